Context: an optimization exercise on an open-source flow, tuned for small area, a short achievable clock period and few clock cycles. The choices shown serve that exercise and are no tape-out recipe. RTL that was checked went through simulation tests only; none was proved equivalent to the original. Order is by start time. A run may have started before the one above it ended, and the first run may already hold edits. Some runs may be left out. An edit can pass the tests and still lose a function that they never use. Function not checked in runs 2 to 10: the RTL went through the layout flow alone. Power figures rest on the tool's default switching activity, not on a simulated workload.

==> flow/design.v <==
`default_nettype none
package conv_pkg;
  localparam int DATA_W = 16;
  localparam int ACC_W = 32;
  localparam int WINDOW_DIM = 3;
  localparam int TAP_COUNT = 9;
  localparam int TAP_W = 4;
  localparam int TILES_PER_SIDE = 4;
  localparam int TILE_COUNT = 16;
  localparam int TILE_W = 4;
  localparam int IMAGE_ADDR_W = 8;
  localparam int FILTER_ADDR_W = 4;
  localparam int OUTPUT_ADDR_W = 4;
endpackage
`default_nettype wire
`timescale 1ns/1ps
`default_nettype none
module window_sequencer (
  input  wire logic                    clock,
  input  wire logic                    rst_n,
  input  wire logic                    go,
  input  wire logic                    finish,
  output logic [conv_pkg::IMAGE_ADDR_W-1:0]      image_address,
  output logic                         image_enable,
  output logic                         tap_valid,
  output logic [conv_pkg::TAP_W-1:0]             tap_index,
  output logic                         tap_first,
  output logic                         tap_last
);
  logic running;
  logic draining;
  logic start;
  logic issue;
  logic [conv_pkg::TILE_W-1:0] tile;
  logic [1:0]        row_off;
  logic [1:0]        col_off;
  logic col_end;
  logic row_end;
  logic tile_end;
  logic last_tap;
  logic [conv_pkg::IMAGE_ADDR_W/2-1:0] row_base;
  logic [conv_pkg::IMAGE_ADDR_W/2-1:0] col_base;
  logic [conv_pkg::IMAGE_ADDR_W/2-1:0] row;
  logic [conv_pkg::IMAGE_ADDR_W/2-1:0] col;
  assign start = go && !running && (!draining || finish);
  assign issue = start || running;
  assign col_end  = (col_off == 2'(conv_pkg::WINDOW_DIM - 1));
  assign row_end  = (row_off == 2'(conv_pkg::WINDOW_DIM - 1));
  assign tile_end = (tile == conv_pkg::TILE_W'(conv_pkg::TILE_COUNT - 1));
  assign last_tap = col_end && row_end && tile_end;
  assign row_base = (conv_pkg::IMAGE_ADDR_W/2)'((tile / conv_pkg::TILES_PER_SIDE) * conv_pkg::WINDOW_DIM);
  assign col_base = (conv_pkg::IMAGE_ADDR_W/2)'((tile % conv_pkg::TILES_PER_SIDE) * conv_pkg::WINDOW_DIM);
  assign row = row_base + (conv_pkg::IMAGE_ADDR_W/2)'(row_off);
  assign col = col_base + (conv_pkg::IMAGE_ADDR_W/2)'(col_off);
  always_ff @(posedge clock) begin
    if (!rst_n) begin
      running      <= 1'b0;
      draining     <= 1'b0;
      image_enable <= 1'b0;
      tap_valid    <= 1'b0;
      tap_first    <= 1'b0;
      tap_last     <= 1'b0;
      tile         <= '0;
      row_off      <= '0;
      col_off      <= '0;
    end else begin
      image_enable <= issue;
      tap_valid    <= issue;
      tap_first    <= issue && (row_off == 2'd0) && (col_off == 2'd0);
      tap_last     <= issue && row_end && col_end;
      if (issue) begin
        running <= !last_tap;
        if (col_end) begin
          col_off <= '0;
          if (row_end) begin
            row_off <= '0;
            tile    <= tile + 1'b1;
          end else begin
            row_off <= row_off + 1'b1;
          end
        end else begin
          col_off <= col_off + 1'b1;
        end
      end
      if (issue && last_tap) begin
        draining <= 1'b1;
      end else if (finish) begin
        draining <= 1'b0;
      end
    end
  end
  always_ff @(posedge clock) begin
    if (issue) begin
      image_address <= {row, col};
      tap_index     <= conv_pkg::TAP_W'(row_off * conv_pkg::WINDOW_DIM + col_off);
    end
  end
endmodule
`default_nettype wire
`timescale 1ns/1ps
`default_nettype none
module filter_cache (
  input  wire logic                     clock,
  input  wire logic                     rst_n,
  input  wire logic                     tap_valid,
  input  wire logic [conv_pkg::TAP_W-1:0]         tap_index,
  input  wire logic [conv_pkg::DATA_W-1:0]        filter_data,
  output logic [conv_pkg::FILTER_ADDR_W-1:0]      filter_address,
  output logic                          filter_enable,
  output logic [conv_pkg::DATA_W-1:0]             filter_tap
);
  logic [conv_pkg::DATA_W-1:0] tap_file [conv_pkg::TAP_COUNT];
  logic              filled;
  logic              fetch_d;
  logic [conv_pkg::TAP_W-1:0]  index_d;
  logic [conv_pkg::DATA_W-1:0] read_q;
  assign filter_enable  = tap_valid && !filled;
  assign filter_address = conv_pkg::FILTER_ADDR_W'(tap_index);
  assign filter_tap = fetch_d ? filter_data : read_q;
  always_ff @(posedge clock) begin
    if (!rst_n) begin
      fetch_d <= 1'b0;
      filled  <= 1'b0;
    end else begin
      fetch_d <= filter_enable;
      if (filter_enable && (tap_index == conv_pkg::TAP_W'(conv_pkg::TAP_COUNT - 1))) begin
        filled <= 1'b1;
      end
    end
  end
  always_ff @(posedge clock) begin
    index_d <= tap_index;
    if (fetch_d) begin
      tap_file[index_d] <= filter_data;
    end
    if (tap_valid && filled) begin
      read_q <= tap_file[tap_index];
    end
  end
endmodule
`default_nettype wire
`timescale 1ns/1ps
`default_nettype none
module tile_mac (
  input  wire logic                      clock,
  input  wire logic                      rst_n,
  input  wire logic                      tap_valid,
  input  wire logic                      tap_first,
  input  wire logic                      tap_last,
  input  wire logic signed [conv_pkg::DATA_W-1:0]  image_data,
  input  wire logic signed [conv_pkg::DATA_W-1:0]  filter_tap,
  output logic [conv_pkg::DATA_W-1:0]              result,
  output logic                           result_valid
);
  logic valid_d;
  logic first_d;
  logic last_d;
  logic signed [conv_pkg::ACC_W-1:0] product;
  logic signed [conv_pkg::ACC_W-1:0] acc;
  logic signed [conv_pkg::ACC_W-1:0] sum;
  assign product = image_data * filter_tap;
  assign sum = first_d ? product : acc + product;
  always_ff @(posedge clock) begin
    if (!rst_n) begin
      valid_d      <= 1'b0;
      first_d      <= 1'b0;
      last_d       <= 1'b0;
      result_valid <= 1'b0;
    end else begin
      valid_d      <= tap_valid;
      first_d      <= tap_valid && tap_first;
      last_d       <= tap_valid && tap_last;
      result_valid <= valid_d && last_d;
    end
  end
  always_ff @(posedge clock) begin
    if (valid_d) begin
      acc <= sum;
    end
    if (valid_d && last_d) begin
      result <= sum[conv_pkg::ACC_W-1] ? '0 : sum[conv_pkg::ACC_W-1 -: conv_pkg::DATA_W];
    end
  end
endmodule
`default_nettype wire
`timescale 1ns/1ps
`default_nettype none
module output_writer (
  input  wire logic                     clock,
  input  wire logic                     rst_n,
  input  wire logic                     go,
  input  wire logic [conv_pkg::DATA_W-1:0]        result,
  input  wire logic                     result_valid,
  output logic [conv_pkg::OUTPUT_ADDR_W-1:0]      output_address,
  output logic [conv_pkg::DATA_W-1:0]             output_data,
  output logic                          output_write,
  output logic                          finish
);
  logic [conv_pkg::TILE_W-1:0] tile_count;
  always_ff @(posedge clock) begin
    if (!rst_n) begin
      output_write   <= 1'b0;
      output_address <= '0;
      tile_count     <= '0;
      finish         <= 1'b0;
    end else begin
      output_write <= result_valid;
      if (result_valid) begin
        output_address <= conv_pkg::OUTPUT_ADDR_W'(tile_count);
        tile_count     <= tile_count + 1'b1;
      end
      if (output_write && (output_address == conv_pkg::OUTPUT_ADDR_W'(conv_pkg::TILE_COUNT - 1))) begin
        finish <= 1'b1;
      end else if (go) begin
        finish <= 1'b0;
      end
    end
  end
  always_ff @(posedge clock) begin
    if (result_valid) begin
      output_data <= result;
    end
  end
endmodule
`default_nettype wire
`timescale 1ns/1ps
`default_nettype none
module conv_top (
  input  wire logic                     clock,
  input  wire logic                     rst_n,
  input  wire logic                     go,
  output logic                          finish,
  output logic [conv_pkg::IMAGE_ADDR_W-1:0]       image_address,
  output logic                          image_enable,
  input  wire logic [conv_pkg::DATA_W-1:0]        image_data,
  output logic [conv_pkg::FILTER_ADDR_W-1:0]      filter_address,
  output logic                          filter_enable,
  input  wire logic [conv_pkg::DATA_W-1:0]        filter_data,
  output logic [conv_pkg::OUTPUT_ADDR_W-1:0]      output_address,
  output logic [conv_pkg::DATA_W-1:0]             output_data,
  output logic                          output_write
);
  logic             tap_valid;
  logic [conv_pkg::TAP_W-1:0] tap_index;
  logic             tap_first;
  logic             tap_last;
  logic [conv_pkg::DATA_W-1:0] filter_tap;
  logic [conv_pkg::DATA_W-1:0] result;
  logic              result_valid;
  window_sequencer u_sequencer (
    .clock         (clock),
    .rst_n         (rst_n),
    .go            (go),
    .finish        (finish),
    .image_address (image_address),
    .image_enable  (image_enable),
    .tap_valid     (tap_valid),
    .tap_index     (tap_index),
    .tap_first     (tap_first),
    .tap_last      (tap_last)
  );
  filter_cache u_filter_cache (
    .clock          (clock),
    .rst_n          (rst_n),
    .tap_valid      (tap_valid),
    .tap_index      (tap_index),
    .filter_data    (filter_data),
    .filter_address (filter_address),
    .filter_enable  (filter_enable),
    .filter_tap     (filter_tap)
  );
  tile_mac u_tile_mac (
    .clock        (clock),
    .rst_n        (rst_n),
    .tap_valid    (tap_valid),
    .tap_first    (tap_first),
    .tap_last     (tap_last),
    .image_data   (image_data),
    .filter_tap   (filter_tap),
    .result       (result),
    .result_valid (result_valid)
  );
  output_writer u_output_writer (
    .clock          (clock),
    .rst_n          (rst_n),
    .go             (go),
    .result         (result),
    .result_valid   (result_valid),
    .output_address (output_address),
    .output_data    (output_data),
    .output_write   (output_write),
    .finish         (finish)
  );
endmodule
`default_nettype wire
==> flow/run.sh <==
#!/bin/bash
# synth_recipe.tcl (not shown) runs the flow's synth.tcl, then flattens the netlist and writes it again
# the make line also repeats each setting of config.mk as NAME=value (left out here)
make -C /OpenROAD-flow-scripts/flow DESIGN_CONFIG=/design/flow/config.mk WORK_HOME=/design/flow/orfs CLKGATE_MAP_FILE= SYNTH_SCRIPT=/design/flow/synth_recipe.tcl finish
==> flow/config.mk <==
export PLATFORM = sky130hd
export DESIGN_NAME = conv_top
export DESIGN_NICKNAME = conv_top
export VERILOG_FILES = /design/flow/design.v
export SDC_FILE = /design/flow/constraint.sdc
export NUM_CORES = 4
export LEC_CHECK = 0
export CAP_MARGIN = 20
export CORE_MARGIN = 2
export CORE_UTILIZATION = 40
export SLEW_MARGIN = 20
==> flow/constraint.sdc <==
create_clock -name core_clock -period 11.0 [get_ports {clock}]
set_input_delay 2.2000 -clock core_clock [delete_from_list [all_inputs] [get_ports {clock}]]
set_output_delay 2.2000 -clock core_clock [all_outputs]
set_load 0.01 [all_outputs]
==> flow_summary.ini, run 1 <==
[sta]
fin_crit_sh_pct = 94.9
rsz0062_at_grt = false
post-route-min-period_ns = 10.43
setup_tns_ns = 0
tightest_slew_ns = 1.04
finClkSkew_ns = 0.0452
timing.slew.headroom_pct = 30.9
setup_viol = 0
fmax_ghz = 0.0958
slew_viol_final = 0
hold_viol_final = 0

[worst_hold_path]
hp-start = u_tile_mac.result[0]
hold_depth = 0
min-delay-path-class = flip-flop to flip-flop
min_to = u_output_writer.output_data[0]

[drt]
drtIter0Drc = 757
drc = 0
dr.pass1.iters = 7
wl_um = 49800
vias_per_cell = 5.10
ant_nets = 0
vias = 14100
wire_per_inst_um = 18.0

[synth]
synth_top_flop_cell = edfxtp_1
synth_area_leaders = edfxtp_1 (32%), fa_1 (25%), ha_1 (7.3%), inv_1 (5.6%), nand2_1 (3.3%)
synthTopCellsByCount = inv_1 (327), fa_1 (269), edfxtp_1 (234), nand2_1 (193), ha_1 (128)
synth_top_area_cell = edfxtp_1
ys_ff_latch = 267
synth_edf_count = 234
syn_nets = 2350
synth_warnings = 4
ys_types = 74
seq_area_frac_synth_pct = 35.0
syn-mean-instance-area_um2 = 11.4
synth_top_area_share_pct = 32.0
syn_area_um2 = 21900
synthArstFlopShare_pct = 0
yosysMostFrequentCell = inv_1
synth_cells = 1918

[clocking]
clock_latency_ns = 0.58
post_cts_buffers = 0
clkTransAtPathRegs_ns = 0.06
cts_tree = built
ctsHoldBuffers = 0
htreeDepth = 1
cts_buffer_depth = 3
cts.sinks = 267
cts_buffers = 28
ctsRootBufferMaster = clkbuf_16

[critical_path]
critical_path_class = input pin to flip-flop
crit_buf_inv = 5
arrival_ns = 10.70
critPathMaxFanout = 14
reg2reg_setup_slack_ns = 1.66
reg2reg_to = u_tile_mac.result[4]
cpMaxStageDelayCell = clkdlybuf4s50_1
start_kind = input pin
end_kind = flip-flop
cpMostUsedCell = fa_1
max_stage_delay_ns = 0.67
reg2reg_depth = 32
critPathRequiredTime_ns = 11.26
crit_family = adder cells
r2r-start = u_filter_cache.fetch_d

[grt]
grt_max_degree = 48
track_usage_pct = 18.1
grt_pass1_vias = 15000
grt_pass1_wl_um = 80600
grt-ovfl-total = 0
antenna_found_initial = 1

[placed_design]
hpwl_um = 38800
gp_congestion = 0.885
io_buffers = 69

[floorplanning]
dieWidth_um = 238
initial_utilization_pct = 40.6
rows = 85
die_area_um2 = 56700
core_area_um2 = 54000
boundaryPins = 71
die_y_um = 238

[cells_and_area]
fillCellCount = 4997
diodes = 0
final_nets = 2479
syn_to_final_growth_pct = 13.5
drive_above_1_share_pct = 10.7

[status]
status = finished clean

[flow_run]
max_cap_violations = 0
cell usage in the layout, fill, tap and decap left out, types with 32 or more instances in the layout:
cell type        Yosys  layout
inv_1              327     327
fa_1               269     269
edfxtp_1           234     234
nand2_1            193     193
ha_1               128     128
buf_4                1      90
and2_1              85      85
nor2b_1             73      73
clkdlybuf4s50_1      0      69
nor2_1              60      60
o21ai_0             54      54
a21oi_1             51      51
xnor2_1             44      44
mux4_2              32      32
dfxtp_1             33      32
worst max path at each step:
stage | start | cells past startpoint | endpoint | slack, ns
floorplan | filter_data[4] | 33 | u_tile_mac.result[5] | 0.87
global placement | filter_data[1] | 31 | u_tile_mac.result[4] | 0.24
detailed placement | filter_data[11] | 33 | u_tile_mac.result[4] | 0.03
CTS | filter_data[11] | 33 | u_tile_mac.result[4] | 0.58
global route | filter_data[3] | 33 | u_tile_mac.result[14] | 0.05
finish | filter_data[2] | 31 | u_tile_mac.result[4] | 0.57
state kept, by name (all words and copies together) (netlist names), 4 cells and up:
signal,cells
u_output_writer.output_address,4
u_sequencer.tile,4
u_output_writer.tile_count,4
u_filter_cache.index_d,4
u_tile_mac.result,15
u_output_writer.output_data,15
u_sequencer.image_address,8
u_filter_cache.tap_file,144
u_sequencer.tap_index,4
u_filter_cache.read_q,16
u_tile_mac.acc,32
timing repair:
action | 4_1_cts | 5_1_grt
resized for setup | 0 | 2
setup endpoints to repair | 0 | 5
hold endpoints to repair | 0 | 0
layer usage:
metal  up-vias  track usage [%]  share of wire [%]
met2       280             32.8                 52
met1      7164             22.6                 41
met3        76             2.15                3.8
met5         -                0                  0
li1       6560                -                  -
met4         0             5.76                3.1
layout make-up:
type | instances | area (µm²) | share of cell area, %
multi-input cells | 1261 | 12800 | 51.4
clock inverters | 10 | 110 | 0.442
flip-flops and latches | 267 | 7690 | 30.9
inverters | 327 | 1230 | 4.93
repair buffers | 162 | 1430 | 5.73
well taps | 696 | 871 | 3.50
clock buffers | 40 | 766 | 3.08
metrics by stage:
step                cells  utilization, %  worst slack, ns  area (µm²)  hold slack [ns]
finish               2763            46.1            0.565       24900            0.417
global route         2763            46.1           0.0521       24900            0.423
CTS                  2763            46.0            0.580       24900            0.419
detailed placement   2713            44.4           0.0276       24000            0.405
global placement     2713            44.4            0.242       24000            0.408
floorplan            1918               -            0.867       21900            0.400
cells by family after synthesis:
kind of cell,count (synthesis),share of synthesized area (%)
flip-flops,267,35.0
AND/OR/NAND/NOR,503,11.5
AO/OA/AOI/OAI,213,6.50
other,1,0.0171
adder cells (fa/ha/maj),397,31.9
multiplexers,80,5.57
buffers and inverters,390,6.77
XOR/XNOR,67,2.71
Testbench counts, summed over its fixed seeds: cycles 14,208.
Power of run 1 is left out: the tool's default activity adds up to more than one toggle a clock period on the data nets, which glitch-free logic cannot reach.
==> run 2, diff against run 1 <==
==> flow/design.v (replaced) <==
`default_nettype none
package conv_pkg;
  localparam int DATA_W = 16;
  localparam int ACC_W = 32;
  localparam int WINDOW_DIM = 3;
  localparam int TAP_COUNT = 9;
  localparam int TAP_W = 4;
  localparam int TILES_PER_SIDE = 4;
  localparam int TILE_COUNT = 16;
  localparam int TILE_W = 4;
  localparam int IMAGE_ADDR_W = 8;
  localparam int FILTER_ADDR_W = 4;
  localparam int OUTPUT_ADDR_W = 4;
endpackage
`default_nettype wire
`timescale 1ns/1ps
`default_nettype none
module window_sequencer (
  input  wire logic                    clock,
  input  wire logic                    rst_n,
  input  wire logic                    go,
  output logic [1:0]                   ph_r,
  output logic [1:0]                   ph_c,
  output logic                         running,
  output logic [conv_pkg::TILE_W-1:0]  tile,
  output logic [conv_pkg::IMAGE_ADDR_W-1:0] image_address,
  output logic                         image_enable,
  output logic                         mac_first,
  output logic                         mac_last
);
  logic [1:0] end_r;
  logic [1:0] end_c;
  logic       tile_end;
  logic       run_d1;
  logic       run_d2;
  logic       run_d3;
  logic [1:0] first_r;
  logic [3:0] row;
  logic [3:0] col;
  assign tile_end = (ph_r == end_r) && (ph_c == end_c);
  assign row = {tile[3:2], 1'b0} + {2'b00, tile[3:2]} + {2'b00, ph_r};
  assign col = {tile[1:0], 1'b0} + {2'b00, tile[1:0]} + {2'b00, ph_c};
  assign image_address = {row, col};
  assign image_enable  = running;
  assign first_r   = (end_r == 2'd2) ? 2'd0 : end_r + 2'd1;
  assign mac_first = (ph_r == first_r) && (ph_c == end_c);
  assign mac_last  = run_d3 && mac_first;
  always_ff @(posedge clock) begin
    if (!rst_n) begin
      ph_r    <= '0;
      ph_c    <= '0;
      running <= 1'b0;
      tile    <= '0;
      run_d1  <= 1'b0;
      run_d2  <= 1'b0;
      run_d3  <= 1'b0;
    end else begin
      ph_c <= (ph_c == 2'd2) ? 2'd0 : ph_c + 2'd1;
      if (ph_c == 2'd2) ph_r <= (ph_r == 2'd2) ? 2'd0 : ph_r + 2'd1;
      run_d1 <= running;
      run_d2 <= run_d1;
      run_d3 <= run_d2;
      if (go) begin
        running <= 1'b1;
      end else if (running && tile_end) begin
        tile <= tile + 1'b1;
        if (tile == conv_pkg::TILE_W'(conv_pkg::TILE_COUNT - 1)) running <= 1'b0;
      end
    end
  end
  always_ff @(posedge clock) begin
    if (go) begin
      end_r <= ph_r;
      end_c <= ph_c;
    end
  end
endmodule
`default_nettype wire
`timescale 1ns/1ps
`default_nettype none
module filter_cache (
  input  wire logic                     clock,
  input  wire logic                     rst_n,
  input  wire logic [1:0]               ph_r,
  input  wire logic [1:0]               ph_c,
  input  wire logic                     running,
  input  wire logic [conv_pkg::TILE_W-1:0] tile,
  input  wire logic                     mac_last,
  input  wire logic [conv_pkg::DATA_W-1:0]        filter_data,
  output logic [conv_pkg::FILTER_ADDR_W-1:0]      filter_address,
  output logic                          filter_enable,
  output logic [conv_pkg::DATA_W-1:0]             filter_tap
);
  logic [conv_pkg::DATA_W-1:0] ring [conv_pkg::TAP_COUNT];
  logic filled;
  logic fetch_d;
  assign filter_enable  = running && !filled && (tile == '0);
  assign filter_address = {ph_r, 1'b0} + {2'b00, ph_r} + {2'b00, ph_c};
  assign filter_tap     = ring[conv_pkg::TAP_COUNT-1];
  always_ff @(posedge clock) begin
    if (!rst_n) begin
      filled  <= 1'b0;
      fetch_d <= 1'b0;
    end else begin
      fetch_d <= filter_enable;
      if (mac_last) filled <= 1'b1;
    end
  end
  always_ff @(posedge clock) begin
    for (int i = 0; i < conv_pkg::TAP_COUNT - 1; i++) ring[i] <= ring[i+1];
    ring[conv_pkg::TAP_COUNT-1] <= fetch_d ? filter_data : ring[0];
  end
endmodule
`default_nettype wire
`timescale 1ns/1ps
`default_nettype none
module tile_mac (
  input  wire logic                      clock,
  input  wire logic [conv_pkg::DATA_W-1:0] image_data,
  input  wire logic [conv_pkg::DATA_W-1:0] filter_tap,
  input  wire logic                      first,
  output logic [conv_pkg::DATA_W-1:0]    pixel,
  output logic [conv_pkg::ACC_W-1:0]     acc
);
  always_ff @(posedge clock) begin
    pixel <= image_data;
    acc   <= (first ? '0 : acc) + conv_pkg::ACC_W'($signed(pixel) * $signed(filter_tap));
  end
endmodule
`default_nettype wire
`timescale 1ns/1ps
`default_nettype none
module output_writer (
  input  wire logic                     clock,
  input  wire logic                     rst_n,
  input  wire logic                     go,
  input  wire logic                     mac_last,
  input  wire logic [conv_pkg::TILE_W-1:0] tile,
  input  wire logic [conv_pkg::ACC_W-1:0] acc,
  output logic [conv_pkg::OUTPUT_ADDR_W-1:0]      output_address,
  output logic [conv_pkg::DATA_W-1:0]             output_data,
  output logic                          output_write,
  output logic                          finish
);
  assign output_address = tile - 1'b1;
  assign output_write   = mac_last;
  assign output_data    = acc[conv_pkg::ACC_W-1] ? '0 : acc[conv_pkg::ACC_W-1 -: conv_pkg::DATA_W];
  always_ff @(posedge clock) begin
    if (!rst_n) begin
      finish <= 1'b0;
    end else if (output_write && (tile == '0)) begin
      finish <= 1'b1;
    end else if (go) begin
      finish <= 1'b0;
    end
  end
endmodule
`default_nettype wire
`timescale 1ns/1ps
`default_nettype none
module conv_top (
  input  wire logic                     clock,
  input  wire logic                     rst_n,
  input  wire logic                     go,
  output logic                          finish,
  output logic [conv_pkg::IMAGE_ADDR_W-1:0]       image_address,
  output logic                          image_enable,
  input  wire logic [conv_pkg::DATA_W-1:0]        image_data,
  output logic [conv_pkg::FILTER_ADDR_W-1:0]      filter_address,
  output logic                          filter_enable,
  input  wire logic [conv_pkg::DATA_W-1:0]        filter_data,
  output logic [conv_pkg::OUTPUT_ADDR_W-1:0]      output_address,
  output logic [conv_pkg::DATA_W-1:0]             output_data,
  output logic                          output_write
);
  logic [1:0]                  ph_r;
  logic [1:0]                  ph_c;
  logic                        running;
  logic [conv_pkg::TILE_W-1:0] tile;
  logic                        mac_first;
  logic                        mac_last;
  logic [conv_pkg::DATA_W-1:0] filter_tap;
  logic [conv_pkg::DATA_W-1:0] pixel;
  logic [conv_pkg::ACC_W-1:0]  acc;
  window_sequencer u_sequencer (
    .clock         (clock),
    .rst_n         (rst_n),
    .go            (go),
    .ph_r          (ph_r),
    .ph_c          (ph_c),
    .running       (running),
    .tile          (tile),
    .image_address (image_address),
    .image_enable  (image_enable),
    .mac_first     (mac_first),
    .mac_last      (mac_last)
  );
  filter_cache u_filter_cache (
    .clock          (clock),
    .rst_n          (rst_n),
    .ph_r           (ph_r),
    .ph_c           (ph_c),
    .running        (running),
    .tile           (tile),
    .mac_last       (mac_last),
    .filter_data    (filter_data),
    .filter_address (filter_address),
    .filter_enable  (filter_enable),
    .filter_tap     (filter_tap)
  );
  tile_mac u_tile_mac (
    .clock      (clock),
    .image_data (image_data),
    .filter_tap (filter_tap),
    .first      (mac_first),
    .pixel      (pixel),
    .acc        (acc)
  );
  output_writer u_output_writer (
    .clock          (clock),
    .rst_n          (rst_n),
    .go             (go),
    .mac_last       (mac_last),
    .tile           (tile),
    .acc            (acc),
    .output_address (output_address),
    .output_data    (output_data),
    .output_write   (output_write),
    .finish         (finish)
  );
endmodule
`default_nettype wire
==> flow_summary.ini, run 2 <==
[status]
status = finished clean

[worst_hold_path]
min_to = u_filter_cache.ring[4][1]
min-delay-path-class = flip-flop to flip-flop
hold_depth = 0
hp-start = u_filter_cache.ring[5][1]

[cells_and_area]
multiInputGateArea_um2 = 10400
syn_to_final_growth_pct = 13.2
fillCellCount = 3769
layout_commonest_cell = inv_1
drive_above_1_share_pct = 4.58
top_register = u_filter_cache.ring
largest_reg_flops = 144
reg.largest.list = u_filter_cache.ring x144, u_tile_mac.acc x32, u_tile_mac.pixel x16
sequential_cell_area_um2 = 4260
final_nets = 2038
layout_common_cells = inv_1 (359), fa_1 (298), dfxtp_1 (207)

[grt]
antenna_found_initial = 0
grt_max_degree = 35
track_usage_pct = 17.2
grt-ovfl-total = 0
grt_pass1_wl_um = 57200
grt_pass1_vias = 10900

[floorplanning]
dieWidth_um = 205
die_area_um2 = 42100
initial_utilization_pct = 40.7
core_area_um2 = 39800
die_y_um = 205
rows = 73
boundaryPins = 71

[critical_path]
critPathMaxFanout = 17
reg2reg_setup_slack_ns = 4.49
start_kind = flip-flop
reg2reg_depth = 20
r2r-start = u_filter_cache.ring[8][1]
critPathRequiredTime_ns = 11.48
arrival_ns = 6.98
end_kind = flip-flop
reg2reg_to = u_tile_mac.acc[31]
critical_path_class = flip-flop to flip-flop

[clocking]
cts.sinks = 211
ctsRootBufferMaster = clkbuf_16
ctsResizeCount = 0
cts_buffers = 26
cts_tree = built
clock_latency_ns = 0.55
htreeDepth = 1
clkTransAtPathRegs_ns = 0.06
post_cts_buffers = 0
ctsHoldBuffers = 0
cts_buffer_depth = 3

[sta]
hold_viol_final = 0
tightest_slew_ns = 0.878
fin_crit_sh_pct = 59.1
timing.slew.headroom_pct = 41.4
finClkSkew_ns = 0.0234
setup_viol = 0
rsz0062_at_grt = false
slew_viol_final = 0
post-route-min-period_ns = 6.51
fmax_ghz = 0.154
setup_tns_ns = 0
postLayoutSetupSlackWorst_ns = 4.49

[placed_design]
hpwl_um = 26500
gp_congestion = 0.794
io_buffers = 69
place_ws_ns = 4.51

[synth]
syn_nets = 1981
synthArstFlopShare_pct = 0
synthTopCellsByCount = inv_1 (359), fa_1 (298), dfxtp_1 (207), and2_1 (162), nand2_1 (135)
ys_types = 51
yosysMostFrequentCell = inv_1
synth_top_flop_cell = dfxtp_1
syn-mean-instance-area_um2 = 10.5
seq_area_frac_synth_pct = 26.3
syn_area_um2 = 16200
synth_cells = 1539
ys_ff_latch = 211
synth_edf_count = 4
synth_top_area_share_pct = 36.8
synth_top_area_cell = fa_1
synth_area_leaders = fa_1 (37%), dfxtp_1 (26%), ha_1 (8.4%), inv_1 (8.3%), and2_1 (6.3%)
synth_warnings = 5

[drt]
ant_nets = 0
drt-met1-wl_um = 16800
top_layer_used = met4
vias = 9742
wl_met2_um = 14400
wl_um = 33000
dr.pass1.iters = 5
drc = 0
drtIter0Drc = 415
dr_wl_met3_um = 1400
wire_per_inst_um = 15.4
vias_per_cell = 4.55

[flow_run]
max_cap_violations = 0
[run 2: cell count changes after synthesis, sizes merged, moves of 30 or more]
cell    delta
inv       +32
mux4      -32
nor2b     -55
nor2      -32
a21oi     -34
and2      +79
nand2     -58
o21ai     -39
edfxtp   -230
dfxtp    +174
mux2i     -30
[run 2: layout make-up]
cell class,count,share of cell area [%]
diodes,1,0.0136
clock buffers,34,3.99
clock inverters,14,1.14
inverters,359,7.35
multi-input cells,928,56.9
flip-flops and latches,211,23.3
well taps,525,3.58
repair buffers,70,3.81
[run 2: cells by family (layout without fill, tap and decap cells)]
kind of cell	Yosys count	in the layout	synth area share, %
compound gates	71	71	3.00
xor+xnor	49	49	2.65
fa+ha+maj	407	407	45.3
buf+inv	400	477	9.30
flops	211	211	26.3
mux	17	17	1.17
other cells	1	2	0.0232
simple gates	383	383	12.3
[run 2: metrics by stage]
| stage | cells | util (%) | area [µm²] | hold slack, ns |
|---|---|---|---|---|
| 3_5_place_dp | 2093 | 43.7 | 17400 | 0.312 |
| 2_1_floorplan | 1539 | - | 16200 | 0.310 |
| 6_report | 2142 | 46.0 | 18300 | 0.316 |
| 3_3_place_gp | 2093 | 43.7 | 17400 | 0.310 |
| 5_1_grt | 2141 | 46.0 | 18300 | 0.321 |
| 4_1_cts | 2141 | 46.0 | 18300 | 0.315 |
[run 2: metal layers]
metal / up-vias / GRT usage [%]
met1: 4905 / 26.3
met2: 173 / 26.3
met3: 30 / 2.36
li1: 4634 / -
met4: 0 / 2.80
met5: - / 0
[run 2: worst max-delay path by stage]
stage                                    from                  to  slack (ns)  cells past startpoint
finish              u_filter_cache.ring[8][1]  u_tile_mac.acc[31]        4.49                     20
global route        u_filter_cache.ring[8][1]  u_tile_mac.acc[31]        4.01                     20
CTS                 u_filter_cache.ring[8][1]  u_tile_mac.acc[31]        4.45                     20
detailed placement  u_filter_cache.ring[8][1]  u_tile_mac.acc[31]        4.51                     20
global placement    u_filter_cache.ring[8][1]  u_tile_mac.acc[31]        4.58                     20
floorplan                u_tile_mac.pixel[15]  u_tile_mac.acc[31]        4.95                     21
[run 2: worst max-delay path, cell delays in order, from the launching register on]
cell,delay (ns)
dfxtp_1,0.48
nand2_1,0.23
inv_1,0.08
fa_1,0.72
inv_1,0.12
fa_1,0.69
inv_1,0.19
fa_1,0.49
fa_1,0.51
fa_1,0.50
inv_1,0.05
fa_1,0.48
inv_1,0.04
ha_1,0.33
a21o_4,0.24
a211oi_2,0.33
o21ai_1,0.14
a211o_1,0.31
a31o_1,0.23
a21oi_2,0.14
xnor2_1,0.12
Power of run 2 is left out for the same reason.
==> run 3, diff against run 2 <==
==> flow/design.v (replaced) <==
`default_nettype none
package conv_pkg;
  localparam int DATA_W = 16;
  localparam int ACC_W = 32;
  localparam int WINDOW_DIM = 3;
  localparam int TAP_COUNT = 9;
  localparam int TAP_W = 4;
  localparam int TILES_PER_SIDE = 4;
  localparam int TILE_COUNT = 16;
  localparam int TILE_W = 4;
  localparam int IMAGE_ADDR_W = 8;
  localparam int FILTER_ADDR_W = 4;
  localparam int OUTPUT_ADDR_W = 4;
endpackage
`default_nettype wire
`timescale 1ns/1ps
`default_nettype none
module window_sequencer (
  input  wire logic                    clock,
  input  wire logic                    rst_n,
  input  wire logic                    go,
  output logic                         running,
  output logic                         tile_end,
  output logic [conv_pkg::TILE_W-1:0]  tile,
  output logic [conv_pkg::IMAGE_ADDR_W-1:0]  image_address,
  output logic                         image_enable,
  output logic [conv_pkg::FILTER_ADDR_W-1:0] filter_address,
  output logic                         mac_first,
  output logic                         result_ready
);
  logic [3:0] phase;
  logic [3:0] phase_nxt;
  logic [3:0] start;
  logic [conv_pkg::TILE_W-1:0] tile_nxt;
  logic [1:0] r_nxt;
  logic [1:0] c_nxt;
  logic [3:0] row_nxt;
  logic [3:0] col_nxt;
  logic       end_d1;
  logic       end_d2;
  logic       end_d3;
  logic       go_d1;
  logic       go_d2;
  assign filter_address = phase;
  assign image_enable   = 1'b1;
  assign phase_nxt = (phase == 4'd8) ? 4'd0 : phase + 4'd1;
  assign tile_end  = running && (phase_nxt == start);
  assign tile_nxt  = tile + conv_pkg::TILE_W'(tile_end);
  always_comb begin
    case (phase_nxt)
      4'd0: begin r_nxt = 2'd0; c_nxt = 2'd0; end
      4'd1: begin r_nxt = 2'd0; c_nxt = 2'd1; end
      4'd2: begin r_nxt = 2'd0; c_nxt = 2'd2; end
      4'd3: begin r_nxt = 2'd1; c_nxt = 2'd0; end
      4'd4: begin r_nxt = 2'd1; c_nxt = 2'd1; end
      4'd5: begin r_nxt = 2'd1; c_nxt = 2'd2; end
      4'd6: begin r_nxt = 2'd2; c_nxt = 2'd0; end
      4'd7: begin r_nxt = 2'd2; c_nxt = 2'd1; end
      default: begin r_nxt = 2'd2; c_nxt = 2'd2; end
    endcase
  end
  assign row_nxt = {tile_nxt[3:2], 1'b0} + {2'b00, tile_nxt[3:2]} + {2'b00, r_nxt};
  assign col_nxt = {tile_nxt[1:0], 1'b0} + {2'b00, tile_nxt[1:0]} + {2'b00, c_nxt};
  assign mac_first    = end_d3 || go_d2;
  assign result_ready = end_d3;
  always_ff @(posedge clock) begin
    if (!rst_n) begin
      phase         <= '0;
      running       <= 1'b0;
      tile          <= '0;
      image_address <= '0;
      end_d1        <= 1'b0;
      end_d2        <= 1'b0;
      end_d3        <= 1'b0;
    end else begin
      phase         <= phase_nxt;
      tile          <= tile_nxt;
      image_address <= {row_nxt, col_nxt};
      end_d1        <= tile_end;
      end_d2        <= end_d1;
      end_d3        <= end_d2;
      if (go) begin
        running <= 1'b1;
      end else if (tile_end && (tile == conv_pkg::TILE_W'(conv_pkg::TILE_COUNT - 1))) begin
        running <= 1'b0;
      end
    end
  end
  always_ff @(posedge clock) begin
    go_d1 <= go;
    go_d2 <= go_d1;
    if (go) start <= phase;
  end
endmodule
`default_nettype wire
`timescale 1ns/1ps
`default_nettype none
module filter_cache (
  input  wire logic                     clock,
  input  wire logic                     rst_n,
  input  wire logic                     running,
  input  wire logic                     tile_end,
  input  wire logic [conv_pkg::TILE_W-1:0] tile,
  input  wire logic [conv_pkg::DATA_W-1:0] filter_data,
  output logic                          filter_enable,
  output logic [conv_pkg::DATA_W-1:0]   filter_tap
);
  logic [conv_pkg::DATA_W-1:0] ring [conv_pkg::TAP_COUNT];
  logic fetch_d;
  assign filter_tap = ring[conv_pkg::TAP_COUNT-1];
  always_ff @(posedge clock) begin
    if (!rst_n) begin
      filter_enable <= 1'b1;
    end else if (tile_end && (tile == '0)) begin
      filter_enable <= 1'b0;
    end
  end
  always_ff @(posedge clock) begin
    fetch_d <= filter_enable;
    for (int i = 0; i < conv_pkg::TAP_COUNT - 1; i++) ring[i] <= ring[i+1];
    ring[conv_pkg::TAP_COUNT-1] <= fetch_d ? filter_data : ring[0];
  end
endmodule
`default_nettype wire
`timescale 1ns/1ps
`default_nettype none
module tile_mac (
  input  wire logic                        clock,
  input  wire logic [conv_pkg::DATA_W-1:0] image_data,
  input  wire logic [conv_pkg::DATA_W-1:0] filter_tap,
  input  wire logic                        first,
  output logic [conv_pkg::DATA_W-1:0]      result
);
  logic [7:0] dn, d1, d2;
  logic [7:0] dn_nxt, d1_nxt, d2_nxt;
  logic [conv_pkg::DATA_W:0] x;
  logic [conv_pkg::ACC_W-1:0] acc_s;
  logic [conv_pkg::ACC_W-1:0] acc_c;
  logic [conv_pkg::ACC_W-1:0] nxt_s;
  logic [conv_pkg::ACC_W-1:0] nxt_c;
  logic [conv_pkg::ACC_W-1:0] total;
  assign x = {image_data, 1'b0};
  always_comb begin
    for (int i = 0; i < 8; i++) begin
      d1_nxt[i] = x[2*i+1] ^ x[2*i];
      d2_nxt[i] = (x[2*i+2] & ~x[2*i+1] & ~x[2*i]) | (~x[2*i+2] & x[2*i+1] & x[2*i]);
      dn_nxt[i] = x[2*i+2] & ~(x[2*i+1] & x[2*i]);
    end
  end
  logic pp1;
  logic pp2;
  logic pp3;
  logic pp4;
  logic pp5;
  logic pp6;
  logic pp7;
  logic pp8;
  logic pp9;
  logic pp10;
  logic pp11;
  logic pp12;
  logic pp13;
  logic pp14;
  logic pp15;
  logic pp16;
  logic pp17;
  logic pp18;
  logic pp19;
  logic pp20;
  logic pp21;
  logic pp22;
  logic pp23;
  logic pp24;
  logic pp25;
  logic pp26;
  logic pp27;
  logic pp28;
  logic pp29;
  logic pp30;
  logic pp31;
  logic pp32;
  logic pp33;
  logic pp34;
  logic pp35;
  logic pp36;
  logic pp37;
  logic pp38;
  logic pp39;
  logic pp40;
  logic pp41;
  logic pp42;
  logic pp43;
  logic pp44;
  logic pp45;
  logic pp46;
  logic pp47;
  logic pp48;
  logic pp49;
  logic pp50;
  logic pp51;
  logic pp52;
  logic pp53;
  logic pp54;
  logic pp55;
  logic pp56;
  logic pp57;
  logic pp58;
  logic pp59;
  logic pp60;
  logic pp61;
  logic pp62;
  logic pp63;
  logic pp64;
  logic pp65;
  logic pp66;
  logic pp67;
  logic pp68;
  logic pp69;
  logic pp70;
  logic pp71;
  logic pp72;
  logic pp73;
  logic pp74;
  logic pp75;
  logic pp76;
  logic pp77;
  logic pp78;
  logic pp79;
  logic pp80;
  logic pp81;
  logic pp82;
  logic pp83;
  logic pp84;
  logic pp85;
  logic pp86;
  logic pp87;
  logic pp88;
  logic pp89;
  logic pp90;
  logic pp91;
  logic pp92;
  logic pp93;
  logic pp94;
  logic pp95;
  logic pp96;
  logic pp97;
  logic pp98;
  logic pp99;
  logic pp100;
  logic pp101;
  logic pp102;
  logic pp103;
  logic pp104;
  logic pp105;
  logic pp106;
  logic pp107;
  logic pp108;
  logic pp109;
  logic pp110;
  logic pp111;
  logic pp112;
  logic pp113;
  logic pp114;
  logic pp115;
  logic pp116;
  logic pp117;
  logic pp118;
  logic pp119;
  logic pp120;
  logic pp121;
  logic pp122;
  logic pp123;
  logic pp124;
  logic pp125;
  logic pp126;
  logic pp127;
  logic pp128;
  logic pp129;
  logic pp130;
  logic pp131;
  logic pp132;
  logic pp133;
  logic pp134;
  logic pp135;
  logic pp136;
  logic sg137;
  logic sg138;
  logic cg139;
  logic sg140;
  logic cg141;
  logic sg142;
  logic cg143;
  logic sg144;
  logic cg145;
  logic sg146;
  logic cg147;
  logic sg148;
  logic cg149;
  logic sg150;
  logic cg151;
  logic sg152;
  logic cg153;
  logic sg154;
  logic cg155;
  logic sg156;
  logic cg157;
  logic sg158;
  logic cg159;
  logic sg160;
  logic cg161;
  logic sg162;
  logic cg163;
  logic sg164;
  logic cg165;
  logic sg166;
  logic cg167;
  logic sg168;
  logic cg169;
  logic sg170;
  logic cg171;
  logic sg172;
  logic cg173;
  logic sg174;
  logic cg175;
  logic sg176;
  logic cg177;
  logic sg178;
  logic cg179;
  logic sg180;
  logic cg181;
  logic sg182;
  logic cg183;
  logic sg184;
  logic cg185;
  logic sg186;
  logic cg187;
  logic sg188;
  logic cg189;
  logic sg190;
  logic cg191;
  logic sg192;
  logic cg193;
  logic sg194;
  logic cg195;
  logic sg196;
  logic cg197;
  logic sg198;
  logic cg199;
  logic hs200;
  logic hc201;
  logic hs202;
  logic hc203;
  logic fs204;
  logic fc205;
  logic hs206;
  logic hc207;
  logic fs208;
  logic fc209;
  logic hs210;
  logic hc211;
  logic fs212;
  logic fc213;
  logic hs214;
  logic hc215;
  logic fs216;
  logic fc217;
  logic hs218;
  logic hc219;
  logic hs220;
  logic hc221;
  logic hs222;
  logic hc223;
  logic fs224;
  logic fc225;
  logic hs226;
  logic hc227;
  logic fs228;
  logic fc229;
  logic hs230;
  logic hc231;
  logic fs232;
  logic fc233;
  logic fs234;
  logic fc235;
  logic hs236;
  logic hc237;
  logic fs238;
  logic fc239;
  logic fs240;
  logic fc241;
  logic hs242;
  logic hc243;
  logic fs244;
  logic fc245;
  logic fs246;
  logic fc247;
  logic fs248;
  logic fc249;
  logic fs250;
  logic fc251;
  logic fs252;
  logic fc253;
  logic fs254;
  logic fc255;
  logic fs256;
  logic fc257;
  logic fs258;
  logic fc259;
  logic fs260;
  logic fc261;
  logic fs262;
  logic fc263;
  logic fs264;
  logic fc265;
  logic fs266;
  logic fc267;
  logic fs268;
  logic fc269;
  logic fs270;
  logic fc271;
  logic fs272;
  logic fc273;
  logic fs274;
  logic fc275;
  logic fs276;
  logic fc277;
  logic fs278;
  logic fc279;
  logic fs280;
  logic fc281;
  logic fs282;
  logic fc283;
  logic fs284;
  logic fc285;
  logic fs286;
  logic fc287;
  logic fs288;
  logic fc289;
  logic fs290;
  logic fc291;
  logic fs292;
  logic fc293;
  logic fs294;
  logic fc295;
  logic hs296;
  logic hc297;
  logic fs298;
  logic fc299;
  logic fs300;
  logic fc301;
  logic fs302;
  logic fc303;
  logic hs304;
  logic hc305;
  logic fs306;
  logic fc307;
  logic hs308;
  logic hc309;
  logic hs310;
  logic hc311;
  logic hs312;
  logic hc313;
  logic fs314;
  logic fc315;
  logic hs316;
  logic hc317;
  logic fs318;
  logic fc319;
  logic hs320;
  logic hc321;
  logic fs322;
  logic fc323;
  logic fs324;
  logic fc325;
  logic fs326;
  logic fc327;
  logic fs328;
  logic fc329;
  logic fs330;
  logic fc331;
  logic fs332;
  logic fc333;
  logic fs334;
  logic fc335;
  logic fs336;
  logic fc337;
  logic fs338;
  logic fc339;
  logic fs340;
  logic fc341;
  logic fs342;
  logic fc343;
  logic fs344;
  logic fc345;
  logic fs346;
  logic fc347;
  logic fs348;
  logic fc349;
  logic fs350;
  logic fc351;
  logic fs352;
  logic fc353;
  logic fs354;
  logic fc355;
  logic fs356;
  logic fc357;
  logic fs358;
  logic fc359;
  logic fs360;
  logic fc361;
  logic fs362;
  logic fc363;
  logic fs364;
  logic fc365;
  logic fs366;
  logic fc367;
  logic fs368;
  logic fc369;
  logic fs370;
  logic fc371;
  logic fs372;
  logic fc373;
  logic fs374;
  logic fc375;
  logic fs376;
  logic fc377;
  logic fs378;
  logic fc379;
  logic fs380;
  logic fc381;
  logic fs382;
  logic fc383;
  logic fs384;
  logic fc385;
  logic fs386;
  logic fc387;
  logic fs388;
  logic fc389;
  logic fs390;
  logic fc391;
  logic fs392;
  logic fc393;
  logic fs394;
  logic fc395;
  logic fs396;
  logic fc397;
  logic fs398;
  logic fc399;
  logic fs400;
  logic fc401;
  logic fs402;
  logic fc403;
  logic hs404;
  logic hc405;
  logic fs406;
  logic fc407;
  logic hs408;
  logic hc409;
  logic hs410;
  logic hc411;
  logic fs412;
  logic fc413;
  logic fs414;
  logic fc415;
  logic fs416;
  logic fc417;
  logic fs418;
  logic fc419;
  logic fs420;
  logic fc421;
  logic fs422;
  logic fc423;
  logic fs424;
  logic fc425;
  logic fs426;
  logic fc427;
  logic fs428;
  logic fc429;
  logic fs430;
  logic fc431;
  logic fs432;
  logic fc433;
  logic fs434;
  logic fc435;
  logic fs436;
  logic fc437;
  logic fs438;
  logic fc439;
  logic fs440;
  logic fc441;
  logic fs442;
  logic fc443;
  logic fs444;
  logic fc445;
  logic fs446;
  logic fc447;
  logic fs448;
  logic fc449;
  logic fs450;
  logic fc451;
  logic fs452;
  logic fc453;
  logic fs454;
  logic fc455;
  logic fs456;
  logic fc457;
  logic fs458;
  logic fc459;
  logic fs460;
  logic fc461;
  logic fs462;
  logic fc463;
  logic fs464;
  logic fc465;
  logic hs466;
  logic hc467;
  logic hs468;
  logic hc469;
  logic fs470;
  logic fc471;
  logic fs472;
  logic fc473;
  logic fs474;
  logic fc475;
  logic fs476;
  logic fc477;
  logic fs478;
  logic fc479;
  logic fs480;
  logic fc481;
  logic fs482;
  logic fc483;
  logic fs484;
  logic fc485;
  logic fs486;
  logic fc487;
  logic fs488;
  logic fc489;
  logic fs490;
  logic fc491;
  logic fs492;
  logic fc493;
  logic fs494;
  logic fc495;
  logic fs496;
  logic fc497;
  logic fs498;
  logic fc499;
  logic fs500;
  logic fc501;
  logic fs502;
  logic fc503;
  logic fs504;
  logic fc505;
  logic fs506;
  logic fc507;
  logic fs508;
  logic fc509;
  logic fs510;
  logic fc511;
  logic fs512;
  logic fc513;
  logic fs514;
  logic fc515;
  logic fs516;
  logic fc517;
  logic fs518;
  logic fc519;
  logic fs520;
  logic fc521;
  logic fs522;
  logic fc523;
  logic fs524;
  logic fc525;
  logic fs526;
  logic fc527;
  logic fs528;
  logic fc529;
  logic fs530;
  logic fc531;
  assign pp1 = ((d1[0] & filter_tap[0]) ^ dn[0]);
  assign pp2 = (((d1[0] & filter_tap[1]) | (d2[0] & filter_tap[0])) ^ dn[0]);
  assign pp3 = (((d1[0] & filter_tap[2]) | (d2[0] & filter_tap[1])) ^ dn[0]);
  assign pp4 = (((d1[0] & filter_tap[3]) | (d2[0] & filter_tap[2])) ^ dn[0]);
  assign pp5 = (((d1[0] & filter_tap[4]) | (d2[0] & filter_tap[3])) ^ dn[0]);
  assign pp6 = (((d1[0] & filter_tap[5]) | (d2[0] & filter_tap[4])) ^ dn[0]);
  assign pp7 = (((d1[0] & filter_tap[6]) | (d2[0] & filter_tap[5])) ^ dn[0]);
  assign pp8 = (((d1[0] & filter_tap[7]) | (d2[0] & filter_tap[6])) ^ dn[0]);
  assign pp9 = (((d1[0] & filter_tap[8]) | (d2[0] & filter_tap[7])) ^ dn[0]);
  assign pp10 = (((d1[0] & filter_tap[9]) | (d2[0] & filter_tap[8])) ^ dn[0]);
  assign pp11 = (((d1[0] & filter_tap[10]) | (d2[0] & filter_tap[9])) ^ dn[0]);
  assign pp12 = (((d1[0] & filter_tap[11]) | (d2[0] & filter_tap[10])) ^ dn[0]);
  assign pp13 = (((d1[0] & filter_tap[12]) | (d2[0] & filter_tap[11])) ^ dn[0]);
  assign pp14 = (((d1[0] & filter_tap[13]) | (d2[0] & filter_tap[12])) ^ dn[0]);
  assign pp15 = (((d1[0] & filter_tap[14]) | (d2[0] & filter_tap[13])) ^ dn[0]);
  assign pp16 = (((d1[0] & filter_tap[15]) | (d2[0] & filter_tap[14])) ^ dn[0]);
  assign pp17 = ~(((d1[0] & filter_tap[15]) | (d2[0] & filter_tap[15])) ^ dn[0]);
  assign pp18 = ((d1[1] & filter_tap[0]) ^ dn[1]);
  assign pp19 = (((d1[1] & filter_tap[1]) | (d2[1] & filter_tap[0])) ^ dn[1]);
  assign pp20 = (((d1[1] & filter_tap[2]) | (d2[1] & filter_tap[1])) ^ dn[1]);
  assign pp21 = (((d1[1] & filter_tap[3]) | (d2[1] & filter_tap[2])) ^ dn[1]);
  assign pp22 = (((d1[1] & filter_tap[4]) | (d2[1] & filter_tap[3])) ^ dn[1]);
  assign pp23 = (((d1[1] & filter_tap[5]) | (d2[1] & filter_tap[4])) ^ dn[1]);
  assign pp24 = (((d1[1] & filter_tap[6]) | (d2[1] & filter_tap[5])) ^ dn[1]);
  assign pp25 = (((d1[1] & filter_tap[7]) | (d2[1] & filter_tap[6])) ^ dn[1]);
  assign pp26 = (((d1[1] & filter_tap[8]) | (d2[1] & filter_tap[7])) ^ dn[1]);
  assign pp27 = (((d1[1] & filter_tap[9]) | (d2[1] & filter_tap[8])) ^ dn[1]);
  assign pp28 = (((d1[1] & filter_tap[10]) | (d2[1] & filter_tap[9])) ^ dn[1]);
  assign pp29 = (((d1[1] & filter_tap[11]) | (d2[1] & filter_tap[10])) ^ dn[1]);
  assign pp30 = (((d1[1] & filter_tap[12]) | (d2[1] & filter_tap[11])) ^ dn[1]);
  assign pp31 = (((d1[1] & filter_tap[13]) | (d2[1] & filter_tap[12])) ^ dn[1]);
  assign pp32 = (((d1[1] & filter_tap[14]) | (d2[1] & filter_tap[13])) ^ dn[1]);
  assign pp33 = (((d1[1] & filter_tap[15]) | (d2[1] & filter_tap[14])) ^ dn[1]);
  assign pp34 = ~(((d1[1] & filter_tap[15]) | (d2[1] & filter_tap[15])) ^ dn[1]);
  assign pp35 = ((d1[2] & filter_tap[0]) ^ dn[2]);
  assign pp36 = (((d1[2] & filter_tap[1]) | (d2[2] & filter_tap[0])) ^ dn[2]);
  assign pp37 = (((d1[2] & filter_tap[2]) | (d2[2] & filter_tap[1])) ^ dn[2]);
  assign pp38 = (((d1[2] & filter_tap[3]) | (d2[2] & filter_tap[2])) ^ dn[2]);
  assign pp39 = (((d1[2] & filter_tap[4]) | (d2[2] & filter_tap[3])) ^ dn[2]);
  assign pp40 = (((d1[2] & filter_tap[5]) | (d2[2] & filter_tap[4])) ^ dn[2]);
  assign pp41 = (((d1[2] & filter_tap[6]) | (d2[2] & filter_tap[5])) ^ dn[2]);
  assign pp42 = (((d1[2] & filter_tap[7]) | (d2[2] & filter_tap[6])) ^ dn[2]);
  assign pp43 = (((d1[2] & filter_tap[8]) | (d2[2] & filter_tap[7])) ^ dn[2]);
  assign pp44 = (((d1[2] & filter_tap[9]) | (d2[2] & filter_tap[8])) ^ dn[2]);
  assign pp45 = (((d1[2] & filter_tap[10]) | (d2[2] & filter_tap[9])) ^ dn[2]);
  assign pp46 = (((d1[2] & filter_tap[11]) | (d2[2] & filter_tap[10])) ^ dn[2]);
  assign pp47 = (((d1[2] & filter_tap[12]) | (d2[2] & filter_tap[11])) ^ dn[2]);
  assign pp48 = (((d1[2] & filter_tap[13]) | (d2[2] & filter_tap[12])) ^ dn[2]);
  assign pp49 = (((d1[2] & filter_tap[14]) | (d2[2] & filter_tap[13])) ^ dn[2]);
  assign pp50 = (((d1[2] & filter_tap[15]) | (d2[2] & filter_tap[14])) ^ dn[2]);
  assign pp51 = ~(((d1[2] & filter_tap[15]) | (d2[2] & filter_tap[15])) ^ dn[2]);
  assign pp52 = ((d1[3] & filter_tap[0]) ^ dn[3]);
  assign pp53 = (((d1[3] & filter_tap[1]) | (d2[3] & filter_tap[0])) ^ dn[3]);
  assign pp54 = (((d1[3] & filter_tap[2]) | (d2[3] & filter_tap[1])) ^ dn[3]);
  assign pp55 = (((d1[3] & filter_tap[3]) | (d2[3] & filter_tap[2])) ^ dn[3]);
  assign pp56 = (((d1[3] & filter_tap[4]) | (d2[3] & filter_tap[3])) ^ dn[3]);
  assign pp57 = (((d1[3] & filter_tap[5]) | (d2[3] & filter_tap[4])) ^ dn[3]);
  assign pp58 = (((d1[3] & filter_tap[6]) | (d2[3] & filter_tap[5])) ^ dn[3]);
  assign pp59 = (((d1[3] & filter_tap[7]) | (d2[3] & filter_tap[6])) ^ dn[3]);
  assign pp60 = (((d1[3] & filter_tap[8]) | (d2[3] & filter_tap[7])) ^ dn[3]);
  assign pp61 = (((d1[3] & filter_tap[9]) | (d2[3] & filter_tap[8])) ^ dn[3]);
  assign pp62 = (((d1[3] & filter_tap[10]) | (d2[3] & filter_tap[9])) ^ dn[3]);
  assign pp63 = (((d1[3] & filter_tap[11]) | (d2[3] & filter_tap[10])) ^ dn[3]);
  assign pp64 = (((d1[3] & filter_tap[12]) | (d2[3] & filter_tap[11])) ^ dn[3]);
  assign pp65 = (((d1[3] & filter_tap[13]) | (d2[3] & filter_tap[12])) ^ dn[3]);
  assign pp66 = (((d1[3] & filter_tap[14]) | (d2[3] & filter_tap[13])) ^ dn[3]);
  assign pp67 = (((d1[3] & filter_tap[15]) | (d2[3] & filter_tap[14])) ^ dn[3]);
  assign pp68 = ~(((d1[3] & filter_tap[15]) | (d2[3] & filter_tap[15])) ^ dn[3]);
  assign pp69 = ((d1[4] & filter_tap[0]) ^ dn[4]);
  assign pp70 = (((d1[4] & filter_tap[1]) | (d2[4] & filter_tap[0])) ^ dn[4]);
  assign pp71 = (((d1[4] & filter_tap[2]) | (d2[4] & filter_tap[1])) ^ dn[4]);
  assign pp72 = (((d1[4] & filter_tap[3]) | (d2[4] & filter_tap[2])) ^ dn[4]);
  assign pp73 = (((d1[4] & filter_tap[4]) | (d2[4] & filter_tap[3])) ^ dn[4]);
  assign pp74 = (((d1[4] & filter_tap[5]) | (d2[4] & filter_tap[4])) ^ dn[4]);
  assign pp75 = (((d1[4] & filter_tap[6]) | (d2[4] & filter_tap[5])) ^ dn[4]);
  assign pp76 = (((d1[4] & filter_tap[7]) | (d2[4] & filter_tap[6])) ^ dn[4]);
  assign pp77 = (((d1[4] & filter_tap[8]) | (d2[4] & filter_tap[7])) ^ dn[4]);
  assign pp78 = (((d1[4] & filter_tap[9]) | (d2[4] & filter_tap[8])) ^ dn[4]);
  assign pp79 = (((d1[4] & filter_tap[10]) | (d2[4] & filter_tap[9])) ^ dn[4]);
  assign pp80 = (((d1[4] & filter_tap[11]) | (d2[4] & filter_tap[10])) ^ dn[4]);
  assign pp81 = (((d1[4] & filter_tap[12]) | (d2[4] & filter_tap[11])) ^ dn[4]);
  assign pp82 = (((d1[4] & filter_tap[13]) | (d2[4] & filter_tap[12])) ^ dn[4]);
  assign pp83 = (((d1[4] & filter_tap[14]) | (d2[4] & filter_tap[13])) ^ dn[4]);
  assign pp84 = (((d1[4] & filter_tap[15]) | (d2[4] & filter_tap[14])) ^ dn[4]);
  assign pp85 = ~(((d1[4] & filter_tap[15]) | (d2[4] & filter_tap[15])) ^ dn[4]);
  assign pp86 = ((d1[5] & filter_tap[0]) ^ dn[5]);
  assign pp87 = (((d1[5] & filter_tap[1]) | (d2[5] & filter_tap[0])) ^ dn[5]);
  assign pp88 = (((d1[5] & filter_tap[2]) | (d2[5] & filter_tap[1])) ^ dn[5]);
  assign pp89 = (((d1[5] & filter_tap[3]) | (d2[5] & filter_tap[2])) ^ dn[5]);
  assign pp90 = (((d1[5] & filter_tap[4]) | (d2[5] & filter_tap[3])) ^ dn[5]);
  assign pp91 = (((d1[5] & filter_tap[5]) | (d2[5] & filter_tap[4])) ^ dn[5]);
  assign pp92 = (((d1[5] & filter_tap[6]) | (d2[5] & filter_tap[5])) ^ dn[5]);
  assign pp93 = (((d1[5] & filter_tap[7]) | (d2[5] & filter_tap[6])) ^ dn[5]);
  assign pp94 = (((d1[5] & filter_tap[8]) | (d2[5] & filter_tap[7])) ^ dn[5]);
  assign pp95 = (((d1[5] & filter_tap[9]) | (d2[5] & filter_tap[8])) ^ dn[5]);
  assign pp96 = (((d1[5] & filter_tap[10]) | (d2[5] & filter_tap[9])) ^ dn[5]);
  assign pp97 = (((d1[5] & filter_tap[11]) | (d2[5] & filter_tap[10])) ^ dn[5]);
  assign pp98 = (((d1[5] & filter_tap[12]) | (d2[5] & filter_tap[11])) ^ dn[5]);
  assign pp99 = (((d1[5] & filter_tap[13]) | (d2[5] & filter_tap[12])) ^ dn[5]);
  assign pp100 = (((d1[5] & filter_tap[14]) | (d2[5] & filter_tap[13])) ^ dn[5]);
  assign pp101 = (((d1[5] & filter_tap[15]) | (d2[5] & filter_tap[14])) ^ dn[5]);
  assign pp102 = ~(((d1[5] & filter_tap[15]) | (d2[5] & filter_tap[15])) ^ dn[5]);
  assign pp103 = ((d1[6] & filter_tap[0]) ^ dn[6]);
  assign pp104 = (((d1[6] & filter_tap[1]) | (d2[6] & filter_tap[0])) ^ dn[6]);
  assign pp105 = (((d1[6] & filter_tap[2]) | (d2[6] & filter_tap[1])) ^ dn[6]);
  assign pp106 = (((d1[6] & filter_tap[3]) | (d2[6] & filter_tap[2])) ^ dn[6]);
  assign pp107 = (((d1[6] & filter_tap[4]) | (d2[6] & filter_tap[3])) ^ dn[6]);
  assign pp108 = (((d1[6] & filter_tap[5]) | (d2[6] & filter_tap[4])) ^ dn[6]);
  assign pp109 = (((d1[6] & filter_tap[6]) | (d2[6] & filter_tap[5])) ^ dn[6]);
  assign pp110 = (((d1[6] & filter_tap[7]) | (d2[6] & filter_tap[6])) ^ dn[6]);
  assign pp111 = (((d1[6] & filter_tap[8]) | (d2[6] & filter_tap[7])) ^ dn[6]);
  assign pp112 = (((d1[6] & filter_tap[9]) | (d2[6] & filter_tap[8])) ^ dn[6]);
  assign pp113 = (((d1[6] & filter_tap[10]) | (d2[6] & filter_tap[9])) ^ dn[6]);
  assign pp114 = (((d1[6] & filter_tap[11]) | (d2[6] & filter_tap[10])) ^ dn[6]);
  assign pp115 = (((d1[6] & filter_tap[12]) | (d2[6] & filter_tap[11])) ^ dn[6]);
  assign pp116 = (((d1[6] & filter_tap[13]) | (d2[6] & filter_tap[12])) ^ dn[6]);
  assign pp117 = (((d1[6] & filter_tap[14]) | (d2[6] & filter_tap[13])) ^ dn[6]);
  assign pp118 = (((d1[6] & filter_tap[15]) | (d2[6] & filter_tap[14])) ^ dn[6]);
  assign pp119 = ~(((d1[6] & filter_tap[15]) | (d2[6] & filter_tap[15])) ^ dn[6]);
  assign pp120 = ((d1[7] & filter_tap[0]) ^ dn[7]);
  assign pp121 = (((d1[7] & filter_tap[1]) | (d2[7] & filter_tap[0])) ^ dn[7]);
  assign pp122 = (((d1[7] & filter_tap[2]) | (d2[7] & filter_tap[1])) ^ dn[7]);
  assign pp123 = (((d1[7] & filter_tap[3]) | (d2[7] & filter_tap[2])) ^ dn[7]);
  assign pp124 = (((d1[7] & filter_tap[4]) | (d2[7] & filter_tap[3])) ^ dn[7]);
  assign pp125 = (((d1[7] & filter_tap[5]) | (d2[7] & filter_tap[4])) ^ dn[7]);
  assign pp126 = (((d1[7] & filter_tap[6]) | (d2[7] & filter_tap[5])) ^ dn[7]);
  assign pp127 = (((d1[7] & filter_tap[7]) | (d2[7] & filter_tap[6])) ^ dn[7]);
  assign pp128 = (((d1[7] & filter_tap[8]) | (d2[7] & filter_tap[7])) ^ dn[7]);
  assign pp129 = (((d1[7] & filter_tap[9]) | (d2[7] & filter_tap[8])) ^ dn[7]);
  assign pp130 = (((d1[7] & filter_tap[10]) | (d2[7] & filter_tap[9])) ^ dn[7]);
  assign pp131 = (((d1[7] & filter_tap[11]) | (d2[7] & filter_tap[10])) ^ dn[7]);
  assign pp132 = (((d1[7] & filter_tap[12]) | (d2[7] & filter_tap[11])) ^ dn[7]);
  assign pp133 = (((d1[7] & filter_tap[13]) | (d2[7] & filter_tap[12])) ^ dn[7]);
  assign pp134 = (((d1[7] & filter_tap[14]) | (d2[7] & filter_tap[13])) ^ dn[7]);
  assign pp135 = (((d1[7] & filter_tap[15]) | (d2[7] & filter_tap[14])) ^ dn[7]);
  assign pp136 = ~(((d1[7] & filter_tap[15]) | (d2[7] & filter_tap[15])) ^ dn[7]);
  assign sg137 = ~first & acc_s[0];
  assign sg138 = ~first & acc_s[1];
  assign cg139 = ~first & acc_c[1];
  assign sg140 = ~first & acc_s[2];
  assign cg141 = ~first & acc_c[2];
  assign sg142 = ~first & acc_s[3];
  assign cg143 = ~first & acc_c[3];
  assign sg144 = ~first & acc_s[4];
  assign cg145 = ~first & acc_c[4];
  assign sg146 = ~first & acc_s[5];
  assign cg147 = ~first & acc_c[5];
  assign sg148 = ~first & acc_s[6];
  assign cg149 = ~first & acc_c[6];
  assign sg150 = ~first & acc_s[7];
  assign cg151 = ~first & acc_c[7];
  assign sg152 = ~first & acc_s[8];
  assign cg153 = ~first & acc_c[8];
  assign sg154 = ~first & acc_s[9];
  assign cg155 = ~first & acc_c[9];
  assign sg156 = ~first & acc_s[10];
  assign cg157 = ~first & acc_c[10];
  assign sg158 = ~first & acc_s[11];
  assign cg159 = ~first & acc_c[11];
  assign sg160 = ~first & acc_s[12];
  assign cg161 = ~first & acc_c[12];
  assign sg162 = ~first & acc_s[13];
  assign cg163 = ~first & acc_c[13];
  assign sg164 = ~first & acc_s[14];
  assign cg165 = ~first & acc_c[14];
  assign sg166 = ~first & acc_s[15];
  assign cg167 = ~first & acc_c[15];
  assign sg168 = first | acc_s[16];
  assign cg169 = ~first & acc_c[16];
  assign sg170 = first | acc_s[17];
  assign cg171 = ~first & acc_c[17];
  assign sg172 = ~first & acc_s[18];
  assign cg173 = ~first & acc_c[18];
  assign sg174 = ~first & acc_s[19];
  assign cg175 = ~first & acc_c[19];
  assign sg176 = ~first & acc_s[20];
  assign cg177 = ~first & acc_c[20];
  assign sg178 = ~first & acc_s[21];
  assign cg179 = ~first & acc_c[21];
  assign sg180 = ~first & acc_s[22];
  assign cg181 = ~first & acc_c[22];
  assign sg182 = ~first & acc_s[23];
  assign cg183 = ~first & acc_c[23];
  assign sg184 = ~first & acc_s[24];
  assign cg185 = ~first & acc_c[24];
  assign sg186 = ~first & acc_s[25];
  assign cg187 = ~first & acc_c[25];
  assign sg188 = ~first & acc_s[26];
  assign cg189 = ~first & acc_c[26];
  assign sg190 = ~first & acc_s[27];
  assign cg191 = ~first & acc_c[27];
  assign sg192 = ~first & acc_s[28];
  assign cg193 = ~first & acc_c[28];
  assign sg194 = ~first & acc_s[29];
  assign cg195 = ~first & acc_c[29];
  assign sg196 = ~first & acc_s[30];
  assign cg197 = ~first & acc_c[30];
  assign sg198 = ~first & acc_s[31];
  assign cg199 = ~first & acc_c[31];
  mac_ha u_hs200 (.a(dn[6]), .b(cg161), .s(hs200), .co(hc201));
  mac_ha u_hs202 (.a(cg163), .b(sg162), .s(hs202), .co(hc203));
  mac_fa u_fs204 (.a(dn[7]), .b(cg165), .c(sg164), .s(fs204), .co(fc205));
  mac_ha u_hs206 (.a(pp105), .b(pp120), .s(hs206), .co(hc207));
  mac_fa u_fs208 (.a(cg167), .b(sg166), .c(pp106), .s(fs208), .co(fc209));
  mac_ha u_hs210 (.a(pp121), .b(pp16), .s(hs210), .co(hc211));
  mac_fa u_fs212 (.a(cg169), .b(sg168), .c(pp107), .s(fs212), .co(fc213));
  mac_ha u_hs214 (.a(pp122), .b(pp17), .s(hs214), .co(hc215));
  mac_fa u_fs216 (.a(cg171), .b(sg170), .c(pp108), .s(fs216), .co(fc217));
  mac_ha u_hs218 (.a(cg173), .b(sg172), .s(hs218), .co(hc219));
  mac_ha u_hs220 (.a(dn[3]), .b(cg149), .s(hs220), .co(hc221));
  mac_ha u_hs222 (.a(cg151), .b(sg150), .s(hs222), .co(hc223));
  mac_fa u_fs224 (.a(dn[4]), .b(cg153), .c(sg152), .s(fs224), .co(fc225));
  mac_ha u_hs226 (.a(pp24), .b(pp39), .s(hs226), .co(hc227));
  mac_fa u_fs228 (.a(cg155), .b(sg154), .c(pp10), .s(fs228), .co(fc229));
  mac_ha u_hs230 (.a(pp25), .b(pp40), .s(hs230), .co(hc231));
  mac_fa u_fs232 (.a(dn[5]), .b(cg157), .c(sg156), .s(fs232), .co(fc233));
  mac_fa u_fs234 (.a(pp11), .b(pp26), .c(pp41), .s(fs234), .co(fc235));
  mac_ha u_hs236 (.a(pp56), .b(pp71), .s(hs236), .co(hc237));
  mac_fa u_fs238 (.a(cg159), .b(sg158), .c(pp12), .s(fs238), .co(fc239));
  mac_fa u_fs240 (.a(pp27), .b(pp42), .c(pp57), .s(fs240), .co(fc241));
  mac_ha u_hs242 (.a(pp72), .b(pp87), .s(hs242), .co(hc243));
  mac_fa u_fs244 (.a(sg160), .b(pp103), .c(pp13), .s(fs244), .co(fc245));
  mac_fa u_fs246 (.a(pp28), .b(pp43), .c(pp58), .s(fs246), .co(fc247));
  mac_fa u_fs248 (.a(pp73), .b(pp88), .c(hs200), .s(fs248), .co(fc249));
  mac_fa u_fs250 (.a(pp104), .b(pp14), .c(pp29), .s(fs250), .co(fc251));
  mac_fa u_fs252 (.a(pp44), .b(pp59), .c(pp74), .s(fs252), .co(fc253));
  mac_fa u_fs254 (.a(pp89), .b(hc201), .c(hs202), .s(fs254), .co(fc255));
  mac_fa u_fs256 (.a(pp15), .b(pp30), .c(pp45), .s(fs256), .co(fc257));
  mac_fa u_fs258 (.a(pp60), .b(pp75), .c(pp90), .s(fs258), .co(fc259));
  mac_fa u_fs260 (.a(hc203), .b(fs204), .c(hs206), .s(fs260), .co(fc261));
  mac_fa u_fs262 (.a(pp31), .b(pp46), .c(pp61), .s(fs262), .co(fc263));
  mac_fa u_fs264 (.a(pp76), .b(pp91), .c(fc205), .s(fs264), .co(fc265));
  mac_fa u_fs266 (.a(hc207), .b(hs210), .c(fs208), .s(fs266), .co(fc267));
  mac_fa u_fs268 (.a(pp32), .b(pp47), .c(pp62), .s(fs268), .co(fc269));
  mac_fa u_fs270 (.a(pp77), .b(pp92), .c(hc211), .s(fs270), .co(fc271));
  mac_fa u_fs272 (.a(hs214), .b(fc209), .c(fs212), .s(fs272), .co(fc273));
  mac_fa u_fs274 (.a(pp123), .b(pp33), .c(pp48), .s(fs274), .co(fc275));
  mac_fa u_fs276 (.a(pp63), .b(pp78), .c(pp93), .s(fs276), .co(fc277));
  mac_fa u_fs278 (.a(hc215), .b(fc213), .c(fs216), .s(fs278), .co(fc279));
  mac_fa u_fs280 (.a(pp109), .b(pp124), .c(pp34), .s(fs280), .co(fc281));
  mac_fa u_fs282 (.a(pp49), .b(pp64), .c(pp79), .s(fs282), .co(fc283));
  mac_fa u_fs284 (.a(pp94), .b(hs218), .c(fc217), .s(fs284), .co(fc285));
  mac_fa u_fs286 (.a(cg175), .b(sg174), .c(pp110), .s(fs286), .co(fc287));
  mac_fa u_fs288 (.a(pp125), .b(pp50), .c(pp65), .s(fs288), .co(fc289));
  mac_fa u_fs290 (.a(pp80), .b(pp95), .c(hc219), .s(fs290), .co(fc291));
  mac_fa u_fs292 (.a(cg177), .b(sg176), .c(pp111), .s(fs292), .co(fc293));
  mac_fa u_fs294 (.a(pp126), .b(pp51), .c(pp66), .s(fs294), .co(fc295));
  mac_ha u_hs296 (.a(pp81), .b(pp96), .s(hs296), .co(hc297));
  mac_fa u_fs298 (.a(cg179), .b(sg178), .c(pp112), .s(fs298), .co(fc299));
  mac_fa u_fs300 (.a(pp127), .b(pp67), .c(pp82), .s(fs300), .co(fc301));
  mac_fa u_fs302 (.a(cg181), .b(sg180), .c(pp113), .s(fs302), .co(fc303));
  mac_ha u_hs304 (.a(pp128), .b(pp68), .s(hs304), .co(hc305));
  mac_fa u_fs306 (.a(cg183), .b(sg182), .c(pp114), .s(fs306), .co(fc307));
  mac_ha u_hs308 (.a(cg185), .b(sg184), .s(hs308), .co(hc309));
  mac_ha u_hs310 (.a(dn[1]), .b(cg141), .s(hs310), .co(hc311));
  mac_ha u_hs312 (.a(cg143), .b(sg142), .s(hs312), .co(hc313));
  mac_fa u_fs314 (.a(dn[2]), .b(cg145), .c(sg144), .s(fs314), .co(fc315));
  mac_ha u_hs316 (.a(pp20), .b(pp35), .s(hs316), .co(hc317));
  mac_fa u_fs318 (.a(cg147), .b(sg146), .c(pp21), .s(fs318), .co(fc319));
  mac_ha u_hs320 (.a(pp36), .b(pp6), .s(hs320), .co(hc321));
  mac_fa u_fs322 (.a(sg148), .b(pp22), .c(pp37), .s(fs322), .co(fc323));
  mac_fa u_fs324 (.a(pp52), .b(pp7), .c(hs220), .s(fs324), .co(fc325));
  mac_fa u_fs326 (.a(pp23), .b(pp38), .c(pp53), .s(fs326), .co(fc327));
  mac_fa u_fs328 (.a(pp8), .b(hc221), .c(hs222), .s(fs328), .co(fc329));
  mac_fa u_fs330 (.a(pp54), .b(pp69), .c(pp9), .s(fs330), .co(fc331));
  mac_fa u_fs332 (.a(hc223), .b(fs224), .c(hs226), .s(fs332), .co(fc333));
  mac_fa u_fs334 (.a(pp55), .b(pp70), .c(fc225), .s(fs334), .co(fc335));
  mac_fa u_fs336 (.a(hc227), .b(hs230), .c(fs228), .s(fs336), .co(fc337));
  mac_fa u_fs338 (.a(pp86), .b(hc231), .c(fs232), .s(fs338), .co(fc339));
  mac_fa u_fs340 (.a(hs236), .b(fc229), .c(fs234), .s(fs340), .co(fc341));
  mac_fa u_fs342 (.a(fc233), .b(hc237), .c(hs242), .s(fs342), .co(fc343));
  mac_fa u_fs344 (.a(fc235), .b(fs238), .c(fs240), .s(fs344), .co(fc345));
  mac_fa u_fs346 (.a(hc243), .b(fc239), .c(fc241), .s(fs346), .co(fc347));
  mac_fa u_fs348 (.a(fs244), .b(fs246), .c(fs248), .s(fs348), .co(fc349));
  mac_fa u_fs350 (.a(fc245), .b(fc247), .c(fs250), .s(fs350), .co(fc351));
  mac_fa u_fs352 (.a(fs252), .b(fc249), .c(fs254), .s(fs352), .co(fc353));
  mac_fa u_fs354 (.a(fc251), .b(fc253), .c(fs256), .s(fs354), .co(fc355));
  mac_fa u_fs356 (.a(fs258), .b(fc255), .c(fs260), .s(fs356), .co(fc357));
  mac_fa u_fs358 (.a(fc257), .b(fc259), .c(fs262), .s(fs358), .co(fc359));
  mac_fa u_fs360 (.a(fc261), .b(fs264), .c(fs266), .s(fs360), .co(fc361));
  mac_fa u_fs362 (.a(fc263), .b(fs268), .c(fc265), .s(fs362), .co(fc363));
  mac_fa u_fs364 (.a(fs270), .b(fc267), .c(fs272), .s(fs364), .co(fc365));
  mac_fa u_fs366 (.a(fc269), .b(fs274), .c(fs276), .s(fs366), .co(fc367));
  mac_fa u_fs368 (.a(fc271), .b(fc273), .c(fs278), .s(fs368), .co(fc369));
  mac_fa u_fs370 (.a(fc275), .b(fc277), .c(fs280), .s(fs370), .co(fc371));
  mac_fa u_fs372 (.a(fs282), .b(fc279), .c(fs284), .s(fs372), .co(fc373));
  mac_fa u_fs374 (.a(fc281), .b(fc283), .c(fs286), .s(fs374), .co(fc375));
  mac_fa u_fs376 (.a(fs288), .b(fs290), .c(fc285), .s(fs376), .co(fc377));
  mac_fa u_fs378 (.a(hs296), .b(fc287), .c(fc289), .s(fs378), .co(fc379));
  mac_fa u_fs380 (.a(fc291), .b(fs292), .c(fs294), .s(fs380), .co(fc381));
  mac_fa u_fs382 (.a(pp97), .b(hc297), .c(fc293), .s(fs382), .co(fc383));
  mac_fa u_fs384 (.a(fc295), .b(fs298), .c(fs300), .s(fs384), .co(fc385));
  mac_fa u_fs386 (.a(pp83), .b(pp98), .c(hs304), .s(fs386), .co(fc387));
  mac_fa u_fs388 (.a(fc299), .b(fc301), .c(fs302), .s(fs388), .co(fc389));
  mac_fa u_fs390 (.a(pp129), .b(pp84), .c(pp99), .s(fs390), .co(fc391));
  mac_fa u_fs392 (.a(hc305), .b(fc303), .c(fs306), .s(fs392), .co(fc393));
  mac_fa u_fs394 (.a(pp100), .b(pp115), .c(pp130), .s(fs394), .co(fc395));
  mac_fa u_fs396 (.a(pp85), .b(hs308), .c(fc307), .s(fs396), .co(fc397));
  mac_fa u_fs398 (.a(cg187), .b(sg186), .c(pp101), .s(fs398), .co(fc399));
  mac_fa u_fs400 (.a(pp116), .b(pp131), .c(hc309), .s(fs400), .co(fc401));
  mac_fa u_fs402 (.a(cg189), .b(sg188), .c(pp102), .s(fs402), .co(fc403));
  mac_ha u_hs404 (.a(pp117), .b(pp132), .s(hs404), .co(hc405));
  mac_fa u_fs406 (.a(cg191), .b(sg190), .c(pp118), .s(fs406), .co(fc407));
  mac_ha u_hs408 (.a(cg193), .b(sg192), .s(hs408), .co(hc409));
  mac_ha u_hs410 (.a(sg140), .b(pp18), .s(hs410), .co(hc411));
  mac_fa u_fs412 (.a(pp19), .b(pp4), .c(hc311), .s(fs412), .co(fc413));
  mac_fa u_fs414 (.a(pp5), .b(hc313), .c(fs314), .s(fs414), .co(fc415));
  mac_fa u_fs416 (.a(fc315), .b(hc317), .c(hs320), .s(fs416), .co(fc417));
  mac_fa u_fs418 (.a(hc321), .b(fc319), .c(fs322), .s(fs418), .co(fc419));
  mac_fa u_fs420 (.a(fc323), .b(fs326), .c(fc325), .s(fs420), .co(fc421));
  mac_fa u_fs422 (.a(fc327), .b(fs330), .c(fc329), .s(fs422), .co(fc423));
  mac_fa u_fs424 (.a(fc331), .b(fc333), .c(fs334), .s(fs424), .co(fc425));
  mac_fa u_fs426 (.a(fc335), .b(fs338), .c(fc337), .s(fs426), .co(fc427));
  mac_fa u_fs428 (.a(fc339), .b(fs342), .c(fc341), .s(fs428), .co(fc429));
  mac_fa u_fs430 (.a(fc343), .b(fc345), .c(fs346), .s(fs430), .co(fc431));
  mac_fa u_fs432 (.a(fc347), .b(fs350), .c(fc349), .s(fs432), .co(fc433));
  mac_fa u_fs434 (.a(fc351), .b(fs354), .c(fc353), .s(fs434), .co(fc435));
  mac_fa u_fs436 (.a(fc355), .b(fs358), .c(fc357), .s(fs436), .co(fc437));
  mac_fa u_fs438 (.a(fc359), .b(fs362), .c(fc361), .s(fs438), .co(fc439));
  mac_fa u_fs440 (.a(fs366), .b(fc363), .c(fc365), .s(fs440), .co(fc441));
  mac_fa u_fs442 (.a(fc367), .b(fs370), .c(fc369), .s(fs442), .co(fc443));
  mac_fa u_fs444 (.a(fc371), .b(fs374), .c(fc373), .s(fs444), .co(fc445));
  mac_fa u_fs446 (.a(fc375), .b(fs378), .c(fs380), .s(fs446), .co(fc447));
  mac_fa u_fs448 (.a(fc379), .b(fc381), .c(fs382), .s(fs448), .co(fc449));
  mac_fa u_fs450 (.a(fs386), .b(fc383), .c(fc385), .s(fs450), .co(fc451));
  mac_fa u_fs452 (.a(fs390), .b(fc387), .c(fc389), .s(fs452), .co(fc453));
  mac_fa u_fs454 (.a(fc391), .b(fs394), .c(fc393), .s(fs454), .co(fc455));
  mac_fa u_fs456 (.a(fc395), .b(fs398), .c(fs400), .s(fs456), .co(fc457));
  mac_fa u_fs458 (.a(hs404), .b(fc399), .c(fc401), .s(fs458), .co(fc459));
  mac_fa u_fs460 (.a(pp133), .b(hc405), .c(fc403), .s(fs460), .co(fc461));
  mac_fa u_fs462 (.a(pp119), .b(pp134), .c(hs408), .s(fs462), .co(fc463));
  mac_fa u_fs464 (.a(cg195), .b(sg194), .c(pp135), .s(fs464), .co(fc465));
  mac_ha u_hs466 (.a(cg197), .b(sg196), .s(hs466), .co(hc467));
  mac_ha u_hs468 (.a(dn[0]), .b(sg137), .s(hs468), .co(hc469));
  mac_fa u_fs470 (.a(cg139), .b(sg138), .c(pp2), .s(fs470), .co(fc471));
  mac_fa u_fs472 (.a(pp3), .b(hs310), .c(hs410), .s(fs472), .co(fc473));
  mac_fa u_fs474 (.a(hs312), .b(hc411), .c(fs412), .s(fs474), .co(fc475));
  mac_fa u_fs476 (.a(hs316), .b(fc413), .c(fs414), .s(fs476), .co(fc477));
  mac_fa u_fs478 (.a(fs318), .b(fc415), .c(fs416), .s(fs478), .co(fc479));
  mac_fa u_fs480 (.a(fs324), .b(fc417), .c(fs418), .s(fs480), .co(fc481));
  mac_fa u_fs482 (.a(fs328), .b(fc419), .c(fs420), .s(fs482), .co(fc483));
  mac_fa u_fs484 (.a(fs332), .b(fc421), .c(fs422), .s(fs484), .co(fc485));
  mac_fa u_fs486 (.a(fc423), .b(fs336), .c(fs424), .s(fs486), .co(fc487));
  mac_fa u_fs488 (.a(fs340), .b(fc425), .c(fs426), .s(fs488), .co(fc489));
  mac_fa u_fs490 (.a(fs344), .b(fc427), .c(fs428), .s(fs490), .co(fc491));
  mac_fa u_fs492 (.a(fs348), .b(fc429), .c(fs430), .s(fs492), .co(fc493));
  mac_fa u_fs494 (.a(fs352), .b(fc431), .c(fs432), .s(fs494), .co(fc495));
  mac_fa u_fs496 (.a(fs356), .b(fc433), .c(fs434), .s(fs496), .co(fc497));
  mac_fa u_fs498 (.a(fc435), .b(fs360), .c(fs436), .s(fs498), .co(fc499));
  mac_fa u_fs500 (.a(fs364), .b(fc437), .c(fs438), .s(fs500), .co(fc501));
  mac_fa u_fs502 (.a(fs368), .b(fc439), .c(fs440), .s(fs502), .co(fc503));
  mac_fa u_fs504 (.a(fs372), .b(fc441), .c(fs442), .s(fs504), .co(fc505));
  mac_fa u_fs506 (.a(fs376), .b(fc443), .c(fs444), .s(fs506), .co(fc507));
  mac_fa u_fs508 (.a(fc377), .b(fs446), .c(fc445), .s(fs508), .co(fc509));
  mac_fa u_fs510 (.a(fs384), .b(fc447), .c(fs448), .s(fs510), .co(fc511));
  mac_fa u_fs512 (.a(fs388), .b(fc449), .c(fs450), .s(fs512), .co(fc513));
  mac_fa u_fs514 (.a(fs392), .b(fc451), .c(fs452), .s(fs514), .co(fc515));
  mac_fa u_fs516 (.a(fs396), .b(fc453), .c(fs454), .s(fs516), .co(fc517));
  mac_fa u_fs518 (.a(fc397), .b(fs456), .c(fc455), .s(fs518), .co(fc519));
  mac_fa u_fs520 (.a(fs402), .b(fc457), .c(fs458), .s(fs520), .co(fc521));
  mac_fa u_fs522 (.a(fs406), .b(fc459), .c(fs460), .s(fs522), .co(fc523));
  mac_fa u_fs524 (.a(fc407), .b(fs462), .c(fc461), .s(fs524), .co(fc525));
  mac_fa u_fs526 (.a(hc409), .b(fs464), .c(fc463), .s(fs526), .co(fc527));
  mac_fa u_fs528 (.a(pp136), .b(hs466), .c(fc465), .s(fs528), .co(fc529));
  mac_fa u_fs530 (.a(cg199), .b(sg198), .c(hc467), .s(fs530), .co(fc531));
  assign nxt_s[0] = hs468;
  assign nxt_c[0] = pp1;
  assign nxt_s[1] = hc469;
  assign nxt_c[1] = fs470;
  assign nxt_s[2] = fc471;
  assign nxt_c[2] = fs472;
  assign nxt_s[3] = fc473;
  assign nxt_c[3] = fs474;
  assign nxt_s[4] = fc475;
  assign nxt_c[4] = fs476;
  assign nxt_s[5] = fc477;
  assign nxt_c[5] = fs478;
  assign nxt_s[6] = fc479;
  assign nxt_c[6] = fs480;
  assign nxt_s[7] = fc481;
  assign nxt_c[7] = fs482;
  assign nxt_s[8] = fc483;
  assign nxt_c[8] = fs484;
  assign nxt_s[9] = fc485;
  assign nxt_c[9] = fs486;
  assign nxt_s[10] = fc487;
  assign nxt_c[10] = fs488;
  assign nxt_s[11] = fc489;
  assign nxt_c[11] = fs490;
  assign nxt_s[12] = fc491;
  assign nxt_c[12] = fs492;
  assign nxt_s[13] = fc493;
  assign nxt_c[13] = fs494;
  assign nxt_s[14] = fc495;
  assign nxt_c[14] = fs496;
  assign nxt_s[15] = fc497;
  assign nxt_c[15] = fs498;
  assign nxt_s[16] = fc499;
  assign nxt_c[16] = fs500;
  assign nxt_s[17] = fc501;
  assign nxt_c[17] = fs502;
  assign nxt_s[18] = fc503;
  assign nxt_c[18] = fs504;
  assign nxt_s[19] = fc505;
  assign nxt_c[19] = fs506;
  assign nxt_s[20] = fc507;
  assign nxt_c[20] = fs508;
  assign nxt_s[21] = fc509;
  assign nxt_c[21] = fs510;
  assign nxt_s[22] = fc511;
  assign nxt_c[22] = fs512;
  assign nxt_s[23] = fc513;
  assign nxt_c[23] = fs514;
  assign nxt_s[24] = fc515;
  assign nxt_c[24] = fs516;
  assign nxt_s[25] = fc517;
  assign nxt_c[25] = fs518;
  assign nxt_s[26] = fc519;
  assign nxt_c[26] = fs520;
  assign nxt_s[27] = fc521;
  assign nxt_c[27] = fs522;
  assign nxt_s[28] = fc523;
  assign nxt_c[28] = fs524;
  assign nxt_s[29] = fc525;
  assign nxt_c[29] = fs526;
  assign nxt_s[30] = fc527;
  assign nxt_c[30] = fs528;
  assign nxt_s[31] = fc529;
  assign nxt_c[31] = fs530;
  logic [31:0] g0, p0;
  assign g0 = acc_s & acc_c;
  assign p0 = acc_s ^ acc_c;
  logic bg1, bp1;
  assign bg1 = g0[1] | (p0[1] & g0[0]);
  assign bp1 = p0[1] & p0[0];
  logic bg2, bp2;
  assign bg2 = g0[3] | (p0[3] & g0[2]);
  assign bp2 = p0[3] & p0[2];
  logic bg3, bp3;
  assign bg3 = g0[5] | (p0[5] & g0[4]);
  assign bp3 = p0[5] & p0[4];
  logic bg4, bp4;
  assign bg4 = g0[7] | (p0[7] & g0[6]);
  assign bp4 = p0[7] & p0[6];
  logic bg5, bp5;
  assign bg5 = g0[9] | (p0[9] & g0[8]);
  assign bp5 = p0[9] & p0[8];
  logic bg6, bp6;
  assign bg6 = g0[11] | (p0[11] & g0[10]);
  assign bp6 = p0[11] & p0[10];
  logic bg7, bp7;
  assign bg7 = g0[13] | (p0[13] & g0[12]);
  assign bp7 = p0[13] & p0[12];
  logic bg8, bp8;
  assign bg8 = g0[15] | (p0[15] & g0[14]);
  assign bp8 = p0[15] & p0[14];
  logic bg9, bp9;
  assign bg9 = g0[17] | (p0[17] & g0[16]);
  assign bp9 = p0[17] & p0[16];
  logic bg10, bp10;
  assign bg10 = g0[19] | (p0[19] & g0[18]);
  assign bp10 = p0[19] & p0[18];
  logic bg11, bp11;
  assign bg11 = g0[21] | (p0[21] & g0[20]);
  assign bp11 = p0[21] & p0[20];
  logic bg12, bp12;
  assign bg12 = g0[23] | (p0[23] & g0[22]);
  assign bp12 = p0[23] & p0[22];
  logic bg13, bp13;
  assign bg13 = g0[25] | (p0[25] & g0[24]);
  assign bp13 = p0[25] & p0[24];
  logic bg14, bp14;
  assign bg14 = g0[27] | (p0[27] & g0[26]);
  assign bp14 = p0[27] & p0[26];
  logic bg15, bp15;
  assign bg15 = g0[29] | (p0[29] & g0[28]);
  assign bp15 = p0[29] & p0[28];
  logic bg16, bp16;
  assign bg16 = g0[31] | (p0[31] & g0[30]);
  assign bp16 = p0[31] & p0[30];
  logic bg17, bp17;
  assign bg17 = bg2 | (bp2 & bg1);
  assign bp17 = bp2 & bp1;
  logic bg18, bp18;
  assign bg18 = bg4 | (bp4 & bg3);
  assign bp18 = bp4 & bp3;
  logic bg19, bp19;
  assign bg19 = bg6 | (bp6 & bg5);
  assign bp19 = bp6 & bp5;
  logic bg20, bp20;
  assign bg20 = bg8 | (bp8 & bg7);
  assign bp20 = bp8 & bp7;
  logic bg21, bp21;
  assign bg21 = bg10 | (bp10 & bg9);
  assign bp21 = bp10 & bp9;
  logic bg22, bp22;
  assign bg22 = bg12 | (bp12 & bg11);
  assign bp22 = bp12 & bp11;
  logic bg23, bp23;
  assign bg23 = bg14 | (bp14 & bg13);
  assign bp23 = bp14 & bp13;
  logic bg24, bp24;
  assign bg24 = bg16 | (bp16 & bg15);
  assign bp24 = bp16 & bp15;
  logic bg25, bp25;
  assign bg25 = bg18 | (bp18 & bg17);
  assign bp25 = bp18 & bp17;
  logic bg26, bp26;
  assign bg26 = bg20 | (bp20 & bg19);
  assign bp26 = bp20 & bp19;
  logic bg27, bp27;
  assign bg27 = bg22 | (bp22 & bg21);
  assign bp27 = bp22 & bp21;
  logic bg28, bp28;
  assign bg28 = bg24 | (bp24 & bg23);
  assign bp28 = bp24 & bp23;
  logic bg29, bp29;
  assign bg29 = bg26 | (bp26 & bg25);
  assign bp29 = bp26 & bp25;
  logic bg30, bp30;
  assign bg30 = bg28 | (bp28 & bg27);
  assign bp30 = bp28 & bp27;
  logic bg31, bp31;
  assign bg31 = bg30 | (bp30 & bg29);
  assign bp31 = bp30 & bp29;
  logic bg32, bp32;
  assign bg32 = bg27 | (bp27 & bg29);
  assign bp32 = bp27 & bp29;
  logic bg33, bp33;
  assign bg33 = bg19 | (bp19 & bg25);
  assign bp33 = bp19 & bp25;
  logic bg34, bp34;
  assign bg34 = bg21 | (bp21 & bg29);
  assign bp34 = bp21 & bp29;
  logic bg35, bp35;
  assign bg35 = bg23 | (bp23 & bg32);
  assign bp35 = bp23 & bp32;
  logic bg36, bp36;
  assign bg36 = bg3 | (bp3 & bg17);
  assign bp36 = bp3 & bp17;
  logic bg37, bp37;
  assign bg37 = bg5 | (bp5 & bg25);
  assign bp37 = bp5 & bp25;
  logic bg38, bp38;
  assign bg38 = bg7 | (bp7 & bg33);
  assign bp38 = bp7 & bp33;
  logic bg39, bp39;
  assign bg39 = bg9 | (bp9 & bg29);
  assign bp39 = bp9 & bp29;
  logic bg40, bp40;
  assign bg40 = bg11 | (bp11 & bg34);
  assign bp40 = bp11 & bp34;
  logic bg41, bp41;
  assign bg41 = bg13 | (bp13 & bg32);
  assign bp41 = bp13 & bp32;
  logic bg42, bp42;
  assign bg42 = bg15 | (bp15 & bg35);
  assign bp42 = bp15 & bp35;
  logic bg43, bp43;
  assign bg43 = g0[2] | (p0[2] & bg1);
  assign bp43 = p0[2] & bp1;
  logic bg44, bp44;
  assign bg44 = g0[4] | (p0[4] & bg17);
  assign bp44 = p0[4] & bp17;
  logic bg45, bp45;
  assign bg45 = g0[6] | (p0[6] & bg36);
  assign bp45 = p0[6] & bp36;
  logic bg46, bp46;
  assign bg46 = g0[8] | (p0[8] & bg25);
  assign bp46 = p0[8] & bp25;
  logic bg47, bp47;
  assign bg47 = g0[10] | (p0[10] & bg37);
  assign bp47 = p0[10] & bp37;
  logic bg48, bp48;
  assign bg48 = g0[12] | (p0[12] & bg33);
  assign bp48 = p0[12] & bp33;
  logic bg49, bp49;
  assign bg49 = g0[14] | (p0[14] & bg38);
  assign bp49 = p0[14] & bp38;
  logic bg50, bp50;
  assign bg50 = g0[16] | (p0[16] & bg29);
  assign bp50 = p0[16] & bp29;
  logic bg51, bp51;
  assign bg51 = g0[18] | (p0[18] & bg39);
  assign bp51 = p0[18] & bp39;
  logic bg52, bp52;
  assign bg52 = g0[20] | (p0[20] & bg34);
  assign bp52 = p0[20] & bp34;
  logic bg53, bp53;
  assign bg53 = g0[22] | (p0[22] & bg40);
  assign bp53 = p0[22] & bp40;
  logic bg54, bp54;
  assign bg54 = g0[24] | (p0[24] & bg32);
  assign bp54 = p0[24] & bp32;
  logic bg55, bp55;
  assign bg55 = g0[26] | (p0[26] & bg41);
  assign bp55 = p0[26] & bp41;
  logic bg56, bp56;
  assign bg56 = g0[28] | (p0[28] & bg35);
  assign bp56 = p0[28] & bp35;
  logic bg57, bp57;
  assign bg57 = g0[30] | (p0[30] & bg42);
  assign bp57 = p0[30] & bp42;
  assign total[0] = p0[0];
  assign total[1] = p0[1] ^ g0[0];
  assign total[2] = p0[2] ^ bg1;
  assign total[3] = p0[3] ^ bg43;
  assign total[4] = p0[4] ^ bg17;
  assign total[5] = p0[5] ^ bg44;
  assign total[6] = p0[6] ^ bg36;
  assign total[7] = p0[7] ^ bg45;
  assign total[8] = p0[8] ^ bg25;
  assign total[9] = p0[9] ^ bg46;
  assign total[10] = p0[10] ^ bg37;
  assign total[11] = p0[11] ^ bg47;
  assign total[12] = p0[12] ^ bg33;
  assign total[13] = p0[13] ^ bg48;
  assign total[14] = p0[14] ^ bg38;
  assign total[15] = p0[15] ^ bg49;
  assign total[16] = p0[16] ^ bg29;
  assign total[17] = p0[17] ^ bg50;
  assign total[18] = p0[18] ^ bg39;
  assign total[19] = p0[19] ^ bg51;
  assign total[20] = p0[20] ^ bg34;
  assign total[21] = p0[21] ^ bg52;
  assign total[22] = p0[22] ^ bg40;
  assign total[23] = p0[23] ^ bg53;
  assign total[24] = p0[24] ^ bg32;
  assign total[25] = p0[25] ^ bg54;
  assign total[26] = p0[26] ^ bg41;
  assign total[27] = p0[27] ^ bg55;
  assign total[28] = p0[28] ^ bg35;
  assign total[29] = p0[29] ^ bg56;
  assign total[30] = p0[30] ^ bg42;
  assign total[31] = p0[31] ^ bg57;
  always_ff @(posedge clock) begin
    dn     <= dn_nxt;
    d1     <= d1_nxt;
    d2     <= d2_nxt;
    acc_s  <= nxt_s;
    acc_c  <= nxt_c;
    result <= total[conv_pkg::ACC_W-1] ? '0 : total[conv_pkg::ACC_W-1 -: conv_pkg::DATA_W];
  end
endmodule
module mac_fa (
  input  wire logic a,
  input  wire logic b,
  input  wire logic c,
  output logic      s,
  output logic      co
);
  assign s  = a ^ b ^ c;
  assign co = (a & b) | (c & (a ^ b));
endmodule
module mac_ha (
  input  wire logic a,
  input  wire logic b,
  output logic      s,
  output logic      co
);
  assign s  = a ^ b;
  assign co = a & b;
endmodule
`default_nettype wire
`timescale 1ns/1ps
`default_nettype none
module output_writer (
  input  wire logic                     clock,
  input  wire logic                     rst_n,
  input  wire logic                     go,
  input  wire logic                     result_ready,
  input  wire logic [conv_pkg::TILE_W-1:0] tile,
  input  wire logic [conv_pkg::DATA_W-1:0] result,
  output logic [conv_pkg::OUTPUT_ADDR_W-1:0]      output_address,
  output logic [conv_pkg::DATA_W-1:0]             output_data,
  output logic                          output_write,
  output logic                          finish
);
  assign output_data = result;
  always_ff @(posedge clock) begin
    if (!rst_n) begin
      output_write <= 1'b0;
      finish       <= 1'b0;
    end else begin
      output_write <= result_ready;
      if (output_write && (output_address == conv_pkg::OUTPUT_ADDR_W'(conv_pkg::TILE_COUNT - 1))) begin
        finish <= 1'b1;
      end else if (go) begin
        finish <= 1'b0;
      end
    end
  end
  always_ff @(posedge clock) begin
    output_address <= conv_pkg::OUTPUT_ADDR_W'(tile - 1'b1);
  end
endmodule
`default_nettype wire
`timescale 1ns/1ps
`default_nettype none
module conv_top (
  input  wire logic                     clock,
  input  wire logic                     rst_n,
  input  wire logic                     go,
  output logic                          finish,
  output logic [conv_pkg::IMAGE_ADDR_W-1:0]       image_address,
  output logic                          image_enable,
  input  wire logic [conv_pkg::DATA_W-1:0]        image_data,
  output logic [conv_pkg::FILTER_ADDR_W-1:0]      filter_address,
  output logic                          filter_enable,
  input  wire logic [conv_pkg::DATA_W-1:0]        filter_data,
  output logic [conv_pkg::OUTPUT_ADDR_W-1:0]      output_address,
  output logic [conv_pkg::DATA_W-1:0]             output_data,
  output logic                          output_write
);
  logic                        running;
  logic                        tile_end;
  logic [conv_pkg::TILE_W-1:0] tile;
  logic                        mac_first;
  logic                        result_ready;
  logic [conv_pkg::DATA_W-1:0] filter_tap;
  logic [conv_pkg::DATA_W-1:0] result;
  window_sequencer u_sequencer (
    .clock          (clock),
    .rst_n          (rst_n),
    .go             (go),
    .running        (running),
    .tile_end       (tile_end),
    .tile           (tile),
    .image_address  (image_address),
    .image_enable   (image_enable),
    .filter_address (filter_address),
    .mac_first      (mac_first),
    .result_ready   (result_ready)
  );
  filter_cache u_filter_cache (
    .clock         (clock),
    .rst_n         (rst_n),
    .running       (running),
    .tile_end      (tile_end),
    .tile          (tile),
    .filter_data   (filter_data),
    .filter_enable (filter_enable),
    .filter_tap    (filter_tap)
  );
  tile_mac u_tile_mac (
    .clock      (clock),
    .image_data (image_data),
    .filter_tap (filter_tap),
    .first      (mac_first),
    .result     (result)
  );
  output_writer u_output_writer (
    .clock          (clock),
    .rst_n          (rst_n),
    .go             (go),
    .result_ready   (result_ready),
    .tile           (tile),
    .result         (result),
    .output_address (output_address),
    .output_data    (output_data),
    .output_write   (output_write),
    .finish         (finish)
  );
endmodule
`default_nettype wire
--- a/flow/config.mk
+++ b/flow/config.mk
@@ -9,3 +9,4 @@
 export CORE_MARGIN = 2
 export CORE_UTILIZATION = 40
 export SLEW_MARGIN = 20
+export SYNTH_HIERARCHICAL = 1
==> flow_summary.ini, run 3 <==
[sta]
rsz0062_at_grt = false
whs_ns = 0.320
post-route-min-period_ns = 4.16
slew_viol_final = 0
hold_viol_final = 0
fin_crit_sh_pct = 37.8
finClkSkew_ns = 0.00954
timing.slew.headroom_pct = 25.3
setup_viol = 0
postLayoutSetupSlackWorst_ns = 6.84
tightest_slew_ns = 1.12
fmax_ghz = 0.240
setup_tns_ns = 0

[synth]
seq_area_frac_synth_pct = 39.9
ys_types = 52
synth_warnings = 11
synth_top_area_cell = dfxtp_1
synth_edf_count = 4
synthTopCellsByCount = dfxtp_1 (277), fa_1 (152), xnor2_1 (140), a22oi_1 (120), clkbuf_1 (75)
synth_top_area_share_pct = 39.1
synthArstFlopShare_pct = 0
syn-mean-instance-area_um2 = 12.2
synth_top_flop_cell = dfxtp_1
synth_cells = 1167
syn_nets = 1428
yosysMostFrequentCell = dfxtp_1
syn_area_um2 = 14200
ys_ff_latch = 281
synth_area_leaders = dfxtp_1 (39%), fa_1 (21%), xnor2_1 (8.6%), ha_1 (6.5%), a22oi_1 (6.3%)

[cells_and_area]
diodes = 0
layout_commonest_cell = dfxtp_1
syn_to_final_growth_pct = 13.4
layout_common_cells = dfxtp_1 (277), fa_1 (152), xnor2_1 (140)
largest_reg_flops = 144
top_register = u_filter_cache.ring
multiInputGateArea_um2 = 7970
final_util_pct = 46.4
drive_above_1_share_pct = 7.68
reg.largest.list = u_filter_cache.ring x144, u_tile_mac.acc_c x32, u_tile_mac.acc_s x32
sequential_cell_area_um2 = 5670
fillCellCount = 3196
final_nets = 1436

[clocking]
clkTransAtPathRegs_ns = 0.06
ctsHoldBuffers = 0
ctsRootBufferMaster = clkbuf_16
cts.sinks = 281
clock_latency_ns = 0.56
cts_buffers = 29
post_cts_buffers = 0
cts_tree = built
ctsResizeCount = 0
cts_buffer_depth = 3
htreeDepth = 1

[worst_hold_path]
min_to = u_filter_cache.ring[6][15]
hold_depth = 0
min-delay-path-class = flip-flop to flip-flop
hp-start = u_filter_cache.ring[7][15]

[drt]
vias = 8185
drc = 0
wire_per_inst_um = 17.3
drtIter0Drc = 494
ant_nets = 0
wl_um = 28700
dr.pass1.iters = 6
vias_per_cell = 4.95

[pwr]
p_leak_nw = 6.45
power.density_nw_per_um2 = 275
finalPower_mw = 4.42
max-vdd-ir-drop_mv = 0.162

[placed_design]
io_buffers = 68
place_ws_ns = 6.86
gp_congestion = 0.812
hpwl_um = 20100

[status]
status = finished clean

[critical_path]
start_kind = flip-flop
critical_path_class = flip-flop to flip-flop
r2r-start = u_sequencer.phase[0]
reg2reg_setup_slack_ns = 6.84
end_kind = flip-flop
reg2reg_depth = 17
critPathRequiredTime_ns = 11.46
critPathMaxFanout = 7
arrival_ns = 4.62
reg2reg_to = u_sequencer.image_address[6]

[floorplanning]
boundaryPins = 71
core_area_um2 = 34700
initial_utilization_pct = 40.9
die_area_um2 = 37000
rows = 68
dieWidth_um = 192
die_y_um = 192

[grt]
track_usage_pct = 16.2
met3_usage_pct = 3.00
met2_usage_pct = 26.8
grt_pass1_vias = 8800
busiest_layer = met2
antenna_found_initial = 1
grt_pass1_wl_um = 47000
grtUsageMet1_pct = 21.7
grt-ovfl-total = 0
grt_max_degree = 64

[flow_run]
max_cap_violations = 0
[run 3: cell type report]
cell class | instances | area share [%]
Multi-Input combinational cell | 765 | 49.6
Sequential cell | 281 | 35.2
Clock buffer | 36 | 4.92
Timing Repair Buffer | 80 | 4.79
Tap cell | 455 | 3.54
Clock inverter | 18 | 1.57
Inverter | 18 | 0.420
[run 3: metrics by stage]
step,instances,cell area (µm²)
finish,1653,16100
detailed placement,1599,15000
floorplan,1167,14200
CTS,1653,16100
global placement,1599,15000
global route,1653,16100
[run 3: worst max-delay path, cell delays in order (launching register included)]
cell and delay, ns:
dfxtp_1 0.44, inv_1 0.11, ha_1 0.24, nor3b_1 0.37
a211oi_4 0.09, xnor2_1 0.18, nor4_4 0.33, ha_1 0.29
ha_1 0.32, xor2_1 0.23, xnor2_1 0.11, ha_1 0.27
nor3b_1 0.25, a211oi_1 0.09, a41o_1 0.23, a31oi_1 0.14
ha_1 0.24, and2_1 0.13
[run 3: worst max-delay path by stage]
stage / start / endpoint / slack [ns] / depth (start not counted)
finish: u_sequencer.phase[0] / u_sequencer.image_address[6] / 6.84 / 17
global placement: u_sequencer.phase[0] / u_sequencer.image_address[6] / 7.11 / 17
detailed placement: u_sequencer.phase[0] / u_sequencer.image_address[6] / 6.86 / 17
floorplan: u_sequencer.phase[0] / u_sequencer.image_address[6] / 7.18 / 18
CTS: u_sequencer.phase[0] / u_sequencer.image_address[6] / 6.83 / 17
global route: u_sequencer.phase[0] / u_sequencer.image_address[6] / 6.55 / 17
[run 3: per-layer routing]
layer	up-vias	part of all wire, %
li1	3892	-
met1	4086	45
met2	172	48
met3	35	5.4
met4	0	1.5
met5	-	0
[run 3: modules after synthesis, one instance, submodules excluded, a selection]
module / copies in the design / flops+latches / cells / cell area, µm²
tile_mac: 1 / 103 / 675 / 6240
filter_cache: 1 / 146 / 168 / 3200
window_sequencer: 1 / 26 / 124 / 1290
output_writer: 1 / 6 / 34 / 320
mac_fa: 142 / 0 / 1 / 20.0
mac_ha: 24 / 0 / 1 / 12.5
[run 3: kinds of logic after synthesis]
family	Yosys count	synth area share [%]
AOI/OAI and AO/OA	183	9.36
xor gates and xnor gates	156	9.63
adders and majority gates	226	28.0
buffers and inverters	121	3.91
DFF	281	39.9
muxes	18	1.67
other	2	0.0529
and+or+nand+nor	180	7.50
[run 3: report_power, final]
group | switching [mW] | total (mW) | internal, mW | leakage (nW)
clock network | 0.416 | 1.05 | 0.634 | 0.507
registers | 0.153 | 1.43 | 1.28 | 2.37
logic | 0.986 | 1.94 | 0.956 | 3.57
total | 1.56 | 4.42 | 2.87 | 6.45
==> run 4, diff against run 3 <==
--- a/flow/config.mk
+++ b/flow/config.mk
@@ -5,6 +5,7 @@
 export SDC_FILE = /design/flow/constraint.sdc
 export NUM_CORES = 4
 export LEC_CHECK = 0
+export ABC_AREA = 1
 export CAP_MARGIN = 20
 export CORE_MARGIN = 2
 export CORE_UTILIZATION = 40
==> flow_summary.ini, run 4 <==
[status]
status = finished clean

[drt]
wl_um = 28800
drtIter0Drc = 587
drc = 0
vias_per_cell = 4.81
vias = 8832
wire_per_inst_um = 15.7
dr.pass1.iters = 5
ant_nets = 0

[synth]
synth_area_leaders = dfxtp_1 (39%), fa_1 (22%), xor2_1 (8.3%), ha_1 (6.6%), o22ai_1 (5.3%)
syn_nets = 1585
seq_area_frac_synth_pct = 40.1
synth_top_area_cell = dfxtp_1
ys_ff_latch = 281
syn_area_um2 = 14100
synthArstFlopShare_pct = 0
synthTopCellsByCount = dfxtp_1 (277), inv_1 (167), fa_1 (152), xor2_1 (134), o22ai_1 (120)
yosysMostFrequentCell = dfxtp_1
synth_edf_count = 4
synth_top_flop_cell = dfxtp_1
ys_types = 36
synth_warnings = 11
syn-mean-instance-area_um2 = 10.7
synth_top_area_share_pct = 39.3
synth_cells = 1324

[clocking]
ctsHoldBuffers = 0
cts.sinks = 281
ctsResizeCount = 0
cts_tree = built
cts_buffers = 31
ctsRootBufferMaster = clkbuf_16
post_cts_buffers = 0
clkTransAtPathRegs_ns = 0.07
cts_buffer_depth = 3
clock_latency_ns = 0.57
htreeDepth = 1

[floorplanning]
die_area_um2 = 36800
dieWidth_um = 192
die_y_um = 192
rows = 68
boundaryPins = 71
core_area_um2 = 34600
initial_utilization_pct = 40.8

[critical_path]
critical_path_class = flip-flop to output port
max_stage_delay_ns = 0.61
critPathMaxFanout = 8
end_kind = output port
cpMaxStageDelayCell = clkdlybuf4s50_1
crit_buf_inv = 1
path_cells = clkdlybuf4s50_1
crit_family = buffers and inverters
arrival_ns = 1.66
start_kind = flip-flop
critPathRequiredTime_ns = 8.80

[grt]
grt_max_degree = 64
track_usage_pct = 16.4
grt_pass1_vias = 9251
grt_pass1_wl_um = 47500
grt-ovfl-total = 0
antenna_found_initial = 1

[cells_and_area]
reg.largest.list = u_filter_cache.ring x144, u_tile_mac.acc_c x32, u_tile_mac.acc_s x32
layout_common_cells = dfxtp_1 (277), inv_1 (167), fa_1 (152)
final_nets = 1617
layout_commonest_cell = dfxtp_1
syn_to_final_growth_pct = 14.5
diodes = 0
top_register = u_filter_cache.ring
fillCellCount = 3254
drive_above_1_share_pct = 6.81
final_util_pct = 46.7
largest_reg_flops = 144

[sta]
setup_viol = 0
tightest_slew_ns = 1.05
fin_crit_sh_pct = 35.1
slew_viol_final = 0
post-route-min-period_ns = 3.86
setup_tns_ns = 0
timing.slew.headroom_pct = 29.7
hold_viol_final = 0
fmax_ghz = 0.259
finClkSkew_ns = 0.0123
rsz0062_at_grt = false

[pwr]
max-vdd-ir-drop_mv = 0.188
finalPower_mw = 4.53
p_leak_nw = 7.42
power.density_nw_per_um2 = 280

[flow_run]
max_cap_violations = 0

[placed_design]
hpwl_um = 20800
gp_congestion = 0.826
io_buffers = 68

[worst_hold_path]
min-delay-path-class = flip-flop to flip-flop
-- run 4: cell type report --
class	instances	area (µm²)	share of cell area [%]
sequential	281	5670	35.0
clock inverter	19	290	1.80
tap	455	569	3.52
clock buffer	39	846	5.23
multi-input combinational	796	7410	45.9
timing repair buffer	76	741	4.58
inverter	170	638	3.95
-- run 4: final timing paths --
kind | start | end | slack [ns] | depth (start not counted)
max reg2reg | u_sequencer.go_d2 | u_tile_mac.acc_c[17] | 7.31 | 8
min | u_filter_cache.ring[7][2] | u_filter_cache.ring[6][2] | 0.32 | 0
max | u_sequencer.phase[2] | filter_address[2] | 7.14 | 1
min reg2reg | u_filter_cache.ring[7][2] | u_filter_cache.ring[6][2] | 0.32 | 0
-- run 4: kinds of logic after synthesis --
kind of cell	count (synthesis)	share of synthesized area [%]
compound gates	174	7.52
flops	281	40.1
xor+xnor	151	9.37
buf+inv	247	7.38
other cells	2	0.0532
fa+ha+maj	226	28.1
simple gates	243	7.42
-- run 4: routing by layer --
layer	GRT usage (%)	part of all wire [%]	wire, µm	vias up
met5	0	0	0	-
met4	4.44	2.1	591	0
met3	3.07	6.1	1760	42
met2	27.1	47	13500	235
met1	22.0	45	12900	4308
li1	-	-	-	4247
-- run 4: Yosys stat by module (local to each module, per instance), a selection --
module	flip-flops and latches	cells	cell area, µm²
tile_mac	103	772	6180
filter_cache	146	202	3190
window_sequencer	26	144	1270
output_writer	6	40	328
mac_fa	0	1	20.0
mac_ha	0	1	12.5
-- run 4: through the flow --
| step | area, µm² | hold WS (ns) | instances | worst slack, ns |
|---|---|---|---|---|
| 2_1_floorplan | 14100 | 0.310 | 1324 | 7.60 |
| 3_3_place_gp | 15000 | 0.310 | 1778 | 7.29 |
| 3_5_place_dp | 15000 | 0.312 | 1778 | 7.25 |
| 4_1_cts | 16200 | 0.323 | 1836 | 7.10 |
| 5_1_grt | 16200 | 0.329 | 1836 | 7.05 |
| 6_report | 16200 | 0.318 | 1836 | 7.14 |
-- run 4: where the power goes --
group | internal, mW | switching [mW]
Sequential | 1.29 | 0.113
Combinational | 0.920 | 1.10
Clock | 0.692 | 0.428
Total | 2.90 | 1.64
==> run 5, diff against run 4 <==
--- a/flow/design.v
+++ b/flow/design.v
@@ -28,68 +28,61 @@
   output logic                         mac_first,
   output logic                         result_ready
 );
-  logic [3:0] phase;
   logic [3:0] phase_nxt;
-  logic [3:0] start;
-  logic [conv_pkg::TILE_W-1:0] tile_nxt;
   logic [1:0] r_nxt;
   logic [1:0] c_nxt;
+  logic [3:0] count;
+  logic [conv_pkg::TILE_W-1:0] tile_nxt;
   logic [3:0] row_nxt;
   logic [3:0] col_nxt;
-  logic       end_d1;
-  logic       end_d2;
-  logic       end_d3;
-  logic       go_d1;
-  logic       go_d2;
-  assign filter_address = phase;
-  assign image_enable   = 1'b1;
-  assign phase_nxt = (phase == 4'd8) ? 4'd0 : phase + 4'd1;
-  assign tile_end  = running && (phase_nxt == start);
+  logic       busy;
+  assign image_enable = 1'b1;
+  assign phase_nxt = (filter_address == 4'd8) ? 4'd0 : filter_address + 4'd1;
+  assign tile_end  = running && (count == 4'd8);
   assign tile_nxt  = tile + conv_pkg::TILE_W'(tile_end);
   always_comb begin
     case (phase_nxt)
-      4'd0: begin r_nxt = 2'd0; c_nxt = 2'd0; end
-      4'd1: begin r_nxt = 2'd0; c_nxt = 2'd1; end
-      4'd2: begin r_nxt = 2'd0; c_nxt = 2'd2; end
-      4'd3: begin r_nxt = 2'd1; c_nxt = 2'd0; end
-      4'd4: begin r_nxt = 2'd1; c_nxt = 2'd1; end
-      4'd5: begin r_nxt = 2'd1; c_nxt = 2'd2; end
-      4'd6: begin r_nxt = 2'd2; c_nxt = 2'd0; end
-      4'd7: begin r_nxt = 2'd2; c_nxt = 2'd1; end
+      4'd0:    begin r_nxt = 2'd0; c_nxt = 2'd0; end
+      4'd1:    begin r_nxt = 2'd0; c_nxt = 2'd1; end
+      4'd2:    begin r_nxt = 2'd0; c_nxt = 2'd2; end
+      4'd3:    begin r_nxt = 2'd1; c_nxt = 2'd0; end
+      4'd4:    begin r_nxt = 2'd1; c_nxt = 2'd1; end
+      4'd5:    begin r_nxt = 2'd1; c_nxt = 2'd2; end
+      4'd6:    begin r_nxt = 2'd2; c_nxt = 2'd0; end
+      4'd7:    begin r_nxt = 2'd2; c_nxt = 2'd1; end
       default: begin r_nxt = 2'd2; c_nxt = 2'd2; end
     endcase
   end
   assign row_nxt = {tile_nxt[3:2], 1'b0} + {2'b00, tile_nxt[3:2]} + {2'b00, r_nxt};
   assign col_nxt = {tile_nxt[1:0], 1'b0} + {2'b00, tile_nxt[1:0]} + {2'b00, c_nxt};
-  assign mac_first    = end_d3 || go_d2;
-  assign result_ready = end_d3;
+  assign result_ready = mac_first && busy && ((tile != '0) || !running);
   always_ff @(posedge clock) begin
     if (!rst_n) begin
-      phase         <= '0;
-      running       <= 1'b0;
-      tile          <= '0;
-      image_address <= '0;
-      end_d1        <= 1'b0;
-      end_d2        <= 1'b0;
-      end_d3        <= 1'b0;
+      filter_address <= '0;
+      running        <= 1'b0;
+      busy           <= 1'b0;
+      tile           <= '0;
+      image_address  <= '0;
     end else begin
-      phase         <= phase_nxt;
-      tile          <= tile_nxt;
-      image_address <= {row_nxt, col_nxt};
-      end_d1        <= tile_end;
-      end_d2        <= end_d1;
-      end_d3        <= end_d2;
+      filter_address <= phase_nxt;
+      tile           <= tile_nxt;
+      image_address  <= {row_nxt, col_nxt};
       if (go) begin
         running <= 1'b1;
       end else if (tile_end && (tile == conv_pkg::TILE_W'(conv_pkg::TILE_COUNT - 1))) begin
         running <= 1'b0;
       end
+      if (go) begin
+        busy <= 1'b1;
+      end else if (result_ready && !running) begin
+        busy <= 1'b0;
+      end
     end
   end
   always_ff @(posedge clock) begin
-    go_d1 <= go;
-    go_d2 <= go_d1;
-    if (go) start <= phase;
+    if (go) count <= 4'd1;
+    else    count <= (count == 4'd8) ? 4'd0 : count + 4'd1;
+    mac_first <= !go && (count == 4'd1);
   end
 endmodule
 `default_nettype wire
==> flow/flow/run.sh (new file) <==
#!/bin/bash
# Own layout flow: the standard ORFS flow (its standard synthesis
# included) with the settings in flow/params.sh: a setup-slack target for
# the timing repair, buf_2 port buffers and the clock tree options.
# ORFS writes each tool's log under orfs/logs; standard.log has the rest.
set -uo pipefail
source flow/params.sh
bash standard.sh > standard.log 2>&1
==> flow/flow/params.sh (new file) <==
export SETUP_SLACK_MARGIN=7.8
export BUFFER_PORTS_ARGS="-buffer_cell sky130_fd_sc_hd__buf_2"
export CTS_ARGS="-sink_clustering_enable -repair_clock_nets -dont_use_dummy_load -sink_clustering_size 30 -sink_clustering_max_diameter 150"
==> flow/standard.sh (new file) <==
#!/bin/bash
# synth_recipe.tcl (not shown) runs the flow's synth.tcl, then flattens the netlist and writes it again
# the make line also repeats each setting of config.mk as NAME=value (left out here)
make -C /OpenROAD-flow-scripts/flow DESIGN_CONFIG=/design/flow/config.mk WORK_HOME=/design/flow/orfs CLKGATE_MAP_FILE= SYNTH_SCRIPT=/design/flow/synth_recipe.tcl "${@:-finish}"
--- a/flow/config.mk
+++ b/flow/config.mk
@@ -5,7 +5,6 @@
 export SDC_FILE = /design/flow/constraint.sdc
 export NUM_CORES = 4
 export LEC_CHECK = 0
-export ABC_AREA = 1
 export CAP_MARGIN = 20
 export CORE_MARGIN = 2
 export CORE_UTILIZATION = 40
removed: flow/run.sh
==> flow_summary.ini, run 5 <==
[floorplanning]
die_area_um2 = 36700
dieWidth_um = 192
boundaryPins = 71
core_area_um2 = 34500
initial_utilization_pct = 40.7
die_y_um = 192
rows = 68

[placed_design]
io_buffers = 68
gp_congestion = 0.774
hpwl_um = 20300

[synth]
synth_top_area_cell = dfxtp_1
synth_comb_area_leader = adder cells
synth_mux_area_share_pct = 1.62
synthTopCellsByCount = dfxtp_1 (278), fa_1 (154), xnor2_1 (137), a22oi_1 (120)
synthArstFlopShare_pct = 0
ys_ff_latch = 278
synth_simple_gate_area_share_pct = 7.53
synthAdderAreaFrac_pct = 28.6
synth_compound_area_share_pct = 9.19
synth_cells = 1159
synth_area_leaders = dfxtp_1 (40%), fa_1 (22%), xnor2_1 (8.5%), ha_1 (6.7%), a22oi_1 (6.4%)
ys_types = 50
seq_area_frac_synth_pct = 39.6
synth_top_area_share_pct = 39.6
syn-mean-instance-area_um2 = 12.1
synth_edf_count = 0
yosysMostFrequentCell = dfxtp_1
synth_top_flop_cell = dfxtp_1
syn_nets = 1423
synth_warnings = 11
synth-xor-area-share_pct = 9.47
syn_area_um2 = 14100

[critical_path]
max_stage_delay_ns = 0.40
start_kind = flip-flop
crit_buf_inv = 1
arrival_ns = 1.01
path_cells = buf_6
critical_path_class = flip-flop to output port
end_kind = output port
critPathRequiredTime_ns = 8.80
cpMaxStageDelayCell = dfxtp_4
critPathMaxFanout = 6
crit_family = flip-flops

[cells_and_area]
diodes = 0
top_register = u_filter_cache.ring
reg.largest.list = u_filter_cache.ring x144, u_tile_mac.acc_c x32, u_tile_mac.acc_s x32
drive_above_1_share_pct = 18.7
syn_to_final_growth_pct = 10.3
layout_commonest_cell = dfxtp_1
largest_reg_flops = 144
final_nets = 1451
layout_common_cells = dfxtp_1 (229), fa_1 (150), xnor2_1 (134)

[status]
status = finished clean

[grt]
grt_max_degree = 34
grt-ovfl-total = 0
grt_pass1_wl_um = 46000
grt_pass1_vias = 8477
track_usage_pct = 16.0
antenna_found_initial = 1

[clocking]
cts_buffers = 13
ctsRootBufferMaster = clkbuf_16
cts_buffer_depth = 3
cts.sinks = 278
clock_latency_ns = 0.50
cts_tree = built
htreeDepth = 1
clkTransAtPathRegs_ns = 0.10
ctsHoldBuffers = 0

[sta]
slew_viol_final = 0
whs_ns = 0.310
fmax_ghz = 0.312
timing.slew.headroom_pct = 30.8
post-route-min-period_ns = 3.21
tightest_slew_ns = 1.04
setup_viol = 0
finClkSkew_ns = 0.0525
rsz0062_at_grt = true
setup_tns_ns = 0
hold_viol_final = 0
fin_crit_sh_pct = 29.1

[pwr]
max-vdd-ir-drop_mv = 0.172
power.density_nw_per_um2 = 277
finalPower_mw = 4.29
p_leak_nw = 6.32

[drt]
vias_per_cell = 5.00
drc = 0
wl_um = 28700
wire_per_inst_um = 17.5
drtIter0Drc = 472
ant_nets = 0
vias = 8204
dr.pass1.iters = 5

[worst_hold_path]
min-delay-path-class = flip-flop to flip-flop

[flow_run]
max_cap_violations = 0
[run 5: changes by cell type in the layout (fill, tap and decap cells not counted), sizes merged, moves of 76 or more]
cell   before  now
inv       172   23
xor2      134   15
nor2      117   21
buf         8  109
xnor2      17  138
nor2b       0   76
a22oi       0  120
o22ai     120    0
[run 5: final timing paths]
kind	startpoint	endpoint	slack (ns)	cells after the start
max	u_sequencer.filter_address[0]	filter_address[0]	7.79	1
min	u_filter_cache.ring[6][1]	u_filter_cache.ring[5][1]	0.31	0
max reg2reg	u_sequencer.mac_first	u_tile_mac.acc_c[18]	7.86	7
min reg2reg	u_filter_cache.ring[6][1]	u_filter_cache.ring[5][1]	0.31	0
[run 5: cell families after synthesis]
family                     count (synthesis)
DFF                                      278
adders and majority gates                229
and+or+nand+nor                          181
AOI/OAI and AO/OA                        178
xor gates and xnor gates                 152
buffers and inverters                    122
muxes                                     17
other                                      2
[run 5: worst register-to-register path, delay by kind of cell (launching register included)]
family | cells | cell delay [ns]
fa+ha+maj | 5 | 2.26
simple gates | 1 | 0.27
flops | 1 | 0.37
buf+inv | 1 | 0.15
[run 5: where the power goes]
group | leakage, nW | internal (mW) | switching [mW]
combinational | 3.82 | 1.15 | 1.21
sequential | 2.35 | 1.27 | 0.153
clock | 0.160 | 0.214 | 0.293
total | 6.32 | 2.64 | 1.65
[run 5: through the flow]
step	instances	util, %	worst slack (ns)	cell area [µm²]
2_1_floorplan	1159	-	7.79	14200
3_3_place_gp	1592	42.2	7.39	14600
3_5_place_dp	1592	42.2	7.31	14600
4_1_cts	1613	43.8	7.73	15100
5_1_grt	1640	44.9	7.76	15500
6_report	1640	44.9	7.79	15500
[run 5: final cells by class]
cell class              instances  area, µm²
flip-flops and latches        278       5670
repair buffers                111        763
inverters                      23       86.3
well taps                     455        569
clock buffers                  13        325
fillers                      3238      19000
multi-input cells             760       8090
[run 5: what timing repair did]
action                                  in CTS  in global routing
resized for setup                           60                 40
endpoints found under the setup margin      55                 39
gates cloned                                 1                  2
pin swaps                                    2                 12
setup buffers                                7                 25
[run 5: per-module statistics from Yosys, one instance, submodules excluded, excerpt]
module | cells inside | flops+latches | copies in the design
output_writer | 34 | 6 | 1
filter_cache | 168 | 146 | 1
tile_mac | 675 | 103 | 1
mac_ha | 1 | 0 | 24
window_sequencer | 116 | 23 | 1
mac_fa | 1 | 0 | 142
[run 5: routing by layer]
metal / global-route usage, % / vias to the layer above / share of wire [%]
li1: - / 3867 / -
met1: 22.3 / 4103 / 46
met3: 1.63 / 40 / 4.0
met2: 26.4 / 192 / 48
met4: 4.26 / 2 / 2.4
met5: 0 / - / 0.038
==> run 6, diff against run 5 <==
==> flow/flow/params.sh (replaced) <==
export SETUP_SLACK_MARGIN=7.7
export BUFFER_PORTS_ARGS="-buffer_cell sky130_fd_sc_hd__buf_2"
export CTS_ARGS="-sink_clustering_enable -repair_clock_nets -dont_use_dummy_load -sink_clustering_size 30 -sink_clustering_max_diameter 150"
==> flow_summary.ini, run 6 <==
[critical_path]
reg2reg_depth = 7
path_cells = buf_12, or2_2, fa_2, fa_1, fa_2, fa_1, fa_1
start_kind = flip-flop
arrival_ns = 3.60
critical_path_class = flip-flop to flip-flop
critPathMaxFanout = 45
max_stage_delay_ns = 0.54
r2r-start = u_sequencer.mac_first
end_kind = flip-flop
reg2reg_to = u_tile_mac.acc_c[17]
reg2reg_setup_slack_ns = 7.75
critPathRequiredTime_ns = 11.35
cpMaxStageDelayCell = fa_2
cpMostUsedCell = fa_1

[sta]
finClkSkew_ns = 0.0327
fin_crit_sh_pct = 29.5
tightest_slew_ns = 1.04
rsz0062_at_grt = true
setup_tns_ns = 0
fmax_ghz = 0.308
slew_viol_final = 0
post-route-min-period_ns = 3.25
hold_viol_final = 0
timing.slew.headroom_pct = 30.3
setup_viol = 0

[pwr]
p_leak_nw = 6.16
pwr-share-comb_pct = 54.4
pwr-share-seq_pct = 33.5
clockPowerShare_pct = 12.1
max-vdd-ir-drop_mv = 0.139
p_int_mw = 2.61
p_sw_share_pct = 38.7
switchingPower_mw = 1.65
power.density_nw_per_um2 = 281

[clocking]
cts_tree = built
cts_buffer_depth = 3
ctsRootBufferMaster = clkbuf_16
clock_latency_ns = 0.50
ctsHoldBuffers = 0
htreeDepth = 1
cts.sinks = 278
clkTransAtPathRegs_ns = 0.11
cts_buffers = 13

[status]
status = finished clean

[synth]
seq_area_frac_synth_pct = 39.6
synthArstFlopShare_pct = 0
synth_top_flop_cell = dfxtp_1
syn_nets = 1423
yosysMostFrequentCell = dfxtp_1
synth_top_area_cell = dfxtp_1
synth_area_leaders = dfxtp_1 (40%), fa_1 (22%), xnor2_1 (8.5%), ha_1 (6.7%), a22oi_1 (6.4%)
syn_area_um2 = 14100
syn-mean-instance-area_um2 = 12.1
ys_types = 50
synthTopCellsByCount = dfxtp_1 (278), fa_1 (154), xnor2_1 (137), a22oi_1 (120)
synth_edf_count = 0
synth_cells = 1159
ys_ff_latch = 278
synth_top_area_share_pct = 39.6
synth_warnings = 11

[grt]
antenna_found_initial = 0
grt_pass1_wl_um = 46800
grt-ovfl-total = 0
grt_pass1_vias = 8594
grt_max_degree = 46
track_usage_pct = 16.3

[cells_and_area]
top_register = u_filter_cache.ring
final_nets = 1429
largest_reg_flops = 144
design_area_um2 = 15100
reg.largest.list = u_filter_cache.ring x144, u_tile_mac.acc_c x32, u_tile_mac.acc_s x32
layout_common_cells = dfxtp_1 (240), fa_1 (152), xnor2_1 (135)
syn_to_final_growth_pct = 7.57
drive_above_1_share_pct = 15.4
layout_commonest_cell = dfxtp_1
diodes = 0

[worst_hold_path]
min_to = u_filter_cache.ring[6][11]
min-delay-path-class = flip-flop to flip-flop
hold_depth = 0
hp-start = u_filter_cache.ring[7][11]

[drt]
vias = 8144
wire_per_inst_um = 17.7
ant_nets = 0
wl_um = 28600
dr.pass1.iters = 6
drtIter0Drc = 605
drc = 0
vias_per_cell = 5.03

[floorplanning]
die_y_um = 192
core_area_um2 = 34500
rows = 68
initial_utilization_pct = 40.7
die_area_um2 = 36700
dieWidth_um = 192
boundaryPins = 71

[placed_design]
hpwl_um = 20600
gp_congestion = 0.800
io_buffers = 68
dpl_cell_area_um2 = 14600

[flow_run]
max_cap_violations = 0
## run 6: changes by cell type in the layout (fill, tap and decap cells not counted), sizes merged
| cell | delta |
|---|---|
| bufbuf | -1 |
| clkbuf | -1 |
| xnor2 | -1 |
| buf | -19 |
## run 6: worst max-delay path by stage
stage / slack [ns] / to / depth (start not counted) / startpoint
4_1_cts: 7.69 / u_tile_mac.acc_c[17] / 6 / u_tile_mac.d1[5]
3_3_place_gp: 7.33 / u_tile_mac.acc_c[16] / 7 / u_filter_cache.ring[8][2]
6_report: 7.75 / u_tile_mac.acc_c[17] / 7 / u_sequencer.mac_first
5_1_grt: 7.63 / u_tile_mac.result[0] / 11 / u_tile_mac.acc_s[5]
2_1_floorplan: 7.71 / u_tile_mac.acc_c[17] / 8 / u_sequencer.mac_first
3_5_place_dp: 7.31 / u_tile_mac.acc_c[16] / 7 / u_sequencer.mac_first
## run 6: layer usage
metal	vias up	share of wire (%)	routed length [µm]	global-route usage (%)
li1	3813	-	-	-
met4	0	2.2	630	4.23
met2	228	47	13500	26.7
met1	4062	46	13000	22.9
met3	41	5.2	1490	1.78
met5	-	0	0	0
## run 6: kinds of logic (layout without fill, tap and decap cells)
family,Yosys count,count (layout),share of synthesized area (%)
muxes,17,17,1.62
buffers and inverters,122,126,3.98
and+or+nand+nor,181,181,7.53
xor gates and xnor gates,152,152,9.47
adders and majority gates,229,229,28.6
AOI/OAI and AO/OA,178,178,9.19
other,2,2,0.0534
DFF,278,278,39.6
## run 6: per-stage QoR
step | power [mW] | utilization (%) | instances | hold slack [ns] | setup slack (ns)
2_1_floorplan | 3.14 | - | 1159 | 0.310 | 7.71
3_3_place_gp | 3.71 | 42.2 | 1592 | 0.310 | 7.33
3_5_place_dp | 3.79 | 42.2 | 1592 | 0.312 | 7.31
4_1_cts | 4.32 | 43.4 | 1607 | 0.313 | 7.69
5_1_grt | 4.76 | 43.8 | 1618 | 0.326 | 7.63
6_report | 4.25 | 43.8 | 1618 | 0.311 | 7.75
## run 6: area by class of cell
class                           instances  area, µm²
Fill cell                            3281      19400
Multi-Input combinational cell        759       7990
Sequential cell                       278       5640
Tap cell                              455        569
Timing Repair Buffer                   90        515
Clock buffer                           13        325
Inverter                               23       86.3
## run 6: critical path: cells and delay by family (launching register included)
family / cells / cell delay (ns)
DFF: 1 / 0.37
and+or+nand+nor: 1 / 0.33
adders and majority gates: 5 / 2.23
buffers and inverters: 1 / 0.16
## run 6: repair_timing
action,in CTS,in global routing
setup buffers,2,11
resized for setup,42,19
endpoints found under the setup margin,23,29
## run 6: Yosys stat by module, one instance, submodules excluded, excerpt
module            copies in the design  flops+latches  cell area [µm²]  cells inside
filter_cache                         1            146             3200           168
mac_fa                             142              0             20.0             1
mac_ha                              24              0             12.5             1
output_writer                        1              6              320            34
tile_mac                             1            103             6240           675
window_sequencer                     1             23             1160           116
## run 6: power groups by stage
stage                     Clock (mW)  Combinational, mW  Sequential (mW)
after CTS                      0.529               2.37             1.42
after detailed placement           0               2.34             1.44
final                          0.515               2.31             1.42
after global placement             0               2.27             1.44
after global routing           0.565               2.75             1.45
after floorplan                    0               1.78             1.36
==> run 7, diff against run 6 <==
==> flow/flow/params.sh (replaced) <==
export SETUP_SLACK_MARGIN=7.8
export BUFFER_PORTS_ARGS="-buffer_cell sky130_fd_sc_hd__buf_2"
export CTS_ARGS="-sink_clustering_enable -repair_clock_nets -dont_use_dummy_load -sink_clustering_size 30 -sink_clustering_max_diameter 150"
--- a/flow/config.mk
+++ b/flow/config.mk
@@ -5,8 +5,8 @@
 export SDC_FILE = /design/flow/constraint.sdc
 export NUM_CORES = 4
 export LEC_CHECK = 0
-export CAP_MARGIN = 20
+export CAP_MARGIN = 0
 export CORE_MARGIN = 2
 export CORE_UTILIZATION = 40
-export SLEW_MARGIN = 20
+export SLEW_MARGIN = 0
 export SYNTH_HIERARCHICAL = 1
==> flow_summary.ini, run 7 <==
[synth]
synthArstFlopShare_pct = 0
seq_area_frac_synth_pct = 39.6
synthAdderAreaFrac_pct = 28.6
synth-xor-area-share_pct = 9.47
syn_area_um2 = 14100
synth_top_area_cell = dfxtp_1
synth_cells = 1159
synthTopCellsByCount = dfxtp_1 (278), fa_1 (154), xnor2_1 (137), a22oi_1 (120)
synth_top_flop_cell = dfxtp_1
ys_ff_latch = 278
synth_simple_gate_area_share_pct = 7.53
syn-mean-instance-area_um2 = 12.1
ys_types = 50
yosysMostFrequentCell = dfxtp_1
synth_comb_area_leader = adder cells
synth_area_leaders = dfxtp_1 (40%), fa_1 (22%), xnor2_1 (8.5%), ha_1 (6.7%), a22oi_1 (6.4%)
synth_warnings = 11
synth_compound_area_share_pct = 9.19
synth_edf_count = 0
syn_nets = 1423
synth_top_area_share_pct = 39.6
synth_mux_area_share_pct = 1.62

[drt]
dr.pass1.iters = 5
drc = 0
vias_per_cell = 5.00
wire_per_inst_um = 17.5
drtIter0Drc = 472
ant_nets = 0
wl_um = 28700
vias = 8204

[sta]
setup_tns_ns = 0
timing.slew.headroom_pct = 30.8
rsz0062_at_grt = true
setup_viol = 0
whs_ns = 0.310
post-route-min-period_ns = 3.21
finClkSkew_ns = 0.0525
fmax_ghz = 0.312
slew_viol_final = 0
tightest_slew_ns = 1.04
hold_viol_final = 0
fin_crit_sh_pct = 29.1

[pwr]
p_leak_nw = 6.32
power.density_nw_per_um2 = 277
max-vdd-ir-drop_mv = 0.172

[critical_path]
crit_family = flip-flops
reg2reg_setup_slack_ns = 7.86
start_kind = flip-flop
max_stage_delay_ns = 0.40
reg2reg_depth = 7
critPathMaxFanout = 6
r2r-start = u_sequencer.mac_first
path_cells = buf_6
critical_path_class = flip-flop to output port
critPathRequiredTime_ns = 8.80
end_kind = output port
crit_buf_inv = 1
arrival_ns = 1.01
reg2reg_to = u_tile_mac.acc_c[18]
cpMaxStageDelayCell = dfxtp_4

[clocking]
ctsRootBufferMaster = clkbuf_16
clock_latency_ns = 0.50
cts_tree = built
clkTransAtPathRegs_ns = 0.10
cts.sinks = 278
cts_buffers = 13
htreeDepth = 1
ctsHoldBuffers = 0
cts_buffer_depth = 3

[grt]
grt_max_degree = 34
track_usage_pct = 16.0
met2_usage_pct = 26.4
grt-ovfl-total = 0
antenna_found_initial = 1
busiest_layer = met2
grt_pass1_wl_um = 46000
grt_pass1_vias = 8477
grtUsageMet1_pct = 22.3
met3_usage_pct = 1.63

[worst_hold_path]
min-delay-path-class = flip-flop to flip-flop
hold_depth = 0
hp-start = u_filter_cache.ring[6][1]
min_to = u_filter_cache.ring[5][1]

[floorplanning]
core_area_um2 = 34500
die_area_um2 = 36700
rows = 68
initial_utilization_pct = 40.7
dieWidth_um = 192
boundaryPins = 71
die_y_um = 192

[cells_and_area]
drive_above_1_share_pct = 18.7
top_register = u_filter_cache.ring
reg.largest.list = u_filter_cache.ring x144, u_tile_mac.acc_c x32, u_tile_mac.acc_s x32
final_nets = 1451
largest_reg_flops = 144
layout_commonest_cell = dfxtp_1
layout_common_cells = dfxtp_1 (229), fa_1 (150), xnor2_1 (134)
diodes = 0
syn_to_final_growth_pct = 10.3

[flow_run]
max_cap_violations = 0

[placed_design]
hpwl_um = 20300
io_buffers = 68
gp_congestion = 0.774

[status]
status = finished clean
-- run 7: worst max path at each step --
stage	depth (start not counted)	end	slack, ns	startpoint
4_1_cts	1	filter_address[0]	7.73	u_sequencer.filter_address[0]
6_report	1	filter_address[0]	7.79	u_sequencer.filter_address[0]
3_3_place_gp	7	u_tile_mac.acc_c[18]	7.39	u_filter_cache.ring[8][4]
3_5_place_dp	6	u_tile_mac.acc_c[16]	7.31	u_tile_mac.dn[6]
5_1_grt	1	filter_address[0]	7.76	u_sequencer.filter_address[0]
2_1_floorplan	9	u_tile_mac.acc_c[17]	7.79	u_filter_cache.ring[8][4]
-- run 7: modules after synthesis (local to each module, per instance), a selection --
| module | area (µm²) | flip-flops and latches | cells inside |
|---|---|---|---|
| filter_cache | 3200 | 146 | 168 |
| mac_ha | 12.5 | 0 | 1 |
| mac_fa | 20.0 | 0 | 1 |
| window_sequencer | 1160 | 23 | 116 |
| tile_mac | 6240 | 103 | 675 |
| output_writer | 320 | 6 | 34 |
-- run 7: worst register-to-register path, cell delays in order (launching register included) --
cell and delay [ns]:
dfxtp_4 0.37, buf_12 0.15, or2_4 0.27, fa_1 0.55, fa_2 0.44, fa_2 0.35
fa_1 0.51, fa_1 0.41
-- run 7: power breakdown --
group | total (mW) | internal [mW] | switching, mW | leakage (nW)
Combinational | 2.36 | 1.15 | 1.21 | 3.82
Sequential | 1.43 | 1.27 | 0.153 | 2.35
Clock | 0.506 | 0.214 | 0.293 | 0.160
Total | 4.29 | 2.64 | 1.65 | 6.32
-- run 7: routing by layer --
layer,wire length (µm),vias up,share of wire (%)
met1,13100,4103,46
met4,693,2,2.4
met2,13700,192,48
met3,1140,40,4.0
li1,-,3867,-
met5,11,-,0.038
-- run 7: kinds of logic after synthesis --
kind of cell             after synthesis
other                                  2
XOR/XNOR                             152
adder cells (fa/ha/maj)              229
buffers and inverters                122
multiplexers                          17
flip-flops                           278
AND/OR/NAND/NOR                      181
AO/OA/AOI/OAI                        178
-- run 7: repair_timing --
item                       in CTS  in global routing
gates cloned                    1                  2
pin swaps                       2                 12
setup buffers                   7                 25
resized for setup              60                 40
setup endpoints to repair      55                 39
-- run 7: metrics by stage --
step | util [%] | instance area (µm²) | cells | setup WS (ns) | power, mW
floorplan | - | 14200 | 1159 | 7.79 | 3.15
global placement | 42.2 | 14600 | 1592 | 7.39 | 3.72
detailed placement | 42.2 | 14600 | 1592 | 7.31 | 3.76
CTS | 43.8 | 15100 | 1613 | 7.73 | 4.30
global route | 44.9 | 15500 | 1640 | 7.76 | 4.80
finish | 44.9 | 15500 | 1640 | 7.79 | 4.29
-- run 7: area by class of cell --
cell class / count / area [µm²]
Fill cell: 3238 / 19000
Multi-Input combinational cell: 760 / 8090
Sequential cell: 278 / 5670
Timing Repair Buffer: 111 / 763
Tap cell: 455 / 569
Clock buffer: 13 / 325
Inverter: 23 / 86.3
==> run 8, diff against run 7 <==
--- a/flow/design.v
+++ b/flow/design.v
@@ -38,7 +38,6 @@
   logic       busy;
   assign image_enable = 1'b1;
   assign phase_nxt = (filter_address == 4'd8) ? 4'd0 : filter_address + 4'd1;
-  assign tile_end  = running && (count == 4'd8);
   assign tile_nxt  = tile + conv_pkg::TILE_W'(tile_end);
   always_comb begin
     case (phase_nxt)
@@ -60,6 +59,7 @@
     if (!rst_n) begin
       filter_address <= '0;
       running        <= 1'b0;
+      tile_end       <= 1'b0;
       busy           <= 1'b0;
       tile           <= '0;
       image_address  <= '0;
@@ -67,6 +67,7 @@
       filter_address <= phase_nxt;
       tile           <= tile_nxt;
       image_address  <= {row_nxt, col_nxt};
+      tile_end       <= running && !go && (count == 4'd7);
       if (go) begin
         running <= 1'b1;
       end else if (tile_end && (tile == conv_pkg::TILE_W'(conv_pkg::TILE_COUNT - 1))) begin
@@ -341,48 +342,48 @@
   logic cg199;
   logic hs200;
   logic hc201;
-  logic hs202;
-  logic hc203;
+  logic fs202;
+  logic fc203;
   logic fs204;
   logic fc205;
-  logic hs206;
-  logic hc207;
+  logic fs206;
+  logic fc207;
   logic fs208;
   logic fc209;
-  logic hs210;
-  logic hc211;
+  logic fs210;
+  logic fc211;
   logic fs212;
   logic fc213;
-  logic hs214;
-  logic hc215;
+  logic fs214;
+  logic fc215;
   logic fs216;
   logic fc217;
-  logic hs218;
-  logic hc219;
-  logic hs220;
-  logic hc221;
-  logic hs222;
-  logic hc223;
+  logic fs218;
+  logic fc219;
+  logic fs220;
+  logic fc221;
+  logic fs222;
+  logic fc223;
   logic fs224;
   logic fc225;
-  logic hs226;
-  logic hc227;
+  logic fs226;
+  logic fc227;
   logic fs228;
   logic fc229;
-  logic hs230;
-  logic hc231;
+  logic fs230;
+  logic fc231;
   logic fs232;
   logic fc233;
   logic fs234;
   logic fc235;
-  logic hs236;
-  logic hc237;
+  logic fs236;
+  logic fc237;
   logic fs238;
   logic fc239;
   logic fs240;
   logic fc241;
-  logic hs242;
-  logic hc243;
+  logic fs242;
+  logic fc243;
   logic fs244;
   logic fc245;
   logic fs246;
@@ -435,32 +436,32 @@
   logic fc293;
   logic fs294;
   logic fc295;
-  logic hs296;
-  logic hc297;
+  logic fs296;
+  logic fc297;
   logic fs298;
   logic fc299;
   logic fs300;
   logic fc301;
   logic fs302;
   logic fc303;
-  logic hs304;
-  logic hc305;
+  logic fs304;
+  logic fc305;
   logic fs306;
   logic fc307;
-  logic hs308;
-  logic hc309;
-  logic hs310;
-  logic hc311;
-  logic hs312;
-  logic hc313;
+  logic fs308;
+  logic fc309;
+  logic fs310;
+  logic fc311;
+  logic fs312;
+  logic fc313;
   logic fs314;
   logic fc315;
-  logic hs316;
-  logic hc317;
+  logic fs316;
+  logic fc317;
   logic fs318;
   logic fc319;
-  logic hs320;
-  logic hc321;
+  logic fs320;
+  logic fc321;
   logic fs322;
   logic fc323;
   logic fs324;
@@ -513,8 +514,8 @@
   logic fc371;
   logic fs372;
   logic fc373;
-  logic fs374;
-  logic fc375;
+  logic hs374;
+  logic hc375;
   logic fs376;
   logic fc377;
   logic fs378;
@@ -529,8 +530,8 @@
   logic fc387;
   logic fs388;
   logic fc389;
-  logic fs390;
-  logic fc391;
+  logic hs390;
+  logic hc391;
   logic fs392;
   logic fc393;
   logic fs394;
@@ -543,22 +544,22 @@
   logic fc401;
   logic fs402;
   logic fc403;
-  logic hs404;
-  logic hc405;
+  logic fs404;
+  logic fc405;
   logic fs406;
   logic fc407;
-  logic hs408;
-  logic hc409;
-  logic hs410;
-  logic hc411;
+  logic fs408;
+  logic fc409;
+  logic fs410;
+  logic fc411;
   logic fs412;
   logic fc413;
   logic fs414;
   logic fc415;
   logic fs416;
   logic fc417;
-  logic fs418;
-  logic fc419;
+  logic hs418;
+  logic hc419;
   logic fs420;
   logic fc421;
   logic fs422;
@@ -581,8 +582,8 @@
   logic fc439;
   logic fs440;
   logic fc441;
-  logic fs442;
-  logic fc443;
+  logic hs442;
+  logic hc443;
   logic fs444;
   logic fc445;
   logic fs446;
@@ -601,14 +602,14 @@
   logic fc459;
   logic fs460;
   logic fc461;
-  logic fs462;
-  logic fc463;
+  logic hs462;
+  logic hc463;
   logic fs464;
   logic fc465;
-  logic hs466;
-  logic hc467;
-  logic hs468;
-  logic hc469;
+  logic fs466;
+  logic fc467;
+  logic fs468;
+  logic fc469;
   logic fs470;
   logic fc471;
   logic fs472;
@@ -617,8 +618,8 @@
   logic fc475;
   logic fs476;
   logic fc477;
-  logic fs478;
-  logic fc479;
+  logic hs478;
+  logic hc479;
   logic fs480;
   logic fc481;
   logic fs482;
@@ -629,48 +630,18 @@
   logic fc487;
   logic fs488;
   logic fc489;
-  logic fs490;
-  logic fc491;
+  logic hs490;
+  logic hc491;
   logic fs492;
   logic fc493;
   logic fs494;
   logic fc495;
   logic fs496;
   logic fc497;
-  logic fs498;
-  logic fc499;
+  logic hs498;
+  logic hc499;
   logic fs500;
   logic fc501;
-  logic fs502;
-  logic fc503;
-  logic fs504;
-  logic fc505;
-  logic fs506;
-  logic fc507;
-  logic fs508;
-  logic fc509;
-  logic fs510;
-  logic fc511;
-  logic fs512;
-  logic fc513;
-  logic fs514;
-  logic fc515;
-  logic fs516;
-  logic fc517;
-  logic fs518;
-  logic fc519;
-  logic fs520;
-  logic fc521;
-  logic fs522;
-  logic fc523;
-  logic fs524;
-  logic fc525;
-  logic fs526;
-  logic fc527;
-  logic fs528;
-  logic fc529;
-  logic fs530;
-  logic fc531;
   assign pp1 = ((d1[0] & filter_tap[0]) ^ dn[0]);
   assign pp2 = (((d1[0] & filter_tap[1]) | (d2[0] & filter_tap[0])) ^ dn[0]);
   assign pp3 = (((d1[0] & filter_tap[2]) | (d2[0] & filter_tap[1])) ^ dn[0]);
@@ -870,236 +841,221 @@
   assign cg197 = ~first & acc_c[30];
   assign sg198 = ~first & acc_s[31];
   assign cg199 = ~first & acc_c[31];
-  mac_ha u_hs200 (.a(dn[6]), .b(cg161), .s(hs200), .co(hc201));
-  mac_ha u_hs202 (.a(cg163), .b(sg162), .s(hs202), .co(hc203));
-  mac_fa u_fs204 (.a(dn[7]), .b(cg165), .c(sg164), .s(fs204), .co(fc205));
-  mac_ha u_hs206 (.a(pp105), .b(pp120), .s(hs206), .co(hc207));
-  mac_fa u_fs208 (.a(cg167), .b(sg166), .c(pp106), .s(fs208), .co(fc209));
-  mac_ha u_hs210 (.a(pp121), .b(pp16), .s(hs210), .co(hc211));
-  mac_fa u_fs212 (.a(cg169), .b(sg168), .c(pp107), .s(fs212), .co(fc213));
-  mac_ha u_hs214 (.a(pp122), .b(pp17), .s(hs214), .co(hc215));
-  mac_fa u_fs216 (.a(cg171), .b(sg170), .c(pp108), .s(fs216), .co(fc217));
-  mac_ha u_hs218 (.a(cg173), .b(sg172), .s(hs218), .co(hc219));
-  mac_ha u_hs220 (.a(dn[3]), .b(cg149), .s(hs220), .co(hc221));
-  mac_ha u_hs222 (.a(cg151), .b(sg150), .s(hs222), .co(hc223));
-  mac_fa u_fs224 (.a(dn[4]), .b(cg153), .c(sg152), .s(fs224), .co(fc225));
-  mac_ha u_hs226 (.a(pp24), .b(pp39), .s(hs226), .co(hc227));
-  mac_fa u_fs228 (.a(cg155), .b(sg154), .c(pp10), .s(fs228), .co(fc229));
-  mac_ha u_hs230 (.a(pp25), .b(pp40), .s(hs230), .co(hc231));
-  mac_fa u_fs232 (.a(dn[5]), .b(cg157), .c(sg156), .s(fs232), .co(fc233));
-  mac_fa u_fs234 (.a(pp11), .b(pp26), .c(pp41), .s(fs234), .co(fc235));
-  mac_ha u_hs236 (.a(pp56), .b(pp71), .s(hs236), .co(hc237));
-  mac_fa u_fs238 (.a(cg159), .b(sg158), .c(pp12), .s(fs238), .co(fc239));
-  mac_fa u_fs240 (.a(pp27), .b(pp42), .c(pp57), .s(fs240), .co(fc241));
-  mac_ha u_hs242 (.a(pp72), .b(pp87), .s(hs242), .co(hc243));
-  mac_fa u_fs244 (.a(sg160), .b(pp103), .c(pp13), .s(fs244), .co(fc245));
-  mac_fa u_fs246 (.a(pp28), .b(pp43), .c(pp58), .s(fs246), .co(fc247));
-  mac_fa u_fs248 (.a(pp73), .b(pp88), .c(hs200), .s(fs248), .co(fc249));
-  mac_fa u_fs250 (.a(pp104), .b(pp14), .c(pp29), .s(fs250), .co(fc251));
-  mac_fa u_fs252 (.a(pp44), .b(pp59), .c(pp74), .s(fs252), .co(fc253));
-  mac_fa u_fs254 (.a(pp89), .b(hc201), .c(hs202), .s(fs254), .co(fc255));
-  mac_fa u_fs256 (.a(pp15), .b(pp30), .c(pp45), .s(fs256), .co(fc257));
-  mac_fa u_fs258 (.a(pp60), .b(pp75), .c(pp90), .s(fs258), .co(fc259));
-  mac_fa u_fs260 (.a(hc203), .b(fs204), .c(hs206), .s(fs260), .co(fc261));
-  mac_fa u_fs262 (.a(pp31), .b(pp46), .c(pp61), .s(fs262), .co(fc263));
-  mac_fa u_fs264 (.a(pp76), .b(pp91), .c(fc205), .s(fs264), .co(fc265));
-  mac_fa u_fs266 (.a(hc207), .b(hs210), .c(fs208), .s(fs266), .co(fc267));
-  mac_fa u_fs268 (.a(pp32), .b(pp47), .c(pp62), .s(fs268), .co(fc269));
-  mac_fa u_fs270 (.a(pp77), .b(pp92), .c(hc211), .s(fs270), .co(fc271));
-  mac_fa u_fs272 (.a(hs214), .b(fc209), .c(fs212), .s(fs272), .co(fc273));
-  mac_fa u_fs274 (.a(pp123), .b(pp33), .c(pp48), .s(fs274), .co(fc275));
-  mac_fa u_fs276 (.a(pp63), .b(pp78), .c(pp93), .s(fs276), .co(fc277));
-  mac_fa u_fs278 (.a(hc215), .b(fc213), .c(fs216), .s(fs278), .co(fc279));
-  mac_fa u_fs280 (.a(pp109), .b(pp124), .c(pp34), .s(fs280), .co(fc281));
-  mac_fa u_fs282 (.a(pp49), .b(pp64), .c(pp79), .s(fs282), .co(fc283));
-  mac_fa u_fs284 (.a(pp94), .b(hs218), .c(fc217), .s(fs284), .co(fc285));
-  mac_fa u_fs286 (.a(cg175), .b(sg174), .c(pp110), .s(fs286), .co(fc287));
-  mac_fa u_fs288 (.a(pp125), .b(pp50), .c(pp65), .s(fs288), .co(fc289));
-  mac_fa u_fs290 (.a(pp80), .b(pp95), .c(hc219), .s(fs290), .co(fc291));
-  mac_fa u_fs292 (.a(cg177), .b(sg176), .c(pp111), .s(fs292), .co(fc293));
-  mac_fa u_fs294 (.a(pp126), .b(pp51), .c(pp66), .s(fs294), .co(fc295));
-  mac_ha u_hs296 (.a(pp81), .b(pp96), .s(hs296), .co(hc297));
-  mac_fa u_fs298 (.a(cg179), .b(sg178), .c(pp112), .s(fs298), .co(fc299));
-  mac_fa u_fs300 (.a(pp127), .b(pp67), .c(pp82), .s(fs300), .co(fc301));
-  mac_fa u_fs302 (.a(cg181), .b(sg180), .c(pp113), .s(fs302), .co(fc303));
-  mac_ha u_hs304 (.a(pp128), .b(pp68), .s(hs304), .co(hc305));
-  mac_fa u_fs306 (.a(cg183), .b(sg182), .c(pp114), .s(fs306), .co(fc307));
-  mac_ha u_hs308 (.a(cg185), .b(sg184), .s(hs308), .co(hc309));
-  mac_ha u_hs310 (.a(dn[1]), .b(cg141), .s(hs310), .co(hc311));
-  mac_ha u_hs312 (.a(cg143), .b(sg142), .s(hs312), .co(hc313));
-  mac_fa u_fs314 (.a(dn[2]), .b(cg145), .c(sg144), .s(fs314), .co(fc315));
-  mac_ha u_hs316 (.a(pp20), .b(pp35), .s(hs316), .co(hc317));
-  mac_fa u_fs318 (.a(cg147), .b(sg146), .c(pp21), .s(fs318), .co(fc319));
-  mac_ha u_hs320 (.a(pp36), .b(pp6), .s(hs320), .co(hc321));
-  mac_fa u_fs322 (.a(sg148), .b(pp22), .c(pp37), .s(fs322), .co(fc323));
-  mac_fa u_fs324 (.a(pp52), .b(pp7), .c(hs220), .s(fs324), .co(fc325));
-  mac_fa u_fs326 (.a(pp23), .b(pp38), .c(pp53), .s(fs326), .co(fc327));
-  mac_fa u_fs328 (.a(pp8), .b(hc221), .c(hs222), .s(fs328), .co(fc329));
-  mac_fa u_fs330 (.a(pp54), .b(pp69), .c(pp9), .s(fs330), .co(fc331));
-  mac_fa u_fs332 (.a(hc223), .b(fs224), .c(hs226), .s(fs332), .co(fc333));
-  mac_fa u_fs334 (.a(pp55), .b(pp70), .c(fc225), .s(fs334), .co(fc335));
-  mac_fa u_fs336 (.a(hc227), .b(hs230), .c(fs228), .s(fs336), .co(fc337));
-  mac_fa u_fs338 (.a(pp86), .b(hc231), .c(fs232), .s(fs338), .co(fc339));
-  mac_fa u_fs340 (.a(hs236), .b(fc229), .c(fs234), .s(fs340), .co(fc341));
-  mac_fa u_fs342 (.a(fc233), .b(hc237), .c(hs242), .s(fs342), .co(fc343));
-  mac_fa u_fs344 (.a(fc235), .b(fs238), .c(fs240), .s(fs344), .co(fc345));
-  mac_fa u_fs346 (.a(hc243), .b(fc239), .c(fc241), .s(fs346), .co(fc347));
-  mac_fa u_fs348 (.a(fs244), .b(fs246), .c(fs248), .s(fs348), .co(fc349));
-  mac_fa u_fs350 (.a(fc245), .b(fc247), .c(fs250), .s(fs350), .co(fc351));
-  mac_fa u_fs352 (.a(fs252), .b(fc249), .c(fs254), .s(fs352), .co(fc353));
-  mac_fa u_fs354 (.a(fc251), .b(fc253), .c(fs256), .s(fs354), .co(fc355));
-  mac_fa u_fs356 (.a(fs258), .b(fc255), .c(fs260), .s(fs356), .co(fc357));
-  mac_fa u_fs358 (.a(fc257), .b(fc259), .c(fs262), .s(fs358), .co(fc359));
-  mac_fa u_fs360 (.a(fc261), .b(fs264), .c(fs266), .s(fs360), .co(fc361));
-  mac_fa u_fs362 (.a(fc263), .b(fs268), .c(fc265), .s(fs362), .co(fc363));
-  mac_fa u_fs364 (.a(fs270), .b(fc267), .c(fs272), .s(fs364), .co(fc365));
-  mac_fa u_fs366 (.a(fc269), .b(fs274), .c(fs276), .s(fs366), .co(fc367));
-  mac_fa u_fs368 (.a(fc271), .b(fc273), .c(fs278), .s(fs368), .co(fc369));
-  mac_fa u_fs370 (.a(fc275), .b(fc277), .c(fs280), .s(fs370), .co(fc371));
-  mac_fa u_fs372 (.a(fs282), .b(fc279), .c(fs284), .s(fs372), .co(fc373));
-  mac_fa u_fs374 (.a(fc281), .b(fc283), .c(fs286), .s(fs374), .co(fc375));
-  mac_fa u_fs376 (.a(fs288), .b(fs290), .c(fc285), .s(fs376), .co(fc377));
-  mac_fa u_fs378 (.a(hs296), .b(fc287), .c(fc289), .s(fs378), .co(fc379));
-  mac_fa u_fs380 (.a(fc291), .b(fs292), .c(fs294), .s(fs380), .co(fc381));
-  mac_fa u_fs382 (.a(pp97), .b(hc297), .c(fc293), .s(fs382), .co(fc383));
-  mac_fa u_fs384 (.a(fc295), .b(fs298), .c(fs300), .s(fs384), .co(fc385));
-  mac_fa u_fs386 (.a(pp83), .b(pp98), .c(hs304), .s(fs386), .co(fc387));
-  mac_fa u_fs388 (.a(fc299), .b(fc301), .c(fs302), .s(fs388), .co(fc389));
-  mac_fa u_fs390 (.a(pp129), .b(pp84), .c(pp99), .s(fs390), .co(fc391));
-  mac_fa u_fs392 (.a(hc305), .b(fc303), .c(fs306), .s(fs392), .co(fc393));
-  mac_fa u_fs394 (.a(pp100), .b(pp115), .c(pp130), .s(fs394), .co(fc395));
-  mac_fa u_fs396 (.a(pp85), .b(hs308), .c(fc307), .s(fs396), .co(fc397));
-  mac_fa u_fs398 (.a(cg187), .b(sg186), .c(pp101), .s(fs398), .co(fc399));
-  mac_fa u_fs400 (.a(pp116), .b(pp131), .c(hc309), .s(fs400), .co(fc401));
-  mac_fa u_fs402 (.a(cg189), .b(sg188), .c(pp102), .s(fs402), .co(fc403));
-  mac_ha u_hs404 (.a(pp117), .b(pp132), .s(hs404), .co(hc405));
-  mac_fa u_fs406 (.a(cg191), .b(sg190), .c(pp118), .s(fs406), .co(fc407));
-  mac_ha u_hs408 (.a(cg193), .b(sg192), .s(hs408), .co(hc409));
-  mac_ha u_hs410 (.a(sg140), .b(pp18), .s(hs410), .co(hc411));
-  mac_fa u_fs412 (.a(pp19), .b(pp4), .c(hc311), .s(fs412), .co(fc413));
-  mac_fa u_fs414 (.a(pp5), .b(hc313), .c(fs314), .s(fs414), .co(fc415));
-  mac_fa u_fs416 (.a(fc315), .b(hc317), .c(hs320), .s(fs416), .co(fc417));
-  mac_fa u_fs418 (.a(hc321), .b(fc319), .c(fs322), .s(fs418), .co(fc419));
-  mac_fa u_fs420 (.a(fc323), .b(fs326), .c(fc325), .s(fs420), .co(fc421));
-  mac_fa u_fs422 (.a(fc327), .b(fs330), .c(fc329), .s(fs422), .co(fc423));
-  mac_fa u_fs424 (.a(fc331), .b(fc333), .c(fs334), .s(fs424), .co(fc425));
-  mac_fa u_fs426 (.a(fc335), .b(fs338), .c(fc337), .s(fs426), .co(fc427));
-  mac_fa u_fs428 (.a(fc339), .b(fs342), .c(fc341), .s(fs428), .co(fc429));
-  mac_fa u_fs430 (.a(fc343), .b(fc345), .c(fs346), .s(fs430), .co(fc431));
-  mac_fa u_fs432 (.a(fc347), .b(fs350), .c(fc349), .s(fs432), .co(fc433));
-  mac_fa u_fs434 (.a(fc351), .b(fs354), .c(fc353), .s(fs434), .co(fc435));
-  mac_fa u_fs436 (.a(fc355), .b(fs358), .c(fc357), .s(fs436), .co(fc437));
-  mac_fa u_fs438 (.a(fc359), .b(fs362), .c(fc361), .s(fs438), .co(fc439));
-  mac_fa u_fs440 (.a(fs366), .b(fc363), .c(fc365), .s(fs440), .co(fc441));
-  mac_fa u_fs442 (.a(fc367), .b(fs370), .c(fc369), .s(fs442), .co(fc443));
-  mac_fa u_fs444 (.a(fc371), .b(fs374), .c(fc373), .s(fs444), .co(fc445));
-  mac_fa u_fs446 (.a(fc375), .b(fs378), .c(fs380), .s(fs446), .co(fc447));
-  mac_fa u_fs448 (.a(fc379), .b(fc381), .c(fs382), .s(fs448), .co(fc449));
-  mac_fa u_fs450 (.a(fs386), .b(fc383), .c(fc385), .s(fs450), .co(fc451));
-  mac_fa u_fs452 (.a(fs390), .b(fc387), .c(fc389), .s(fs452), .co(fc453));
-  mac_fa u_fs454 (.a(fc391), .b(fs394), .c(fc393), .s(fs454), .co(fc455));
-  mac_fa u_fs456 (.a(fc395), .b(fs398), .c(fs400), .s(fs456), .co(fc457));
-  mac_fa u_fs458 (.a(hs404), .b(fc399), .c(fc401), .s(fs458), .co(fc459));
-  mac_fa u_fs460 (.a(pp133), .b(hc405), .c(fc403), .s(fs460), .co(fc461));
-  mac_fa u_fs462 (.a(pp119), .b(pp134), .c(hs408), .s(fs462), .co(fc463));
-  mac_fa u_fs464 (.a(cg195), .b(sg194), .c(pp135), .s(fs464), .co(fc465));
-  mac_ha u_hs466 (.a(cg197), .b(sg196), .s(hs466), .co(hc467));
-  mac_ha u_hs468 (.a(dn[0]), .b(sg137), .s(hs468), .co(hc469));
-  mac_fa u_fs470 (.a(cg139), .b(sg138), .c(pp2), .s(fs470), .co(fc471));
-  mac_fa u_fs472 (.a(pp3), .b(hs310), .c(hs410), .s(fs472), .co(fc473));
-  mac_fa u_fs474 (.a(hs312), .b(hc411), .c(fs412), .s(fs474), .co(fc475));
-  mac_fa u_fs476 (.a(hs316), .b(fc413), .c(fs414), .s(fs476), .co(fc477));
-  mac_fa u_fs478 (.a(fs318), .b(fc415), .c(fs416), .s(fs478), .co(fc479));
-  mac_fa u_fs480 (.a(fs324), .b(fc417), .c(fs418), .s(fs480), .co(fc481));
-  mac_fa u_fs482 (.a(fs328), .b(fc419), .c(fs420), .s(fs482), .co(fc483));
-  mac_fa u_fs484 (.a(fs332), .b(fc421), .c(fs422), .s(fs484), .co(fc485));
-  mac_fa u_fs486 (.a(fc423), .b(fs336), .c(fs424), .s(fs486), .co(fc487));
-  mac_fa u_fs488 (.a(fs340), .b(fc425), .c(fs426), .s(fs488), .co(fc489));
-  mac_fa u_fs490 (.a(fs344), .b(fc427), .c(fs428), .s(fs490), .co(fc491));
-  mac_fa u_fs492 (.a(fs348), .b(fc429), .c(fs430), .s(fs492), .co(fc493));
-  mac_fa u_fs494 (.a(fs352), .b(fc431), .c(fs432), .s(fs494), .co(fc495));
-  mac_fa u_fs496 (.a(fs356), .b(fc433), .c(fs434), .s(fs496), .co(fc497));
-  mac_fa u_fs498 (.a(fc435), .b(fs360), .c(fs436), .s(fs498), .co(fc499));
-  mac_fa u_fs500 (.a(fs364), .b(fc437), .c(fs438), .s(fs500), .co(fc501));
-  mac_fa u_fs502 (.a(fs368), .b(fc439), .c(fs440), .s(fs502), .co(fc503));
-  mac_fa u_fs504 (.a(fs372), .b(fc441), .c(fs442), .s(fs504), .co(fc505));
-  mac_fa u_fs506 (.a(fs376), .b(fc443), .c(fs444), .s(fs506), .co(fc507));
-  mac_fa u_fs508 (.a(fc377), .b(fs446), .c(fc445), .s(fs508), .co(fc509));
-  mac_fa u_fs510 (.a(fs384), .b(fc447), .c(fs448), .s(fs510), .co(fc511));
-  mac_fa u_fs512 (.a(fs388), .b(fc449), .c(fs450), .s(fs512), .co(fc513));
-  mac_fa u_fs514 (.a(fs392), .b(fc451), .c(fs452), .s(fs514), .co(fc515));
-  mac_fa u_fs516 (.a(fs396), .b(fc453), .c(fs454), .s(fs516), .co(fc517));
-  mac_fa u_fs518 (.a(fc397), .b(fs456), .c(fc455), .s(fs518), .co(fc519));
-  mac_fa u_fs520 (.a(fs402), .b(fc457), .c(fs458), .s(fs520), .co(fc521));
-  mac_fa u_fs522 (.a(fs406), .b(fc459), .c(fs460), .s(fs522), .co(fc523));
-  mac_fa u_fs524 (.a(fc407), .b(fs462), .c(fc461), .s(fs524), .co(fc525));
-  mac_fa u_fs526 (.a(hc409), .b(fs464), .c(fc463), .s(fs526), .co(fc527));
-  mac_fa u_fs528 (.a(pp136), .b(hs466), .c(fc465), .s(fs528), .co(fc529));
-  mac_fa u_fs530 (.a(cg199), .b(sg198), .c(hc467), .s(fs530), .co(fc531));
-  assign nxt_s[0] = hs468;
-  assign nxt_c[0] = pp1;
-  assign nxt_s[1] = hc469;
-  assign nxt_c[1] = fs470;
-  assign nxt_s[2] = fc471;
-  assign nxt_c[2] = fs472;
-  assign nxt_s[3] = fc473;
-  assign nxt_c[3] = fs474;
-  assign nxt_s[4] = fc475;
-  assign nxt_c[4] = fs476;
-  assign nxt_s[5] = fc477;
-  assign nxt_c[5] = fs478;
-  assign nxt_s[6] = fc479;
-  assign nxt_c[6] = fs480;
-  assign nxt_s[7] = fc481;
-  assign nxt_c[7] = fs482;
-  assign nxt_s[8] = fc483;
-  assign nxt_c[8] = fs484;
-  assign nxt_s[9] = fc485;
-  assign nxt_c[9] = fs486;
-  assign nxt_s[10] = fc487;
-  assign nxt_c[10] = fs488;
-  assign nxt_s[11] = fc489;
-  assign nxt_c[11] = fs490;
-  assign nxt_s[12] = fc491;
-  assign nxt_c[12] = fs492;
-  assign nxt_s[13] = fc493;
-  assign nxt_c[13] = fs494;
-  assign nxt_s[14] = fc495;
-  assign nxt_c[14] = fs496;
-  assign nxt_s[15] = fc497;
-  assign nxt_c[15] = fs498;
-  assign nxt_s[16] = fc499;
-  assign nxt_c[16] = fs500;
-  assign nxt_s[17] = fc501;
-  assign nxt_c[17] = fs502;
-  assign nxt_s[18] = fc503;
-  assign nxt_c[18] = fs504;
-  assign nxt_s[19] = fc505;
-  assign nxt_c[19] = fs506;
-  assign nxt_s[20] = fc507;
-  assign nxt_c[20] = fs508;
-  assign nxt_s[21] = fc509;
-  assign nxt_c[21] = fs510;
-  assign nxt_s[22] = fc511;
-  assign nxt_c[22] = fs512;
-  assign nxt_s[23] = fc513;
-  assign nxt_c[23] = fs514;
-  assign nxt_s[24] = fc515;
-  assign nxt_c[24] = fs516;
-  assign nxt_s[25] = fc517;
-  assign nxt_c[25] = fs518;
-  assign nxt_s[26] = fc519;
-  assign nxt_c[26] = fs520;
-  assign nxt_s[27] = fc521;
-  assign nxt_c[27] = fs522;
-  assign nxt_s[28] = fc523;
-  assign nxt_c[28] = fs524;
-  assign nxt_s[29] = fc525;
-  assign nxt_c[29] = fs526;
-  assign nxt_s[30] = fc527;
-  assign nxt_c[30] = fs528;
-  assign nxt_s[31] = fc529;
-  assign nxt_c[31] = fs530;
+  mac_ha u_hs200 (.a(dn[0]), .b(sg137), .s(hs200), .co(hc201));
+  mac_fa u_fs202 (.a(cg139), .b(sg138), .c(pp2), .s(fs202), .co(fc203));
+  mac_fa u_fs204 (.a(dn[1]), .b(cg141), .c(sg140), .s(fs204), .co(fc205));
+  mac_fa u_fs206 (.a(pp18), .b(pp3), .c(fs204), .s(fs206), .co(fc207));
+  mac_fa u_fs208 (.a(cg143), .b(sg142), .c(pp19), .s(fs208), .co(fc209));
+  mac_fa u_fs210 (.a(pp4), .b(fc205), .c(fs208), .s(fs210), .co(fc211));
+  mac_fa u_fs212 (.a(dn[2]), .b(cg145), .c(sg144), .s(fs212), .co(fc213));
+  mac_fa u_fs214 (.a(pp20), .b(pp35), .c(pp5), .s(fs214), .co(fc215));
+  mac_fa u_fs216 (.a(fs212), .b(fc209), .c(fs214), .s(fs216), .co(fc217));
+  mac_fa u_fs218 (.a(cg147), .b(sg146), .c(pp21), .s(fs218), .co(fc219));
+  mac_fa u_fs220 (.a(pp36), .b(pp6), .c(fc213), .s(fs220), .co(fc221));
+  mac_fa u_fs222 (.a(fc215), .b(fs218), .c(fs220), .s(fs222), .co(fc223));
+  mac_fa u_fs224 (.a(dn[3]), .b(cg149), .c(sg148), .s(fs224), .co(fc225));
+  mac_fa u_fs226 (.a(pp22), .b(pp37), .c(pp52), .s(fs226), .co(fc227));
+  mac_fa u_fs228 (.a(pp7), .b(fs224), .c(fc219), .s(fs228), .co(fc229));
+  mac_fa u_fs230 (.a(fs226), .b(fc221), .c(fs228), .s(fs230), .co(fc231));
+  mac_fa u_fs232 (.a(cg151), .b(sg150), .c(pp23), .s(fs232), .co(fc233));
+  mac_fa u_fs234 (.a(pp38), .b(pp53), .c(pp8), .s(fs234), .co(fc235));
+  mac_fa u_fs236 (.a(fc225), .b(fc227), .c(fs232), .s(fs236), .co(fc237));
+  mac_fa u_fs238 (.a(fs234), .b(fc229), .c(fs236), .s(fs238), .co(fc239));
+  mac_fa u_fs240 (.a(dn[4]), .b(cg153), .c(sg152), .s(fs240), .co(fc241));
+  mac_fa u_fs242 (.a(pp24), .b(pp39), .c(pp54), .s(fs242), .co(fc243));
+  mac_fa u_fs244 (.a(pp69), .b(pp9), .c(fs240), .s(fs244), .co(fc245));
+  mac_fa u_fs246 (.a(fc233), .b(fc235), .c(fs242), .s(fs246), .co(fc247));
+  mac_fa u_fs248 (.a(fs244), .b(fc237), .c(fs246), .s(fs248), .co(fc249));
+  mac_fa u_fs250 (.a(cg155), .b(sg154), .c(pp10), .s(fs250), .co(fc251));
+  mac_fa u_fs252 (.a(pp25), .b(pp40), .c(pp55), .s(fs252), .co(fc253));
+  mac_fa u_fs254 (.a(pp70), .b(fc241), .c(fc243), .s(fs254), .co(fc255));
+  mac_fa u_fs256 (.a(fs250), .b(fs252), .c(fc245), .s(fs256), .co(fc257));
+  mac_fa u_fs258 (.a(fc247), .b(fs254), .c(fs256), .s(fs258), .co(fc259));
+  mac_fa u_fs260 (.a(dn[5]), .b(cg157), .c(sg156), .s(fs260), .co(fc261));
+  mac_fa u_fs262 (.a(pp11), .b(pp26), .c(pp41), .s(fs262), .co(fc263));
+  mac_fa u_fs264 (.a(pp56), .b(pp71), .c(pp86), .s(fs264), .co(fc265));
+  mac_fa u_fs266 (.a(fs260), .b(fc251), .c(fc253), .s(fs266), .co(fc267));
+  mac_fa u_fs268 (.a(fs262), .b(fs264), .c(fc255), .s(fs268), .co(fc269));
+  mac_fa u_fs270 (.a(fs266), .b(fc257), .c(fs268), .s(fs270), .co(fc271));
+  mac_fa u_fs272 (.a(cg159), .b(sg158), .c(pp12), .s(fs272), .co(fc273));
+  mac_fa u_fs274 (.a(pp27), .b(pp42), .c(pp57), .s(fs274), .co(fc275));
+  mac_fa u_fs276 (.a(pp72), .b(pp87), .c(fc261), .s(fs276), .co(fc277));
+  mac_fa u_fs278 (.a(fc263), .b(fc265), .c(fs272), .s(fs278), .co(fc279));
+  mac_fa u_fs280 (.a(fs274), .b(fs276), .c(fc267), .s(fs280), .co(fc281));
+  mac_fa u_fs282 (.a(fs278), .b(fc269), .c(fs280), .s(fs282), .co(fc283));
+  mac_fa u_fs284 (.a(dn[6]), .b(cg161), .c(sg160), .s(fs284), .co(fc285));
+  mac_fa u_fs286 (.a(pp103), .b(pp13), .c(pp28), .s(fs286), .co(fc287));
+  mac_fa u_fs288 (.a(pp43), .b(pp58), .c(pp73), .s(fs288), .co(fc289));
+  mac_fa u_fs290 (.a(pp88), .b(fs284), .c(fc273), .s(fs290), .co(fc291));
+  mac_fa u_fs292 (.a(fc275), .b(fs286), .c(fs288), .s(fs292), .co(fc293));
+  mac_fa u_fs294 (.a(fc277), .b(fc279), .c(fs290), .s(fs294), .co(fc295));
+  mac_fa u_fs296 (.a(fs292), .b(fc281), .c(fs294), .s(fs296), .co(fc297));
+  mac_fa u_fs298 (.a(cg163), .b(sg162), .c(pp104), .s(fs298), .co(fc299));
+  mac_fa u_fs300 (.a(pp14), .b(pp29), .c(pp44), .s(fs300), .co(fc301));
+  mac_fa u_fs302 (.a(pp59), .b(pp74), .c(pp89), .s(fs302), .co(fc303));
+  mac_fa u_fs304 (.a(fc285), .b(fc287), .c(fc289), .s(fs304), .co(fc305));
+  mac_fa u_fs306 (.a(fs298), .b(fs300), .c(fs302), .s(fs306), .co(fc307));
+  mac_fa u_fs308 (.a(fc291), .b(fc293), .c(fs304), .s(fs308), .co(fc309));
+  mac_fa u_fs310 (.a(fs306), .b(fc295), .c(fs308), .s(fs310), .co(fc311));
+  mac_fa u_fs312 (.a(dn[7]), .b(cg165), .c(sg164), .s(fs312), .co(fc313));
+  mac_fa u_fs314 (.a(pp105), .b(pp120), .c(pp15), .s(fs314), .co(fc315));
+  mac_fa u_fs316 (.a(pp30), .b(pp45), .c(pp60), .s(fs316), .co(fc317));
+  mac_fa u_fs318 (.a(pp75), .b(pp90), .c(fs312), .s(fs318), .co(fc319));
+  mac_fa u_fs320 (.a(fc299), .b(fc301), .c(fc303), .s(fs320), .co(fc321));
+  mac_fa u_fs322 (.a(fs314), .b(fs316), .c(fs318), .s(fs322), .co(fc323));
+  mac_fa u_fs324 (.a(fc305), .b(fc307), .c(fs320), .s(fs324), .co(fc325));
+  mac_fa u_fs326 (.a(fs322), .b(fc309), .c(fs324), .s(fs326), .co(fc327));
+  mac_fa u_fs328 (.a(cg167), .b(sg166), .c(pp106), .s(fs328), .co(fc329));
+  mac_fa u_fs330 (.a(pp121), .b(pp16), .c(pp31), .s(fs330), .co(fc331));
+  mac_fa u_fs332 (.a(pp46), .b(pp61), .c(pp76), .s(fs332), .co(fc333));
+  mac_fa u_fs334 (.a(pp91), .b(fc313), .c(fc315), .s(fs334), .co(fc335));
+  mac_fa u_fs336 (.a(fc317), .b(fs328), .c(fs330), .s(fs336), .co(fc337));
+  mac_fa u_fs338 (.a(fs332), .b(fc319), .c(fc321), .s(fs338), .co(fc339));
+  mac_fa u_fs340 (.a(fs334), .b(fs336), .c(fc323), .s(fs340), .co(fc341));
+  mac_fa u_fs342 (.a(fc325), .b(fs338), .c(fs340), .s(fs342), .co(fc343));
+  mac_fa u_fs344 (.a(cg169), .b(sg168), .c(pp107), .s(fs344), .co(fc345));
+  mac_fa u_fs346 (.a(pp122), .b(pp17), .c(pp32), .s(fs346), .co(fc347));
+  mac_fa u_fs348 (.a(pp47), .b(pp62), .c(pp77), .s(fs348), .co(fc349));
+  mac_fa u_fs350 (.a(pp92), .b(fc329), .c(fc331), .s(fs350), .co(fc351));
+  mac_fa u_fs352 (.a(fc333), .b(fs344), .c(fs346), .s(fs352), .co(fc353));
+  mac_fa u_fs354 (.a(fs348), .b(fc335), .c(fc337), .s(fs354), .co(fc355));
+  mac_fa u_fs356 (.a(fs350), .b(fs352), .c(fc339), .s(fs356), .co(fc357));
+  mac_fa u_fs358 (.a(fs354), .b(fc341), .c(fs356), .s(fs358), .co(fc359));
+  mac_fa u_fs360 (.a(cg171), .b(sg170), .c(pp108), .s(fs360), .co(fc361));
+  mac_fa u_fs362 (.a(pp123), .b(pp33), .c(pp48), .s(fs362), .co(fc363));
+  mac_fa u_fs364 (.a(pp63), .b(pp78), .c(pp93), .s(fs364), .co(fc365));
+  mac_fa u_fs366 (.a(fc345), .b(fc347), .c(fc349), .s(fs366), .co(fc367));
+  mac_fa u_fs368 (.a(fs360), .b(fs362), .c(fs364), .s(fs368), .co(fc369));
+  mac_fa u_fs370 (.a(fc351), .b(fc353), .c(fs366), .s(fs370), .co(fc371));
+  mac_fa u_fs372 (.a(fs368), .b(fc355), .c(fs370), .s(fs372), .co(fc373));
+  mac_ha u_hs374 (.a(fc357), .b(fs372), .s(hs374), .co(hc375));
+  mac_fa u_fs376 (.a(cg173), .b(sg172), .c(pp109), .s(fs376), .co(fc377));
+  mac_fa u_fs378 (.a(pp124), .b(pp34), .c(pp49), .s(fs378), .co(fc379));
+  mac_fa u_fs380 (.a(pp64), .b(pp79), .c(pp94), .s(fs380), .co(fc381));
+  mac_fa u_fs382 (.a(fc361), .b(fc363), .c(fc365), .s(fs382), .co(fc383));
+  mac_fa u_fs384 (.a(fs376), .b(fs378), .c(fs380), .s(fs384), .co(fc385));
+  mac_fa u_fs386 (.a(fc367), .b(fc369), .c(fs382), .s(fs386), .co(fc387));
+  mac_fa u_fs388 (.a(fs384), .b(fc371), .c(fs386), .s(fs388), .co(fc389));
+  mac_ha u_hs390 (.a(fc373), .b(fs388), .s(hs390), .co(hc391));
+  mac_fa u_fs392 (.a(cg175), .b(sg174), .c(pp110), .s(fs392), .co(fc393));
+  mac_fa u_fs394 (.a(pp125), .b(pp50), .c(pp65), .s(fs394), .co(fc395));
+  mac_fa u_fs396 (.a(pp80), .b(pp95), .c(fc377), .s(fs396), .co(fc397));
+  mac_fa u_fs398 (.a(fc379), .b(fc381), .c(fs392), .s(fs398), .co(fc399));
+  mac_fa u_fs400 (.a(fs394), .b(fc383), .c(fc385), .s(fs400), .co(fc401));
+  mac_fa u_fs402 (.a(fs396), .b(fs398), .c(fc387), .s(fs402), .co(fc403));
+  mac_fa u_fs404 (.a(fs400), .b(fc389), .c(fs402), .s(fs404), .co(fc405));
+  mac_fa u_fs406 (.a(cg177), .b(sg176), .c(pp111), .s(fs406), .co(fc407));
+  mac_fa u_fs408 (.a(pp126), .b(pp51), .c(pp66), .s(fs408), .co(fc409));
+  mac_fa u_fs410 (.a(pp81), .b(pp96), .c(fc393), .s(fs410), .co(fc411));
+  mac_fa u_fs412 (.a(fc395), .b(fs406), .c(fs408), .s(fs412), .co(fc413));
+  mac_fa u_fs414 (.a(fc397), .b(fc399), .c(fs410), .s(fs414), .co(fc415));
+  mac_fa u_fs416 (.a(fs412), .b(fc401), .c(fs414), .s(fs416), .co(fc417));
+  mac_ha u_hs418 (.a(fc403), .b(fs416), .s(hs418), .co(hc419));
+  mac_fa u_fs420 (.a(cg179), .b(sg178), .c(pp112), .s(fs420), .co(fc421));
+  mac_fa u_fs422 (.a(pp127), .b(pp67), .c(pp82), .s(fs422), .co(fc423));
+  mac_fa u_fs424 (.a(pp97), .b(fc407), .c(fc409), .s(fs424), .co(fc425));
+  mac_fa u_fs426 (.a(fs420), .b(fs422), .c(fc411), .s(fs426), .co(fc427));
+  mac_fa u_fs428 (.a(fc413), .b(fs424), .c(fc415), .s(fs428), .co(fc429));
+  mac_fa u_fs430 (.a(fs426), .b(fc417), .c(fs428), .s(fs430), .co(fc431));
+  mac_fa u_fs432 (.a(cg181), .b(sg180), .c(pp113), .s(fs432), .co(fc433));
+  mac_fa u_fs434 (.a(pp128), .b(pp68), .c(pp83), .s(fs434), .co(fc435));
+  mac_fa u_fs436 (.a(pp98), .b(fc421), .c(fc423), .s(fs436), .co(fc437));
+  mac_fa u_fs438 (.a(fs432), .b(fs434), .c(fc425), .s(fs438), .co(fc439));
+  mac_fa u_fs440 (.a(fs436), .b(fc427), .c(fs438), .s(fs440), .co(fc441));
+  mac_ha u_hs442 (.a(fc429), .b(fs440), .s(hs442), .co(hc443));
+  mac_fa u_fs444 (.a(cg183), .b(sg182), .c(pp114), .s(fs444), .co(fc445));
+  mac_fa u_fs446 (.a(pp129), .b(pp84), .c(pp99), .s(fs446), .co(fc447));
+  mac_fa u_fs448 (.a(fc433), .b(fc435), .c(fs444), .s(fs448), .co(fc449));
+  mac_fa u_fs450 (.a(fs446), .b(fc437), .c(fs448), .s(fs450), .co(fc451));
+  mac_fa u_fs452 (.a(fc439), .b(fs450), .c(fc441), .s(fs452), .co(fc453));
+  mac_fa u_fs454 (.a(cg185), .b(sg184), .c(pp100), .s(fs454), .co(fc455));
+  mac_fa u_fs456 (.a(pp115), .b(pp130), .c(pp85), .s(fs456), .co(fc457));
+  mac_fa u_fs458 (.a(fc445), .b(fc447), .c(fs454), .s(fs458), .co(fc459));
+  mac_fa u_fs460 (.a(fs456), .b(fc449), .c(fs458), .s(fs460), .co(fc461));
+  mac_ha u_hs462 (.a(fc451), .b(fs460), .s(hs462), .co(hc463));
+  mac_fa u_fs464 (.a(cg187), .b(sg186), .c(pp101), .s(fs464), .co(fc465));
+  mac_fa u_fs466 (.a(pp116), .b(pp131), .c(fc455), .s(fs466), .co(fc467));
+  mac_fa u_fs468 (.a(fc457), .b(fs464), .c(fc459), .s(fs468), .co(fc469));
+  mac_fa u_fs470 (.a(fs466), .b(fc461), .c(fs468), .s(fs470), .co(fc471));
+  mac_fa u_fs472 (.a(cg189), .b(sg188), .c(pp102), .s(fs472), .co(fc473));
+  mac_fa u_fs474 (.a(pp117), .b(pp132), .c(fc465), .s(fs474), .co(fc475));
+  mac_fa u_fs476 (.a(fs472), .b(fc467), .c(fs474), .s(fs476), .co(fc477));
+  mac_ha u_hs478 (.a(fc469), .b(fs476), .s(hs478), .co(hc479));
+  mac_fa u_fs480 (.a(cg191), .b(sg190), .c(pp118), .s(fs480), .co(fc481));
+  mac_fa u_fs482 (.a(pp133), .b(fc473), .c(fs480), .s(fs482), .co(fc483));
+  mac_fa u_fs484 (.a(fc475), .b(fs482), .c(fc477), .s(fs484), .co(fc485));
+  mac_fa u_fs486 (.a(cg193), .b(sg192), .c(pp119), .s(fs486), .co(fc487));
+  mac_fa u_fs488 (.a(pp134), .b(fc481), .c(fs486), .s(fs488), .co(fc489));
+  mac_ha u_hs490 (.a(fc483), .b(fs488), .s(hs490), .co(hc491));
+  mac_fa u_fs492 (.a(cg195), .b(sg194), .c(pp135), .s(fs492), .co(fc493));
+  mac_fa u_fs494 (.a(fc487), .b(fs492), .c(fc489), .s(fs494), .co(fc495));
+  mac_fa u_fs496 (.a(cg197), .b(sg196), .c(pp136), .s(fs496), .co(fc497));
+  mac_ha u_hs498 (.a(fc493), .b(fs496), .s(hs498), .co(hc499));
+  mac_fa u_fs500 (.a(cg199), .b(sg198), .c(fc497), .s(fs500), .co(fc501));
+  assign nxt_s[0] = pp1;
+  assign nxt_c[0] = hs200;
+  assign nxt_s[1] = hc201;
+  assign nxt_c[1] = fs202;
+  assign nxt_s[2] = fc203;
+  assign nxt_c[2] = fs206;
+  assign nxt_s[3] = fc207;
+  assign nxt_c[3] = fs210;
+  assign nxt_s[4] = fc211;
+  assign nxt_c[4] = fs216;
+  assign nxt_s[5] = fc217;
+  assign nxt_c[5] = fs222;
+  assign nxt_s[6] = fc223;
+  assign nxt_c[6] = fs230;
+  assign nxt_s[7] = fc231;
+  assign nxt_c[7] = fs238;
+  assign nxt_s[8] = fc239;
+  assign nxt_c[8] = fs248;
+  assign nxt_s[9] = fc249;
+  assign nxt_c[9] = fs258;
+  assign nxt_s[10] = fc259;
+  assign nxt_c[10] = fs270;
+  assign nxt_s[11] = fc271;
+  assign nxt_c[11] = fs282;
+  assign nxt_s[12] = fc283;
+  assign nxt_c[12] = fs296;
+  assign nxt_s[13] = fc297;
+  assign nxt_c[13] = fs310;
+  assign nxt_s[14] = fc311;
+  assign nxt_c[14] = fs326;
+  assign nxt_s[15] = fc327;
+  assign nxt_c[15] = fs342;
+  assign nxt_s[16] = fc343;
+  assign nxt_c[16] = fs358;
+  assign nxt_s[17] = fc359;
+  assign nxt_c[17] = hs374;
+  assign nxt_s[18] = hc375;
+  assign nxt_c[18] = hs390;
+  assign nxt_s[19] = hc391;
+  assign nxt_c[19] = fs404;
+  assign nxt_s[20] = fc405;
+  assign nxt_c[20] = hs418;
+  assign nxt_s[21] = hc419;
+  assign nxt_c[21] = fs430;
+  assign nxt_s[22] = fc431;
+  assign nxt_c[22] = hs442;
+  assign nxt_s[23] = hc443;
+  assign nxt_c[23] = fs452;
+  assign nxt_s[24] = fc453;
+  assign nxt_c[24] = hs462;
+  assign nxt_s[25] = hc463;
+  assign nxt_c[25] = fs470;
+  assign nxt_s[26] = fc471;
+  assign nxt_c[26] = hs478;
+  assign nxt_s[27] = hc479;
+  assign nxt_c[27] = fs484;
+  assign nxt_s[28] = fc485;
+  assign nxt_c[28] = hs490;
+  assign nxt_s[29] = hc491;
+  assign nxt_c[29] = fs494;
+  assign nxt_s[30] = fc495;
+  assign nxt_c[30] = hs498;
+  assign nxt_s[31] = hc499;
+  assign nxt_c[31] = fs500;
   logic [31:0] g0, p0;
   assign g0 = acc_s & acc_c;
   assign p0 = acc_s ^ acc_c;
==> flow/flow/params.sh (replaced) <==
export SETUP_SLACK_MARGIN=7.75
export BUFFER_PORTS_ARGS="-buffer_cell sky130_fd_sc_hd__buf_2"
export CTS_ARGS="-sink_clustering_enable -repair_clock_nets -dont_use_dummy_load -sink_clustering_size 30 -sink_clustering_max_diameter 150"
export SETUP_MOVE_SEQUENCE=sizeup,swap
--- a/flow/config.mk
+++ b/flow/config.mk
@@ -5,8 +5,8 @@
 export SDC_FILE = /design/flow/constraint.sdc
 export NUM_CORES = 4
 export LEC_CHECK = 0
-export CAP_MARGIN = 0
+export CAP_MARGIN = 20
 export CORE_MARGIN = 2
 export CORE_UTILIZATION = 40
-export SLEW_MARGIN = 0
+export SLEW_MARGIN = 20
 export SYNTH_HIERARCHICAL = 1
==> flow_summary.ini, run 8 <==
[drt]
drt-met1-wl_um = 13200
dr_wl_met3_um = 1480
vias = 8013
vias_per_cell = 5.03
drtIter0Drc = 559
drc = 0
dr.pass1.iters = 6
wire_per_inst_um = 17.9
wl_um = 28600
ant_nets = 0
wl_met2_um = 13400
top_layer_used = met4

[worst_hold_path]
hold_depth = 0
hp-start = u_filter_cache.ring[2][12]
min-delay-path-class = flip-flop to flip-flop

[sta]
setup_viol = 0
postLayoutSetupSlackWorst_ns = 7.75
hold_viol_final = 0
post-route-min-period_ns = 3.25
timing.slew.headroom_pct = 59.5
finClkSkew_ns = 0.0410
setup_tns_ns = 0
tightest_slew_ns = 0.607
fin_crit_sh_pct = 29.5
rsz0062_at_grt = true
fmax_ghz = 0.308
slew_viol_final = 0

[pwr]
max-vdd-ir-drop_mv = 0.170
pwr-share-seq_pct = 33.9
p_sw_share_pct = 38.5
pwr-share-comb_pct = 53.7
clockPowerShare_pct = 12.3
switchingPower_mw = 1.61
p_leak_nw = 5.99
power.density_nw_per_um2 = 278
p_int_mw = 2.57

[critical_path]
reg2reg_depth = 7
r2r-start = u_filter_cache.ring[8][10]
critPathRequiredTime_ns = 11.38
critical_path_class = flip-flop to flip-flop
end_kind = flip-flop
worstSetupStartpoint = u_filter_cache.ring[8][10]
critPathMaxFanout = 17
start_kind = flip-flop
arrival_ns = 3.63

[synth]
synth_cells = 1143
synth_area_leaders = dfxtp_1 (40%), fa_1 (22%), xnor2_1 (8.6%), a22oi_1 (6.5%), ha_1 (5.4%)
ys_types = 59
synthArstFlopShare_pct = 0
synth_top_area_share_pct = 40.2
synth_warnings = 11
yosysMostFrequentCell = dfxtp_1
syn_nets = 1392
synth_top_flop_cell = dfxtp_1
syn_area_um2 = 13900
seq_area_frac_synth_pct = 40.2
synthTopCellsByCount = dfxtp_1 (279), fa_1 (154), xnor2_1 (137), a22oi_1 (120), clkbuf_1 (71)
ys_ff_latch = 279
syn-mean-instance-area_um2 = 12.2
synth_edf_count = 0
synth_top_area_cell = dfxtp_1

[placed_design]
hpwl_um = 20600
gp_congestion = 0.830
io_buffers = 68
place_ws_ns = 7.29

[clocking]
clock_latency_ns = 0.49
cts.sinks = 279
ctsRootBufferMaster = clkbuf_16
htreeDepth = 1
ctsHoldBuffers = 0
clkTransAtPathRegs_ns = 0.12
cts_buffers = 13
cts_buffer_depth = 3
cts_tree = built

[cells_and_area]
drive_above_1_share_pct = 16.5
syn_to_final_growth_pct = 8.21
layout_commonest_cell = dfxtp_1
final_nets = 1388
reg.largest.list = u_filter_cache.ring x144, u_tile_mac.acc_c x32, u_tile_mac.acc_s x32
top_register = u_filter_cache.ring
layout_common_cells = dfxtp_1 (243), fa_1 (137), xnor2_1 (134)
largest_reg_flops = 144

[floorplanning]
rows = 68
boundaryPins = 71
die_y_um = 190
dieWidth_um = 190
core_area_um2 = 34400
initial_utilization_pct = 40.5
die_area_um2 = 36300

[grt]
antenna_found_initial = 1
track_usage_pct = 16.5
grt-ovfl-total = 0
grt_pass1_wl_um = 46800
grt_max_degree = 51
grt_pass1_vias = 8432

[flow_run]
max_cap_violations = 0

[status]
status = finished clean
[run 8: logic make-up after synthesis]
| group | after synthesis | share of synthesized area, % |
|---|---|---|
| AND/OR/NAND/NOR | 179 | 7.57 |
| other | 2 | 0.0540 |
| buffers and inverters | 120 | 3.97 |
| AO/OA/AOI/OAI | 180 | 9.39 |
| multiplexers | 18 | 1.80 |
| adder cells (fa/ha/maj) | 214 | 27.6 |
| XOR/XNOR | 151 | 9.51 |
| flip-flops | 279 | 40.2 |
[run 8: path summary, 6_finish.rpt]
check,to,slack (ns)
worst max-delay path,u_tile_mac.acc_c[19],7.75
worst min-delay path,u_filter_cache.ring[1][12],0.28
worst max register to register,u_tile_mac.acc_c[19],7.75
worst min register to register,u_filter_cache.ring[1][12],0.28
[run 8: cell type report]
| class | instances | area [µm²] |
|---|---|---|
| Multi-Input combinational cell | 744 | 7920 |
| Inverter | 20 | 75.1 |
| Sequential cell | 279 | 5680 |
| Antenna cell | 1 | 2.50 |
| Fill cell | 3210 | 19300 |
| Tap cell | 455 | 569 |
| Clock buffer | 13 | 325 |
| Timing Repair Buffer | 81 | 479 |
[run 8: timing repair]
| item | CTS | global route |
|---|---|---|
| resized for setup | 66 | 28 |
| hold endpoints to repair | 0 | 0 |
| pin swaps | 0 | 9 |
| setup buffers | 0 | 0 |
| setup endpoints to repair | 45 | 34 |
[run 8: per-module statistics from Yosys, one instance, submodules excluded, a selection]
module | cells | cell area [µm²]
mac_fa | 1 | 20.0
mac_ha | 1 | 12.5
window_sequencer | 115 | 1190
tile_mac | 675 | 6250
output_writer | 34 | 320
filter_cache | 168 | 3200
[run 8: power by group through the flow]
stage	Sequential, mW	Combinational, mW	Clock, mW
floorplan	1.36	1.72	0
global placement	1.43	2.16	0
detailed placement	1.43	2.21	0
CTS	1.42	2.27	0.539
global route	1.44	2.68	0.574
finish	1.42	2.25	0.514
[run 8: critical path: stages, from the launching register on]
cell and delay [ns]:
dfxtp_2 0.59, a22oi_1 0.18, xnor2_1 0.17, fa_1 0.45, fa_1 0.51, fa_2 0.45, fa_2 0.35, fa_1 0.44
[run 8: per-layer routing]
metal | track usage (%) | vias up
met1 | 23.3 | 4020
met5 | 0 | -
met2 | 26.7 | 214
li1 | - | 3743
met3 | 2.52 | 36
met4 | 3.67 | 0
[run 8: per-stage QoR]
step	cell area (µm²)	utilization [%]	power (mW)	instances	hold WS (ns)
floorplan	14000	-	3.08	1143	0.310
global placement	14400	42.0	3.59	1579	0.310
detailed placement	14400	42.0	3.65	1579	0.312
CTS	14900	43.4	4.22	1592	0.289
global route	15100	43.8	4.70	1592	0.290
finish	15100	43.8	4.18	1593	0.283
==> run 9, diff against run 8 <==
--- a/flow/design.v
+++ b/flow/design.v
@@ -841,162 +841,162 @@
   assign cg197 = ~first & acc_c[30];
   assign sg198 = ~first & acc_s[31];
   assign cg199 = ~first & acc_c[31];
-  mac_ha u_hs200 (.a(dn[0]), .b(sg137), .s(hs200), .co(hc201));
-  mac_fa u_fs202 (.a(cg139), .b(sg138), .c(pp2), .s(fs202), .co(fc203));
-  mac_fa u_fs204 (.a(dn[1]), .b(cg141), .c(sg140), .s(fs204), .co(fc205));
-  mac_fa u_fs206 (.a(pp18), .b(pp3), .c(fs204), .s(fs206), .co(fc207));
-  mac_fa u_fs208 (.a(cg143), .b(sg142), .c(pp19), .s(fs208), .co(fc209));
-  mac_fa u_fs210 (.a(pp4), .b(fc205), .c(fs208), .s(fs210), .co(fc211));
-  mac_fa u_fs212 (.a(dn[2]), .b(cg145), .c(sg144), .s(fs212), .co(fc213));
-  mac_fa u_fs214 (.a(pp20), .b(pp35), .c(pp5), .s(fs214), .co(fc215));
-  mac_fa u_fs216 (.a(fs212), .b(fc209), .c(fs214), .s(fs216), .co(fc217));
-  mac_fa u_fs218 (.a(cg147), .b(sg146), .c(pp21), .s(fs218), .co(fc219));
-  mac_fa u_fs220 (.a(pp36), .b(pp6), .c(fc213), .s(fs220), .co(fc221));
+  mac_ha u_hs200 (.a(dn[0]), .b(pp1), .s(hs200), .co(hc201));
+  mac_fa u_fs202 (.a(pp2), .b(cg139), .c(sg138), .s(fs202), .co(fc203));
+  mac_fa u_fs204 (.a(dn[1]), .b(pp18), .c(pp3), .s(fs204), .co(fc205));
+  mac_fa u_fs206 (.a(cg141), .b(sg140), .c(fc203), .s(fs206), .co(fc207));
+  mac_fa u_fs208 (.a(pp19), .b(pp4), .c(cg143), .s(fs208), .co(fc209));
+  mac_fa u_fs210 (.a(sg142), .b(fc205), .c(fs208), .s(fs210), .co(fc211));
+  mac_fa u_fs212 (.a(dn[2]), .b(pp20), .c(pp35), .s(fs212), .co(fc213));
+  mac_fa u_fs214 (.a(pp5), .b(cg145), .c(sg144), .s(fs214), .co(fc215));
+  mac_fa u_fs216 (.a(fc209), .b(fs212), .c(fs214), .s(fs216), .co(fc217));
+  mac_fa u_fs218 (.a(pp21), .b(pp36), .c(pp6), .s(fs218), .co(fc219));
+  mac_fa u_fs220 (.a(cg147), .b(sg146), .c(fc213), .s(fs220), .co(fc221));
   mac_fa u_fs222 (.a(fc215), .b(fs218), .c(fs220), .s(fs222), .co(fc223));
-  mac_fa u_fs224 (.a(dn[3]), .b(cg149), .c(sg148), .s(fs224), .co(fc225));
-  mac_fa u_fs226 (.a(pp22), .b(pp37), .c(pp52), .s(fs226), .co(fc227));
-  mac_fa u_fs228 (.a(pp7), .b(fs224), .c(fc219), .s(fs228), .co(fc229));
+  mac_fa u_fs224 (.a(dn[3]), .b(pp22), .c(pp37), .s(fs224), .co(fc225));
+  mac_fa u_fs226 (.a(pp52), .b(pp7), .c(cg149), .s(fs226), .co(fc227));
+  mac_fa u_fs228 (.a(sg148), .b(fc219), .c(fs224), .s(fs228), .co(fc229));
   mac_fa u_fs230 (.a(fs226), .b(fc221), .c(fs228), .s(fs230), .co(fc231));
-  mac_fa u_fs232 (.a(cg151), .b(sg150), .c(pp23), .s(fs232), .co(fc233));
-  mac_fa u_fs234 (.a(pp38), .b(pp53), .c(pp8), .s(fs234), .co(fc235));
+  mac_fa u_fs232 (.a(pp23), .b(pp38), .c(pp53), .s(fs232), .co(fc233));
+  mac_fa u_fs234 (.a(pp8), .b(cg151), .c(sg150), .s(fs234), .co(fc235));
   mac_fa u_fs236 (.a(fc225), .b(fc227), .c(fs232), .s(fs236), .co(fc237));
   mac_fa u_fs238 (.a(fs234), .b(fc229), .c(fs236), .s(fs238), .co(fc239));
-  mac_fa u_fs240 (.a(dn[4]), .b(cg153), .c(sg152), .s(fs240), .co(fc241));
-  mac_fa u_fs242 (.a(pp24), .b(pp39), .c(pp54), .s(fs242), .co(fc243));
-  mac_fa u_fs244 (.a(pp69), .b(pp9), .c(fs240), .s(fs244), .co(fc245));
-  mac_fa u_fs246 (.a(fc233), .b(fc235), .c(fs242), .s(fs246), .co(fc247));
-  mac_fa u_fs248 (.a(fs244), .b(fc237), .c(fs246), .s(fs248), .co(fc249));
-  mac_fa u_fs250 (.a(cg155), .b(sg154), .c(pp10), .s(fs250), .co(fc251));
-  mac_fa u_fs252 (.a(pp25), .b(pp40), .c(pp55), .s(fs252), .co(fc253));
-  mac_fa u_fs254 (.a(pp70), .b(fc241), .c(fc243), .s(fs254), .co(fc255));
+  mac_fa u_fs240 (.a(dn[4]), .b(pp24), .c(pp39), .s(fs240), .co(fc241));
+  mac_fa u_fs242 (.a(pp54), .b(pp69), .c(pp9), .s(fs242), .co(fc243));
+  mac_fa u_fs244 (.a(cg153), .b(sg152), .c(fc233), .s(fs244), .co(fc245));
+  mac_fa u_fs246 (.a(fc235), .b(fs240), .c(fs242), .s(fs246), .co(fc247));
+  mac_fa u_fs248 (.a(fc237), .b(fs244), .c(fs246), .s(fs248), .co(fc249));
+  mac_fa u_fs250 (.a(pp10), .b(pp25), .c(pp40), .s(fs250), .co(fc251));
+  mac_fa u_fs252 (.a(pp55), .b(pp70), .c(cg155), .s(fs252), .co(fc253));
+  mac_fa u_fs254 (.a(sg154), .b(fc241), .c(fc243), .s(fs254), .co(fc255));
   mac_fa u_fs256 (.a(fs250), .b(fs252), .c(fc245), .s(fs256), .co(fc257));
   mac_fa u_fs258 (.a(fc247), .b(fs254), .c(fs256), .s(fs258), .co(fc259));
-  mac_fa u_fs260 (.a(dn[5]), .b(cg157), .c(sg156), .s(fs260), .co(fc261));
-  mac_fa u_fs262 (.a(pp11), .b(pp26), .c(pp41), .s(fs262), .co(fc263));
-  mac_fa u_fs264 (.a(pp56), .b(pp71), .c(pp86), .s(fs264), .co(fc265));
-  mac_fa u_fs266 (.a(fs260), .b(fc251), .c(fc253), .s(fs266), .co(fc267));
+  mac_fa u_fs260 (.a(dn[5]), .b(pp11), .c(pp26), .s(fs260), .co(fc261));
+  mac_fa u_fs262 (.a(pp41), .b(pp56), .c(pp71), .s(fs262), .co(fc263));
+  mac_fa u_fs264 (.a(pp86), .b(cg157), .c(sg156), .s(fs264), .co(fc265));
+  mac_fa u_fs266 (.a(fc251), .b(fc253), .c(fs260), .s(fs266), .co(fc267));
   mac_fa u_fs268 (.a(fs262), .b(fs264), .c(fc255), .s(fs268), .co(fc269));
   mac_fa u_fs270 (.a(fs266), .b(fc257), .c(fs268), .s(fs270), .co(fc271));
-  mac_fa u_fs272 (.a(cg159), .b(sg158), .c(pp12), .s(fs272), .co(fc273));
-  mac_fa u_fs274 (.a(pp27), .b(pp42), .c(pp57), .s(fs274), .co(fc275));
-  mac_fa u_fs276 (.a(pp72), .b(pp87), .c(fc261), .s(fs276), .co(fc277));
+  mac_fa u_fs272 (.a(pp12), .b(pp27), .c(pp42), .s(fs272), .co(fc273));
+  mac_fa u_fs274 (.a(pp57), .b(pp72), .c(pp87), .s(fs274), .co(fc275));
+  mac_fa u_fs276 (.a(cg159), .b(sg158), .c(fc261), .s(fs276), .co(fc277));
   mac_fa u_fs278 (.a(fc263), .b(fc265), .c(fs272), .s(fs278), .co(fc279));
-  mac_fa u_fs280 (.a(fs274), .b(fs276), .c(fc267), .s(fs280), .co(fc281));
+  mac_fa u_fs280 (.a(fs274), .b(fc267), .c(fs276), .s(fs280), .co(fc281));
   mac_fa u_fs282 (.a(fs278), .b(fc269), .c(fs280), .s(fs282), .co(fc283));
-  mac_fa u_fs284 (.a(dn[6]), .b(cg161), .c(sg160), .s(fs284), .co(fc285));
-  mac_fa u_fs286 (.a(pp103), .b(pp13), .c(pp28), .s(fs286), .co(fc287));
-  mac_fa u_fs288 (.a(pp43), .b(pp58), .c(pp73), .s(fs288), .co(fc289));
-  mac_fa u_fs290 (.a(pp88), .b(fs284), .c(fc273), .s(fs290), .co(fc291));
-  mac_fa u_fs292 (.a(fc275), .b(fs286), .c(fs288), .s(fs292), .co(fc293));
+  mac_fa u_fs284 (.a(dn[6]), .b(pp103), .c(pp13), .s(fs284), .co(fc285));
+  mac_fa u_fs286 (.a(pp28), .b(pp43), .c(pp58), .s(fs286), .co(fc287));
+  mac_fa u_fs288 (.a(pp73), .b(pp88), .c(cg161), .s(fs288), .co(fc289));
+  mac_fa u_fs290 (.a(sg160), .b(fc273), .c(fc275), .s(fs290), .co(fc291));
+  mac_fa u_fs292 (.a(fs284), .b(fs286), .c(fs288), .s(fs292), .co(fc293));
   mac_fa u_fs294 (.a(fc277), .b(fc279), .c(fs290), .s(fs294), .co(fc295));
   mac_fa u_fs296 (.a(fs292), .b(fc281), .c(fs294), .s(fs296), .co(fc297));
-  mac_fa u_fs298 (.a(cg163), .b(sg162), .c(pp104), .s(fs298), .co(fc299));
-  mac_fa u_fs300 (.a(pp14), .b(pp29), .c(pp44), .s(fs300), .co(fc301));
-  mac_fa u_fs302 (.a(pp59), .b(pp74), .c(pp89), .s(fs302), .co(fc303));
+  mac_fa u_fs298 (.a(pp104), .b(pp14), .c(pp29), .s(fs298), .co(fc299));
+  mac_fa u_fs300 (.a(pp44), .b(pp59), .c(pp74), .s(fs300), .co(fc301));
+  mac_fa u_fs302 (.a(pp89), .b(cg163), .c(sg162), .s(fs302), .co(fc303));
   mac_fa u_fs304 (.a(fc285), .b(fc287), .c(fc289), .s(fs304), .co(fc305));
   mac_fa u_fs306 (.a(fs298), .b(fs300), .c(fs302), .s(fs306), .co(fc307));
   mac_fa u_fs308 (.a(fc291), .b(fc293), .c(fs304), .s(fs308), .co(fc309));
   mac_fa u_fs310 (.a(fs306), .b(fc295), .c(fs308), .s(fs310), .co(fc311));
-  mac_fa u_fs312 (.a(dn[7]), .b(cg165), .c(sg164), .s(fs312), .co(fc313));
-  mac_fa u_fs314 (.a(pp105), .b(pp120), .c(pp15), .s(fs314), .co(fc315));
-  mac_fa u_fs316 (.a(pp30), .b(pp45), .c(pp60), .s(fs316), .co(fc317));
-  mac_fa u_fs318 (.a(pp75), .b(pp90), .c(fs312), .s(fs318), .co(fc319));
-  mac_fa u_fs320 (.a(fc299), .b(fc301), .c(fc303), .s(fs320), .co(fc321));
-  mac_fa u_fs322 (.a(fs314), .b(fs316), .c(fs318), .s(fs322), .co(fc323));
-  mac_fa u_fs324 (.a(fc305), .b(fc307), .c(fs320), .s(fs324), .co(fc325));
+  mac_fa u_fs312 (.a(dn[7]), .b(pp105), .c(pp120), .s(fs312), .co(fc313));
+  mac_fa u_fs314 (.a(pp15), .b(pp30), .c(pp45), .s(fs314), .co(fc315));
+  mac_fa u_fs316 (.a(pp60), .b(pp75), .c(pp90), .s(fs316), .co(fc317));
+  mac_fa u_fs318 (.a(cg165), .b(sg164), .c(fc299), .s(fs318), .co(fc319));
+  mac_fa u_fs320 (.a(fc301), .b(fc303), .c(fs312), .s(fs320), .co(fc321));
+  mac_fa u_fs322 (.a(fs314), .b(fs316), .c(fc305), .s(fs322), .co(fc323));
+  mac_fa u_fs324 (.a(fs318), .b(fc307), .c(fs320), .s(fs324), .co(fc325));
   mac_fa u_fs326 (.a(fs322), .b(fc309), .c(fs324), .s(fs326), .co(fc327));
-  mac_fa u_fs328 (.a(cg167), .b(sg166), .c(pp106), .s(fs328), .co(fc329));
-  mac_fa u_fs330 (.a(pp121), .b(pp16), .c(pp31), .s(fs330), .co(fc331));
-  mac_fa u_fs332 (.a(pp46), .b(pp61), .c(pp76), .s(fs332), .co(fc333));
-  mac_fa u_fs334 (.a(pp91), .b(fc313), .c(fc315), .s(fs334), .co(fc335));
+  mac_fa u_fs328 (.a(pp106), .b(pp121), .c(pp16), .s(fs328), .co(fc329));
+  mac_fa u_fs330 (.a(pp31), .b(pp46), .c(pp61), .s(fs330), .co(fc331));
+  mac_fa u_fs332 (.a(pp76), .b(pp91), .c(cg167), .s(fs332), .co(fc333));
+  mac_fa u_fs334 (.a(sg166), .b(fc313), .c(fc315), .s(fs334), .co(fc335));
   mac_fa u_fs336 (.a(fc317), .b(fs328), .c(fs330), .s(fs336), .co(fc337));
   mac_fa u_fs338 (.a(fs332), .b(fc319), .c(fc321), .s(fs338), .co(fc339));
   mac_fa u_fs340 (.a(fs334), .b(fs336), .c(fc323), .s(fs340), .co(fc341));
-  mac_fa u_fs342 (.a(fc325), .b(fs338), .c(fs340), .s(fs342), .co(fc343));
-  mac_fa u_fs344 (.a(cg169), .b(sg168), .c(pp107), .s(fs344), .co(fc345));
-  mac_fa u_fs346 (.a(pp122), .b(pp17), .c(pp32), .s(fs346), .co(fc347));
-  mac_fa u_fs348 (.a(pp47), .b(pp62), .c(pp77), .s(fs348), .co(fc349));
-  mac_fa u_fs350 (.a(pp92), .b(fc329), .c(fc331), .s(fs350), .co(fc351));
+  mac_fa u_fs342 (.a(fs338), .b(fc325), .c(fs340), .s(fs342), .co(fc343));
+  mac_fa u_fs344 (.a(pp107), .b(pp122), .c(pp17), .s(fs344), .co(fc345));
+  mac_fa u_fs346 (.a(pp32), .b(pp47), .c(pp62), .s(fs346), .co(fc347));
+  mac_fa u_fs348 (.a(pp77), .b(pp92), .c(cg169), .s(fs348), .co(fc349));
+  mac_fa u_fs350 (.a(sg168), .b(fc329), .c(fc331), .s(fs350), .co(fc351));
   mac_fa u_fs352 (.a(fc333), .b(fs344), .c(fs346), .s(fs352), .co(fc353));
   mac_fa u_fs354 (.a(fs348), .b(fc335), .c(fc337), .s(fs354), .co(fc355));
   mac_fa u_fs356 (.a(fs350), .b(fs352), .c(fc339), .s(fs356), .co(fc357));
   mac_fa u_fs358 (.a(fs354), .b(fc341), .c(fs356), .s(fs358), .co(fc359));
-  mac_fa u_fs360 (.a(cg171), .b(sg170), .c(pp108), .s(fs360), .co(fc361));
-  mac_fa u_fs362 (.a(pp123), .b(pp33), .c(pp48), .s(fs362), .co(fc363));
-  mac_fa u_fs364 (.a(pp63), .b(pp78), .c(pp93), .s(fs364), .co(fc365));
+  mac_fa u_fs360 (.a(pp108), .b(pp123), .c(pp33), .s(fs360), .co(fc361));
+  mac_fa u_fs362 (.a(pp48), .b(pp63), .c(pp78), .s(fs362), .co(fc363));
+  mac_fa u_fs364 (.a(pp93), .b(cg171), .c(sg170), .s(fs364), .co(fc365));
   mac_fa u_fs366 (.a(fc345), .b(fc347), .c(fc349), .s(fs366), .co(fc367));
   mac_fa u_fs368 (.a(fs360), .b(fs362), .c(fs364), .s(fs368), .co(fc369));
   mac_fa u_fs370 (.a(fc351), .b(fc353), .c(fs366), .s(fs370), .co(fc371));
   mac_fa u_fs372 (.a(fs368), .b(fc355), .c(fs370), .s(fs372), .co(fc373));
   mac_ha u_hs374 (.a(fc357), .b(fs372), .s(hs374), .co(hc375));
-  mac_fa u_fs376 (.a(cg173), .b(sg172), .c(pp109), .s(fs376), .co(fc377));
-  mac_fa u_fs378 (.a(pp124), .b(pp34), .c(pp49), .s(fs378), .co(fc379));
-  mac_fa u_fs380 (.a(pp64), .b(pp79), .c(pp94), .s(fs380), .co(fc381));
+  mac_fa u_fs376 (.a(pp109), .b(pp124), .c(pp34), .s(fs376), .co(fc377));
+  mac_fa u_fs378 (.a(pp49), .b(pp64), .c(pp79), .s(fs378), .co(fc379));
+  mac_fa u_fs380 (.a(pp94), .b(cg173), .c(sg172), .s(fs380), .co(fc381));
   mac_fa u_fs382 (.a(fc361), .b(fc363), .c(fc365), .s(fs382), .co(fc383));
   mac_fa u_fs384 (.a(fs376), .b(fs378), .c(fs380), .s(fs384), .co(fc385));
   mac_fa u_fs386 (.a(fc367), .b(fc369), .c(fs382), .s(fs386), .co(fc387));
   mac_fa u_fs388 (.a(fs384), .b(fc371), .c(fs386), .s(fs388), .co(fc389));
   mac_ha u_hs390 (.a(fc373), .b(fs388), .s(hs390), .co(hc391));
-  mac_fa u_fs392 (.a(cg175), .b(sg174), .c(pp110), .s(fs392), .co(fc393));
-  mac_fa u_fs394 (.a(pp125), .b(pp50), .c(pp65), .s(fs394), .co(fc395));
-  mac_fa u_fs396 (.a(pp80), .b(pp95), .c(fc377), .s(fs396), .co(fc397));
+  mac_fa u_fs392 (.a(pp110), .b(pp125), .c(pp50), .s(fs392), .co(fc393));
+  mac_fa u_fs394 (.a(pp65), .b(pp80), .c(pp95), .s(fs394), .co(fc395));
+  mac_fa u_fs396 (.a(cg175), .b(sg174), .c(fc377), .s(fs396), .co(fc397));
   mac_fa u_fs398 (.a(fc379), .b(fc381), .c(fs392), .s(fs398), .co(fc399));
-  mac_fa u_fs400 (.a(fs394), .b(fc383), .c(fc385), .s(fs400), .co(fc401));
-  mac_fa u_fs402 (.a(fs396), .b(fs398), .c(fc387), .s(fs402), .co(fc403));
-  mac_fa u_fs404 (.a(fs400), .b(fc389), .c(fs402), .s(fs404), .co(fc405));
-  mac_fa u_fs406 (.a(cg177), .b(sg176), .c(pp111), .s(fs406), .co(fc407));
-  mac_fa u_fs408 (.a(pp126), .b(pp51), .c(pp66), .s(fs408), .co(fc409));
-  mac_fa u_fs410 (.a(pp81), .b(pp96), .c(fc393), .s(fs410), .co(fc411));
+  mac_fa u_fs400 (.a(fs394), .b(fc383), .c(fs396), .s(fs400), .co(fc401));
+  mac_fa u_fs402 (.a(fc385), .b(fs398), .c(fs400), .s(fs402), .co(fc403));
+  mac_fa u_fs404 (.a(fc387), .b(fs402), .c(fc389), .s(fs404), .co(fc405));
+  mac_fa u_fs406 (.a(pp111), .b(pp126), .c(pp51), .s(fs406), .co(fc407));
+  mac_fa u_fs408 (.a(pp66), .b(pp81), .c(pp96), .s(fs408), .co(fc409));
+  mac_fa u_fs410 (.a(cg177), .b(sg176), .c(fc393), .s(fs410), .co(fc411));
   mac_fa u_fs412 (.a(fc395), .b(fs406), .c(fs408), .s(fs412), .co(fc413));
   mac_fa u_fs414 (.a(fc397), .b(fc399), .c(fs410), .s(fs414), .co(fc415));
   mac_fa u_fs416 (.a(fs412), .b(fc401), .c(fs414), .s(fs416), .co(fc417));
   mac_ha u_hs418 (.a(fc403), .b(fs416), .s(hs418), .co(hc419));
-  mac_fa u_fs420 (.a(cg179), .b(sg178), .c(pp112), .s(fs420), .co(fc421));
-  mac_fa u_fs422 (.a(pp127), .b(pp67), .c(pp82), .s(fs422), .co(fc423));
-  mac_fa u_fs424 (.a(pp97), .b(fc407), .c(fc409), .s(fs424), .co(fc425));
+  mac_fa u_fs420 (.a(pp112), .b(pp127), .c(pp67), .s(fs420), .co(fc421));
+  mac_fa u_fs422 (.a(pp82), .b(pp97), .c(cg179), .s(fs422), .co(fc423));
+  mac_fa u_fs424 (.a(sg178), .b(fc407), .c(fc409), .s(fs424), .co(fc425));
   mac_fa u_fs426 (.a(fs420), .b(fs422), .c(fc411), .s(fs426), .co(fc427));
   mac_fa u_fs428 (.a(fc413), .b(fs424), .c(fc415), .s(fs428), .co(fc429));
   mac_fa u_fs430 (.a(fs426), .b(fc417), .c(fs428), .s(fs430), .co(fc431));
-  mac_fa u_fs432 (.a(cg181), .b(sg180), .c(pp113), .s(fs432), .co(fc433));
-  mac_fa u_fs434 (.a(pp128), .b(pp68), .c(pp83), .s(fs434), .co(fc435));
-  mac_fa u_fs436 (.a(pp98), .b(fc421), .c(fc423), .s(fs436), .co(fc437));
+  mac_fa u_fs432 (.a(pp113), .b(pp128), .c(pp68), .s(fs432), .co(fc433));
+  mac_fa u_fs434 (.a(pp83), .b(pp98), .c(cg181), .s(fs434), .co(fc435));
+  mac_fa u_fs436 (.a(sg180), .b(fc421), .c(fc423), .s(fs436), .co(fc437));
   mac_fa u_fs438 (.a(fs432), .b(fs434), .c(fc425), .s(fs438), .co(fc439));
   mac_fa u_fs440 (.a(fs436), .b(fc427), .c(fs438), .s(fs440), .co(fc441));
   mac_ha u_hs442 (.a(fc429), .b(fs440), .s(hs442), .co(hc443));
-  mac_fa u_fs444 (.a(cg183), .b(sg182), .c(pp114), .s(fs444), .co(fc445));
-  mac_fa u_fs446 (.a(pp129), .b(pp84), .c(pp99), .s(fs446), .co(fc447));
+  mac_fa u_fs444 (.a(pp114), .b(pp129), .c(pp84), .s(fs444), .co(fc445));
+  mac_fa u_fs446 (.a(pp99), .b(cg183), .c(sg182), .s(fs446), .co(fc447));
   mac_fa u_fs448 (.a(fc433), .b(fc435), .c(fs444), .s(fs448), .co(fc449));
   mac_fa u_fs450 (.a(fs446), .b(fc437), .c(fs448), .s(fs450), .co(fc451));
   mac_fa u_fs452 (.a(fc439), .b(fs450), .c(fc441), .s(fs452), .co(fc453));
-  mac_fa u_fs454 (.a(cg185), .b(sg184), .c(pp100), .s(fs454), .co(fc455));
-  mac_fa u_fs456 (.a(pp115), .b(pp130), .c(pp85), .s(fs456), .co(fc457));
+  mac_fa u_fs454 (.a(pp100), .b(pp115), .c(pp130), .s(fs454), .co(fc455));
+  mac_fa u_fs456 (.a(pp85), .b(cg185), .c(sg184), .s(fs456), .co(fc457));
   mac_fa u_fs458 (.a(fc445), .b(fc447), .c(fs454), .s(fs458), .co(fc459));
   mac_fa u_fs460 (.a(fs456), .b(fc449), .c(fs458), .s(fs460), .co(fc461));
   mac_ha u_hs462 (.a(fc451), .b(fs460), .s(hs462), .co(hc463));
-  mac_fa u_fs464 (.a(cg187), .b(sg186), .c(pp101), .s(fs464), .co(fc465));
-  mac_fa u_fs466 (.a(pp116), .b(pp131), .c(fc455), .s(fs466), .co(fc467));
+  mac_fa u_fs464 (.a(pp101), .b(pp116), .c(pp131), .s(fs464), .co(fc465));
+  mac_fa u_fs466 (.a(cg187), .b(sg186), .c(fc455), .s(fs466), .co(fc467));
   mac_fa u_fs468 (.a(fc457), .b(fs464), .c(fc459), .s(fs468), .co(fc469));
-  mac_fa u_fs470 (.a(fs466), .b(fc461), .c(fs468), .s(fs470), .co(fc471));
-  mac_fa u_fs472 (.a(cg189), .b(sg188), .c(pp102), .s(fs472), .co(fc473));
-  mac_fa u_fs474 (.a(pp117), .b(pp132), .c(fc465), .s(fs474), .co(fc475));
+  mac_fa u_fs470 (.a(fs466), .b(fs468), .c(fc461), .s(fs470), .co(fc471));
+  mac_fa u_fs472 (.a(pp102), .b(pp117), .c(pp132), .s(fs472), .co(fc473));
+  mac_fa u_fs474 (.a(cg189), .b(sg188), .c(fc465), .s(fs474), .co(fc475));
   mac_fa u_fs476 (.a(fs472), .b(fc467), .c(fs474), .s(fs476), .co(fc477));
   mac_ha u_hs478 (.a(fc469), .b(fs476), .s(hs478), .co(hc479));
-  mac_fa u_fs480 (.a(cg191), .b(sg190), .c(pp118), .s(fs480), .co(fc481));
-  mac_fa u_fs482 (.a(pp133), .b(fc473), .c(fs480), .s(fs482), .co(fc483));
+  mac_fa u_fs480 (.a(pp118), .b(pp133), .c(cg191), .s(fs480), .co(fc481));
+  mac_fa u_fs482 (.a(sg190), .b(fc473), .c(fs480), .s(fs482), .co(fc483));
   mac_fa u_fs484 (.a(fc475), .b(fs482), .c(fc477), .s(fs484), .co(fc485));
-  mac_fa u_fs486 (.a(cg193), .b(sg192), .c(pp119), .s(fs486), .co(fc487));
-  mac_fa u_fs488 (.a(pp134), .b(fc481), .c(fs486), .s(fs488), .co(fc489));
+  mac_fa u_fs486 (.a(pp119), .b(pp134), .c(cg193), .s(fs486), .co(fc487));
+  mac_fa u_fs488 (.a(sg192), .b(fc481), .c(fs486), .s(fs488), .co(fc489));
   mac_ha u_hs490 (.a(fc483), .b(fs488), .s(hs490), .co(hc491));
-  mac_fa u_fs492 (.a(cg195), .b(sg194), .c(pp135), .s(fs492), .co(fc493));
+  mac_fa u_fs492 (.a(pp135), .b(cg195), .c(sg194), .s(fs492), .co(fc493));
   mac_fa u_fs494 (.a(fc487), .b(fs492), .c(fc489), .s(fs494), .co(fc495));
-  mac_fa u_fs496 (.a(cg197), .b(sg196), .c(pp136), .s(fs496), .co(fc497));
+  mac_fa u_fs496 (.a(pp136), .b(cg197), .c(sg196), .s(fs496), .co(fc497));
   mac_ha u_hs498 (.a(fc493), .b(fs496), .s(hs498), .co(hc499));
   mac_fa u_fs500 (.a(cg199), .b(sg198), .c(fc497), .s(fs500), .co(fc501));
-  assign nxt_s[0] = pp1;
+  assign nxt_s[0] = sg137;
   assign nxt_c[0] = hs200;
   assign nxt_s[1] = hc201;
   assign nxt_c[1] = fs202;
-  assign nxt_s[2] = fc203;
+  assign nxt_s[2] = fs204;
   assign nxt_c[2] = fs206;
   assign nxt_s[3] = fc207;
   assign nxt_c[3] = fs210;
==> flow_summary.ini, run 9 <==
[sta]
postLayoutSetupSlackWorst_ns = 7.76
setup_viol = 0
hold_viol_final = 0
tightest_slew_ns = 0.586
rsz0062_at_grt = true
fmax_ghz = 0.309
slew_viol_final = 0
setup_tns_ns = 0
post-route-min-period_ns = 3.24
timing.slew.headroom_pct = 60.9
finClkSkew_ns = 0.0590
fin_crit_sh_pct = 29.5

[cells_and_area]
layout_commonest_cell = dfxtp_1
syn_to_final_growth_pct = 9.32
largest_reg_flops = 144
layout_common_cells = dfxtp_1 (227), fa_1 (142), xnor2_1 (131)
final_util_pct = 44.2
reg.largest.list = u_filter_cache.ring x144, u_tile_mac.acc_c x32, u_tile_mac.acc_s x32
top_register = u_filter_cache.ring
final_nets = 1383
drive_above_1_share_pct = 18.5

[drt]
dr.pass1.iters = 5
vias_per_cell = 4.96
ant_nets = 0
wl_um = 27700
drtIter0Drc = 431
vias = 7878
wire_per_inst_um = 17.4
drc = 0

[synth]
ys_ff_latch = 279
synth_top_area_share_pct = 40.2
synth_area_leaders = dfxtp_1 (40%), fa_1 (22%), xnor2_1 (8.6%), a22oi_1 (6.5%), ha_1 (5.4%)
synth_warnings = 11
synthArstFlopShare_pct = 0
synthTopCellsByCount = dfxtp_1 (279), fa_1 (154), xnor2_1 (137), a22oi_1 (120), clkbuf_1 (71)
syn_area_um2 = 13900
ys_types = 59
syn_nets = 1392
yosysMostFrequentCell = dfxtp_1
seq_area_frac_synth_pct = 40.2
synth_top_flop_cell = dfxtp_1
synth_cells = 1143
synth_top_area_cell = dfxtp_1
syn-mean-instance-area_um2 = 12.2
synth_edf_count = 0

[grt]
track_usage_pct = 15.7
grt_max_degree = 66
grt_pass1_wl_um = 44800
grt-ovfl-total = 0
grt_pass1_vias = 8225
antenna_found_initial = 1

[clocking]
htreeDepth = 1
cts_buffers = 13
cts_tree = built
post_cts_buffers = 0
cts_buffer_depth = 3
cts.sinks = 279
clkTransAtPathRegs_ns = 0.11
ctsHoldBuffers = 0
clock_latency_ns = 0.50
ctsRootBufferMaster = clkbuf_16

[floorplanning]
initial_utilization_pct = 40.5
rows = 68
dieWidth_um = 190
boundaryPins = 71
die_y_um = 190
core_area_um2 = 34400
die_area_um2 = 36300

[critical_path]
critical_path_class = flip-flop to flip-flop
start_kind = flip-flop
cpMostUsedCell = fa_1
reg2reg_depth = 7
max_stage_delay_ns = 0.51
path_cells = a22oi_1, xnor2_1, fa_2, fa_2, fa_1, fa_1, fa_1
critPathRequiredTime_ns = 11.37
critPathMaxFanout = 16
end_kind = flip-flop
arrival_ns = 3.61
cpMaxStageDelayCell = fa_2

[pwr]
max-vdd-ir-drop_mv = 0.137
p_leak_nw = 6.01
power.density_nw_per_um2 = 264
finalPower_mw = 4.01

[placed_design]
place_ws_ns = 7.20
hpwl_um = 19900
gp_congestion = 0.853
io_buffers = 68

[worst_hold_path]
hold_depth = 0
min-delay-path-class = flip-flop to flip-flop

[flow_run]
max_cap_violations = 0

[status]
status = finished clean
-- run 9: cell counts after synthesis --
Identical to the previous run, type by type.
-- run 9: per-stage QoR --
| stage | cells | area, µm² | hold WS, ns |
|---|---|---|---|
| after global placement | 1574 | 14400 | 0.310 |
| after detailed placement | 1574 | 14400 | 0.312 |
| after global routing | 1587 | 15200 | 0.261 |
| final | 1588 | 15200 | 0.266 |
| after floorplan | 1143 | 14000 | 0.310 |
| after CTS | 1587 | 15000 | 0.267 |
-- run 9: modules after synthesis (local to each module, per instance), excerpt --
module,flops+latches,times used
filter_cache,146,1
mac_fa,0,142
mac_ha,0,9
output_writer,6,1
tile_mac,103,1
window_sequencer,24,1
-- run 9: timing repair --
item | 4_1_cts | 5_1_grt
setup endpoints to repair | 47 | 35
gates resized for setup | 82 | 63
pin swaps | 8 | 20
-- run 9: worst paths after layout --
path | start | end | slack [ns]
worst max-delay path | u_tile_mac.d2[2] | u_tile_mac.acc_c[19] | 7.76
worst min-delay path | u_filter_cache.ring[3][2] | u_filter_cache.ring[2][2] | 0.27
worst max register to register | u_tile_mac.d2[2] | u_tile_mac.acc_c[19] | 7.76
worst min register to register | u_filter_cache.ring[3][2] | u_filter_cache.ring[2][2] | 0.27
-- run 9: cell type report --
type	instances	area, µm²
sequential	279	5750
multi-input combinational	744	8020
tap	455	569
fill	3239	19200
inverter	20	75.1
clock buffer	13	325
antenna	1	2.50
timing repair buffer	76	465
-- run 9: power breakdown --
| group | internal [mW] | switching, mW | total [mW] |
|---|---|---|---|
| clock network | 0.214 | 0.299 | 0.513 |
| logic | 1.02 | 1.06 | 2.08 |
| registers | 1.26 | 0.158 | 1.42 |
-- run 9: metal layers --
layer | vias up | GRT usage [%] | share of wire [%] | wire, µm
met3 | 29 | 2.72 | 5.0 | 1380
met5 | - | 0 | 0.047 | 13
li1 | 3736 | - | - | -
met4 | 2 | 3.40 | 1.7 | 476
met1 | 3948 | 21.2 | 45 | 12500
met2 | 163 | 26.4 | 48 | 13300
-- run 9: logic make-up after synthesis --
| kind of cell | after synthesis | share of synthesized area, % |
|---|---|---|
| AO/OA/AOI/OAI | 180 | 9.39 |
| buffers and inverters | 120 | 3.97 |
| other | 2 | 0.0540 |
| flip-flops | 279 | 40.2 |
| AND/OR/NAND/NOR | 179 | 7.57 |
| XOR/XNOR | 151 | 9.51 |
| adder cells (fa/ha/maj) | 214 | 27.6 |
| multiplexers | 18 | 1.80 |
-- run 9: critical path, delay by kind of cell (launching register included) --
kind	cells	cell delay [ns]
adder cells (fa/ha/maj)	5	2.17
XOR/XNOR	1	0.31
AO/OA/AOI/OAI	1	0.13
flip-flops	1	0.49
==> run 10, diff against run 9 <==
--- a/flow/design.v
+++ b/flow/design.v
@@ -26,6 +26,7 @@
   output logic                         image_enable,
   output logic [conv_pkg::FILTER_ADDR_W-1:0] filter_address,
   output logic                         mac_first,
+  output logic                         mac_keep_c,
   output logic                         result_ready
 );
   logic [3:0] phase_nxt;
@@ -84,6 +85,7 @@
     if (go) count <= 4'd1;
     else    count <= (count == 4'd8) ? 4'd0 : count + 4'd1;
     mac_first <= !go && (count == 4'd1);
+    mac_keep_c <= go || (count != 4'd1);
   end
 endmodule
 `default_nettype wire
@@ -123,6 +125,7 @@
   input  wire logic [conv_pkg::DATA_W-1:0] image_data,
   input  wire logic [conv_pkg::DATA_W-1:0] filter_tap,
   input  wire logic                        first,
+  input  wire logic                        keep_c,
   output logic [conv_pkg::DATA_W-1:0]      result
 );
   logic [7:0] dn, d1, d2;
@@ -780,67 +783,67 @@
   assign pp136 = ~(((d1[7] & filter_tap[15]) | (d2[7] & filter_tap[15])) ^ dn[7]);
   assign sg137 = ~first & acc_s[0];
   assign sg138 = ~first & acc_s[1];
-  assign cg139 = ~first & acc_c[1];
+  assign cg139 = keep_c & acc_c[1];
   assign sg140 = ~first & acc_s[2];
-  assign cg141 = ~first & acc_c[2];
+  assign cg141 = keep_c & acc_c[2];
   assign sg142 = ~first & acc_s[3];
-  assign cg143 = ~first & acc_c[3];
+  assign cg143 = keep_c & acc_c[3];
   assign sg144 = ~first & acc_s[4];
-  assign cg145 = ~first & acc_c[4];
+  assign cg145 = keep_c & acc_c[4];
   assign sg146 = ~first & acc_s[5];
-  assign cg147 = ~first & acc_c[5];
+  assign cg147 = keep_c & acc_c[5];
   assign sg148 = ~first & acc_s[6];
-  assign cg149 = ~first & acc_c[6];
+  assign cg149 = keep_c & acc_c[6];
   assign sg150 = ~first & acc_s[7];
-  assign cg151 = ~first & acc_c[7];
+  assign cg151 = keep_c & acc_c[7];
   assign sg152 = ~first & acc_s[8];
-  assign cg153 = ~first & acc_c[8];
+  assign cg153 = keep_c & acc_c[8];
   assign sg154 = ~first & acc_s[9];
-  assign cg155 = ~first & acc_c[9];
+  assign cg155 = keep_c & acc_c[9];
   assign sg156 = ~first & acc_s[10];
-  assign cg157 = ~first & acc_c[10];
+  assign cg157 = keep_c & acc_c[10];
   assign sg158 = ~first & acc_s[11];
-  assign cg159 = ~first & acc_c[11];
+  assign cg159 = keep_c & acc_c[11];
   assign sg160 = ~first & acc_s[12];
-  assign cg161 = ~first & acc_c[12];
+  assign cg161 = keep_c & acc_c[12];
   assign sg162 = ~first & acc_s[13];
-  assign cg163 = ~first & acc_c[13];
+  assign cg163 = keep_c & acc_c[13];
   assign sg164 = ~first & acc_s[14];
-  assign cg165 = ~first & acc_c[14];
+  assign cg165 = keep_c & acc_c[14];
   assign sg166 = ~first & acc_s[15];
-  assign cg167 = ~first & acc_c[15];
+  assign cg167 = keep_c & acc_c[15];
   assign sg168 = first | acc_s[16];
-  assign cg169 = ~first & acc_c[16];
+  assign cg169 = keep_c & acc_c[16];
   assign sg170 = first | acc_s[17];
-  assign cg171 = ~first & acc_c[17];
+  assign cg171 = keep_c & acc_c[17];
   assign sg172 = ~first & acc_s[18];
-  assign cg173 = ~first & acc_c[18];
+  assign cg173 = keep_c & acc_c[18];
   assign sg174 = ~first & acc_s[19];
-  assign cg175 = ~first & acc_c[19];
+  assign cg175 = keep_c & acc_c[19];
   assign sg176 = ~first & acc_s[20];
-  assign cg177 = ~first & acc_c[20];
+  assign cg177 = keep_c & acc_c[20];
   assign sg178 = ~first & acc_s[21];
-  assign cg179 = ~first & acc_c[21];
+  assign cg179 = keep_c & acc_c[21];
   assign sg180 = ~first & acc_s[22];
-  assign cg181 = ~first & acc_c[22];
+  assign cg181 = keep_c & acc_c[22];
   assign sg182 = ~first & acc_s[23];
-  assign cg183 = ~first & acc_c[23];
+  assign cg183 = keep_c & acc_c[23];
   assign sg184 = ~first & acc_s[24];
-  assign cg185 = ~first & acc_c[24];
+  assign cg185 = keep_c & acc_c[24];
   assign sg186 = ~first & acc_s[25];
-  assign cg187 = ~first & acc_c[25];
+  assign cg187 = keep_c & acc_c[25];
   assign sg188 = ~first & acc_s[26];
-  assign cg189 = ~first & acc_c[26];
+  assign cg189 = keep_c & acc_c[26];
   assign sg190 = ~first & acc_s[27];
-  assign cg191 = ~first & acc_c[27];
+  assign cg191 = keep_c & acc_c[27];
   assign sg192 = ~first & acc_s[28];
-  assign cg193 = ~first & acc_c[28];
+  assign cg193 = keep_c & acc_c[28];
   assign sg194 = ~first & acc_s[29];
-  assign cg195 = ~first & acc_c[29];
+  assign cg195 = keep_c & acc_c[29];
   assign sg196 = ~first & acc_s[30];
-  assign cg197 = ~first & acc_c[30];
+  assign cg197 = keep_c & acc_c[30];
   assign sg198 = ~first & acc_s[31];
-  assign cg199 = ~first & acc_c[31];
+  assign cg199 = keep_c & acc_c[31];
   mac_ha u_hs200 (.a(dn[0]), .b(pp1), .s(hs200), .co(hc201));
   mac_fa u_fs202 (.a(pp2), .b(cg139), .c(sg138), .s(fs202), .co(fc203));
   mac_fa u_fs204 (.a(dn[1]), .b(pp18), .c(pp3), .s(fs204), .co(fc205));
@@ -1345,6 +1348,7 @@
   logic                        tile_end;
   logic [conv_pkg::TILE_W-1:0] tile;
   logic                        mac_first;
+  logic                        mac_keep_c;
   logic                        result_ready;
   logic [conv_pkg::DATA_W-1:0] filter_tap;
   logic [conv_pkg::DATA_W-1:0] result;
@@ -1359,6 +1363,7 @@
     .image_enable   (image_enable),
     .filter_address (filter_address),
     .mac_first      (mac_first),
+    .mac_keep_c     (mac_keep_c),
     .result_ready   (result_ready)
   );
   filter_cache u_filter_cache (
@@ -1376,6 +1381,7 @@
     .image_data (image_data),
     .filter_tap (filter_tap),
     .first      (mac_first),
+    .keep_c     (mac_keep_c),
     .result     (result)
   );
   output_writer u_output_writer (
==> flow_summary.ini, run 10 <==
[synth]
synth_top_area_share_pct = 40.3
syn_nets = 1392
ys_types = 54
seq_area_frac_synth_pct = 40.3
ys_ff_latch = 280
synth_cells = 1143
yosysMostFrequentCell = dfxtp_1
syn_area_um2 = 13900
synth_warnings = 11
syn-mean-instance-area_um2 = 12.2
synth_edf_count = 0
synth_top_area_cell = dfxtp_1
synthTopCellsByCount = dfxtp_1 (280), fa_1 (154), xnor2_1 (137), a22oi_1 (120), clkbuf_1 (68)
synthArstFlopShare_pct = 0
synth_area_leaders = dfxtp_1 (40%), fa_1 (22%), xnor2_1 (8.6%), a22oi_1 (6.5%), ha_1 (5.4%)
synth_top_flop_cell = dfxtp_1

[grt]
grt-ovfl-total = 0
grt_pass1_wl_um = 46300
track_usage_pct = 16.1
grt_pass1_vias = 8530
antenna_found_initial = 1
grt_max_degree = 32

[floorplanning]
die_area_um2 = 36300
initial_utilization_pct = 40.5
boundaryPins = 71
dieWidth_um = 191
rows = 68
core_area_um2 = 34400
die_y_um = 191

[pwr]
power.density_nw_per_um2 = 266
p_leak_nw = 6.06
p_int_mw = 2.51
p_sw_share_pct = 38.0
clockPowerShare_pct = 12.7
pwr-share-comb_pct = 52.1
finalPower_mw = 4.04
max-vdd-ir-drop_mv = 0.101
switchingPower_mw = 1.54
pwr-share-seq_pct = 35.2

[cells_and_area]
final_nets = 1387
syn_to_final_growth_pct = 9.31
design_area_um2 = 15200
diodes = 0
layout_commonest_cell = dfxtp_1
final_cells = 1591
reg.largest.list = u_filter_cache.ring x144, u_tile_mac.acc_c x32, u_tile_mac.acc_s x32
drive_above_1_share_pct = 18.0
fillCellCount = 3194
top_register = u_filter_cache.ring
layout_common_cells = dfxtp_1 (234), fa_1 (143), xnor2_1 (130)
largest_reg_flops = 144

[drt]
wl_um = 28100
ant_nets = 0
dr.pass1.iters = 5
vias_per_cell = 4.99
drtIter0Drc = 499
wire_per_inst_um = 17.7
vias = 7943
drc = 0

[sta]
hold_viol_final = 0
post-route-min-period_ns = 3.22
fin_crit_sh_pct = 29.2
slew_viol_final = 0
setup_tns_ns = 0
finClkSkew_ns = 0.0399
timing.slew.headroom_pct = 61.1
fmax_ghz = 0.311
tightest_slew_ns = 0.584
whs_ns = 0.282
setup_viol = 0
rsz0062_at_grt = true

[critical_path]
reg2reg_setup_slack_ns = 7.78
r2r-start = u_filter_cache.ring[8][3]
arrival_ns = 3.59
critical_path_class = flip-flop to flip-flop
end_kind = flip-flop
reg2reg_depth = 7
critPathMaxFanout = 17
reg2reg_to = u_tile_mac.acc_c[19]
critPathRequiredTime_ns = 11.38
start_kind = flip-flop

[placed_design]
dpl_cell_area_um2 = 14400
io_buffers = 68
gp_congestion = 0.828
hpwl_um = 20400
post-place-cells = 1578

[clocking]
cts_buffers = 13
clock_latency_ns = 0.50
cts.sinks = 280
ctsHoldBuffers = 0
cts_tree = built
clkTransAtPathRegs_ns = 0.11
ctsRootBufferMaster = clkbuf_16
htreeDepth = 1
cts_buffer_depth = 3

[worst_hold_path]
hold_depth = 0
hp-start = u_filter_cache.ring[4][9]
min_to = u_filter_cache.ring[3][9]
min-delay-path-class = flip-flop to flip-flop

[status]
status = finished clean

[flow_run]
max_cap_violations = 0
==> run 10: cells by family after synthesis <==
group / share of synthesized area [%]
flip-flops: 40.3
adder cells (fa/ha/maj): 27.5
AO/OA/AOI/OAI: 9.27
AND/OR/NAND/NOR: 7.43
XOR/XNOR: 9.56
buffers and inverters: 3.96
multiplexers: 1.91
other: 0.0540
==> run 10: how the worst max path moves through the flow <==
stage | start | to | slack [ns] | cells after the start
detailed placement | u_tile_mac.dn[2] | u_tile_mac.acc_c[19] | 7.25 | 6
finish | u_filter_cache.ring[8][3] | u_tile_mac.acc_c[19] | 7.78 | 7
global route | u_filter_cache.ring[8][2] | u_tile_mac.acc_c[16] | 7.71 | 8
global placement | u_tile_mac.dn[2] | u_tile_mac.acc_c[19] | 7.25 | 6
floorplan | u_tile_mac.dn[7] | u_tile_mac.acc_c[19] | 7.72 | 8
CTS | u_filter_cache.ring[8][5] | u_tile_mac.acc_c[19] | 7.71 | 7
==> run 10: power by group through the flow <==
stage               logic, mW  clock network (mW)  registers, mW
floorplan                1.61                   0           1.36
detailed placement       2.07                   0           1.43
global route             2.50               0.570           1.45
finish                   2.11               0.513           1.43
CTS                      2.11               0.534           1.41
global placement         2.00                   0           1.43
==> run 10: metal layers <==
layer | wire length (µm) | global-route usage, % | vias up | share of wire, %
li1 | - | - | 3743 | -
met2 | 13400 | 26.7 | 168 | 48
met1 | 13100 | 22.4 | 4007 | 47
met3 | 1240 | 2.25 | 25 | 4.4
met5 | 0 | 0 | - | 0
met4 | 435 | 3.61 | 0 | 1.5
==> run 10: modules after synthesis, one instance, submodules excluded, a selection <==
module            flip-flops and latches  cells inside  cell area (µm²)  copies in the design
mac_fa                                 0             1             20.0                   142
output_writer                          6            34              320                     1
tile_mac                             103           674             6240                     1
filter_cache                         146           168             3200                     1
window_sequencer                      25           116             1200                     1
mac_ha                                 0             1             12.5                     9
==> run 10: per-stage QoR <==
step | util [%] | worst slack (ns)
4_1_cts | 43.4 | 7.71
3_3_place_gp | 42.0 | 7.25
2_1_floorplan | - | 7.72
6_report | 44.3 | 7.78
5_1_grt | 44.3 | 7.71
3_5_place_dp | 42.0 | 7.25
==> run 10: area by class of cell <==
class	count	area, µm²	area share, %
Sequential cell	280	5750	37.8
Inverter	22	82.6	0.543
Tap cell	455	569	3.74
Clock buffer	13	325	2.14
Timing Repair Buffer	78	460	3.03
Multi-Input combinational cell	743	8020	52.7
==> run 10: repair_timing <==
action	CTS	global route
pin swaps	6	19
setup buffers	0	0
gates cloned	0	0
gates resized for setup	76	62
hold endpoints to repair	0	0
endpoints found under the setup margin	43	29
==> run 10: worst max-delay path, stage by stage (launching register included) <==
cell and delay, ns:
dfxtp_4 0.50, a22oi_2 0.12, xnor2_1 0.16, fa_2 0.42
fa_1 0.52, fa_1 0.43, fa_1 0.52, fa_1 0.41
==> run 11, diff against run 10 <==
--- a/flow/design.v
+++ b/flow/design.v
@@ -26,7 +26,6 @@
   output logic                         image_enable,
   output logic [conv_pkg::FILTER_ADDR_W-1:0] filter_address,
   output logic                         mac_first,
-  output logic                         mac_keep_c,
   output logic                         result_ready
 );
   logic [3:0] phase_nxt;
@@ -39,6 +38,7 @@
   logic       busy;
   assign image_enable = 1'b1;
   assign phase_nxt = (filter_address == 4'd8) ? 4'd0 : filter_address + 4'd1;
+  assign tile_end  = running && (count == 4'd8);
   assign tile_nxt  = tile + conv_pkg::TILE_W'(tile_end);
   always_comb begin
     case (phase_nxt)
@@ -60,7 +60,6 @@
     if (!rst_n) begin
       filter_address <= '0;
       running        <= 1'b0;
-      tile_end       <= 1'b0;
       busy           <= 1'b0;
       tile           <= '0;
       image_address  <= '0;
@@ -68,7 +67,6 @@
       filter_address <= phase_nxt;
       tile           <= tile_nxt;
       image_address  <= {row_nxt, col_nxt};
-      tile_end       <= running && !go && (count == 4'd7);
       if (go) begin
         running <= 1'b1;
       end else if (tile_end && (tile == conv_pkg::TILE_W'(conv_pkg::TILE_COUNT - 1))) begin
@@ -85,7 +83,6 @@
     if (go) count <= 4'd1;
     else    count <= (count == 4'd8) ? 4'd0 : count + 4'd1;
     mac_first <= !go && (count == 4'd1);
-    mac_keep_c <= go || (count != 4'd1);
   end
 endmodule
 `default_nettype wire
@@ -125,7 +122,6 @@
   input  wire logic [conv_pkg::DATA_W-1:0] image_data,
   input  wire logic [conv_pkg::DATA_W-1:0] filter_tap,
   input  wire logic                        first,
-  input  wire logic                        keep_c,
   output logic [conv_pkg::DATA_W-1:0]      result
 );
   logic [7:0] dn, d1, d2;
@@ -281,370 +277,371 @@
   logic pp135;
   logic pp136;
   logic sg137;
-  logic sg138;
-  logic cg139;
-  logic sg140;
-  logic cg141;
-  logic sg142;
-  logic cg143;
-  logic sg144;
-  logic cg145;
-  logic sg146;
-  logic cg147;
-  logic sg148;
-  logic cg149;
-  logic sg150;
-  logic cg151;
-  logic sg152;
-  logic cg153;
-  logic sg154;
-  logic cg155;
-  logic sg156;
-  logic cg157;
-  logic sg158;
-  logic cg159;
-  logic sg160;
-  logic cg161;
-  logic sg162;
-  logic cg163;
-  logic sg164;
-  logic cg165;
-  logic sg166;
-  logic cg167;
-  logic sg168;
-  logic cg169;
-  logic sg170;
-  logic cg171;
-  logic sg172;
-  logic cg173;
-  logic sg174;
-  logic cg175;
-  logic sg176;
-  logic cg177;
-  logic sg178;
-  logic cg179;
-  logic sg180;
-  logic cg181;
-  logic sg182;
-  logic cg183;
-  logic sg184;
-  logic cg185;
-  logic sg186;
-  logic cg187;
-  logic sg188;
-  logic cg189;
-  logic sg190;
-  logic cg191;
-  logic sg192;
-  logic cg193;
-  logic sg194;
-  logic cg195;
-  logic sg196;
-  logic cg197;
-  logic sg198;
-  logic cg199;
-  logic hs200;
-  logic hc201;
-  logic fs202;
-  logic fc203;
-  logic fs204;
-  logic fc205;
-  logic fs206;
-  logic fc207;
-  logic fs208;
-  logic fc209;
-  logic fs210;
-  logic fc211;
-  logic fs212;
-  logic fc213;
-  logic fs214;
-  logic fc215;
-  logic fs216;
-  logic fc217;
-  logic fs218;
-  logic fc219;
-  logic fs220;
-  logic fc221;
-  logic fs222;
-  logic fc223;
-  logic fs224;
-  logic fc225;
-  logic fs226;
-  logic fc227;
-  logic fs228;
-  logic fc229;
-  logic fs230;
-  logic fc231;
-  logic fs232;
-  logic fc233;
-  logic fs234;
-  logic fc235;
-  logic fs236;
-  logic fc237;
-  logic fs238;
-  logic fc239;
-  logic fs240;
-  logic fc241;
-  logic fs242;
-  logic fc243;
-  logic fs244;
-  logic fc245;
-  logic fs246;
-  logic fc247;
-  logic fs248;
-  logic fc249;
-  logic fs250;
-  logic fc251;
-  logic fs252;
-  logic fc253;
-  logic fs254;
-  logic fc255;
-  logic fs256;
-  logic fc257;
-  logic fs258;
-  logic fc259;
-  logic fs260;
-  logic fc261;
-  logic fs262;
-  logic fc263;
-  logic fs264;
-  logic fc265;
-  logic fs266;
-  logic fc267;
-  logic fs268;
-  logic fc269;
-  logic fs270;
-  logic fc271;
-  logic fs272;
-  logic fc273;
-  logic fs274;
-  logic fc275;
-  logic fs276;
-  logic fc277;
-  logic fs278;
-  logic fc279;
-  logic fs280;
-  logic fc281;
-  logic fs282;
-  logic fc283;
-  logic fs284;
-  logic fc285;
-  logic fs286;
-  logic fc287;
-  logic fs288;
-  logic fc289;
-  logic fs290;
-  logic fc291;
-  logic fs292;
-  logic fc293;
-  logic fs294;
-  logic fc295;
-  logic fs296;
-  logic fc297;
-  logic fs298;
-  logic fc299;
-  logic fs300;
-  logic fc301;
-  logic fs302;
-  logic fc303;
-  logic fs304;
-  logic fc305;
-  logic fs306;
-  logic fc307;
-  logic fs308;
-  logic fc309;
-  logic fs310;
-  logic fc311;
-  logic fs312;
-  logic fc313;
-  logic fs314;
-  logic fc315;
-  logic fs316;
-  logic fc317;
-  logic fs318;
-  logic fc319;
-  logic fs320;
-  logic fc321;
-  logic fs322;
-  logic fc323;
-  logic fs324;
-  logic fc325;
-  logic fs326;
-  logic fc327;
-  logic fs328;
-  logic fc329;
-  logic fs330;
-  logic fc331;
-  logic fs332;
-  logic fc333;
-  logic fs334;
-  logic fc335;
-  logic fs336;
-  logic fc337;
-  logic fs338;
-  logic fc339;
-  logic fs340;
-  logic fc341;
-  logic fs342;
-  logic fc343;
-  logic fs344;
-  logic fc345;
-  logic fs346;
-  logic fc347;
-  logic fs348;
-  logic fc349;
-  logic fs350;
-  logic fc351;
-  logic fs352;
-  logic fc353;
-  logic fs354;
-  logic fc355;
-  logic fs356;
-  logic fc357;
-  logic fs358;
-  logic fc359;
-  logic fs360;
-  logic fc361;
-  logic fs362;
-  logic fc363;
-  logic fs364;
-  logic fc365;
-  logic fs366;
-  logic fc367;
-  logic fs368;
-  logic fc369;
-  logic fs370;
-  logic fc371;
-  logic fs372;
-  logic fc373;
-  logic hs374;
-  logic hc375;
-  logic fs376;
-  logic fc377;
-  logic fs378;
-  logic fc379;
-  logic fs380;
-  logic fc381;
-  logic fs382;
-  logic fc383;
-  logic fs384;
-  logic fc385;
-  logic fs386;
-  logic fc387;
-  logic fs388;
-  logic fc389;
-  logic hs390;
-  logic hc391;
-  logic fs392;
-  logic fc393;
-  logic fs394;
-  logic fc395;
-  logic fs396;
-  logic fc397;
-  logic fs398;
-  logic fc399;
-  logic fs400;
-  logic fc401;
-  logic fs402;
-  logic fc403;
-  logic fs404;
-  logic fc405;
-  logic fs406;
-  logic fc407;
-  logic fs408;
-  logic fc409;
-  logic fs410;
-  logic fc411;
-  logic fs412;
-  logic fc413;
-  logic fs414;
-  logic fc415;
-  logic fs416;
-  logic fc417;
-  logic hs418;
-  logic hc419;
-  logic fs420;
-  logic fc421;
-  logic fs422;
-  logic fc423;
-  logic fs424;
-  logic fc425;
-  logic fs426;
-  logic fc427;
-  logic fs428;
-  logic fc429;
-  logic fs430;
-  logic fc431;
-  logic fs432;
-  logic fc433;
-  logic fs434;
-  logic fc435;
-  logic fs436;
-  logic fc437;
-  logic fs438;
-  logic fc439;
-  logic fs440;
-  logic fc441;
-  logic hs442;
-  logic hc443;
-  logic fs444;
-  logic fc445;
-  logic fs446;
-  logic fc447;
-  logic fs448;
-  logic fc449;
-  logic fs450;
-  logic fc451;
-  logic fs452;
-  logic fc453;
-  logic fs454;
-  logic fc455;
-  logic fs456;
-  logic fc457;
-  logic fs458;
-  logic fc459;
-  logic fs460;
-  logic fc461;
-  logic hs462;
-  logic hc463;
-  logic fs464;
-  logic fc465;
-  logic fs466;
-  logic fc467;
-  logic fs468;
-  logic fc469;
-  logic fs470;
-  logic fc471;
-  logic fs472;
-  logic fc473;
-  logic fs474;
-  logic fc475;
-  logic fs476;
-  logic fc477;
-  logic hs478;
-  logic hc479;
-  logic fs480;
-  logic fc481;
-  logic fs482;
-  logic fc483;
-  logic fs484;
-  logic fc485;
-  logic fs486;
-  logic fc487;
-  logic fs488;
-  logic fc489;
-  logic hs490;
-  logic hc491;
-  logic fs492;
-  logic fc493;
-  logic fs494;
-  logic fc495;
-  logic fs496;
-  logic fc497;
-  logic hs498;
-  logic hc499;
-  logic fs500;
-  logic fc501;
+  logic cg138;
+  logic sg139;
+  logic cg140;
+  logic sg141;
+  logic cg142;
+  logic sg143;
+  logic cg144;
+  logic sg145;
+  logic cg146;
+  logic sg147;
+  logic cg148;
+  logic sg149;
+  logic cg150;
+  logic sg151;
+  logic cg152;
+  logic sg153;
+  logic cg154;
+  logic sg155;
+  logic cg156;
+  logic sg157;
+  logic cg158;
+  logic sg159;
+  logic cg160;
+  logic sg161;
+  logic cg162;
+  logic sg163;
+  logic cg164;
+  logic sg165;
+  logic cg166;
+  logic sg167;
+  logic cg168;
+  logic sg169;
+  logic cg170;
+  logic sg171;
+  logic cg172;
+  logic sg173;
+  logic cg174;
+  logic sg175;
+  logic cg176;
+  logic sg177;
+  logic cg178;
+  logic sg179;
+  logic cg180;
+  logic sg181;
+  logic cg182;
+  logic sg183;
+  logic cg184;
+  logic sg185;
+  logic cg186;
+  logic sg187;
+  logic cg188;
+  logic sg189;
+  logic cg190;
+  logic sg191;
+  logic cg192;
+  logic sg193;
+  logic cg194;
+  logic sg195;
+  logic cg196;
+  logic sg197;
+  logic cg198;
+  logic sg199;
+  logic cg200;
+  logic fs201;
+  logic fc202;
+  logic fs203;
+  logic fc204;
+  logic fs205;
+  logic fc206;
+  logic fs207;
+  logic fc208;
+  logic fs209;
+  logic fc210;
+  logic fs211;
+  logic fc212;
+  logic fs213;
+  logic fc214;
+  logic fs215;
+  logic fc216;
+  logic fs217;
+  logic fc218;
+  logic fs219;
+  logic fc220;
+  logic fs221;
+  logic fc222;
+  logic fs223;
+  logic fc224;
+  logic fs225;
+  logic fc226;
+  logic fs227;
+  logic fc228;
+  logic fs229;
+  logic fc230;
+  logic fs231;
+  logic fc232;
+  logic fs233;
+  logic fc234;
+  logic fs235;
+  logic fc236;
+  logic fs237;
+  logic fc238;
+  logic fs239;
+  logic fc240;
+  logic fs241;
+  logic fc242;
+  logic fs243;
+  logic fc244;
+  logic fs245;
+  logic fc246;
+  logic fs247;
+  logic fc248;
+  logic fs249;
+  logic fc250;
+  logic fs251;
+  logic fc252;
+  logic fs253;
+  logic fc254;
+  logic fs255;
+  logic fc256;
+  logic fs257;
+  logic fc258;
+  logic fs259;
+  logic fc260;
+  logic fs261;
+  logic fc262;
+  logic fs263;
+  logic fc264;
+  logic fs265;
+  logic fc266;
+  logic fs267;
+  logic fc268;
+  logic fs269;
+  logic fc270;
+  logic fs271;
+  logic fc272;
+  logic fs273;
+  logic fc274;
+  logic fs275;
+  logic fc276;
+  logic fs277;
+  logic fc278;
+  logic fs279;
+  logic fc280;
+  logic fs281;
+  logic fc282;
+  logic fs283;
+  logic fc284;
+  logic fs285;
+  logic fc286;
+  logic fs287;
+  logic fc288;
+  logic fs289;
+  logic fc290;
+  logic fs291;
+  logic fc292;
+  logic fs293;
+  logic fc294;
+  logic fs295;
+  logic fc296;
+  logic fs297;
+  logic fc298;
+  logic fs299;
+  logic fc300;
+  logic fs301;
+  logic fc302;
+  logic fs303;
+  logic fc304;
+  logic fs305;
+  logic fc306;
+  logic fs307;
+  logic fc308;
+  logic fs309;
+  logic fc310;
+  logic fs311;
+  logic fc312;
+  logic fs313;
+  logic fc314;
+  logic fs315;
+  logic fc316;
+  logic fs317;
+  logic fc318;
+  logic fs319;
+  logic fc320;
+  logic fs321;
+  logic fc322;
+  logic fs323;
+  logic fc324;
+  logic fs325;
+  logic fc326;
+  logic fs327;
+  logic fc328;
+  logic fs329;
+  logic fc330;
+  logic fs331;
+  logic fc332;
+  logic fs333;
+  logic fc334;
+  logic fs335;
+  logic fc336;
+  logic fs337;
+  logic fc338;
+  logic fs339;
+  logic fc340;
+  logic fs341;
+  logic fc342;
+  logic fs343;
+  logic fc344;
+  logic fs345;
+  logic fc346;
+  logic fs347;
+  logic fc348;
+  logic fs349;
+  logic fc350;
+  logic fs351;
+  logic fc352;
+  logic fs353;
+  logic fc354;
+  logic fs355;
+  logic fc356;
+  logic fs357;
+  logic fc358;
+  logic fs359;
+  logic fc360;
+  logic fs361;
+  logic fc362;
+  logic fs363;
+  logic fc364;
+  logic fs365;
+  logic fc366;
+  logic fs367;
+  logic fc368;
+  logic fs369;
+  logic fc370;
+  logic fs371;
+  logic fc372;
+  logic fs373;
+  logic fc374;
+  logic hs375;
+  logic hc376;
+  logic fs377;
+  logic fc378;
+  logic fs379;
+  logic fc380;
+  logic fs381;
+  logic fc382;
+  logic fs383;
+  logic fc384;
+  logic fs385;
+  logic fc386;
+  logic fs387;
+  logic fc388;
+  logic fs389;
+  logic fc390;
+  logic hs391;
+  logic hc392;
+  logic fs393;
+  logic fc394;
+  logic fs395;
+  logic fc396;
+  logic fs397;
+  logic fc398;
+  logic fs399;
+  logic fc400;
+  logic fs401;
+  logic fc402;
+  logic fs403;
+  logic fc404;
+  logic fs405;
+  logic fc406;
+  logic fs407;
+  logic fc408;
+  logic fs409;
+  logic fc410;
+  logic fs411;
+  logic fc412;
+  logic fs413;
+  logic fc414;
+  logic fs415;
+  logic fc416;
+  logic fs417;
+  logic fc418;
+  logic hs419;
+  logic hc420;
+  logic fs421;
+  logic fc422;
+  logic fs423;
+  logic fc424;
+  logic fs425;
+  logic fc426;
+  logic fs427;
+  logic fc428;
+  logic fs429;
+  logic fc430;
+  logic fs431;
+  logic fc432;
+  logic fs433;
+  logic fc434;
+  logic fs435;
+  logic fc436;
+  logic fs437;
+  logic fc438;
+  logic fs439;
+  logic fc440;
+  logic fs441;
+  logic fc442;
+  logic hs443;
+  logic hc444;
+  logic fs445;
+  logic fc446;
+  logic fs447;
+  logic fc448;
+  logic fs449;
+  logic fc450;
+  logic fs451;
+  logic fc452;
+  logic fs453;
+  logic fc454;
+  logic fs455;
+  logic fc456;
+  logic fs457;
+  logic fc458;
+  logic fs459;
+  logic fc460;
+  logic fs461;
+  logic fc462;
+  logic hs463;
+  logic hc464;
+  logic fs465;
+  logic fc466;
+  logic fs467;
+  logic fc468;
+  logic fs469;
+  logic fc470;
+  logic fs471;
+  logic fc472;
+  logic fs473;
+  logic fc474;
+  logic fs475;
+  logic fc476;
+  logic fs477;
+  logic fc478;
+  logic hs479;
+  logic hc480;
+  logic fs481;
+  logic fc482;
+  logic fs483;
+  logic fc484;
+  logic fs485;
+  logic fc486;
+  logic fs487;
+  logic fc488;
+  logic fs489;
+  logic fc490;
+  logic hs491;
+  logic hc492;
+  logic fs493;
+  logic fc494;
+  logic fs495;
+  logic fc496;
+  logic fs497;
+  logic fc498;
+  logic hs499;
+  logic hc500;
+  logic fs501;
+  logic fc502;
   assign pp1 = ((d1[0] & filter_tap[0]) ^ dn[0]);
   assign pp2 = (((d1[0] & filter_tap[1]) | (d2[0] & filter_tap[0])) ^ dn[0]);
   assign pp3 = (((d1[0] & filter_tap[2]) | (d2[0] & filter_tap[1])) ^ dn[0]);
@@ -782,283 +779,284 @@
   assign pp135 = (((d1[7] & filter_tap[15]) | (d2[7] & filter_tap[14])) ^ dn[7]);
   assign pp136 = ~(((d1[7] & filter_tap[15]) | (d2[7] & filter_tap[15])) ^ dn[7]);
   assign sg137 = ~first & acc_s[0];
-  assign sg138 = ~first & acc_s[1];
-  assign cg139 = keep_c & acc_c[1];
-  assign sg140 = ~first & acc_s[2];
-  assign cg141 = keep_c & acc_c[2];
-  assign sg142 = ~first & acc_s[3];
-  assign cg143 = keep_c & acc_c[3];
-  assign sg144 = ~first & acc_s[4];
-  assign cg145 = keep_c & acc_c[4];
-  assign sg146 = ~first & acc_s[5];
-  assign cg147 = keep_c & acc_c[5];
-  assign sg148 = ~first & acc_s[6];
-  assign cg149 = keep_c & acc_c[6];
-  assign sg150 = ~first & acc_s[7];
-  assign cg151 = keep_c & acc_c[7];
-  assign sg152 = ~first & acc_s[8];
-  assign cg153 = keep_c & acc_c[8];
-  assign sg154 = ~first & acc_s[9];
-  assign cg155 = keep_c & acc_c[9];
-  assign sg156 = ~first & acc_s[10];
-  assign cg157 = keep_c & acc_c[10];
-  assign sg158 = ~first & acc_s[11];
-  assign cg159 = keep_c & acc_c[11];
-  assign sg160 = ~first & acc_s[12];
-  assign cg161 = keep_c & acc_c[12];
-  assign sg162 = ~first & acc_s[13];
-  assign cg163 = keep_c & acc_c[13];
-  assign sg164 = ~first & acc_s[14];
-  assign cg165 = keep_c & acc_c[14];
-  assign sg166 = ~first & acc_s[15];
-  assign cg167 = keep_c & acc_c[15];
-  assign sg168 = first | acc_s[16];
-  assign cg169 = keep_c & acc_c[16];
-  assign sg170 = first | acc_s[17];
-  assign cg171 = keep_c & acc_c[17];
-  assign sg172 = ~first & acc_s[18];
-  assign cg173 = keep_c & acc_c[18];
-  assign sg174 = ~first & acc_s[19];
-  assign cg175 = keep_c & acc_c[19];
-  assign sg176 = ~first & acc_s[20];
-  assign cg177 = keep_c & acc_c[20];
-  assign sg178 = ~first & acc_s[21];
-  assign cg179 = keep_c & acc_c[21];
-  assign sg180 = ~first & acc_s[22];
-  assign cg181 = keep_c & acc_c[22];
-  assign sg182 = ~first & acc_s[23];
-  assign cg183 = keep_c & acc_c[23];
-  assign sg184 = ~first & acc_s[24];
-  assign cg185 = keep_c & acc_c[24];
-  assign sg186 = ~first & acc_s[25];
-  assign cg187 = keep_c & acc_c[25];
-  assign sg188 = ~first & acc_s[26];
-  assign cg189 = keep_c & acc_c[26];
-  assign sg190 = ~first & acc_s[27];
-  assign cg191 = keep_c & acc_c[27];
-  assign sg192 = ~first & acc_s[28];
-  assign cg193 = keep_c & acc_c[28];
-  assign sg194 = ~first & acc_s[29];
-  assign cg195 = keep_c & acc_c[29];
-  assign sg196 = ~first & acc_s[30];
-  assign cg197 = keep_c & acc_c[30];
-  assign sg198 = ~first & acc_s[31];
-  assign cg199 = keep_c & acc_c[31];
-  mac_ha u_hs200 (.a(dn[0]), .b(pp1), .s(hs200), .co(hc201));
-  mac_fa u_fs202 (.a(pp2), .b(cg139), .c(sg138), .s(fs202), .co(fc203));
-  mac_fa u_fs204 (.a(dn[1]), .b(pp18), .c(pp3), .s(fs204), .co(fc205));
-  mac_fa u_fs206 (.a(cg141), .b(sg140), .c(fc203), .s(fs206), .co(fc207));
-  mac_fa u_fs208 (.a(pp19), .b(pp4), .c(cg143), .s(fs208), .co(fc209));
-  mac_fa u_fs210 (.a(sg142), .b(fc205), .c(fs208), .s(fs210), .co(fc211));
-  mac_fa u_fs212 (.a(dn[2]), .b(pp20), .c(pp35), .s(fs212), .co(fc213));
-  mac_fa u_fs214 (.a(pp5), .b(cg145), .c(sg144), .s(fs214), .co(fc215));
-  mac_fa u_fs216 (.a(fc209), .b(fs212), .c(fs214), .s(fs216), .co(fc217));
-  mac_fa u_fs218 (.a(pp21), .b(pp36), .c(pp6), .s(fs218), .co(fc219));
-  mac_fa u_fs220 (.a(cg147), .b(sg146), .c(fc213), .s(fs220), .co(fc221));
-  mac_fa u_fs222 (.a(fc215), .b(fs218), .c(fs220), .s(fs222), .co(fc223));
-  mac_fa u_fs224 (.a(dn[3]), .b(pp22), .c(pp37), .s(fs224), .co(fc225));
-  mac_fa u_fs226 (.a(pp52), .b(pp7), .c(cg149), .s(fs226), .co(fc227));
-  mac_fa u_fs228 (.a(sg148), .b(fc219), .c(fs224), .s(fs228), .co(fc229));
-  mac_fa u_fs230 (.a(fs226), .b(fc221), .c(fs228), .s(fs230), .co(fc231));
-  mac_fa u_fs232 (.a(pp23), .b(pp38), .c(pp53), .s(fs232), .co(fc233));
-  mac_fa u_fs234 (.a(pp8), .b(cg151), .c(sg150), .s(fs234), .co(fc235));
-  mac_fa u_fs236 (.a(fc225), .b(fc227), .c(fs232), .s(fs236), .co(fc237));
-  mac_fa u_fs238 (.a(fs234), .b(fc229), .c(fs236), .s(fs238), .co(fc239));
-  mac_fa u_fs240 (.a(dn[4]), .b(pp24), .c(pp39), .s(fs240), .co(fc241));
-  mac_fa u_fs242 (.a(pp54), .b(pp69), .c(pp9), .s(fs242), .co(fc243));
-  mac_fa u_fs244 (.a(cg153), .b(sg152), .c(fc233), .s(fs244), .co(fc245));
-  mac_fa u_fs246 (.a(fc235), .b(fs240), .c(fs242), .s(fs246), .co(fc247));
-  mac_fa u_fs248 (.a(fc237), .b(fs244), .c(fs246), .s(fs248), .co(fc249));
-  mac_fa u_fs250 (.a(pp10), .b(pp25), .c(pp40), .s(fs250), .co(fc251));
-  mac_fa u_fs252 (.a(pp55), .b(pp70), .c(cg155), .s(fs252), .co(fc253));
-  mac_fa u_fs254 (.a(sg154), .b(fc241), .c(fc243), .s(fs254), .co(fc255));
-  mac_fa u_fs256 (.a(fs250), .b(fs252), .c(fc245), .s(fs256), .co(fc257));
-  mac_fa u_fs258 (.a(fc247), .b(fs254), .c(fs256), .s(fs258), .co(fc259));
-  mac_fa u_fs260 (.a(dn[5]), .b(pp11), .c(pp26), .s(fs260), .co(fc261));
-  mac_fa u_fs262 (.a(pp41), .b(pp56), .c(pp71), .s(fs262), .co(fc263));
-  mac_fa u_fs264 (.a(pp86), .b(cg157), .c(sg156), .s(fs264), .co(fc265));
-  mac_fa u_fs266 (.a(fc251), .b(fc253), .c(fs260), .s(fs266), .co(fc267));
-  mac_fa u_fs268 (.a(fs262), .b(fs264), .c(fc255), .s(fs268), .co(fc269));
-  mac_fa u_fs270 (.a(fs266), .b(fc257), .c(fs268), .s(fs270), .co(fc271));
-  mac_fa u_fs272 (.a(pp12), .b(pp27), .c(pp42), .s(fs272), .co(fc273));
-  mac_fa u_fs274 (.a(pp57), .b(pp72), .c(pp87), .s(fs274), .co(fc275));
-  mac_fa u_fs276 (.a(cg159), .b(sg158), .c(fc261), .s(fs276), .co(fc277));
-  mac_fa u_fs278 (.a(fc263), .b(fc265), .c(fs272), .s(fs278), .co(fc279));
-  mac_fa u_fs280 (.a(fs274), .b(fc267), .c(fs276), .s(fs280), .co(fc281));
-  mac_fa u_fs282 (.a(fs278), .b(fc269), .c(fs280), .s(fs282), .co(fc283));
-  mac_fa u_fs284 (.a(dn[6]), .b(pp103), .c(pp13), .s(fs284), .co(fc285));
-  mac_fa u_fs286 (.a(pp28), .b(pp43), .c(pp58), .s(fs286), .co(fc287));
-  mac_fa u_fs288 (.a(pp73), .b(pp88), .c(cg161), .s(fs288), .co(fc289));
-  mac_fa u_fs290 (.a(sg160), .b(fc273), .c(fc275), .s(fs290), .co(fc291));
-  mac_fa u_fs292 (.a(fs284), .b(fs286), .c(fs288), .s(fs292), .co(fc293));
-  mac_fa u_fs294 (.a(fc277), .b(fc279), .c(fs290), .s(fs294), .co(fc295));
-  mac_fa u_fs296 (.a(fs292), .b(fc281), .c(fs294), .s(fs296), .co(fc297));
-  mac_fa u_fs298 (.a(pp104), .b(pp14), .c(pp29), .s(fs298), .co(fc299));
-  mac_fa u_fs300 (.a(pp44), .b(pp59), .c(pp74), .s(fs300), .co(fc301));
-  mac_fa u_fs302 (.a(pp89), .b(cg163), .c(sg162), .s(fs302), .co(fc303));
-  mac_fa u_fs304 (.a(fc285), .b(fc287), .c(fc289), .s(fs304), .co(fc305));
-  mac_fa u_fs306 (.a(fs298), .b(fs300), .c(fs302), .s(fs306), .co(fc307));
-  mac_fa u_fs308 (.a(fc291), .b(fc293), .c(fs304), .s(fs308), .co(fc309));
-  mac_fa u_fs310 (.a(fs306), .b(fc295), .c(fs308), .s(fs310), .co(fc311));
-  mac_fa u_fs312 (.a(dn[7]), .b(pp105), .c(pp120), .s(fs312), .co(fc313));
-  mac_fa u_fs314 (.a(pp15), .b(pp30), .c(pp45), .s(fs314), .co(fc315));
-  mac_fa u_fs316 (.a(pp60), .b(pp75), .c(pp90), .s(fs316), .co(fc317));
-  mac_fa u_fs318 (.a(cg165), .b(sg164), .c(fc299), .s(fs318), .co(fc319));
-  mac_fa u_fs320 (.a(fc301), .b(fc303), .c(fs312), .s(fs320), .co(fc321));
-  mac_fa u_fs322 (.a(fs314), .b(fs316), .c(fc305), .s(fs322), .co(fc323));
-  mac_fa u_fs324 (.a(fs318), .b(fc307), .c(fs320), .s(fs324), .co(fc325));
-  mac_fa u_fs326 (.a(fs322), .b(fc309), .c(fs324), .s(fs326), .co(fc327));
-  mac_fa u_fs328 (.a(pp106), .b(pp121), .c(pp16), .s(fs328), .co(fc329));
-  mac_fa u_fs330 (.a(pp31), .b(pp46), .c(pp61), .s(fs330), .co(fc331));
-  mac_fa u_fs332 (.a(pp76), .b(pp91), .c(cg167), .s(fs332), .co(fc333));
-  mac_fa u_fs334 (.a(sg166), .b(fc313), .c(fc315), .s(fs334), .co(fc335));
-  mac_fa u_fs336 (.a(fc317), .b(fs328), .c(fs330), .s(fs336), .co(fc337));
-  mac_fa u_fs338 (.a(fs332), .b(fc319), .c(fc321), .s(fs338), .co(fc339));
-  mac_fa u_fs340 (.a(fs334), .b(fs336), .c(fc323), .s(fs340), .co(fc341));
-  mac_fa u_fs342 (.a(fs338), .b(fc325), .c(fs340), .s(fs342), .co(fc343));
-  mac_fa u_fs344 (.a(pp107), .b(pp122), .c(pp17), .s(fs344), .co(fc345));
-  mac_fa u_fs346 (.a(pp32), .b(pp47), .c(pp62), .s(fs346), .co(fc347));
-  mac_fa u_fs348 (.a(pp77), .b(pp92), .c(cg169), .s(fs348), .co(fc349));
-  mac_fa u_fs350 (.a(sg168), .b(fc329), .c(fc331), .s(fs350), .co(fc351));
-  mac_fa u_fs352 (.a(fc333), .b(fs344), .c(fs346), .s(fs352), .co(fc353));
-  mac_fa u_fs354 (.a(fs348), .b(fc335), .c(fc337), .s(fs354), .co(fc355));
-  mac_fa u_fs356 (.a(fs350), .b(fs352), .c(fc339), .s(fs356), .co(fc357));
-  mac_fa u_fs358 (.a(fs354), .b(fc341), .c(fs356), .s(fs358), .co(fc359));
-  mac_fa u_fs360 (.a(pp108), .b(pp123), .c(pp33), .s(fs360), .co(fc361));
-  mac_fa u_fs362 (.a(pp48), .b(pp63), .c(pp78), .s(fs362), .co(fc363));
-  mac_fa u_fs364 (.a(pp93), .b(cg171), .c(sg170), .s(fs364), .co(fc365));
-  mac_fa u_fs366 (.a(fc345), .b(fc347), .c(fc349), .s(fs366), .co(fc367));
-  mac_fa u_fs368 (.a(fs360), .b(fs362), .c(fs364), .s(fs368), .co(fc369));
-  mac_fa u_fs370 (.a(fc351), .b(fc353), .c(fs366), .s(fs370), .co(fc371));
-  mac_fa u_fs372 (.a(fs368), .b(fc355), .c(fs370), .s(fs372), .co(fc373));
-  mac_ha u_hs374 (.a(fc357), .b(fs372), .s(hs374), .co(hc375));
-  mac_fa u_fs376 (.a(pp109), .b(pp124), .c(pp34), .s(fs376), .co(fc377));
-  mac_fa u_fs378 (.a(pp49), .b(pp64), .c(pp79), .s(fs378), .co(fc379));
-  mac_fa u_fs380 (.a(pp94), .b(cg173), .c(sg172), .s(fs380), .co(fc381));
-  mac_fa u_fs382 (.a(fc361), .b(fc363), .c(fc365), .s(fs382), .co(fc383));
-  mac_fa u_fs384 (.a(fs376), .b(fs378), .c(fs380), .s(fs384), .co(fc385));
-  mac_fa u_fs386 (.a(fc367), .b(fc369), .c(fs382), .s(fs386), .co(fc387));
-  mac_fa u_fs388 (.a(fs384), .b(fc371), .c(fs386), .s(fs388), .co(fc389));
-  mac_ha u_hs390 (.a(fc373), .b(fs388), .s(hs390), .co(hc391));
-  mac_fa u_fs392 (.a(pp110), .b(pp125), .c(pp50), .s(fs392), .co(fc393));
-  mac_fa u_fs394 (.a(pp65), .b(pp80), .c(pp95), .s(fs394), .co(fc395));
-  mac_fa u_fs396 (.a(cg175), .b(sg174), .c(fc377), .s(fs396), .co(fc397));
-  mac_fa u_fs398 (.a(fc379), .b(fc381), .c(fs392), .s(fs398), .co(fc399));
-  mac_fa u_fs400 (.a(fs394), .b(fc383), .c(fs396), .s(fs400), .co(fc401));
-  mac_fa u_fs402 (.a(fc385), .b(fs398), .c(fs400), .s(fs402), .co(fc403));
-  mac_fa u_fs404 (.a(fc387), .b(fs402), .c(fc389), .s(fs404), .co(fc405));
-  mac_fa u_fs406 (.a(pp111), .b(pp126), .c(pp51), .s(fs406), .co(fc407));
-  mac_fa u_fs408 (.a(pp66), .b(pp81), .c(pp96), .s(fs408), .co(fc409));
-  mac_fa u_fs410 (.a(cg177), .b(sg176), .c(fc393), .s(fs410), .co(fc411));
-  mac_fa u_fs412 (.a(fc395), .b(fs406), .c(fs408), .s(fs412), .co(fc413));
-  mac_fa u_fs414 (.a(fc397), .b(fc399), .c(fs410), .s(fs414), .co(fc415));
-  mac_fa u_fs416 (.a(fs412), .b(fc401), .c(fs414), .s(fs416), .co(fc417));
-  mac_ha u_hs418 (.a(fc403), .b(fs416), .s(hs418), .co(hc419));
-  mac_fa u_fs420 (.a(pp112), .b(pp127), .c(pp67), .s(fs420), .co(fc421));
-  mac_fa u_fs422 (.a(pp82), .b(pp97), .c(cg179), .s(fs422), .co(fc423));
-  mac_fa u_fs424 (.a(sg178), .b(fc407), .c(fc409), .s(fs424), .co(fc425));
-  mac_fa u_fs426 (.a(fs420), .b(fs422), .c(fc411), .s(fs426), .co(fc427));
-  mac_fa u_fs428 (.a(fc413), .b(fs424), .c(fc415), .s(fs428), .co(fc429));
-  mac_fa u_fs430 (.a(fs426), .b(fc417), .c(fs428), .s(fs430), .co(fc431));
-  mac_fa u_fs432 (.a(pp113), .b(pp128), .c(pp68), .s(fs432), .co(fc433));
-  mac_fa u_fs434 (.a(pp83), .b(pp98), .c(cg181), .s(fs434), .co(fc435));
-  mac_fa u_fs436 (.a(sg180), .b(fc421), .c(fc423), .s(fs436), .co(fc437));
-  mac_fa u_fs438 (.a(fs432), .b(fs434), .c(fc425), .s(fs438), .co(fc439));
-  mac_fa u_fs440 (.a(fs436), .b(fc427), .c(fs438), .s(fs440), .co(fc441));
-  mac_ha u_hs442 (.a(fc429), .b(fs440), .s(hs442), .co(hc443));
-  mac_fa u_fs444 (.a(pp114), .b(pp129), .c(pp84), .s(fs444), .co(fc445));
-  mac_fa u_fs446 (.a(pp99), .b(cg183), .c(sg182), .s(fs446), .co(fc447));
-  mac_fa u_fs448 (.a(fc433), .b(fc435), .c(fs444), .s(fs448), .co(fc449));
-  mac_fa u_fs450 (.a(fs446), .b(fc437), .c(fs448), .s(fs450), .co(fc451));
-  mac_fa u_fs452 (.a(fc439), .b(fs450), .c(fc441), .s(fs452), .co(fc453));
-  mac_fa u_fs454 (.a(pp100), .b(pp115), .c(pp130), .s(fs454), .co(fc455));
-  mac_fa u_fs456 (.a(pp85), .b(cg185), .c(sg184), .s(fs456), .co(fc457));
-  mac_fa u_fs458 (.a(fc445), .b(fc447), .c(fs454), .s(fs458), .co(fc459));
-  mac_fa u_fs460 (.a(fs456), .b(fc449), .c(fs458), .s(fs460), .co(fc461));
-  mac_ha u_hs462 (.a(fc451), .b(fs460), .s(hs462), .co(hc463));
-  mac_fa u_fs464 (.a(pp101), .b(pp116), .c(pp131), .s(fs464), .co(fc465));
-  mac_fa u_fs466 (.a(cg187), .b(sg186), .c(fc455), .s(fs466), .co(fc467));
-  mac_fa u_fs468 (.a(fc457), .b(fs464), .c(fc459), .s(fs468), .co(fc469));
-  mac_fa u_fs470 (.a(fs466), .b(fs468), .c(fc461), .s(fs470), .co(fc471));
-  mac_fa u_fs472 (.a(pp102), .b(pp117), .c(pp132), .s(fs472), .co(fc473));
-  mac_fa u_fs474 (.a(cg189), .b(sg188), .c(fc465), .s(fs474), .co(fc475));
-  mac_fa u_fs476 (.a(fs472), .b(fc467), .c(fs474), .s(fs476), .co(fc477));
-  mac_ha u_hs478 (.a(fc469), .b(fs476), .s(hs478), .co(hc479));
-  mac_fa u_fs480 (.a(pp118), .b(pp133), .c(cg191), .s(fs480), .co(fc481));
-  mac_fa u_fs482 (.a(sg190), .b(fc473), .c(fs480), .s(fs482), .co(fc483));
-  mac_fa u_fs484 (.a(fc475), .b(fs482), .c(fc477), .s(fs484), .co(fc485));
-  mac_fa u_fs486 (.a(pp119), .b(pp134), .c(cg193), .s(fs486), .co(fc487));
-  mac_fa u_fs488 (.a(sg192), .b(fc481), .c(fs486), .s(fs488), .co(fc489));
-  mac_ha u_hs490 (.a(fc483), .b(fs488), .s(hs490), .co(hc491));
-  mac_fa u_fs492 (.a(pp135), .b(cg195), .c(sg194), .s(fs492), .co(fc493));
-  mac_fa u_fs494 (.a(fc487), .b(fs492), .c(fc489), .s(fs494), .co(fc495));
-  mac_fa u_fs496 (.a(pp136), .b(cg197), .c(sg196), .s(fs496), .co(fc497));
-  mac_ha u_hs498 (.a(fc493), .b(fs496), .s(hs498), .co(hc499));
-  mac_fa u_fs500 (.a(cg199), .b(sg198), .c(fc497), .s(fs500), .co(fc501));
-  assign nxt_s[0] = sg137;
-  assign nxt_c[0] = hs200;
-  assign nxt_s[1] = hc201;
-  assign nxt_c[1] = fs202;
-  assign nxt_s[2] = fs204;
-  assign nxt_c[2] = fs206;
-  assign nxt_s[3] = fc207;
-  assign nxt_c[3] = fs210;
-  assign nxt_s[4] = fc211;
-  assign nxt_c[4] = fs216;
-  assign nxt_s[5] = fc217;
-  assign nxt_c[5] = fs222;
-  assign nxt_s[6] = fc223;
-  assign nxt_c[6] = fs230;
-  assign nxt_s[7] = fc231;
-  assign nxt_c[7] = fs238;
-  assign nxt_s[8] = fc239;
-  assign nxt_c[8] = fs248;
-  assign nxt_s[9] = fc249;
-  assign nxt_c[9] = fs258;
-  assign nxt_s[10] = fc259;
-  assign nxt_c[10] = fs270;
-  assign nxt_s[11] = fc271;
-  assign nxt_c[11] = fs282;
-  assign nxt_s[12] = fc283;
-  assign nxt_c[12] = fs296;
-  assign nxt_s[13] = fc297;
-  assign nxt_c[13] = fs310;
-  assign nxt_s[14] = fc311;
-  assign nxt_c[14] = fs326;
-  assign nxt_s[15] = fc327;
-  assign nxt_c[15] = fs342;
-  assign nxt_s[16] = fc343;
-  assign nxt_c[16] = fs358;
-  assign nxt_s[17] = fc359;
-  assign nxt_c[17] = hs374;
-  assign nxt_s[18] = hc375;
-  assign nxt_c[18] = hs390;
-  assign nxt_s[19] = hc391;
-  assign nxt_c[19] = fs404;
-  assign nxt_s[20] = fc405;
-  assign nxt_c[20] = hs418;
-  assign nxt_s[21] = hc419;
-  assign nxt_c[21] = fs430;
-  assign nxt_s[22] = fc431;
-  assign nxt_c[22] = hs442;
-  assign nxt_s[23] = hc443;
-  assign nxt_c[23] = fs452;
-  assign nxt_s[24] = fc453;
-  assign nxt_c[24] = hs462;
-  assign nxt_s[25] = hc463;
-  assign nxt_c[25] = fs470;
-  assign nxt_s[26] = fc471;
-  assign nxt_c[26] = hs478;
-  assign nxt_s[27] = hc479;
-  assign nxt_c[27] = fs484;
-  assign nxt_s[28] = fc485;
-  assign nxt_c[28] = hs490;
-  assign nxt_s[29] = hc491;
-  assign nxt_c[29] = fs494;
-  assign nxt_s[30] = fc495;
-  assign nxt_c[30] = hs498;
-  assign nxt_s[31] = hc499;
-  assign nxt_c[31] = fs500;
+  assign cg138 = ~first & acc_c[0];
+  assign sg139 = ~first & acc_s[1];
+  assign cg140 = ~first & acc_c[1];
+  assign sg141 = ~first & acc_s[2];
+  assign cg142 = ~first & acc_c[2];
+  assign sg143 = ~first & acc_s[3];
+  assign cg144 = ~first & acc_c[3];
+  assign sg145 = ~first & acc_s[4];
+  assign cg146 = ~first & acc_c[4];
+  assign sg147 = ~first & acc_s[5];
+  assign cg148 = ~first & acc_c[5];
+  assign sg149 = ~first & acc_s[6];
+  assign cg150 = ~first & acc_c[6];
+  assign sg151 = ~first & acc_s[7];
+  assign cg152 = ~first & acc_c[7];
+  assign sg153 = ~first & acc_s[8];
+  assign cg154 = ~first & acc_c[8];
+  assign sg155 = ~first & acc_s[9];
+  assign cg156 = ~first & acc_c[9];
+  assign sg157 = ~first & acc_s[10];
+  assign cg158 = ~first & acc_c[10];
+  assign sg159 = ~first & acc_s[11];
+  assign cg160 = ~first & acc_c[11];
+  assign sg161 = ~first & acc_s[12];
+  assign cg162 = ~first & acc_c[12];
+  assign sg163 = ~first & acc_s[13];
+  assign cg164 = ~first & acc_c[13];
+  assign sg165 = ~first & acc_s[14];
+  assign cg166 = ~first & acc_c[14];
+  assign sg167 = ~first & acc_s[15];
+  assign cg168 = ~first & acc_c[15];
+  assign sg169 = first | acc_s[16];
+  assign cg170 = ~first & acc_c[16];
+  assign sg171 = first | acc_s[17];
+  assign cg172 = ~first & acc_c[17];
+  assign sg173 = ~first & acc_s[18];
+  assign cg174 = ~first & acc_c[18];
+  assign sg175 = ~first & acc_s[19];
+  assign cg176 = ~first & acc_c[19];
+  assign sg177 = ~first & acc_s[20];
+  assign cg178 = ~first & acc_c[20];
+  assign sg179 = ~first & acc_s[21];
+  assign cg180 = ~first & acc_c[21];
+  assign sg181 = ~first & acc_s[22];
+  assign cg182 = ~first & acc_c[22];
+  assign sg183 = ~first & acc_s[23];
+  assign cg184 = ~first & acc_c[23];
+  assign sg185 = ~first & acc_s[24];
+  assign cg186 = ~first & acc_c[24];
+  assign sg187 = ~first & acc_s[25];
+  assign cg188 = ~first & acc_c[25];
+  assign sg189 = ~first & acc_s[26];
+  assign cg190 = ~first & acc_c[26];
+  assign sg191 = ~first & acc_s[27];
+  assign cg192 = ~first & acc_c[27];
+  assign sg193 = ~first & acc_s[28];
+  assign cg194 = ~first & acc_c[28];
+  assign sg195 = ~first & acc_s[29];
+  assign cg196 = ~first & acc_c[29];
+  assign sg197 = ~first & acc_s[30];
+  assign cg198 = ~first & acc_c[30];
+  assign sg199 = ~first & acc_s[31];
+  assign cg200 = ~first & acc_c[31];
+  mac_fa u_fs201 (.a(dn[0]), .b(cg138), .c(sg137), .s(fs201), .co(fc202));
+  mac_fa u_fs203 (.a(cg140), .b(sg139), .c(pp2), .s(fs203), .co(fc204));
+  mac_fa u_fs205 (.a(dn[1]), .b(cg142), .c(sg141), .s(fs205), .co(fc206));
+  mac_fa u_fs207 (.a(pp18), .b(pp3), .c(fs205), .s(fs207), .co(fc208));
+  mac_fa u_fs209 (.a(cg144), .b(sg143), .c(pp19), .s(fs209), .co(fc210));
+  mac_fa u_fs211 (.a(pp4), .b(fc206), .c(fs209), .s(fs211), .co(fc212));
+  mac_fa u_fs213 (.a(dn[2]), .b(cg146), .c(sg145), .s(fs213), .co(fc214));
+  mac_fa u_fs215 (.a(pp20), .b(pp35), .c(pp5), .s(fs215), .co(fc216));
+  mac_fa u_fs217 (.a(fs213), .b(fc210), .c(fs215), .s(fs217), .co(fc218));
+  mac_fa u_fs219 (.a(cg148), .b(sg147), .c(pp21), .s(fs219), .co(fc220));
+  mac_fa u_fs221 (.a(pp36), .b(pp6), .c(fc214), .s(fs221), .co(fc222));
+  mac_fa u_fs223 (.a(fc216), .b(fs219), .c(fs221), .s(fs223), .co(fc224));
+  mac_fa u_fs225 (.a(dn[3]), .b(cg150), .c(sg149), .s(fs225), .co(fc226));
+  mac_fa u_fs227 (.a(pp22), .b(pp37), .c(pp52), .s(fs227), .co(fc228));
+  mac_fa u_fs229 (.a(pp7), .b(fs225), .c(fc220), .s(fs229), .co(fc230));
+  mac_fa u_fs231 (.a(fs227), .b(fc222), .c(fs229), .s(fs231), .co(fc232));
+  mac_fa u_fs233 (.a(cg152), .b(sg151), .c(pp23), .s(fs233), .co(fc234));
+  mac_fa u_fs235 (.a(pp38), .b(pp53), .c(pp8), .s(fs235), .co(fc236));
+  mac_fa u_fs237 (.a(fc226), .b(fc228), .c(fs233), .s(fs237), .co(fc238));
+  mac_fa u_fs239 (.a(fs235), .b(fc230), .c(fs237), .s(fs239), .co(fc240));
+  mac_fa u_fs241 (.a(dn[4]), .b(cg154), .c(sg153), .s(fs241), .co(fc242));
+  mac_fa u_fs243 (.a(pp24), .b(pp39), .c(pp54), .s(fs243), .co(fc244));
+  mac_fa u_fs245 (.a(pp69), .b(pp9), .c(fs241), .s(fs245), .co(fc246));
+  mac_fa u_fs247 (.a(fc234), .b(fc236), .c(fs243), .s(fs247), .co(fc248));
+  mac_fa u_fs249 (.a(fs245), .b(fc238), .c(fs247), .s(fs249), .co(fc250));
+  mac_fa u_fs251 (.a(cg156), .b(sg155), .c(pp10), .s(fs251), .co(fc252));
+  mac_fa u_fs253 (.a(pp25), .b(pp40), .c(pp55), .s(fs253), .co(fc254));
+  mac_fa u_fs255 (.a(pp70), .b(fc242), .c(fc244), .s(fs255), .co(fc256));
+  mac_fa u_fs257 (.a(fs251), .b(fs253), .c(fc246), .s(fs257), .co(fc258));
+  mac_fa u_fs259 (.a(fc248), .b(fs255), .c(fs257), .s(fs259), .co(fc260));
+  mac_fa u_fs261 (.a(dn[5]), .b(cg158), .c(sg157), .s(fs261), .co(fc262));
+  mac_fa u_fs263 (.a(pp11), .b(pp26), .c(pp41), .s(fs263), .co(fc264));
+  mac_fa u_fs265 (.a(pp56), .b(pp71), .c(pp86), .s(fs265), .co(fc266));
+  mac_fa u_fs267 (.a(fs261), .b(fc252), .c(fc254), .s(fs267), .co(fc268));
+  mac_fa u_fs269 (.a(fs263), .b(fs265), .c(fc256), .s(fs269), .co(fc270));
+  mac_fa u_fs271 (.a(fs267), .b(fc258), .c(fs269), .s(fs271), .co(fc272));
+  mac_fa u_fs273 (.a(cg160), .b(sg159), .c(pp12), .s(fs273), .co(fc274));
+  mac_fa u_fs275 (.a(pp27), .b(pp42), .c(pp57), .s(fs275), .co(fc276));
+  mac_fa u_fs277 (.a(pp72), .b(pp87), .c(fc262), .s(fs277), .co(fc278));
+  mac_fa u_fs279 (.a(fc264), .b(fc266), .c(fs273), .s(fs279), .co(fc280));
+  mac_fa u_fs281 (.a(fs275), .b(fs277), .c(fc268), .s(fs281), .co(fc282));
+  mac_fa u_fs283 (.a(fs279), .b(fc270), .c(fs281), .s(fs283), .co(fc284));
+  mac_fa u_fs285 (.a(dn[6]), .b(cg162), .c(sg161), .s(fs285), .co(fc286));
+  mac_fa u_fs287 (.a(pp103), .b(pp13), .c(pp28), .s(fs287), .co(fc288));
+  mac_fa u_fs289 (.a(pp43), .b(pp58), .c(pp73), .s(fs289), .co(fc290));
+  mac_fa u_fs291 (.a(pp88), .b(fs285), .c(fc274), .s(fs291), .co(fc292));
+  mac_fa u_fs293 (.a(fc276), .b(fs287), .c(fs289), .s(fs293), .co(fc294));
+  mac_fa u_fs295 (.a(fc278), .b(fc280), .c(fs291), .s(fs295), .co(fc296));
+  mac_fa u_fs297 (.a(fs293), .b(fc282), .c(fs295), .s(fs297), .co(fc298));
+  mac_fa u_fs299 (.a(cg164), .b(sg163), .c(pp104), .s(fs299), .co(fc300));
+  mac_fa u_fs301 (.a(pp14), .b(pp29), .c(pp44), .s(fs301), .co(fc302));
+  mac_fa u_fs303 (.a(pp59), .b(pp74), .c(pp89), .s(fs303), .co(fc304));
+  mac_fa u_fs305 (.a(fc286), .b(fc288), .c(fc290), .s(fs305), .co(fc306));
+  mac_fa u_fs307 (.a(fs299), .b(fs301), .c(fs303), .s(fs307), .co(fc308));
+  mac_fa u_fs309 (.a(fc292), .b(fc294), .c(fs305), .s(fs309), .co(fc310));
+  mac_fa u_fs311 (.a(fs307), .b(fc296), .c(fs309), .s(fs311), .co(fc312));
+  mac_fa u_fs313 (.a(dn[7]), .b(cg166), .c(sg165), .s(fs313), .co(fc314));
+  mac_fa u_fs315 (.a(pp105), .b(pp120), .c(pp15), .s(fs315), .co(fc316));
+  mac_fa u_fs317 (.a(pp30), .b(pp45), .c(pp60), .s(fs317), .co(fc318));
+  mac_fa u_fs319 (.a(pp75), .b(pp90), .c(fs313), .s(fs319), .co(fc320));
+  mac_fa u_fs321 (.a(fc300), .b(fc302), .c(fc304), .s(fs321), .co(fc322));
+  mac_fa u_fs323 (.a(fs315), .b(fs317), .c(fs319), .s(fs323), .co(fc324));
+  mac_fa u_fs325 (.a(fc306), .b(fc308), .c(fs321), .s(fs325), .co(fc326));
+  mac_fa u_fs327 (.a(fs323), .b(fc310), .c(fs325), .s(fs327), .co(fc328));
+  mac_fa u_fs329 (.a(cg168), .b(sg167), .c(pp106), .s(fs329), .co(fc330));
+  mac_fa u_fs331 (.a(pp121), .b(pp16), .c(pp31), .s(fs331), .co(fc332));
+  mac_fa u_fs333 (.a(pp46), .b(pp61), .c(pp76), .s(fs333), .co(fc334));
+  mac_fa u_fs335 (.a(pp91), .b(fc314), .c(fc316), .s(fs335), .co(fc336));
+  mac_fa u_fs337 (.a(fc318), .b(fs329), .c(fs331), .s(fs337), .co(fc338));
+  mac_fa u_fs339 (.a(fs333), .b(fc320), .c(fc322), .s(fs339), .co(fc340));
+  mac_fa u_fs341 (.a(fs335), .b(fs337), .c(fc324), .s(fs341), .co(fc342));
+  mac_fa u_fs343 (.a(fc326), .b(fs339), .c(fs341), .s(fs343), .co(fc344));
+  mac_fa u_fs345 (.a(cg170), .b(sg169), .c(pp107), .s(fs345), .co(fc346));
+  mac_fa u_fs347 (.a(pp122), .b(pp17), .c(pp32), .s(fs347), .co(fc348));
+  mac_fa u_fs349 (.a(pp47), .b(pp62), .c(pp77), .s(fs349), .co(fc350));
+  mac_fa u_fs351 (.a(pp92), .b(fc330), .c(fc332), .s(fs351), .co(fc352));
+  mac_fa u_fs353 (.a(fc334), .b(fs345), .c(fs347), .s(fs353), .co(fc354));
+  mac_fa u_fs355 (.a(fs349), .b(fc336), .c(fc338), .s(fs355), .co(fc356));
+  mac_fa u_fs357 (.a(fs351), .b(fs353), .c(fc340), .s(fs357), .co(fc358));
+  mac_fa u_fs359 (.a(fs355), .b(fc342), .c(fs357), .s(fs359), .co(fc360));
+  mac_fa u_fs361 (.a(cg172), .b(sg171), .c(pp108), .s(fs361), .co(fc362));
+  mac_fa u_fs363 (.a(pp123), .b(pp33), .c(pp48), .s(fs363), .co(fc364));
+  mac_fa u_fs365 (.a(pp63), .b(pp78), .c(pp93), .s(fs365), .co(fc366));
+  mac_fa u_fs367 (.a(fc346), .b(fc348), .c(fc350), .s(fs367), .co(fc368));
+  mac_fa u_fs369 (.a(fs361), .b(fs363), .c(fs365), .s(fs369), .co(fc370));
+  mac_fa u_fs371 (.a(fc352), .b(fc354), .c(fs367), .s(fs371), .co(fc372));
+  mac_fa u_fs373 (.a(fs369), .b(fc356), .c(fs371), .s(fs373), .co(fc374));
+  mac_ha u_hs375 (.a(fc358), .b(fs373), .s(hs375), .co(hc376));
+  mac_fa u_fs377 (.a(cg174), .b(sg173), .c(pp109), .s(fs377), .co(fc378));
+  mac_fa u_fs379 (.a(pp124), .b(pp34), .c(pp49), .s(fs379), .co(fc380));
+  mac_fa u_fs381 (.a(pp64), .b(pp79), .c(pp94), .s(fs381), .co(fc382));
+  mac_fa u_fs383 (.a(fc362), .b(fc364), .c(fc366), .s(fs383), .co(fc384));
+  mac_fa u_fs385 (.a(fs377), .b(fs379), .c(fs381), .s(fs385), .co(fc386));
+  mac_fa u_fs387 (.a(fc368), .b(fc370), .c(fs383), .s(fs387), .co(fc388));
+  mac_fa u_fs389 (.a(fs385), .b(fc372), .c(fs387), .s(fs389), .co(fc390));
+  mac_ha u_hs391 (.a(fc374), .b(fs389), .s(hs391), .co(hc392));
+  mac_fa u_fs393 (.a(cg176), .b(sg175), .c(pp110), .s(fs393), .co(fc394));
+  mac_fa u_fs395 (.a(pp125), .b(pp50), .c(pp65), .s(fs395), .co(fc396));
+  mac_fa u_fs397 (.a(pp80), .b(pp95), .c(fc378), .s(fs397), .co(fc398));
+  mac_fa u_fs399 (.a(fc380), .b(fc382), .c(fs393), .s(fs399), .co(fc400));
+  mac_fa u_fs401 (.a(fs395), .b(fc384), .c(fc386), .s(fs401), .co(fc402));
+  mac_fa u_fs403 (.a(fs397), .b(fs399), .c(fc388), .s(fs403), .co(fc404));
+  mac_fa u_fs405 (.a(fs401), .b(fc390), .c(fs403), .s(fs405), .co(fc406));
+  mac_fa u_fs407 (.a(cg178), .b(sg177), .c(pp111), .s(fs407), .co(fc408));
+  mac_fa u_fs409 (.a(pp126), .b(pp51), .c(pp66), .s(fs409), .co(fc410));
+  mac_fa u_fs411 (.a(pp81), .b(pp96), .c(fc394), .s(fs411), .co(fc412));
+  mac_fa u_fs413 (.a(fc396), .b(fs407), .c(fs409), .s(fs413), .co(fc414));
+  mac_fa u_fs415 (.a(fc398), .b(fc400), .c(fs411), .s(fs415), .co(fc416));
+  mac_fa u_fs417 (.a(fs413), .b(fc402), .c(fs415), .s(fs417), .co(fc418));
+  mac_ha u_hs419 (.a(fc404), .b(fs417), .s(hs419), .co(hc420));
+  mac_fa u_fs421 (.a(cg180), .b(sg179), .c(pp112), .s(fs421), .co(fc422));
+  mac_fa u_fs423 (.a(pp127), .b(pp67), .c(pp82), .s(fs423), .co(fc424));
+  mac_fa u_fs425 (.a(pp97), .b(fc408), .c(fc410), .s(fs425), .co(fc426));
+  mac_fa u_fs427 (.a(fs421), .b(fs423), .c(fc412), .s(fs427), .co(fc428));
+  mac_fa u_fs429 (.a(fc414), .b(fs425), .c(fc416), .s(fs429), .co(fc430));
+  mac_fa u_fs431 (.a(fs427), .b(fc418), .c(fs429), .s(fs431), .co(fc432));
+  mac_fa u_fs433 (.a(cg182), .b(sg181), .c(pp113), .s(fs433), .co(fc434));
+  mac_fa u_fs435 (.a(pp128), .b(pp68), .c(pp83), .s(fs435), .co(fc436));
+  mac_fa u_fs437 (.a(pp98), .b(fc422), .c(fc424), .s(fs437), .co(fc438));
+  mac_fa u_fs439 (.a(fs433), .b(fs435), .c(fc426), .s(fs439), .co(fc440));
+  mac_fa u_fs441 (.a(fs437), .b(fc428), .c(fs439), .s(fs441), .co(fc442));
+  mac_ha u_hs443 (.a(fc430), .b(fs441), .s(hs443), .co(hc444));
+  mac_fa u_fs445 (.a(cg184), .b(sg183), .c(pp114), .s(fs445), .co(fc446));
+  mac_fa u_fs447 (.a(pp129), .b(pp84), .c(pp99), .s(fs447), .co(fc448));
+  mac_fa u_fs449 (.a(fc434), .b(fc436), .c(fs445), .s(fs449), .co(fc450));
+  mac_fa u_fs451 (.a(fs447), .b(fc438), .c(fs449), .s(fs451), .co(fc452));
+  mac_fa u_fs453 (.a(fc440), .b(fs451), .c(fc442), .s(fs453), .co(fc454));
+  mac_fa u_fs455 (.a(cg186), .b(sg185), .c(pp100), .s(fs455), .co(fc456));
+  mac_fa u_fs457 (.a(pp115), .b(pp130), .c(pp85), .s(fs457), .co(fc458));
+  mac_fa u_fs459 (.a(fc446), .b(fc448), .c(fs455), .s(fs459), .co(fc460));
+  mac_fa u_fs461 (.a(fs457), .b(fc450), .c(fs459), .s(fs461), .co(fc462));
+  mac_ha u_hs463 (.a(fc452), .b(fs461), .s(hs463), .co(hc464));
+  mac_fa u_fs465 (.a(cg188), .b(sg187), .c(pp101), .s(fs465), .co(fc466));
+  mac_fa u_fs467 (.a(pp116), .b(pp131), .c(fc456), .s(fs467), .co(fc468));
+  mac_fa u_fs469 (.a(fc458), .b(fs465), .c(fc460), .s(fs469), .co(fc470));
+  mac_fa u_fs471 (.a(fs467), .b(fc462), .c(fs469), .s(fs471), .co(fc472));
+  mac_fa u_fs473 (.a(cg190), .b(sg189), .c(pp102), .s(fs473), .co(fc474));
+  mac_fa u_fs475 (.a(pp117), .b(pp132), .c(fc466), .s(fs475), .co(fc476));
+  mac_fa u_fs477 (.a(fs473), .b(fc468), .c(fs475), .s(fs477), .co(fc478));
+  mac_ha u_hs479 (.a(fc470), .b(fs477), .s(hs479), .co(hc480));
+  mac_fa u_fs481 (.a(cg192), .b(sg191), .c(pp118), .s(fs481), .co(fc482));
+  mac_fa u_fs483 (.a(pp133), .b(fc474), .c(fs481), .s(fs483), .co(fc484));
+  mac_fa u_fs485 (.a(fc476), .b(fs483), .c(fc478), .s(fs485), .co(fc486));
+  mac_fa u_fs487 (.a(cg194), .b(sg193), .c(pp119), .s(fs487), .co(fc488));
+  mac_fa u_fs489 (.a(pp134), .b(fc482), .c(fs487), .s(fs489), .co(fc490));
+  mac_ha u_hs491 (.a(fc484), .b(fs489), .s(hs491), .co(hc492));
+  mac_fa u_fs493 (.a(cg196), .b(sg195), .c(pp135), .s(fs493), .co(fc494));
+  mac_fa u_fs495 (.a(fc488), .b(fs493), .c(fc490), .s(fs495), .co(fc496));
+  mac_fa u_fs497 (.a(cg198), .b(sg197), .c(pp136), .s(fs497), .co(fc498));
+  mac_ha u_hs499 (.a(fc494), .b(fs497), .s(hs499), .co(hc500));
+  mac_fa u_fs501 (.a(cg200), .b(sg199), .c(fc498), .s(fs501), .co(fc502));
+  assign nxt_s[0] = pp1;
+  assign nxt_c[0] = fs201;
+  assign nxt_s[1] = fc202;
+  assign nxt_c[1] = fs203;
+  assign nxt_s[2] = fc204;
+  assign nxt_c[2] = fs207;
+  assign nxt_s[3] = fc208;
+  assign nxt_c[3] = fs211;
+  assign nxt_s[4] = fc212;
+  assign nxt_c[4] = fs217;
+  assign nxt_s[5] = fc218;
+  assign nxt_c[5] = fs223;
+  assign nxt_s[6] = fc224;
+  assign nxt_c[6] = fs231;
+  assign nxt_s[7] = fc232;
+  assign nxt_c[7] = fs239;
+  assign nxt_s[8] = fc240;
+  assign nxt_c[8] = fs249;
+  assign nxt_s[9] = fc250;
+  assign nxt_c[9] = fs259;
+  assign nxt_s[10] = fc260;
+  assign nxt_c[10] = fs271;
+  assign nxt_s[11] = fc272;
+  assign nxt_c[11] = fs283;
+  assign nxt_s[12] = fc284;
+  assign nxt_c[12] = fs297;
+  assign nxt_s[13] = fc298;
+  assign nxt_c[13] = fs311;
+  assign nxt_s[14] = fc312;
+  assign nxt_c[14] = fs327;
+  assign nxt_s[15] = fc328;
+  assign nxt_c[15] = fs343;
+  assign nxt_s[16] = fc344;
+  assign nxt_c[16] = fs359;
+  assign nxt_s[17] = fc360;
+  assign nxt_c[17] = hs375;
+  assign nxt_s[18] = hc376;
+  assign nxt_c[18] = hs391;
+  assign nxt_s[19] = hc392;
+  assign nxt_c[19] = fs405;
+  assign nxt_s[20] = fc406;
+  assign nxt_c[20] = hs419;
+  assign nxt_s[21] = hc420;
+  assign nxt_c[21] = fs431;
+  assign nxt_s[22] = fc432;
+  assign nxt_c[22] = hs443;
+  assign nxt_s[23] = hc444;
+  assign nxt_c[23] = fs453;
+  assign nxt_s[24] = fc454;
+  assign nxt_c[24] = hs463;
+  assign nxt_s[25] = hc464;
+  assign nxt_c[25] = fs471;
+  assign nxt_s[26] = fc472;
+  assign nxt_c[26] = hs479;
+  assign nxt_s[27] = hc480;
+  assign nxt_c[27] = fs485;
+  assign nxt_s[28] = fc486;
+  assign nxt_c[28] = hs491;
+  assign nxt_s[29] = hc492;
+  assign nxt_c[29] = fs495;
+  assign nxt_s[30] = fc496;
+  assign nxt_c[30] = hs499;
+  assign nxt_s[31] = hc500;
+  assign nxt_c[31] = fs501;
   logic [31:0] g0, p0;
   assign g0 = acc_s & acc_c;
   assign p0 = acc_s ^ acc_c;
@@ -1348,7 +1346,6 @@
   logic                        tile_end;
   logic [conv_pkg::TILE_W-1:0] tile;
   logic                        mac_first;
-  logic                        mac_keep_c;
   logic                        result_ready;
   logic [conv_pkg::DATA_W-1:0] filter_tap;
   logic [conv_pkg::DATA_W-1:0] result;
@@ -1363,7 +1360,6 @@
     .image_enable   (image_enable),
     .filter_address (filter_address),
     .mac_first      (mac_first),
-    .mac_keep_c     (mac_keep_c),
     .result_ready   (result_ready)
   );
   filter_cache u_filter_cache (
@@ -1381,7 +1377,6 @@
     .image_data (image_data),
     .filter_tap (filter_tap),
     .first      (mac_first),
-    .keep_c     (mac_keep_c),
     .result     (result)
   );
   output_writer u_output_writer (
==> flow_summary.ini, run 11 <==
[status]
status = finished clean

[synth]
synth_top_area_cell = dfxtp_1
synth_edf_count = 0
synth_warnings = 11
synth_top_flop_cell = dfxtp_1
ys_types = 51
syn_area_um2 = 13900
synthArstFlopShare_pct = 0
synthTopCellsByCount = dfxtp_1 (278), fa_1 (155), xnor2_1 (137), a22oi_1 (120), nor2b_1 (76)
seq_area_frac_synth_pct = 40.1
synth_area_leaders = dfxtp_1 (40%), fa_1 (22%), xnor2_1 (8.6%), a22oi_1 (6.5%), ha_1 (5.3%)
synth_cells = 1145
syn-mean-instance-area_um2 = 12.1
synth_top_area_share_pct = 40.1
syn_nets = 1394
yosysMostFrequentCell = dfxtp_1
ys_ff_latch = 278

[sta]
setup_tns_ns = 0
fmax_ghz = 0.307
whs_ns = 0.301
post-route-min-period_ns = 3.26
hold_viol_final = 0
rsz0062_at_grt = true
fin_crit_sh_pct = 29.6
tightest_slew_ns = 1.08
timing.slew.headroom_pct = 28.0
slew_viol_final = 0
setup_viol = 0
postLayoutSetupSlackWorst_ns = 7.74
finClkSkew_ns = 0.0479

[cells_and_area]
syn_to_final_growth_pct = 10.1
design_area_um2 = 15300
final_nets = 1390
largest_reg_flops = 144
layout_common_cells = dfxtp_1 (228), fa_1 (136), xnor2_1 (129)
layout_commonest_cell = dfxtp_1
reg.largest.list = u_filter_cache.ring x144, u_tile_mac.acc_c x32, u_tile_mac.acc_s x32
top_register = u_filter_cache.ring
drive_above_1_share_pct = 20.3

[pwr]
p_leak_nw = 6.05
power.density_nw_per_um2 = 282
max-vdd-ir-drop_mv = 0.151

[placed_design]
gp_congestion = 0.814
io_buffers = 68
dpl_cell_area_um2 = 14400
place_ws_ns = 7.31
hpwl_um = 20300

[critical_path]
critPathRequiredTime_ns = 11.34
path_cells = buf_16, or2_4, fa_2, fa_1, fa_2, fa_2, fa_1
reg2reg_depth = 7
critical_path_class = flip-flop to flip-flop
critPathMaxFanout = 47
max_stage_delay_ns = 0.56
arrival_ns = 3.60
cpMaxStageDelayCell = fa_1
end_kind = flip-flop
start_kind = flip-flop
cpMostUsedCell = fa_2

[grt]
antenna_found_initial = 1
grt_pass1_vias = 8453
grt-ovfl-total = 0
grt_pass1_wl_um = 46800
grt_max_degree = 48
track_usage_pct = 16.3

[clocking]
post_cts_buffers = 0
ctsHoldBuffers = 0
cts_tree = built
clock_latency_ns = 0.50
cts_buffers = 13
cts.sinks = 278
cts_buffer_depth = 3
ctsRootBufferMaster = clkbuf_16
clkTransAtPathRegs_ns = 0.11
htreeDepth = 1

[drt]
wire_per_inst_um = 18.0
ant_nets = 0
drtIter0Drc = 475
drc = 0
wl_um = 28700
vias = 8023
dr.pass1.iters = 5
vias_per_cell = 5.03

[floorplanning]
rows = 68
die_area_um2 = 36200
core_area_um2 = 34400
initial_utilization_pct = 40.4
dieWidth_um = 190
die_y_um = 190
boundaryPins = 71

[flow_run]
max_cap_violations = 0

[worst_hold_path]
min-delay-path-class = flip-flop to flip-flop
hold_depth = 0
[run 11: cell families after synthesis]
logic type	count (synthesis)	synth area share [%]
XOR/XNOR	152	9.58
other	2	0.0541
buffers and inverters	122	4.03
adder cells (fa/ha/maj)	214	27.7
flip-flops	278	40.1
AND/OR/NAND/NOR	182	7.67
AO/OA/AOI/OAI	178	9.31
multiplexers	17	1.64
[run 11: worst max-delay path: cells and delay by family, from the launching register on]
| family | cells | cell delay, ns |
|---|---|---|
| adders and majority gates | 5 | 2.16 |
| DFF | 1 | 0.44 |
| and+or+nand+nor | 1 | 0.28 |
| buffers and inverters | 1 | 0.20 |
[run 11: power by group]
group	internal [mW]	total [mW]	switching (mW)	leakage, nW
registers	1.27	1.44	0.164	2.35
clock network	0.214	0.519	0.305	0.160
logic	1.16	2.36	1.20	3.54
total	2.65	4.31	1.66	6.05
[run 11: final timing paths]
check | start | endpoint | slack, ns
max | u_sequencer.mac_first | u_tile_mac.acc_c[19] | 7.74
min | u_filter_cache.ring[4][12] | u_filter_cache.ring[3][12] | 0.30
max reg2reg | u_sequencer.mac_first | u_tile_mac.acc_c[19] | 7.74
min reg2reg | u_filter_cache.ring[4][12] | u_filter_cache.ring[3][12] | 0.30
[run 11: cell type report]
class                           instances  area [µm²]
Multi-Input combinational cell        745        8120
Clock buffer                           13         325
Tap cell                              455         569
Timing Repair Buffer                   80         487
Antenna cell                            1        2.50
Inverter                               23        86.3
Sequential cell                       278        5710
Fill cell                            3220       19100
[run 11: routing by layer]
metal	vias up	global-route usage [%]	part of all wire, %
met3	29	2.19	4.6
met1	4056	22.9	46
met4	3	3.43	1.8
met2	194	26.9	47
met5	-	1.24	0.22
li1	3741	-	-
[run 11: Yosys stat by module, one instance, submodules excluded, a selection]
| module | times used | flops+latches | cells | cell area, µm² |
|---|---|---|---|---|
| tile_mac | 1 | 103 | 676 | 6250 |
| filter_cache | 1 | 146 | 168 | 3200 |
| window_sequencer | 1 | 23 | 116 | 1160 |
| output_writer | 1 | 6 | 34 | 320 |
| mac_fa | 143 | 0 | 1 | 20.0 |
| mac_ha | 8 | 0 | 1 | 12.5 |
[run 11: through the flow]
step / total power, mW / utilization [%] / instances
global placement: 3.60 / 42.0 / 1581
CTS: 4.32 / 43.8 / 1594
detailed placement: 3.69 / 42.0 / 1581
floorplan: 3.09 / - / 1145
finish: 4.31 / 44.5 / 1595
global route: 4.83 / 44.5 / 1594
[run 11: timing repair]
action	in CTS	in global routing
endpoints found under the setup margin	45	32
pin swaps	14	23
gates resized for setup	101	60
Testbench counts for the RTL of run 11, summed over its fixed seeds: cycles 14,208.
==> run 12, diff against run 11 <==
==> flow/flow/params.sh (replaced) <==
export SETUP_SLACK_MARGIN=7.7
export BUFFER_PORTS_ARGS="-buffer_cell sky130_fd_sc_hd__buf_2"
export CTS_ARGS="-sink_clustering_enable -repair_clock_nets -dont_use_dummy_load -sink_clustering_size 30 -sink_clustering_max_diameter 150"
==> flow_summary.ini, run 12 <==
[synth]
ys_ff_latch = 278
synth_edf_count = 0
synthArstFlopShare_pct = 0
synth_top_flop_cell = dfxtp_1
synth_warnings = 11
synth_top_area_cell = dfxtp_1
synth_cells = 1145
synthTopCellsByCount = dfxtp_1 (278), fa_1 (155), xnor2_1 (137), a22oi_1 (120), nor2b_1 (76)
seq_area_frac_synth_pct = 40.1
syn_area_um2 = 13900
synth_top_area_share_pct = 40.1
syn_nets = 1394
syn-mean-instance-area_um2 = 12.1
synth_area_leaders = dfxtp_1 (40%), fa_1 (22%), xnor2_1 (8.6%), a22oi_1 (6.5%), ha_1 (5.3%)
ys_types = 51
yosysMostFrequentCell = dfxtp_1

[placed_design]
place_ws_ns = 7.31
gp_congestion = 0.823
post-place-cells = 1583
io_buffers = 68
hpwl_um = 20400
dpl_cell_area_um2 = 14400

[drt]
vias_per_cell = 4.99
wire_per_inst_um = 17.7
vias = 8111
wl_um = 28800
drtIter0Drc = 682
ant_nets = 0
drc = 0
dr.pass1.iters = 5

[critical_path]
critPathRequiredTime_ns = 11.37
path_cells = buf_4, o21ai_2, xor2_1, fa_2, fa_1, fa_2, fa_1, fa_1
end_kind = flip-flop
endpoint = u_tile_mac.acc_c[21]
cpMostUsedCell = fa_1
critical_path_depth = 8
cpMaxStageDelayCell = fa_2
worstSetupStartpoint = u_tile_mac.d1[1]
crit_buf_inv = 1
max_stage_delay_ns = 0.52
r2r-start = u_tile_mac.d1[1]
arrival_ns = 3.65
critPathMaxFanout = 12
reg2reg_to = u_tile_mac.acc_c[21]
critical_path_class = flip-flop to flip-flop
start_kind = flip-flop
reg2reg_depth = 8
crit_family = adder cells
reg2reg_setup_slack_ns = 7.72

[cells_and_area]
multiInputGateArea_um2 = 7880
design_area_um2 = 15300
final_cells = 1627
fillCellCount = 3246
largest_reg_flops = 144
top_register = u_filter_cache.ring
layout_commonest_cell = dfxtp_1
syn_to_final_growth_pct = 9.99
sequential_cell_area_um2 = 5680
layout_common_cells = dfxtp_1 (243), fa_1 (150), xnor2_1 (134)
reg.largest.list = u_filter_cache.ring x144, u_tile_mac.acc_c x32, u_tile_mac.acc_s x32
drive_above_1_share_pct = 17.6
final_nets = 1422
final_util_pct = 44.4

[pwr]
finalPower_mw = 4.16
p_sw_share_pct = 38.4
max-vdd-ir-drop_mv = 0.143
clockPowerShare_pct = 12.3
switchingPower_mw = 1.60
p_int_mw = 2.57
p_leak_nw = 6.18
pwr-share-seq_pct = 33.9
power.density_nw_per_um2 = 272
pwr-share-comb_pct = 53.8

[clocking]
cts_buffers = 13
clkTransAtPathRegs_ns = 0.11
cts_buffer_depth = 3
htreeDepth = 1
ctsRootBufferMaster = clkbuf_16
cts_tree = built
cts.sinks = 278
clock_latency_ns = 0.50

[sta]
hold_viol_final = 0
post-route-min-period_ns = 3.28
fin_crit_sh_pct = 29.8
slew_viol_final = 0
fmax_ghz = 0.305
postLayoutSetupSlackWorst_ns = 7.72
rsz0062_at_grt = true
setup_tns_ns = 0
setup_viol = 0
timing.slew.headroom_pct = 60.1
whs_ns = 0.270
finClkSkew_ns = 0.0551
tightest_slew_ns = 0.591

[floorplanning]
dieWidth_um = 190
die_y_um = 190
die_area_um2 = 36200
initial_utilization_pct = 40.4
boundaryPins = 71
rows = 68
core_area_um2 = 34400

[worst_hold_path]
hp-start = u_filter_cache.ring[5][12]
min-delay-path-class = flip-flop to flip-flop

[grt]
grt-ovfl-total = 0
grt_max_degree = 46
grt_pass1_wl_um = 46900
grt_pass1_vias = 8488
track_usage_pct = 16.5
antenna_found_initial = 1

[flow_run]
max_cap_violations = 0

[status]
status = finished clean
-- run 12: logic make-up after synthesis --
| logic type | synth area share (%) |
|---|---|
| DFF | 40.1 |
| adders and majority gates | 27.7 |
| and+or+nand+nor | 7.67 |
| AOI/OAI and AO/OA | 9.31 |
| xor gates and xnor gates | 9.58 |
| buffers and inverters | 4.03 |
| muxes | 1.64 |
| other | 0.0541 |
-- run 12: routing by layer --
metal	wire [µm]	track usage [%]	vias to the layer above
li1	-	-	3801
met1	13000	22.6	4070
met2	13700	27.3	211
met3	1670	2.87	29
met4	433	3.61	0
met5	0	0	-
-- run 12: how the worst min path moves through the flow --
| stage | end | slack [ns] | cells after the start |
|---|---|---|---|
| floorplan | u_filter_cache.ring[0][0] | 0.31 | 0 |
| global placement | u_filter_cache.ring[3][0] | 0.31 | 0 |
| detailed placement | u_filter_cache.ring[3][15] | 0.31 | 0 |
| CTS | u_filter_cache.ring[4][12] | 0.27 | 0 |
| global route | u_filter_cache.ring[4][12] | 0.26 | 0 |
| finish | u_filter_cache.ring[4][12] | 0.27 | 0 |
-- run 12: power by group through the flow --
stage | Combinational, mW | Clock, mW | Sequential [mW]
2_1_floorplan | 1.72 | 0 | 1.36
3_3_place_gp | 2.15 | 0 | 1.43
3_5_place_dp | 2.22 | 0 | 1.43
4_1_cts | 2.26 | 0.537 | 1.41
5_1_grt | 2.68 | 0.572 | 1.44
6_report | 2.24 | 0.512 | 1.41
-- run 12: layout make-up --
class                      instances  area share [%]
timing repair buffer             112            4.82
inverter                          23           0.565
clock buffer                      13            2.13
antenna                            1          0.0164
tap                              455            3.73
multi-input combinational        745            51.6
sequential                       278            37.2
-- run 12: Yosys stat by module (local to each module, per instance), a selection --
module | cells inside | copies in the design | area [µm²]
filter_cache | 168 | 1 | 3200
mac_fa | 1 | 143 | 20.0
mac_ha | 1 | 8 | 12.5
output_writer | 34 | 1 | 320
tile_mac | 676 | 1 | 6250
window_sequencer | 116 | 1 | 1160
-- run 12: what timing repair did --
action	in CTS	in global routing
pin swaps	1	7
resized for setup	60	39
endpoints found under the hold margin	0	0
endpoints found under the setup margin	38	26
setup buffers	3	26
hold buffers	0	0
==> run 13, diff against run 12 <==
--- a/flow/design.v
+++ b/flow/design.v
@@ -26,6 +26,7 @@
   output logic                         image_enable,
   output logic [conv_pkg::FILTER_ADDR_W-1:0] filter_address,
   output logic                         mac_first,
+  output logic                         mac_keep_c,
   output logic                         result_ready
 );
   logic [3:0] phase_nxt;
@@ -38,7 +39,6 @@
   logic       busy;
   assign image_enable = 1'b1;
   assign phase_nxt = (filter_address == 4'd8) ? 4'd0 : filter_address + 4'd1;
-  assign tile_end  = running && (count == 4'd8);
   assign tile_nxt  = tile + conv_pkg::TILE_W'(tile_end);
   always_comb begin
     case (phase_nxt)
@@ -60,6 +60,7 @@
     if (!rst_n) begin
       filter_address <= '0;
       running        <= 1'b0;
+      tile_end       <= 1'b0;
       busy           <= 1'b0;
       tile           <= '0;
       image_address  <= '0;
@@ -67,6 +68,7 @@
       filter_address <= phase_nxt;
       tile           <= tile_nxt;
       image_address  <= {row_nxt, col_nxt};
+      tile_end       <= running && !go && (count == 4'd7);
       if (go) begin
         running <= 1'b1;
       end else if (tile_end && (tile == conv_pkg::TILE_W'(conv_pkg::TILE_COUNT - 1))) begin
@@ -83,6 +85,7 @@
     if (go) count <= 4'd1;
     else    count <= (count == 4'd8) ? 4'd0 : count + 4'd1;
     mac_first <= !go && (count == 4'd1);
+    mac_keep_c <= go || (count != 4'd1);
   end
 endmodule
 `default_nettype wire
@@ -122,6 +125,7 @@
   input  wire logic [conv_pkg::DATA_W-1:0] image_data,
   input  wire logic [conv_pkg::DATA_W-1:0] filter_tap,
   input  wire logic                        first,
+  input  wire logic                        keep_c,
   output logic [conv_pkg::DATA_W-1:0]      result
 );
   logic [7:0] dn, d1, d2;
@@ -779,225 +783,225 @@
   assign pp135 = (((d1[7] & filter_tap[15]) | (d2[7] & filter_tap[14])) ^ dn[7]);
   assign pp136 = ~(((d1[7] & filter_tap[15]) | (d2[7] & filter_tap[15])) ^ dn[7]);
   assign sg137 = ~first & acc_s[0];
-  assign cg138 = ~first & acc_c[0];
+  assign cg138 = keep_c & acc_c[0];
   assign sg139 = ~first & acc_s[1];
-  assign cg140 = ~first & acc_c[1];
+  assign cg140 = keep_c & acc_c[1];
   assign sg141 = ~first & acc_s[2];
-  assign cg142 = ~first & acc_c[2];
+  assign cg142 = keep_c & acc_c[2];
   assign sg143 = ~first & acc_s[3];
-  assign cg144 = ~first & acc_c[3];
+  assign cg144 = keep_c & acc_c[3];
   assign sg145 = ~first & acc_s[4];
-  assign cg146 = ~first & acc_c[4];
+  assign cg146 = keep_c & acc_c[4];
   assign sg147 = ~first & acc_s[5];
-  assign cg148 = ~first & acc_c[5];
+  assign cg148 = keep_c & acc_c[5];
   assign sg149 = ~first & acc_s[6];
-  assign cg150 = ~first & acc_c[6];
+  assign cg150 = keep_c & acc_c[6];
   assign sg151 = ~first & acc_s[7];
-  assign cg152 = ~first & acc_c[7];
+  assign cg152 = keep_c & acc_c[7];
   assign sg153 = ~first & acc_s[8];
-  assign cg154 = ~first & acc_c[8];
+  assign cg154 = keep_c & acc_c[8];
   assign sg155 = ~first & acc_s[9];
-  assign cg156 = ~first & acc_c[9];
+  assign cg156 = keep_c & acc_c[9];
   assign sg157 = ~first & acc_s[10];
-  assign cg158 = ~first & acc_c[10];
+  assign cg158 = keep_c & acc_c[10];
   assign sg159 = ~first & acc_s[11];
-  assign cg160 = ~first & acc_c[11];
+  assign cg160 = keep_c & acc_c[11];
   assign sg161 = ~first & acc_s[12];
-  assign cg162 = ~first & acc_c[12];
+  assign cg162 = keep_c & acc_c[12];
   assign sg163 = ~first & acc_s[13];
-  assign cg164 = ~first & acc_c[13];
+  assign cg164 = keep_c & acc_c[13];
   assign sg165 = ~first & acc_s[14];
-  assign cg166 = ~first & acc_c[14];
+  assign cg166 = keep_c & acc_c[14];
   assign sg167 = ~first & acc_s[15];
-  assign cg168 = ~first & acc_c[15];
+  assign cg168 = keep_c & acc_c[15];
   assign sg169 = first | acc_s[16];
-  assign cg170 = ~first & acc_c[16];
+  assign cg170 = keep_c & acc_c[16];
   assign sg171 = first | acc_s[17];
-  assign cg172 = ~first & acc_c[17];
+  assign cg172 = keep_c & acc_c[17];
   assign sg173 = ~first & acc_s[18];
-  assign cg174 = ~first & acc_c[18];
+  assign cg174 = keep_c & acc_c[18];
   assign sg175 = ~first & acc_s[19];
-  assign cg176 = ~first & acc_c[19];
+  assign cg176 = keep_c & acc_c[19];
   assign sg177 = ~first & acc_s[20];
-  assign cg178 = ~first & acc_c[20];
+  assign cg178 = keep_c & acc_c[20];
   assign sg179 = ~first & acc_s[21];
-  assign cg180 = ~first & acc_c[21];
+  assign cg180 = keep_c & acc_c[21];
   assign sg181 = ~first & acc_s[22];
-  assign cg182 = ~first & acc_c[22];
+  assign cg182 = keep_c & acc_c[22];
   assign sg183 = ~first & acc_s[23];
-  assign cg184 = ~first & acc_c[23];
+  assign cg184 = keep_c & acc_c[23];
   assign sg185 = ~first & acc_s[24];
-  assign cg186 = ~first & acc_c[24];
+  assign cg186 = keep_c & acc_c[24];
   assign sg187 = ~first & acc_s[25];
-  assign cg188 = ~first & acc_c[25];
+  assign cg188 = keep_c & acc_c[25];
   assign sg189 = ~first & acc_s[26];
-  assign cg190 = ~first & acc_c[26];
+  assign cg190 = keep_c & acc_c[26];
   assign sg191 = ~first & acc_s[27];
-  assign cg192 = ~first & acc_c[27];
+  assign cg192 = keep_c & acc_c[27];
   assign sg193 = ~first & acc_s[28];
-  assign cg194 = ~first & acc_c[28];
+  assign cg194 = keep_c & acc_c[28];
   assign sg195 = ~first & acc_s[29];
-  assign cg196 = ~first & acc_c[29];
+  assign cg196 = keep_c & acc_c[29];
   assign sg197 = ~first & acc_s[30];
-  assign cg198 = ~first & acc_c[30];
+  assign cg198 = keep_c & acc_c[30];
   assign sg199 = ~first & acc_s[31];
-  assign cg200 = ~first & acc_c[31];
-  mac_fa u_fs201 (.a(dn[0]), .b(cg138), .c(sg137), .s(fs201), .co(fc202));
-  mac_fa u_fs203 (.a(cg140), .b(sg139), .c(pp2), .s(fs203), .co(fc204));
-  mac_fa u_fs205 (.a(dn[1]), .b(cg142), .c(sg141), .s(fs205), .co(fc206));
-  mac_fa u_fs207 (.a(pp18), .b(pp3), .c(fs205), .s(fs207), .co(fc208));
-  mac_fa u_fs209 (.a(cg144), .b(sg143), .c(pp19), .s(fs209), .co(fc210));
-  mac_fa u_fs211 (.a(pp4), .b(fc206), .c(fs209), .s(fs211), .co(fc212));
-  mac_fa u_fs213 (.a(dn[2]), .b(cg146), .c(sg145), .s(fs213), .co(fc214));
-  mac_fa u_fs215 (.a(pp20), .b(pp35), .c(pp5), .s(fs215), .co(fc216));
-  mac_fa u_fs217 (.a(fs213), .b(fc210), .c(fs215), .s(fs217), .co(fc218));
-  mac_fa u_fs219 (.a(cg148), .b(sg147), .c(pp21), .s(fs219), .co(fc220));
-  mac_fa u_fs221 (.a(pp36), .b(pp6), .c(fc214), .s(fs221), .co(fc222));
+  assign cg200 = keep_c & acc_c[31];
+  mac_fa u_fs201 (.a(dn[0]), .b(pp1), .c(cg138), .s(fs201), .co(fc202));
+  mac_fa u_fs203 (.a(pp2), .b(cg140), .c(sg139), .s(fs203), .co(fc204));
+  mac_fa u_fs205 (.a(dn[1]), .b(pp18), .c(pp3), .s(fs205), .co(fc206));
+  mac_fa u_fs207 (.a(cg142), .b(sg141), .c(fc204), .s(fs207), .co(fc208));
+  mac_fa u_fs209 (.a(pp19), .b(pp4), .c(cg144), .s(fs209), .co(fc210));
+  mac_fa u_fs211 (.a(sg143), .b(fc206), .c(fs209), .s(fs211), .co(fc212));
+  mac_fa u_fs213 (.a(dn[2]), .b(pp20), .c(pp35), .s(fs213), .co(fc214));
+  mac_fa u_fs215 (.a(pp5), .b(cg146), .c(sg145), .s(fs215), .co(fc216));
+  mac_fa u_fs217 (.a(fc210), .b(fs213), .c(fs215), .s(fs217), .co(fc218));
+  mac_fa u_fs219 (.a(pp21), .b(pp36), .c(pp6), .s(fs219), .co(fc220));
+  mac_fa u_fs221 (.a(cg148), .b(sg147), .c(fc214), .s(fs221), .co(fc222));
   mac_fa u_fs223 (.a(fc216), .b(fs219), .c(fs221), .s(fs223), .co(fc224));
-  mac_fa u_fs225 (.a(dn[3]), .b(cg150), .c(sg149), .s(fs225), .co(fc226));
-  mac_fa u_fs227 (.a(pp22), .b(pp37), .c(pp52), .s(fs227), .co(fc228));
-  mac_fa u_fs229 (.a(pp7), .b(fs225), .c(fc220), .s(fs229), .co(fc230));
+  mac_fa u_fs225 (.a(dn[3]), .b(pp22), .c(pp37), .s(fs225), .co(fc226));
+  mac_fa u_fs227 (.a(pp52), .b(pp7), .c(cg150), .s(fs227), .co(fc228));
+  mac_fa u_fs229 (.a(sg149), .b(fc220), .c(fs225), .s(fs229), .co(fc230));
   mac_fa u_fs231 (.a(fs227), .b(fc222), .c(fs229), .s(fs231), .co(fc232));
-  mac_fa u_fs233 (.a(cg152), .b(sg151), .c(pp23), .s(fs233), .co(fc234));
-  mac_fa u_fs235 (.a(pp38), .b(pp53), .c(pp8), .s(fs235), .co(fc236));
+  mac_fa u_fs233 (.a(pp23), .b(pp38), .c(pp53), .s(fs233), .co(fc234));
+  mac_fa u_fs235 (.a(pp8), .b(cg152), .c(sg151), .s(fs235), .co(fc236));
   mac_fa u_fs237 (.a(fc226), .b(fc228), .c(fs233), .s(fs237), .co(fc238));
   mac_fa u_fs239 (.a(fs235), .b(fc230), .c(fs237), .s(fs239), .co(fc240));
-  mac_fa u_fs241 (.a(dn[4]), .b(cg154), .c(sg153), .s(fs241), .co(fc242));
-  mac_fa u_fs243 (.a(pp24), .b(pp39), .c(pp54), .s(fs243), .co(fc244));
-  mac_fa u_fs245 (.a(pp69), .b(pp9), .c(fs241), .s(fs245), .co(fc246));
-  mac_fa u_fs247 (.a(fc234), .b(fc236), .c(fs243), .s(fs247), .co(fc248));
-  mac_fa u_fs249 (.a(fs245), .b(fc238), .c(fs247), .s(fs249), .co(fc250));
-  mac_fa u_fs251 (.a(cg156), .b(sg155), .c(pp10), .s(fs251), .co(fc252));
-  mac_fa u_fs253 (.a(pp25), .b(pp40), .c(pp55), .s(fs253), .co(fc254));
-  mac_fa u_fs255 (.a(pp70), .b(fc242), .c(fc244), .s(fs255), .co(fc256));
+  mac_fa u_fs241 (.a(dn[4]), .b(pp24), .c(pp39), .s(fs241), .co(fc242));
+  mac_fa u_fs243 (.a(pp54), .b(pp69), .c(pp9), .s(fs243), .co(fc244));
+  mac_fa u_fs245 (.a(cg154), .b(sg153), .c(fc234), .s(fs245), .co(fc246));
+  mac_fa u_fs247 (.a(fc236), .b(fs241), .c(fs243), .s(fs247), .co(fc248));
+  mac_fa u_fs249 (.a(fc238), .b(fs245), .c(fs247), .s(fs249), .co(fc250));
+  mac_fa u_fs251 (.a(pp10), .b(pp25), .c(pp40), .s(fs251), .co(fc252));
+  mac_fa u_fs253 (.a(pp55), .b(pp70), .c(cg156), .s(fs253), .co(fc254));
+  mac_fa u_fs255 (.a(sg155), .b(fc242), .c(fc244), .s(fs255), .co(fc256));
   mac_fa u_fs257 (.a(fs251), .b(fs253), .c(fc246), .s(fs257), .co(fc258));
   mac_fa u_fs259 (.a(fc248), .b(fs255), .c(fs257), .s(fs259), .co(fc260));
-  mac_fa u_fs261 (.a(dn[5]), .b(cg158), .c(sg157), .s(fs261), .co(fc262));
-  mac_fa u_fs263 (.a(pp11), .b(pp26), .c(pp41), .s(fs263), .co(fc264));
-  mac_fa u_fs265 (.a(pp56), .b(pp71), .c(pp86), .s(fs265), .co(fc266));
-  mac_fa u_fs267 (.a(fs261), .b(fc252), .c(fc254), .s(fs267), .co(fc268));
+  mac_fa u_fs261 (.a(dn[5]), .b(pp11), .c(pp26), .s(fs261), .co(fc262));
+  mac_fa u_fs263 (.a(pp41), .b(pp56), .c(pp71), .s(fs263), .co(fc264));
+  mac_fa u_fs265 (.a(pp86), .b(cg158), .c(sg157), .s(fs265), .co(fc266));
+  mac_fa u_fs267 (.a(fc252), .b(fc254), .c(fs261), .s(fs267), .co(fc268));
   mac_fa u_fs269 (.a(fs263), .b(fs265), .c(fc256), .s(fs269), .co(fc270));
   mac_fa u_fs271 (.a(fs267), .b(fc258), .c(fs269), .s(fs271), .co(fc272));
-  mac_fa u_fs273 (.a(cg160), .b(sg159), .c(pp12), .s(fs273), .co(fc274));
-  mac_fa u_fs275 (.a(pp27), .b(pp42), .c(pp57), .s(fs275), .co(fc276));
-  mac_fa u_fs277 (.a(pp72), .b(pp87), .c(fc262), .s(fs277), .co(fc278));
+  mac_fa u_fs273 (.a(pp12), .b(pp27), .c(pp42), .s(fs273), .co(fc274));
+  mac_fa u_fs275 (.a(pp57), .b(pp72), .c(pp87), .s(fs275), .co(fc276));
+  mac_fa u_fs277 (.a(cg160), .b(sg159), .c(fc262), .s(fs277), .co(fc278));
   mac_fa u_fs279 (.a(fc264), .b(fc266), .c(fs273), .s(fs279), .co(fc280));
-  mac_fa u_fs281 (.a(fs275), .b(fs277), .c(fc268), .s(fs281), .co(fc282));
+  mac_fa u_fs281 (.a(fs275), .b(fc268), .c(fs277), .s(fs281), .co(fc282));
   mac_fa u_fs283 (.a(fs279), .b(fc270), .c(fs281), .s(fs283), .co(fc284));
-  mac_fa u_fs285 (.a(dn[6]), .b(cg162), .c(sg161), .s(fs285), .co(fc286));
-  mac_fa u_fs287 (.a(pp103), .b(pp13), .c(pp28), .s(fs287), .co(fc288));
-  mac_fa u_fs289 (.a(pp43), .b(pp58), .c(pp73), .s(fs289), .co(fc290));
-  mac_fa u_fs291 (.a(pp88), .b(fs285), .c(fc274), .s(fs291), .co(fc292));
-  mac_fa u_fs293 (.a(fc276), .b(fs287), .c(fs289), .s(fs293), .co(fc294));
+  mac_fa u_fs285 (.a(dn[6]), .b(pp103), .c(pp13), .s(fs285), .co(fc286));
+  mac_fa u_fs287 (.a(pp28), .b(pp43), .c(pp58), .s(fs287), .co(fc288));
+  mac_fa u_fs289 (.a(pp73), .b(pp88), .c(cg162), .s(fs289), .co(fc290));
+  mac_fa u_fs291 (.a(sg161), .b(fc274), .c(fc276), .s(fs291), .co(fc292));
+  mac_fa u_fs293 (.a(fs285), .b(fs287), .c(fs289), .s(fs293), .co(fc294));
   mac_fa u_fs295 (.a(fc278), .b(fc280), .c(fs291), .s(fs295), .co(fc296));
   mac_fa u_fs297 (.a(fs293), .b(fc282), .c(fs295), .s(fs297), .co(fc298));
-  mac_fa u_fs299 (.a(cg164), .b(sg163), .c(pp104), .s(fs299), .co(fc300));
-  mac_fa u_fs301 (.a(pp14), .b(pp29), .c(pp44), .s(fs301), .co(fc302));
-  mac_fa u_fs303 (.a(pp59), .b(pp74), .c(pp89), .s(fs303), .co(fc304));
+  mac_fa u_fs299 (.a(pp104), .b(pp14), .c(pp29), .s(fs299), .co(fc300));
+  mac_fa u_fs301 (.a(pp44), .b(pp59), .c(pp74), .s(fs301), .co(fc302));
+  mac_fa u_fs303 (.a(pp89), .b(cg164), .c(sg163), .s(fs303), .co(fc304));
   mac_fa u_fs305 (.a(fc286), .b(fc288), .c(fc290), .s(fs305), .co(fc306));
   mac_fa u_fs307 (.a(fs299), .b(fs301), .c(fs303), .s(fs307), .co(fc308));
   mac_fa u_fs309 (.a(fc292), .b(fc294), .c(fs305), .s(fs309), .co(fc310));
   mac_fa u_fs311 (.a(fs307), .b(fc296), .c(fs309), .s(fs311), .co(fc312));
-  mac_fa u_fs313 (.a(dn[7]), .b(cg166), .c(sg165), .s(fs313), .co(fc314));
-  mac_fa u_fs315 (.a(pp105), .b(pp120), .c(pp15), .s(fs315), .co(fc316));
-  mac_fa u_fs317 (.a(pp30), .b(pp45), .c(pp60), .s(fs317), .co(fc318));
-  mac_fa u_fs319 (.a(pp75), .b(pp90), .c(fs313), .s(fs319), .co(fc320));
-  mac_fa u_fs321 (.a(fc300), .b(fc302), .c(fc304), .s(fs321), .co(fc322));
-  mac_fa u_fs323 (.a(fs315), .b(fs317), .c(fs319), .s(fs323), .co(fc324));
-  mac_fa u_fs325 (.a(fc306), .b(fc308), .c(fs321), .s(fs325), .co(fc326));
+  mac_fa u_fs313 (.a(dn[7]), .b(pp105), .c(pp120), .s(fs313), .co(fc314));
+  mac_fa u_fs315 (.a(pp15), .b(pp30), .c(pp45), .s(fs315), .co(fc316));
+  mac_fa u_fs317 (.a(pp60), .b(pp75), .c(pp90), .s(fs317), .co(fc318));
+  mac_fa u_fs319 (.a(cg166), .b(sg165), .c(fc300), .s(fs319), .co(fc320));
+  mac_fa u_fs321 (.a(fc302), .b(fc304), .c(fs313), .s(fs321), .co(fc322));
+  mac_fa u_fs323 (.a(fs315), .b(fs317), .c(fc306), .s(fs323), .co(fc324));
+  mac_fa u_fs325 (.a(fs319), .b(fc308), .c(fs321), .s(fs325), .co(fc326));
   mac_fa u_fs327 (.a(fs323), .b(fc310), .c(fs325), .s(fs327), .co(fc328));
-  mac_fa u_fs329 (.a(cg168), .b(sg167), .c(pp106), .s(fs329), .co(fc330));
-  mac_fa u_fs331 (.a(pp121), .b(pp16), .c(pp31), .s(fs331), .co(fc332));
-  mac_fa u_fs333 (.a(pp46), .b(pp61), .c(pp76), .s(fs333), .co(fc334));
-  mac_fa u_fs335 (.a(pp91), .b(fc314), .c(fc316), .s(fs335), .co(fc336));
+  mac_fa u_fs329 (.a(pp106), .b(pp121), .c(pp16), .s(fs329), .co(fc330));
+  mac_fa u_fs331 (.a(pp31), .b(pp46), .c(pp61), .s(fs331), .co(fc332));
+  mac_fa u_fs333 (.a(pp76), .b(pp91), .c(cg168), .s(fs333), .co(fc334));
+  mac_fa u_fs335 (.a(sg167), .b(fc314), .c(fc316), .s(fs335), .co(fc336));
   mac_fa u_fs337 (.a(fc318), .b(fs329), .c(fs331), .s(fs337), .co(fc338));
   mac_fa u_fs339 (.a(fs333), .b(fc320), .c(fc322), .s(fs339), .co(fc340));
   mac_fa u_fs341 (.a(fs335), .b(fs337), .c(fc324), .s(fs341), .co(fc342));
-  mac_fa u_fs343 (.a(fc326), .b(fs339), .c(fs341), .s(fs343), .co(fc344));
-  mac_fa u_fs345 (.a(cg170), .b(sg169), .c(pp107), .s(fs345), .co(fc346));
-  mac_fa u_fs347 (.a(pp122), .b(pp17), .c(pp32), .s(fs347), .co(fc348));
-  mac_fa u_fs349 (.a(pp47), .b(pp62), .c(pp77), .s(fs349), .co(fc350));
-  mac_fa u_fs351 (.a(pp92), .b(fc330), .c(fc332), .s(fs351), .co(fc352));
+  mac_fa u_fs343 (.a(fs339), .b(fc326), .c(fs341), .s(fs343), .co(fc344));
+  mac_fa u_fs345 (.a(pp107), .b(pp122), .c(pp17), .s(fs345), .co(fc346));
+  mac_fa u_fs347 (.a(pp32), .b(pp47), .c(pp62), .s(fs347), .co(fc348));
+  mac_fa u_fs349 (.a(pp77), .b(pp92), .c(cg170), .s(fs349), .co(fc350));
+  mac_fa u_fs351 (.a(sg169), .b(fc330), .c(fc332), .s(fs351), .co(fc352));
   mac_fa u_fs353 (.a(fc334), .b(fs345), .c(fs347), .s(fs353), .co(fc354));
   mac_fa u_fs355 (.a(fs349), .b(fc336), .c(fc338), .s(fs355), .co(fc356));
   mac_fa u_fs357 (.a(fs351), .b(fs353), .c(fc340), .s(fs357), .co(fc358));
   mac_fa u_fs359 (.a(fs355), .b(fc342), .c(fs357), .s(fs359), .co(fc360));
-  mac_fa u_fs361 (.a(cg172), .b(sg171), .c(pp108), .s(fs361), .co(fc362));
-  mac_fa u_fs363 (.a(pp123), .b(pp33), .c(pp48), .s(fs363), .co(fc364));
-  mac_fa u_fs365 (.a(pp63), .b(pp78), .c(pp93), .s(fs365), .co(fc366));
+  mac_fa u_fs361 (.a(pp108), .b(pp123), .c(pp33), .s(fs361), .co(fc362));
+  mac_fa u_fs363 (.a(pp48), .b(pp63), .c(pp78), .s(fs363), .co(fc364));
+  mac_fa u_fs365 (.a(pp93), .b(cg172), .c(sg171), .s(fs365), .co(fc366));
   mac_fa u_fs367 (.a(fc346), .b(fc348), .c(fc350), .s(fs367), .co(fc368));
   mac_fa u_fs369 (.a(fs361), .b(fs363), .c(fs365), .s(fs369), .co(fc370));
   mac_fa u_fs371 (.a(fc352), .b(fc354), .c(fs367), .s(fs371), .co(fc372));
   mac_fa u_fs373 (.a(fs369), .b(fc356), .c(fs371), .s(fs373), .co(fc374));
   mac_ha u_hs375 (.a(fc358), .b(fs373), .s(hs375), .co(hc376));
-  mac_fa u_fs377 (.a(cg174), .b(sg173), .c(pp109), .s(fs377), .co(fc378));
-  mac_fa u_fs379 (.a(pp124), .b(pp34), .c(pp49), .s(fs379), .co(fc380));
-  mac_fa u_fs381 (.a(pp64), .b(pp79), .c(pp94), .s(fs381), .co(fc382));
+  mac_fa u_fs377 (.a(pp109), .b(pp124), .c(pp34), .s(fs377), .co(fc378));
+  mac_fa u_fs379 (.a(pp49), .b(pp64), .c(pp79), .s(fs379), .co(fc380));
+  mac_fa u_fs381 (.a(pp94), .b(cg174), .c(sg173), .s(fs381), .co(fc382));
   mac_fa u_fs383 (.a(fc362), .b(fc364), .c(fc366), .s(fs383), .co(fc384));
   mac_fa u_fs385 (.a(fs377), .b(fs379), .c(fs381), .s(fs385), .co(fc386));
   mac_fa u_fs387 (.a(fc368), .b(fc370), .c(fs383), .s(fs387), .co(fc388));
   mac_fa u_fs389 (.a(fs385), .b(fc372), .c(fs387), .s(fs389), .co(fc390));
   mac_ha u_hs391 (.a(fc374), .b(fs389), .s(hs391), .co(hc392));
-  mac_fa u_fs393 (.a(cg176), .b(sg175), .c(pp110), .s(fs393), .co(fc394));
-  mac_fa u_fs395 (.a(pp125), .b(pp50), .c(pp65), .s(fs395), .co(fc396));
-  mac_fa u_fs397 (.a(pp80), .b(pp95), .c(fc378), .s(fs397), .co(fc398));
+  mac_fa u_fs393 (.a(pp110), .b(pp125), .c(pp50), .s(fs393), .co(fc394));
+  mac_fa u_fs395 (.a(pp65), .b(pp80), .c(pp95), .s(fs395), .co(fc396));
+  mac_fa u_fs397 (.a(cg176), .b(sg175), .c(fc378), .s(fs397), .co(fc398));
   mac_fa u_fs399 (.a(fc380), .b(fc382), .c(fs393), .s(fs399), .co(fc400));
-  mac_fa u_fs401 (.a(fs395), .b(fc384), .c(fc386), .s(fs401), .co(fc402));
-  mac_fa u_fs403 (.a(fs397), .b(fs399), .c(fc388), .s(fs403), .co(fc404));
-  mac_fa u_fs405 (.a(fs401), .b(fc390), .c(fs403), .s(fs405), .co(fc406));
-  mac_fa u_fs407 (.a(cg178), .b(sg177), .c(pp111), .s(fs407), .co(fc408));
-  mac_fa u_fs409 (.a(pp126), .b(pp51), .c(pp66), .s(fs409), .co(fc410));
-  mac_fa u_fs411 (.a(pp81), .b(pp96), .c(fc394), .s(fs411), .co(fc412));
+  mac_fa u_fs401 (.a(fs395), .b(fc384), .c(fs397), .s(fs401), .co(fc402));
+  mac_fa u_fs403 (.a(fc386), .b(fs399), .c(fs401), .s(fs403), .co(fc404));
+  mac_fa u_fs405 (.a(fc388), .b(fs403), .c(fc390), .s(fs405), .co(fc406));
+  mac_fa u_fs407 (.a(pp111), .b(pp126), .c(pp51), .s(fs407), .co(fc408));
+  mac_fa u_fs409 (.a(pp66), .b(pp81), .c(pp96), .s(fs409), .co(fc410));
+  mac_fa u_fs411 (.a(cg178), .b(sg177), .c(fc394), .s(fs411), .co(fc412));
   mac_fa u_fs413 (.a(fc396), .b(fs407), .c(fs409), .s(fs413), .co(fc414));
   mac_fa u_fs415 (.a(fc398), .b(fc400), .c(fs411), .s(fs415), .co(fc416));
   mac_fa u_fs417 (.a(fs413), .b(fc402), .c(fs415), .s(fs417), .co(fc418));
   mac_ha u_hs419 (.a(fc404), .b(fs417), .s(hs419), .co(hc420));
-  mac_fa u_fs421 (.a(cg180), .b(sg179), .c(pp112), .s(fs421), .co(fc422));
-  mac_fa u_fs423 (.a(pp127), .b(pp67), .c(pp82), .s(fs423), .co(fc424));
-  mac_fa u_fs425 (.a(pp97), .b(fc408), .c(fc410), .s(fs425), .co(fc426));
+  mac_fa u_fs421 (.a(pp112), .b(pp127), .c(pp67), .s(fs421), .co(fc422));
+  mac_fa u_fs423 (.a(pp82), .b(pp97), .c(cg180), .s(fs423), .co(fc424));
+  mac_fa u_fs425 (.a(sg179), .b(fc408), .c(fc410), .s(fs425), .co(fc426));
   mac_fa u_fs427 (.a(fs421), .b(fs423), .c(fc412), .s(fs427), .co(fc428));
   mac_fa u_fs429 (.a(fc414), .b(fs425), .c(fc416), .s(fs429), .co(fc430));
   mac_fa u_fs431 (.a(fs427), .b(fc418), .c(fs429), .s(fs431), .co(fc432));
-  mac_fa u_fs433 (.a(cg182), .b(sg181), .c(pp113), .s(fs433), .co(fc434));
-  mac_fa u_fs435 (.a(pp128), .b(pp68), .c(pp83), .s(fs435), .co(fc436));
-  mac_fa u_fs437 (.a(pp98), .b(fc422), .c(fc424), .s(fs437), .co(fc438));
+  mac_fa u_fs433 (.a(pp113), .b(pp128), .c(pp68), .s(fs433), .co(fc434));
+  mac_fa u_fs435 (.a(pp83), .b(pp98), .c(cg182), .s(fs435), .co(fc436));
+  mac_fa u_fs437 (.a(sg181), .b(fc422), .c(fc424), .s(fs437), .co(fc438));
   mac_fa u_fs439 (.a(fs433), .b(fs435), .c(fc426), .s(fs439), .co(fc440));
   mac_fa u_fs441 (.a(fs437), .b(fc428), .c(fs439), .s(fs441), .co(fc442));
   mac_ha u_hs443 (.a(fc430), .b(fs441), .s(hs443), .co(hc444));
-  mac_fa u_fs445 (.a(cg184), .b(sg183), .c(pp114), .s(fs445), .co(fc446));
-  mac_fa u_fs447 (.a(pp129), .b(pp84), .c(pp99), .s(fs447), .co(fc448));
+  mac_fa u_fs445 (.a(pp114), .b(pp129), .c(pp84), .s(fs445), .co(fc446));
+  mac_fa u_fs447 (.a(pp99), .b(cg184), .c(sg183), .s(fs447), .co(fc448));
   mac_fa u_fs449 (.a(fc434), .b(fc436), .c(fs445), .s(fs449), .co(fc450));
   mac_fa u_fs451 (.a(fs447), .b(fc438), .c(fs449), .s(fs451), .co(fc452));
   mac_fa u_fs453 (.a(fc440), .b(fs451), .c(fc442), .s(fs453), .co(fc454));
-  mac_fa u_fs455 (.a(cg186), .b(sg185), .c(pp100), .s(fs455), .co(fc456));
-  mac_fa u_fs457 (.a(pp115), .b(pp130), .c(pp85), .s(fs457), .co(fc458));
+  mac_fa u_fs455 (.a(pp100), .b(pp115), .c(pp130), .s(fs455), .co(fc456));
+  mac_fa u_fs457 (.a(pp85), .b(cg186), .c(sg185), .s(fs457), .co(fc458));
   mac_fa u_fs459 (.a(fc446), .b(fc448), .c(fs455), .s(fs459), .co(fc460));
   mac_fa u_fs461 (.a(fs457), .b(fc450), .c(fs459), .s(fs461), .co(fc462));
   mac_ha u_hs463 (.a(fc452), .b(fs461), .s(hs463), .co(hc464));
-  mac_fa u_fs465 (.a(cg188), .b(sg187), .c(pp101), .s(fs465), .co(fc466));
-  mac_fa u_fs467 (.a(pp116), .b(pp131), .c(fc456), .s(fs467), .co(fc468));
+  mac_fa u_fs465 (.a(pp101), .b(pp116), .c(pp131), .s(fs465), .co(fc466));
+  mac_fa u_fs467 (.a(cg188), .b(sg187), .c(fc456), .s(fs467), .co(fc468));
   mac_fa u_fs469 (.a(fc458), .b(fs465), .c(fc460), .s(fs469), .co(fc470));
-  mac_fa u_fs471 (.a(fs467), .b(fc462), .c(fs469), .s(fs471), .co(fc472));
-  mac_fa u_fs473 (.a(cg190), .b(sg189), .c(pp102), .s(fs473), .co(fc474));
-  mac_fa u_fs475 (.a(pp117), .b(pp132), .c(fc466), .s(fs475), .co(fc476));
+  mac_fa u_fs471 (.a(fs467), .b(fs469), .c(fc462), .s(fs471), .co(fc472));
+  mac_fa u_fs473 (.a(pp102), .b(pp117), .c(pp132), .s(fs473), .co(fc474));
+  mac_fa u_fs475 (.a(cg190), .b(sg189), .c(fc466), .s(fs475), .co(fc476));
   mac_fa u_fs477 (.a(fs473), .b(fc468), .c(fs475), .s(fs477), .co(fc478));
   mac_ha u_hs479 (.a(fc470), .b(fs477), .s(hs479), .co(hc480));
-  mac_fa u_fs481 (.a(cg192), .b(sg191), .c(pp118), .s(fs481), .co(fc482));
-  mac_fa u_fs483 (.a(pp133), .b(fc474), .c(fs481), .s(fs483), .co(fc484));
+  mac_fa u_fs481 (.a(pp118), .b(pp133), .c(cg192), .s(fs481), .co(fc482));
+  mac_fa u_fs483 (.a(sg191), .b(fc474), .c(fs481), .s(fs483), .co(fc484));
   mac_fa u_fs485 (.a(fc476), .b(fs483), .c(fc478), .s(fs485), .co(fc486));
-  mac_fa u_fs487 (.a(cg194), .b(sg193), .c(pp119), .s(fs487), .co(fc488));
-  mac_fa u_fs489 (.a(pp134), .b(fc482), .c(fs487), .s(fs489), .co(fc490));
+  mac_fa u_fs487 (.a(pp119), .b(pp134), .c(cg194), .s(fs487), .co(fc488));
+  mac_fa u_fs489 (.a(sg193), .b(fc482), .c(fs487), .s(fs489), .co(fc490));
   mac_ha u_hs491 (.a(fc484), .b(fs489), .s(hs491), .co(hc492));
-  mac_fa u_fs493 (.a(cg196), .b(sg195), .c(pp135), .s(fs493), .co(fc494));
+  mac_fa u_fs493 (.a(pp135), .b(cg196), .c(sg195), .s(fs493), .co(fc494));
   mac_fa u_fs495 (.a(fc488), .b(fs493), .c(fc490), .s(fs495), .co(fc496));
-  mac_fa u_fs497 (.a(cg198), .b(sg197), .c(pp136), .s(fs497), .co(fc498));
+  mac_fa u_fs497 (.a(pp136), .b(cg198), .c(sg197), .s(fs497), .co(fc498));
   mac_ha u_hs499 (.a(fc494), .b(fs497), .s(hs499), .co(hc500));
   mac_fa u_fs501 (.a(cg200), .b(sg199), .c(fc498), .s(fs501), .co(fc502));
-  assign nxt_s[0] = pp1;
+  assign nxt_s[0] = sg137;
   assign nxt_c[0] = fs201;
   assign nxt_s[1] = fc202;
   assign nxt_c[1] = fs203;
-  assign nxt_s[2] = fc204;
+  assign nxt_s[2] = fs205;
   assign nxt_c[2] = fs207;
   assign nxt_s[3] = fc208;
   assign nxt_c[3] = fs211;
@@ -1346,6 +1350,7 @@
   logic                        tile_end;
   logic [conv_pkg::TILE_W-1:0] tile;
   logic                        mac_first;
+  logic                        mac_keep_c;
   logic                        result_ready;
   logic [conv_pkg::DATA_W-1:0] filter_tap;
   logic [conv_pkg::DATA_W-1:0] result;
@@ -1360,6 +1365,7 @@
     .image_enable   (image_enable),
     .filter_address (filter_address),
     .mac_first      (mac_first),
+    .mac_keep_c     (mac_keep_c),
     .result_ready   (result_ready)
   );
   filter_cache u_filter_cache (
@@ -1377,6 +1383,7 @@
     .image_data (image_data),
     .filter_tap (filter_tap),
     .first      (mac_first),
+    .keep_c     (mac_keep_c),
     .result     (result)
   );
   output_writer u_output_writer (
==> flow_summary.ini, run 13 <==
[status]
status = finished clean

[cells_and_area]
final_nets = 1401
fillCellCount = 3192
layout_commonest_cell = dfxtp_1
largest_reg_flops = 144
layout_common_cells = dfxtp_1 (244), fa_1 (151), xnor2_1 (135)
syn_to_final_growth_pct = 8.43
sequential_cell_area_um2 = 5730
top_register = u_filter_cache.ring
diodes = 0
multiInputGateArea_um2 = 7850
final_util_pct = 43.9
reg.largest.list = u_filter_cache.ring x144, u_tile_mac.acc_c x32, u_tile_mac.acc_s x32
design_area_um2 = 15100
drive_above_1_share_pct = 16.0
final_cells = 1605

[floorplanning]
die_y_um = 191
core_area_um2 = 34500
dieWidth_um = 191
initial_utilization_pct = 40.5
die_area_um2 = 36400
boundaryPins = 71
rows = 68

[synth]
synthTopCellsByCount = dfxtp_1 (280), fa_1 (155), xnor2_1 (137), a22oi_1 (120), clkbuf_1 (67)
ys_types = 56
synth_edf_count = 0
synth_warnings = 11
seq_area_frac_synth_pct = 40.2
synthArstFlopShare_pct = 0
synth_top_area_cell = dfxtp_1
syn_area_um2 = 13900
synth_top_flop_cell = dfxtp_1
ys_ff_latch = 280
synth_area_leaders = dfxtp_1 (40%), fa_1 (22%), xnor2_1 (8.6%), a22oi_1 (6.5%), ha_1 (5.3%)
yosysMostFrequentCell = dfxtp_1
synth_cells = 1144
synth_top_area_share_pct = 40.2
syn_nets = 1393
syn-mean-instance-area_um2 = 12.2

[placed_design]
place_ws_ns = 7.22
hpwl_um = 20300
post-place-cells = 1580
gp_congestion = 0.826
dpl_cell_area_um2 = 14500
io_buffers = 68

[critical_path]
critPathMaxFanout = 17
critical_path_class = flip-flop to flip-flop
max_stage_delay_ns = 0.52
crit_buf_inv = 0
start_kind = flip-flop
reg2reg_depth = 7
critPathRequiredTime_ns = 11.36
arrival_ns = 3.65
reg2reg_to = u_tile_mac.acc_c[19]
reg2reg_setup_slack_ns = 7.71
crit_family = adder cells
end_kind = flip-flop
cpMostUsedCell = fa_1
path_cells = a22oi_1, xnor2_1, fa_1, fa_1, fa_1, fa_1, fa_1
cpMaxStageDelayCell = fa_1
r2r-start = u_filter_cache.ring[8][5]

[sta]
finClkSkew_ns = 0.0390
postLayoutSetupSlackWorst_ns = 7.71
slew_viol_final = 0
whs_ns = 0.283
timing.slew.headroom_pct = 30.3
hold_viol_final = 0
setup_viol = 0
post-route-min-period_ns = 3.29
setup_tns_ns = 0
rsz0062_at_grt = true
fmax_ghz = 0.304
tightest_slew_ns = 1.04
fin_crit_sh_pct = 29.9

[grt]
grt_max_degree = 33
grt_pass1_vias = 8470
antenna_found_initial = 0
grt_pass1_wl_um = 45800
track_usage_pct = 15.9
grt-ovfl-total = 0

[clocking]
ctsRootBufferMaster = clkbuf_16
clock_latency_ns = 0.49
cts_buffer_depth = 3
cts.sinks = 280
cts_buffers = 13
htreeDepth = 1
clkTransAtPathRegs_ns = 0.11
cts_tree = built

[pwr]
finalPower_mw = 3.98
power.density_nw_per_um2 = 263
p_leak_nw = 6.07
max-vdd-ir-drop_mv = 0.118

[drt]
vias = 8010
vias_per_cell = 4.99
wire_per_inst_um = 17.4
dr.pass1.iters = 5
ant_nets = 0
wl_um = 27900
drc = 0
drtIter0Drc = 496

[worst_hold_path]
min_to = u_filter_cache.ring[6][8]
hp-start = u_filter_cache.ring[7][8]
min-delay-path-class = flip-flop to flip-flop
hold_depth = 0

[flow_run]
max_cap_violations = 0
==> run 13: changes by cell type in the layout (fill, tap and decap cells not counted), moves of 3 or more <==
cell / before / now
nor2b_1: 76 / 39
and2_1: 20 / 54
buf_4: 34 / 16
dfxtp_4: 28 / 33
dfxtp_2: 7 / 3
inv_1: 23 / 20
==> run 13: cell type report <==
cell class	count	share of cell area (%)
clock buffers	13	2.15
repair buffers	91	3.71
flip-flops and latches	280	37.9
multi-input cells	745	51.9
well taps	455	3.77
inverters	21	0.521
==> run 13: report_power, final <==
| group | internal, mW | switching (mW) | total (mW) |
|---|---|---|---|
| Clock | 0.214 | 0.297 | 0.512 |
| Combinational | 0.989 | 1.07 | 2.06 |
| Sequential | 1.27 | 0.142 | 1.41 |
==> run 13: layer usage <==
layer  vias to the layer above  GRT usage [%]  part of all wire (%)
met2                       200           26.5                    47
met4                         0           3.76                   1.8
met3                        31           2.15                   4.5
met5                         -              0                     0
met1                      4018           21.9                    46
li1                       3761              -                     -
==> run 13: per-module statistics from Yosys, one instance, submodules excluded, excerpt <==
module | flops+latches | times used | cell area [µm²] | cells
filter_cache | 146 | 1 | 3200 | 168
mac_fa | 0 | 143 | 20.0 | 1
mac_ha | 0 | 8 | 12.5 | 1
output_writer | 6 | 1 | 320 | 34
tile_mac | 103 | 1 | 6260 | 675
window_sequencer | 25 | 1 | 1200 | 116
==> run 13: kinds of logic (layout without fill, tap and decap cells) <==
family / Yosys count / count (layout) / synth area share, %
buffers and inverters: 119 / 125 / 3.93
AOI/OAI and AO/OA: 178 / 178 / 9.20
muxes: 19 / 19 / 1.90
other: 2 / 2 / 0.0539
DFF: 280 / 280 / 40.2
and+or+nand+nor: 180 / 180 / 7.62
xor gates and xnor gates: 152 / 152 / 9.55
adders and majority gates: 214 / 214 / 27.5
==> run 13: what timing repair did <==
item	4_1_cts	5_1_grt
gates cloned	0	0
hold buffers	0	0
endpoints found under the setup margin	39	31
pin swaps	0	3
setup buffers	0	12
gates resized for setup	47	48
==> run 13: how the worst max path moves through the flow <==
| stage | cells after the start | slack, ns | from | end |
|---|---|---|---|---|
| 5_1_grt | 11 | 7.59 | u_tile_mac.acc_s[15] | u_tile_mac.result[13] |
| 3_3_place_gp | 6 | 7.24 | u_tile_mac.dn[2] | u_tile_mac.acc_c[19] |
| 2_1_floorplan | 9 | 7.67 | u_tile_mac.d1[5] | u_tile_mac.acc_c[19] |
| 6_report | 7 | 7.71 | u_filter_cache.ring[8][5] | u_tile_mac.acc_c[19] |
| 4_1_cts | 7 | 7.62 | u_filter_cache.ring[8][3] | u_tile_mac.acc_c[19] |
| 3_5_place_dp | 6 | 7.22 | u_tile_mac.dn[2] | u_tile_mac.acc_c[19] |
==> run 13: worst register-to-register path: stages, from the launching register on <==
cell and delay, ns:
dfxtp_4 0.50, a22oi_1 0.15, xnor2_1 0.16, fa_1 0.47, fa_1 0.51, fa_1 0.43
fa_1 0.52, fa_1 0.42
Testbench counts for the RTL of run 13, summed over its fixed seeds: cycles 14,208.
==> run 14, diff against run 13 <==
==> flow/flow/params.sh (replaced) <==
export SETUP_SLACK_MARGIN=7.75
export BUFFER_PORTS_ARGS="-buffer_cell sky130_fd_sc_hd__buf_2"
export CTS_ARGS="-sink_clustering_enable -repair_clock_nets -dont_use_dummy_load -sink_clustering_size 30 -sink_clustering_max_diameter 150"
export SETUP_MOVE_SEQUENCE=sizeup,swap
==> flow_summary.ini, run 14 <==
[status]
status = finished clean

[clocking]
ctsRootBufferMaster = clkbuf_16
htreeDepth = 1
clock_latency_ns = 0.50
cts_tree = built
cts.sinks = 280
clkTransAtPathRegs_ns = 0.12
post_cts_buffers = 0
ctsHoldBuffers = 0
cts_buffer_depth = 3
cts_buffers = 13

[floorplanning]
initial_utilization_pct = 40.5
boundaryPins = 71
dieWidth_um = 191
die_y_um = 191
rows = 68
core_area_um2 = 34500
die_area_um2 = 36400

[synth]
synth_simple_gate_area_share_pct = 7.62
synth_area_leaders = dfxtp_1 (40%), fa_1 (22%), xnor2_1 (8.6%), a22oi_1 (6.5%), ha_1 (5.3%)
synth_mux_area_share_pct = 1.90
synth_comb_area_leader = adder cells
syn_nets = 1393
synth_warnings = 11
seq_area_frac_synth_pct = 40.2
syn-mean-instance-area_um2 = 12.2
synthAdderAreaFrac_pct = 27.5
synth-xor-area-share_pct = 9.55
synth_cells = 1144
synth_top_area_share_pct = 40.2
yosysMostFrequentCell = dfxtp_1
synth_compound_area_share_pct = 9.20
synth_top_area_cell = dfxtp_1
synth_top_flop_cell = dfxtp_1
ys_ff_latch = 280
ys_types = 56
synthArstFlopShare_pct = 0
syn_area_um2 = 13900
synthTopCellsByCount = dfxtp_1 (280), fa_1 (155), xnor2_1 (137), a22oi_1 (120), clkbuf_1 (67)
synth_edf_count = 0

[grt]
track_usage_pct = 16.2
grt_max_degree = 34
grt-ovfl-total = 0
grt_pass1_vias = 8419
grt_pass1_wl_um = 46300
antenna_found_initial = 1

[pwr]
finalPower_mw = 3.97
max-vdd-ir-drop_mv = 0.110
power.density_nw_per_um2 = 263
p_leak_nw = 6.02

[drt]
ant_nets = 0
dr.pass1.iters = 5
drtIter0Drc = 456
vias_per_cell = 5.01
vias = 7975
wire_per_inst_um = 17.8
wl_um = 28300
drc = 0

[placed_design]
hpwl_um = 20500
gp_congestion = 0.859
post-place-cells = 1578
io_buffers = 68

[critical_path]
start_kind = flip-flop
path_cells = buf_12, a22oi_1, xnor2_1, fa_1, fa_1, fa_1, fa_1, fa_1
arrival_ns = 3.62
max_stage_delay_ns = 0.50
cpMostUsedCell = fa_1
critPathMaxFanout = 17
cpMaxStageDelayCell = fa_1
critical_path_class = flip-flop to flip-flop
critPathRequiredTime_ns = 11.39
end_kind = flip-flop

[flow_run]
max_cap_violations = 0

[sta]
fin_crit_sh_pct = 29.4
slew_viol_final = 0
tightest_slew_ns = 1.03
hold_viol_final = 0
finClkSkew_ns = 0.0478
setup_viol = 0
setup_tns_ns = 0
post-route-min-period_ns = 3.23
fmax_ghz = 0.310
rsz0062_at_grt = true
timing.slew.headroom_pct = 31.2

[cells_and_area]
largest_reg_flops = 144
top_register = u_filter_cache.ring
final_util_pct = 43.8
diodes = 0
layout_commonest_cell = dfxtp_1
reg.largest.list = u_filter_cache.ring x144, u_tile_mac.acc_c x32, u_tile_mac.acc_s x32
final_nets = 1387
layout_common_cells = dfxtp_1 (241), fa_1 (143), xnor2_1 (132)
drive_above_1_share_pct = 16.5
syn_to_final_growth_pct = 8.26
final_cells = 1591

[worst_hold_path]
min-delay-path-class = flip-flop to flip-flop
run 14: changes by cell type in the layout (fill, tap and decap cells not counted), moves of 3 or more:
cell,before,now
a22oi_2,5,8
dfxtp_1,244,241
xnor2_1,135,132
fa_1,151,143
buf_4,16,3
buf_2,68,65
fa_2,4,12
buf_6,4,7
dfxtp_4,33,37
xnor2_2,2,5
a22oi_1,115,112
run 14: worst paths after layout:
path / from / endpoint / slack (ns) / depth (start not counted)
max: u_filter_cache.ring[8][1] / u_tile_mac.acc_c[19] / 7.77 / 8
min: u_filter_cache.ring[1][11] / u_filter_cache.ring[0][11] / 0.29 / 0
max reg2reg: u_filter_cache.ring[8][1] / u_tile_mac.acc_c[19] / 7.77 / 8
min reg2reg: u_filter_cache.ring[1][11] / u_filter_cache.ring[0][11] / 0.29 / 0
run 14: area by class of cell:
type | instances | area [µm²]
Tap cell | 455 | 569
Multi-Input combinational cell | 745 | 7910
Inverter | 21 | 78.8
Clock buffer | 13 | 325
Fill cell | 3188 | 19400
Timing Repair Buffer | 77 | 467
Sequential cell | 280 | 5750
run 14: power by group:
group | internal (mW) | switching, mW
Clock | 0.214 | 0.303
Sequential | 1.27 | 0.148
Combinational | 0.982 | 1.05
run 14: critical path, delay by kind of cell, from the launching register on:
kind            cells  cell delay (ns)
fa+ha+maj           5             2.25
flops               1             0.34
compound gates      1             0.22
buf+inv             1             0.16
xor+xnor            1             0.14
run 14: per-layer routing:
layer	GRT usage (%)	part of all wire (%)
met4	4.62	2.6
met2	26.8	47
met5	0	0.046
met1	22.2	46
met3	2.12	3.7
run 14: metrics by stage:
step | setup WS, ns | hold WS (ns) | area [µm²]
floorplan | 7.72 | 0.310 | 14100
global placement | 7.23 | 0.310 | 14500
detailed placement | 7.21 | 0.312 | 14500
CTS | 7.70 | 0.286 | 14900
global route | 7.67 | 0.286 | 15100
finish | 7.77 | 0.286 | 15100
run 14: cells by family (layout without fill, tap and decap cells):
| kind of cell | Yosys count | in the layout |
|---|---|---|
| adder cells (fa/ha/maj) | 214 | 214 |
| other | 2 | 2 |
| AND/OR/NAND/NOR | 180 | 180 |
| XOR/XNOR | 152 | 152 |
| flip-flops | 280 | 280 |
| AO/OA/AOI/OAI | 178 | 178 |
| buffers and inverters | 119 | 111 |
| multiplexers | 19 | 19 |
run 14: what timing repair did:
action                                  CTS  global route
pin swaps                                 5            16
endpoints found under the setup margin   45            30
gates cloned                              0             0
endpoints found under the hold margin     0             0
resized for setup                        77            39
run 14: per-module statistics from Yosys, one instance, submodules excluded, excerpt:
module,flip-flops and latches,copies in the design,area [µm²],cells inside
filter_cache,146,1,3200,168
mac_fa,0,143,20.0,1
mac_ha,0,8,12.5,1
output_writer,6,1,320,34
tile_mac,103,1,6260,675
window_sequencer,25,1,1200,116
==> run 15, diff against run 14 <==
==> flow/flow/params.sh (replaced) <==
export SETUP_SLACK_MARGIN=7.8
export BUFFER_PORTS_ARGS="-buffer_cell sky130_fd_sc_hd__buf_2"
export CTS_ARGS="-sink_clustering_enable -repair_clock_nets -dont_use_dummy_load -sink_clustering_size 30 -sink_clustering_max_diameter 150"
export SETUP_MOVE_SEQUENCE=sizeup,swap
==> flow_summary.ini, run 15 <==
[pwr]
switchingPower_mw = 1.54
clockPowerShare_pct = 12.5
max-vdd-ir-drop_mv = 0.144
finalPower_mw = 4.06
p_sw_share_pct = 38.0
pwr-share-comb_pct = 52.4
p_leak_nw = 6.05
power.density_nw_per_um2 = 264
pwr-share-seq_pct = 35.2
p_int_mw = 2.52

[floorplanning]
core_area_um2 = 34500
dieWidth_um = 191
boundaryPins = 71
die_area_um2 = 36400
initial_utilization_pct = 40.5
rows = 68
die_y_um = 191

[synth]
synth_cells = 1144
synth_warnings = 11
syn_area_um2 = 13900
synth_top_flop_cell = dfxtp_1
syn_nets = 1393
ys_ff_latch = 280
seq_area_frac_synth_pct = 40.2
synth_top_area_cell = dfxtp_1
synth_top_area_share_pct = 40.2
ys_types = 56
syn-mean-instance-area_um2 = 12.2
synthArstFlopShare_pct = 0
synth_edf_count = 0
yosysMostFrequentCell = dfxtp_1
synthTopCellsByCount = dfxtp_1 (280), fa_1 (155), xnor2_1 (137), a22oi_1 (120), clkbuf_1 (67)
synth_area_leaders = dfxtp_1 (40%), fa_1 (22%), xnor2_1 (8.6%), a22oi_1 (6.5%), ha_1 (5.3%)

[sta]
tightest_slew_ns = 1.02
setup_viol = 0
hold_viol_final = 0
fmax_ghz = 0.311
finClkSkew_ns = 0.0532
rsz0062_at_grt = true
fin_crit_sh_pct = 29.2
whs_ns = 0.311
setup_tns_ns = 0
timing.slew.headroom_pct = 32.1
postLayoutSetupSlackWorst_ns = 7.79
slew_viol_final = 0
post-route-min-period_ns = 3.21

[placed_design]
place_ws_ns = 7.26
gp_congestion = 0.837
post-place-cells = 1577
dpl_cell_area_um2 = 14500
hpwl_um = 20400
io_buffers = 68

[clocking]
cts_buffer_depth = 3
clkTransAtPathRegs_ns = 0.11
ctsRootBufferMaster = clkbuf_16
post_cts_buffers = 0
cts.sinks = 280
clock_latency_ns = 0.50
cts_buffers = 13
htreeDepth = 1
cts_tree = built
ctsHoldBuffers = 0

[cells_and_area]
final_nets = 1386
reg.largest.list = u_filter_cache.ring x144, u_tile_mac.acc_c x32, u_tile_mac.acc_s x32
top_register = u_filter_cache.ring
syn_to_final_growth_pct = 10.1
final_cells = 1592
final_util_pct = 44.6
layout_commonest_cell = dfxtp_1
layout_common_cells = dfxtp_1 (231), fa_1 (129), xnor2_1 (128)
largest_reg_flops = 144
drive_above_1_share_pct = 20.6
design_area_um2 = 15400

[drt]
drtIter0Drc = 436
vias_per_cell = 4.97
dr.pass1.iters = 6
drc = 0
wl_um = 27900
vias = 7909
wire_per_inst_um = 17.5
ant_nets = 0

[critical_path]
critPathMaxFanout = 17
critPathRequiredTime_ns = 11.36
reg2reg_to = u_tile_mac.acc_c[19]
end_kind = flip-flop
reg2reg_setup_slack_ns = 7.79
reg2reg_depth = 7
critical_path_class = flip-flop to flip-flop
start_kind = flip-flop
r2r-start = u_filter_cache.ring[8][5]
arrival_ns = 3.58

[grt]
grt-ovfl-total = 0
grt_pass1_wl_um = 46200
grt_pass1_vias = 8413
antenna_found_initial = 3
grt_max_degree = 33
track_usage_pct = 16.1

[worst_hold_path]
hp-start = u_filter_cache.ring[3][7]
min-delay-path-class = flip-flop to flip-flop
min_to = u_filter_cache.ring[2][7]
hold_depth = 0

[flow_run]
max_cap_violations = 0

[status]
status = finished clean
==> run 15: modules after synthesis (local to each module, per instance), a selection <==
module	flops+latches	copies in the design
tile_mac	103	1
mac_fa	0	143
window_sequencer	25	1
output_writer	6	1
filter_cache	146	1
mac_ha	0	8
==> run 15: routing by layer <==
metal  part of all wire, %  global-route usage, %
met1                    47                   23.1
met3                   5.5                   2.48
met5                 0.047                      0
met2                    46                   25.9
met4                   1.2                   2.98
==> run 15: final cells by class <==
| class | instances | area (µm²) |
|---|---|---|
| inverter | 21 | 78.8 |
| tap | 455 | 569 |
| antenna | 2 | 5.00 |
| fill | 3180 | 19100 |
| timing repair buffer | 76 | 464 |
| sequential | 280 | 5770 |
| clock buffer | 13 | 325 |
| multi-input combinational | 745 | 8150 |
==> run 15: kinds of logic (layout without fill, tap and decap cells) <==
| group | after synthesis | in the layout | share of synthesized area (%) |
|---|---|---|---|
| DFF | 280 | 280 | 40.2 |
| xor gates and xnor gates | 152 | 152 | 9.55 |
| adders and majority gates | 214 | 214 | 27.5 |
| and+or+nand+nor | 180 | 180 | 7.62 |
| muxes | 19 | 19 | 1.90 |
| AOI/OAI and AO/OA | 178 | 178 | 9.20 |
| other | 2 | 4 | 0.0539 |
| buffers and inverters | 119 | 110 | 3.93 |
==> run 15: power groups by stage <==
stage | clock [mW] | sequential, mW | combinational [mW]
3_5_place_dp | 0 | 1.44 | 2.08
3_3_place_gp | 0 | 1.43 | 2.03
2_1_floorplan | 0 | 1.36 | 1.63
4_1_cts | 0.531 | 1.42 | 2.13
5_1_grt | 0.567 | 1.45 | 2.57
6_report | 0.507 | 1.43 | 2.12
==> run 15: what timing repair did <==
| item | CTS | global route |
|---|---|---|
| endpoints found under the setup margin | 52 | 34 |
| resized for setup | 108 | 64 |
| endpoints found under the hold margin | 0 | 0 |
| pin swaps | 10 | 35 |
==> run 15: worst max-delay path: stages, from the launching register on <==
cell     delay [ns]
dfxtp_4        0.50
a22oi_2        0.14
xnor2_2        0.16
fa_2           0.41
fa_1           0.50
fa_1           0.43
fa_1           0.52
fa_1           0.42
==> run 15: worst max-delay path by stage <==
stage	endpoint	slack, ns	from	depth (start not counted)
global placement	u_tile_mac.acc_c[19]	7.29	u_tile_mac.dn[7]	6
floorplan	u_tile_mac.acc_c[19]	7.77	u_tile_mac.d1[6]	9
global route	u_tile_mac.result[3]	7.70	u_tile_mac.acc_s[9]	11
detailed placement	u_tile_mac.acc_c[19]	7.26	u_tile_mac.dn[7]	6
CTS	u_tile_mac.acc_c[19]	7.76	u_filter_cache.ring[8][5]	7
finish	u_tile_mac.acc_c[19]	7.79	u_filter_cache.ring[8][5]	7
==> run 16, diff against run 15 <==
==> flow/flow/params.sh (replaced) <==
export SETUP_SLACK_MARGIN=7.7
export BUFFER_PORTS_ARGS="-buffer_cell sky130_fd_sc_hd__buf_2"
export CTS_ARGS="-sink_clustering_enable -repair_clock_nets -dont_use_dummy_load -sink_clustering_size 30 -sink_clustering_max_diameter 150"
export SETUP_MOVE_SEQUENCE=sizeup,swap
==> flow_summary.ini, run 16 <==
[pwr]
finalPower_mw = 3.97
max-vdd-ir-drop_mv = 0.118
power.density_nw_per_um2 = 264
p_leak_nw = 6.02

[cells_and_area]
drive_above_1_share_pct = 15.1
layout_common_cells = dfxtp_1 (244), fa_1 (151), xnor2_1 (135)
final_nets = 1389
reg.largest.list = u_filter_cache.ring x144, u_tile_mac.acc_c x32, u_tile_mac.acc_s x32
final_util_pct = 43.6
diodes = 0
layout_commonest_cell = dfxtp_1
fillCellCount = 3195
top_register = u_filter_cache.ring
largest_reg_flops = 144
syn_to_final_growth_pct = 7.81
design_area_um2 = 15000

[sta]
finClkSkew_ns = 0.0395
setup_viol = 0
fmax_ghz = 0.305
timing.slew.headroom_pct = 30.5
post-route-min-period_ns = 3.28
postLayoutSetupSlackWorst_ns = 7.72
hold_viol_final = 0
rsz0062_at_grt = true
slew_viol_final = 0
fin_crit_sh_pct = 29.9
setup_tns_ns = 0
tightest_slew_ns = 1.04

[critical_path]
critPathMaxFanout = 17
critical_path_class = flip-flop to flip-flop
critPathRequiredTime_ns = 11.36
end_kind = flip-flop
start_kind = flip-flop
arrival_ns = 3.64

[drt]
ant_nets = 0
drc = 0
wl_um = 27700
drtIter0Drc = 494
vias = 7952
wire_per_inst_um = 17.4
vias_per_cell = 4.99
dr.pass1.iters = 6

[clocking]
cts_buffers = 13
cts_tree = built
clock_latency_ns = 0.49
cts.sinks = 280
ctsHoldBuffers = 0
cts_buffer_depth = 3
ctsRootBufferMaster = clkbuf_16
post_cts_buffers = 0
clkTransAtPathRegs_ns = 0.11
htreeDepth = 1

[floorplanning]
rows = 68
initial_utilization_pct = 40.5
die_y_um = 191
boundaryPins = 71
die_area_um2 = 36400
dieWidth_um = 191
core_area_um2 = 34500

[synth]
synth_top_area_cell = dfxtp_1
synth_simple_gate_area_share_pct = 7.62
synth-xor-area-share_pct = 9.55
synth_edf_count = 0
synthAdderAreaFrac_pct = 27.5
synth_warnings = 11
synth_mux_area_share_pct = 1.90
ys_ff_latch = 280
seq_area_frac_synth_pct = 40.2
synth_area_leaders = dfxtp_1 (40%), fa_1 (22%), xnor2_1 (8.6%), a22oi_1 (6.5%), ha_1 (5.3%)
syn-mean-instance-area_um2 = 12.2
synth_cells = 1144
syn_nets = 1393
yosysMostFrequentCell = dfxtp_1
synth_top_flop_cell = dfxtp_1
synth_top_area_share_pct = 40.2
synth_comb_area_leader = adder cells
ys_types = 56
synthArstFlopShare_pct = 0
syn_area_um2 = 13900
synth_compound_area_share_pct = 9.20
synthTopCellsByCount = dfxtp_1 (280), fa_1 (155), xnor2_1 (137), a22oi_1 (120), clkbuf_1 (67)

[grt]
track_usage_pct = 15.9
grt_pass1_wl_um = 45800
antenna_found_initial = 0
grt_pass1_vias = 8470
grt_max_degree = 33
grt-ovfl-total = 0

[status]
status = finished clean

[placed_design]
place_ws_ns = 7.22
hpwl_um = 20300
gp_congestion = 0.826
io_buffers = 68
dpl_cell_area_um2 = 14500

[flow_run]
max_cap_violations = 0

[worst_hold_path]
min-delay-path-class = flip-flop to flip-flop
-- run 16: cell types whose count changed in the layout (fill, tap and decap cells not counted), sizes merged --
cell / previous run / this run
buf: 76 / 79
diode: 2 / 0
-- run 16: Yosys stat by module (local to each module, per instance), a selection --
module | cell area (µm²) | copies in the design | flip-flops and latches
mac_ha | 12.5 | 8 | 0
mac_fa | 20.0 | 143 | 0
window_sequencer | 1200 | 1 | 25
filter_cache | 3200 | 1 | 146
output_writer | 320 | 1 | 6
tile_mac | 6260 | 1 | 103
-- run 16: repair_timing --
action / in CTS / in global routing
pin swaps: 0 / 5
setup endpoints to repair: 39 / 31
resized for setup: 47 / 49
-- run 16: worst paths after layout --
check,start,slack [ns],cells after the start,to
worst min-delay path,u_filter_cache.ring[7][8],0.28,0,u_filter_cache.ring[6][8]
worst min register to register,u_filter_cache.ring[7][8],0.28,0,u_filter_cache.ring[6][8]
worst max-delay path,u_filter_cache.ring[8][1],7.72,8,u_tile_mac.acc_c[19]
worst max register to register,u_filter_cache.ring[8][1],7.72,8,u_tile_mac.acc_c[19]
-- run 16: kinds of logic after synthesis --
family          Yosys count
flops                   280
fa+ha+maj               214
simple gates            180
compound gates          178
xor+xnor                152
buf+inv                 119
mux                      19
other cells               2
-- run 16: area by class of cell --
| cell class | count | area [µm²] | share of cell area (%) |
|---|---|---|---|
| clock buffer | 13 | 325 | 2.16 |
| inverter | 21 | 78.8 | 0.524 |
| multi-input combinational | 745 | 7850 | 52.2 |
| sequential | 280 | 5730 | 38.1 |
| tap | 455 | 569 | 3.79 |
| timing repair buffer | 79 | 474 | 3.15 |
-- run 16: per-layer routing --
metal	track usage [%]	part of all wire [%]
met1	21.9	46
met2	26.5	48
met3	2.15	4.6
met4	3.76	1.9
met5	0	0
-- run 16: critical path: stages (launching register included) --
cell and delay [ns]:
dfxtp_1 0.37, buf_12 0.17, a22oi_1 0.11, xnor2_1 0.28, fa_1 0.48, fa_1 0.44, fa_1 0.43, fa_1 0.42
fa_1 0.44
-- run 16: report_power, final --
group / switching, mW / internal [mW] / total, mW / leakage (nW)
registers: 0.144 / 1.27 / 1.41 / 2.36
clock network: 0.297 / 0.214 / 0.511 / 0.160
logic: 1.07 / 0.987 / 2.05 / 3.49
total: 1.51 / 2.47 / 3.97 / 6.02
-- run 16: stage by stage --
stage / hold slack [ns] / cells
6_report: 0.284 / 1593
5_1_grt: 0.276 / 1593
4_1_cts: 0.286 / 1593
3_5_place_dp: 0.312 / 1580
3_3_place_gp: 0.310 / 1580
2_1_floorplan: 0.310 / 1144
==> run 17, diff against run 16 <==
==> flow/flow/params.sh (replaced) <==
export SETUP_SLACK_MARGIN=7.75
export BUFFER_PORTS_ARGS="-buffer_cell sky130_fd_sc_hd__buf_2"
export CTS_ARGS="-sink_clustering_enable -repair_clock_nets -dont_use_dummy_load -sink_clustering_size 30 -sink_clustering_max_diameter 150"
export SETUP_MOVE_SEQUENCE=sizeup,swap
--- a/flow/config.mk
+++ b/flow/config.mk
@@ -7,6 +7,6 @@
 export LEC_CHECK = 0
 export CAP_MARGIN = 20
 export CORE_MARGIN = 2
-export CORE_UTILIZATION = 40
+export CORE_UTILIZATION = 45
 export SLEW_MARGIN = 20
 export SYNTH_HIERARCHICAL = 1
==> flow_summary.ini, run 17 <==
[placed_design]
gp_congestion = 0.849
io_buffers = 68
hpwl_um = 20200

[clocking]
clock_latency_ns = 0.50
post_cts_buffers = 0
cts_buffer_depth = 3
cts.sinks = 280
cts_buffers = 13
cts_tree = built
htreeDepth = 1
ctsRootBufferMaster = clkbuf_16
clkTransAtPathRegs_ns = 0.12

[pwr]
clockPowerShare_pct = 12.7
power.density_nw_per_um2 = 266
pwr-share-seq_pct = 35.4
finalPower_mw = 4.04
switchingPower_mw = 1.53
max-vdd-ir-drop_mv = 0.101
p_leak_nw = 6.03
p_sw_share_pct = 38.0
p_int_mw = 2.50
pwr-share-comb_pct = 51.9

[synth]
yosysMostFrequentCell = dfxtp_1
seq_area_frac_synth_pct = 40.2
synth_edf_count = 0
syn-mean-instance-area_um2 = 12.2
synth_cells = 1144
synth_comb_area_leader = adder cells
synth-xor-area-share_pct = 9.55
synthArstFlopShare_pct = 0
ys_ff_latch = 280
synth_mux_area_share_pct = 1.90
synth_top_flop_cell = dfxtp_1
synth_area_leaders = dfxtp_1 (40%), fa_1 (22%), xnor2_1 (8.6%), a22oi_1 (6.5%), ha_1 (5.3%)
synth_top_area_cell = dfxtp_1
synth_top_area_share_pct = 40.2
synth_compound_area_share_pct = 9.20
synthAdderAreaFrac_pct = 27.5
syn_nets = 1393
syn_area_um2 = 13900
synth_simple_gate_area_share_pct = 7.62
synth_warnings = 11
ys_types = 56
synthTopCellsByCount = dfxtp_1 (280), fa_1 (155), xnor2_1 (137), a22oi_1 (120), clkbuf_1 (67)

[cells_and_area]
largest_reg_flops = 144
final_util_pct = 49.5
drive_above_1_share_pct = 17.8
sequential_cell_area_um2 = 5750
multiInputGateArea_um2 = 8020
top_register = u_filter_cache.ring
final_nets = 1389
layout_common_cells = dfxtp_1 (234), fa_1 (143), xnor2_1 (133)
reg.largest.list = u_filter_cache.ring x144, u_tile_mac.acc_c x32, u_tile_mac.acc_s x32
syn_to_final_growth_pct = 8.65
fillCellCount = 2762
layout_commonest_cell = dfxtp_1

[sta]
fmax_ghz = 0.306
fin_crit_sh_pct = 29.7
setup_tns_ns = 0
slew_viol_final = 0
setup_viol = 0
timing.slew.headroom_pct = 30.2
tightest_slew_ns = 1.05
finClkSkew_ns = 0.0453
post-route-min-period_ns = 3.26
hold_viol_final = 0
rsz0062_at_grt = true

[critical_path]
cpMaxStageDelayCell = dfxtp_4
start_kind = flip-flop
critical_path_class = flip-flop to flip-flop
r2r-start = u_filter_cache.ring[8][5]
reg2reg_setup_slack_ns = 7.74
arrival_ns = 3.64
max_stage_delay_ns = 0.53
reg2reg_depth = 7
critPathMaxFanout = 17
critPathRequiredTime_ns = 11.38
reg2reg_to = u_tile_mac.acc_c[19]
path_cells = a22oi_2, xnor2_1, fa_2, fa_1, fa_1, fa_1, fa_1
end_kind = flip-flop
cpMostUsedCell = fa_1

[drt]
drtIter0Drc = 533
drc = 0
wire_per_inst_um = 18.4
ant_nets = 0
dr.pass1.iters = 5
wl_um = 28200
vias_per_cell = 5.23
vias = 8040

[grt]
track_usage_pct = 17.7
grt-ovfl-total = 0
grt_max_degree = 33
grt_pass1_vias = 8454
grt_pass1_wl_um = 46100
antenna_found_initial = 4

[floorplanning]
boundaryPins = 71
initial_utilization_pct = 45.6
die_y_um = 180
dieWidth_um = 180
die_area_um2 = 32400
core_area_um2 = 30600
rows = 64

[status]
status = finished clean

[flow_run]
max_cap_violations = 0

[worst_hold_path]
hold_depth = 0
hp-start = u_filter_cache.ring[2][11]
min-delay-path-class = flip-flop to flip-flop
min_to = u_filter_cache.ring[1][11]
==> run 17: layout make-up <==
class | count | area share (%)
Sequential cell | 280 | 38.0
Antenna cell | 2 | 0.0330
Timing Repair Buffer | 79 | 3.14
Inverter | 21 | 0.520
Clock buffer | 13 | 2.15
Multi-Input combinational cell | 745 | 52.9
Tap cell | 396 | 3.27
==> run 17: how the worst max path moves through the flow <==
stage	from	endpoint	slack, ns	cells past startpoint
6_report	u_filter_cache.ring[8][5]	u_tile_mac.acc_c[19]	7.74	7
2_1_floorplan	u_tile_mac.dn[7]	u_tile_mac.acc_c[19]	7.72	8
5_1_grt	u_filter_cache.ring[8][5]	u_tile_mac.acc_c[19]	7.65	7
4_1_cts	u_tile_mac.d1[0]	u_tile_mac.acc_c[19]	7.70	7
3_5_place_dp	u_tile_mac.dn[2]	u_tile_mac.acc_c[19]	7.26	6
3_3_place_gp	u_tile_mac.dn[2]	u_tile_mac.acc_c[19]	7.24	6
==> run 17: cells by family (layout without fill, tap and decap cells) <==
kind of cell    after synthesis  in the layout
buf+inv                     119            113
other cells                   2              4
xor+xnor                    152            152
fa+ha+maj                   214            214
compound gates              178            178
flops                       280            280
simple gates                180            180
mux                          19             19
==> run 17: Yosys stat by module (local to each module, per instance), a selection <==
module,copies in the design,flip-flops and latches,area [µm²],cells inside
filter_cache,1,146,3200,168
mac_fa,143,0,20.0,1
mac_ha,8,0,12.5,1
output_writer,1,6,320,34
tile_mac,1,103,6260,675
window_sequencer,1,25,1200,116
==> run 17: through the flow <==
stage	setup slack (ns)	cells	instance area, µm²	hold slack, ns
global route	7.65	1534	15100	0.284
finish	7.74	1536	15100	0.280
global placement	7.24	1521	14400	0.310
floorplan	7.72	1144	14100	0.310
detailed placement	7.26	1521	14400	0.312
CTS	7.70	1534	14900	0.280
==> run 17: metal layers <==
metal | track usage (%) | up-vias | share of wire (%)
met5 | 0 | - | 0.025
met3 | 2.57 | 32 | 5.2
met1 | 24.2 | 4055 | 44
met4 | 4.13 | 2 | 1.8
met2 | 29.9 | 203 | 49
li1 | - | 3748 | -
==> run 17: what timing repair did <==
action	CTS	global route
endpoints found under the hold margin	0	0
pin swaps	7	16
hold buffers	0	0
endpoints found under the setup margin	46	33
resized for setup	73	59
gates cloned	0	0
==> run 17: power groups by stage <==
| stage | Sequential (mW) | Combinational, mW | Clock (mW) |
|---|---|---|---|
| 4_1_cts | 1.41 | 2.10 | 0.540 |
| 3_3_place_gp | 1.43 | 2.00 | 0 |
| 3_5_place_dp | 1.43 | 2.07 | 0 |
| 2_1_floorplan | 1.36 | 1.62 | 0 |
| 6_report | 1.43 | 2.09 | 0.513 |
| 5_1_grt | 1.46 | 2.50 | 0.570 |
==> run 17: critical path: cells and delay by family, from the launching register on <==
kind / cells / cell delay [ns]
flops: 1 / 0.53
fa+ha+maj: 5 / 2.31
xor+xnor: 1 / 0.17
compound gates: 1 / 0.14
==> run 18, diff against run 17 <==
==> flow/flow/params.sh (replaced) <==
export SETUP_SLACK_MARGIN=7.75
export BUFFER_PORTS_ARGS="-buffer_cell sky130_fd_sc_hd__buf_2"
export CTS_ARGS="-sink_clustering_enable -repair_clock_nets -dont_use_dummy_load -sink_clustering_size 30 -sink_clustering_max_diameter 150"
export SETUP_MOVE_SEQUENCE=sizeup,swap
export PLACE_DENSITY=0.55
--- a/flow/config.mk
+++ b/flow/config.mk
@@ -7,6 +7,6 @@
 export LEC_CHECK = 0
 export CAP_MARGIN = 20
 export CORE_MARGIN = 2
-export CORE_UTILIZATION = 45
+export CORE_UTILIZATION = 40
 export SLEW_MARGIN = 20
 export SYNTH_HIERARCHICAL = 1
==> flow_summary.ini, run 18 <==
[synth]
synth_compound_area_share_pct = 9.20
synth_simple_gate_area_share_pct = 7.62
synth_top_area_cell = dfxtp_1
synth_warnings = 11
synthTopCellsByCount = dfxtp_1 (280), fa_1 (155), xnor2_1 (137), a22oi_1 (120), clkbuf_1 (67)
synth_cells = 1144
synth_top_area_share_pct = 40.2
syn-mean-instance-area_um2 = 12.2
synth_comb_area_leader = adder cells
synth-xor-area-share_pct = 9.55
syn_nets = 1393
synth_area_leaders = dfxtp_1 (40%), fa_1 (22%), xnor2_1 (8.6%), a22oi_1 (6.5%), ha_1 (5.3%)
synth_top_flop_cell = dfxtp_1
synthArstFlopShare_pct = 0
ys_ff_latch = 280
syn_area_um2 = 13900
synthAdderAreaFrac_pct = 27.5
synth_mux_area_share_pct = 1.90
seq_area_frac_synth_pct = 40.2
yosysMostFrequentCell = dfxtp_1
ys_types = 56
synth_edf_count = 0

[placed_design]
gp_congestion = 0.812
io_buffers = 68
hpwl_um = 20800

[drt]
drtIter0Drc = 510
ant_nets = 0
dr.pass1.iters = 7
drc = 0
wire_per_inst_um = 18.0
wl_um = 28600
vias = 7865
vias_per_cell = 4.94

[status]
status = finished clean

[sta]
hold_viol_final = 0
fin_crit_sh_pct = 29.5
fmax_ghz = 0.308
setup_tns_ns = 0
post-route-min-period_ns = 3.24
tightest_slew_ns = 1.05
finClkSkew_ns = 0.0501
setup_viol = 0
rsz0062_at_grt = true
slew_viol_final = 0
timing.slew.headroom_pct = 29.9

[cells_and_area]
multiInputGateArea_um2 = 7970
reg.largest.list = u_filter_cache.ring x144, u_tile_mac.acc_c x32, u_tile_mac.acc_s x32
layout_common_cells = dfxtp_1 (240), fa_1 (135), xnor2_1 (130)
final_nets = 1388
drive_above_1_share_pct = 17.7
largest_reg_flops = 144
syn_to_final_growth_pct = 8.79
top_register = u_filter_cache.ring
fillCellCount = 3182
layout_commonest_cell = dfxtp_1
sequential_cell_area_um2 = 5750

[clocking]
cts_buffer_depth = 3
post_cts_buffers = 0
cts_tree = built
ctsRootBufferMaster = clkbuf_16
htreeDepth = 1
clock_latency_ns = 0.51
ctsHoldBuffers = 0
cts.sinks = 280
cts_buffers = 13
clkTransAtPathRegs_ns = 0.11

[critical_path]
start_kind = flip-flop
reg2reg_setup_slack_ns = 7.76
reg2reg_to = u_tile_mac.acc_c[19]
arrival_ns = 3.61
r2r-start = u_tile_mac.d1[1]
reg2reg_depth = 7
end_kind = flip-flop
critPathMaxFanout = 17
endpoint = u_tile_mac.acc_c[19]
worstSetupStartpoint = u_tile_mac.d1[1]
critPathRequiredTime_ns = 11.36
critical_path_class = flip-flop to flip-flop

[pwr]
pwr-share-seq_pct = 35.3
p_leak_nw = 6.03
switchingPower_mw = 1.53
power.density_nw_per_um2 = 264
max-vdd-ir-drop_mv = 0.123
p_int_mw = 2.48
pwr-share-comb_pct = 51.6
finalPower_mw = 4.01
p_sw_share_pct = 38.1
clockPowerShare_pct = 13.0

[floorplanning]
die_y_um = 191
rows = 68
core_area_um2 = 34500
dieWidth_um = 191
die_area_um2 = 36400
initial_utilization_pct = 40.5
boundaryPins = 71

[grt]
antenna_found_initial = 2
grt_max_degree = 33
grt_pass1_wl_um = 47500
grt_pass1_vias = 8512
track_usage_pct = 16.6
grt-ovfl-total = 0

[flow_run]
max_cap_violations = 0

[worst_hold_path]
min-delay-path-class = flip-flop to flip-flop
==> run 18: Yosys stat by module, one instance, submodules excluded, excerpt <==
module,area (µm²),cells inside,flip-flops and latches,times used
mac_fa,20.0,1,0,143
tile_mac,6260,675,103,1
window_sequencer,1200,116,25,1
filter_cache,3200,168,146,1
mac_ha,12.5,1,0,8
output_writer,320,34,6,1
==> run 18: worst min-delay path by stage <==
| stage | startpoint | endpoint | cells after the start |
|---|---|---|---|
| floorplan | u_filter_cache.ring[1][0] | u_filter_cache.ring[0][0] | 0 |
| global placement | u_filter_cache.ring[4][1] | u_filter_cache.ring[3][1] | 0 |
| detailed placement | u_filter_cache.ring[1][8] | u_filter_cache.ring[0][8] | 0 |
| CTS | u_filter_cache.ring[3][13] | u_filter_cache.ring[2][13] | 0 |
| global route | u_filter_cache.ring[3][13] | u_filter_cache.ring[2][13] | 0 |
| finish | u_filter_cache.ring[5][14] | u_filter_cache.ring[4][14] | 0 |
==> run 18: per-stage QoR <==
step	util (%)	cells	hold WS (ns)	instance area, µm²	worst slack [ns]
final	44.0	1593	0.287	15200	7.76
after global routing	44.0	1592	0.289	15200	7.61
after CTS	43.5	1592	0.289	15000	7.70
after detailed placement	42.0	1579	0.312	14500	7.19
after global placement	42.0	1579	0.310	14500	7.23
after floorplan	-	1144	0.310	14100	7.72
==> run 18: cell families after synthesis <==
group,Yosys count
adder cells (fa/ha/maj),214
XOR/XNOR,152
AND/OR/NAND/NOR,180
AO/OA/AOI/OAI,178
buffers and inverters,119
flip-flops,280
other,2
multiplexers,19
==> run 18: final cells by class <==
| type | instances | area share (%) |
|---|---|---|
| multi-input combinational | 745 | 52.5 |
| sequential | 280 | 37.9 |
| tap | 455 | 3.75 |
| timing repair buffer | 78 | 3.16 |
| clock buffer | 13 | 2.14 |
| inverter | 21 | 0.520 |
| antenna | 1 | 0.0165 |
==> run 18: worst max-delay path: stages (launching register included) <==
cell,delay (ns)
dfxtp_4,0.50
o21ai_0,0.15
xor2_1,0.19
fa_2,0.37
fa_1,0.51
fa_1,0.43
fa_1,0.52
fa_1,0.43
==> run 18: what timing repair did <==
action                     in CTS  in global routing
resized for setup              84                 48
setup endpoints to repair      48                 31
pin swaps                       7                  8
==> run 18: per-layer routing <==
| metal | wire, µm | part of all wire, % | vias to the layer above | track usage, % |
|---|---|---|---|---|
| li1 | - | - | 3740 | - |
| met1 | 12900 | 45 | 3914 | 22.3 |
| met2 | 13900 | 49 | 178 | 28.3 |
| met3 | 1240 | 4.3 | 31 | 2.54 |
| met4 | 565 | 2.0 | 2 | 3.91 |
| met5 | 13 | 0.045 | - | 0 |
==> run 18: power by group through the flow <==
stage          sequential [mW]  combinational, mW  clock (mW)
3_5_place_dp              1.44               2.10           0
5_1_grt                   1.44               2.50       0.581
6_report                  1.42               2.07       0.522
2_1_floorplan             1.36               1.62           0
3_3_place_gp              1.43               2.03           0
4_1_cts                   1.42               2.13       0.548
==> run 19, diff against run 18 <==
==> flow/flow/params.sh (replaced) <==
export SETUP_SLACK_MARGIN=7.75
export BUFFER_PORTS_ARGS="-buffer_cell sky130_fd_sc_hd__buf_2"
export CTS_ARGS="-sink_clustering_enable -repair_clock_nets -dont_use_dummy_load -sink_clustering_size 30 -sink_clustering_max_diameter 150"
export SETUP_MOVE_SEQUENCE=sizeup,swap
--- a/flow/config.mk
+++ b/flow/config.mk
@@ -7,6 +7,6 @@
 export LEC_CHECK = 0
 export CAP_MARGIN = 20
 export CORE_MARGIN = 2
-export CORE_UTILIZATION = 40
+export CORE_UTILIZATION = 50
 export SLEW_MARGIN = 20
 export SYNTH_HIERARCHICAL = 1
==> flow_summary.ini, run 19 <==
[placed_design]
gp_congestion = 0.839
post-place-cells = 1502
hpwl_um = 19700
place_ws_ns = 7.25
io_buffers = 68

[cells_and_area]
layout_commonest_cell = dfxtp_1
multiInputGateArea_um2 = 7960
final_cells = 1515
final_nets = 1388
drive_above_1_share_pct = 16.6
syn_to_final_growth_pct = 7.82
sequential_cell_area_um2 = 5740
diodes = 0
top_register = u_filter_cache.ring
reg.largest.list = u_filter_cache.ring x144, u_tile_mac.acc_c x32, u_tile_mac.acc_s x32
fillCellCount = 2432
layout_common_cells = dfxtp_1 (243), fa_1 (141), xnor2_1 (133)
largest_reg_flops = 144

[clocking]
cts_buffers = 13
clkTransAtPathRegs_ns = 0.10
htreeDepth = 1
cts_buffer_depth = 3
post_cts_buffers = 0
ctsRootBufferMaster = clkbuf_16
clock_latency_ns = 0.48
cts.sinks = 280
cts_tree = built
ctsHoldBuffers = 0

[pwr]
max-vdd-ir-drop_mv = 0.112
power.density_nw_per_um2 = 266
p_leak_nw = 6.02

[critical_path]
cpMaxStageDelayCell = dfxtp_4
end_kind = output port
crit_family = flip-flops
crit_buf_inv = 1
start_kind = flip-flop
r2r-start = u_filter_cache.ring[8][4]
reg2reg_setup_slack_ns = 7.81
critPathRequiredTime_ns = 8.80
reg2reg_depth = 7
arrival_ns = 1.00
critical_path_class = flip-flop to output port
max_stage_delay_ns = 0.39
critPathMaxFanout = 5
reg2reg_to = u_tile_mac.acc_c[21]
worstSetupStartpoint = u_sequencer.filter_address[3]
path_cells = buf_2

[floorplanning]
die_area_um2 = 29200
core_area_um2 = 27600
die_y_um = 171
rows = 61
boundaryPins = 71
initial_utilization_pct = 50.5
dieWidth_um = 171

[grt]
grt_max_degree = 35
grt_pass1_vias = 8140
antenna_found_initial = 4
grt-ovfl-total = 0
track_usage_pct = 19.9
grt_pass1_wl_um = 45000

[drt]
wl_um = 27600
dr.pass1.iters = 5
drtIter0Drc = 542
top_layer_used = met5
ant_nets = 0
vias_per_cell = 5.24
dr_wl_met3_um = 1410
wire_per_inst_um = 18.2
drc = 0
wl_met2_um = 13000
drt-met1-wl_um = 12800
vias = 7944

[synth]
seq_area_frac_synth_pct = 40.2
syn_nets = 1393
ys_ff_latch = 280
synth_area_leaders = dfxtp_1 (40%), fa_1 (22%), xnor2_1 (8.6%), a22oi_1 (6.5%), ha_1 (5.3%)
synthTopCellsByCount = dfxtp_1 (280), fa_1 (155), xnor2_1 (137), a22oi_1 (120), clkbuf_1 (67)
synth_warnings = 11
ys_types = 56
syn-mean-instance-area_um2 = 12.2
synth_cells = 1144
synth_edf_count = 0
synth_top_area_cell = dfxtp_1
syn_area_um2 = 13900
yosysMostFrequentCell = dfxtp_1
synthArstFlopShare_pct = 0
synth_top_area_share_pct = 40.2
synth_top_flop_cell = dfxtp_1

[sta]
finClkSkew_ns = 0.0352
post-route-min-period_ns = 3.20
postLayoutSetupSlackWorst_ns = 7.80
slew_viol_final = 0
fmax_ghz = 0.312
setup_tns_ns = 0
timing.slew.headroom_pct = 29.0
rsz0062_at_grt = true
setup_viol = 0
hold_viol_final = 0
fin_crit_sh_pct = 29.1
tightest_slew_ns = 1.06

[worst_hold_path]
hp-start = u_filter_cache.ring[7][11]
min_to = u_filter_cache.ring[6][11]
min-delay-path-class = flip-flop to flip-flop
hold_depth = 0

[flow_run]
max_cap_violations = 0

[status]
status = finished clean
==> run 19: cell counts after synthesis <==
No cell type changed its count.
==> run 19: modules after synthesis (local to each module, per instance), a selection <==
module | cells | copies in the design | area [µm²] | flip-flops and latches
window_sequencer | 116 | 1 | 1200 | 25
tile_mac | 675 | 1 | 6260 | 103
output_writer | 34 | 1 | 320 | 6
mac_ha | 1 | 8 | 12.5 | 0
mac_fa | 1 | 143 | 20.0 | 0
filter_cache | 168 | 1 | 3200 | 146
==> run 19: where the power goes <==
group	internal, mW	switching [mW]	total [mW]	leakage [nW]
sequential	1.27	0.150	1.42	2.36
clock	0.214	0.295	0.509	0.160
combinational	1.00	1.07	2.07	3.49
==> run 19: per-stage QoR <==
stage	instance area (µm²)	util, %	total power, mW	hold WS [ns]
after floorplan	14100	-	2.98	0.310
after global placement	14400	52.0	3.42	0.310
after detailed placement	14400	52.0	3.50	0.312
after CTS	14900	53.8	4.04	0.294
after global routing	15000	54.4	4.48	0.290
final	15000	54.4	3.99	0.293
==> run 19: worst max path at each step <==
| stage | cells past startpoint | endpoint | slack [ns] |
|---|---|---|---|
| detailed placement | 6 | u_tile_mac.acc_c[19] | 7.25 |
| finish | 1 | filter_address[3] | 7.80 |
| global placement | 6 | u_tile_mac.acc_c[19] | 7.26 |
| floorplan | 8 | u_tile_mac.acc_c[19] | 7.72 |
| global route | 7 | u_tile_mac.acc_c[19] | 7.69 |
| CTS | 7 | u_tile_mac.acc_c[19] | 7.71 |
==> run 19: cell families (layout without fill, tap and decap cells) <==
logic type | Yosys count | in the layout | share of synthesized area (%)
DFF | 280 | 280 | 40.2
adders and majority gates | 214 | 214 | 27.5
and+or+nand+nor | 180 | 180 | 7.62
AOI/OAI and AO/OA | 178 | 178 | 9.20
xor gates and xnor gates | 152 | 152 | 9.55
buffers and inverters | 119 | 112 | 3.93
muxes | 19 | 19 | 1.90
other | 2 | 2 | 0.0539
==> run 19: area by class of cell <==
class,instances,area share [%]
well taps,378,3.15
inverters,21,0.524
multi-input cells,745,53.0
flip-flops and latches,280,38.2
clock buffers,13,2.16
repair buffers,78,3.05
==> run 19: per-layer routing <==
layer	vias up	track usage (%)
li1	3741	-
met1	3985	28.2
met2	190	32.7
met3	26	2.94
met4	2	3.76
met5	-	0
==> run 19: worst register-to-register path, delay by kind of cell, from the launching register on <==
family	cells	cell delay [ns]
adder cells (fa/ha/maj)	5	2.24
flip-flops	1	0.51
XOR/XNOR	1	0.17
AO/OA/AOI/OAI	1	0.15
==> run 19: repair_timing <==
item | 4_1_cts | 5_1_grt
cloned | 0 | 0
pin swaps | 5 | 12
gates resized for setup | 73 | 44
setup endpoints to repair | 43 | 31
==> run 20, diff against run 19 <==
--- a/flow/config.mk
+++ b/flow/config.mk
@@ -7,6 +7,6 @@
 export LEC_CHECK = 0
 export CAP_MARGIN = 20
 export CORE_MARGIN = 2
-export CORE_UTILIZATION = 50
+export CORE_UTILIZATION = 55
 export SLEW_MARGIN = 20
 export SYNTH_HIERARCHICAL = 1
==> flow_summary.ini, run 20 <==
[sta]
whs_ns = 0.276
post-route-min-period_ns = 3.24
setup_tns_ns = 0
tightest_slew_ns = 1.06
timing.slew.headroom_pct = 29.2
setup_viol = 0
slew_viol_final = 0
finClkSkew_ns = 0.0431
rsz0062_at_grt = true
fmax_ghz = 0.308
fin_crit_sh_pct = 29.5
hold_viol_final = 0
postLayoutSetupSlackWorst_ns = 7.76

[floorplanning]
initial_utilization_pct = 55.7
boundaryPins = 71
die_area_um2 = 26600
die_y_um = 163
dieWidth_um = 163
core_area_um2 = 25000
rows = 58

[synth]
ys_ff_latch = 280
seq_area_frac_synth_pct = 40.2
syn_area_um2 = 13900
syn-mean-instance-area_um2 = 12.2
synth_cells = 1144
synth_compound_area_share_pct = 9.20
synth_top_flop_cell = dfxtp_1
synthAdderAreaFrac_pct = 27.5
synth_top_area_share_pct = 40.2
synth_edf_count = 0
synthArstFlopShare_pct = 0
synth_top_area_cell = dfxtp_1
syn_nets = 1393
synth_comb_area_leader = adder cells
synth_warnings = 11
yosysMostFrequentCell = dfxtp_1
synth-xor-area-share_pct = 9.55
synth_simple_gate_area_share_pct = 7.62
synth_mux_area_share_pct = 1.90
synthTopCellsByCount = dfxtp_1 (280), fa_1 (155), xnor2_1 (137), a22oi_1 (120), clkbuf_1 (67)
ys_types = 56
synth_area_leaders = dfxtp_1 (40%), fa_1 (22%), xnor2_1 (8.6%), a22oi_1 (6.5%), ha_1 (5.3%)

[grt]
grt_max_degree = 31
grt_pass1_wl_um = 45500
grt-ovfl-total = 0
track_usage_pct = 21.9
grt_pass1_vias = 8240
antenna_found_initial = 1

[status]
status = finished clean

[cells_and_area]
layout_commonest_cell = dfxtp_1
top_register = u_filter_cache.ring
drive_above_1_share_pct = 18.0
syn_to_final_growth_pct = 8.05
layout_common_cells = dfxtp_1 (237), fa_1 (139), xnor2_1 (134)
reg.largest.list = u_filter_cache.ring x144, u_tile_mac.acc_c x32, u_tile_mac.acc_s x32
design_area_um2 = 15100
final_nets = 1388
largest_reg_flops = 144

[drt]
dr.pass1.iters = 6
wl_um = 27800
wire_per_inst_um = 18.9
drc = 0
drtIter0Drc = 558
vias_per_cell = 5.38
ant_nets = 0
vias = 7896

[pwr]
p_leak_nw = 6.02
max-vdd-ir-drop_mv = 0.260
power.density_nw_per_um2 = 272

[clocking]
ctsRootBufferMaster = clkbuf_16
htreeDepth = 1
clkTransAtPathRegs_ns = 0.12
cts_tree = built
ctsHoldBuffers = 0
cts_buffers = 13
post_cts_buffers = 0
cts_buffer_depth = 3
cts.sinks = 280
clock_latency_ns = 0.49

[worst_hold_path]
min-delay-path-class = flip-flop to flip-flop

[placed_design]
dpl_cell_area_um2 = 14300
gp_congestion = 0.841
place_ws_ns = 7.22
hpwl_um = 20200
io_buffers = 68

[critical_path]
critPathMaxFanout = 17
end_kind = flip-flop
critical_path_class = flip-flop to flip-flop
arrival_ns = 3.61
start_kind = flip-flop
critPathRequiredTime_ns = 11.37

[flow_run]
max_cap_violations = 0
## run 20: changes by cell type in the layout (fill, tap and decap cells not counted), moves of 2 or more
| cell | delta |
|---|---|
| dfxtp_1 | -6 |
| dfxtp_2 | +6 |
| ha_1 | -4 |
| ha_4 | +4 |
| a22oi_1 | -3 |
| a22oi_2 | +3 |
| buf_4 | +2 |
| buf_8 | -2 |
| diode_2 | +2 |
| fa_1 | -2 |
| fa_2 | +2 |
| o21ai_0 | -2 |
| o21ai_1 | +2 |
## run 20: critical path: stages, from the launching register on
cell and delay [ns]:
dfxtp_4 0.50, a22oi_1 0.15, xnor2_1 0.17, fa_2 0.37, fa_1 0.50, fa_1 0.43
fa_1 0.56, fa_1 0.43
## run 20: area by class of cell
type | count | area [µm²]
fill | 2079 | 9970
tap | 330 | 413
antenna | 2 | 5.00
clock buffer | 13 | 325
timing repair buffer | 78 | 452
inverter | 21 | 78.8
sequential | 280 | 5740
multi-input combinational | 745 | 8050
## run 20: through the flow
step	total power [mW]	util, %	instances
finish	4.09	60.2	1469
global placement	3.43	57.1	1454
floorplan	2.98	-	1144
detailed placement	3.52	57.1	1454
global route	4.56	60.2	1467
CTS	4.08	59.1	1467
## run 20: per-layer routing
layer,vias to the layer above,GRT usage (%),share of wire (%)
met3,27,2.72,5.2
met5,-,0,0
met2,165,36.2,48
met1,3960,31.0,45
met4,0,4.95,1.9
li1,3744,-,-
## run 20: kinds of logic (layout without fill, tap and decap cells)
kind of cell               count (synthesis)  after routing
and+or+nand+nor                          180            180
other                                      2              4
xor gates and xnor gates                 152            152
AOI/OAI and AO/OA                        178            178
adders and majority gates                214            214
DFF                                      280            280
muxes                                     19             19
buffers and inverters                    119            112
## run 20: path summary, 6_finish.rpt
path / startpoint / to / slack (ns) / cells past startpoint
hold / removal: u_filter_cache.ring[3][14] / u_filter_cache.ring[2][14] / 0.28 / 0
hold reg to reg: u_filter_cache.ring[3][14] / u_filter_cache.ring[2][14] / 0.28 / 0
setup / recovery: u_filter_cache.ring[8][3] / u_tile_mac.acc_c[19] / 7.76 / 7
setup reg to reg: u_filter_cache.ring[8][3] / u_tile_mac.acc_c[19] / 7.76 / 7
## run 20: report_power, final
part           internal [mW]  switching [mW]
logic                   1.04            1.11
clock network          0.214           0.295
registers               1.27           0.163
total                   2.53            1.57
## run 20: repair_timing
action                     4_1_cts  5_1_grt
setup endpoints to repair       42       31
gates resized for setup         74       60
pin swaps                        7       18
gates cloned                     0        0
## run 20: Yosys stat by module (local to each module, per instance), a selection
module            copies in the design  area, µm²  flip-flops and latches
output_writer                        1        320                       6
filter_cache                         1       3200                     146
mac_fa                             143       20.0                       0
tile_mac                             1       6260                     103
mac_ha                               8       12.5                       0
window_sequencer                     1       1200                      25
==> run 21, diff against run 20 <==
--- a/flow/config.mk
+++ b/flow/config.mk
@@ -7,6 +7,6 @@
 export LEC_CHECK = 0
 export CAP_MARGIN = 20
 export CORE_MARGIN = 2
-export CORE_UTILIZATION = 55
+export CORE_UTILIZATION = 60
 export SLEW_MARGIN = 20
 export SYNTH_HIERARCHICAL = 1
==> flow_summary.ini, run 21 <==
[drt]
drtIter0Drc = 589
ant_nets = 0
wl_um = 26700
vias_per_cell = 5.55
dr.pass1.iters = 6
drc = 0
wire_per_inst_um = 18.8
vias = 7880

[placed_design]
io_buffers = 68
gp_congestion = 0.823
hpwl_um = 19700
dpl_cell_area_um2 = 14200
post-place-cells = 1406

[synth]
yosysMostFrequentCell = dfxtp_1
syn-mean-instance-area_um2 = 12.2
syn_nets = 1393
synthArstFlopShare_pct = 0
synthTopCellsByCount = dfxtp_1 (280), fa_1 (155), xnor2_1 (137), a22oi_1 (120), clkbuf_1 (67)
syn_area_um2 = 13900
ys_ff_latch = 280
synth_top_flop_cell = dfxtp_1
seq_area_frac_synth_pct = 40.2
synth_top_area_cell = dfxtp_1
synth_warnings = 11
synth_edf_count = 0
synth_cells = 1144
synth_area_leaders = dfxtp_1 (40%), fa_1 (22%), xnor2_1 (8.6%), a22oi_1 (6.5%), ha_1 (5.3%)
ys_types = 56
synth_top_area_share_pct = 40.2

[cells_and_area]
final_nets = 1385
largest_reg_flops = 144
layout_common_cells = dfxtp_1 (239), fa_1 (144), xnor2_1 (134)
reg.largest.list = u_filter_cache.ring x144, u_tile_mac.acc_c x32, u_tile_mac.acc_s x32
syn_to_final_growth_pct = 6.43
layout_commonest_cell = dfxtp_1
diodes = 0
top_register = u_filter_cache.ring
fillCellCount = 1760
final_cells = 1419
design_area_um2 = 14800
drive_above_1_share_pct = 16.1

[sta]
fin_crit_sh_pct = 29.1
setup_viol = 0
setup_tns_ns = 0
slew_viol_final = 0
hold_viol_final = 0
timing.slew.headroom_pct = 31.2
rsz0062_at_grt = true
post-route-min-period_ns = 3.20
finClkSkew_ns = 0.0432
tightest_slew_ns = 1.03
fmax_ghz = 0.313

[floorplanning]
die_area_um2 = 24500
die_y_um = 156
initial_utilization_pct = 61.4
boundaryPins = 71
core_area_um2 = 22700
dieWidth_um = 156
rows = 55

[pwr]
power.density_nw_per_um2 = 270
p_leak_nw = 5.99
max-vdd-ir-drop_mv = 0.288

[worst_hold_path]
min-delay-path-class = flip-flop to flip-flop
hold_depth = 0

[critical_path]
arrival_ns = 3.56
critical_path_class = flip-flop to flip-flop
start_kind = flip-flop
end_kind = flip-flop
critPathMaxFanout = 17
reg2reg_depth = 7
critPathRequiredTime_ns = 11.37

[clocking]
clkTransAtPathRegs_ns = 0.11
cts_buffer_depth = 3
cts_tree = built
cts.sinks = 280
ctsRootBufferMaster = clkbuf_16
clock_latency_ns = 0.49
ctsHoldBuffers = 0
htreeDepth = 1
cts_buffers = 13

[flow_run]
max_cap_violations = 0

[grt]
antenna_found_initial = 0
track_usage_pct = 23.1
grt_max_degree = 33
grt_pass1_vias = 8295
grt_pass1_wl_um = 44100
grt-ovfl-total = 0

[status]
status = finished clean
[run 21: cell counts after synthesis]
Identical to the previous run, type by type.
[run 21: kinds of logic after synthesis]
| group | count (synthesis) | share of synthesized area (%) |
|---|---|---|
| buffers and inverters | 119 | 3.93 |
| other | 2 | 0.0539 |
| and+or+nand+nor | 180 | 7.62 |
| DFF | 280 | 40.2 |
| adders and majority gates | 214 | 27.5 |
| AOI/OAI and AO/OA | 178 | 9.20 |
| muxes | 19 | 1.90 |
| xor gates and xnor gates | 152 | 9.55 |
[run 21: what timing repair did]
item / in CTS / in global routing
gates resized for setup: 80 / 29
pin swaps: 3 / 19
endpoints found under the setup margin: 46 / 24
setup buffers: 0 / 0
[run 21: final timing paths]
kind / start / end / slack [ns]
setup reg to reg: u_filter_cache.ring[8][2] / u_tile_mac.acc_c[19] / 7.80
setup / recovery: u_filter_cache.ring[8][2] / u_tile_mac.acc_c[19] / 7.80
hold reg to reg: u_filter_cache.ring[4][3] / u_filter_cache.ring[3][3] / 0.33
hold / removal: u_filter_cache.ring[4][3] / u_filter_cache.ring[3][3] / 0.33
[run 21: routing by layer]
metal / track usage, % / vias to the layer above / share of wire, %
met5: 0 / - / 0
met4: 5.64 / 0 / 2.5
met3: 2.71 / 41 / 4.8
met2: 39.5 / 194 / 49
met1: 31.6 / 3906 / 44
li1: - / 3739 / -
[run 21: power breakdown]
part | switching, mW | internal [mW] | leakage [nW]
combinational | 1.07 | 1.01 | 3.47
sequential | 0.156 | 1.27 | 2.37
clock | 0.293 | 0.214 | 0.160
total | 1.52 | 2.49 | 5.99
[run 21: through the flow]
stage | utilization, % | hold slack (ns) | power, mW | worst slack [ns]
after floorplan | - | 0.310 | 2.98 | 7.72
after CTS | 64.8 | 0.323 | 4.03 | 7.71
after detailed placement | 62.6 | 0.312 | 3.49 | 7.20
after global routing | 65.3 | 0.328 | 4.48 | 7.70
after global placement | 62.6 | 0.310 | 3.42 | 7.25
final | 65.3 | 0.327 | 4.01 | 7.80
[run 21: critical path, cell delays in order, from the launching register on]
cell and delay, ns:
dfxtp_4 0.51, a22oi_2 0.14, xnor2_2 0.17, fa_2 0.40, fa_2 0.39, fa_1 0.53, fa_1 0.45, fa_1 0.47
[run 21: final cells by class]
type / instances / area [µm²] / area share, %
multi-input cells: 745 / 7930 / 53.4
flip-flops and latches: 280 / 5750 / 38.7
repair buffers: 75 / 404 / 2.72
well taps: 285 / 357 / 2.40
clock buffers: 13 / 325 / 2.19
inverters: 21 / 78.8 / 0.531
[run 21: per-module statistics from Yosys, one instance, submodules excluded, a selection]
module / cells / flip-flops and latches / area, µm²
tile_mac: 675 / 103 / 6260
filter_cache: 168 / 146 / 3200
window_sequencer: 116 / 25 / 1200
output_writer: 34 / 6 / 320
mac_fa: 1 / 0 / 20.0
mac_ha: 1 / 0 / 12.5
==> run 22, diff against run 21 <==
==> flow/run.sh (new file) <==
#!/bin/bash
# synth_recipe.tcl (not shown) runs the flow's synth.tcl, then flattens the netlist and writes it again
# the make line also repeats each setting of config.mk as NAME=value (left out here)
make -C /OpenROAD-flow-scripts/flow DESIGN_CONFIG=/design/flow/config.mk WORK_HOME=/design/flow/orfs CLKGATE_MAP_FILE= SYNTH_SCRIPT=/design/flow/synth_recipe.tcl finish
--- a/flow/config.mk
+++ b/flow/config.mk
@@ -7,6 +7,9 @@
 export LEC_CHECK = 0
 export CAP_MARGIN = 20
 export CORE_MARGIN = 2
-export CORE_UTILIZATION = 60
+export CORE_UTILIZATION = 50
+export CTS_CLUSTER_DIAMETER = 150
+export CTS_CLUSTER_SIZE = 30
+export SETUP_SLACK_MARGIN = 5
 export SLEW_MARGIN = 20
 export SYNTH_HIERARCHICAL = 1
removed: flow/flow/run.sh
removed: flow/flow/params.sh
removed: flow/standard.sh
==> flow_summary.ini, run 22 <==
[sta]
fin_crit_sh_pct = 34.3
setup_viol = 0
fmax_ghz = 0.265
finClkSkew_ns = 0.0288
hold_viol_final = 0
tightest_slew_ns = 1.12
slew_viol_final = 0
setup_tns_ns = 0
post-route-min-period_ns = 3.77
rsz0062_at_grt = false
timing.slew.headroom_pct = 25.2

[clocking]
cts.sinks = 280
clock_latency_ns = 0.50
ctsRootBufferMaster = clkbuf_16
cts_tree = built
post_cts_buffers = 0
htreeDepth = 1
clkTransAtPathRegs_ns = 0.11
ctsHoldBuffers = 0
ctsResizeCount = 0
cts_buffer_depth = 3
cts_buffers = 13

[drt]
ant_nets = 0
dr.pass1.iters = 5
wire_per_inst_um = 17.9
wl_um = 27100
drtIter0Drc = 423
vias_per_cell = 5.25
drc = 0
vias = 7946

[flow_run]
max_cap_violations = 0

[critical_path]
critical_path_class = flip-flop to flip-flop
cpMaxStageDelayCell = dfxtp_1
max_stage_delay_ns = 1.06
r2r-start = u_tile_mac.dn[6]
arrival_ns = 4.16
critPathMaxFanout = 18
critical_path_depth = 6
crit_buf_inv = 0
worstSetupStartpoint = u_tile_mac.dn[6]
cpMostUsedCell = fa_1
start_kind = flip-flop
end_kind = flip-flop
path_cells = xnor2_1, fa_1, fa_1, fa_1, fa_1, fa_1
reg2reg_depth = 6
reg2reg_to = u_tile_mac.acc_c[19]
critPathRequiredTime_ns = 11.39
endpoint = u_tile_mac.acc_c[19]
crit_family = adder cells
reg2reg_setup_slack_ns = 7.23

[pwr]
max-vdd-ir-drop_mv = 0.152
power.density_nw_per_um2 = 264
clockPowerShare_pct = 13.3
p_leak_nw = 5.94
p_int_mw = 2.47
pwr-share-seq_pct = 35.7
p_sw_share_pct = 37.7
switchingPower_mw = 1.49
pwr-share-comb_pct = 51.0

[cells_and_area]
top_register = u_filter_cache.ring
diodes = 0
largest_reg_flops = 144
layout_commonest_cell = dfxtp_1
final_nets = 1385
reg.largest.list = u_filter_cache.ring x144, u_tile_mac.acc_c x32, u_tile_mac.acc_s x32
layout_common_cells = dfxtp_1 (279), fa_1 (155), xnor2_1 (137)
drive_above_1_share_pct = 4.75
syn_to_final_growth_pct = 7.83
design_area_um2 = 15000

[floorplanning]
initial_utilization_pct = 50.5
die_y_um = 171
boundaryPins = 71
rows = 61
core_area_um2 = 27600
die_area_um2 = 29200
dieWidth_um = 171

[synth]
syn_nets = 1393
ys_types = 56
synthTopCellsByCount = dfxtp_1 (280), fa_1 (155), xnor2_1 (137), a22oi_1 (120), clkbuf_1 (67)
synth_edf_count = 0
synthArstFlopShare_pct = 0
synth_top_area_share_pct = 40.2
seq_area_frac_synth_pct = 40.2
syn_area_um2 = 13900
syn-mean-instance-area_um2 = 12.2
synth_top_flop_cell = dfxtp_1
ys_ff_latch = 280
synth_top_area_cell = dfxtp_1
synth_warnings = 11
yosysMostFrequentCell = dfxtp_1
synth_cells = 1144
synth_area_leaders = dfxtp_1 (40%), fa_1 (22%), xnor2_1 (8.6%), a22oi_1 (6.5%), ha_1 (5.3%)

[worst_hold_path]
min-delay-path-class = flip-flop to flip-flop

[placed_design]
hpwl_um = 19900
dpl_cell_area_um2 = 14700
gp_congestion = 0.829
io_buffers = 68

[grt]
antenna_found_initial = 0
grt_pass1_wl_um = 45200
grt-ovfl-total = 0
grt_pass1_vias = 8536
track_usage_pct = 19.8
grt_max_degree = 35

[status]
status = finished clean
run 22: cell type report:
| cell class | instances | area (µm²) |
|---|---|---|
| fillers | 2446 | 12600 |
| multi-input cells | 745 | 7790 |
| flip-flops and latches | 280 | 5610 |
| repair buffers | 75 | 733 |
| well taps | 378 | 473 |
| clock buffers | 13 | 325 |
| inverters | 21 | 78.8 |
| clock inverters | 2 | 28.8 |
run 22: how the worst min path moves through the flow:
stage                                     from                          to  slack, ns  cells after the start
detailed placement  u_filter_cache.ring[7][10]  u_filter_cache.ring[6][10]       0.31                      0
global placement     u_filter_cache.ring[1][7]   u_filter_cache.ring[0][7]       0.31                      0
CTS                  u_filter_cache.ring[2][9]   u_filter_cache.ring[1][9]       0.33                      0
finish               u_filter_cache.ring[2][9]   u_filter_cache.ring[1][9]       0.33                      0
global route         u_filter_cache.ring[4][8]   u_filter_cache.ring[3][8]       0.34                      0
floorplan            u_filter_cache.ring[1][0]   u_filter_cache.ring[0][0]       0.31                      0
run 22: power by group through the flow:
stage / clock network [mW] / registers (mW) / logic (mW)
2_1_floorplan: 0 / 1.36 / 1.62
6_report: 0.529 / 1.42 / 2.02
5_1_grt: 0.587 / 1.44 / 2.44
4_1_cts: 0.553 / 1.42 / 2.10
3_5_place_dp: 0 / 1.44 / 2.09
3_3_place_gp: 0 / 1.44 / 2.03
run 22: per-module statistics from Yosys, one instance, submodules excluded, a selection:
| module | flops+latches | cells inside |
|---|---|---|
| tile_mac | 103 | 675 |
| filter_cache | 146 | 168 |
| window_sequencer | 25 | 116 |
| output_writer | 6 | 34 |
| mac_fa | 0 | 1 |
| mac_ha | 0 | 1 |
run 22: logic make-up (layout without fill, tap and decap cells):
group | Yosys count | count (layout) | share of synthesized area, %
flops | 280 | 280 | 40.2
fa+ha+maj | 214 | 214 | 27.5
simple gates | 180 | 180 | 7.62
compound gates | 178 | 178 | 9.20
xor+xnor | 152 | 152 | 9.55
buf+inv | 119 | 111 | 3.93
mux | 19 | 19 | 1.90
other cells | 2 | 2 | 0.0539
run 22: routing by layer:
layer  vias up  GRT usage (%)  wire, µm
met5         -              0         0
met4         0           4.27       521
met3        29           2.43      1030
met2       148           33.6     13300
met1      4033           27.2     12300
li1       3736              -         -
run 22: per-stage QoR:
stage	instances	worst slack, ns	utilization [%]	hold slack (ns)	total power, mW
floorplan	1144	7.44	-	0.310	2.98
global placement	1499	7.24	53.1	0.310	3.47
detailed placement	1499	7.23	53.1	0.312	3.53
CTS	1514	7.23	54.4	0.329	4.07
global route	1514	7.09	54.4	0.343	4.47
finish	1514	7.23	54.4	0.328	3.97
==> run 23, diff against run 22 <==
==> flow/flow/run.sh (new file) <==
#!/bin/bash
# Own layout flow: the standard ORFS flow (its standard synthesis
# included) with the settings in flow/params.sh: a setup-slack target for
# the timing repair, buf_2 port buffers and the clock tree options.
# ORFS writes each tool's log under orfs/logs; standard.log has the rest.
set -uo pipefail
source flow/params.sh
bash standard.sh > standard.log 2>&1
==> flow/flow/params.sh (new file) <==
export SETUP_SLACK_MARGIN=7.75
export BUFFER_PORTS_ARGS="-buffer_cell sky130_fd_sc_hd__buf_2"
export CTS_ARGS="-sink_clustering_enable -repair_clock_nets -dont_use_dummy_load -sink_clustering_size 30 -sink_clustering_max_diameter 150"
export SETUP_MOVE_SEQUENCE=sizeup,swap
==> flow/standard.sh (new file) <==
#!/bin/bash
# synth_recipe.tcl (not shown) runs the flow's synth.tcl, then flattens the netlist and writes it again
# the make line also repeats each setting of config.mk as NAME=value (left out here)
make -C /OpenROAD-flow-scripts/flow DESIGN_CONFIG=/design/flow/config.mk WORK_HOME=/design/flow/orfs CLKGATE_MAP_FILE= SYNTH_SCRIPT=/design/flow/synth_recipe.tcl "${@:-finish}"
--- a/flow/config.mk
+++ b/flow/config.mk
@@ -7,9 +7,6 @@
 export LEC_CHECK = 0
 export CAP_MARGIN = 20
 export CORE_MARGIN = 2
-export CORE_UTILIZATION = 50
-export CTS_CLUSTER_DIAMETER = 150
-export CTS_CLUSTER_SIZE = 30
-export SETUP_SLACK_MARGIN = 5
+export CORE_UTILIZATION = 65
 export SLEW_MARGIN = 20
 export SYNTH_HIERARCHICAL = 1
removed: flow/run.sh
==> flow_summary.ini, run 23 <==
[status]
status = finished clean

[synth]
seq_area_frac_synth_pct = 40.2
ys_ff_latch = 280
synth_edf_count = 0
syn-mean-instance-area_um2 = 12.2
synth_warnings = 11
synth_top_area_share_pct = 40.2
ys_types = 56
synth_top_flop_cell = dfxtp_1
syn_nets = 1393
syn_area_um2 = 13900
yosysMostFrequentCell = dfxtp_1
synth_top_area_cell = dfxtp_1
synth_cells = 1144
synthArstFlopShare_pct = 0
synth_area_leaders = dfxtp_1 (40%), fa_1 (22%), xnor2_1 (8.6%), a22oi_1 (6.5%), ha_1 (5.3%)
synthTopCellsByCount = dfxtp_1 (280), fa_1 (155), xnor2_1 (137), a22oi_1 (120), clkbuf_1 (67)

[worst_hold_path]
hp-start = u_filter_cache.ring[6][15]
min-delay-path-class = flip-flop to flip-flop

[critical_path]
critPathMaxFanout = 17
critPathRequiredTime_ns = 11.36
path_cells = a22oi_2, xnor2_1, fa_1, fa_1, fa_1, fa_1, fa_1
start_kind = flip-flop
end_kind = flip-flop
cpMaxStageDelayCell = fa_1
r2r-start = u_filter_cache.ring[8][5]
arrival_ns = 3.59
max_stage_delay_ns = 0.52
critical_path_class = flip-flop to flip-flop
worstSetupStartpoint = u_filter_cache.ring[8][5]
cpMostUsedCell = fa_1

[cells_and_area]
layout_common_cells = dfxtp_1 (240), fa_1 (146), xnor2_1 (134)
syn_to_final_growth_pct = 6.25
drive_above_1_share_pct = 16.0
layout_commonest_cell = dfxtp_1
final_nets = 1387
design_area_um2 = 14800
reg.largest.list = u_filter_cache.ring x144, u_tile_mac.acc_c x32, u_tile_mac.acc_s x32
top_register = u_filter_cache.ring
largest_reg_flops = 144

[grt]
track_usage_pct = 24.7
antenna_found_initial = 1
grt-ovfl-total = 0
grt_max_degree = 31
grt_pass1_wl_um = 43200
grt_pass1_vias = 8138

[clocking]
cts_buffer_depth = 3
clock_latency_ns = 0.49
cts_buffers = 13
ctsHoldBuffers = 0
htreeDepth = 1
ctsRootBufferMaster = clkbuf_16
post_cts_buffers = 0
clkTransAtPathRegs_ns = 0.11
cts_tree = built
cts.sinks = 280

[pwr]
power.density_nw_per_um2 = 267
p_leak_nw = 6.00
max-vdd-ir-drop_mv = 0.228

[sta]
fmax_ghz = 0.310
finClkSkew_ns = 0.0487
fin_crit_sh_pct = 29.3
post-route-min-period_ns = 3.22
tightest_slew_ns = 1.04
hold_viol_final = 0
timing.slew.headroom_pct = 30.6
setup_viol = 0
rsz0062_at_grt = true
slew_viol_final = 0
setup_tns_ns = 0

[floorplanning]
boundaryPins = 71
initial_utilization_pct = 66.3
core_area_um2 = 21000
die_y_um = 150
die_area_um2 = 22600
rows = 53
dieWidth_um = 150

[drt]
vias_per_cell = 5.61
drtIter0Drc = 480
vias = 7925
wl_um = 26900
ant_nets = 0
wire_per_inst_um = 19.0
drc = 0
dr.pass1.iters = 5

[placed_design]
gp_congestion = 0.883
hpwl_um = 19500
dpl_cell_area_um2 = 14200
io_buffers = 68

[flow_run]
max_cap_violations = 0
-- run 23: logic make-up (layout without fill, tap and decap cells) --
| kind of cell | count (synthesis) | after routing | share of synthesized area, % |
|---|---|---|---|
| adders and majority gates | 214 | 214 | 27.5 |
| DFF | 280 | 280 | 40.2 |
| muxes | 19 | 19 | 1.90 |
| and+or+nand+nor | 180 | 180 | 7.62 |
| xor gates and xnor gates | 152 | 152 | 9.55 |
| buffers and inverters | 119 | 111 | 3.93 |
| other | 2 | 3 | 0.0539 |
| AOI/OAI and AO/OA | 178 | 178 | 9.20 |
-- run 23: Yosys stat by module (local to each module, per instance), excerpt --
module | flops+latches | times used
filter_cache | 146 | 1
mac_fa | 0 | 143
mac_ha | 0 | 8
output_writer | 6 | 1
tile_mac | 103 | 1
window_sequencer | 25 | 1
-- run 23: where the power goes --
group	internal [mW]	leakage, nW	switching [mW]	total (mW)
clock	0.214	0.160	0.289	0.503
sequential	1.27	2.37	0.155	1.42
combinational	0.981	3.47	1.05	2.04
total	2.46	6.00	1.50	3.96
-- run 23: critical path: cells and delay by family, from the launching register on --
kind	cells	cell delay [ns]
compound gates	1	0.13
fa+ha+maj	5	2.31
xor+xnor	1	0.16
flops	1	0.50
-- run 23: path summary, 6_finish.rpt --
check / slack (ns) / end / cells after the start
max reg2reg: 7.78 / u_tile_mac.acc_c[19] / 7
max: 7.78 / u_tile_mac.acc_c[19] / 7
min reg2reg: 0.29 / u_filter_cache.ring[5][15] / 0
min: 0.29 / u_filter_cache.ring[5][15] / 0
-- run 23: cell type report --
cell class	instances	area, µm²
Clock buffer	13	325
Multi-Input combinational cell	745	7880
Sequential cell	280	5750
Fill cell	1566	6210
Tap cell	275	344
Inverter	21	78.8
Antenna cell	1	2.50
Timing Repair Buffer	77	432
-- run 23: timing repair --
action | in CTS | in global routing
gates resized for setup | 71 | 32
endpoints found under the setup margin | 43 | 32
gates cloned | 0 | 0
pin swaps | 0 | 8
-- run 23: metrics by stage --
step	setup slack, ns	cells	util (%)	total power [mW]	hold WS, ns
after global routing	7.60	1411	70.5	4.40	0.283
after floorplan	7.72	1144	-	2.98	0.310
after CTS	7.69	1411	69.9	4.02	0.288
final	7.78	1412	70.5	3.96	0.287
after global placement	7.33	1398	67.7	3.40	0.310
after detailed placement	7.29	1398	67.7	3.49	0.312
-- run 23: per-layer routing --
metal / vias up / GRT usage (%) / routed length [µm] / part of all wire, %
li1: 3736 / - / - / -
met1: 3928 / 34.0 / 11600 / 43
met2: 212 / 40.8 / 13100 / 49
met3: 49 / 4.12 / 1360 / 5.1
met4: 0 / 7.12 / 834 / 3.1
met5: - / 0 / 0 / 0
==> run 24, diff against run 23 <==
--- a/flow/config.mk
+++ b/flow/config.mk
@@ -7,6 +7,6 @@
 export LEC_CHECK = 0
 export CAP_MARGIN = 20
 export CORE_MARGIN = 2
-export CORE_UTILIZATION = 65
+export CORE_UTILIZATION = 70
 export SLEW_MARGIN = 20
 export SYNTH_HIERARCHICAL = 1
==> flow_summary.ini, run 24 <==
[pwr]
power.density_nw_per_um2 = 272
p_leak_nw = 6.01
p_sw_share_pct = 38.1
pwr-share-seq_pct = 35.3
p_int_mw = 2.50
switchingPower_mw = 1.54
clockPowerShare_pct = 12.4
pwr-share-comb_pct = 52.3
max-vdd-ir-drop_mv = 0.251

[cells_and_area]
reg.largest.list = u_filter_cache.ring x144, u_tile_mac.acc_c x32, u_tile_mac.acc_s x32
top_register = u_filter_cache.ring
layout_commonest_cell = dfxtp_1
design_area_um2 = 14900
layout_common_cells = dfxtp_1 (239), fa_1 (146), xnor2_1 (133)
largest_reg_flops = 144
syn_to_final_growth_pct = 6.51
drive_above_1_share_pct = 16.2
fillCellCount = 1321
final_nets = 1385

[synth]
yosysMostFrequentCell = dfxtp_1
synth_cells = 1144
synth_top_flop_cell = dfxtp_1
syn_area_um2 = 13900
synthTopCellsByCount = dfxtp_1 (280), fa_1 (155), xnor2_1 (137), a22oi_1 (120), clkbuf_1 (67)
syn_nets = 1393
seq_area_frac_synth_pct = 40.2
synth_edf_count = 0
synth_top_area_cell = dfxtp_1
ys_types = 56
syn-mean-instance-area_um2 = 12.2
ys_ff_latch = 280
synth_area_leaders = dfxtp_1 (40%), fa_1 (22%), xnor2_1 (8.6%), a22oi_1 (6.5%), ha_1 (5.3%)
synthArstFlopShare_pct = 0
synth_warnings = 11
synth_top_area_share_pct = 40.2

[floorplanning]
initial_utilization_pct = 71.4
rows = 51
dieWidth_um = 145
core_area_um2 = 19500
die_y_um = 145
boundaryPins = 71
die_area_um2 = 21100

[sta]
fin_crit_sh_pct = 29.2
rsz0062_at_grt = true
hold_viol_final = 0
post-route-min-period_ns = 3.22
setup_viol = 0
fmax_ghz = 0.311
slew_viol_final = 0
tightest_slew_ns = 0.943
finClkSkew_ns = 0.0449
timing.slew.headroom_pct = 37.0
setup_tns_ns = 0

[clocking]
post_cts_buffers = 0
clock_latency_ns = 0.49
cts_buffer_depth = 3
clkTransAtPathRegs_ns = 0.11
cts.sinks = 280
cts_buffers = 13
htreeDepth = 1
ctsRootBufferMaster = clkbuf_16
cts_tree = built

[drt]
dr.pass1.iters = 6
ant_nets = 0
drc = 0
vias_per_cell = 5.70
wire_per_inst_um = 19.0
drtIter0Drc = 660
vias = 7974
wl_um = 26500

[flow_run]
max_cap_violations = 0

[worst_hold_path]
hold_depth = 0
hp-start = u_filter_cache.ring[5][6]
min-delay-path-class = flip-flop to flip-flop
min_to = u_filter_cache.ring[4][6]

[critical_path]
start_kind = flip-flop
critPathRequiredTime_ns = 11.38
reg2reg_to = u_tile_mac.acc_c[19]
critical_path_class = flip-flop to flip-flop
reg2reg_depth = 7
r2r-start = u_tile_mac.d2[6]
reg2reg_setup_slack_ns = 7.78
arrival_ns = 3.59
crit_buf_inv = 0
critPathMaxFanout = 16
path_cells = a22oi_2, xnor2_1, fa_2, fa_1, fa_1, fa_1, fa_1
end_kind = flip-flop
crit_family = adder cells
cpMaxStageDelayCell = fa_1
cpMostUsedCell = fa_1
max_stage_delay_ns = 0.54

[grt]
grt_pass1_wl_um = 43500
grt_max_degree = 33
track_usage_pct = 25.8
grt_pass1_vias = 8346
antenna_found_initial = 1
grt-ovfl-total = 0

[placed_design]
gp_congestion = 0.903
io_buffers = 68
hpwl_um = 19300
dpl_cell_area_um2 = 14200

[status]
status = finished clean
==> run 24: cell counts after synthesis <==
Identical to the previous run, type by type.
==> run 24: cell families after synthesis <==
group | after synthesis | share of synthesized area (%)
flops | 280 | 40.2
fa+ha+maj | 214 | 27.5
simple gates | 180 | 7.62
compound gates | 178 | 9.20
xor+xnor | 152 | 9.55
buf+inv | 119 | 3.93
mux | 19 | 1.90
other cells | 2 | 0.0539
==> run 24: worst register-to-register path: stages (launching register included) <==
cell and delay, ns:
dfxtp_4 0.49, a22oi_2 0.12, xnor2_1 0.17, fa_2 0.41, fa_1 0.47, fa_1 0.50
fa_1 0.54, fa_1 0.41
==> run 24: routing by layer <==
layer	vias up	wire length, µm	global-route usage, %
met5	-	0	0
li1	3736	-	-
met3	41	1430	3.96
met4	0	669	6.67
met2	226	12900	43.2
met1	3971	11500	35.5
==> run 24: cell type report <==
| class | instances | area, µm² | area share (%) |
|---|---|---|---|
| Multi-Input combinational cell | 745 | 7940 | 53.5 |
| Sequential cell | 280 | 5750 | 38.7 |
| Tap cell | 265 | 332 | 2.23 |
| Clock buffer | 13 | 325 | 2.19 |
| Antenna cell | 1 | 2.50 | 0.0169 |
| Inverter | 21 | 78.8 | 0.531 |
| Timing Repair Buffer | 75 | 417 | 2.81 |
==> run 24: how the worst max path moves through the flow <==
stage | start | end | slack (ns) | depth (start not counted)
after global routing | u_filter_cache.ring[8][5] | u_tile_mac.acc_c[19] | 7.70 | 7
after detailed placement | u_tile_mac.dn[6] | u_tile_mac.acc_c[19] | 7.25 | 6
after CTS | u_tile_mac.d1[6] | u_tile_mac.acc_c[19] | 7.68 | 7
after global placement | u_tile_mac.dn[2] | u_tile_mac.acc_c[19] | 7.28 | 6
final | u_tile_mac.d2[6] | u_tile_mac.acc_c[19] | 7.78 | 7
after floorplan | u_tile_mac.dn[7] | u_tile_mac.acc_c[19] | 7.72 | 8
==> run 24: power by group through the flow <==
stage                     clock [mW]  sequential, mW  combinational [mW]
after floorplan                    0            1.36                1.62
after global placement             0            1.43                1.96
after detailed placement           0            1.44                2.05
after CTS                      0.517            1.42                2.11
after global routing           0.550            1.45                2.46
final                          0.501            1.42                2.11
==> run 24: per-stage QoR <==
step           worst slack (ns)  cells  util [%]  hold WS, ns  total power [mW]
2_1_floorplan              7.72   1144         -        0.310              2.98
3_3_place_gp               7.28   1386      72.7        0.310              3.39
3_5_place_dp               7.25   1386      72.7        0.312              3.49
4_1_cts                    7.68   1399      75.2        0.326              4.05
5_1_grt                    7.70   1399      76.0        0.327              4.46
6_report                   7.78   1400      76.1        0.326              4.03
==> run 24: timing repair <==
item / 4_1_cts / 5_1_grt
hold buffers: 0 / 0
gates resized for setup: 63 / 53
pin swaps: 1 / 20
setup endpoints to repair: 44 / 27
==> run 24: per-module statistics from Yosys (local to each module, per instance), a selection <==
module	cell area, µm²	times used	cells
mac_ha	12.5	8	1
filter_cache	3200	1	168
window_sequencer	1200	1	116
output_writer	320	1	34
mac_fa	20.0	143	1
tile_mac	6260	1	675

## afterwards: timing with drivers on the ports
In the flow no input, the clock included, has a driving cell. The finished layouts below were timed again as built, in two steps. Step 1: set_driving_cell puts a clkbuf_16 on clock and a buf_2 on each other input, an assumption about the parent block. Step 2 times the ports against the registers' clock, not the clock port: input delays grow and output delays shrink by t, the midpoint of the rising clock arrivals with the driver on. a / b / c = ideal / step 1 / step 2; a / b = the first two.
run | t (ns) | setup slack, ns | worst setup path at the end | worst register clock-pin slew, ns | worst data-port slew with drivers (ns)
run 1 | 0.613 | 0.565 / 0.582 / -0.032 | input to register | 0.06 / 0.06 | 0.06
run 2 | 0.586 | 4.495 / 4.495 / 4.495 | register to register | 0.07 / 0.07 | 0.04
run 3 | 0.609 | 6.839 / 6.839 / 6.839 | register to register | 0.07 / 0.07 | 0.06
run 4 | 0.619 | 7.144 / 7.091 / 7.270 | input to register | 0.07 / 0.07 | 0.04
run 5 | 0.530 | 7.795 / 7.744 / 7.859 | register to register | 0.11 / 0.11 | 0.05
run 6 | 0.530 | 7.751 / 7.719 / 7.751 | register to register | 0.11 / 0.11 | 0.05
run 7 | 0.530 | 7.795 / 7.744 / 7.859 | register to register | 0.11 / 0.11 | 0.05
run 8 | 0.522 | 7.751 / 7.751 / 7.751 | register to register | 0.12 / 0.12 | 0.06
run 9 | 0.524 | 7.760 / 7.746 / 7.760 | register to register | 0.12 / 0.12 | 0.06
run 10 | 0.531 | 7.784 / 7.746 / 7.784 | register to register | 0.11 / 0.11 | 0.05
run 11 | 0.533 | 7.742 / 7.742 / 7.742 | register to register | 0.11 / 0.11 | 0.05
run 12 | 0.518 | 7.723 / 7.722 / 7.723 | register to register | 0.12 / 0.12 | 0.06
run 13 | 0.521 | 7.714 / 7.714 / 7.714 | register to register | 0.11 / 0.11 | 0.05
run 14 | 0.530 | 7.770 / 7.744 / 7.770 | register to register | 0.12 / 0.12 | 0.07
run 15 | 0.525 | 7.787 / 7.774 / 7.787 | register to register | 0.11 / 0.11 | 0.05
run 16 | 0.522 | 7.716 / 7.716 / 7.716 | register to register | 0.11 / 0.11 | 0.05
run 17 | 0.533 | 7.737 / 7.737 / 7.737 | register to register | 0.12 / 0.12 | 0.06
run 18 | 0.541 | 7.757 / 7.744 / 7.757 | register to register | 0.12 / 0.12 | 0.06
run 19 | 0.520 | 7.797 / 7.745 / 7.807 | register to register | 0.12 / 0.12 | 0.06
run 20 | 0.516 | 7.757 / 7.755 / 7.757 | register to register | 0.12 / 0.12 | 0.06
run 21 | 0.519 | 7.804 / 7.760 / 7.804 | register to register | 0.11 / 0.11 | 0.05
run 22 | 0.530 | 7.226 / 7.226 / 7.226 | register to register | 0.11 / 0.11 | 0.06
run 23 | 0.520 | 7.776 / 7.759 / 7.776 | register to register | 0.11 / 0.11 | 0.06
run 24 | 0.512 | 7.783 / 7.749 / 7.783 | register to register | 0.11 / 0.11 | 0.06
Met with ideal ports but missed after step 2: setup timing in run 1. For run 1, which loses most, drivers alone change the setup slack by +0.017 ns; drivers and shift together by -0.597 ns.
